This design comes from an exercise in tuning for small area, a short achievable clock period and few clock cycles per item on the open sky130 flow, not from production work. RTL that was checked went through simulation tests only; none was proved equivalent to the original. Order is by start time. A run may have started before the one above it ended, and the first run may already hold edits. Not every run is shown, and edits may drop behaviour that the tests do not exercise. The RTL of runs 2 to 5, 12, 16 to 18, 23 and 24 was laid out without a check of its function. Power is estimated from default activity; no workload was simulated. No driver is modelled on the clock port, so clocking that relies on it looks cheaper here than on a real chip.

File: flow/run.sh
#!/bin/bash
# synth_recipe.tcl (not shown) runs the flow's synth.tcl, then flattens the netlist and writes it again
# the make line also repeats each setting of config.mk as NAME=value (left out here)
make -C /OpenROAD-flow-scripts/flow DESIGN_CONFIG=/design/flow/config.mk WORK_HOME=/design/flow/orfs CLKGATE_MAP_FILE= SYNTH_SCRIPT=/design/flow/synth_recipe.tcl finish
File: flow/config.mk
export PLATFORM = sky130hd
export DESIGN_NAME = arp_cache
export DESIGN_NICKNAME = arp_cache
export VERILOG_FILES = /design/flow/design.v
export SDC_FILE = /design/flow/constraint.sdc
export NUM_CORES = 4
export LEC_CHECK = 0
export CAP_MARGIN = 20
export CORE_MARGIN = 2
export CORE_UTILIZATION = 40
export SLEW_MARGIN = 20
File: flow/constraint.sdc
create_clock -name core_clock -period 5.0 [get_ports {clk}]
set_input_delay 1.0000 -clock core_clock [delete_from_list [all_inputs] [get_ports {clk}]]
set_output_delay 1.0000 -clock core_clock [all_outputs]
set_load 0.01 [all_outputs]
File: flow/design.v
package arp_pkg;
  localparam int IP_W  = 32;
  localparam int MAC_W = 48;
  typedef struct packed {
    logic             mode;
    logic [IP_W-1:0]  ip_addr;
    logic [MAC_W-1:0] mac_in;
  } in_t;
  typedef struct packed {
    logic             hit;
    logic [MAC_W-1:0] mac_out;
  } out_t;
  localparam logic MODE_LOOKUP = 1'b0;
  localparam logic MODE_ADD    = 1'b1;
endpackage
module arp_cell (
  input  logic                      clk,
  input  logic                      wr_en,
  input  logic [arp_pkg::IP_W-1:0]  wr_ip,
  input  logic [arp_pkg::MAC_W-1:0] wr_mac,
  input  logic [arp_pkg::IP_W-1:0]  key,
  output logic                      match,
  output logic [arp_pkg::MAC_W-1:0] mac
);
  logic [arp_pkg::IP_W-1:0] ip;
  always_ff @(posedge clk) begin
    if (wr_en) begin
      ip  <= wr_ip;
      mac <= wr_mac;
    end
  end
  assign match = (ip == key);
endmodule
module arp_cache_table #(
  parameter int ENTRIES = 16
) (
  input  logic clk,
  input  logic rst,
  input  logic req_valid,
  output logic req_stall,
  input  arp_pkg::in_t  req,
  output logic rsp_valid,
  input  logic rsp_stall,
  output arp_pkg::out_t rsp
);
  localparam int IDX_W = (ENTRIES > 1) ? $clog2(ENTRIES) : 1;
  logic hold;
  logic accept;
  assign accept    = req_valid && !hold;
  assign req_stall = hold;
  logic                      v0;
  logic                      add0;
  logic [arp_pkg::IP_W-1:0]  ip0;
  logic [arp_pkg::MAC_W-1:0] mac0;
  always_ff @(posedge clk) begin
    if (rst) begin
      v0 <= 1'b0;
    end else if (!hold) begin
      v0 <= accept;
    end
  end
  always_ff @(posedge clk) begin
    if (!hold) begin
      add0 <= req.mode;
      ip0  <= req.ip_addr;
      mac0 <= req.mac_in;
    end
  end
  logic                      v1;
  logic                      add1;
  logic                      hit1;
  logic [ENTRIES-1:0]        sel1;
  logic [arp_pkg::IP_W-1:0]  ip1;
  logic [arp_pkg::MAC_W-1:0] mac1;
  logic [ENTRIES-1:0]                      valid;
  logic [ENTRIES-1:0]                      match_raw;
  logic [ENTRIES-1:0]                      wr_en;
  logic [ENTRIES-1:0][arp_pkg::MAC_W-1:0]  slot_mac;
  for (genvar i = 0; i < ENTRIES; i++) begin : g_slot
    assign wr_en[i] = v1 && add1 && sel1[i];
    arp_cell u_cell (
      .clk    (clk),
      .wr_en  (wr_en[i]),
      .wr_ip  (ip1),
      .wr_mac (mac1),
      .key    (ip0),
      .match  (match_raw[i]),
      .mac    (slot_mac[i])
    );
  end
  logic [IDX_W-1:0]   rep;         
  logic [ENTRIES-1:0] rep_oh;
  logic [ENTRIES-1:0] first_empty;
  logic [ENTRIES-1:0] hit_vec;
  logic [ENTRIES-1:0] alloc;
  logic [ENTRIES-1:0] sel0;
  logic               eq01;
  logic               any_hit;
  logic               full;
  logic               adv;
  assign eq01 = (ip0 == ip1);
  assign full = valid[ENTRIES-1];    
  always_comb begin
    for (int i = 0; i < ENTRIES; i++) begin
      if (wr_en[i]) hit_vec[i] = eq01;
      else          hit_vec[i] = valid[i] && match_raw[i];
      first_empty[i] = !valid[i] && ((i == 0) ? 1'b1 : valid[(i == 0) ? 0 : i-1]);
      rep_oh[i]      = (rep == IDX_W'(i));
    end
    any_hit = |hit_vec;
    alloc   = full ? rep_oh : first_empty;
    sel0    = hit_vec | ((add0 && !any_hit) ? alloc : '0);
  end
  assign adv = !hold && v0 && add0 && !any_hit;
  always_ff @(posedge clk) begin
    if (rst) begin
      valid <= '0;
      rep   <= IDX_W'(1);
    end else if (adv) begin
      if (full) rep <= IDX_W'(rep + 1'b1);
      else      valid <= valid | first_empty;
    end
  end
  always_ff @(posedge clk) begin
    if (rst) begin
      v1 <= 1'b0;
    end else if (!hold) begin
      v1 <= v0;
    end
  end
  always_ff @(posedge clk) begin
    if (!hold) begin
      add1 <= add0;
      hit1 <= any_hit;
      sel1 <= sel0;
      ip1  <= ip0;
      mac1 <= mac0;
    end
  end
  logic [arp_pkg::MAC_W-1:0] rd_mac;
  logic                      push;
  always_comb begin
    rd_mac = '0;
    for (int i = 0; i < ENTRIES; i++) begin
      rd_mac = rd_mac | (slot_mac[i] & {arp_pkg::MAC_W{sel1[i]}});
    end
  end
  assign push = !hold && v1 && !add1;
  logic                      sv;
  logic                      s_hit;
  logic [arp_pkg::MAC_W-1:0] s_mac;
  logic                      pop;
  logic                      rv_next;
  logic                      sv_next;
  assign pop  = rsp_valid && !rsp_stall;
  assign hold = sv;
  always_comb begin
    if (!rsp_valid || pop) begin
      rv_next = sv || push;
      sv_next = sv && push;
    end else begin
      rv_next = 1'b1;
      sv_next = sv || push;
    end
  end
  always_ff @(posedge clk) begin
    if (rst) begin
      rsp_valid <= 1'b0;
      sv        <= 1'b0;
    end else begin
      rsp_valid <= rv_next;
      sv        <= sv_next;
    end
  end
  always_ff @(posedge clk) begin
    if (!rsp_valid || pop) begin
      if (sv) begin
        rsp.hit     <= s_hit;
        rsp.mac_out <= s_mac;
      end else if (push) begin
        rsp.hit     <= hit1;
        rsp.mac_out <= rd_mac;
      end
    end
    if (push && rsp_valid && !pop) begin
      s_hit <= hit1;
      s_mac <= rd_mac;
    end
  end
endmodule
module arp_cache (
  input  logic        clk,
  input  logic        rst,
  input  logic        req_valid,
  output logic        req_stall,
  input  logic        req_mode,
  input  logic [31:0] req_ip,
  input  logic [47:0] req_mac,
  output logic        rsp_valid,
  input  logic        rsp_stall,
  output logic        rsp_hit,
  output logic [47:0] rsp_mac
);
  arp_pkg::in_t  req;
  arp_pkg::out_t rsp;
  assign req.mode    = req_mode;
  assign req.ip_addr = req_ip;
  assign req.mac_in  = req_mac;
  assign rsp_hit     = rsp.hit;
  assign rsp_mac     = rsp.mac_out;
  arp_cache_table #(.ENTRIES(16)) u_table (
    .clk(clk), .rst(rst), .req_valid(req_valid), .req_stall(req_stall), .req(req),
    .rsp_valid(rsp_valid), .rsp_stall(rsp_stall), .rsp(rsp)
  );
endmodule
==> metrics.log, run 1 <==
INFO  metric ys_seq_elements = 1,581
INFO  metric finalMaxSlewViolations = 0
INFO  metric rsz0062_at_grt = false
INFO  metric timing.critical_path.from = u_table.ip0[18]$_DFFE_PN_
INFO  metric portBuffers = 135
INFO  metric mapped_nets = 3,505
INFO  metric most_frequent_standard_cell_in_the_layout_excluding_fill_and_tap_cells = edfxtp_1
INFO  metric share_clk_of_total_power = 0.430
INFO  metric wl_per_cell = about 32 microns
INFO  metric synth_fa_ha_area_frac = 0.000823
INFO  metric synthDistinctLibCells = 55
INFO  metric timing.hold.worst.class = flip-flop to flip-flop
INFO  metric floorplan.die_area = 155,000 sq um
INFO  metric comb_power_share = 0.034
INFO  metric yosysTopAreaCell = edfxtp_1
INFO  metric groute.layer.met2.usage = 0.371
INFO  metric final_area = between 70,000 and 80,000 sq um
INFO  metric timing.critical_path.fanout_max = 13
INFO  metric clock_path_buffers = 3
INFO  metric power.ir.vdd_worst = 0.330 mV
INFO  metric final.setup.tns = 0 ns
INFO  metric gr-max-usage-layer = met2
INFO  metric detail_route.first_pass.iterations = 6
INFO  metric synth_top_area_cells = edfxtp_1 (77%), xnor2_1 (5.7%), a221oi_1 (2.8%)
INFO  metric ant_nets = 0
INFO  metric design.portCount = approximately 140
INFO  metric drt_drc_violations_left = 0
INFO  metric crit_slowest_cell = edfxtp_1
INFO  metric power_switching_share = 0.215
INFO  metric netlist_instances = 3,416
INFO  metric cts.root.buffer_cell = clkbuf_16
INFO  metric ctsHtreeMaxLevel = 4
INFO  metric layout.cells.non_filler = just under 6,000
INFO  metric initial_utilization = 0.401
INFO  metric gr-usage-all-layers = 0.236
INFO  metric grt_max_degree = 92
INFO  metric portion_of_total_power_attributed_to_sequential_cells = 0.536
INFO  metric layout-drive-gt1-share = 0.114
INFO  metric vias_in_the_first_global_route = between 30,000 and 40,000
INFO  metric critPathBufInv = 2
INFO  metric synth-simple-area-share = 0.0551
INFO  metric cts_sinks = around 1,600
INFO  metric tritoncts = built
INFO  metric critical_path_class = flip-flop to flip-flop
INFO  metric dpl.cell_count = 5,553
INFO  metric cp.required = 5.51 ns
INFO  metric internal-power = approximately 22,000 uW
INFO  metric post_cts.repair.setup_buffers = 0
INFO  metric dp_hpwl = roughly 110,000 microns
INFO  metric cts.hold.buffers_added = 0
INFO  metric hold_violation_count_in_the_final_report = 0
INFO  metric first_pass_grt_wire_length = 259,000 microns
INFO  metric cts.reportedPaths.clkPinSlew = around 0.060 ns
INFO  metric asyncSetResetFlopFracSynth = 0
INFO  metric maxCapViolCount = 0
INFO  metric gp_routability_congestion = roughly 0.97
INFO  metric maximum_achievable_frequency = 244 MHz
INFO  metric core_area = about 150,000 sq um
INFO  metric finalSetupViolCount = 0
INFO  metric mostFrequentLayoutCells = edfxtp_1 (1,557), xnor2_1 (399), nand4_1 (202)
INFO  metric synth_compound_area_frac = 0.0647
INFO  metric cellPowerDensity = around 390 nW/um^2
INFO  metric vias_per_cell = ~6
INFO  metric synthXorXnorAreaFrac = 0.0768
INFO  metric timing_worst_slew_pin_value = approximately 1.2 ns
INFO  metric timing.critical_path.to_type = flip-flop
INFO  metric number_of_antenna_violations_at_the_first_check_in_global_routing = 2
INFO  metric drt_iter0_markers = 4,570
INFO  metric synth_sequential_area_ratio = 0.777
INFO  metric min_from = u_table.mac0[22]$_DFFE_PN_
INFO  metric worstPathArrival = about 4.6 ns
INFO  metric cpLargestDelayFamily = simple AND/OR/NAND/NOR gates
INFO  metric synth.cell_area = about 60,000 sq um
INFO  metric routed-via-count = around 35,000
INFO  metric final_period_minus_worst_setup_slack = approximately 4 ns
INFO  metric post_synthesis_mux_area_share = 0.00977
INFO  metric cts-buffers-inserted = 161
INFO  metric max_clock_skew = 0.0389 ns
INFO  metric timing.max_slew.rel_slack = 0.204
INFO  metric power_leakage = 0.0219 uW
INFO  metric post_cts_resized = 0
INFO  metric power_spent_charging_and_discharging_nets = between 5000 and 6000 uW
INFO  metric nets = ~3,800
INFO  metric clock_insertion_delay_worst_skew = just over 0.8 ns
INFO  metric critical_path_s_largest_stage_delay = 0.97 ns
INFO  metric met1_usage = 0.322
INFO  metric chipWidth = 394 microns
INFO  metric critPathMostFrequentCell = buf_4
INFO  metric detailed_route_wl = around 190,000 microns
INFO  metric cp_cell_sequence = xnor2_1 -> nand4_1 -> nor4_1 -> buf_4 -> and2_1 -> a32oi_1 -> and4b_4 -> nand3_2 -> buf_4 -> o21ai_1
INFO  metric chipHeight = around 400 microns
INFO  metric synth_enable_flop_cells = roughly 1,600
INFO  metric synth_flop_cell = edfxtp_1
INFO  metric post_synth.cell_area_avg = between 15 and 20 sq um
INFO  metric dominant_combinational_cell_family_by_area_after_synthesis = XOR/XNOR gates
INFO  metric reg2reg_from = u_table.ip0[18]$_DFFE_PN_
INFO  metric finalCoreUtilization = 0.464
INFO  metric layout_worst_path_cycle_share = 0.821
INFO  metric area_growth = 15.6%
INFO  metric synth_warnings = 2
INFO  metric grt.met3_usage = 0.0372
INFO  metric antenna_diodes = 0
INFO  metric finalHoldWorstSlack = slightly above 0.4 ns
INFO  metric overflow = 0
INFO  metric floorplan.rows = between 100 and 150
INFO  metric run_status = timing/DRC/antenna clean
INFO  metric synth_top_area_frac = 0.769
INFO  metric detailed_place.area = 65,100 sq um
INFO  metric worstSetupStartpointType = flip-flop
==> cell type report <==
cell class	count	area, sq um
tap	2030	2540
fill	12900	81200
inverter	39	184
timing repair buffer	276	2520
clock inverter	94	933
clock buffer	204	4270
multi-input combinational	1628	12600
sequential	1581	47200
==> metrics by stage <==
stage	worst slack, ns	power [uW]
floorplan	0.628	15500
finish	0.896	27700
detailed placement	1.07	16100
CTS	1.07	27900
global placement	1.13	16100
global route	0.884	28400
==> state kept, by name (all words and copies together) (netlist names), 4 cells and up <==
register and cells:
u_table.rep 4, u_table.valid 16, u_table.mac0 48, u_table.ip0 32, u_table.sel1 16, u_table.rsp 49, u_table.mac1 48, u_table.s_mac 48
u_table.g_slot.u_cell.mac 768, u_table.g_slot.u_cell.ip 512, u_table.ip1 32
==> worst reg2reg max path, cell delays in order, from the launching register on <==
cell and delay (ns):
edfxtp_1 0.97, xnor2_1 0.22, nand4_1 0.37, nor4_1 0.65, buf_4 0.25, and2_1 0.29
a32oi_1 0.19, and4b_4 0.31, nand3_2 0.25, buf_4 0.25, o21ai_1 0.08
==> power by group through the flow <==
stage               clock, uW  sequential, uW  combinational, uW
floorplan                   0           15000                487
global placement            0           15100                921
detailed placement          0           15100                927
CTS                     12100           14900                932
global route            12600           14900                979
finish                  11900           14900                947
==> kinds of logic (layout without fill, tap and decap cells) <==
logic type / after synthesis / in the layout
buf+inv: 207 / 613
mux: 53 / 53
xor+xnor: 533 / 533
fa+ha+maj: 4 / 4
flops: 1581 / 1581
simple gates: 573 / 573
compound gates: 465 / 465
==> final timing paths <==
kind | endpoint | slack, ns | cells past startpoint
worst max-delay path | u_table.sel1[14]$_DFFE_PN_ | 0.90 | 10
worst min-delay path | u_table.mac1[22]$_DFFE_PN_ | 0.41 | 0
worst max register to register | u_table.sel1[14]$_DFFE_PN_ | 0.90 | 10
worst min register to register | u_table.mac1[22]$_DFFE_PN_ | 0.41 | 0
==> layer usage <==
| metal | wire length [microns] | vias to the layer above |
|---|---|---|
| li1 | - | 14300 |
| met2 | 87100 | 1869 |
| met1 | 75700 | 18000 |
| met3 | 14700 | 384 |
| met4 | 9410 | 0 |
| met5 | 0 | - |
==> Yosys cell counts, types with 3 or more instances <==
cell,number
edfxtp_1,1557
xnor2_1,399
nand4_1,202
a221oi_1,192
a22o_1,192
xor2_1,134
clkbuf_1,81
nand2_1,72
nor4_1,69
mux2_2,51
nor3_1,49
nor2_1,43
buf_4,41
inv_1,39
nand3_1,39
buf_2,27
nand2b_1,25
dfxtp_1,24
buf_1,16
a31oi_1,15
o21ai_0,14
o32ai_1,14
nor4b_1,11
nand4b_1,10
o21bai_1,10
and3_1,9
nor2b_1,8
nor4bb_1,8
a21oi_1,5
and4_1,5
o2111ai_1,5
or4_1,5
a2111oi_0,4
ha_1,4
o211ai_1,4
and2_1,3
buf_6,3
o21ai_1,3
Testbench counts, summed over its fixed seeds: cycles 18,018, items 18,000.
==> inputs of run 2 (changes only) <==
--- a/flow/design.v
+++ b/flow/design.v
@@ -52,6 +52,31 @@
   logic                      add0;
   logic [arp_pkg::IP_W-1:0]  ip0;
   logic [arp_pkg::MAC_W-1:0] mac0;
+  logic [ENTRIES-1:0]        hit0;
+  logic [ENTRIES-1:0]                      valid;
+  logic [ENTRIES-1:0]                      match;
+  logic [ENTRIES-1:0]                      wr_en;
+  logic [ENTRIES-1:0][arp_pkg::MAC_W-1:0]  slot_mac;
+  for (genvar i = 0; i < ENTRIES; i++) begin : g_slot
+    arp_cell u_cell (
+      .clk    (clk),
+      .wr_en  (wr_en[i]),
+      .wr_ip  (ip0),
+      .wr_mac (mac0),
+      .key    (req.ip_addr),
+      .match  (match[i]),
+      .mac    (slot_mac[i])
+    );
+  end
+  logic               eq_prev;
+  logic [ENTRIES-1:0] hit_in;
+  assign eq_prev = (req.ip_addr == ip0);
+  always_comb begin
+    for (int i = 0; i < ENTRIES; i++) begin
+      if (wr_en[i]) hit_in[i] = eq_prev;
+      else          hit_in[i] = valid[i] && match[i];
+    end
+  end
   always_ff @(posedge clk) begin
     if (rst) begin
       v0 <= 1'b0;
@@ -64,54 +89,29 @@
       add0 <= req.mode;
       ip0  <= req.ip_addr;
       mac0 <= req.mac_in;
+      hit0 <= hit_in;
     end
-  end
-  logic                      v1;
-  logic                      add1;
-  logic                      hit1;
-  logic [ENTRIES-1:0]        sel1;
-  logic [arp_pkg::IP_W-1:0]  ip1;
-  logic [arp_pkg::MAC_W-1:0] mac1;
-  logic [ENTRIES-1:0]                      valid;
-  logic [ENTRIES-1:0]                      match_raw;
-  logic [ENTRIES-1:0]                      wr_en;
-  logic [ENTRIES-1:0][arp_pkg::MAC_W-1:0]  slot_mac;
-  for (genvar i = 0; i < ENTRIES; i++) begin : g_slot
-    assign wr_en[i] = v1 && add1 && sel1[i];
-    arp_cell u_cell (
-      .clk    (clk),
-      .wr_en  (wr_en[i]),
-      .wr_ip  (ip1),
-      .wr_mac (mac1),
-      .key    (ip0),
-      .match  (match_raw[i]),
-      .mac    (slot_mac[i])
-    );
   end
   logic [IDX_W-1:0]   rep;         
   logic [ENTRIES-1:0] rep_oh;
   logic [ENTRIES-1:0] first_empty;
-  logic [ENTRIES-1:0] hit_vec;
   logic [ENTRIES-1:0] alloc;
-  logic [ENTRIES-1:0] sel0;
-  logic               eq01;
   logic               any_hit;
   logic               full;
+  logic               do_add;
   logic               adv;
-  assign eq01 = (ip0 == ip1);
   assign full = valid[ENTRIES-1];    
   always_comb begin
     for (int i = 0; i < ENTRIES; i++) begin
-      if (wr_en[i]) hit_vec[i] = eq01;
-      else          hit_vec[i] = valid[i] && match_raw[i];
       first_empty[i] = !valid[i] && ((i == 0) ? 1'b1 : valid[(i == 0) ? 0 : i-1]);
       rep_oh[i]      = (rep == IDX_W'(i));
     end
-    any_hit = |hit_vec;
+    any_hit = |hit0;
     alloc   = full ? rep_oh : first_empty;
-    sel0    = hit_vec | ((add0 && !any_hit) ? alloc : '0);
+    do_add  = !hold && v0 && add0;
+    wr_en   = {ENTRIES{do_add}} & (hit0 | (any_hit ? '0 : alloc));
   end
-  assign adv = !hold && v0 && add0 && !any_hit;
+  assign adv = do_add && !any_hit;
   always_ff @(posedge clk) begin
     if (rst) begin
       valid <= '0;
@@ -121,31 +121,15 @@
       else      valid <= valid | first_empty;
     end
   end
-  always_ff @(posedge clk) begin
-    if (rst) begin
-      v1 <= 1'b0;
-    end else if (!hold) begin
-      v1 <= v0;
-    end
-  end
-  always_ff @(posedge clk) begin
-    if (!hold) begin
-      add1 <= add0;
-      hit1 <= any_hit;
-      sel1 <= sel0;
-      ip1  <= ip0;
-      mac1 <= mac0;
-    end
-  end
   logic [arp_pkg::MAC_W-1:0] rd_mac;
   logic                      push;
   always_comb begin
     rd_mac = '0;
     for (int i = 0; i < ENTRIES; i++) begin
-      rd_mac = rd_mac | (slot_mac[i] & {arp_pkg::MAC_W{sel1[i]}});
+      rd_mac = rd_mac | (slot_mac[i] & {arp_pkg::MAC_W{hit0[i]}});
     end
   end
-  assign push = !hold && v1 && !add1;
+  assign push = !hold && v0 && !add0;
   logic                      sv;
   logic                      s_hit;
   logic [arp_pkg::MAC_W-1:0] s_mac;
@@ -157,7 +141,7 @@
   always_comb begin
     if (!rsp_valid || pop) begin
       rv_next = sv || push;
-      sv_next = sv && push;
+      sv_next = 1'b0;
     end else begin
       rv_next = 1'b1;
       sv_next = sv || push;
@@ -178,12 +162,12 @@
         rsp.hit     <= s_hit;
         rsp.mac_out <= s_mac;
       end else if (push) begin
-        rsp.hit     <= hit1;
+        rsp.hit     <= any_hit;
         rsp.mac_out <= rd_mac;
       end
     end
     if (push && rsp_valid && !pop) begin
-      s_hit <= hit1;
+      s_hit <= any_hit;
       s_mac <= rd_mac;
     end
   end
--- a/flow/config.mk
+++ b/flow/config.mk
@@ -8,4 +8,5 @@
 export CAP_MARGIN = 20
 export CORE_MARGIN = 2
 export CORE_UTILIZATION = 40
+export SETUP_SLACK_MARGIN = 2.6
 export SLEW_MARGIN = 20
==> run 2 against run 1 <==
Still clean. Synthesized cell count decreased by 11%. Cell area increased by 0.12%. Worst hold slack improved by 0.10 ns. Final cell count decreased by 5.7%. First-iteration DRC count increased by 21%. Clock power decreased by 7%. Area after synthesis decreased by 6.9%. Largest cell class unchanged.
==> metrics.log, run 2 <==
INFO  metric finalSetupViolCount = 0 (unchanged)
INFO  metric hold_violation_count_in_the_final_report = 0 (unchanged)
INFO  metric most_frequent_standard_cell_in_the_layout_excluding_fill_and_tap_cells = edfxtp_1 (unchanged)
INFO  metric design.portCount = 136 (unchanged)
INFO  metric initial_utilization = 0.401 (about the same)
INFO  metric cp.required = 5.50 ns (was 5.51 ns)
INFO  metric portion_of_total_power_attributed_to_sequential_cells = 0.538 (was 0.536)
INFO  metric gp_routability_congestion = 0.865 (was 0.968)
INFO  metric wl_per_cell = 34.4 microns (was 31.9 microns)
INFO  metric layout-drive-gt1-share = 0.201 (was 0.114)
INFO  metric number_of_antenna_violations_at_the_first_check_in_global_routing = 7 (was 2)
INFO  metric layout.cells.non_filler = 5,518 (was 5,852)
INFO  metric detail_route.first_pass.iterations = 8 (was 6)
INFO  metric fin_total_pwr = 26,000 uW (was 27,700 uW)
INFO  metric dp_hpwl = 90,300 microns (was 109,000 microns)
INFO  metric drt_iter0_markers = 5,549 (was 4,570)
INFO  metric timing_worst_slew_pin_value = 1.11 ns (was 1.19 ns)
INFO  metric largest_registers = u_table.g_slot.u_cell.mac x768, u_table.g_slot.u_cell.ip x512, u_table.rsp x49 (unchanged)
INFO  metric timing.hold.worst.class = flip-flop to flip-flop (unchanged)
INFO  metric maximum_achievable_frequency = 387 MHz (was 244 MHz)
INFO  metric finalCoreUtilization = 0.499 (was 0.464)
INFO  metric cts.root.buffer_cell = clkbuf_16 (unchanged)
INFO  metric core_area = 141,000 sq um (was 152,000 sq um)
INFO  metric critPathMostFrequentCell = buf_6 (was buf_4)
INFO  metric final_period_minus_worst_setup_slack = 2.58 ns (was 4.10 ns)
INFO  metric vias_per_cell = 6.00 (was 5.91)
INFO  metric netlist_instances = 3,057 (was 3,416)
INFO  metric max_reg_flops = 768 (unchanged)
INFO  metric critical_path_class = flip-flop to flip-flop (unchanged)
INFO  metric rsz0062_at_grt = true (was false)
INFO  metric antenna_diodes = 0 (unchanged)
INFO  metric timing.max_slew.rel_slack = 0.259 (was 0.204)
INFO  metric crit_slowest_cell = edfxtp_1 (unchanged)
INFO  metric timing.critical_path.to_type = flip-flop (unchanged)
INFO  metric nFillCells = 11,400 (was 12,900)
INFO  metric cp_cell_sequence = nor4_4 -> buf_4 -> and4_4 -> buf_6 -> a21oi_4 -> nor2_4 -> buf_6 -> clkbuf_16 (was xnor2_1 -> nand4_1 -> nor4_1 -> buf_4 -> and2_1 -> a32oi_1 -> and4b_4 -> nand3_2 -> buf_4 -> o21ai_1)
INFO  metric power.ir.vdd_worst = 0.293 mV (was 0.330 mV)
INFO  metric power_spent_charging_and_discharging_nets = 5540 uW (was 5970 uW)
INFO  metric synth_top_area_cells = edfxtp_1 (78%), xnor2_1 (7.2%), a22o_1 (3.0%) (was edfxtp_1 (77%), xnor2_1 (5.7%), a221oi_1 (2.8%))
INFO  metric detailedPlace.worstSlack = 0.782 ns (was 1.07 ns)
INFO  metric synth_enable_flop_cells = 1,475 (was 1,557)
INFO  metric synth_fa_ha_area_frac = 0.000884 (was 0.000823)
INFO  metric maxCapViolCount = 0 (unchanged)
INFO  metric floorplan.die_area = 145,000 sq um (was 155,000 sq um)
INFO  metric vias_in_the_first_global_route = 30,900 (was 33,400)
INFO  metric synth_sequential_area_ratio = 0.790 (was 0.777)
INFO  metric chipHeight = 380 microns (was 394 microns)
INFO  metric synthXorXnorAreaFrac = 0.0843 (was 0.0768)
INFO  metric dpl.cell_count = 5,048 (was 5,553)
INFO  metric layout_worst_path_cycle_share = 0.517 (was 0.821)
INFO  metric yosys.cell_count.top_type = edfxtp_1 (unchanged)
INFO  metric ys_seq_elements = 1,498 (was 1,581)
INFO  metric comb_power_share = 0.035 (was 0.034)
INFO  metric yosysTopAreaCell = edfxtp_1 (unchanged)
INFO  metric chipWidth = 380 microns (was 394 microns)
INFO  metric final.setup.tns = 0 ns (unchanged)
INFO  metric portBuffers = 135 (unchanged)
INFO  metric overflow = 0 (unchanged)
INFO  metric synth_flop_cell = edfxtp_1 (unchanged)
INFO  metric nets = 3,605 (was 3,776)
INFO  metric cts-buffers-inserted = 151 (was 161)
INFO  metric max_clock_skew = 0.0760 ns (was 0.0389 ns)
INFO  metric power_leakage = 0.0223 uW (was 0.0219 uW)
INFO  metric ant_nets = 0 (unchanged)
INFO  metric grt_max_degree = 53 (was 92)
INFO  metric first_pass_grt_wire_length = 243,000 microns (was 259,000 microns)
INFO  metric largest-register = u_table.g_slot.u_cell.mac (unchanged)
INFO  metric detailed_route_wl = 190,000 microns (was 187,000 microns)
INFO  metric internal-power = 20,500 uW (was 21,800 uW)
INFO  metric synth.cell_area = 56,600 sq um (was 60,800 sq um)
INFO  metric mapped_nets = 3,146 (was 3,505)
INFO  metric timing.critical_path.fanout_max = 6 (was 13)
INFO  metric finalMaxSlewViolations = 0 (unchanged)
INFO  metric share_clk_of_total_power = 0.427 (was 0.430)
INFO  metric synth_compound_area_frac = 0.0654 (was 0.0647)
INFO  metric cts.reportedPaths.clkPinSlew = 0.06 ns (about the same)
INFO  metric gr-usage-all-layers = 0.240 (was 0.236)
INFO  metric synth-simple-area-share = 0.0316 (was 0.0551)
INFO  metric ctsHtreeMaxLevel = 4 (unchanged)
INFO  metric asyncSetResetFlopFracSynth = 0 (unchanged)
INFO  metric synthDistinctLibCells = 36 (was 55)
INFO  metric worst_slack = 2.42 ns (was 0.896 ns)
INFO  metric cts_sinks = 1,498 (was 1,581)
INFO  metric power_switching_share = 0.213 (was 0.215)
INFO  metric worstSetupStartpointType = flip-flop (unchanged)
INFO  metric critical_path_s_largest_stage_delay = 0.52 ns (was 0.97 ns)
INFO  metric worstPathArrival = 3.09 ns (was 4.61 ns)
INFO  metric synth_common_cells = edfxtp_1 (1,475), xnor2_1 (468), a22o_1 (192) (was edfxtp_1 (1,557), xnor2_1 (399), nand4_1 (202))
INFO  metric mostFrequentLayoutCells = edfxtp_1 (1,475), xnor2_1 (462), clkbuf_16 (211) (was edfxtp_1 (1,557), xnor2_1 (399), nand4_1 (202))
INFO  metric routed-via-count = 33,100 (was 34,600)
INFO  metric cts.hold.buffers_added = 0 (unchanged)
INFO  metric clock_path_buffers = 3 (unchanged)
INFO  metric tritoncts = built (unchanged)
INFO  metric post_synth.cell_area_avg = 18.5 sq um (was 17.8 sq um)
INFO  metric synth_top_area_frac = 0.782 (was 0.769)
INFO  metric synth_warnings = 2 (unchanged)
INFO  metric post_synthesis_mux_area_share = 0.0129 (was 0.00977)
INFO  metric run_status = timing/DRC/antenna clean (unchanged)
INFO  metric floorplan.rows = 138 (was 143)
INFO  metric dominant_combinational_cell_family_by_area_after_synthesis = XOR/XNOR gates (unchanged)
INFO  metric area_growth = 24.3% (was 15.6%)
INFO  metric cellPowerDensity = 370 nW/um^2 (was 394 nW/um^2)
INFO  metric clock_insertion_delay_worst_skew = 0.81 ns (about the same)
INFO  metric drt_drc_violations_left = 0 (unchanged)
run 2: changes by cell type after synthesis, moves of 16 or more:
cell / previous run / this run
nand2_1: 72 / 7
nand3_1: 39 / 22
buf_4: 41 / 0
xor2_1: 134 / 77
inv_1: 39 / 16
a21oi_1: 5 / 33
nor3_1: 49 / 17
nor4_1: 69 / 38
nand2b_1: 25 / 4
buf_2: 27 / 77
edfxtp_1: 1557 / 1475
xnor2_1: 399 / 468
nand4_1: 202 / 165
mux2i_1: 2 / 18
run 2: layout make-up:
cell class              instances  area [sq um]  area share
inverters                      18          75.1     0.00107
multi-input cells            1371         11700       0.166
clock buffers                 192          4020      0.0571
clock inverters                73           751      0.0107
repair buffers                476          6760      0.0960
flip-flops and latches       1498         44800       0.636
well taps                    1890          2360      0.0336
run 2: critical path: cells and delay by family (launching register included):
family	cells	cell delay [ns]
AO/OA/AOI/OAI	1	0.05
flip-flops	1	0.52
buffers and inverters	4	0.71
AND/OR/NAND/NOR	3	1.01
run 2: cell families (layout without fill, tap and decap cells):
group	count (synthesis)	after routing
flops	1498	1498
xor+xnor	545	545
compound gates	436	436
simple gates	315	319
buf+inv	192	759
mux	67	67
fa+ha+maj	4	4
run 2: worst paths after layout:
path                                                  from                                        to  slack (ns)  cells after the start
worst min register to register  u_table.s_mac[8]$_DFFE_PP_                  u_table.rsp[8]$_DFFE_PP_        0.51                      1
worst min-delay path            u_table.s_mac[8]$_DFFE_PP_                  u_table.rsp[8]$_DFFE_PP_        0.51                      1
worst max register to register   u_table.hit0[7]$_DFFE_PN_  u_table.g_slot[0].u_cell.ip[8]$_DFFE_PP_        2.42                      8
worst max-delay path             u_table.hit0[7]$_DFFE_PN_  u_table.g_slot[0].u_cell.ip[8]$_DFFE_PP_        2.42                      8
run 2: power groups by stage:
stage                     registers (uW)  logic (uW)  clock network [uW]
final                              14000         909               11100
after CTS                          14000         845               11200
after detailed placement           14300         805                   0
after floorplan                    14200         383                   0
after global placement             14300         807                   0
after global routing               14000         936               11700
run 2: per-layer routing:
metal,routed length [microns],vias to the layer above,global-route usage
li1,-,13200,-
met1,72100,17100,0.329
met2,87900,2318,0.381
met3,21100,452,0.0478
met4,8860,8,0.0827
met5,53,-,0
run 2: per-stage QoR:
| step | cell area [sq um] | hold WS (ns) |
|---|---|---|
| final | 70400 | 0.512 |
| after global placement | 61100 | 0.507 |
| after global routing | 70400 | 0.529 |
| after floorplan | 57000 | 0.481 |
| after detailed placement | 61200 | 0.512 |
| after CTS | 67900 | 0.510 |
run 2: repair_timing:
item                       in CTS  in global routing
pin swaps                      27                 20
gates cloned                   31                 69
setup endpoints to repair    1377                975
setup buffers                  73                 32
gates resized for setup       425                167
==> inputs of run 3 (changes only) <==
--- a/flow/config.mk
+++ b/flow/config.mk
@@ -7,6 +7,7 @@
 export LEC_CHECK = 0
 export CAP_MARGIN = 20
 export CORE_MARGIN = 2
-export CORE_UTILIZATION = 40
+export CORE_UTILIZATION = 60
+export CTS_BUF_LIST = sky130_fd_sc_hd__clkbuf_8
 export SETUP_SLACK_MARGIN = 2.6
 export SLEW_MARGIN = 20
==> run 3 against run 2 <==
Total power fell by 7.5%. Still clean on timing, DRC and antenna. Largest cell class unchanged. Final cell count fell by 10%. Highest routed layer unchanged. Critical endpoint is now rsp_hit. Synthesized cell count did not move. Area after synthesis did not move.
==> metrics.log, run 3 <==
INFO  metric cp.required = 4.00 ns (was 5.50 ns)
INFO  metric synthDistinctLibCells = 36 (unchanged)
INFO  metric chipWidth = 311 microns (was 380 microns)
INFO  metric yosys.cell_count.top_type = edfxtp_1 (unchanged)
INFO  metric worst_slack = 2.42 ns (about the same)
INFO  metric vias_in_the_first_global_route = 32,300 (was 30,900)
INFO  metric area_growth = 18.6% (was 24.3%)
INFO  metric layout_worst_path_cycle_share = 0.515 (was 0.517)
INFO  metric power.ir.vdd_worst = 0.296 mV (was 0.293 mV)
INFO  metric crit_slowest_cell = edfxtp_1 (unchanged)
INFO  metric worstSetupStartpointType = flip-flop (unchanged)
INFO  metric nFillCells = 5,952 (was 11,400)
INFO  metric core_area = 93,500 sq um (was 141,000 sq um)
INFO  metric cts.root.buffer_cell = clkbuf_8 (was clkbuf_16)
INFO  metric timing.hold.worst.class = flip-flop to flip-flop (unchanged)
INFO  metric cts-buffers-inserted = 228 (was 151)
INFO  metric first_pass_grt_wire_length = 242,000 microns (was 243,000 microns)
INFO  metric mapped_nets = 3,146 (unchanged)
INFO  metric critical_path_s_largest_stage_delay = 0.48 ns (was 0.52 ns)
INFO  metric power_leakage = 0.0217 uW (was 0.0223 uW)
INFO  metric drt_iter0_markers = 4,927 (was 5,549)
INFO  metric cts_sinks = 1,498 (unchanged)
INFO  metric yosysTopAreaCell = edfxtp_1 (unchanged)
INFO  metric chipHeight = 311 microns (was 380 microns)
INFO  metric timing.critical_path.fanout_max = 1 (was 6)
INFO  metric vias_per_cell = 6.67 (was 6.00)
INFO  metric largest_registers = u_table.g_slot.u_cell.mac x768, u_table.g_slot.u_cell.ip x512, u_table.rsp x49 (unchanged)
INFO  metric dp_hpwl = 87,400 microns (was 90,300 microns)
INFO  metric mostFrequentLayoutCells = edfxtp_1 (1,475), xnor2_1 (464), clkbuf_8 (232) (was edfxtp_1 (1,475), xnor2_1 (462), clkbuf_16 (211))
INFO  metric finalHoldWorstSlack = 0.458 ns (was 0.512 ns)
INFO  metric gp_routability_congestion = 0.946 (was 0.865)
INFO  metric maxCapViolCount = 0 (unchanged)
INFO  metric design.portCount = 136 (unchanged)
INFO  metric gr-usage-all-layers = 0.359 (was 0.240)
INFO  metric finalCoreUtilization = 0.719 (was 0.499)
INFO  metric clock_path_buffers = 3 (unchanged)
INFO  metric hold_violation_count_in_the_final_report = 0 (unchanged)
INFO  metric ant_nets = 0 (unchanged)
INFO  metric floorplan.die_area = 96,900 sq um (was 145,000 sq um)
INFO  metric run_status = timing/DRC/antenna clean (unchanged)
INFO  metric cellPowerDensity = 358 nW/um^2 (was 370 nW/um^2)
INFO  metric netlist_instances = 3,057 (unchanged)
INFO  metric routed-via-count = 33,100 (about the same)
INFO  metric timing.max_slew.rel_slack = 0.262 (was 0.259)
INFO  metric cp_cell_sequence = buf_2 (was nor4_4 -> buf_4 -> and4_4 -> buf_6 -> a21oi_4 -> nor2_4 -> buf_6 -> clkbuf_16)
INFO  metric clock_insertion_delay_worst_skew = 0.92 ns (was 0.81 ns)
INFO  metric final_period_minus_worst_setup_slack = 2.58 ns (about the same)
INFO  metric rsz0062_at_grt = true (unchanged)
INFO  metric maximum_achievable_frequency = 388 MHz (was 387 MHz)
INFO  metric cpLargestDelayFamily = flip-flops (was simple AND/OR/NAND/NOR gates)
INFO  metric synth_common_cells = edfxtp_1 (1,475), xnor2_1 (468), a22o_1 (192) (unchanged)
INFO  metric synth_sequential_area_ratio = 0.790 (unchanged)
INFO  metric wl_per_cell = 36.6 microns (was 34.4 microns)
INFO  metric overflow = 0 (unchanged)
INFO  metric post_synth.cell_area_avg = 18.5 sq um (unchanged)
INFO  metric cts.hold.buffers_added = 0 (unchanged)
INFO  metric ys_seq_elements = 1,498 (unchanged)
INFO  metric drt_drc_violations_left = 0 (unchanged)
INFO  metric cts.reportedPaths.clkPinSlew = 0.07 ns (was 0.06 ns)
INFO  metric final.setup.tns = 0 ns (unchanged)
INFO  metric initial_utilization = 0.606 (was 0.401)
INFO  metric tritoncts = built (unchanged)
INFO  metric critical_path_class = flip-flop to output port (was flip-flop to flip-flop)
INFO  metric max_reg_flops = 768 (unchanged)
INFO  metric floorplan.rows = 112 (was 138)
INFO  metric synth_top_area_frac = 0.782 (unchanged)
INFO  metric detail_route.first_pass.iterations = 7 (was 8)
INFO  metric multi_input_area = 11,700 sq um (about the same)
INFO  metric nets = 3,612 (was 3,605)
INFO  metric ctsHtreeMaxLevel = 4 (unchanged)
INFO  metric detailed_route_wl = 181,000 microns (was 190,000 microns)
INFO  metric asyncSetResetFlopFracSynth = 0 (unchanged)
INFO  metric finalSetupViolCount = 0 (unchanged)
INFO  metric synth.cell_area = 56,600 sq um (unchanged)
INFO  metric grt_max_degree = 64 (was 53)
INFO  metric number_of_antenna_violations_at_the_first_check_in_global_routing = 4 (was 7)
INFO  metric fin_total_pwr = 24,100 uW (was 26,000 uW)
INFO  metric portBuffers = 135 (unchanged)
INFO  metric finalMaxSlewViolations = 0 (unchanged)
INFO  metric timing.critical_path.to_type = output port (was flip-flop)
INFO  metric synth_flop_cell = edfxtp_1 (unchanged)
INFO  metric worstPathArrival = 1.58 ns (was 3.09 ns)
INFO  metric most_frequent_standard_cell_in_the_layout_excluding_fill_and_tap_cells = edfxtp_1 (unchanged)
INFO  metric register_area = 44,800 sq um (about the same)
INFO  metric largest-register = u_table.g_slot.u_cell.mac (unchanged)
INFO  metric max_clock_skew = 0.0416 ns (was 0.0760 ns)
INFO  metric detailedPlace.worstSlack = 0.666 ns (was 0.782 ns)
INFO  metric critPathBufInv = 1 (was 4)
INFO  metric synth_warnings = 2 (unchanged)
INFO  metric layout-drive-gt1-share = 0.196 (was 0.201)
INFO  metric timing_worst_slew_pin_value = 1.11 ns (about the same)
INFO  metric synth_top_area_cells = edfxtp_1 (78%), xnor2_1 (7.2%), a22o_1 (3.0%) (unchanged)
INFO  metric synth_enable_flop_cells = 1,475 (unchanged)
[run 3: cell count changes in the layout (fill, tap and decap cells not counted), sizes merged, moves of 3 or more]
cell           previous run  this run
inv                      24        91
buf                     338       295
clkinv                   54        95
clkbuf                  251       265
bufinv                   11         4
clkdlybuf4s50            58        64
clkdlybuf4s15            10         5
dlymetal6s2s              0         5
dlygate4sd2              10         6
clkinvlp                  2         5
[run 3: cell families (layout without fill, tap and decap cells)]
logic type,count (synthesis),in the layout,share of synthesized area
muxes,67,67,0.0129
other,0,2,0
adders and majority gates,4,4,0.000884
DFF,1498,1498,0.790
AOI/OAI and AO/OA,436,436,0.0654
and+or+nand+nor,315,317,0.0316
buffers and inverters,192,835,0.0147
xor gates and xnor gates,545,545,0.0843
[run 3: stage by stage]
stage,cell area (sq um),std cells
after global placement,60500,4423
final,67200,4958
after CTS,65800,4889
after detailed placement,60500,4424
after global routing,67200,4957
after floorplan,57000,3057
[run 3: layout make-up]
cell class              instances  share of cell area
well taps                    1254              0.0234
inverters                      18             0.00112
multi-input cells            1369               0.174
diodes                          2           0.0000745
flip-flops and latches       1498               0.666
clock buffers                 232              0.0475
clock inverters               177              0.0127
repair buffers                408              0.0749
[run 3: power breakdown]
part / internal (uW) / switching, uW / total (uW) / leakage [uW]
sequential: 13900 / 115 / 14000 / 0.0136
clock: 4490 / 4680 / 9170 / 0.00233
combinational: 336 / 580 / 916 / 0.00576
[run 3: per-layer routing]
| metal | vias up | share of wire | GRT usage |
|---|---|---|---|
| met4 | 2 | 0.052 | 0.158 |
| li1 | 13200 | - | - |
| met2 | 2418 | 0.48 | 0.580 |
| met5 | - | 0.000072 | 0 |
| met1 | 17000 | 0.36 | 0.481 |
| met3 | 457 | 0.11 | 0.0682 |
[run 3: repair_timing]
item | in CTS | in global routing
setup endpoints to repair | 1447 | 877
cloned | 20 | 36
setup buffers | 36 | 31
pin swaps | 18 | 17
resized for setup | 345 | 71
[run 3: worst paths after layout]
path / startpoint / endpoint / slack (ns) / depth (start not counted)
max: u_table.rsp[48]$_DFFE_PP_ / rsp_hit / 2.42 / 1
min: u_table.ip0[22]$_DFFE_PN_ / u_table.g_slot[11].u_cell.ip[22]$_DFFE_PP_ / 0.46 / 0
max reg2reg: u_table.hit0[8]$_DFFE_PN_ / u_table.g_slot[7].u_cell.mac[6]$_DFFE_PP_ / 2.46 / 7
min reg2reg: u_table.ip0[22]$_DFFE_PN_ / u_table.g_slot[11].u_cell.ip[22]$_DFFE_PP_ / 0.46 / 0
==> inputs of run 4 (changes only) <==
--- a/flow/config.mk
+++ b/flow/config.mk
@@ -8,6 +8,7 @@
 export CAP_MARGIN = 20
 export CORE_MARGIN = 2
 export CORE_UTILIZATION = 60
-export CTS_BUF_LIST = sky130_fd_sc_hd__clkbuf_8
+export CTS_CLUSTER_DIAMETER = 100
+export CTS_CLUSTER_SIZE = 30
 export SETUP_SLACK_MARGIN = 2.6
 export SLEW_MARGIN = 20
==> run 4 against run 3 <==
Routed wire length decreased by 5.4%. Combinational power down 1%. Non-clock buffer count fell by 28. Core utilization decreased by 3.0 points. Setup slack improved by 0.12 ns. Still clean on timing, DRC and antenna. Critical path depth rose by 3. Critical endpoint is now u_table.rsp[0]$_DFFE_PP_.
==> metrics.log, run 4 <==
INFO  metric run_status = timing/DRC/antenna clean (unchanged)
INFO  metric detailed_route_wl = 171,000 microns (was 181,000 microns)
INFO  metric critical_path_class = flip-flop to flip-flop (was flip-flop to output port)
INFO  metric cts.root.buffer_cell = clkbuf_16 (was clkbuf_8)
INFO  metric vias_per_cell = 6.83 (was 6.67)
INFO  metric synth_enable_flop_cells = 1,475 (unchanged)
INFO  metric cts.hold.buffers_added = 0 (unchanged)
INFO  metric synth_top_area_cells = edfxtp_1 (78%), xnor2_1 (7.2%), a22o_1 (3.0%) (unchanged)
INFO  metric ant_nets = 0 (unchanged)
INFO  metric clock_path_buffers = 3 (unchanged)
INFO  metric cts.reportedPaths.clkPinSlew = 0.12 ns (was 0.07 ns)
INFO  metric gp_routability_congestion = 0.946 (unchanged)
INFO  metric initial_utilization = 0.606 (unchanged)
INFO  metric cp_cell_sequence = buf_4 -> a221oi_1 -> nand4_1 -> mux2_2 (was buf_2)
INFO  metric cp.required = 5.48 ns (was 4.00 ns)
INFO  metric nFillCells = 6,123 (was 5,952)
INFO  metric finalMaxSlewViolations = 0 (unchanged)
INFO  metric tritoncts = built (unchanged)
INFO  metric gr-usage-all-layers = 0.346 (was 0.359)
INFO  metric dominant_combinational_cell_family_by_area_after_synthesis = XOR/XNOR gates (unchanged)
INFO  metric synth_flop_cell = edfxtp_1 (unchanged)
INFO  metric cts-buffers-inserted = 55 (was 228)
INFO  metric area_growth = 13.6% (was 18.6%)
INFO  metric detailedPlace.worstSlack = 0.666 ns (unchanged)
INFO  metric maximum_achievable_frequency = 408 MHz (was 388 MHz)
INFO  metric post_synthesis_mux_area_share = 0.0129 (unchanged)
INFO  metric groute.layer.met2.usage = 0.566 (was 0.580)
INFO  metric final_period_minus_worst_setup_slack = 2.45 ns (was 2.58 ns)
INFO  metric nets = 3,411 (was 3,612)
INFO  metric detailed_place.area = 60,500 sq um (unchanged)
INFO  metric reg2reg_slack = 2.55 ns (was 2.46 ns)
INFO  metric worstSetupStartpointType = flip-flop (unchanged)
INFO  metric worstPathArrival = 2.93 ns (was 1.58 ns)
INFO  metric timing.max_slew.rel_slack = 0.262 (about the same)
INFO  metric max_reg_flops = 768 (unchanged)
INFO  metric power_leakage = 0.0199 uW (was 0.0217 uW)
INFO  metric floorplan.die_area = 96,900 sq um (unchanged)
INFO  metric synthDistinctLibCells = 36 (unchanged)
INFO  metric met1_usage = 0.474 (was 0.481)
INFO  metric chipHeight = 311 microns (unchanged)
INFO  metric min_path_cells = 0 (unchanged)
INFO  metric synth_top_area_frac = 0.782 (unchanged)
INFO  metric timing_worst_slew_pin_value = 1.11 ns (about the same)
INFO  metric layout-drive-gt1-share = 0.138 (was 0.196)
INFO  metric vias_in_the_first_global_route = 30,700 (was 32,300)
INFO  metric largest_registers = u_table.g_slot.u_cell.mac x768, u_table.g_slot.u_cell.ip x512, u_table.rsp x49 (unchanged)
INFO  metric finalSetupViolCount = 0 (unchanged)
INFO  metric worst_slack = 2.55 ns (was 2.42 ns)
INFO  metric synth.cell_area = 56,600 sq um (unchanged)
INFO  metric largest-register = u_table.g_slot.u_cell.mac (unchanged)
INFO  metric timing.critical_path.fanout_max = 49 (was 1)
INFO  metric gr-max-usage-layer = met2 (unchanged)
INFO  metric synth_fa_ha_area_frac = 0.000884 (unchanged)
INFO  metric chipWidth = 311 microns (unchanged)
INFO  metric grt_max_degree = 64 (unchanged)
INFO  metric crit_slowest_cell = a221oi_1 (was edfxtp_1)
INFO  metric final.setup.tns = 0 ns (unchanged)
INFO  metric core_area = 93,500 sq um (unchanged)
INFO  metric first_pass_grt_wire_length = 234,000 microns (was 242,000 microns)
INFO  metric post_synth.cell_area_avg = 18.5 sq um (unchanged)
INFO  metric maxCapViolCount = 0 (unchanged)
INFO  metric ys_seq_elements = 1,498 (unchanged)
INFO  metric ff2ff_path_depth = 4 (was 7)
INFO  metric ctsHtreeMaxLevel = 2 (was 4)
INFO  metric design.portCount = 136 (unchanged)
INFO  metric asyncSetResetFlopFracSynth = 0 (unchanged)
INFO  metric cellPowerDensity = 320 nW/um^2 (was 358 nW/um^2)
INFO  metric dp_hpwl = 87,400 microns (unchanged)
INFO  metric synth_sequential_area_ratio = 0.790 (unchanged)
INFO  metric layout_worst_path_cycle_share = 0.491 (was 0.515)
INFO  metric mapped_nets = 3,146 (unchanged)
INFO  metric timing.hold.worst.class = flip-flop to flip-flop (unchanged)
INFO  metric critical_path_s_largest_stage_delay = 0.51 ns (was 0.48 ns)
INFO  metric hold_violation_count_in_the_final_report = 0 (unchanged)
INFO  metric rsz0062_at_grt = true (unchanged)
INFO  metric cts_sinks = 1,498 (unchanged)
INFO  metric mostFrequentLayoutCells = edfxtp_1 (1,475), xnor2_1 (459), a22o_1 (192) (was edfxtp_1 (1,475), xnor2_1 (464), clkbuf_8 (232))
INFO  metric overflow = 0 (unchanged)
INFO  metric timing.critical_path.to_type = flip-flop (was output port)
INFO  metric floorplan.rows = 112 (unchanged)
INFO  metric yosysTopAreaCell = edfxtp_1 (unchanged)
INFO  metric finalCoreUtilization = 0.688 (was 0.719)
INFO  metric drt_iter0_markers = 4,807 (was 4,927)
INFO  metric final_area = 64,400 sq um (was 67,200 sq um)
INFO  metric synth-simple-area-share = 0.0316 (unchanged)
INFO  metric power.ir.vdd_worst = 0.268 mV (was 0.296 mV)
INFO  metric synth_compound_area_frac = 0.0654 (unchanged)
INFO  metric max_clock_skew = 0.0281 ns (was 0.0416 ns)
INFO  metric portBuffers = 135 (unchanged)
INFO  metric yosys.cell_count.top_type = edfxtp_1 (unchanged)
INFO  metric netlist_instances = 3,057 (unchanged)
INFO  metric routed-via-count = 31,400 (was 33,100)
INFO  metric number_of_antenna_violations_at_the_first_check_in_global_routing = 3 (was 4)
INFO  metric clock_insertion_delay_worst_skew = 0.73 ns (was 0.92 ns)
INFO  metric wl_per_cell = 37.3 microns (was 36.6 microns)
INFO  metric grt.met3_usage = 0.0447 (was 0.0682)
INFO  metric synthXorXnorAreaFrac = 0.0843 (unchanged)
INFO  metric drt_drc_violations_left = 0 (unchanged)
INFO  metric most_frequent_standard_cell_in_the_layout_excluding_fill_and_tap_cells = edfxtp_1 (unchanged)
INFO  metric detail_route.first_pass.iterations = 5 (was 7)
INFO  metric synth_warnings = 2 (unchanged)
INFO  metric synth_common_cells = edfxtp_1 (1,475), xnor2_1 (468), a22o_1 (192) (unchanged)
==> run 4: cell counts after synthesis <==
No cell type changed its count.
==> run 4: metal layers <==
layer	vias to the layer above	routed length [microns]	part of all wire
met5	-	0	0
met4	0	8570	0.050
met3	342	16900	0.099
met2	2049	83100	0.49
met1	16400	62800	0.37
li1	12700	-	-
==> run 4: final timing paths <==
kind                                                endpoint                      start
setup / recovery                    u_table.rsp[0]$_DFFE_PP_  u_table.hit0[7]$_DFFE_PN_
hold / removal    u_table.g_slot[11].u_cell.ip[22]$_DFFE_PP_  u_table.ip0[22]$_DFFE_PN_
setup reg to reg                    u_table.rsp[0]$_DFFE_PP_  u_table.hit0[7]$_DFFE_PN_
hold reg to reg   u_table.g_slot[11].u_cell.ip[22]$_DFFE_PP_  u_table.ip0[22]$_DFFE_PN_
==> run 4: per-stage QoR <==
stage / hold WS [ns] / instances / total power (uW)
finish: 0.466 / 4600 / 20600
global route: 0.476 / 4600 / 21000
CTS: 0.466 / 4565 / 20600
detailed placement: 0.441 / 4424 / 15100
global placement: 0.435 / 4423 / 15100
floorplan: 0.481 / 3057 / 14600
==> run 4: area by class of cell <==
type / count / area, sq um / area share
Antenna cell: 1 / 2.50 / 0.0000389
Clock inverter: 2 / 25.0 / 0.000389
Tap cell: 1254 / 1570 / 0.0244
Multi-Input combinational cell: 1369 / 11800 / 0.183
Timing Repair Buffer: 380 / 4660 / 0.0724
Sequential cell: 1498 / 44800 / 0.696
Clock buffer: 78 / 1480 / 0.0231
Inverter: 18 / 75.1 / 0.00117
==> run 4: where the power goes <==
part           total [uW]  switching [uW]  internal (uW)
registers           14000             116          13900
clock network        5690            3600           2090
logic                 906             567            338
==> run 4: critical path: cells and delay by family (launching register included) <==
kind / cells / cell delay [ns]
AO/OA/AOI/OAI: 1 / 0.51
buffers and inverters: 1 / 0.49
flip-flops: 1 / 0.49
multiplexers: 1 / 0.35
AND/OR/NAND/NOR: 1 / 0.31
==> run 4: cell families after synthesis <==
kind of cell	count (synthesis)
multiplexers	67
XOR/XNOR	545
flip-flops	1498
buffers and inverters	192
AO/OA/AOI/OAI	436
adder cells (fa/ha/maj)	4
AND/OR/NAND/NOR	315
==> run 4: what timing repair did <==
action | CTS | global route
setup endpoints to repair | 1444 | 940
hold endpoints to repair | 0 | 0
gates resized for setup | 296 | 86
setup buffers | 44 | 14
pin swaps | 23 | 15
gates cloned | 17 | 20
==> inputs of run 5 (changes only) <==
--- a/flow/design.v
+++ b/flow/design.v
@@ -44,15 +44,17 @@
   output arp_pkg::out_t rsp
 );
   localparam int IDX_W = (ENTRIES > 1) ? $clog2(ENTRIES) : 1;
-  logic hold;
-  logic accept;
-  assign accept    = req_valid && !hold;
-  assign req_stall = hold;
   logic                      v0;
   logic                      add0;
   logic [arp_pkg::IP_W-1:0]  ip0;
   logic [arp_pkg::MAC_W-1:0] mac0;
   logic [ENTRIES-1:0]        hit0;
+  logic blocked;
+  logic hold;
+  logic accept;
+  assign hold      = blocked && rsp_stall;
+  assign req_stall = hold;
+  assign accept    = req_valid && !hold;
   logic [ENTRIES-1:0]                      valid;
   logic [ENTRIES-1:0]                      match;
   logic [ENTRIES-1:0]                      wr_en;
@@ -108,7 +110,7 @@
     end
     any_hit = |hit0;
     alloc   = full ? rep_oh : first_empty;
-    do_add  = !hold && v0 && add0;
+    do_add  = v0 && add0;
     wr_en   = {ENTRIES{do_add}} & (hit0 | (any_hit ? '0 : alloc));
   end
   assign adv = do_add && !any_hit;
@@ -123,52 +125,30 @@
   end
   logic [arp_pkg::MAC_W-1:0] rd_mac;
   logic                      push;
+  logic                      load_rsp;
+  logic                      rv_next;
   always_comb begin
     rd_mac = '0;
     for (int i = 0; i < ENTRIES; i++) begin
       rd_mac = rd_mac | (slot_mac[i] & {arp_pkg::MAC_W{hit0[i]}});
     end
   end
-  assign push = !hold && v0 && !add0;
-  logic                      sv;
-  logic                      s_hit;
-  logic [arp_pkg::MAC_W-1:0] s_mac;
-  logic                      pop;
-  logic                      rv_next;
-  logic                      sv_next;
-  assign pop  = rsp_valid && !rsp_stall;
-  assign hold = sv;
-  always_comb begin
-    if (!rsp_valid || pop) begin
-      rv_next = sv || push;
-      sv_next = 1'b0;
+  assign push     = v0 && !add0;
+  assign load_rsp = !(rsp_valid && rsp_stall);
+  assign rv_next  = load_rsp ? push : 1'b1;
+  always_ff @(posedge clk) begin
+    if (rst) begin
+      rsp_valid <= 1'b0;
+      blocked   <= 1'b0;
     end else begin
-      rv_next = 1'b1;
-      sv_next = sv || push;
+      rsp_valid <= rv_next;
+      blocked   <= rv_next && (hold ? 1'b1 : (accept && req.mode == arp_pkg::MODE_LOOKUP));
     end
   end
   always_ff @(posedge clk) begin
-    if (rst) begin
-      rsp_valid <= 1'b0;
-      sv        <= 1'b0;
-    end else begin
-      rsp_valid <= rv_next;
-      sv        <= sv_next;
-    end
-  end
-  always_ff @(posedge clk) begin
-    if (!rsp_valid || pop) begin
-      if (sv) begin
-        rsp.hit     <= s_hit;
-        rsp.mac_out <= s_mac;
-      end else if (push) begin
-        rsp.hit     <= any_hit;
-        rsp.mac_out <= rd_mac;
-      end
-    end
-    if (push && rsp_valid && !pop) begin
-      s_hit <= any_hit;
-      s_mac <= rd_mac;
+    if (load_rsp) begin
+      rsp.hit     <= any_hit;
+      rsp.mac_out <= rd_mac;
     end
   end
 endmodule
==> run 5 against run 4 <==
Sequential cell count shrank 49. Still clean. Maximum frequency is 0.24% lower. Sequential share of layout area increased by 0.76 points. Core utilization down 0.45 points. Critical path depth up 2. Non-clock buffer count grew 4. Register-to-register slack barely moved. Global-route usage down 0.38 points. Cell area down 4.3%.
==> metrics.log, run 5 <==
INFO  metric wl_per_cell = 36.6 microns (was 37.3 microns)
INFO  metric finalHoldWorstSlack = 0.547 ns (was 0.466 ns)
INFO  metric maxCapViolCount = 0 (unchanged)
INFO  metric chipHeight = 306 microns (was 311 microns)
INFO  metric nets = 3,317 (was 3,411)
INFO  metric synth_sequential_area_ratio = 0.793 (was 0.790)
INFO  metric final.setup.tns = 0 ns (unchanged)
INFO  metric timing_worst_slew_pin_value = 1.09 ns (was 1.11 ns)
INFO  metric vias_in_the_first_global_route = 29,300 (was 30,700)
INFO  metric critical_path_s_largest_stage_delay = 0.52 ns (was 0.51 ns)
INFO  metric cts.reportedPaths.clkPinSlew = 0.12 ns (about the same)
INFO  metric yosysTopAreaCell = edfxtp_1 (unchanged)
INFO  metric first_pass_grt_wire_length = 223,000 microns (was 234,000 microns)
INFO  metric maximum_achievable_frequency = 407 MHz (was 408 MHz)
INFO  metric max_clock_skew = 0.0375 ns (was 0.0281 ns)
INFO  metric floorplan.rows = 110 (was 112)
INFO  metric worstSetupStartpointType = flip-flop (unchanged)
INFO  metric synth_warnings = 2 (unchanged)
INFO  metric critPathMostFrequentCell = buf_4
INFO  metric ant_nets = 0 (unchanged)
INFO  metric clock_path_buffers = 3 (unchanged)
INFO  metric cellPowerDensity = 328 nW/um^2 (was 320 nW/um^2)
INFO  metric drt_iter0_markers = 4,532 (was 4,807)
INFO  metric rsz0062_at_grt = true (unchanged)
INFO  metric tritoncts = built (unchanged)
INFO  metric asyncSetResetFlopFracSynth = 0 (unchanged)
INFO  metric finalSetupViolCount = 0 (unchanged)
INFO  metric netlist_instances = 2,954 (was 3,057)
INFO  metric timing.critical_path.from = u_table.hit0[7]$_DFFE_PN_ (unchanged)
INFO  metric gp_routability_congestion = 0.914 (was 0.946)
INFO  metric chipWidth = 306 microns (was 311 microns)
INFO  metric mostFrequentLayoutCells = edfxtp_1 (1,426), xnor2_1 (461), a22o_1 (192), a221oi_1 (192), nand4_1 (166) (was edfxtp_1 (1,475), xnor2_1 (459), a22o_1 (192))
INFO  metric detail_route.first_pass.iterations = 6 (was 5)
INFO  metric area_growth = 12.9% (was 13.6%)
INFO  metric design.portCount = 136 (unchanged)
INFO  metric mapped_nets = 3,043 (was 3,146)
INFO  metric power.ir.vdd_worst = 0.417 mV (was 0.268 mV)
INFO  metric number_of_antenna_violations_at_the_first_check_in_global_routing = 1 (was 3)
INFO  metric dp_hpwl = 84,700 microns (was 87,400 microns)
INFO  metric final_area = 61,600 sq um (was 64,400 sq um)
INFO  metric overflow = 0 (unchanged)
INFO  metric synth.cell_area = 54,600 sq um (was 56,600 sq um)
INFO  metric ys_seq_elements = 1,449 (was 1,498)
INFO  metric synth_flop_cell = edfxtp_1 (unchanged)
INFO  metric gr-usage-all-layers = 0.342 (was 0.346)
INFO  metric clock_insertion_delay_worst_skew = 0.69 ns (was 0.73 ns)
INFO  metric layout_worst_path_cycle_share = 0.492 (was 0.491)
INFO  metric routed-via-count = 30,100 (was 31,400)
INFO  metric finalMaxSlewViolations = 0 (unchanged)
INFO  metric worstPathArrival = 2.78 ns (was 2.93 ns)
INFO  metric cts.root.buffer_cell = clkbuf_16 (unchanged)
INFO  metric cts-buffers-inserted = 54 (was 55)
INFO  metric synth_top_area_frac = 0.785 (was 0.782)
INFO  metric initial_utilization = 0.606 (about the same)
INFO  metric largest_registers = u_table.g_slot.u_cell.mac x768, u_table.g_slot.u_cell.ip x512, u_table.rsp x49 (unchanged)
INFO  metric detailed_route_wl = 162,000 microns (was 171,000 microns)
INFO  metric power_leakage = 0.0193 uW (was 0.0199 uW)
INFO  metric max_reg_flops = 768 (unchanged)
INFO  metric floorplan.die_area = 93,400 sq um (was 96,900 sq um)
INFO  metric vias_per_cell = 6.81 (was 6.83)
INFO  metric min_from = u_table.valid[11]$_SDFFE_PP0P_ (was u_table.ip0[22]$_DFFE_PN_)
INFO  metric post_synth.cell_area_avg = 18.5 sq um (about the same)
INFO  metric run_status = timing/DRC/antenna clean (unchanged)
INFO  metric most_frequent_standard_cell_in_the_layout_excluding_fill_and_tap_cells = edfxtp_1 (unchanged)
INFO  metric largest-register = u_table.g_slot.u_cell.mac (unchanged)
INFO  metric portBuffers = 135 (unchanged)
INFO  metric cp.required = 5.32 ns (was 5.48 ns)
INFO  metric synth_common_cells = edfxtp_1 (1,426), xnor2_1 (469), a221oi_1 (192), a22o_1 (192), nand4_1 (166) (was edfxtp_1 (1,475), xnor2_1 (468), a22o_1 (192))
INFO  metric synth_enable_flop_cells = 1,426 (was 1,475)
INFO  metric layout-drive-gt1-share = 0.125 (was 0.138)
INFO  metric reg2reg_from = u_table.hit0[7]$_DFFE_PN_ (unchanged)
INFO  metric synthDistinctLibCells = 31 (was 36)
INFO  metric antenna_diodes = 0 (was 1)
INFO  metric synth_top_area_cells = edfxtp_1 (78%), xnor2_1 (7.5%), a221oi_1 (3.1%) (was edfxtp_1 (78%), xnor2_1 (7.2%), a22o_1 (3.0%))
INFO  metric drt_drc_violations_left = 0 (unchanged)
INFO  metric final_period_minus_worst_setup_slack = 2.46 ns (was 2.45 ns)
INFO  metric hold_violation_count_in_the_final_report = 0 (unchanged)
INFO  metric cp_cell_sequence = nor4_4 -> buf_4 -> and4_4 -> a21oi_2 -> nor2_4 -> buf_4 (was buf_4 -> a221oi_1 -> nand4_1 -> mux2_2)
INFO  metric timing.max_slew.rel_slack = 0.271 (was 0.262)
INFO  metric timing.hold.worst.class = flip-flop to flip-flop (unchanged)
INFO  metric nFillCells = 5,970 (was 6,123)
INFO  metric cts.hold.buffers_added = 0 (unchanged)
INFO  metric timing.critical_path.to_type = flip-flop (unchanged)
INFO  metric timing.critical_path.fanout_max = 25 (was 49)
INFO  metric critical_path_class = flip-flop to flip-flop (unchanged)
INFO  metric crit_slowest_cell = edfxtp_1 (was a221oi_1)
INFO  metric detailed_place.area = 58,000 sq um (was 60,500 sq um)
INFO  metric grt_max_degree = 65 (was 64)
INFO  metric cts_sinks = 1,449 (was 1,498)
INFO  metric yosys.cell_count.top_type = edfxtp_1 (unchanged)
INFO  metric ctsHtreeMaxLevel = 2 (unchanged)
INFO  metric core_area = 90,000 sq um (was 93,500 sq um)
==> run 5: where the power goes <==
group | switching, uW | internal, uW | total [uW]
sequential | 144 | 13400 | 13600
combinational | 610 | 392 | 1000
clock | 3510 | 2120 | 5620
total | 4260 | 16000 | 20200
==> run 5: critical path, delay by kind of cell, from the launching register on <==
kind            cells  cell delay [ns]
simple gates        3             0.81
buf+inv             2             0.64
flops               1             0.52
compound gates      1             0.09
==> run 5: final cells by class <==
| class | instances | area (sq um) | share of cell area |
|---|---|---|---|
| Sequential cell | 1449 | 43300 | 0.703 |
| Multi-Input combinational cell | 1323 | 11000 | 0.179 |
| Clock inverter | 6 | 87.6 | 0.00142 |
| Inverter | 16 | 60.1 | 0.000976 |
| Timing Repair Buffer | 384 | 4180 | 0.0679 |
| Tap cell | 1176 | 1470 | 0.0239 |
| Clock buffer | 76 | 1460 | 0.0236 |
==> run 5: final timing paths <==
| kind | to | slack (ns) | cells past startpoint |
|---|---|---|---|
| worst max-delay path | u_table.g_slot[13].u_cell.mac[29]$_DFFE_PP_ | 2.54 | 6 |
| worst min-delay path | u_table.valid[11]$_SDFFE_PP0P_ | 0.55 | 2 |
| worst max register to register | u_table.g_slot[13].u_cell.mac[29]$_DFFE_PP_ | 2.54 | 6 |
| worst min register to register | u_table.valid[11]$_SDFFE_PP0P_ | 0.55 | 2 |
==> run 5: repair_timing <==
action,CTS,global route
pin swaps,17,17
setup buffers,30,57
setup endpoints to repair,1414,897
gates cloned,12,10
resized for setup,257,86
==> run 5: layer usage <==
layer,wire [microns],GRT usage
met5,11,0
met4,6480,0.120
met3,14900,0.0381
met2,79500,0.570
met1,61000,0.475
==> run 5: cells by family after synthesis <==
family                     Yosys count  synth area share
adders and majority gates            4          0.000917
xor gates and xnor gates           547            0.0878
and+or+nand+nor                    317            0.0328
DFF                               1449             0.793
muxes                               17           0.00312
buffers and inverters              186            0.0145
AOI/OAI and AO/OA                  434            0.0674
==> run 5: stage by stage <==
stage               power [uW]  utilization  setup WS, ns  instances
finish                   20200        0.684          2.54       4430
global route             20700        0.684          2.53       4430
global placement         14800        0.644         0.736       4238
floorplan                14300            -          2.06       2954
CTS                      20200        0.674          2.46       4363
detailed placement       14800        0.645         0.927       4239
==> inputs of run 6 (changes only) <==
--- a/flow/design.v
+++ b/flow/design.v
@@ -89,10 +89,12 @@
   always_ff @(posedge clk) begin
     if (!hold) begin
       add0 <= req.mode;
-      ip0  <= req.ip_addr;
-      mac0 <= req.mac_in;
       hit0 <= hit_in;
     end
+  end
+  always_ff @(posedge clk) begin
+    ip0  <= req.ip_addr;
+    mac0 <= req.mac_in;
   end
   logic [IDX_W-1:0]   rep;         
   logic [ENTRIES-1:0] rep_oh;
==> flow/flow/run.sh (new file) <==
#!/bin/bash
# layout flow: the standard flow, with buf_2 cells as the port buffers
export BUFFER_PORTS_ARGS="-buffer_cell sky130_fd_sc_hd__buf_2"
bash standard.sh > standard.log 2>&1
==> flow/standard.sh (new file) <==
#!/bin/bash
# synth_recipe.tcl (not shown) runs the flow's synth.tcl, then flattens the netlist and writes it again
# the make line also repeats each setting of config.mk as NAME=value (left out here)
make -C /OpenROAD-flow-scripts/flow DESIGN_CONFIG=/design/flow/config.mk WORK_HOME=/design/flow/orfs CLKGATE_MAP_FILE= SYNTH_SCRIPT=/design/flow/synth_recipe.tcl "${@:-finish}"
--- a/flow/config.mk
+++ b/flow/config.mk
@@ -7,7 +7,7 @@
 export LEC_CHECK = 0
 export CAP_MARGIN = 20
 export CORE_MARGIN = 2
-export CORE_UTILIZATION = 60
+export CORE_UTILIZATION = 70
 export CTS_CLUSTER_DIAMETER = 100
 export CTS_CLUSTER_SIZE = 30
 export SETUP_SLACK_MARGIN = 2.6
removed: flow/run.sh
==> run 6 against run 5 <==
First-iteration DRC count is 7.4% higher. Global-route usage is 3.5 points higher. Sequential power hardly changed. Combinational power is 12% lower. Largest power group unchanged. Highest routed layer is now met4.
==> metrics.log, run 6 <==
INFO  metric multi_input_area = 10,900 sq um (was 11,000 sq um)
INFO  metric ff2ff_path_depth = 7 (was 6)
INFO  metric nets = 3,223 (was 3,317)
INFO  metric layout_worst_path_cycle_share = 0.505 (was 0.492)
INFO  metric synth.cell_area = 53,800 sq um (was 54,600 sq um)
INFO  metric ys_seq_elements = 1,449 (unchanged)
INFO  metric maximum_achievable_frequency = 396 MHz (was 407 MHz)
INFO  metric routed-via-count = 29,700 (was 30,100)
INFO  metric clock_insertion_delay_worst_skew = 0.68 ns (was 0.69 ns)
INFO  metric floorplan.die_area = 79,000 sq um (was 93,400 sq um)
INFO  metric first_pass_grt_wire_length = 206,000 microns (was 223,000 microns)
INFO  metric holdPathEnd = u_table.mac0[19]$_DFF_P_ (was u_table.valid[11]$_SDFFE_PP0P_)
INFO  metric drt_iter0_markers = 4,868 (was 4,532)
INFO  metric timing_worst_slew_pin_value = 1.00 ns (was 1.09 ns)
INFO  metric reg2reg_from = u_table.hit0[14]$_DFFE_PN_ (was u_table.hit0[7]$_DFFE_PN_)
INFO  metric cts-buffers-inserted = 54 (unchanged)
INFO  metric core_area = 75,900 sq um (was 90,000 sq um)
INFO  metric share_clk_of_total_power = 0.280 (was 0.278)
INFO  metric most_frequent_standard_cell_in_the_layout_excluding_fill_and_tap_cells = edfxtp_1 (unchanged)
INFO  metric synth_sequential_area_ratio = 0.790 (was 0.793)
INFO  metric detailed_route_wl = 151,000 microns (was 162,000 microns)
INFO  metric crit_slowest_cell = nor4_4 (was edfxtp_1)
INFO  metric cts_sinks = 1,449 (unchanged)
INFO  metric mapped_nets = 3,047 (was 3,043)
INFO  metric ctsHtreeMaxLevel = 2 (unchanged)
INFO  metric power_leakage = 0.0183 uW (was 0.0193 uW)
INFO  metric power_spent_charging_and_discharging_nets = 4160 uW (was 4260 uW)
INFO  metric gp_routability_congestion = 0.920 (was 0.914)
INFO  metric max_reg_flops = 768 (unchanged)
INFO  metric nFillCells = 4,148 (was 5,970)
INFO  metric layout-drive-gt1-share = 0.128 (was 0.125)
INFO  metric timing.max_slew.rel_slack = 0.332 (was 0.271)
INFO  metric netlist_instances = 2,958 (was 2,954)
INFO  metric grt_max_degree = 67 (was 65)
INFO  metric worstSetupStartpointType = flip-flop (unchanged)
INFO  metric cts.root.buffer_cell = clkbuf_16 (unchanged)
INFO  metric synth_flop_cell = edfxtp_1 (unchanged)
INFO  metric overflow = 0 (unchanged)
INFO  metric detailed_place.area = 56,000 sq um (was 58,000 sq um)
INFO  metric worstPathArrival = 3.02 ns (was 2.78 ns)
INFO  metric yosys.cell_count.top_type = edfxtp_1 (unchanged)
INFO  metric gr-usage-all-layers = 0.377 (was 0.342)
INFO  metric power.ir.vdd_worst = 0.442 mV (was 0.417 mV)
INFO  metric synth_warnings = 2 (unchanged)
INFO  metric maxCapViolCount = 0 (unchanged)
INFO  metric finalSetupViolCount = 0 (unchanged)
INFO  metric largest_registers = u_table.g_slot.u_cell.mac x768, u_table.g_slot.u_cell.ip x512, u_table.rsp x49 (unchanged)
INFO  metric max_clock_skew = 0.0308 ns (was 0.0375 ns)
INFO  metric hold_violation_count_in_the_final_report = 0 (unchanged)
INFO  metric chipHeight = 281 microns (was 306 microns)
INFO  metric dpl.cell_count = 4,054 (was 4,239)
INFO  metric cellPowerDensity = 338 nW/um^2 (was 328 nW/um^2)
INFO  metric floorplan.rows = 101 (was 110)
INFO  metric mostFrequentLayoutCells = edfxtp_1 (1,346), xnor2_1 (461), a22o_1 (192), a221oi_1 (192), nand4_1 (168) (was edfxtp_1 (1,426), xnor2_1 (461), a22o_1 (192), a221oi_1 (192), nand4_1 (166))
INFO  metric drt_drc_violations_left = 0 (unchanged)
INFO  metric portion_of_total_power_attributed_to_sequential_cells = 0.675 (was 0.672)
INFO  metric vias_per_cell = 7.07 (was 6.81)
INFO  metric post_synth.cell_area_avg = 18.2 sq um (was 18.5 sq um)
INFO  metric final.setup.tns = 0 ns (unchanged)
INFO  metric ant_nets = 0 (unchanged)
INFO  metric register_area = 42,500 sq um (was 43,300 sq um)
INFO  metric portBuffers = 135 (unchanged)
INFO  metric worstReg2RegEnd = u_table.hit0[14]$_DFFE_PN_ (was u_table.g_slot[13].u_cell.mac[29]$_DFFE_PP_)
INFO  metric timing.critical_path.fanout_max = 6 (was 25)
INFO  metric critical_path_s_largest_stage_delay = 0.51 ns (was 0.52 ns)
INFO  metric rsz0062_at_grt = true (unchanged)
INFO  metric synth_common_cells = edfxtp_1 (1,346), xnor2_1 (464), a221oi_1 (192), a22o_1 (192), nand4_1 (168) (was edfxtp_1 (1,426), xnor2_1 (469), a221oi_1 (192), a22o_1 (192), nand4_1 (166))
INFO  metric layout.cells.non_filler = 4,207 (was 4,430)
INFO  metric min_from = req_mac[19] (was u_table.valid[11]$_SDFFE_PP0P_)
INFO  metric min_path_cells = 1 (was 2)
INFO  metric number_of_antenna_violations_at_the_first_check_in_global_routing = 0 (was 1)
INFO  metric asyncSetResetFlopFracSynth = 0 (unchanged)
INFO  metric finalMaxSlewViolations = 0 (unchanged)
INFO  metric final_area = 58,900 sq um (was 61,600 sq um)
INFO  metric cts.reportedPaths.clkPinSlew = 0.12 ns (about the same)
INFO  metric vias_in_the_first_global_route = 28,100 (was 29,300)
INFO  metric reg2reg_slack = 2.47 ns (was 2.54 ns)
INFO  metric run_status = timing/DRC/antenna clean (unchanged)
INFO  metric comb_power_share = 0.044 (was 0.050)
INFO  metric finalCoreUtilization = 0.775 (was 0.684)
INFO  metric tritoncts = built (unchanged)
INFO  metric cp.required = 5.49 ns (was 5.32 ns)
INFO  metric timing.critical_path.to_type = flip-flop (unchanged)
INFO  metric wl_per_cell = 35.9 microns (was 36.6 microns)
INFO  metric timing.hold.worst.class = primary input to flip-flop (was flip-flop to flip-flop)
INFO  metric antenna_diodes = 0 (unchanged)
INFO  metric largest-register = u_table.g_slot.u_cell.mac (unchanged)
INFO  metric internal-power = 15,700 uW (was 16,000 uW)
INFO  metric power_switching_share = 0.209 (was 0.211)
INFO  metric final_period_minus_worst_setup_slack = 2.53 ns (was 2.46 ns)
INFO  metric initial_utilization = 0.708 (was 0.606)
INFO  metric cp_cell_sequence = nor4_4 -> and4_4 -> a21oi_4 -> nor2_4 -> buf_12 -> buf_16 -> mux2i_2 (was nor4_4 -> buf_4 -> and4_4 -> a21oi_2 -> nor2_4 -> buf_4)
INFO  metric area_growth = 9.47% (was 12.9%)
INFO  metric cts.hold.buffers_added = 0 (unchanged)
INFO  metric synth_top_area_cells = edfxtp_1 (75%), xnor2_1 (7.6%), dfxtp_1 (3.8%) (was edfxtp_1 (78%), xnor2_1 (7.5%), a221oi_1 (3.1%))
INFO  metric fin_total_pwr = 19,900 uW (was 20,200 uW)
INFO  metric clock_path_buffers = 3 (unchanged)
INFO  metric yosysTopAreaCell = edfxtp_1 (unchanged)
INFO  metric detail_route.first_pass.iterations = 6 (unchanged)
INFO  metric design.portCount = 136 (unchanged)
INFO  metric chipWidth = 281 microns (was 306 microns)
INFO  metric synthDistinctLibCells = 35 (was 31)
INFO  metric synth_top_area_frac = 0.752 (was 0.785)
INFO  metric synth_enable_flop_cells = 1,346 (was 1,426)
INFO  metric dp_hpwl = 79,700 microns (was 84,700 microns)
INFO  metric critical_path_class = flip-flop to flip-flop (unchanged)
[run 6: worst max path at each step]
stage                                               end                        from  depth (start not counted)
final                        u_table.hit0[14]$_DFFE_PN_  u_table.hit0[14]$_DFFE_PN_                          7
after global routing      u_table.valid[5]$_SDFFE_PP0P_  u_table.hit0[15]$_DFFE_PN_                          7
after CTS                    u_table.hit0[14]$_DFFE_PN_                  req_ip[19]                          6
after detailed placement     u_table.hit0[14]$_DFFE_PN_                  req_ip[13]                          6
after global placement       u_table.hit0[14]$_DFFE_PN_                  req_ip[13]                          7
after floorplan              u_table.hit0[13]$_DFFE_PN_   u_table.hit0[3]$_DFFE_PN_                          7
[run 6: power groups by stage]
stage / combinational (uW) / sequential, uW / clock [uW]
6_report: 882 / 13400 / 5580
5_1_grt: 906 / 13500 / 5930
4_1_cts: 850 / 13400 / 5570
3_5_place_dp: 828 / 13700 / 0
3_3_place_gp: 821 / 13700 / 0
2_1_floorplan: 414 / 13700 / 0
[run 6: logic make-up (layout without fill, tap and decap cells)]
logic type,Yosys count,after routing,synth area share
DFF,1449,1449,0.790
xor gates and xnor gates,542,542,0.0883
AOI/OAI and AO/OA,438,438,0.0690
and+or+nand+nor,315,319,0.0333
buffers and inverters,193,408,0.0152
muxes,17,17,0.00316
adders and majority gates,4,4,0.000931
[run 6: worst max-delay path: cells and delay by family (launching register included)]
| family | cells | cell delay, ns |
|---|---|---|
| simple gates | 3 | 1.12 |
| flops | 1 | 0.45 |
| buf+inv | 2 | 0.40 |
| mux | 1 | 0.29 |
| compound gates | 1 | 0.08 |
[run 6: cell type report]
| type | count | area share |
|---|---|---|
| sequential | 1449 | 0.722 |
| inverter | 23 | 0.00147 |
| timing repair buffer | 286 | 0.0427 |
| clock buffer | 95 | 0.0259 |
| tap | 1030 | 0.0219 |
| clock inverter | 4 | 0.00102 |
| multi-input combinational | 1320 | 0.185 |
[run 6: per-layer routing]
| metal | GRT usage | up-vias | wire length, microns |
|---|---|---|---|
| met5 | 0 | - | 0 |
| met4 | 0.189 | 0 | 9220 |
| met3 | 0.0520 | 380 | 16400 |
| met2 | 0.614 | 2166 | 72500 |
| met1 | 0.509 | 15200 | 53100 |
| li1 | - | 12000 | - |
[run 6: stage by stage]
stage                     worst slack, ns  hold slack [ns]
after global routing                 2.43            0.393
final                                2.47            0.411
after floorplan                      2.06            0.454
after CTS                            2.54            0.390
after global placement               1.10            0.412
after detailed placement             1.36            0.431
[run 6: repair_timing]
item	CTS	global route
setup buffers	17	20
pin swaps	11	6
gates resized for setup	77	60
gates cloned	7	10
endpoints found under the setup margin	1314	988
Testbench counts for the RTL of run 6, summed over its fixed seeds: cycles 18,012, items 18,000.
==> inputs of run 7 (changes only) <==
==> flow/flow/run.sh (replaced) <==
#!/bin/bash
# layout flow: the standard flow, with buf_2 cells as the port buffers and no dummy clock loads
export BUFFER_PORTS_ARGS="-buffer_cell sky130_fd_sc_hd__buf_2"
export CTS_ARGS="-sink_clustering_enable -repair_clock_nets -sink_clustering_size 30 -sink_clustering_max_diameter 100 -dont_use_dummy_load"
bash standard.sh > standard.log 2>&1
==> run 7 against run 6 <==
Worst hold slack improved by 0.011 ns. Sequential power barely moved. Total power decreased by 1.5%. Routed wire length fell by 0.44%. Clock power shrank 5.4%. Count of clock-buffer cells in the layout fell by 41. Critical path depth shrank 1. Largest cell class unchanged. Sequential cell count is the same. Global-route usage is 0.18 points higher.
==> metrics.log, run 7 <==
INFO  metric portBuffers = 135 (unchanged)
INFO  metric maxCapViolCount = 0 (unchanged)
INFO  metric detail_route.first_pass.iterations = 6 (unchanged)
INFO  metric power.ir.vdd_worst = 0.300 mV (was 0.442 mV)
INFO  metric internal-power = 15,600 uW (was 15,700 uW)
INFO  metric synth.cell_area = 53,800 sq um (unchanged)
INFO  metric synthDistinctLibCells = 35 (unchanged)
INFO  metric portion_of_total_power_attributed_to_sequential_cells = 0.686 (was 0.675)
INFO  metric yosys.cell_count.top_type = edfxtp_1 (unchanged)
INFO  metric cts-buffers-inserted = 54 (unchanged)
INFO  metric design.portCount = 136 (unchanged)
INFO  metric met1_usage = 0.511 (was 0.509)
INFO  metric final.setup.tns = 0 ns (unchanged)
INFO  metric chipHeight = 281 microns (unchanged)
INFO  metric layout-drive-gt1-share = 0.126 (was 0.128)
INFO  metric cellPowerDensity = 335 nW/um^2 (was 338 nW/um^2)
INFO  metric yosysTopAreaCell = edfxtp_1 (unchanged)
INFO  metric nets = 3,214 (was 3,223)
INFO  metric share_clk_of_total_power = 0.269 (was 0.280)
INFO  metric min_from = req_mac[47] (was req_mac[19])
INFO  metric ctsHtreeMaxLevel = 2 (unchanged)
INFO  metric area_growth = 8.83% (was 9.47%)
INFO  metric grt.met3_usage = 0.0515 (was 0.0520)
INFO  metric max_clock_skew = 0.0679 ns (was 0.0308 ns)
INFO  metric cp.required = 5.50 ns (was 5.49 ns)
INFO  metric timing.critical_path.from = req_ip[23] (was u_table.hit0[14]$_DFFE_PN_)
INFO  metric cts.root.buffer_cell = clkbuf_16 (unchanged)
INFO  metric finalCoreUtilization = 0.770 (was 0.775)
INFO  metric detailed_route_wl = 151,000 microns (about the same)
INFO  metric timing.critical_path.to_type = flip-flop (unchanged)
INFO  metric vias_per_cell = 7.13 (was 7.07)
INFO  metric dp_hpwl = 79,700 microns (unchanged)
INFO  metric drt_drc_violations_left = 0 (unchanged)
INFO  metric reg2reg_from = u_table.hit0[2]$_DFFE_PN_ (was u_table.hit0[14]$_DFFE_PN_)
INFO  metric cts.reportedPaths.clkPinSlew = 0.11 ns (was 0.12 ns)
INFO  metric synth_flop_cell = edfxtp_1 (unchanged)
INFO  metric finalMaxSlewViolations = 0 (unchanged)
INFO  metric chipWidth = 281 microns (unchanged)
INFO  metric overflow = 0 (unchanged)
INFO  metric grt_max_degree = 67 (unchanged)
INFO  metric clock_path_buffers = 3 (unchanged)
INFO  metric power_switching_share = 0.206 (was 0.209)
INFO  metric synth_top_area_cells = edfxtp_1 (75%), xnor2_1 (7.6%), dfxtp_1 (3.8%) (unchanged)
INFO  metric number_of_antenna_violations_at_the_first_check_in_global_routing = 2 (was 0)
INFO  metric worst_slack = 2.52 ns (was 2.47 ns)
INFO  metric critical_path_class = primary input to flip-flop (was flip-flop to flip-flop)
INFO  metric largest-register = u_table.g_slot.u_cell.mac (unchanged)
INFO  metric largest_registers = u_table.g_slot.u_cell.mac x768, u_table.g_slot.u_cell.ip x512, u_table.rsp x49 (unchanged)
INFO  metric ff2ff_path_depth = 8 (was 7)
INFO  metric final_period_minus_worst_setup_slack = 2.48 ns (was 2.53 ns)
INFO  metric wl_per_cell = 36.3 microns (was 35.9 microns)
INFO  metric floorplan.die_area = 79,000 sq um (unchanged)
INFO  metric synth_sequential_area_ratio = 0.790 (unchanged)
INFO  metric timing.max_slew.rel_slack = 0.320 (was 0.332)
INFO  metric cts.hold.buffers_added = 0 (unchanged)
INFO  metric vias_in_the_first_global_route = 28,200 (was 28,100)
INFO  metric gr-usage-all-layers = 0.379 (was 0.377)
INFO  metric floorplan.rows = 101 (unchanged)
INFO  metric run_status = timing/DRC/antenna clean (unchanged)
INFO  metric final_area = 58,500 sq um (was 58,900 sq um)
INFO  metric synth_warnings = 2 (unchanged)
INFO  metric synth_top_area_frac = 0.752 (unchanged)
INFO  metric timing.critical_path.fanout_max = 18 (was 6)
INFO  metric gr-max-usage-layer = met2 (unchanged)
INFO  metric post_synth.cell_area_avg = 18.2 sq um (unchanged)
INFO  metric initial_utilization = 0.708 (unchanged)
INFO  metric clock_insertion_delay_worst_skew = 0.68 ns (about the same)
INFO  metric cts_sinks = 1,449 (unchanged)
INFO  metric hold_violation_count_in_the_final_report = 0 (unchanged)
INFO  metric mostFrequentLayoutCells = edfxtp_1 (1,346), xnor2_1 (461), a22o_1 (192), a221oi_1 (192), nand4_1 (168) (unchanged)
INFO  metric worstPathArrival = 2.98 ns (was 3.02 ns)
INFO  metric power_spent_charging_and_discharging_nets = 4040 uW (was 4160 uW)
INFO  metric layout_worst_path_cycle_share = 0.495 (was 0.505)
INFO  metric nFillCells = 4,214 (was 4,148)
INFO  metric rsz0062_at_grt = true (unchanged)
INFO  metric maximum_achievable_frequency = 404 MHz (was 396 MHz)
INFO  metric synth_common_cells = edfxtp_1 (1,346), xnor2_1 (464), a221oi_1 (192), a22o_1 (192), nand4_1 (168) (unchanged)
INFO  metric synth_enable_flop_cells = 1,346 (unchanged)
INFO  metric detailedPlace.worstSlack = 1.36 ns (unchanged)
INFO  metric tritoncts = built (unchanged)
INFO  metric comb_power_share = 0.045 (was 0.044)
INFO  metric mapped_nets = 3,047 (unchanged)
INFO  metric most_frequent_standard_cell_in_the_layout_excluding_fill_and_tap_cells = edfxtp_1 (unchanged)
INFO  metric max_reg_flops = 768 (unchanged)
INFO  metric min_path_cells = 1 (unchanged)
INFO  metric timing.hold.worst.class = primary input to flip-flop (unchanged)
INFO  metric netlist_instances = 2,958 (unchanged)
INFO  metric detailed_place.area = 56,000 sq um (unchanged)
INFO  metric gp_routability_congestion = 0.920 (unchanged)
INFO  metric worstSetupStartpointType = primary input (was flip-flop)
INFO  metric antenna_diodes = 0 (unchanged)
INFO  metric finalSetupViolCount = 0 (unchanged)
INFO  metric drt_iter0_markers = 4,368 (was 4,868)
INFO  metric ys_seq_elements = 1,449 (unchanged)
INFO  metric asyncSetResetFlopFracSynth = 0 (unchanged)
INFO  metric power_leakage = 0.0182 uW (was 0.0183 uW)
INFO  metric core_area = 75,900 sq um (unchanged)
INFO  metric routed-via-count = 29,600 (was 29,700)
INFO  metric timing_worst_slew_pin_value = 1.01 ns (was 1.00 ns)
INFO  metric ant_nets = 0 (unchanged)
INFO  metric first_pass_grt_wire_length = 207,000 microns (was 206,000 microns)
INFO  metric groute.layer.met2.usage = 0.618 (was 0.614)
## run 7: cell counts after synthesis
Identical to the previous run, type by type.
## run 7: timing repair
action | 4_1_cts | 5_1_grt
setup endpoints to repair | 1314 | 724
resized for setup | 84 | 57
pin swaps | 11 | 5
cloned | 9 | 4
hold endpoints to repair | 0 | 0
setup buffers | 18 | 14
## run 7: metal layers
metal,up-vias,part of all wire
met1,15100,0.35
met3,381,0.10
met5,-,0.00011
met4,2,0.059
li1,11900,-
met2,2201,0.48
## run 7: worst max-delay path: stages
cell and delay, ns:
buf_4 0.25, xnor2_1 0.43, nand4_1 0.51, nor4_1 0.46
nand4_1 0.12, mux2i_1 0.16
## run 7: final timing paths
check | end | slack (ns)
max reg2reg | u_table.hit0[14]$_DFFE_PN_ | 2.59
min reg2reg | u_table.g_slot[7].u_cell.ip[29]$_DFFE_PP_ | 0.46
min | u_table.mac0[47]$_DFF_P_ | 0.42
max | u_table.hit0[0]$_DFFE_PN_ | 2.52
## run 7: layout make-up
class / count / area (sq um) / share of cell area
flip-flops and latches: 1449 / 42500 / 0.726
multi-input cells: 1320 / 10900 / 0.186
repair buffers: 277 / 2400 / 0.0410
clock buffers: 54 / 1350 / 0.0231
well taps: 1030 / 1290 / 0.0220
inverters: 23 / 86.3 / 0.00148
## run 7: per-stage QoR
stage | hold WS [ns] | instances | total power [uW]
after floorplan | 0.454 | 2958 | 14100
after global routing | 0.402 | 4153 | 20000
after CTS | 0.400 | 4135 | 19600
after detailed placement | 0.431 | 4054 | 14500
final | 0.421 | 4153 | 19600
after global placement | 0.412 | 4054 | 14500
## run 7: cells by family (layout without fill, tap and decap cells)
logic type,after synthesis,after routing,share of synthesized area
buf+inv,193,354,0.0152
fa+ha+maj,4,4,0.000931
compound gates,438,438,0.0690
flops,1449,1449,0.790
simple gates,315,319,0.0333
xor+xnor,542,542,0.0883
mux,17,17,0.00316
## run 7: power groups by stage
stage / sequential (uW) / clock, uW / combinational [uW]
3_3_place_gp: 13700 / 0 / 821
4_1_cts: 13400 / 5270 / 852
5_1_grt: 13500 / 5610 / 906
6_report: 13400 / 5280 / 882
2_1_floorplan: 13700 / 0 / 414
3_5_place_dp: 13700 / 0 / 828
==> inputs of run 8 (changes only) <==
--- a/flow/config.mk
+++ b/flow/config.mk
@@ -5,6 +5,7 @@
 export SDC_FILE = /design/flow/constraint.sdc
 export NUM_CORES = 4
 export LEC_CHECK = 0
+export ABC_CLOCK_PERIOD_IN_PS = 1500
 export CAP_MARGIN = 20
 export CORE_MARGIN = 2
 export CORE_UTILIZATION = 70
==> run 8 against run 7 <==
Die area stayed put. Synthesized cell count unchanged. Final cell count is the same. Total power unchanged. Worst hold slack did not move. Sequential power is essentially flat. Register-to-register slack about the same. Critical path depth did not move. Cell area unchanged. Via count unchanged. Setup slack stayed put. Combinational power is essentially flat.
==> metrics.log, run 8 <==
INFO  metric run_status = timing/DRC/antenna clean (unchanged)
INFO  metric synth_sequential_area_ratio = 0.790 (unchanged)
INFO  metric critical_path_class = primary input to flip-flop (unchanged)
INFO  metric synth_enable_flop_cells = 1,346 (unchanged)
INFO  metric maxCapViolCount = 0 (unchanged)
INFO  metric synth_flop_cell = edfxtp_1 (unchanged)
INFO  metric core_area = 75,900 sq um (unchanged)
INFO  metric timing.hold.worst.class = primary input to flip-flop (unchanged)
INFO  metric final.setup.tns = 0 ns (unchanged)
INFO  metric timing.critical_path.to_type = flip-flop (unchanged)
INFO  metric finalSetupViolCount = 0 (unchanged)
INFO  metric timing_worst_slew_pin_value = 1.01 ns (unchanged)
INFO  metric synth_common_cells = edfxtp_1 (1,346), xnor2_1 (464), a221oi_1 (192), a22o_1 (192), nand4_1 (168) (unchanged)
INFO  metric detail_route.first_pass.iterations = 6 (unchanged)
INFO  metric maximum_achievable_frequency = 404 MHz (unchanged)
INFO  metric timing.max_slew.rel_slack = 0.320 (unchanged)
INFO  metric largest-register = u_table.g_slot.u_cell.mac (unchanged)
INFO  metric final_period_minus_worst_setup_slack = 2.48 ns (unchanged)
INFO  metric cts-buffers-inserted = 54 (unchanged)
INFO  metric initial_utilization = 0.708 (unchanged)
INFO  metric clock_insertion_delay_worst_skew = 0.68 ns (about the same)
INFO  metric layout-drive-gt1-share = 0.126 (unchanged)
INFO  metric grt_max_degree = 67 (unchanged)
INFO  metric routed-via-count = 29,600 (unchanged)
INFO  metric ctsHtreeMaxLevel = 2 (unchanged)
INFO  metric gr-usage-all-layers = 0.379 (unchanged)
INFO  metric drt_iter0_markers = 4,368 (unchanged)
INFO  metric yosysTopAreaCell = edfxtp_1 (unchanged)
INFO  metric number_of_antenna_violations_at_the_first_check_in_global_routing = 2 (unchanged)
INFO  metric finalMaxSlewViolations = 0 (unchanged)
INFO  metric nets = 3,214 (unchanged)
INFO  metric mapped_nets = 3,047 (unchanged)
INFO  metric floorplan.die_area = 79,000 sq um (unchanged)
INFO  metric portBuffers = 135 (unchanged)
INFO  metric chipWidth = 281 microns (unchanged)
INFO  metric max_clock_skew = 0.0679 ns (unchanged)
INFO  metric dp_hpwl = 79,700 microns (unchanged)
INFO  metric hold_violation_count_in_the_final_report = 0 (unchanged)
INFO  metric ant_nets = 0 (unchanged)
INFO  metric antenna_diodes = 0 (unchanged)
INFO  metric area_growth = 8.83% (unchanged)
INFO  metric cts.reportedPaths.clkPinSlew = 0.11 ns (about the same)
INFO  metric synthDistinctLibCells = 35 (unchanged)
INFO  metric worstPathArrival = 2.98 ns (about the same)
INFO  metric cellPowerDensity = 335 nW/um^2 (unchanged)
INFO  metric design.portCount = 136 (unchanged)
INFO  metric ys_seq_elements = 1,449 (unchanged)
INFO  metric max_reg_flops = 768 (unchanged)
INFO  metric cts_sinks = 1,449 (unchanged)
INFO  metric power.ir.vdd_worst = 0.300 mV (unchanged)
INFO  metric mostFrequentLayoutCells = edfxtp_1 (1,346), xnor2_1 (461), a22o_1 (192), a221oi_1 (192), nand4_1 (168) (unchanged)
INFO  metric detailed_route_wl = 151,000 microns (unchanged)
INFO  metric wl_per_cell = 36.3 microns (unchanged)
INFO  metric overflow = 0 (unchanged)
INFO  metric first_pass_grt_wire_length = 207,000 microns (unchanged)
INFO  metric layout_worst_path_cycle_share = 0.495 (unchanged)
INFO  metric drt_drc_violations_left = 0 (unchanged)
INFO  metric cts.root.buffer_cell = clkbuf_16 (unchanged)
INFO  metric clock_path_buffers = 3 (unchanged)
INFO  metric gp_routability_congestion = 0.920 (unchanged)
INFO  metric vias_in_the_first_global_route = 28,200 (unchanged)
INFO  metric synth_top_area_cells = edfxtp_1 (75%), xnor2_1 (7.6%), dfxtp_1 (3.8%) (unchanged)
INFO  metric largest_registers = u_table.g_slot.u_cell.mac x768, u_table.g_slot.u_cell.ip x512, u_table.rsp x49 (unchanged)
INFO  metric power_leakage = 0.0182 uW (unchanged)
INFO  metric tritoncts = built (unchanged)
INFO  metric synth_top_area_frac = 0.752 (unchanged)
INFO  metric asyncSetResetFlopFracSynth = 0 (unchanged)
INFO  metric rsz0062_at_grt = true (unchanged)
INFO  metric worstSetupStartpointType = primary input (unchanged)
INFO  metric post_synth.cell_area_avg = 18.2 sq um (unchanged)
INFO  metric timing.critical_path.fanout_max = 18 (unchanged)
INFO  metric yosys.cell_count.top_type = edfxtp_1 (unchanged)
INFO  metric vias_per_cell = 7.13 (unchanged)
INFO  metric cp.required = 5.50 ns (about the same)
INFO  metric synth.cell_area = 53,800 sq um (unchanged)
INFO  metric most_frequent_standard_cell_in_the_layout_excluding_fill_and_tap_cells = edfxtp_1 (unchanged)
INFO  metric finalCoreUtilization = 0.770 (unchanged)
INFO  metric synth_warnings = 2 (unchanged)
INFO  metric floorplan.rows = 101 (unchanged)
INFO  metric chipHeight = 281 microns (unchanged)
INFO  metric netlist_instances = 2,958 (unchanged)
==> run 8: power by group <==
group	switching [uW]	internal, uW	leakage [uW]	total, uW
logic	589	293	0.00436	882
clock network	3330	1950	0.000665	5280
registers	121	13300	0.0132	13400
total	4040	15600	0.0182	19600
==> run 8: worst max-delay path, cell delays in order <==
cell     delay (ns)
buf_4          0.25
xnor2_1        0.43
nand4_1        0.51
nor4_1         0.46
nand4_1        0.12
mux2i_1        0.16
==> run 8: worst paths after layout <==
kind                        startpoint                                         to  slack, ns  cells past startpoint
max                         req_ip[23]                  u_table.hit0[0]$_DFFE_PN_       2.52                      6
min                        req_mac[47]                   u_table.mac0[47]$_DFF_P_       0.42                      1
max reg2reg  u_table.hit0[2]$_DFFE_PN_                 u_table.hit0[14]$_DFFE_PN_       2.59                      8
min reg2reg    u_table.ip0[29]$_DFF_P_  u_table.g_slot[7].u_cell.ip[29]$_DFFE_PP_       0.46                      0
==> run 8: kinds of logic after synthesis <==
kind of cell / Yosys count / synth area share
fa+ha+maj: 4 / 0.000931
xor+xnor: 542 / 0.0883
mux: 17 / 0.00316
flops: 1449 / 0.790
simple gates: 315 / 0.0333
compound gates: 438 / 0.0690
buf+inv: 193 / 0.0152
==> run 8: layout make-up <==
type / instances / area (sq um)
well taps: 1030 / 1290
clock buffers: 54 / 1350
multi-input cells: 1320 / 10900
repair buffers: 277 / 2400
fillers: 4214 / 17400
inverters: 23 / 86.3
flip-flops and latches: 1449 / 42500
==> run 8: per-stage QoR <==
step                      instances  worst slack (ns)  power [uW]  instance area [sq um]  hold WS, ns
final                          4153              2.52       19600                  58500        0.421
after global routing           4153              2.55       20000                  58500        0.402
after global placement         4054              1.10       14500                  56000        0.412
after detailed placement       4054              1.36       14500                  56000        0.431
after floorplan                2958              2.06       14100                  53900        0.454
after CTS                      4135              2.52       19600                  58200        0.400
==> run 8: repair_timing <==
| action | 4_1_cts | 5_1_grt |
|---|---|---|
| resized for setup | 84 | 57 |
| setup buffers | 18 | 14 |
| gates cloned | 9 | 4 |
| hold buffers | 0 | 0 |
| pin swaps | 11 | 5 |
| setup endpoints to repair | 1314 | 724 |
==> run 8: layer usage <==
metal  vias up  routed length [microns]  share of wire  global-route usage
met4         2                     8830          0.059               0.191
met2      2201                    73000           0.48               0.618
met5         -                       16        0.00011                   0
met3       381                    15300           0.10              0.0515
li1      11900                        -              -                   -
met1     15100                    53400           0.35               0.511
==> inputs of run 9 (changes only) <==
--- a/flow/config.mk
+++ b/flow/config.mk
@@ -5,7 +5,7 @@
 export SDC_FILE = /design/flow/constraint.sdc
 export NUM_CORES = 4
 export LEC_CHECK = 0
-export ABC_CLOCK_PERIOD_IN_PS = 1500
+export ABC_AREA = 1
 export CAP_MARGIN = 20
 export CORE_MARGIN = 2
 export CORE_UTILIZATION = 70
==> run 9 against run 8 <==
Clock power is 0.8% higher. Register-to-register slack worse by 0.02 ns. Setup slack got worse by 0.069 ns. Still clean.
==> metrics.log, run 9 <==
INFO  metric layout.cells.non_filler = 5,541 (was 4,153)
INFO  metric timing.critical_path.to_type = flip-flop (unchanged)
INFO  metric mostFrequentLayoutCells = edfxtp_1 (1,346), nand2_1 (1,175), nor2_1 (264) (was edfxtp_1 (1,346), xnor2_1 (461), a22o_1 (192), a221oi_1 (192), nand4_1 (168))
INFO  metric timing.hold.worst.class = primary input to flip-flop (unchanged)
INFO  metric cp.required = 5.54 ns (was 5.50 ns)
INFO  metric detail_route.first_pass.iterations = 7 (was 6)
INFO  metric ys_seq_elements = 1,449 (unchanged)
INFO  metric area_growth = 8.51% (was 8.83%)
INFO  metric ant_nets = 0 (unchanged)
INFO  metric synth_sequential_area_ratio = 0.754 (was 0.790)
INFO  metric holdPathEnd = u_table.mac0[40]$_DFF_P_ (was u_table.mac0[47]$_DFF_P_)
INFO  metric synth_warnings = 2 (unchanged)
INFO  metric timing.max_slew.rel_slack = 0.345 (was 0.320)
INFO  metric synthDistinctLibCells = 45 (was 35)
INFO  metric cts.reportedPaths.clkPinSlew = 0.11 ns (about the same)
INFO  metric chipHeight = 288 microns (was 281 microns)
INFO  metric finalMaxSlewViolations = 0 (unchanged)
INFO  metric cts-buffers-inserted = 54 (unchanged)
INFO  metric hold_violation_count_in_the_final_report = 0 (unchanged)
INFO  metric max_clock_skew = 0.0651 ns (was 0.0679 ns)
INFO  metric timing_worst_slew_pin_value = 0.975 ns (was 1.01 ns)
INFO  metric routed-via-count = 36,700 (was 29,600)
INFO  metric min_from = req_mac[40] (was req_mac[47])
INFO  metric vias_per_cell = 6.63 (was 7.13)
INFO  metric number_of_antenna_violations_at_the_first_check_in_global_routing = 5 (was 2)
INFO  metric synth-simple-area-share = 0.131 (was 0.0333)
INFO  metric asyncSetResetFlopFracSynth = 0 (unchanged)
INFO  metric layout_worst_path_cycle_share = 0.509 (was 0.495)
INFO  metric synth_common_cells = edfxtp_1 (1,346), nand2_1 (1,193), nor2_1 (266) (was edfxtp_1 (1,346), xnor2_1 (464), a221oi_1 (192), a22o_1 (192), nand4_1 (168))
INFO  metric dp_hpwl = 92,800 microns (was 79,700 microns)
INFO  metric synth_enable_flop_cells = 1,346 (unchanged)
INFO  metric post_synth.cell_area_avg = 13.1 sq um (was 18.2 sq um)
INFO  metric finalSetupViolCount = 0 (unchanged)
INFO  metric final.setup.tns = 0 ns (unchanged)
INFO  metric grt_max_degree = 55 (was 67)
INFO  metric power.ir.vdd_worst = 0.341 mV (was 0.300 mV)
INFO  metric tritoncts = built (unchanged)
INFO  metric overflow = 0 (unchanged)
INFO  metric first_pass_grt_wire_length = 234,000 microns (was 207,000 microns)
INFO  metric synth_compound_area_frac = 0.0506 (was 0.0690)
INFO  metric mapped_nets = 4,386 (was 3,047)
INFO  metric final_area = 61,100 sq um (was 58,500 sq um)
INFO  metric post_synthesis_mux_area_share = 0 (was 0.00316)
INFO  metric worstReg2RegEnd = u_table.g_slot[14].u_cell.mac[11]$_DFFE_PP_ (was u_table.hit0[14]$_DFFE_PN_)
INFO  metric chipWidth = 288 microns (was 281 microns)
INFO  metric floorplan.rows = 104 (was 101)
INFO  metric largest-register = u_table.g_slot.u_cell.mac (unchanged)
INFO  metric floorplan.die_area = 82,700 sq um (was 79,000 sq um)
INFO  metric drt_iter0_markers = 6,851 (was 4,368)
INFO  metric min_path_cells = 1 (unchanged)
INFO  metric reg2reg_from = u_table.hit0[13]$_DFFE_PN_ (was u_table.hit0[2]$_DFFE_PN_)
INFO  metric maximum_achievable_frequency = 393 MHz (was 404 MHz)
INFO  metric ctsHtreeMaxLevel = 2 (unchanged)
INFO  metric synth_fa_ha_area_frac = 0.000889 (was 0.000931)
INFO  metric gp_routability_congestion = 0.975 (was 0.920)
INFO  metric wl_per_cell = 30.4 microns (was 36.3 microns)
INFO  metric most_frequent_standard_cell_in_the_layout_excluding_fill_and_tap_cells = edfxtp_1 (unchanged)
INFO  metric ff2ff_path_depth = 10 (was 8)
INFO  metric synth_top_area_frac = 0.718 (was 0.752)
INFO  metric synth.cell_area = 56,300 sq um (was 53,800 sq um)
INFO  metric portBuffers = 135 (unchanged)
INFO  metric synthXorXnorAreaFrac = 0.0325 (was 0.0883)
INFO  metric final_period_minus_worst_setup_slack = 2.55 ns (was 2.48 ns)
INFO  metric cts_sinks = 1,449 (unchanged)
INFO  metric power_leakage = 0.0213 uW (was 0.0182 uW)
INFO  metric clock_path_buffers = 3 (unchanged)
INFO  metric synth_top_area_cells = edfxtp_1 (72%), nand2_1 (8.0%), dfxtp_1 (3.7%) (was edfxtp_1 (75%), xnor2_1 (7.6%), dfxtp_1 (3.8%))
INFO  metric netlist_instances = 4,297 (was 2,958)
INFO  metric reg2reg_slack = 2.57 ns (was 2.59 ns)
INFO  metric synth_flop_cell = edfxtp_1 (unchanged)
INFO  metric core_area = 80,000 sq um (was 75,900 sq um)
INFO  metric yosys.cell_count.top_type = edfxtp_1 (unchanged)
INFO  metric worstPathArrival = 3.09 ns (was 2.98 ns)
INFO  metric rsz0062_at_grt = true (unchanged)
INFO  metric worstSetupStartpointType = primary input (unchanged)
INFO  metric design.portCount = 136 (unchanged)
INFO  metric dominant_combinational_cell_family_by_area_after_synthesis = simple AND/OR/NAND/NOR gates (was XOR/XNOR gates)
INFO  metric nets = 4,566 (was 3,214)
INFO  metric critical_path_class = primary input to flip-flop (unchanged)
INFO  metric run_status = timing/DRC/antenna clean (unchanged)
INFO  metric clock_insertion_delay_worst_skew = 0.68 ns (about the same)
INFO  metric cts.root.buffer_cell = clkbuf_16 (unchanged)
INFO  metric dpl.cell_count = 5,407 (was 4,054)
INFO  metric gr-usage-all-layers = 0.405 (was 0.379)
INFO  metric timing.critical_path.fanout_max = 20 (was 18)
INFO  metric vias_in_the_first_global_route = 33,300 (was 28,200)
INFO  metric detailed_place.area = 58,200 sq um (was 56,000 sq um)
INFO  metric initial_utilization = 0.704 (was 0.708)
INFO  metric detailed_route_wl = 169,000 microns (was 151,000 microns)
INFO  metric maxCapViolCount = 0 (unchanged)
INFO  metric yosysTopAreaCell = edfxtp_1 (unchanged)
INFO  metric layout-drive-gt1-share = 0.103 (was 0.126)
INFO  metric max_reg_flops = 768 (unchanged)
INFO  metric cellPowerDensity = 325 nW/um^2 (was 335 nW/um^2)
INFO  metric largest_registers = u_table.g_slot.u_cell.mac x768, u_table.g_slot.u_cell.ip x512, u_table.rsp x49 (unchanged)
INFO  metric drt_drc_violations_left = 0 (unchanged)
[run 9: per-layer routing]
| layer | up-vias | global-route usage | wire [microns] |
|---|---|---|---|
| met5 | - | 0 | 13 |
| met4 | 2 | 0.149 | 7820 |
| met3 | 490 | 0.135 | 28300 |
| met2 | 3138 | 0.575 | 71100 |
| met1 | 17700 | 0.591 | 61500 |
| li1 | 15400 | - | - |
[run 9: cell families (layout without fill, tap and decap cells)]
group | after synthesis | after routing
AOI/OAI and AO/OA | 474 | 474
xor gates and xnor gates | 209 | 209
adders and majority gates | 4 | 4
buffers and inverters | 381 | 559
DFF | 1449 | 1449
other | 0 | 6
and+or+nand+nor | 1780 | 1780
[run 9: layout make-up]
cell class / instances / area [sq um]
clock buffers: 54 / 1350
well taps: 1060 / 1330
fillers: 4873 / 18900
inverters: 210 / 1040
flip-flops and latches: 1449 / 42500
repair buffers: 269 / 2330
repair inverters: 26 / 251
diodes: 6 / 15.0
multi-input cells: 2467 / 12300
[run 9: worst max-delay path by stage]
| stage | cells after the start | start | end |
|---|---|---|---|
| after floorplan | 8 | u_table.hit0[7]$_DFFE_PN_ | u_table.g_slot[11].u_cell.ip[0]$_DFFE_PP_ |
| after global placement | 9 | u_table.hit0[13]$_DFFE_PN_ | u_table.g_slot[9].u_cell.mac[4]$_DFFE_PP_ |
| after detailed placement | 9 | u_table.hit0[13]$_DFFE_PN_ | u_table.g_slot[9].u_cell.mac[4]$_DFFE_PP_ |
| after CTS | 10 | u_table.hit0[13]$_DFFE_PN_ | u_table.g_slot[9].u_cell.mac[11]$_DFFE_PP_ |
| after global routing | 10 | u_table.hit0[13]$_DFFE_PN_ | u_table.g_slot[14].u_cell.mac[25]$_DFFE_PP_ |
| final | 8 | req_ip[1] | u_table.hit0[7]$_DFFE_PN_ |
[run 9: what timing repair did]
item,in CTS,in global routing
gates resized for setup,148,63
pin swaps,5,1
endpoints found under the setup margin,1297,609
hold buffers,0,0
setup buffers,27,7
cloned,30,10
endpoints found under the hold margin,0,0
[run 9: worst max-delay path, cell delays in order]
cell and delay [ns]:
buf_2 0.24, inv_2 0.51, o21ai_0 0.43, nor3_1 0.28
nand2_1 0.07, nor2_1 0.26, nand3_1 0.17, nand2_1 0.10
[run 9: per-stage QoR]
step                      power [uW]  utilization  worst slack, ns  hold slack, ns
after detailed placement       14700        0.727             1.48           0.445
after floorplan                14200            -             1.83           0.445
after global routing           20200        0.763             2.53           0.403
final                          19800        0.763             2.45           0.422
after global placement         14700        0.727             1.49           0.420
after CTS                      19700        0.758             2.58           0.388
[run 9: report_power, final]
part / internal [uW] / switching, uW / total (uW)
clock: 1950 / 3370 / 5320
sequential: 13400 / 135 / 13500
combinational: 280 / 757 / 1040
==> inputs of run 10 (changes only) <==
--- a/flow/design.v
+++ b/flow/design.v
@@ -96,33 +96,33 @@
     ip0  <= req.ip_addr;
     mac0 <= req.mac_in;
   end
-  logic [IDX_W-1:0]   rep;         
-  logic [ENTRIES-1:0] rep_oh;
-  logic [ENTRIES-1:0] first_empty;
+  logic [IDX_W-1:0]   alloc_idx;
+  logic               full;
   logic [ENTRIES-1:0] alloc;
   logic               any_hit;
-  logic               full;
   logic               do_add;
   logic               adv;
-  assign full = valid[ENTRIES-1];    
   always_comb begin
     for (int i = 0; i < ENTRIES; i++) begin
-      first_empty[i] = !valid[i] && ((i == 0) ? 1'b1 : valid[(i == 0) ? 0 : i-1]);
-      rep_oh[i]      = (rep == IDX_W'(i));
+      valid[i] = full || (alloc_idx > IDX_W'(i));
+      alloc[i] = (alloc_idx == IDX_W'(i));
     end
     any_hit = |hit0;
-    alloc   = full ? rep_oh : first_empty;
     do_add  = v0 && add0;
     wr_en   = {ENTRIES{do_add}} & (hit0 | (any_hit ? '0 : alloc));
   end
   assign adv = do_add && !any_hit;
   always_ff @(posedge clk) begin
     if (rst) begin
-      valid <= '0;
-      rep   <= IDX_W'(1);
+      alloc_idx <= '0;
+      full      <= 1'b0;
     end else if (adv) begin
-      if (full) rep <= IDX_W'(rep + 1'b1);
-      else      valid <= valid | first_empty;
+      if (!full && alloc_idx == IDX_W'(ENTRIES - 1)) begin
+        full      <= 1'b1;
+        alloc_idx <= IDX_W'(1 % ENTRIES);
+      end else begin
+        alloc_idx <= IDX_W'(alloc_idx + 1'b1);
+      end
     end
   end
   logic [arp_pkg::MAC_W-1:0] rd_mac;
--- a/flow/config.mk
+++ b/flow/config.mk
@@ -5,7 +5,6 @@
 export SDC_FILE = /design/flow/constraint.sdc
 export NUM_CORES = 4
 export LEC_CHECK = 0
-export ABC_AREA = 1
 export CAP_MARGIN = 20
 export CORE_MARGIN = 2
 export CORE_UTILIZATION = 70
==> run 10 against run 9 <==
Still clean on timing, DRC and antenna. Clock skew is 0.0026 ns lower. Clock power decreased by 2%. Count of clock-buffer cells in the layout decreased by 1. Critical path depth fell by 2. Synthesized cell count decreased by 33%. Area after synthesis down 5.4%. Maximum frequency grew 3.3%. Worst hold slack got worse by 0.0071 ns. Combinational power down 14%. Largest power group unchanged.
==> metrics.log, run 10 <==
INFO  metric run_status = timing/DRC/antenna clean (unchanged)
INFO  metric maximum_achievable_frequency = 406 MHz (was 393 MHz)
INFO  metric gr-max-usage-layer = met2 (was met1)
INFO  metric layout_worst_path_cycle_share = 0.493 (was 0.509)
INFO  metric synth_flop_cell = edfxtp_1 (unchanged)
INFO  metric detail_route.first_pass.iterations = 5 (was 7)
INFO  metric final_area = 58,500 sq um (was 61,100 sq um)
INFO  metric reg2reg_slack = 2.54 ns (was 2.57 ns)
INFO  metric cts-buffers-inserted = 53 (was 54)
INFO  metric overflow = 0 (unchanged)
INFO  metric finalCoreUtilization = 0.773 (was 0.763)
INFO  metric grt_max_degree = 57 (was 55)
INFO  metric wl_per_cell = 37.6 microns (was 30.4 microns)
INFO  metric reg2reg_from = u_table.alloc_idx[0]$_SDFFE_PP0P_ (was u_table.hit0[13]$_DFFE_PN_)
INFO  metric initial_utilization = 0.704 (about the same)
INFO  metric synth_common_cells = edfxtp_1 (1,346), xnor2_1 (404), a221oi_1 (192), a22o_1 (192), nand4_1 (155) (was edfxtp_1 (1,346), nand2_1 (1,193), nor2_1 (266))
INFO  metric dp_hpwl = 79,000 microns (was 92,800 microns)
INFO  metric power_leakage = 0.0183 uW (was 0.0213 uW)
INFO  metric area_growth = 9.72% (was 8.51%)
INFO  metric dpl.cell_count = 3,930 (was 5,407)
INFO  metric core_area = 75,700 sq um (was 80,000 sq um)
INFO  metric ant_nets = 0 (unchanged)
INFO  metric timing.hold.worst.class = primary input to flip-flop (unchanged)
INFO  metric synth.cell_area = 53,300 sq um (was 56,300 sq um)
INFO  metric synth_enable_flop_cells = 1,346 (unchanged)
INFO  metric grt.met3_usage = 0.0540 (was 0.135)
INFO  metric timing_worst_slew_pin_value = 1.00 ns (was 0.975 ns)
INFO  metric maxCapViolCount = 0 (unchanged)
INFO  metric gp_routability_congestion = 0.950 (was 0.975)
INFO  metric worstReg2RegEnd = u_table.hit0[9]$_DFFE_PN_ (was u_table.g_slot[14].u_cell.mac[11]$_DFFE_PP_)
INFO  metric timing.critical_path.fanout_max = 18 (was 20)
INFO  metric cts.hold.buffers_added = 0 (unchanged)
INFO  metric tritoncts = built (unchanged)
INFO  metric nFillCells = 4,097 (was 4,873)
INFO  metric ff2ff_path_depth = 7 (was 10)
INFO  metric final.setup.tns = 0 ns (unchanged)
INFO  metric min_path_cells = 1 (unchanged)
INFO  metric layout-drive-gt1-share = 0.138 (was 0.103)
INFO  metric clock_insertion_delay_worst_skew = 0.68 ns (about the same)
INFO  metric synth_sequential_area_ratio = 0.791 (was 0.754)
INFO  metric mapped_nets = 2,971 (was 4,386)
INFO  metric rsz0062_at_grt = true (unchanged)
INFO  metric holdPathEnd = u_table.mac0[32]$_DFF_P_ (was u_table.mac0[40]$_DFF_P_)
INFO  metric most_frequent_standard_cell_in_the_layout_excluding_fill_and_tap_cells = edfxtp_1 (unchanged)
INFO  metric detailed_place.area = 55,500 sq um (was 58,200 sq um)
INFO  metric yosys.cell_count.top_type = edfxtp_1 (unchanged)
INFO  metric register_area = 42,200 sq um (was 42,500 sq um)
INFO  metric floorplan.rows = 101 (was 104)
INFO  metric hold_violation_count_in_the_final_report = 0 (unchanged)
INFO  metric power.ir.vdd_worst = 0.430 mV (was 0.341 mV)
INFO  metric chipHeight = 280 microns (was 288 microns)
INFO  metric layout.cells.non_filler = 4,057 (was 5,541)
INFO  metric portBuffers = 135 (unchanged)
INFO  metric finalHoldWorstSlack = 0.415 ns (was 0.422 ns)
INFO  metric worstSetupStartpointType = primary input (unchanged)
INFO  metric cp.required = 5.48 ns (was 5.54 ns)
INFO  metric design.portCount = 136 (unchanged)
INFO  metric detailed_route_wl = 152,000 microns (was 169,000 microns)
INFO  metric finalSetupViolCount = 0 (unchanged)
INFO  metric ctsHtreeMaxLevel = 2 (unchanged)
INFO  metric first_pass_grt_wire_length = 207,000 microns (was 234,000 microns)
INFO  metric multi_input_area = 10,800 sq um (was 12,300 sq um)
INFO  metric floorplan.die_area = 78,400 sq um (was 82,700 sq um)
INFO  metric worstPathArrival = 2.95 ns (was 3.09 ns)
INFO  metric routed-via-count = 29,400 (was 36,700)
INFO  metric vias_per_cell = 7.25 (was 6.63)
INFO  metric nets = 3,169 (was 4,566)
INFO  metric min_from = req_mac[32] (was req_mac[40])
INFO  metric critical_path_class = primary input to flip-flop (unchanged)
INFO  metric netlist_instances = 2,882 (was 4,297)
INFO  metric chipWidth = 280 microns (was 288 microns)
INFO  metric max_clock_skew = 0.0625 ns (was 0.0651 ns)
INFO  metric clock_path_buffers = 3 (unchanged)
INFO  metric yosysTopAreaCell = edfxtp_1 (unchanged)
INFO  metric synthDistinctLibCells = 40 (was 45)
INFO  metric synth_warnings = 2 (unchanged)
INFO  metric met1_usage = 0.515 (was 0.591)
INFO  metric cellPowerDensity = 333 nW/um^2 (was 325 nW/um^2)
INFO  metric groute.layer.met2.usage = 0.624 (was 0.575)
INFO  metric finalMaxSlewViolations = 0 (unchanged)
INFO  metric drt_iter0_markers = 4,737 (was 6,851)
INFO  metric vias_in_the_first_global_route = 28,400 (was 33,300)
INFO  metric cts.reportedPaths.clkPinSlew = 0.11 ns (about the same)
INFO  metric largest_registers = u_table.g_slot.u_cell.mac x768, u_table.g_slot.u_cell.ip x512, u_table.rsp x49 (unchanged)
INFO  metric synth_top_area_frac = 0.758 (was 0.718)
INFO  metric cts_sinks = 1,434 (was 1,449)
INFO  metric max_reg_flops = 768 (unchanged)
INFO  metric timing.max_slew.rel_slack = 0.325 (was 0.345)
INFO  metric timing.critical_path.to_type = flip-flop (unchanged)
INFO  metric drt_drc_violations_left = 0 (unchanged)
INFO  metric number_of_antenna_violations_at_the_first_check_in_global_routing = 2 (was 5)
INFO  metric largest-register = u_table.g_slot.u_cell.mac (unchanged)
INFO  metric synth_top_area_cells = edfxtp_1 (76%), xnor2_1 (6.6%), dfxtp_1 (3.3%) (was edfxtp_1 (72%), nand2_1 (8.0%), dfxtp_1 (3.7%))
INFO  metric cts.root.buffer_cell = clkbuf_16 (unchanged)
INFO  metric final_period_minus_worst_setup_slack = 2.46 ns (was 2.55 ns)
INFO  metric gr-usage-all-layers = 0.382 (was 0.405)
INFO  metric ys_seq_elements = 1,434 (was 1,449)
INFO  metric mostFrequentLayoutCells = edfxtp_1 (1,346), xnor2_1 (403), a22o_1 (192), a221oi_1 (192), nand4_1 (155) (was edfxtp_1 (1,346), nand2_1 (1,175), nor2_1 (264))
INFO  metric asyncSetResetFlopFracSynth = 0 (unchanged)
INFO  metric post_synth.cell_area_avg = 18.5 sq um (was 13.1 sq um)
-- run 10: cell count changes in the layout (fill, tap and decap cells not counted), moves of 133 or more --
| cell | delta |
|---|---|
| nand2_1 | -1167 |
| xnor2_1 | +260 |
| nor2_1 | -255 |
| o21ai_0 | -237 |
| a22o_1 | +159 |
| inv_1 | -149 |
| a221oi_1 | +133 |
| nand3_1 | -133 |
-- run 10: how the worst max path moves through the flow --
stage | end | slack (ns) | cells after the start | from
after floorplan | u_table.hit0[11]$_DFFE_PN_ | 1.99 | 8 | u_table.hit0[11]$_DFFE_PN_
after global placement | u_table.hit0[13]$_DFFE_PN_ | 1.40 | 7 | req_ip[29]
after detailed placement | u_table.hit0[8]$_DFFE_PN_ | 1.39 | 7 | req_ip[14]
after CTS | u_table.g_slot[3].u_cell.mac[42]$_DFFE_PP_ | 2.59 | 5 | u_table.hit0[7]$_DFFE_PN_
after global routing | u_table.hit0[9]$_DFFE_PN_ | 2.57 | 7 | u_table.alloc_idx[0]$_SDFFE_PP0P_
final | u_table.hit0[9]$_DFFE_PN_ | 2.54 | 6 | req_ip[6]
-- run 10: what timing repair did --
| action | CTS | global route |
|---|---|---|
| setup buffers | 30 | 15 |
| gates cloned | 16 | 12 |
| pin swaps | 17 | 18 |
| endpoints found under the setup margin | 1298 | 1188 |
| resized for setup | 119 | 43 |
-- run 10: metrics by stage --
| step | setup slack [ns] | total power [uW] |
|---|---|---|
| final | 2.54 | 19500 |
| after CTS | 2.59 | 19400 |
| after global placement | 1.40 | 14400 |
| after global routing | 2.57 | 19800 |
| after floorplan | 1.99 | 14000 |
| after detailed placement | 1.39 | 14400 |
-- run 10: report_power, final --
| part | internal, uW | switching [uW] |
|---|---|---|
| registers | 13200 | 128 |
| clock network | 1910 | 3310 |
| logic | 300 | 593 |
| total | 15400 | 4030 |
-- run 10: cell families after synthesis --
group / Yosys count / synth area share
compound gates: 427 / 0.0683
xor+xnor: 545 / 0.0896
fa+ha+maj: 4 / 0.000939
flops: 1434 / 0.791
mux: 16 / 0.00300
simple gates: 283 / 0.0314
buf+inv: 173 / 0.0154
-- run 10: cell type report --
cell class	instances	area share
clock buffer	53	0.0227
multi-input combinational	1281	0.184
sequential	1434	0.721
timing repair buffer	303	0.0501
tap	978	0.0209
antenna	1	0.0000428
inverter	7	0.000449
-- run 10: per-layer routing --
metal  vias to the layer above  share of wire  routed length (microns)
li1                      11800              -                        -
met1                     15000           0.35                    53500
met2                      2241           0.48                    73300
met3                       400           0.11                    16400
met4                         0          0.061                     9270
met5                         -              0                        0
-- run 10: worst max-delay path, stage by stage --
cell and delay (ns):
buf_4 0.39, xor2_1 0.13, nor4_1 0.61, nand4_1 0.22, or4_1 0.42, mux2i_1 0.17
Testbench counts for the RTL of run 10, summed over its fixed seeds: cycles 18,012, items 18,000.
==> inputs of run 11 (changes only) <==
--- a/flow/config.mk
+++ b/flow/config.mk
@@ -7,8 +7,8 @@
 export LEC_CHECK = 0
 export CAP_MARGIN = 20
 export CORE_MARGIN = 2
-export CORE_UTILIZATION = 70
+export CORE_UTILIZATION = 75
 export CTS_CLUSTER_DIAMETER = 100
 export CTS_CLUSTER_SIZE = 30
-export SETUP_SLACK_MARGIN = 2.6
+export SETUP_SLACK_MARGIN = 2.5
 export SLEW_MARGIN = 20
==> run 11 against run 10 <==
Setup slack worse by 0.16 ns. Still clean. Clock power decreased by 1%. Highest routed layer unchanged. Routed wire length decreased by 3.1%. Die area fell by 6.6%.
==> metrics.log, run 11 <==
INFO  metric ff2ff_path_depth = 5 (was 7)
INFO  metric routed.top_layer = met4 (unchanged)
INFO  metric power.ir.vdd_worst = 0.323 mV (was 0.430 mV)
INFO  metric worstSetupStartpointType = primary input (unchanged)
INFO  metric max_clock_skew = 0.0540 ns (was 0.0625 ns)
INFO  metric detailed_place.area = 55,300 sq um (was 55,500 sq um)
INFO  metric mapped_nets = 2,971 (unchanged)
INFO  metric routed-via-count = 29,700 (was 29,400)
INFO  metric synth_sequential_area_ratio = 0.791 (unchanged)
INFO  metric synth_warnings = 2 (unchanged)
INFO  metric detail_route.first_pass.iterations = 6 (was 5)
INFO  metric cp.depth = 7 (was 6)
INFO  metric rsz0062_at_grt = true (unchanged)
INFO  metric cp_cell_sequence = buf_2 -> buf_4 -> xnor2_1 -> nand4_1 -> nor4_1 -> nand4_1 -> mux2i_1 (was buf_4 -> xor2_1 -> nor4_1 -> nand4_1 -> or4_1 -> mux2i_1)
INFO  metric largest_registers = u_table.g_slot.u_cell.mac x768, u_table.g_slot.u_cell.ip x512, u_table.rsp x49 (unchanged)
INFO  metric synth_flop_cell = edfxtp_1 (unchanged)
INFO  metric drt_drc_violations_left = 0 (unchanged)
INFO  metric max_reg_flops = 768 (unchanged)
INFO  metric gr-usage-all-layers = 0.405 (was 0.382)
INFO  metric reg2reg_from = u_table.hit0[7]$_DFFE_PN_ (was u_table.alloc_idx[0]$_SDFFE_PP0P_)
INFO  metric multi_input_area = 10,600 sq um (was 10,800 sq um)
INFO  metric cts.reportedPaths.clkPinSlew = 0.11 ns (about the same)
INFO  metric ys_seq_elements = 1,434 (unchanged)
INFO  metric netlist_instances = 2,882 (unchanged)
INFO  metric critPathMostFrequentCell = nand4_1
INFO  metric power_leakage = 0.0179 uW (was 0.0183 uW)
INFO  metric cts-buffers-inserted = 53 (unchanged)
INFO  metric design.portCount = 136 (unchanged)
INFO  metric finalMaxSlewViolations = 0 (unchanged)
INFO  metric wl_met2 = 72,500 microns (was 73,300 microns)
INFO  metric detailedPlace.worstSlack = 1.48 ns (was 1.39 ns)
INFO  metric timing_worst_slew_pin_value = 1.09 ns (was 1.00 ns)
INFO  metric vias_in_the_first_global_route = 29,400 (was 28,400)
INFO  metric timing.hold.worst.class = primary input to flip-flop (unchanged)
INFO  metric synth_top_area_frac = 0.758 (unchanged)
INFO  metric maximum_achievable_frequency = 380 MHz (was 406 MHz)
INFO  metric synth.cell_area = 53,300 sq um (unchanged)
INFO  metric hold_violation_count_in_the_final_report = 0 (unchanged)
INFO  metric cpLargestDelayFamily = simple AND/OR/NAND/NOR gates (unchanged)
INFO  metric finalSetupViolCount = 0 (unchanged)
INFO  metric number_of_antenna_violations_at_the_first_check_in_global_routing = 0 (was 2)
INFO  metric floorplan.die_area = 73,200 sq um (was 78,400 sq um)
INFO  metric chipWidth = 271 microns (was 280 microns)
INFO  metric run_status = timing/DRC/antenna clean (unchanged)
INFO  metric floorplan.rows = 97 (was 101)
INFO  metric layout-drive-gt1-share = 0.119 (was 0.138)
INFO  metric largest-register = u_table.g_slot.u_cell.mac (unchanged)
INFO  metric post_synth.cell_area_avg = 18.5 sq um (unchanged)
INFO  metric fin_total_pwr = 19,400 uW (was 19,500 uW)
INFO  metric wl_per_cell = 37.2 microns (was 37.6 microns)
INFO  metric ant_nets = 0 (unchanged)
INFO  metric worstReg2RegEnd = u_table.g_slot[7].u_cell.ip[16]$_DFFE_PP_ (was u_table.hit0[9]$_DFFE_PN_)
INFO  metric clock_insertion_delay_worst_skew = 0.68 ns (about the same)
INFO  metric final.setup.tns = 0 ns (unchanged)
INFO  metric critPathBufInv = 2 (was 1)
INFO  metric overflow = 0 (unchanged)
INFO  metric cp.required = 5.52 ns (was 5.48 ns)
INFO  metric nets = 3,121 (was 3,169)
INFO  metric dp_hpwl = 77,700 microns (was 79,000 microns)
INFO  metric cts_sinks = 1,434 (unchanged)
INFO  metric grt_max_degree = 61 (was 57)
INFO  metric initial_utilization = 0.760 (was 0.704)
INFO  metric timing.critical_path.from = req_ip[5] (was req_ip[6])
INFO  metric timing.max_slew.rel_slack = 0.271 (was 0.325)
INFO  metric yosys.cell_count.top_type = edfxtp_1 (unchanged)
INFO  metric register_area = 42,200 sq um (about the same)
INFO  metric tritoncts = built (unchanged)
INFO  metric drt_iter0_markers = 5,448 (was 4,737)
INFO  metric worst_setup_path_endpoint = u_table.hit0[11]$_DFFE_PN_ (was u_table.hit0[9]$_DFFE_PN_)
INFO  metric critical_path_s_largest_stage_delay = 0.76 ns (was 0.61 ns)
INFO  metric final_period_minus_worst_setup_slack = 2.63 ns (was 2.46 ns)
INFO  metric cts.root.buffer_cell = clkbuf_16 (unchanged)
INFO  metric portBuffers = 135 (unchanged)
INFO  metric gp_routability_congestion = 0.950 (about the same)
INFO  metric met3RoutedLength = 17,500 microns (was 16,400 microns)
INFO  metric worstPathArrival = 3.15 ns (was 2.95 ns)
INFO  metric worst_slack = 2.37 ns (was 2.54 ns)
INFO  metric nFillCells = 3,401 (was 4,097)
INFO  metric wl_met1 = 49,200 microns (was 53,500 microns)
INFO  metric vias_per_cell = 7.47 (was 7.25)
INFO  metric maxCapViolCount = 0 (unchanged)
INFO  metric timing.critical_path.to_type = flip-flop (unchanged)
INFO  metric layout_worst_path_cycle_share = 0.526 (was 0.493)
INFO  metric ctsHtreeMaxLevel = 2 (unchanged)
INFO  metric detailed_route_wl = 148,000 microns (was 152,000 microns)
INFO  metric area_growth = 7.75% (was 9.72%)
INFO  metric crit_slowest_cell = nor4_1 (unchanged)
INFO  metric most_frequent_standard_cell_in_the_layout_excluding_fill_and_tap_cells = edfxtp_1 (unchanged)
INFO  metric clock_path_buffers = 3 (unchanged)
INFO  metric critical_path_class = primary input to flip-flop (unchanged)
INFO  metric first_pass_grt_wire_length = 207,000 microns (about the same)
INFO  metric synth_top_area_cells = edfxtp_1 (76%), xnor2_1 (6.6%), dfxtp_1 (3.3%) (unchanged)
INFO  metric core_area = 70,100 sq um (was 75,700 sq um)
INFO  metric reg2reg_slack = 2.47 ns (was 2.54 ns)
INFO  metric chipHeight = 271 microns (was 280 microns)
INFO  metric finalCoreUtilization = 0.819 (was 0.773)
INFO  metric synth_common_cells = edfxtp_1 (1,346), xnor2_1 (404), a221oi_1 (192), a22o_1 (192), nand4_1 (155) (unchanged)
INFO  metric synthDistinctLibCells = 40 (unchanged)
INFO  metric cts.hold.buffers_added = 0 (unchanged)
INFO  metric asyncSetResetFlopFracSynth = 0 (unchanged)
INFO  metric yosysTopAreaCell = edfxtp_1 (unchanged)
INFO  metric synth_enable_flop_cells = 1,346 (unchanged)
INFO  metric cellPowerDensity = 337 nW/um^2 (was 333 nW/um^2)
INFO  metric final_area = 57,400 sq um (was 58,500 sq um)
INFO  metric mostFrequentLayoutCells = edfxtp_1 (1,346), xnor2_1 (403), a22o_1 (192), a221oi_1 (192), nand4_1 (155) (unchanged)
INFO  metric timing.critical_path.fanout_max = 17 (was 18)
-- run 11: cell count changes in the layout (fill, tap and decap cells not counted), moves of 3 or more --
cell and change:
clkbuf_4 +5, buf_2 +7, nor4_1 +11, buf_4 -24, clkbuf_16 -10, clkbuf_8 +3, nor4_2 -9, buf_16 -12
buf_12 -5, a31oi_4 -3, buf_6 -10
-- run 11: repair_timing --
action | 4_1_cts | 5_1_grt
pin swaps | 9 | 7
endpoints found under the setup margin | 1297 | 668
gates cloned | 6 | 1
resized for setup | 72 | 36
hold endpoints to repair | 0 | 0
setup buffers | 18 | 3
-- run 11: logic make-up (layout without fill, tap and decap cells) --
logic type                 after synthesis  count (layout)  share of synthesized area
DFF                                   1434            1434                      0.791
xor gates and xnor gates               545             545                     0.0896
AOI/OAI and AO/OA                      427             427                     0.0683
and+or+nand+nor                        283             287                     0.0314
buffers and inverters                  173             317                     0.0154
muxes                                   16              16                    0.00300
adders and majority gates                4               4                   0.000939
other                                    0               1                          0
-- run 11: report_power, final --
part           switching [uW]  leakage (uW)  internal, uW
clock                    3260      0.000653          1910
combinational             578       0.00421           283
sequential                134        0.0130         13200
total                    3970        0.0179         15400
-- run 11: worst min path at each step --
stage	startpoint	to	slack, ns	depth (start not counted)
final	req_mac[46]	u_table.mac0[46]$_DFF_P_	0.41	1
after global routing	req_mac[15]	u_table.mac0[15]$_DFF_P_	0.40	1
after CTS	req_mac[15]	u_table.mac0[15]$_DFF_P_	0.38	1
after detailed placement	u_table.g_slot[13].u_cell.mac[28]$_DFFE_PP_	u_table.rsp[28]$_DFFE_PN_	0.54	2
after global placement	u_table.g_slot[13].u_cell.mac[28]$_DFFE_PP_	u_table.rsp[28]$_DFFE_PN_	0.53	2
after floorplan	u_table.v0$_SDFFE_PP0N_	u_table.v0$_SDFFE_PP0N_	0.45	2
-- run 11: per-stage QoR --
stage               std cells  hold WS (ns)
finish                   3971         0.408
global route             3970         0.399
CTS                      3966         0.382
detailed placement       3889         0.539
global placement         3887         0.531
floorplan                2882         0.448
-- run 11: area by class of cell --
type                       instances  share of cell area
antenna                            1           0.0000436
clock buffer                      53              0.0231
sequential                      1434               0.735
timing repair buffer             257              0.0361
inverter                           7            0.000458
multi-input combinational       1279               0.185
tap                              940              0.0205
-- run 11: routing by layer --
metal	track usage	up-vias
met2	0.667	2531
met3	0.0594	459
met4	0.208	0
met1	0.538	15000
li1	-	11700
met5	0	-
==> inputs of run 12 (changes only) <==
--- a/flow/design.v
+++ b/flow/design.v
@@ -44,17 +44,20 @@
   output arp_pkg::out_t rsp
 );
   localparam int IDX_W = (ENTRIES > 1) ? $clog2(ENTRIES) : 1;
-  logic                      v0;
-  logic                      add0;
+  logic                      lk0;       
+  logic                      ad0;       
   logic [arp_pkg::IP_W-1:0]  ip0;
   logic [arp_pkg::MAC_W-1:0] mac0;
-  logic [ENTRIES-1:0]        hit0;
+  logic [ENTRIES-1:0]        hit_rd0;   
+  logic [ENTRIES-1:0]        hit_wr0;   
   logic blocked;
   logic hold;
   logic accept;
+  logic acc_add;
   assign hold      = blocked && rsp_stall;
   assign req_stall = hold;
   assign accept    = req_valid && !hold;
+  assign acc_add   = accept && req.mode == arp_pkg::MODE_ADD;
   logic [ENTRIES-1:0]                      valid;
   logic [ENTRIES-1:0]                      match;
   logic [ENTRIES-1:0]                      wr_en;
@@ -81,42 +84,45 @@
   end
   always_ff @(posedge clk) begin
     if (rst) begin
-      v0 <= 1'b0;
+      lk0 <= 1'b0;
     end else if (!hold) begin
-      v0 <= accept;
+      lk0 <= accept && req.mode == arp_pkg::MODE_LOOKUP;
+    end
+  end
+  always_ff @(posedge clk) begin
+    if (rst) begin
+      ad0 <= 1'b0;
+    end else begin
+      ad0 <= acc_add;
     end
   end
   always_ff @(posedge clk) begin
     if (!hold) begin
-      add0 <= req.mode;
-      hit0 <= hit_in;
+      hit_rd0 <= hit_in;
     end
   end
   always_ff @(posedge clk) begin
-    ip0  <= req.ip_addr;
-    mac0 <= req.mac_in;
+    hit_wr0 <= hit_in & {ENTRIES{acc_add}};
+    ip0     <= req.ip_addr;
+    mac0    <= req.mac_in;
   end
   logic [IDX_W-1:0]   alloc_idx;
   logic               full;
   logic [ENTRIES-1:0] alloc;
-  logic               any_hit;
-  logic               do_add;
-  logic               adv;
+  logic               new_slot;
   always_comb begin
     for (int i = 0; i < ENTRIES; i++) begin
       valid[i] = full || (alloc_idx > IDX_W'(i));
       alloc[i] = (alloc_idx == IDX_W'(i));
     end
-    any_hit = |hit0;
-    do_add  = v0 && add0;
-    wr_en   = {ENTRIES{do_add}} & (hit0 | (any_hit ? '0 : alloc));
+    new_slot = ad0 && !(|hit_wr0);
+    wr_en    = hit_wr0 | (alloc & {ENTRIES{new_slot}});
   end
-  assign adv = do_add && !any_hit;
   always_ff @(posedge clk) begin
     if (rst) begin
       alloc_idx <= '0;
       full      <= 1'b0;
-    end else if (adv) begin
+    end else if (new_slot) begin
       if (!full && alloc_idx == IDX_W'(ENTRIES - 1)) begin
         full      <= 1'b1;
         alloc_idx <= IDX_W'(1 % ENTRIES);
@@ -126,18 +132,16 @@
     end
   end
   logic [arp_pkg::MAC_W-1:0] rd_mac;
-  logic                      push;
   logic                      load_rsp;
   logic                      rv_next;
   always_comb begin
     rd_mac = '0;
     for (int i = 0; i < ENTRIES; i++) begin
-      rd_mac = rd_mac | (slot_mac[i] & {arp_pkg::MAC_W{hit0[i]}});
+      rd_mac = rd_mac | (slot_mac[i] & {arp_pkg::MAC_W{hit_rd0[i]}});
     end
   end
-  assign push     = v0 && !add0;
   assign load_rsp = !(rsp_valid && rsp_stall);
-  assign rv_next  = load_rsp ? push : 1'b1;
+  assign rv_next  = load_rsp ? lk0 : 1'b1;
   always_ff @(posedge clk) begin
     if (rst) begin
       rsp_valid <= 1'b0;
@@ -149,7 +153,7 @@
   end
   always_ff @(posedge clk) begin
     if (load_rsp) begin
-      rsp.hit     <= any_hit;
+      rsp.hit     <= |hit_rd0;
       rsp.mac_out <= rd_mac;
     end
   end
--- a/flow/config.mk
+++ b/flow/config.mk
@@ -7,7 +7,7 @@
 export LEC_CHECK = 0
 export CAP_MARGIN = 20
 export CORE_MARGIN = 2
-export CORE_UTILIZATION = 75
+export CORE_UTILIZATION = 70
 export CTS_CLUSTER_DIAMETER = 100
 export CTS_CLUSTER_SIZE = 30
 export SETUP_SLACK_MARGIN = 2.5
==> run 12 against run 11 <==
Sequential cell count is 16 higher. Sequential share of layout area is 3.0 points lower. Maximum frequency is 1.6% lower. Critical path depth is 2 higher. Combinational power is 2.9% higher. Die area is 7.7% higher. Synthesized cell count is 1.1% higher. Area after synthesis is 0.66% higher. Global-route usage is 1.2 points lower. Worst hold slack worse by 0.021 ns. Critical path type is now flip-flop to flip-flop.
==> metrics.log, run 12 <==
INFO  metric run_status = timing/DRC/antenna clean (unchanged)
INFO  metric share_clk_of_total_power = 0.270 (was 0.267)
INFO  metric synth_flop_cell = edfxtp_1 (unchanged)
INFO  metric nets = 3,291 (was 3,121)
INFO  metric timing.critical_path.to_type = flip-flop (unchanged)
INFO  metric max_clock_skew = 0.0856 ns (was 0.0540 ns)
INFO  metric initial_utilization = 0.706 (was 0.760)
INFO  metric maxCapViolCount = 0 (unchanged)
INFO  metric timing.max_slew.rel_slack = 0.287 (was 0.271)
INFO  metric chipHeight = 281 microns (was 271 microns)
INFO  metric synth_sequential_area_ratio = 0.792 (was 0.791)
INFO  metric cellPowerDensity = 325 nW/um^2 (was 337 nW/um^2)
INFO  metric largest-register = u_table.g_slot.u_cell.mac (unchanged)
INFO  metric layout.cells.non_filler = 4,232 (was 3,971)
INFO  metric critical_path_class = flip-flop to flip-flop (was primary input to flip-flop)
INFO  metric yosys.cell_count.top_type = edfxtp_1 (unchanged)
INFO  metric timing.hold.worst.class = primary input to flip-flop (unchanged)
INFO  metric overflow = 0 (unchanged)
INFO  metric worstSetupStartpointType = flip-flop (was primary input)
INFO  metric reg2reg_from = u_table.hit_wr0[11]$_DFF_P_ (was u_table.hit0[7]$_DFFE_PN_)
INFO  metric power.ir.vdd_worst = 0.365 mV (was 0.323 mV)
INFO  metric detailed_route_wl = 159,000 microns (was 148,000 microns)
INFO  metric floorplan.die_area = 78,900 sq um (was 73,200 sq um)
INFO  metric worstPathArrival = 3.05 ns (was 3.15 ns)
INFO  metric ant_nets = 0 (unchanged)
INFO  metric drt_iter0_markers = 5,024 (was 5,448)
INFO  metric area_growth = 12.5% (was 7.75%)
INFO  metric worstReg2RegEnd = u_table.g_slot[0].u_cell.mac[3]$_DFFE_PP_ (was u_table.g_slot[7].u_cell.ip[16]$_DFFE_PP_)
INFO  metric comb_power_share = 0.045 (was 0.044)
INFO  metric power_spent_charging_and_discharging_nets = 4090 uW (was 3970 uW)
INFO  metric ff2ff_path_depth = 9 (was 5)
INFO  metric vias_per_cell = 7.21 (was 7.47)
INFO  metric tritoncts = built (unchanged)
INFO  metric synth.cell_area = 53,600 sq um (was 53,300 sq um)
INFO  metric mostFrequentLayoutCells = edfxtp_1 (1,345), xnor2_1 (329), xor2_1 (216) (was edfxtp_1 (1,346), xnor2_1 (403), a22o_1 (192), a221oi_1 (192), nand4_1 (155))
INFO  metric yosysTopAreaCell = edfxtp_1 (unchanged)
INFO  metric reg2reg_slack = 2.33 ns (was 2.47 ns)
INFO  metric synth_enable_flop_cells = 1,345 (was 1,346)
INFO  metric cts-buffers-inserted = 54 (was 53)
INFO  metric power_switching_share = 0.208 (was 0.205)
INFO  metric routed-via-count = 30,500 (was 29,700)
INFO  metric maximum_achievable_frequency = 374 MHz (was 380 MHz)
INFO  metric synthDistinctLibCells = 39 (was 40)
INFO  metric post_synth.cell_area_avg = 18.4 sq um (was 18.5 sq um)
INFO  metric final_area = 60,400 sq um (was 57,400 sq um)
INFO  metric grt_max_degree = 50 (was 61)
INFO  metric portion_of_total_power_attributed_to_sequential_cells = 0.685 (was 0.689)
INFO  metric number_of_antenna_violations_at_the_first_check_in_global_routing = 1 (was 0)
INFO  metric cts_sinks = 1,450 (was 1,434)
INFO  metric final.setup.tns = 0 ns (unchanged)
INFO  metric finalMaxSlewViolations = 0 (unchanged)
INFO  metric detail_route.first_pass.iterations = 8 (was 6)
INFO  metric timing.critical_path.from = u_table.hit_wr0[11]$_DFF_P_ (was req_ip[5])
INFO  metric cts.root.buffer_cell = clkbuf_16 (unchanged)
INFO  metric hold_violation_count_in_the_final_report = 0 (unchanged)
INFO  metric timing_worst_slew_pin_value = 1.07 ns (was 1.09 ns)
INFO  metric cp.required = 5.37 ns (was 5.52 ns)
INFO  metric cts.hold.buffers_added = 0 (unchanged)
INFO  metric final_period_minus_worst_setup_slack = 2.67 ns (was 2.63 ns)
INFO  metric layout_worst_path_cycle_share = 0.534 (was 0.526)
INFO  metric vias_in_the_first_global_route = 29,100 (was 29,400)
INFO  metric clock_insertion_delay_worst_skew = 0.70 ns (was 0.68 ns)
INFO  metric timing.critical_path.fanout_max = 24 (was 17)
INFO  metric rsz0062_at_grt = true (unchanged)
INFO  metric holdPathEnd = u_table.mac0[27]$_DFF_P_ (was u_table.mac0[46]$_DFF_P_)
INFO  metric first_pass_grt_wire_length = 213,000 microns (was 207,000 microns)
INFO  metric design.portCount = 136 (unchanged)
INFO  metric most_frequent_standard_cell_in_the_layout_excluding_fill_and_tap_cells = edfxtp_1 (unchanged)
INFO  metric synth_warnings = 2 (unchanged)
INFO  metric cts.reportedPaths.clkPinSlew = 0.11 ns (about the same)
INFO  metric synth_common_cells = edfxtp_1 (1,345), xnor2_1 (329), xor2_1 (216) (was edfxtp_1 (1,346), xnor2_1 (404), a221oi_1 (192), a22o_1 (192), nand4_1 (155))
INFO  metric netlist_instances = 2,914 (was 2,882)
INFO  metric max_reg_flops = 768 (unchanged)
INFO  metric synth_top_area_frac = 0.753 (was 0.758)
INFO  metric min_path_cells = 1 (unchanged)
INFO  metric fin_total_pwr = 19,600 uW (was 19,400 uW)
INFO  metric power_leakage = 0.0194 uW (was 0.0179 uW)
INFO  metric floorplan.rows = 101 (was 97)
INFO  metric clock_path_buffers = 3 (unchanged)
INFO  metric gp_routability_congestion = 0.880 (was 0.950)
INFO  metric dp_hpwl = 78,900 microns (was 77,700 microns)
INFO  metric chipWidth = 281 microns (was 271 microns)
INFO  metric layout-drive-gt1-share = 0.160 (was 0.119)
INFO  metric finalSetupViolCount = 0 (unchanged)
INFO  metric mapped_nets = 3,003 (was 2,971)
INFO  metric min_from = req_mac[27] (was req_mac[46])
INFO  metric core_area = 75,900 sq um (was 70,100 sq um)
INFO  metric asyncSetResetFlopFracSynth = 0 (unchanged)
INFO  metric gr-usage-all-layers = 0.393 (was 0.405)
INFO  metric largest_registers = u_table.g_slot.u_cell.mac x768, u_table.g_slot.u_cell.ip x512, u_table.rsp x49 (unchanged)
INFO  metric detailed_place.area = 56,200 sq um (was 55,300 sq um)
INFO  metric wl_per_cell = 37.6 microns (was 37.2 microns)
INFO  metric portBuffers = 135 (unchanged)
INFO  metric ctsHtreeMaxLevel = 2 (unchanged)
INFO  metric ys_seq_elements = 1,450 (was 1,434)
INFO  metric synth_top_area_cells = edfxtp_1 (75%), xnor2_1 (5.4%), dfxtp_1 (3.9%) (was edfxtp_1 (76%), xnor2_1 (6.6%), dfxtp_1 (3.3%))
INFO  metric dpl.cell_count = 4,036 (was 3,889)
INFO  metric drt_drc_violations_left = 0 (unchanged)
INFO  metric internal-power = 15,600 uW (was 15,400 uW)
[run 12: cell types whose count changed after synthesis, sizes merged, moves of 6 or more]
cell | previous run | this run
xnor2 | 404 | 329
xor2 | 141 | 216
nor4 | 52 | 71
dfxtp | 88 | 105
clkbuf | 91 | 77
nor2 | 26 | 14
nand4 | 155 | 144
nor2b | 2 | 13
inv | 7 | 16
a21oi | 8 | 14
[run 12: area by class of cell]
type	count	area [sq um]
Timing Repair inverter	9	67.6
Multi-Input combinational cell	1295	10900
Sequential cell	1450	42500
Antenna cell	2	5.00
Timing Repair Buffer	376	4170
Tap cell	1030	1290
Clock buffer	54	1350
Inverter	16	118
Fill cell	3984	15600
[run 12: kinds of logic (layout without fill, tap and decap cells)]
family	count (synthesis)	count (layout)	synth area share
AO/OA/AOI/OAI	430	433	0.0682
XOR/XNOR	545	545	0.0890
adder cells (fa/ha/maj)	4	4	0.000933
buffers and inverters	173	455	0.0143
flip-flops	1450	1450	0.792
multiplexers	12	12	0.00224
other	0	2	0
AND/OR/NAND/NOR	300	301	0.0334
[run 12: how the worst max path moves through the flow]
stage,end,cells after the start
after detailed placement,u_table.g_slot[15].u_cell.ip[29]$_DFFE_PP_,7
after global placement,u_table.g_slot[15].u_cell.ip[29]$_DFFE_PP_,7
after global routing,u_table.g_slot[0].u_cell.mac[3]$_DFFE_PP_,9
after CTS,u_table.g_slot[10].u_cell.mac[3]$_DFFE_PN_,3
after floorplan,u_table.g_slot[2].u_cell.ip[0]$_DFFE_PP_,6
final,u_table.g_slot[0].u_cell.mac[3]$_DFFE_PP_,9
[run 12: metal layers]
metal / global-route usage / up-vias / part of all wire
li1: - / 12100 / -
met1: 0.519 / 15400 / 0.34
met2: 0.644 / 2515 / 0.48
met3: 0.0769 / 484 / 0.12
met4: 0.176 / 2 / 0.059
met5: 0 / - / 0.00010
[run 12: timing repair]
item / in CTS / in global routing
cloned: 31 / 25
setup buffers: 57 / 27
gates resized for setup: 134 / 73
endpoints found under the setup margin: 1318 / 1298
pin swaps: 9 / 11
[run 12: power groups by stage]
stage / clock network [uW] / registers, uW / logic (uW)
2_1_floorplan: 0 / 13700 / 388
3_3_place_gp: 0 / 13700 / 793
3_5_place_dp: 0 / 13700 / 804
4_1_cts: 5270 / 13400 / 838
5_1_grt: 5630 / 13500 / 904
6_report: 5310 / 13500 / 886
[run 12: through the flow]
stage | hold slack (ns) | setup slack [ns] | utilization
final | 0.388 | 2.33 | 0.795
after global routing | 0.388 | 2.29 | 0.795
after global placement | 0.440 | 1.30 | 0.740
after detailed placement | 0.455 | 1.29 | 0.740
after CTS | 0.392 | 2.36 | 0.780
after floorplan | 0.432 | 2.27 | -
[run 12: critical path, stage by stage (launching register included)]
cell	delay (ns)
dfxtp_2	0.39
nor4_4	0.33
nand4_1	0.23
nor4_4	0.27
buf_6	0.19
buf_4	0.13
a31oi_4	0.17
clkinvlp_4	0.20
buf_8	0.14
buf_16	0.22
==> inputs of run 13 (changes only) <==
==> flow/design.v: back to that of run 10 <==
==> flow/config.mk (replaced) <==
export PLATFORM = sky130hd
export DESIGN_NAME = arp_cache
export DESIGN_NICKNAME = arp_cache
export VERILOG_FILES = /design/flow/design.v
export SDC_FILE = /design/flow/constraint.sdc
export NUM_CORES = 4
export LEC_CHECK = 0
export CAP_MARGIN = 10
export CORE_MARGIN = 2
export CORE_UTILIZATION = 70
export CTS_CLUSTER_DIAMETER = 100
export CTS_CLUSTER_SIZE = 30
export SETUP_SLACK_MARGIN = 2.6
export SLEW_MARGIN = 10
export TNS_END_PERCENT = 20
==> run 13 against run 12 <==
Synthesized cell count decreased by 1.1%. First-iteration DRC count decreased by 4.8%. Total power decreased by 1.1%. Non-clock buffer count decreased by 83. Via count decreased by 3.9%. Critical path depth decreased by 5. Die area decreased by 0.65%.
==> metrics.log, run 13 <==
INFO  metric run_status = timing/DRC/antenna clean (unchanged)
INFO  metric reg2reg_from = u_table.hit0[5]$_DFFE_PN_ (was u_table.hit_wr0[11]$_DFF_P_)
INFO  metric comb_power_share = 0.045 (about the same)
INFO  metric synth_enable_flop_cells = 1,346 (was 1,345)
INFO  metric fin_total_pwr = 19,400 uW (was 19,600 uW)
INFO  metric synthDistinctLibCells = 40 (was 39)
INFO  metric synthXorXnorAreaFrac = 0.0896 (was 0.0890)
INFO  metric cts.hold.buffers_added = 0 (unchanged)
INFO  metric chipHeight = 280 microns (was 281 microns)
INFO  metric cp.depth = 4 (was 9)
INFO  metric worstPathArrival = 1.48 ns (was 3.05 ns)
INFO  metric share_clk_of_total_power = 0.268 (was 0.270)
INFO  metric synth-simple-area-share = 0.0314 (was 0.0334)
INFO  metric synth_compound_area_frac = 0.0683 (was 0.0682)
INFO  metric power_leakage = 0.0182 uW (was 0.0194 uW)
INFO  metric vias_per_cell = 7.24 (was 7.21)
INFO  metric timing.max_slew.rel_slack = 0.318 (was 0.287)
INFO  metric synth_warnings = 2 (unchanged)
INFO  metric post_synth.cell_area_avg = 18.5 sq um (was 18.4 sq um)
INFO  metric most_frequent_standard_cell_in_the_layout_excluding_fill_and_tap_cells = edfxtp_1 (unchanged)
INFO  metric cts.root.buffer_cell = clkbuf_16 (unchanged)
INFO  metric yosysTopAreaCell = edfxtp_1 (unchanged)
INFO  metric nets = 3,159 (was 3,291)
INFO  metric routed-via-count = 29,300 (was 30,500)
INFO  metric clock_insertion_delay_worst_skew = 0.68 ns (was 0.70 ns)
INFO  metric power_switching_share = 0.207 (was 0.208)
INFO  metric hold_violation_count_in_the_final_report = 0 (unchanged)
INFO  metric max_reg_flops = 768 (unchanged)
INFO  metric nFillCells = 4,147 (was 3,984)
INFO  metric ys_seq_elements = 1,434 (was 1,450)
INFO  metric drt_drc_violations_left = 0 (unchanged)
INFO  metric cts.reportedPaths.clkPinSlew = 0.10 ns (was 0.11 ns)
INFO  metric synth_fa_ha_area_frac = 0.000939 (was 0.000933)
INFO  metric layout_worst_path_cycle_share = 0.496 (was 0.534)
INFO  metric cts-buffers-inserted = 53 (was 54)
INFO  metric critPathBufInv = 3 (was 5)
INFO  metric max_clock_skew = 0.0612 ns (was 0.0856 ns)
INFO  metric ant_nets = 0 (unchanged)
INFO  metric crit_slowest_cell = buf_6 (was dfxtp_2)
INFO  metric detailed_route_wl = 150,000 microns (was 159,000 microns)
INFO  metric initial_utilization = 0.704 (was 0.706)
INFO  metric gp_routability_congestion = 0.950 (was 0.880)
INFO  metric mostFrequentLayoutCells = edfxtp_1 (1,346), xnor2_1 (403), a22o_1 (192), a221oi_1 (192), nand4_1 (155) (was edfxtp_1 (1,345), xnor2_1 (329), xor2_1 (216))
INFO  metric synth_flop_cell = edfxtp_1 (unchanged)
INFO  metric dp_hpwl = 79,000 microns (was 78,900 microns)
INFO  metric critical_path_class = primary input to output port (was flip-flop to flip-flop)
INFO  metric timing.hold.worst.class = primary input to flip-flop (unchanged)
INFO  metric grt_max_degree = 57 (was 50)
INFO  metric cp_cell_sequence = buf_6 -> nand2_8 -> inv_2 -> buf_2 (was nor4_4 -> nand4_1 -> nor4_4 -> buf_6 -> buf_4 -> a31oi_4 -> clkinvlp_4 -> buf_8 -> buf_16)
INFO  metric worstReg2RegEnd = u_table.g_slot[5].u_cell.mac[22]$_DFFE_PP_ (was u_table.g_slot[0].u_cell.mac[3]$_DFFE_PP_)
INFO  metric number_of_antenna_violations_at_the_first_check_in_global_routing = 3 (was 1)
INFO  metric largest-register = u_table.g_slot.u_cell.mac (unchanged)
INFO  metric cellPowerDensity = 334 nW/um^2 (was 325 nW/um^2)
INFO  metric synth_sequential_area_ratio = 0.791 (was 0.792)
INFO  metric tritoncts = built (unchanged)
INFO  metric area_growth = 9.20% (was 12.5%)
INFO  metric cpLargestDelayFamily = buffers and inverters (unchanged)
INFO  metric rsz0062_at_grt = true (unchanged)
INFO  metric drt_iter0_markers = 4,782 (was 5,024)
INFO  metric synth_top_area_cells = edfxtp_1 (76%), xnor2_1 (6.6%), dfxtp_1 (3.3%) (was edfxtp_1 (75%), xnor2_1 (5.4%), dfxtp_1 (3.9%))
INFO  metric design.portCount = 136 (unchanged)
INFO  metric maximum_achievable_frequency = 403 MHz (was 374 MHz)
INFO  metric final.setup.tns = 0 ns (unchanged)
INFO  metric wl_per_cell = 37.1 microns (was 37.6 microns)
INFO  metric largest_registers = u_table.g_slot.u_cell.mac x768, u_table.g_slot.u_cell.ip x512, u_table.rsp x49 (unchanged)
INFO  metric reg2reg_slack = 2.53 ns (was 2.33 ns)
INFO  metric first_pass_grt_wire_length = 207,000 microns (was 213,000 microns)
INFO  metric power.ir.vdd_worst = 0.435 mV (was 0.365 mV)
INFO  metric worstSetupStartpointType = primary input (was flip-flop)
INFO  metric finalHoldWorstSlack = 0.419 ns (was 0.388 ns)
INFO  metric synth_common_cells = edfxtp_1 (1,346), xnor2_1 (404), a221oi_1 (192), a22o_1 (192), nand4_1 (155) (was edfxtp_1 (1,345), xnor2_1 (329), xor2_1 (216))
INFO  metric worst_setup_path_endpoint = req_stall (was u_table.g_slot[0].u_cell.mac[3]$_DFFE_PP_)
INFO  metric finalSetupViolCount = 0 (unchanged)
INFO  metric power_spent_charging_and_discharging_nets = 4020 uW (was 4090 uW)
INFO  metric netlist_instances = 2,882 (was 2,914)
INFO  metric final_area = 58,200 sq um (was 60,400 sq um)
INFO  metric ctsHtreeMaxLevel = 2 (unchanged)
INFO  metric detail_route.first_pass.iterations = 5 (was 8)
INFO  metric cts_sinks = 1,434 (was 1,450)
INFO  metric asyncSetResetFlopFracSynth = 0 (unchanged)
INFO  metric portion_of_total_power_attributed_to_sequential_cells = 0.686 (was 0.685)
INFO  metric vias_in_the_first_global_route = 28,400 (was 29,100)
INFO  metric overflow = 0 (unchanged)
INFO  metric timing.critical_path.to_type = output port (was flip-flop)
INFO  metric internal-power = 15,400 uW (was 15,600 uW)
INFO  metric finalMaxSlewViolations = 0 (unchanged)
INFO  metric timing.critical_path.fanout_max = 10 (was 24)
INFO  metric post_synthesis_mux_area_share = 0.00301 (was 0.00224)
INFO  metric cp.required = 4.00 ns (was 5.37 ns)
INFO  metric dominant_combinational_cell_family_by_area_after_synthesis = XOR/XNOR gates (unchanged)
INFO  metric chipWidth = 280 microns (was 281 microns)
INFO  metric maxCapViolCount = 0 (unchanged)
INFO  metric clock_path_buffers = 3 (unchanged)
INFO  metric floorplan.rows = 101 (unchanged)
INFO  metric floorplan.die_area = 78,400 sq um (was 78,900 sq um)
INFO  metric ff2ff_path_depth = 6 (was 9)
INFO  metric layout-drive-gt1-share = 0.134 (was 0.160)
INFO  metric yosys.cell_count.top_type = edfxtp_1 (unchanged)
INFO  metric critical_path_s_largest_stage_delay = 0.14 ns (was 0.39 ns)
INFO  metric core_area = 75,700 sq um (was 75,900 sq um)
INFO  metric mapped_nets = 2,971 (was 3,003)
INFO  metric synth_top_area_frac = 0.758 (was 0.753)
INFO  metric detailed_place.area = 55,500 sq um (was 56,200 sq um)
INFO  metric final_period_minus_worst_setup_slack = 2.48 ns (was 2.67 ns)
INFO  metric portBuffers = 135 (unchanged)
INFO  metric synth.cell_area = 53,300 sq um (was 53,600 sq um)
INFO  metric timing.critical_path.from = rsp_stall (was u_table.hit_wr0[11]$_DFF_P_)
INFO  metric timing_worst_slew_pin_value = 1.02 ns (was 1.07 ns)
INFO  metric gr-usage-all-layers = 0.382 (was 0.393)
==> run 13: cell types whose count changed after synthesis, moves of 8 or more <==
| cell | change |
|---|---|
| nor2b_1 | -11 |
| buf_6 | +9 |
| nor4_1 | -18 |
| nor2_2 | +8 |
| nand4_1 | +11 |
| inv_1 | -10 |
| xor2_1 | -75 |
| clkbuf_1 | +14 |
| dfxtp_1 | -17 |
| xnor2_1 | +75 |
==> run 13: worst register-to-register path: stages (launching register included) <==
cell and delay (ns):
edfxtp_1 0.54, buf_6 0.39, buf_6 0.36, a31oi_1 0.17, nor2_4 0.23, buf_12 0.15
buf_16 0.30
==> run 13: per-stage QoR <==
| step | cells | worst slack (ns) | util |
|---|---|---|---|
| 6_report | 4047 | 2.52 | 0.769 |
| 5_1_grt | 4046 | 2.53 | 0.769 |
| 4_1_cts | 4027 | 2.51 | 0.764 |
| 3_5_place_dp | 3930 | 1.39 | 0.733 |
| 3_3_place_gp | 3930 | 1.40 | 0.733 |
| 2_1_floorplan | 2882 | 1.99 | - |
==> run 13: layout make-up <==
class / instances / area (sq um) / share of cell area
tap: 978 / 1220 / 0.0210
multi-input combinational: 1281 / 10800 / 0.185
timing repair buffer: 293 / 2670 / 0.0458
sequential: 1434 / 42200 / 0.725
clock buffer: 53 / 1330 / 0.0228
antenna: 1 / 2.50 / 0.0000430
inverter: 7 / 26.3 / 0.000451
==> run 13: power groups by stage <==
stage,Combinational (uW),Sequential (uW),Clock [uW]
global placement,808,13600,0
finish,878,13300,5220
CTS,855,13300,5200
floorplan,413,13600,0
global route,902,13400,5550
detailed placement,814,13600,0
==> run 13: timing repair <==
action | in CTS | in global routing
resized for setup | 101 | 38
setup buffers | 28 | 14
pin swaps | 13 | 15
endpoints found under the setup margin | 1298 | 1199
cloned | 16 | 5
endpoints found under the hold margin | 0 | 0
==> run 13: cells by family (layout without fill, tap and decap cells) <==
kind of cell	after synthesis	after routing
xor gates and xnor gates	545	545
muxes	16	16
DFF	1434	1434
buffers and inverters	173	353
and+or+nand+nor	283	289
adders and majority gates	4	4
other	0	1
AOI/OAI and AO/OA	427	427
==> run 13: routing by layer <==
metal,GRT usage,vias to the layer above,wire [microns]
met5,0,-,0
met4,0.187,0,8760
met3,0.0543,394,15600
met2,0.624,2185,72500
met1,0.515,15000,53200
li1,-,11800,-
==> run 13: how the worst min path moves through the flow <==
stage                            startpoint                                   endpoint  slack (ns)  depth (start not counted)
global placement    u_table.ip0[18]$_DFF_P_  u_table.g_slot[7].u_cell.ip[18]$_DFFE_PP_        0.41                          0
floorplan           u_table.v0$_SDFFE_PP0N_                    u_table.v0$_SDFFE_PP0N_        0.45                          2
CTS                              req_mac[1]                    u_table.mac0[1]$_DFF_P_        0.39                          1
detailed placement  u_table.ip0[18]$_DFF_P_  u_table.g_slot[7].u_cell.ip[18]$_DFFE_PP_        0.43                          0
global route                    req_mac[32]                   u_table.mac0[32]$_DFF_P_        0.40                          1
finish                           req_mac[1]                    u_table.mac0[1]$_DFF_P_        0.42                          1
Testbench counts for the RTL of run 13, summed over its fixed seeds: cycles 18,012, items 18,000.
==> inputs of run 14 (changes only) <==
--- a/flow/config.mk
+++ b/flow/config.mk
@@ -5,11 +5,12 @@
 export SDC_FILE = /design/flow/constraint.sdc
 export NUM_CORES = 4
 export LEC_CHECK = 0
-export CAP_MARGIN = 10
+export CAP_MARGIN = 20
 export CORE_MARGIN = 2
 export CORE_UTILIZATION = 70
 export CTS_CLUSTER_DIAMETER = 100
 export CTS_CLUSTER_SIZE = 30
+export PLACE_DENSITY = 0.8
 export SETUP_SLACK_MARGIN = 2.6
-export SLEW_MARGIN = 10
+export SLEW_MARGIN = 20
 export TNS_END_PERCENT = 20
==> run 14 against run 13 <==
Synthesized cell count is the same. Combinational power is essentially flat. Via count grew 1.2%. Non-clock buffer count shrank 25. Maximum frequency shrank 3.4%.
==> metrics.log, run 14 <==
INFO  metric run_status = timing/DRC/antenna clean (unchanged)
INFO  metric drt_drc_violations_left = 0 (unchanged)
INFO  metric wl_per_cell = 37.1 microns (about the same)
INFO  metric design.portCount = 136 (unchanged)
INFO  metric max_reg_flops = 768 (unchanged)
INFO  metric drt_iter0_markers = 5,362 (was 4,782)
INFO  metric vias_per_cell = 7.38 (was 7.24)
INFO  metric synthDistinctLibCells = 40 (unchanged)
INFO  metric synth_enable_flop_cells = 1,346 (unchanged)
INFO  metric final_area = 57,800 sq um (was 58,200 sq um)
INFO  metric rsz0062_at_grt = true (unchanged)
INFO  metric detail_route.first_pass.iterations = 8 (was 5)
INFO  metric ant_nets = 0 (unchanged)
INFO  metric routed-via-count = 29,700 (was 29,300)
INFO  metric maximum_achievable_frequency = 390 MHz (was 403 MHz)
INFO  metric synth_top_area_cells = edfxtp_1 (76%), xnor2_1 (6.6%), dfxtp_1 (3.3%) (unchanged)
INFO  metric layout_worst_path_cycle_share = 0.513 (was 0.496)
INFO  metric timing.critical_path.fanout_max = 8 (was 10)
INFO  metric synth_sequential_area_ratio = 0.791 (unchanged)
INFO  metric dp_hpwl = 80,500 microns (was 79,000 microns)
INFO  metric floorplan.die_area = 78,400 sq um (unchanged)
INFO  metric final_period_minus_worst_setup_slack = 2.57 ns (was 2.48 ns)
INFO  metric layout.cells.non_filler = 4,021 (was 4,047)
INFO  metric layout-drive-gt1-share = 0.129 (was 0.134)
INFO  metric mapped_nets = 2,971 (unchanged)
INFO  metric maxCapViolCount = 0 (unchanged)
INFO  metric power_leakage = 0.0180 uW (was 0.0182 uW)
INFO  metric cellPowerDensity = 336 nW/um^2 (was 334 nW/um^2)
INFO  metric max_clock_skew = 0.0636 ns (was 0.0612 ns)
INFO  metric yosysTopAreaCell = edfxtp_1 (unchanged)
INFO  metric synth_warnings = 2 (unchanged)
INFO  metric cts.hold.buffers_added = 0 (unchanged)
INFO  metric chipHeight = 280 microns (unchanged)
INFO  metric synth_flop_cell = edfxtp_1 (unchanged)
INFO  metric worstSetupStartpointType = flip-flop (was primary input)
INFO  metric nFillCells = 4,021 (was 4,147)
INFO  metric cts-buffers-inserted = 53 (unchanged)
INFO  metric netlist_instances = 2,882 (unchanged)
INFO  metric first_pass_grt_wire_length = 206,000 microns (was 207,000 microns)
INFO  metric core_area = 75,700 sq um (unchanged)
INFO  metric overflow = 0 (unchanged)
INFO  metric synth.cell_area = 53,300 sq um (unchanged)
INFO  metric area_growth = 8.53% (was 9.20%)
INFO  metric ctsHtreeMaxLevel = 2 (unchanged)
INFO  metric asyncSetResetFlopFracSynth = 0 (unchanged)
INFO  metric finalMaxSlewViolations = 0 (unchanged)
INFO  metric yosys.cell_count.top_type = edfxtp_1 (unchanged)
INFO  metric number_of_antenna_violations_at_the_first_check_in_global_routing = 3 (unchanged)
INFO  metric cts.reportedPaths.clkPinSlew = 0.12 ns (was 0.10 ns)
INFO  metric power.ir.vdd_worst = 0.348 mV (was 0.435 mV)
INFO  metric detailed_route_wl = 149,000 microns (was 150,000 microns)
INFO  metric post_synth.cell_area_avg = 18.5 sq um (unchanged)
INFO  metric floorplan.rows = 101 (unchanged)
INFO  metric largest_registers = u_table.g_slot.u_cell.mac x768, u_table.g_slot.u_cell.ip x512, u_table.rsp x49 (unchanged)
INFO  metric gp_routability_congestion = 1.02 (was 0.950)
INFO  metric timing.hold.worst.class = primary input to flip-flop (unchanged)
INFO  metric initial_utilization = 0.704 (unchanged)
INFO  metric cts.root.buffer_cell = clkbuf_16 (unchanged)
INFO  metric tritoncts = built (unchanged)
INFO  metric synth_common_cells = edfxtp_1 (1,346), xnor2_1 (404), a221oi_1 (192), a22o_1 (192), nand4_1 (155) (unchanged)
INFO  metric clock_insertion_delay_worst_skew = 0.69 ns (was 0.68 ns)
INFO  metric cts_sinks = 1,434 (unchanged)
INFO  metric final.setup.tns = 0 ns (unchanged)
INFO  metric worstPathArrival = 2.93 ns (was 1.48 ns)
INFO  metric ys_seq_elements = 1,434 (unchanged)
INFO  metric timing.critical_path.to_type = flip-flop (was output port)
INFO  metric portBuffers = 135 (unchanged)
INFO  metric gr-usage-all-layers = 0.378 (was 0.382)
INFO  metric chipWidth = 280 microns (unchanged)
INFO  metric detailed_place.area = 55,400 sq um (was 55,500 sq um)
INFO  metric hold_violation_count_in_the_final_report = 0 (unchanged)
INFO  metric synth_top_area_frac = 0.758 (unchanged)
INFO  metric finalSetupViolCount = 0 (unchanged)
INFO  metric vias_in_the_first_global_route = 28,500 (was 28,400)
INFO  metric most_frequent_standard_cell_in_the_layout_excluding_fill_and_tap_cells = edfxtp_1 (unchanged)
INFO  metric dpl.cell_count = 3,931 (was 3,930)
INFO  metric largest-register = u_table.g_slot.u_cell.mac (unchanged)
INFO  metric clock_path_buffers = 3 (unchanged)
INFO  metric cp.required = 5.37 ns (was 4.00 ns)
INFO  metric grt_max_degree = 64 (was 57)
INFO  metric timing.max_slew.rel_slack = 0.240 (was 0.318)
INFO  metric timing_worst_slew_pin_value = 1.13 ns (was 1.02 ns)
INFO  metric nets = 3,133 (was 3,159)
INFO  metric mostFrequentLayoutCells = edfxtp_1 (1,346), xnor2_1 (403), a22o_1 (192), a221oi_1 (192), nand4_1 (155) (unchanged)
INFO  metric critical_path_class = flip-flop to flip-flop (was primary input to output port)
## run 14: critical path: stages, from the launching register on
cell      delay, ns
edfxtp_1       0.44
nor4_2         0.43
and4_4         0.37
buf_4          0.14
a31oi_4        0.15
nor2_4         0.25
buf_4          0.29
buf_4          0.20
## run 14: routing by layer
metal  global-route usage  share of wire
met5                    0        0.00025
met4                0.182          0.059
met3               0.0621           0.13
met2                0.602           0.47
met1                0.521           0.35
## run 14: cells by family after synthesis
logic type / count (synthesis) / share of synthesized area
simple gates: 283 / 0.0314
xor+xnor: 545 / 0.0896
mux: 16 / 0.00300
buf+inv: 173 / 0.0154
fa+ha+maj: 4 / 0.000939
flops: 1434 / 0.791
compound gates: 427 / 0.0683
## run 14: area by class of cell
type	count	area [sq um]	area share
diodes	1	2.50	0.0000433
clock buffers	53	1330	0.0229
inverters	7	28.8	0.000498
multi-input cells	1280	10800	0.186
flip-flops and latches	1434	42200	0.729
well taps	978	1220	0.0212
repair buffers	268	2300	0.0398
## run 14: path summary, 6_finish.rpt
path                                                   startpoint                                         to  slack (ns)  depth (start not counted)
worst max-delay path                   u_table.hit0[10]$_DFFE_PN_  u_table.g_slot[6].u_cell.ip[10]$_DFFE_PP_        2.43                          7
worst min-delay path                                   req_mac[9]                    u_table.mac0[9]$_DFF_P_        0.40                          1
worst max register to register         u_table.hit0[10]$_DFFE_PN_  u_table.g_slot[6].u_cell.ip[10]$_DFFE_PP_        2.43                          7
worst min register to register  u_table.alloc_idx[1]$_SDFFE_PP0P_          u_table.alloc_idx[1]$_SDFFE_PP0P_        0.55                          2
## run 14: what timing repair did
item / in CTS / in global routing
setup buffers: 20 / 4
gates cloned: 7 / 5
gates resized for setup: 99 / 68
endpoints found under the setup margin: 1297 / 1003
pin swaps: 11 / 7
## run 14: through the flow
stage               worst slack [ns]  power, uW  hold WS [ns]   util
floorplan                       1.99      14000         0.448      -
global placement                1.33      14400         0.524  0.732
detailed placement              1.28      14400         0.527  0.732
CTS                             2.45      19400         0.389  0.759
global route                    2.46      19800         0.392  0.764
finish                          2.43      19400         0.403  0.764
## run 14: report_power, final
group          internal (uW)  total (uW)  switching, uW
logic                    290         880            591
registers              13200       13300            128
clock network           1910        5200           3290
==> inputs of run 15 (changes only) <==
==> flow/flow/run.sh (replaced) <==
#!/bin/bash
# layout flow: the standard flow with buf_2 port buffers, the input buffers of the
# high-fanout inputs upsized after global placement, and no dummy clock loads
export BUFFER_PORTS_ARGS="-buffer_cell sky130_fd_sc_hd__buf_2"
export POST_GLOBAL_PLACE_TCL="$(pwd)/flow/post_gp.tcl"
export CTS_ARGS="-sink_clustering_enable -repair_clock_nets -sink_clustering_size 30 -sink_clustering_max_diameter 100 -dont_use_dummy_load"
bash standard.sh > standard.log 2>&1
==> flow/flow/post_gp.tcl (new file) <==
# after global placement: upsize the port buffers of the inputs with many loads
# (req_ip feeds the compare of every slot; rsp_stall, req_valid and req_mode feed the hold logic)
set block [ord::get_db_block]
foreach bt [$block getBTerms] {
  set name [$bt getName]
  if {[string match "req_ip*" $name] || $name eq "rsp_stall" || $name eq "req_valid" || $name eq "req_mode"} {
    set net [$bt getNet]
    foreach it [$net getITerms] {
      set inst [$it getInst]
      if {[[$inst getMaster] getName] ne "sky130_fd_sc_hd__buf_8"} {
        puts "upsizing port buffer [$inst getName] of $name"
        replace_cell [$inst getName] sky130_fd_sc_hd__buf_8
      }
    }
  }
}
--- a/flow/config.mk
+++ b/flow/config.mk
@@ -10,7 +10,6 @@
 export CORE_UTILIZATION = 70
 export CTS_CLUSTER_DIAMETER = 100
 export CTS_CLUSTER_SIZE = 30
-export PLACE_DENSITY = 0.8
 export SETUP_SLACK_MARGIN = 2.6
 export SLEW_MARGIN = 20
 export TNS_END_PERCENT = 20
==> run 15 against run 14 <==
Routed wire length rose by 1.0%. Highest routed layer is now met4. Sequential cell count did not move. Die area did not move. Critical path depth fell by 2. Clock skew rose by 0.0045 ns. Global-route usage rose by 0.20 points.
==> metrics.log, run 15 <==
INFO  metric run_status = timing/DRC/antenna clean (unchanged)
INFO  metric final.setup.tns = 0 ns (unchanged)
INFO  metric comb_power_share = 0.046 (was 0.045)
INFO  metric critical_path_class = flip-flop to flip-flop (unchanged)
INFO  metric max_clock_skew = 0.0682 ns (was 0.0636 ns)
INFO  metric share_clk_of_total_power = 0.268 (about the same)
INFO  metric chipHeight = 280 microns (unchanged)
INFO  metric synth-simple-area-share = 0.0314 (unchanged)
INFO  metric cp_cell_sequence = nor2b_1 -> a31oi_1 -> nor2_4 -> buf_16 -> mux2i_1 (was nor4_2 -> and4_4 -> buf_4 -> a31oi_4 -> nor2_4 -> buf_4 -> buf_4)
INFO  metric timing.critical_path.fanout_max = 41 (was 8)
INFO  metric floorplan.die_area = 78,400 sq um (unchanged)
INFO  metric rsz0062_at_grt = true (unchanged)
INFO  metric largest_registers = u_table.g_slot.u_cell.mac x768, u_table.g_slot.u_cell.ip x512, u_table.rsp x49 (unchanged)
INFO  metric synthXorXnorAreaFrac = 0.0896 (unchanged)
INFO  metric ant_nets = 0 (unchanged)
INFO  metric yosysTopAreaCell = edfxtp_1 (unchanged)
INFO  metric detailedPlace.worstSlack = 1.54 ns (was 1.28 ns)
INFO  metric synth_fa_ha_area_frac = 0.000939 (unchanged)
INFO  metric maximum_achievable_frequency = 402 MHz (was 390 MHz)
INFO  metric design.portCount = 136 (unchanged)
INFO  metric vias_in_the_first_global_route = 28,600 (was 28,500)
INFO  metric final_period_minus_worst_setup_slack = 2.49 ns (was 2.57 ns)
INFO  metric nets = 3,154 (was 3,133)
INFO  metric clock_insertion_delay_worst_skew = 0.69 ns (about the same)
INFO  metric tritoncts = built (unchanged)
INFO  metric layout_worst_path_cycle_share = 0.498 (was 0.513)
INFO  metric post_synthesis_mux_area_share = 0.00301 (unchanged)
INFO  metric synth_sequential_area_ratio = 0.791 (unchanged)
INFO  metric hold_violation_count_in_the_final_report = 0 (unchanged)
INFO  metric power_switching_share = 0.206 (about the same)
INFO  metric antenna_diodes = 0 (was 1)
INFO  metric synth_top_area_frac = 0.758 (unchanged)
INFO  metric synth_flop_cell = edfxtp_1 (unchanged)
INFO  metric power_leakage = 0.0183 uW (was 0.0180 uW)
INFO  metric clock_path_buffers = 3 (unchanged)
INFO  metric finalSetupViolCount = 0 (unchanged)
INFO  metric worst_slack = 2.51 ns (was 2.43 ns)
INFO  metric portion_of_total_power_attributed_to_sequential_cells = 0.686 (was 0.687)
INFO  metric crit_slowest_cell = dfxtp_1 (was edfxtp_1)
INFO  metric critPathBufInv = 1 (was 3)
INFO  metric asyncSetResetFlopFracSynth = 0 (unchanged)
INFO  metric power.ir.vdd_worst = 0.383 mV (was 0.348 mV)
INFO  metric synth_top_area_cells = edfxtp_1 (76%), xnor2_1 (6.6%), dfxtp_1 (3.3%) (unchanged)
INFO  metric yosys.cell_count.top_type = edfxtp_1 (unchanged)
INFO  metric ys_seq_elements = 1,434 (unchanged)
INFO  metric critical_path_s_largest_stage_delay = 0.61 ns (was 0.44 ns)
INFO  metric most_frequent_standard_cell_in_the_layout_excluding_fill_and_tap_cells = edfxtp_1 (unchanged)
INFO  metric largest-register = u_table.g_slot.u_cell.mac (unchanged)
INFO  metric cpLargestDelayFamily = simple AND/OR/NAND/NOR gates (unchanged)
INFO  metric wl_per_cell = 37.3 microns (was 37.1 microns)
INFO  metric internal-power = 15,400 uW (about the same)
INFO  metric number_of_antenna_violations_at_the_first_check_in_global_routing = 2 (was 3)
INFO  metric mapped_nets = 2,971 (unchanged)
INFO  metric finalMaxSlewViolations = 0 (unchanged)
INFO  metric fin_total_pwr = 19,500 uW (was 19,400 uW)
INFO  metric ctsHtreeMaxLevel = 2 (unchanged)
INFO  metric worstSetupStartpointType = flip-flop (unchanged)
INFO  metric netlist_instances = 2,882 (unchanged)
INFO  metric chipWidth = 280 microns (unchanged)
INFO  metric cts-buffers-inserted = 53 (unchanged)
INFO  metric register_area = 42,200 sq um (about the same)
INFO  metric dp_hpwl = 79,200 microns (was 80,500 microns)
INFO  metric grt_max_degree = 57 (was 64)
INFO  metric routed-via-count = 29,300 (was 29,700)
INFO  metric mostFrequentLayoutCells = edfxtp_1 (1,346), xnor2_1 (404), a22o_1 (192), a221oi_1 (192), nand4_1 (155) (was edfxtp_1 (1,346), xnor2_1 (403), a22o_1 (192), a221oi_1 (192), nand4_1 (155))
INFO  metric detail_route.first_pass.iterations = 5 (was 8)
INFO  metric drt_iter0_markers = 4,467 (was 5,362)
INFO  metric timing.hold.worst.class = primary input to flip-flop (unchanged)
INFO  metric vias_per_cell = 7.25 (was 7.38)
INFO  metric initial_utilization = 0.704 (unchanged)
INFO  metric max_reg_flops = 768 (unchanged)
INFO  metric timing.max_slew.rel_slack = 0.302 (was 0.240)
INFO  metric synth_common_cells = edfxtp_1 (1,346), xnor2_1 (404), a221oi_1 (192), a22o_1 (192), nand4_1 (155) (unchanged)
INFO  metric cts.reportedPaths.clkPinSlew = 0.12 ns (about the same)
INFO  metric synth_warnings = 2 (unchanged)
INFO  metric power_spent_charging_and_discharging_nets = 4010 uW (about the same)
INFO  metric synth_enable_flop_cells = 1,346 (unchanged)
INFO  metric synthDistinctLibCells = 40 (unchanged)
INFO  metric cp.required = 5.39 ns (was 5.37 ns)
INFO  metric dominant_combinational_cell_family_by_area_after_synthesis = XOR/XNOR gates (unchanged)
INFO  metric portBuffers = 135 (unchanged)
INFO  metric overflow = 0 (unchanged)
INFO  metric synth_compound_area_frac = 0.0683 (unchanged)
INFO  metric cts_sinks = 1,434 (unchanged)
INFO  metric cts.root.buffer_cell = clkbuf_16 (unchanged)
INFO  metric synth.cell_area = 53,300 sq um (unchanged)
INFO  metric area_growth = 9.38% (was 8.53%)
INFO  metric first_pass_grt_wire_length = 207,000 microns (was 206,000 microns)
INFO  metric floorplan.rows = 101 (unchanged)
INFO  metric cellPowerDensity = 334 nW/um^2 (was 336 nW/um^2)
INFO  metric maxCapViolCount = 0 (unchanged)
INFO  metric detailed_route_wl = 151,000 microns (was 149,000 microns)
INFO  metric post_synth.cell_area_avg = 18.5 sq um (unchanged)
INFO  metric gr-usage-all-layers = 0.380 (was 0.378)
INFO  metric nFillCells = 4,148 (was 4,021)
INFO  metric cts.hold.buffers_added = 0 (unchanged)
INFO  metric worstPathArrival = 2.88 ns (was 2.93 ns)
INFO  metric timing.critical_path.to_type = flip-flop (unchanged)
INFO  metric core_area = 75,700 sq um (unchanged)
INFO  metric timing_worst_slew_pin_value = 1.05 ns (was 1.13 ns)
INFO  metric drt_drc_violations_left = 0 (unchanged)
INFO  metric multi_input_area = 10,700 sq um (was 10,800 sq um)
INFO  metric layout-drive-gt1-share = 0.129 (about the same)
-- run 15: cell counts after synthesis --
Identical to the previous run, type by type.
-- run 15: power by group through the flow --
stage               Combinational, uW  Sequential, uW  Clock [uW]
floorplan                         413           13600           0
global placement                  808           13600           0
detailed placement                846           13600           0
CTS                               871           13300        5190
global route                      924           13400        5540
finish                            900           13300        5210
-- run 15: path summary, 6_finish.rpt --
| kind | startpoint | endpoint | slack, ns | cells after the start |
|---|---|---|---|---|
| hold reg to reg | u_table.ip0[18]$_DFF_P_ | u_table.g_slot[7].u_cell.ip[18]$_DFFE_PP_ | 0.43 | 0 |
| setup / recovery | u_table.alloc_idx[2]$_SDFFE_PP0P_ | u_table.hit0[5]$_DFFE_PN_ | 2.51 | 5 |
| setup reg to reg | u_table.alloc_idx[2]$_SDFFE_PP0P_ | u_table.hit0[5]$_DFFE_PN_ | 2.51 | 5 |
| hold / removal | req_mac[1] | u_table.mac0[1]$_DFF_P_ | 0.40 | 1 |
-- run 15: through the flow --
step | hold slack, ns | area, sq um | util | std cells
5_1_grt | 0.395 | 58300 | 0.770 | 4041
6_report | 0.404 | 58300 | 0.770 | 4041
4_1_cts | 0.388 | 57900 | 0.765 | 4023
3_5_place_dp | 0.425 | 55800 | 0.737 | 3930
3_3_place_gp | 0.410 | 55500 | 0.733 | 3930
2_1_floorplan | 0.448 | 53500 | - | 2882
-- run 15: cell type report --
type,instances,share of cell area
clock buffers,53,0.0228
inverters,7,0.000451
multi-input cells,1281,0.183
flip-flops and latches,1434,0.724
well taps,978,0.0210
repair buffers,288,0.0490
-- run 15: what timing repair did --
action                                   CTS  global route
gates resized for setup                   56            40
endpoints found under the setup margin  1298          1023
setup buffers                             27             9
cloned                                    13             9
pin swaps                                 11            10
-- run 15: logic make-up after synthesis --
logic type               after synthesis
adder cells (fa/ha/maj)                4
flip-flops                          1434
AND/OR/NAND/NOR                      283
AO/OA/AOI/OAI                        427
XOR/XNOR                             545
multiplexers                          16
buffers and inverters                173
-- run 15: worst register-to-register path: stages, from the launching register on --
cell and delay (ns):
dfxtp_1 0.61, nor2b_1 0.57, a31oi_1 0.24, nor2_4 0.28, buf_16 0.35, mux2i_1 0.15
-- run 15: routing by layer --
metal,global-route usage,vias up,routed length [microns]
met3,0.0507,389,15500
met1,0.505,15000,53000
met5,0,-,0
met4,0.188,0,8930
met2,0.631,2138,73300
li1,-,11800,-
==> inputs of run 16 (changes only) <==
==> flow/design.v: back to that of run 12 <==
==> run 16 against run 15 <==
Final cell count grew 3.4%. Non-clock buffer count increased by 34. Routed wire length rose by 5.4%. Worst hold slack gained 0.012 ns. Clock skew grew 0.017 ns. Sequential share of layout area is 1.0 points lower. Die area rose by 0.65%. Sequential power about the same. Largest cell class unchanged. Largest power group unchanged.
==> metrics.log, run 16 <==
INFO  metric core_area = 75,900 sq um (was 75,700 sq um)
INFO  metric chipHeight = 281 microns (was 280 microns)
INFO  metric synth_top_area_cells = edfxtp_1 (75%), xnor2_1 (5.4%), dfxtp_1 (3.9%) (was edfxtp_1 (76%), xnor2_1 (6.6%), dfxtp_1 (3.3%))
INFO  metric finalSetupViolCount = 0 (unchanged)
INFO  metric clock_insertion_delay_worst_skew = 0.68 ns (was 0.69 ns)
INFO  metric hold_violation_count_in_the_final_report = 0 (unchanged)
INFO  metric max_clock_skew = 0.0856 ns (was 0.0682 ns)
INFO  metric floorplan.rows = 101 (unchanged)
INFO  metric timing_worst_slew_pin_value = 1.19 ns (was 1.05 ns)
INFO  metric synthDistinctLibCells = 39 (was 40)
INFO  metric portBuffers = 135 (unchanged)
INFO  metric layout-drive-gt1-share = 0.139 (was 0.129)
INFO  metric final.setup.tns = 0 ns (unchanged)
INFO  metric synth_warnings = 2 (unchanged)
INFO  metric cts-buffers-inserted = 54 (was 53)
INFO  metric asyncSetResetFlopFracSynth = 0 (unchanged)
INFO  metric worst_slack = 2.23 ns (was 2.51 ns)
INFO  metric yosysTopAreaCell = edfxtp_1 (unchanged)
INFO  metric power_leakage = 0.0190 uW (was 0.0183 uW)
INFO  metric synth_flop_cell = edfxtp_1 (unchanged)
INFO  metric netlist_instances = 2,914 (was 2,882)
INFO  metric chipWidth = 281 microns (was 280 microns)
INFO  metric cts.root.buffer_cell = clkbuf_16 (unchanged)
INFO  metric timing.hold.worst.class = primary input to flip-flop (unchanged)
INFO  metric ctsHtreeMaxLevel = 2 (unchanged)
INFO  metric synth.cell_area = 53,600 sq um (was 53,300 sq um)
INFO  metric cp.required = 5.58 ns (was 5.39 ns)
INFO  metric cellPowerDensity = 329 nW/um^2 (was 334 nW/um^2)
INFO  metric power.ir.vdd_worst = 0.395 mV (was 0.383 mV)
INFO  metric wl_per_cell = 38.0 microns (was 37.3 microns)
INFO  metric dp_hpwl = 80,700 microns (was 79,200 microns)
INFO  metric design.portCount = 136 (unchanged)
INFO  metric mostFrequentLayoutCells = edfxtp_1 (1,345), xnor2_1 (329), xor2_1 (216) (was edfxtp_1 (1,346), xnor2_1 (404), a22o_1 (192), a221oi_1 (192), nand4_1 (155))
INFO  metric reg2reg_slack = 2.24 ns (was 2.51 ns)
INFO  metric overflow = 0 (unchanged)
INFO  metric tritoncts = built (unchanged)
INFO  metric gr-usage-all-layers = 0.402 (was 0.380)
INFO  metric mapped_nets = 3,003 (was 2,971)
INFO  metric reg2reg_from = u_table.ip0[7]$_DFF_P_ (was u_table.alloc_idx[2]$_SDFFE_PP0P_)
INFO  metric post_synth.cell_area_avg = 18.4 sq um (was 18.5 sq um)
INFO  metric detail_route.first_pass.iterations = 8 (was 5)
INFO  metric critical_path_class = primary input to flip-flop (was flip-flop to flip-flop)
INFO  metric cts_sinks = 1,450 (was 1,434)
INFO  metric timing.critical_path.to_type = flip-flop (unchanged)
INFO  metric grt_max_degree = 52 (was 57)
INFO  metric nFillCells = 4,062 (was 4,148)
INFO  metric timing.max_slew.rel_slack = 0.206 (was 0.302)
INFO  metric cts.reportedPaths.clkPinSlew = 0.11 ns (was 0.12 ns)
INFO  metric ys_seq_elements = 1,450 (was 1,434)
INFO  metric area_growth = 11.0% (was 9.38%)
INFO  metric detailedPlace.worstSlack = 1.30 ns (was 1.54 ns)
INFO  metric worstPathArrival = 3.35 ns (was 2.88 ns)
INFO  metric min_from = req_mac[23] (was req_mac[1])
INFO  metric initial_utilization = 0.706 (was 0.704)
INFO  metric synth_enable_flop_cells = 1,345 (was 1,346)
INFO  metric maxCapViolCount = 0 (unchanged)
INFO  metric first_pass_grt_wire_length = 217,000 microns (was 207,000 microns)
INFO  metric timing.critical_path.fanout_max = 10 (was 41)
INFO  metric number_of_antenna_violations_at_the_first_check_in_global_routing = 3 (was 2)
INFO  metric vias_per_cell = 7.26 (was 7.25)
INFO  metric floorplan.die_area = 78,900 sq um (was 78,400 sq um)
INFO  metric maximum_achievable_frequency = 361 MHz (was 402 MHz)
INFO  metric finalMaxSlewViolations = 0 (unchanged)
INFO  metric run_status = timing/DRC/antenna clean (unchanged)
INFO  metric worstSetupStartpointType = primary input (was flip-flop)
INFO  metric synth_top_area_frac = 0.753 (was 0.758)
INFO  metric timing.critical_path.from = req_ip[4] (was u_table.alloc_idx[2]$_SDFFE_PP0P_)
INFO  metric final_period_minus_worst_setup_slack = 2.77 ns (was 2.49 ns)
INFO  metric most_frequent_standard_cell_in_the_layout_excluding_fill_and_tap_cells = edfxtp_1 (unchanged)
INFO  metric layout_worst_path_cycle_share = 0.554 (was 0.498)
INFO  metric synth_sequential_area_ratio = 0.792 (was 0.791)
INFO  metric max_reg_flops = 768 (unchanged)
INFO  metric vias_in_the_first_global_route = 29,400 (was 28,600)
INFO  metric synth_common_cells = edfxtp_1 (1,345), xnor2_1 (329), xor2_1 (216) (was edfxtp_1 (1,346), xnor2_1 (404), a221oi_1 (192), a22o_1 (192), nand4_1 (155))
INFO  metric largest_registers = u_table.g_slot.u_cell.mac x768, u_table.g_slot.u_cell.ip x512, u_table.rsp x49 (unchanged)
INFO  metric routed-via-count = 30,300 (was 29,300)
INFO  metric ant_nets = 0 (unchanged)
INFO  metric nets = 3,236 (was 3,154)
INFO  metric drt_iter0_markers = 5,377 (was 4,467)
INFO  metric detailed_route_wl = 159,000 microns (was 151,000 microns)
INFO  metric clock_path_buffers = 3 (unchanged)
INFO  metric largest-register = u_table.g_slot.u_cell.mac (unchanged)
INFO  metric rsz0062_at_grt = true (unchanged)
INFO  metric drt_drc_violations_left = 0 (unchanged)
INFO  metric yosys.cell_count.top_type = edfxtp_1 (unchanged)
run 16: timing repair:
action | 4_1_cts | 5_1_grt
pin swaps | 5 | 4
gates resized for setup | 45 | 37
hold buffers | 0 | 0
endpoints found under the setup margin | 1316 | 1292
setup buffers | 44 | 13
gates cloned | 31 | 7
run 16: area by class of cell:
| type | count | area (sq um) | area share |
|---|---|---|---|
| Inverter | 16 | 118 | 0.00197 |
| Sequential cell | 1450 | 42500 | 0.714 |
| Antenna cell | 3 | 7.51 | 0.000126 |
| Tap cell | 1030 | 1290 | 0.0216 |
| Timing Repair Buffer | 322 | 3540 | 0.0595 |
| Clock buffer | 54 | 1350 | 0.0227 |
| Timing Repair inverter | 8 | 55.1 | 0.000924 |
| Multi-Input combinational cell | 1295 | 10700 | 0.180 |
run 16: metrics by stage:
| step | area, sq um | total power [uW] | hold slack, ns | util | cells |
|---|---|---|---|---|---|
| 2_1_floorplan | 53900 | 14100 | 0.432 | - | 2914 |
| 3_3_place_gp | 56100 | 14500 | 0.441 | 0.738 | 4025 |
| 3_5_place_dp | 56400 | 14500 | 0.471 | 0.743 | 4025 |
| 4_1_cts | 59000 | 19500 | 0.405 | 0.777 | 4154 |
| 5_1_grt | 59600 | 20000 | 0.394 | 0.784 | 4175 |
| 6_report | 59600 | 19600 | 0.416 | 0.784 | 4178 |
run 16: power by group:
part | internal [uW] | switching [uW]
Clock | 1950 | 3340
Combinational | 294 | 561
Sequential | 13300 | 129
Total | 15600 | 4030
run 16: per-layer routing:
metal / vias to the layer above / GRT usage / share of wire
met3: 521 / 0.0631 / 0.12
met4: 2 / 0.243 / 0.072
met5: - / 0 / 0.000082
met1: 15300 / 0.530 / 0.34
met2: 2495 / 0.642 / 0.47
li1: 12000 / - / -
run 16: critical path, cell delays in order:
cell       delay (ns)
buf_8            0.15
buf_4            0.20
xor2_1           0.17
nor4_1           0.36
nand4_1          0.31
a2111oi_0        0.82
nand2_1          0.16
a21oi_1          0.17
run 16: kinds of logic after synthesis:
family,share of synthesized area
flip-flops,0.792
XOR/XNOR,0.0890
AO/OA/AOI/OAI,0.0682
AND/OR/NAND/NOR,0.0334
buffers and inverters,0.0143
multiplexers,0.00224
adder cells (fa/ha/maj),0.000933
run 16: worst paths after layout:
check	to	depth (start not counted)
worst max register to register	u_table.hit_wr0[5]$_DFF_P_	6
worst min-delay path	u_table.mac0[23]$_DFF_P_	1
worst min register to register	u_table.lk0$_SDFFE_PP0N_	2
worst max-delay path	u_table.hit_wr0[6]$_DFF_P_	8
==> inputs of run 17 (changes only) <==
--- a/flow/design.v
+++ b/flow/design.v
@@ -44,20 +44,17 @@
   output arp_pkg::out_t rsp
 );
   localparam int IDX_W = (ENTRIES > 1) ? $clog2(ENTRIES) : 1;
-  logic                      lk0;       
-  logic                      ad0;       
+  logic                      v0;
+  logic                      add0;
   logic [arp_pkg::IP_W-1:0]  ip0;
   logic [arp_pkg::MAC_W-1:0] mac0;
-  logic [ENTRIES-1:0]        hit_rd0;   
-  logic [ENTRIES-1:0]        hit_wr0;   
+  logic [ENTRIES-1:0]        hit0;
   logic blocked;
   logic hold;
   logic accept;
-  logic acc_add;
   assign hold      = blocked && rsp_stall;
   assign req_stall = hold;
   assign accept    = req_valid && !hold;
-  assign acc_add   = accept && req.mode == arp_pkg::MODE_ADD;
   logic [ENTRIES-1:0]                      valid;
   logic [ENTRIES-1:0]                      match;
   logic [ENTRIES-1:0]                      wr_en;
@@ -84,64 +81,62 @@
   end
   always_ff @(posedge clk) begin
     if (rst) begin
-      lk0 <= 1'b0;
+      v0 <= 1'b0;
     end else if (!hold) begin
-      lk0 <= accept && req.mode == arp_pkg::MODE_LOOKUP;
-    end
-  end
-  always_ff @(posedge clk) begin
-    if (rst) begin
-      ad0 <= 1'b0;
-    end else begin
-      ad0 <= acc_add;
+      v0 <= accept;
     end
   end
   always_ff @(posedge clk) begin
     if (!hold) begin
-      hit_rd0 <= hit_in;
+      add0 <= req.mode;
+      hit0 <= hit_in;
     end
   end
   always_ff @(posedge clk) begin
-    hit_wr0 <= hit_in & {ENTRIES{acc_add}};
-    ip0     <= req.ip_addr;
-    mac0    <= req.mac_in;
+    ip0  <= req.ip_addr;
+    mac0 <= req.mac_in;
   end
-  logic [IDX_W-1:0]   alloc_idx;
+  logic [ENTRIES-1:0] alloc;
   logic               full;
-  logic [ENTRIES-1:0] alloc;
-  logic               new_slot;
+  logic               any_hit;
+  logic               do_add;
+  logic               adv;
   always_comb begin
     for (int i = 0; i < ENTRIES; i++) begin
-      valid[i] = full || (alloc_idx > IDX_W'(i));
-      alloc[i] = (alloc_idx == IDX_W'(i));
+      valid[i] = full;
+      for (int j = i + 1; j < ENTRIES; j++) valid[i] = valid[i] || alloc[j];
     end
-    new_slot = ad0 && !(|hit_wr0);
-    wr_en    = hit_wr0 | (alloc & {ENTRIES{new_slot}});
+    any_hit = |hit0;
+    do_add  = v0 && add0;
+    wr_en   = {ENTRIES{do_add}} & (hit0 | (any_hit ? '0 : alloc));
   end
+  assign adv = do_add && !any_hit;
   always_ff @(posedge clk) begin
     if (rst) begin
-      alloc_idx <= '0;
-      full      <= 1'b0;
-    end else if (new_slot) begin
-      if (!full && alloc_idx == IDX_W'(ENTRIES - 1)) begin
-        full      <= 1'b1;
-        alloc_idx <= IDX_W'(1 % ENTRIES);
+      alloc <= ENTRIES'(1);
+      full  <= 1'b0;
+    end else if (adv) begin
+      if (!full && alloc[ENTRIES-1]) begin
+        full  <= 1'b1;
+        alloc <= ENTRIES'(1) << (1 % ENTRIES);
       end else begin
-        alloc_idx <= IDX_W'(alloc_idx + 1'b1);
+        alloc <= {alloc[ENTRIES-2:0], alloc[ENTRIES-1]};
       end
     end
   end
   logic [arp_pkg::MAC_W-1:0] rd_mac;
+  logic                      push;
   logic                      load_rsp;
   logic                      rv_next;
   always_comb begin
     rd_mac = '0;
     for (int i = 0; i < ENTRIES; i++) begin
-      rd_mac = rd_mac | (slot_mac[i] & {arp_pkg::MAC_W{hit_rd0[i]}});
+      rd_mac = rd_mac | (slot_mac[i] & {arp_pkg::MAC_W{hit0[i]}});
     end
   end
+  assign push     = v0 && !add0;
   assign load_rsp = !(rsp_valid && rsp_stall);
-  assign rv_next  = load_rsp ? lk0 : 1'b1;
+  assign rv_next  = load_rsp ? push : 1'b1;
   always_ff @(posedge clk) begin
     if (rst) begin
       rsp_valid <= 1'b0;
@@ -153,7 +148,7 @@
   end
   always_ff @(posedge clk) begin
     if (load_rsp) begin
-      rsp.hit     <= |hit_rd0;
+      rsp.hit     <= any_hit;
       rsp.mac_out <= rd_mac;
     end
   end
==> run 17 against run 16 <==
Sequential cell count fell by 4. Cell area decreased by 2.0%. Worst hold slack worse by 0.015 ns. Combinational power grew 2%. Area after synthesis fell by 0.14%. Final cell count is 2.8% lower. Clock power hardly changed. First-iteration DRC count is 12% lower. Routed wire length down 5.4%. Setup slack improved by 0.15 ns. Critical path depth shrank 3. Count of clock-buffer cells in the layout unchanged. Critical path type is now flip-flop to flip-flop.
==> metrics.log, run 17 <==
INFO  metric floorplan.die_area = 78,800 sq um (was 78,900 sq um)
INFO  metric dp_hpwl = 76,900 microns (was 80,700 microns)
INFO  metric floorplan.rows = 101 (unchanged)
INFO  metric reg2reg_from = u_table.hit0[7]$_DFFE_PN_ (was u_table.ip0[7]$_DFF_P_)
INFO  metric cts_sinks = 1,446 (was 1,450)
INFO  metric finalHoldWorstSlack = 0.401 ns (was 0.416 ns)
INFO  metric vias_per_cell = 7.27 (was 7.26)
INFO  metric gr-usage-all-layers = 0.381 (was 0.402)
INFO  metric maxCapViolCount = 0 (unchanged)
INFO  metric detail_route.first_pass.iterations = 6 (was 8)
INFO  metric rsz0062_at_grt = true (unchanged)
INFO  metric clock_path_buffers = 3 (unchanged)
INFO  metric power.ir.vdd_worst = 0.281 mV (was 0.395 mV)
INFO  metric drt_iter0_markers = 4,712 (was 5,377)
INFO  metric mapped_nets = 2,996 (was 3,003)
INFO  metric final_period_minus_worst_setup_slack = 2.62 ns (was 2.77 ns)
INFO  metric synth_sequential_area_ratio = 0.792 (about the same)
INFO  metric synth_flop_cell = edfxtp_1 (unchanged)
INFO  metric ctsHtreeMaxLevel = 2 (unchanged)
INFO  metric mostFrequentLayoutCells = edfxtp_1 (1,346), xnor2_1 (476), a22o_1 (192), a221oi_1 (192), nand4_1 (170) (was edfxtp_1 (1,345), xnor2_1 (329), xor2_1 (216))
INFO  metric yosys.cell_count.top_type = edfxtp_1 (unchanged)
INFO  metric clock_insertion_delay_worst_skew = 0.69 ns (was 0.68 ns)
INFO  metric synth_enable_flop_cells = 1,346 (was 1,345)
INFO  metric timing_worst_slew_pin_value = 1.02 ns (was 1.19 ns)
INFO  metric worstPathArrival = 2.92 ns (was 3.35 ns)
INFO  metric final.setup.tns = 0 ns (unchanged)
INFO  metric number_of_antenna_violations_at_the_first_check_in_global_routing = 0 (was 3)
INFO  metric synthDistinctLibCells = 37 (was 39)
INFO  metric groute.layer.met2.usage = 0.626 (was 0.642)
INFO  metric critical_path_class = flip-flop to flip-flop (was primary input to flip-flop)
INFO  metric design.portCount = 136 (unchanged)
INFO  metric synth_top_area_frac = 0.754 (was 0.753)
INFO  metric synth_top_area_cells = edfxtp_1 (75%), xnor2_1 (7.8%), dfxtp_1 (3.7%) (was edfxtp_1 (75%), xnor2_1 (5.4%), dfxtp_1 (3.9%))
INFO  metric critical_path_s_largest_stage_delay = 0.81 ns (was 0.82 ns)
INFO  metric nets = 3,170 (was 3,236)
INFO  metric detailed_place.area = 56,000 sq um (was 56,400 sq um)
INFO  metric layout-drive-gt1-share = 0.121 (was 0.139)
INFO  metric core_area = 75,800 sq um (was 75,900 sq um)
INFO  metric post_synth.cell_area_avg = 18.4 sq um (about the same)
INFO  metric dpl.cell_count = 3,952 (was 4,025)
INFO  metric chipWidth = 281 microns (about the same)
INFO  metric synth.cell_area = 53,600 sq um (about the same)
INFO  metric max_clock_skew = 0.0944 ns (was 0.0856 ns)
INFO  metric hold_violation_count_in_the_final_report = 0 (unchanged)
INFO  metric layout_worst_path_cycle_share = 0.525 (was 0.554)
INFO  metric portBuffers = 135 (unchanged)
INFO  metric power_leakage = 0.0182 uW (was 0.0190 uW)
INFO  metric min_from = req_mac[28] (was req_mac[23])
INFO  metric ys_seq_elements = 1,446 (was 1,450)
INFO  metric max_reg_flops = 768 (unchanged)
INFO  metric cellPowerDensity = 335 nW/um^2 (was 329 nW/um^2)
INFO  metric grt.met3_usage = 0.0597 (was 0.0631)
INFO  metric overflow = 0 (unchanged)
INFO  metric timing.critical_path.to_type = flip-flop (unchanged)
INFO  metric maximum_achievable_frequency = 381 MHz (was 361 MHz)
INFO  metric timing.hold.worst.class = primary input to flip-flop (unchanged)
INFO  metric finalCoreUtilization = 0.770 (was 0.784)
INFO  metric gr-max-usage-layer = met2 (unchanged)
INFO  metric routed-via-count = 29,500 (was 30,300)
INFO  metric finalMaxSlewViolations = 0 (unchanged)
INFO  metric grt_max_degree = 77 (was 52)
INFO  metric first_pass_grt_wire_length = 207,000 microns (was 217,000 microns)
INFO  metric vias_in_the_first_global_route = 28,600 (was 29,400)
INFO  metric nFillCells = 4,231 (was 4,062)
INFO  metric cts.reportedPaths.clkPinSlew = 0.12 ns (was 0.11 ns)
INFO  metric cts-buffers-inserted = 54 (unchanged)
INFO  metric final_area = 58,400 sq um (was 59,600 sq um)
INFO  metric initial_utilization = 0.707 (was 0.706)
INFO  metric detailed_route_wl = 150,000 microns (was 159,000 microns)
INFO  metric tritoncts = built (unchanged)
INFO  metric antenna_diodes = 0 (was 3)
INFO  metric yosysTopAreaCell = edfxtp_1 (unchanged)
INFO  metric largest_registers = u_table.g_slot.u_cell.mac x768, u_table.g_slot.u_cell.ip x512, u_table.rsp x49 (unchanged)
INFO  metric chipHeight = 281 microns (about the same)
INFO  metric most_frequent_standard_cell_in_the_layout_excluding_fill_and_tap_cells = edfxtp_1 (unchanged)
INFO  metric largest-register = u_table.g_slot.u_cell.mac (unchanged)
INFO  metric synth_common_cells = edfxtp_1 (1,346), xnor2_1 (476), a221oi_1 (192), a22o_1 (192), nand4_1 (170) (was edfxtp_1 (1,345), xnor2_1 (329), xor2_1 (216))
INFO  metric run_status = timing/DRC/antenna clean (unchanged)
INFO  metric worstSetupStartpointType = flip-flop (was primary input)
INFO  metric timing.max_slew.rel_slack = 0.322 (was 0.206)
INFO  metric timing.critical_path.from = u_table.hit0[7]$_DFFE_PN_ (was req_ip[4])
INFO  metric drt_drc_violations_left = 0 (unchanged)
INFO  metric netlist_instances = 2,911 (was 2,914)
INFO  metric timing.critical_path.fanout_max = 10 (unchanged)
INFO  metric wl_per_cell = 37.0 microns (was 38.0 microns)
INFO  metric finalSetupViolCount = 0 (unchanged)
INFO  metric cp.required = 5.30 ns (was 5.58 ns)
INFO  metric layout.cells.non_filler = 4,061 (was 4,178)
INFO  metric asyncSetResetFlopFracSynth = 0 (unchanged)
INFO  metric area_growth = 8.98% (was 11.0%)
INFO  metric cp_cell_sequence = nor4_2 -> and4_4 -> buf_12 -> a21oi_1 -> nor2_2 (was buf_8 -> buf_4 -> xor2_1 -> nor4_1 -> nand4_1 -> a2111oi_0 -> nand2_1 -> a21oi_1)
INFO  metric crit_slowest_cell = nor2_2 (was a2111oi_0)
INFO  metric met1_usage = 0.505 (was 0.530)
INFO  metric synth_warnings = 2 (unchanged)
INFO  metric cts.root.buffer_cell = clkbuf_16 (unchanged)
INFO  metric ant_nets = 0 (unchanged)
-- run 17: path summary, 6_finish.rpt --
kind                                                                 end  slack [ns]  depth (start not counted)
worst max-delay path            u_table.g_slot[2].u_cell.ip[1]$_DFFE_PP_        2.38                          5
worst min-delay path                            u_table.mac0[28]$_DFF_P_        0.40                          1
worst min register to register            u_table.alloc[11]$_SDFFE_PP0P_        0.50                          2
worst max register to register  u_table.g_slot[2].u_cell.ip[1]$_DFFE_PP_        2.38                          5
-- run 17: metal layers --
layer | vias to the layer above | part of all wire
met5 | - | 0
met3 | 387 | 0.11
met1 | 15000 | 0.35
met4 | 0 | 0.058
li1 | 11800 | -
met2 | 2277 | 0.48
-- run 17: per-stage QoR --
stage,setup WS (ns),power (uW)
detailed placement,1.64,14500
global route,2.41,20000
CTS,2.29,19600
global placement,1.52,14500
floorplan,2.02,14100
finish,2.38,19600
-- run 17: timing repair --
item | 4_1_cts | 5_1_grt
setup buffers | 27 | 11
pin swaps | 9 | 7
hold buffers | 0 | 0
resized for setup | 28 | 39
endpoints found under the setup margin | 1307 | 1151
gates cloned | 11 | 6
-- run 17: cell type report --
| class | instances | area (sq um) | area share |
|---|---|---|---|
| clock buffer | 54 | 1350 | 0.0231 |
| multi-input combinational | 1296 | 10500 | 0.180 |
| timing repair buffer | 284 | 2840 | 0.0487 |
| tap | 978 | 1220 | 0.0210 |
| inverter | 3 | 11.3 | 0.000193 |
| sequential | 1446 | 42400 | 0.727 |
-- run 17: logic make-up (layout without fill, tap and decap cells) --
family	count (synthesis)	after routing	synth area share
DFF	1446	1446	0.792
and+or+nand+nor	308	310	0.0340
muxes	16	16	0.00299
buffers and inverters	171	341	0.0152
AOI/OAI and AO/OA	427	427	0.0672
xor gates and xnor gates	543	543	0.0888
-- run 17: critical path: cells and delay by family (launching register included) --
| family | cells | cell delay (ns) |
|---|---|---|
| buffers and inverters | 1 | 0.12 |
| AO/OA/AOI/OAI | 1 | 0.20 |
| AND/OR/NAND/NOR | 3 | 1.45 |
| flip-flops | 1 | 0.47 |
-- run 17: power by group --
| part | internal, uW | switching (uW) |
|---|---|---|
| registers | 13300 | 126 |
| clock network | 1950 | 3330 |
| logic | 309 | 564 |
==> inputs of run 18 (changes only) <==
==> flow/run.sh (new file) <==
#!/bin/bash
# synth_recipe.tcl (not shown) runs the flow's synth.tcl, then flattens the netlist and writes it again
# the make line also repeats each setting of config.mk as NAME=value (left out here)
make -C /OpenROAD-flow-scripts/flow DESIGN_CONFIG=/design/flow/config.mk WORK_HOME=/design/flow/orfs CLKGATE_MAP_FILE= SYNTH_SCRIPT=/design/flow/synth_recipe.tcl finish
removed: flow/flow/run.sh
removed: flow/flow/post_gp.tcl
removed: flow/standard.sh
==> run 18 against run 17 <==
Still clean on timing, DRC and antenna. Clock power is 5.7% higher. Critical path depth is 2 higher. Final cell count is 2.6% higher. Total power is 2.2% higher. Die area stayed put. Worst hold slack better by 0.065 ns. Count of clock-buffer cells in the layout is 44 higher. Maximum frequency is 1.1% higher. Setup slack better by 0.028 ns. Sequential cell count stayed put. Critical path type is now primary input to flip-flop. Largest cell class unchanged. Highest routed layer is now met5.
==> metrics.log, run 18 <==
INFO  metric run_status = timing/DRC/antenna clean (unchanged)
INFO  metric layout-drive-gt1-share = 0.109 (was 0.121)
INFO  metric synth_flop_cell = edfxtp_1 (unchanged)
INFO  metric chipWidth = 281 microns (unchanged)
INFO  metric finalMaxSlewViolations = 0 (unchanged)
INFO  metric cp_cell_sequence = clkbuf_4 -> buf_8 -> xor2_1 -> nor4_1 -> nand4_1 -> or4_1 -> mux2i_1 (was nor4_2 -> and4_4 -> buf_12 -> a21oi_1 -> nor2_2)
INFO  metric clock_path_buffers = 3 (unchanged)
INFO  metric core_area = 75,800 sq um (unchanged)
INFO  metric timing.critical_path.to_type = flip-flop (unchanged)
INFO  metric vias_per_cell = 7.20 (was 7.27)
INFO  metric floorplan.rows = 101 (unchanged)
INFO  metric chipHeight = 281 microns (unchanged)
INFO  metric cts.reportedPaths.clkPinSlew = 0.12 ns (about the same)
INFO  metric final_period_minus_worst_setup_slack = 2.60 ns (was 2.62 ns)
INFO  metric mostFrequentLayoutCells = edfxtp_1 (1,346), xnor2_1 (475), a22o_1 (192), a221oi_1 (192), nand4_1 (170) (was edfxtp_1 (1,346), xnor2_1 (476), a22o_1 (192), a221oi_1 (192), nand4_1 (170))
INFO  metric critical_path_s_largest_stage_delay = 0.61 ns (was 0.81 ns)
INFO  metric synthDistinctLibCells = 37 (unchanged)
INFO  metric power.ir.vdd_worst = 0.360 mV (was 0.281 mV)
INFO  metric cts-buffers-inserted = 54 (unchanged)
INFO  metric worstPathArrival = 3.14 ns (was 2.92 ns)
INFO  metric worst_slack = 2.40 ns (was 2.38 ns)
INFO  metric detailed_route_wl = 153,000 microns (was 150,000 microns)
INFO  metric cts.root.buffer_cell = clkbuf_16 (unchanged)
INFO  metric detailed_place.area = 56,600 sq um (was 56,000 sq um)
INFO  metric routed-via-count = 30,000 (was 29,500)
INFO  metric power_leakage = 0.0192 uW (was 0.0182 uW)
INFO  metric critical_path_class = primary input to flip-flop (was flip-flop to flip-flop)
INFO  metric tritoncts = built (unchanged)
INFO  metric crit_slowest_cell = or4_1 (was nor2_2)
INFO  metric initial_utilization = 0.707 (unchanged)
INFO  metric cp.required = 5.54 ns (was 5.30 ns)
INFO  metric asyncSetResetFlopFracSynth = 0 (unchanged)
INFO  metric timing.hold.worst.class = flip-flop to flip-flop (was primary input to flip-flop)
INFO  metric dp_hpwl = 81,200 microns (was 76,900 microns)
INFO  metric synth_top_area_cells = edfxtp_1 (75%), xnor2_1 (7.8%), dfxtp_1 (3.7%) (unchanged)
INFO  metric netlist_instances = 2,911 (unchanged)
INFO  metric wl_per_cell = 36.7 microns (was 37.0 microns)
INFO  metric detail_route.first_pass.iterations = 8 (was 6)
INFO  metric final.setup.tns = 0 ns (unchanged)
INFO  metric first_pass_grt_wire_length = 209,000 microns (was 207,000 microns)
INFO  metric synth.cell_area = 53,600 sq um (unchanged)
INFO  metric cts_sinks = 1,446 (unchanged)
INFO  metric largest_registers = u_table.g_slot.u_cell.mac x768, u_table.g_slot.u_cell.ip x512, u_table.rsp x49 (unchanged)
INFO  metric cellPowerDensity = 335 nW/um^2 (about the same)
INFO  metric finalSetupViolCount = 0 (unchanged)
INFO  metric cpLargestDelayFamily = simple AND/OR/NAND/NOR gates (unchanged)
INFO  metric mapped_nets = 2,996 (unchanged)
INFO  metric most_frequent_standard_cell_in_the_layout_excluding_fill_and_tap_cells = edfxtp_1 (unchanged)
INFO  metric synth_warnings = 2 (unchanged)
INFO  metric worstSetupStartpointType = primary input (was flip-flop)
INFO  metric timing_worst_slew_pin_value = 1.11 ns (was 1.02 ns)
INFO  metric largest-register = u_table.g_slot.u_cell.mac (unchanged)
INFO  metric detailedPlace.worstSlack = 1.02 ns (was 1.64 ns)
INFO  metric yosysTopAreaCell = edfxtp_1 (unchanged)
INFO  metric maximum_achievable_frequency = 385 MHz (was 381 MHz)
INFO  metric timing.max_slew.rel_slack = 0.260 (was 0.322)
INFO  metric drt_drc_violations_left = 0 (unchanged)
INFO  metric nets = 3,228 (was 3,170)
INFO  metric final_area = 59,800 sq um (was 58,400 sq um)
INFO  metric ant_nets = 0 (unchanged)
INFO  metric max_reg_flops = 768 (unchanged)
INFO  metric post_synth.cell_area_avg = 18.4 sq um (unchanged)
INFO  metric synth_top_area_frac = 0.754 (unchanged)
INFO  metric gr-usage-all-layers = 0.383 (was 0.381)
INFO  metric portBuffers = 135 (unchanged)
INFO  metric drt_iter0_markers = 4,589 (was 4,712)
INFO  metric rsz0062_at_grt = true (unchanged)
INFO  metric synth_enable_flop_cells = 1,346 (unchanged)
INFO  metric hold_violation_count_in_the_final_report = 0 (unchanged)
INFO  metric overflow = 0 (unchanged)
INFO  metric design.portCount = 136 (unchanged)
INFO  metric vias_in_the_first_global_route = 29,000 (was 28,600)
INFO  metric yosys.cell_count.top_type = edfxtp_1 (unchanged)
INFO  metric ctsHtreeMaxLevel = 2 (unchanged)
INFO  metric layout_worst_path_cycle_share = 0.519 (was 0.525)
INFO  metric maxCapViolCount = 0 (unchanged)
INFO  metric critPathBufInv = 2 (was 1)
INFO  metric timing.critical_path.fanout_max = 10 (unchanged)
INFO  metric ys_seq_elements = 1,446 (unchanged)
INFO  metric max_clock_skew = 0.0400 ns (was 0.0944 ns)
INFO  metric area_growth = 11.5% (was 8.98%)
INFO  metric grt_max_degree = 60 (was 77)
INFO  metric floorplan.die_area = 78,800 sq um (unchanged)
INFO  metric synth_sequential_area_ratio = 0.792 (unchanged)
INFO  metric number_of_antenna_violations_at_the_first_check_in_global_routing = 2 (was 0)
INFO  metric clock_insertion_delay_worst_skew = 0.69 ns (about the same)
INFO  metric gp_routability_congestion = about 0.96
INFO  metric synth_common_cells = edfxtp_1 (1,346), xnor2_1 (476), a221oi_1 (192), a22o_1 (192), nand4_1 (170) (unchanged)
-- run 18: layer usage --
metal | vias up | global-route usage | wire, microns
met5 | - | 0 | 13
met1 | 15400 | 0.509 | 53500
met3 | 414 | 0.0553 | 16200
li1 | 12000 | - | -
met2 | 2191 | 0.624 | 74100
met4 | 2 | 0.208 | 9100
-- run 18: cells by family after synthesis --
group           count (synthesis)  synth area share
compound gates                427            0.0672
xor+xnor                      543            0.0888
buf+inv                       171            0.0152
simple gates                  308            0.0340
flops                        1446             0.792
mux                            16           0.00299
-- run 18: where the power goes --
group          switching, uW  internal [uW]
logic                    598            382
registers                135          13300
clock network           3450           2140
total                   4180          15800
-- run 18: metrics by stage --
step | power [uW] | utilization | hold slack (ns) | std cells
global placement | 14600 | 0.747 | 0.426 | 3989
detailed placement | 14600 | 0.747 | 0.439 | 3989
floorplan | 14100 | - | 0.453 | 2911
global route | 20400 | 0.788 | 0.468 | 4167
CTS | 19900 | 0.777 | 0.466 | 4118
finish | 20000 | 0.788 | 0.467 | 4167
-- run 18: final cells by class --
cell class,instances,area (sq um)
Antenna cell,1,2.50
Fill cell,4140,16100
Inverter,3,13.8
Clock inverter,3,62.6
Multi-Input combinational cell,1296,10800
Sequential cell,1446,42400
Tap cell,978,1220
Timing Repair Buffer,342,3740
Clock buffer,98,1540
-- run 18: final timing paths --
kind	to	slack (ns)	cells after the start	from
worst max-delay path	u_table.hit0[13]$_DFFE_PN_	2.40	7	req_ip[23]
worst min register to register	u_table.g_slot[12].u_cell.ip[10]$_DFFE_PP_	0.47	0	u_table.ip0[10]$_DFF_P_
worst min-delay path	u_table.g_slot[12].u_cell.ip[10]$_DFFE_PP_	0.47	0	u_table.ip0[10]$_DFF_P_
worst max register to register	u_table.g_slot[3].u_cell.ip[26]$_DFFE_PP_	2.47	4	u_table.hit0[3]$_DFFE_PN_
-- run 18: timing repair --
item / CTS / global route
gates resized for setup: 161 / 151
setup buffers: 22 / 41
gates cloned: 6 / 7
hold buffers: 0 / 0
endpoints found under the setup margin: 1363 / 1159
pin swaps: 14 / 11
==> inputs of run 19 (changes only) <==
--- a/flow/design.v
+++ b/flow/design.v
@@ -96,15 +96,16 @@
     ip0  <= req.ip_addr;
     mac0 <= req.mac_in;
   end
+  logic [IDX_W-1:0]   alloc_idx;
+  logic               full;
   logic [ENTRIES-1:0] alloc;
-  logic               full;
   logic               any_hit;
   logic               do_add;
   logic               adv;
   always_comb begin
     for (int i = 0; i < ENTRIES; i++) begin
-      valid[i] = full;
-      for (int j = i + 1; j < ENTRIES; j++) valid[i] = valid[i] || alloc[j];
+      valid[i] = full || (alloc_idx > IDX_W'(i));
+      alloc[i] = (alloc_idx == IDX_W'(i));
     end
     any_hit = |hit0;
     do_add  = v0 && add0;
@@ -113,14 +114,14 @@
   assign adv = do_add && !any_hit;
   always_ff @(posedge clk) begin
     if (rst) begin
-      alloc <= ENTRIES'(1);
-      full  <= 1'b0;
+      alloc_idx <= '0;
+      full      <= 1'b0;
     end else if (adv) begin
-      if (!full && alloc[ENTRIES-1]) begin
-        full  <= 1'b1;
-        alloc <= ENTRIES'(1) << (1 % ENTRIES);
+      if (!full && alloc_idx == IDX_W'(ENTRIES - 1)) begin
+        full      <= 1'b1;
+        alloc_idx <= IDX_W'(1 % ENTRIES);
       end else begin
-        alloc <= {alloc[ENTRIES-2:0], alloc[ENTRIES-1]};
+        alloc_idx <= IDX_W'(alloc_idx + 1'b1);
       end
     end
   end
==> flow/flow/run.sh (new file) <==
#!/bin/bash
# layout flow: the standard flow, with buf_2 cells as the port buffers and no dummy clock loads
export BUFFER_PORTS_ARGS="-buffer_cell sky130_fd_sc_hd__buf_2"
export CTS_ARGS="-sink_clustering_enable -repair_clock_nets -sink_clustering_size 30 -sink_clustering_max_diameter 100 -dont_use_dummy_load"
bash standard.sh > standard.log 2>&1
==> flow/standard.sh (new file) <==
#!/bin/bash
# synth_recipe.tcl (not shown) runs the flow's synth.tcl, then flattens the netlist and writes it again
# the make line also repeats each setting of config.mk as NAME=value (left out here)
make -C /OpenROAD-flow-scripts/flow DESIGN_CONFIG=/design/flow/config.mk WORK_HOME=/design/flow/orfs CLKGATE_MAP_FILE= SYNTH_SCRIPT=/design/flow/synth_recipe.tcl "${@:-finish}"
removed: flow/run.sh
==> run 19 against run 18 <==
Area after synthesis fell by 0.52%. Routed wire length shrank 1.8%. Critical path depth shrank 3. Core utilization is 1.9 points lower. Sequential power about the same. Critical path type is now primary input to output port. Largest cell class unchanged. Largest power group unchanged.
==> metrics.log, run 19 <==
INFO  metric run_status = timing/DRC/antenna clean (unchanged)
INFO  metric netlist_instances = 2,882 (was 2,911)
INFO  metric gp_routability_congestion = 0.950 (was 0.957)
INFO  metric finalHoldWorstSlack = 0.419 ns (was 0.467 ns)
INFO  metric area_growth = 9.20% (was 11.5%)
INFO  metric hold_violation_count_in_the_final_report = 0 (unchanged)
INFO  metric first_pass_grt_wire_length = 207,000 microns (was 209,000 microns)
INFO  metric cellPowerDensity = 334 nW/um^2 (was 335 nW/um^2)
INFO  metric layout-drive-gt1-share = 0.134 (was 0.109)
INFO  metric timing.hold.worst.class = primary input to flip-flop (was flip-flop to flip-flop)
INFO  metric power_leakage = 0.0182 uW (was 0.0192 uW)
INFO  metric synth_common_cells = edfxtp_1 (1,346), xnor2_1 (404), a221oi_1 (192), a22o_1 (192), nand4_1 (155) (was edfxtp_1 (1,346), xnor2_1 (476), a221oi_1 (192), a22o_1 (192), nand4_1 (170))
INFO  metric vias_in_the_first_global_route = 28,400 (was 29,000)
INFO  metric worstSetupStartpointType = primary input (unchanged)
INFO  metric cp.required = 4.00 ns (was 5.54 ns)
INFO  metric reg2reg_slack = 2.53 ns (was 2.47 ns)
INFO  metric worstPathArrival = 1.48 ns (was 3.14 ns)
INFO  metric dp_hpwl = 79,000 microns (was 81,200 microns)
INFO  metric routed-via-count = 29,300 (was 30,000)
INFO  metric max_clock_skew = 0.0612 ns (was 0.0400 ns)
INFO  metric wl_per_cell = 37.1 microns (was 36.7 microns)
INFO  metric cts.root.buffer_cell = clkbuf_16 (unchanged)
INFO  metric chipWidth = 280 microns (was 281 microns)
INFO  metric cts-buffers-inserted = 53 (was 54)
INFO  metric clock_path_buffers = 3 (unchanged)
INFO  metric asyncSetResetFlopFracSynth = 0 (unchanged)
INFO  metric timing_worst_slew_pin_value = 1.02 ns (was 1.11 ns)
INFO  metric min_path_cells = 1 (was 0)
INFO  metric finalSetupViolCount = 0 (unchanged)
INFO  metric synth_warnings = 2 (unchanged)
INFO  metric timing.critical_path.from = rsp_stall (was req_ip[23])
INFO  metric tritoncts = built (unchanged)
INFO  metric ff2ff_path_depth = 6 (was 4)
INFO  metric reg2reg_from = u_table.hit0[5]$_DFFE_PN_ (was u_table.hit0[3]$_DFFE_PN_)
INFO  metric power.ir.vdd_worst = 0.435 mV (was 0.360 mV)
INFO  metric cts_sinks = 1,434 (was 1,446)
INFO  metric yosysTopAreaCell = edfxtp_1 (unchanged)
INFO  metric chipHeight = 280 microns (was 281 microns)
INFO  metric critical_path_class = primary input to output port (was primary input to flip-flop)
INFO  metric cts.reportedPaths.clkPinSlew = 0.10 ns (was 0.12 ns)
INFO  metric synth_top_area_frac = 0.758 (was 0.754)
INFO  metric ant_nets = 0 (unchanged)
INFO  metric mostFrequentLayoutCells = edfxtp_1 (1,346), xnor2_1 (403), a22o_1 (192), a221oi_1 (192), nand4_1 (155) (was edfxtp_1 (1,346), xnor2_1 (475), a22o_1 (192), a221oi_1 (192), nand4_1 (170))
INFO  metric min_from = req_mac[1] (was u_table.ip0[10]$_DFF_P_)
INFO  metric largest-register = u_table.g_slot.u_cell.mac (unchanged)
INFO  metric synth.cell_area = 53,300 sq um (was 53,600 sq um)
INFO  metric initial_utilization = 0.704 (was 0.707)
INFO  metric nets = 3,159 (was 3,228)
INFO  metric mapped_nets = 2,971 (was 2,996)
INFO  metric worst_slack = 2.52 ns (was 2.40 ns)
INFO  metric overflow = 0 (unchanged)
INFO  metric design.portCount = 136 (unchanged)
INFO  metric ys_seq_elements = 1,434 (was 1,446)
INFO  metric detailedPlace.worstSlack = 1.39 ns (was 1.02 ns)
INFO  metric layout_worst_path_cycle_share = 0.496 (was 0.519)
INFO  metric clock_insertion_delay_worst_skew = 0.68 ns (was 0.69 ns)
INFO  metric cts.hold.buffers_added = 0 (unchanged)
INFO  metric timing.critical_path.to_type = output port (was flip-flop)
INFO  metric number_of_antenna_violations_at_the_first_check_in_global_routing = 3 (was 2)
INFO  metric yosys.cell_count.top_type = edfxtp_1 (unchanged)
INFO  metric floorplan.die_area = 78,400 sq um (was 78,800 sq um)
INFO  metric drt_drc_violations_left = 0 (unchanged)
INFO  metric finalMaxSlewViolations = 0 (unchanged)
INFO  metric rsz0062_at_grt = true (unchanged)
INFO  metric synthDistinctLibCells = 40 (was 37)
INFO  metric core_area = 75,700 sq um (was 75,800 sq um)
INFO  metric gr-usage-all-layers = 0.382 (was 0.383)
INFO  metric post_synth.cell_area_avg = 18.5 sq um (was 18.4 sq um)
INFO  metric maxCapViolCount = 0 (unchanged)
INFO  metric grt_max_degree = 57 (was 60)
INFO  metric most_frequent_standard_cell_in_the_layout_excluding_fill_and_tap_cells = edfxtp_1 (unchanged)
INFO  metric max_reg_flops = 768 (unchanged)
INFO  metric final_period_minus_worst_setup_slack = 2.48 ns (was 2.60 ns)
INFO  metric detail_route.first_pass.iterations = 5 (was 8)
INFO  metric portBuffers = 135 (unchanged)
INFO  metric maximum_achievable_frequency = 403 MHz (was 385 MHz)
INFO  metric synth_sequential_area_ratio = 0.791 (was 0.792)
INFO  metric synth_flop_cell = edfxtp_1 (unchanged)
INFO  metric ctsHtreeMaxLevel = 2 (unchanged)
INFO  metric synth_enable_flop_cells = 1,346 (unchanged)
INFO  metric vias_per_cell = 7.24 (was 7.20)
INFO  metric timing.critical_path.fanout_max = 10 (unchanged)
INFO  metric final.setup.tns = 0 ns (unchanged)
INFO  metric floorplan.rows = 101 (unchanged)
INFO  metric holdPathEnd = u_table.mac0[1]$_DFF_P_ (was u_table.g_slot[12].u_cell.ip[10]$_DFFE_PP_)
INFO  metric timing.max_slew.rel_slack = 0.318 (was 0.260)
INFO  metric detailed_route_wl = 150,000 microns (was 153,000 microns)
INFO  metric drt_iter0_markers = 4,782 (was 4,589)
INFO  metric largest_registers = u_table.g_slot.u_cell.mac x768, u_table.g_slot.u_cell.ip x512, u_table.rsp x49 (unchanged)
INFO  metric synth_top_area_cells = edfxtp_1 (76%), xnor2_1 (6.6%), dfxtp_1 (3.3%) (was edfxtp_1 (75%), xnor2_1 (7.8%), dfxtp_1 (3.7%))
INFO  metric worstReg2RegEnd = u_table.g_slot[5].u_cell.mac[22]$_DFFE_PP_ (was u_table.g_slot[3].u_cell.ip[26]$_DFFE_PP_)
## run 19: cell count changes after synthesis, sizes merged, moves of 10 or more
cell,before,now
xor2,67,141
a31oi,0,18
dfxtp,100,88
xnor2,476,404
nand3,26,11
a21oi,34,8
nand4,170,155
nand2,21,11
## run 19: how the worst max path moves through the flow
stage	end	slack, ns	cells after the start
3_3_place_gp	u_table.hit0[13]$_DFFE_PN_	1.40	7
6_report	req_stall	2.52	4
4_1_cts	req_stall	2.51	4
5_1_grt	req_stall	2.53	4
2_1_floorplan	u_table.hit0[11]$_DFFE_PN_	1.99	8
3_5_place_dp	u_table.hit0[8]$_DFFE_PN_	1.39	7
## run 19: timing repair
item,in CTS,in global routing
endpoints found under the hold margin,0,0
setup endpoints to repair,1298,1199
setup buffers,28,14
gates cloned,16,5
pin swaps,13,15
gates resized for setup,101,38
## run 19: critical path, stage by stage
cell	delay (ns)
buf_6	0.14
nand2_8	0.12
inv_2	0.09
buf_2	0.12
## run 19: area by class of cell
cell class,count,area (sq um)
Sequential cell,1434,42200
Fill cell,4147,17500
Multi-Input combinational cell,1281,10800
Timing Repair Buffer,293,2670
Clock buffer,53,1330
Tap cell,978,1220
Inverter,7,26.3
Antenna cell,1,2.50
## run 19: cell families after synthesis
group	Yosys count	synth area share
simple gates	283	0.0314
fa+ha+maj	4	0.000939
xor+xnor	545	0.0896
compound gates	427	0.0683
mux	16	0.00300
flops	1434	0.791
buf+inv	173	0.0154
## run 19: report_power, final
part	internal (uW)	leakage (uW)	switching, uW
logic	292	0.00453	586
clock network	1910	0.000653	3300
registers	13200	0.0130	127
## run 19: per-stage QoR
step                instance area, sq um  utilization  power [uW]  std cells
CTS                                57800        0.764       19400       4027
floorplan                          53500            -       14000       2882
global route                       58200        0.769       19800       4046
finish                             58200        0.769       19400       4047
detailed placement                 55500        0.733       14400       3930
global placement                   55500        0.733       14400       3930
## run 19: layer usage
metal  share of wire  vias to the layer above  routed length, microns  GRT usage
met5               0                        -                       0          0
met4           0.058                        0                    8760      0.187
met3            0.10                      394                   15600     0.0543
met2            0.48                     2185                   72500      0.624
met1            0.35                    15000                   53200      0.515
li1                -                    11800                       -          -
Testbench counts for the RTL of run 19, summed over its fixed seeds: cycles 18,012, items 18,000.
==> inputs of run 20 (changes only) <==
--- a/flow/config.mk
+++ b/flow/config.mk
@@ -5,11 +5,11 @@
 export SDC_FILE = /design/flow/constraint.sdc
 export NUM_CORES = 4
 export LEC_CHECK = 0
-export CAP_MARGIN = 20
+export CAP_MARGIN = 40
 export CORE_MARGIN = 2
 export CORE_UTILIZATION = 70
 export CTS_CLUSTER_DIAMETER = 100
 export CTS_CLUSTER_SIZE = 30
 export SETUP_SLACK_MARGIN = 2.6
-export SLEW_MARGIN = 20
+export SLEW_MARGIN = 60
 export TNS_END_PERCENT = 20
==> run 20 against run 19 <==
Maximum frequency shrank 2.3%. Setup slack lost 0.058 ns. Global-route usage shrank 0.27 points. Total power is essentially flat. Worst hold slack lost 0.0014 ns. Routed wire length grew 0.27%. First-iteration DRC count shrank 6.6%. Combinational power grew 0.7%. Largest cell class unchanged.
==> metrics.log, run 20 <==
INFO  metric run_status = timing/DRC/antenna clean (unchanged)
INFO  metric final_area = 58,700 sq um (was 58,200 sq um)
INFO  metric first_pass_grt_wire_length = 207,000 microns (about the same)
INFO  metric critical_path_s_largest_stage_delay = 0.50 ns (was 0.14 ns)
INFO  metric finalMaxSlewViolations = 0 (unchanged)
INFO  metric worstPathArrival = 2.91 ns (was 1.48 ns)
INFO  metric clock_insertion_delay_worst_skew = 0.68 ns (about the same)
INFO  metric timing.max_slew.rel_slack = 0.598 (was 0.318)
INFO  metric ant_nets = 0 (unchanged)
INFO  metric cp_cell_sequence = nor4_4 -> and4_4 -> a31oi_1 -> nor2_4 -> buf_4 -> bufbuf_16 (was buf_6 -> nand2_8 -> inv_2 -> buf_2)
INFO  metric detail_route.first_pass.iterations = 5 (unchanged)
INFO  metric tritoncts = built (unchanged)
INFO  metric cpLargestDelayFamily = simple AND/OR/NAND/NOR gates (was buffers and inverters)
INFO  metric power_leakage = 0.0184 uW (was 0.0182 uW)
INFO  metric critical_path_class = flip-flop to flip-flop (was primary input to output port)
INFO  metric vias_in_the_first_global_route = 28,400 (about the same)
INFO  metric core_area = 75,700 sq um (unchanged)
INFO  metric grt_max_degree = 55 (was 57)
INFO  metric cts.reportedPaths.clkPinSlew = 0.12 ns (was 0.10 ns)
INFO  metric antenna_diodes = 0 (was 1)
INFO  metric nFillCells = 4,134 (was 4,147)
INFO  metric ff2ff_path_depth = 6 (unchanged)
INFO  metric cts.root.buffer_cell = clkbuf_16 (unchanged)
INFO  metric wl_per_cell = 37.1 microns (about the same)
INFO  metric drt_iter0_markers = 4,468 (was 4,782)
INFO  metric dp_hpwl = 80,600 microns (was 79,000 microns)
INFO  metric nets = 3,170 (was 3,159)
INFO  metric ctsHtreeMaxLevel = 2 (unchanged)
INFO  metric chipWidth = 280 microns (unchanged)
INFO  metric portBuffers = 135 (unchanged)
INFO  metric post_synth.cell_area_avg = 18.5 sq um (unchanged)
INFO  metric register_area = 42,200 sq um (about the same)
INFO  metric layout-drive-gt1-share = 0.141 (was 0.134)
INFO  metric crit_slowest_cell = edfxtp_1 (was buf_6)
INFO  metric finalCoreUtilization = 0.775 (was 0.769)
INFO  metric min_from = req_mac[35] (was req_mac[1])
INFO  metric initial_utilization = 0.704 (unchanged)
INFO  metric cts-buffers-inserted = 53 (unchanged)
INFO  metric cellPowerDensity = 331 nW/um^2 (was 334 nW/um^2)
INFO  metric largest-register = u_table.g_slot.u_cell.mac (unchanged)
INFO  metric detailed_place.area = 56,000 sq um (was 55,500 sq um)
INFO  metric layout.cells.non_filler = 4,057 (was 4,047)
INFO  metric synth_top_area_frac = 0.758 (unchanged)
INFO  metric cts_sinks = 1,434 (unchanged)
INFO  metric final_period_minus_worst_setup_slack = 2.54 ns (was 2.48 ns)
INFO  metric finalSetupViolCount = 0 (unchanged)
INFO  metric most_frequent_standard_cell_in_the_layout_excluding_fill_and_tap_cells = edfxtp_1 (unchanged)
INFO  metric design.portCount = 136 (unchanged)
INFO  metric min_path_cells = 1 (unchanged)
INFO  metric mapped_nets = 2,971 (unchanged)
INFO  metric vias_per_cell = 7.27 (was 7.24)
INFO  metric floorplan.rows = 101 (unchanged)
INFO  metric timing.hold.worst.class = primary input to flip-flop (unchanged)
INFO  metric asyncSetResetFlopFracSynth = 0 (unchanged)
INFO  metric rsz0062_at_grt = true (unchanged)
INFO  metric critPathBufInv = 2 (was 3)
INFO  metric max_reg_flops = 768 (unchanged)
INFO  metric detailed_route_wl = 150,000 microns (about the same)
INFO  metric maxCapViolCount = 0 (unchanged)
INFO  metric number_of_antenna_violations_at_the_first_check_in_global_routing = 3 (unchanged)
INFO  metric area_growth = 10.1% (was 9.20%)
INFO  metric finalHoldWorstSlack = 0.418 ns (was 0.419 ns)
INFO  metric mostFrequentLayoutCells = edfxtp_1 (1,346), xnor2_1 (402), a22o_1 (192), a221oi_1 (192), nand4_1 (155) (was edfxtp_1 (1,346), xnor2_1 (403), a22o_1 (192), a221oi_1 (192), nand4_1 (155))
INFO  metric synth_flop_cell = edfxtp_1 (unchanged)
INFO  metric reg2reg_slack = 2.46 ns (was 2.53 ns)
INFO  metric overflow = 0 (unchanged)
INFO  metric largest_registers = u_table.g_slot.u_cell.mac x768, u_table.g_slot.u_cell.ip x512, u_table.rsp x49 (unchanged)
INFO  metric netlist_instances = 2,882 (unchanged)
INFO  metric synth_sequential_area_ratio = 0.791 (unchanged)
INFO  metric cp.required = 5.37 ns (was 4.00 ns)
INFO  metric timing.critical_path.fanout_max = 24 (was 10)
INFO  metric worstSetupStartpointType = flip-flop (was primary input)
INFO  metric timing.critical_path.to_type = flip-flop (was output port)
INFO  metric floorplan.die_area = 78,400 sq um (unchanged)
INFO  metric yosysTopAreaCell = edfxtp_1 (unchanged)
INFO  metric maximum_achievable_frequency = 394 MHz (was 403 MHz)
INFO  metric layout_worst_path_cycle_share = 0.507 (was 0.496)
INFO  metric routed-via-count = 29,500 (was 29,300)
INFO  metric chipHeight = 280 microns (unchanged)
INFO  metric final.setup.tns = 0 ns (unchanged)
INFO  metric synth_common_cells = edfxtp_1 (1,346), xnor2_1 (404), a221oi_1 (192), a22o_1 (192), nand4_1 (155) (unchanged)
INFO  metric gp_routability_congestion = 0.950 (unchanged)
INFO  metric worstReg2RegEnd = u_table.g_slot[5].u_cell.mac[2]$_DFFE_PP_ (was u_table.g_slot[5].u_cell.mac[22]$_DFFE_PP_)
INFO  metric synth_top_area_cells = edfxtp_1 (76%), xnor2_1 (6.6%), dfxtp_1 (3.3%) (unchanged)
INFO  metric multi_input_area = 10,800 sq um (about the same)
INFO  metric ys_seq_elements = 1,434 (unchanged)
INFO  metric gr-usage-all-layers = 0.380 (was 0.382)
INFO  metric drt_drc_violations_left = 0 (unchanged)
INFO  metric synth_enable_flop_cells = 1,346 (unchanged)
INFO  metric reg2reg_from = u_table.hit0[11]$_DFFE_PN_ (was u_table.hit0[5]$_DFFE_PN_)
INFO  metric power.ir.vdd_worst = 0.328 mV (was 0.435 mV)
INFO  metric synthDistinctLibCells = 40 (unchanged)
INFO  metric yosys.cell_count.top_type = edfxtp_1 (unchanged)
INFO  metric clock_path_buffers = 3 (unchanged)
INFO  metric max_clock_skew = 0.0676 ns (was 0.0612 ns)
INFO  metric timing_worst_slew_pin_value = 0.599 ns (was 1.02 ns)
INFO  metric hold_violation_count_in_the_final_report = 0 (unchanged)
INFO  metric synth_warnings = 2 (unchanged)
INFO  metric holdPathEnd = u_table.mac0[35]$_DFF_P_ (was u_table.mac0[1]$_DFF_P_)
INFO  metric dpl.cell_count = 3,943 (was 3,930)
INFO  metric synth.cell_area = 53,300 sq um (unchanged)
## run 20: metrics by stage
stage,setup slack (ns),power [uW]
floorplan,1.99,14000
global placement,1.40,14400
detailed placement,1.56,14400
CTS,2.52,19400
global route,2.45,19800
finish,2.46,19400
## run 20: layout make-up
type | instances | share of cell area
Tap cell | 978 | 0.0208
Sequential cell | 1434 | 0.719
Inverter | 7 | 0.000448
Multi-Input combinational cell | 1278 | 0.183
Clock buffer | 53 | 0.0226
Timing Repair Buffer | 307 | 0.0540
## run 20: worst max-delay path by stage
stage,depth (start not counted),startpoint,endpoint,slack (ns)
6_report,6,u_table.hit0[11]$_DFFE_PN_,u_table.g_slot[5].u_cell.mac[2]$_DFFE_PP_,2.46
5_1_grt,6,u_table.hit0[11]$_DFFE_PN_,u_table.g_slot[4].u_cell.ip[25]$_DFFE_PP_,2.45
4_1_cts,7,req_ip[15],u_table.hit0[8]$_DFFE_PN_,2.52
3_5_place_dp,7,req_ip[23],u_table.hit0[13]$_DFFE_PN_,1.56
3_3_place_gp,7,req_ip[29],u_table.hit0[13]$_DFFE_PN_,1.40
2_1_floorplan,8,u_table.hit0[11]$_DFFE_PN_,u_table.hit0[11]$_DFFE_PN_,1.99
## run 20: kinds of logic after synthesis
logic type	after synthesis	share of synthesized area
AOI/OAI and AO/OA	427	0.0683
xor gates and xnor gates	545	0.0896
adders and majority gates	4	0.000939
buffers and inverters	173	0.0154
DFF	1434	0.791
muxes	16	0.00300
and+or+nand+nor	283	0.0314
## run 20: repair_timing
item                                     CTS  global route
setup buffers                             23            13
hold buffers                               0             0
pin swaps                                 13             8
endpoints found under the setup margin  1254          1112
cloned                                    13            11
resized for setup                         55            39
## run 20: power by group
group          leakage, uW  switching, uW  internal (uW)
Clock             0.000653           3280           1910
Sequential          0.0130            127          13200
Combinational      0.00472            585            299
Total               0.0184           3990          15400
## run 20: routing by layer
metal	global-route usage	up-vias	wire [microns]
li1	-	11800	-
met1	0.513	15100	52500
met2	0.616	2212	72400
met3	0.0548	418	16400
met4	0.188	2	9180
met5	0	-	15
==> inputs of run 21 (changes only) <==
==> flow/flow/run.sh (replaced) <==
#!/bin/bash
# layout flow: the standard flow, with buf_2 cells as the port buffers and no dummy clock loads
export BUFFER_PORTS_ARGS="-buffer_cell sky130_fd_sc_hd__buf_2"
export CTS_ARGS="-sink_clustering_enable -repair_clock_nets -sink_clustering_size 20 -sink_clustering_max_diameter 60 -dont_use_dummy_load"
bash standard.sh > standard.log 2>&1
==> flow/config.mk (replaced) <==
export PLATFORM = sky130hd
export DESIGN_NAME = arp_cache
export DESIGN_NICKNAME = arp_cache
export VERILOG_FILES = /design/flow/design.v
export SDC_FILE = /design/flow/constraint.sdc
export NUM_CORES = 4
export LEC_CHECK = 0
export CAP_MARGIN = 20
export CORE_MARGIN = 2
export CORE_UTILIZATION = 70
export SETUP_SLACK_MARGIN = 2.6
export SLEW_MARGIN = 20
export TNS_END_PERCENT = 20
==> run 21 against run 20 <==
First-iteration DRC count up 5.4%. Global-route usage about the same. Routed wire length is 1.5% higher. Count of clock-buffer cells in the layout up 34. Sequential share of layout area decreased by 0.60 points. Register-to-register slack hardly changed. Via count is 0.21% higher. Sequential cell count unchanged. Clock power increased by 28%. Critical path depth fell by 1. Critical endpoint is now u_table.hit0[4]$_DFFE_PN_. Highest routed layer is now met4.
==> metrics.log, run 21 <==
INFO  metric power.ir.vdd_worst = 0.375 mV (was 0.328 mV)
INFO  metric share_clk_of_total_power = 0.318 (was 0.267)
INFO  metric asyncSetResetFlopFracSynth = 0 (unchanged)
INFO  metric power_switching_share = 0.204 (was 0.206)
INFO  metric detailed_place.area = 55,500 sq um (was 56,000 sq um)
INFO  metric timing.critical_path.fanout_max = 51 (was 24)
INFO  metric hold_violation_count_in_the_final_report = 0 (unchanged)
INFO  metric drt_iter0_markers = 4,711 (was 4,468)
INFO  metric ys_seq_elements = 1,434 (unchanged)
INFO  metric cts_sinks = 1,434 (unchanged)
INFO  metric synth_top_area_cells = edfxtp_1 (76%), xnor2_1 (6.6%), dfxtp_1 (3.3%) (unchanged)
INFO  metric synth_top_area_frac = 0.758 (unchanged)
INFO  metric mapped_nets = 2,971 (unchanged)
INFO  metric crit_slowest_cell = nor2b_1 (was edfxtp_1)
INFO  metric max_clock_skew = 0.0450 ns (was 0.0676 ns)
INFO  metric worst_slack = 2.46 ns (about the same)
INFO  metric portion_of_total_power_attributed_to_sequential_cells = 0.640 (was 0.687)
INFO  metric first_pass_grt_wire_length = 206,000 microns (was 207,000 microns)
INFO  metric finalHoldWorstSlack = 0.439 ns (was 0.418 ns)
INFO  metric layout-drive-gt1-share = 0.145 (was 0.141)
INFO  metric portBuffers = 135 (unchanged)
INFO  metric yosysTopAreaCell = edfxtp_1 (unchanged)
INFO  metric critical_path_s_largest_stage_delay = 0.65 ns (was 0.50 ns)
INFO  metric final_area = 59,200 sq um (was 58,700 sq um)
INFO  metric tritoncts = built (unchanged)
INFO  metric ant_nets = 0 (unchanged)
INFO  metric post_synth.cell_area_avg = 18.5 sq um (unchanged)
INFO  metric cts.root.buffer_cell = clkbuf_16 (unchanged)
INFO  metric layout_worst_path_cycle_share = 0.508 (was 0.507)
INFO  metric synth_common_cells = edfxtp_1 (1,346), xnor2_1 (404), a221oi_1 (192), a22o_1 (192), nand4_1 (155) (unchanged)
INFO  metric dp_hpwl = 79,000 microns (was 80,600 microns)
INFO  metric initial_utilization = 0.704 (unchanged)
INFO  metric power_spent_charging_and_discharging_nets = 4260 uW (was 3990 uW)
INFO  metric cts-buffers-inserted = 87 (was 53)
INFO  metric design.portCount = 136 (unchanged)
INFO  metric mostFrequentLayoutCells = edfxtp_1 (1,346), xnor2_1 (403), a22o_1 (192), a221oi_1 (192), nand4_1 (155) (was edfxtp_1 (1,346), xnor2_1 (402), a22o_1 (192), a221oi_1 (192), nand4_1 (155))
INFO  metric cp_cell_sequence = nor2b_1 -> a41oi_1 -> nor2_4 -> buf_12 -> mux2i_1 (was nor4_4 -> and4_4 -> a31oi_1 -> nor2_4 -> buf_4 -> bufbuf_16)
INFO  metric synth_sequential_area_ratio = 0.791 (unchanged)
INFO  metric timing_worst_slew_pin_value = 1.04 ns (was 0.599 ns)
INFO  metric timing.max_slew.rel_slack = 0.310 (was 0.598)
INFO  metric critical_path_class = flip-flop to flip-flop (unchanged)
INFO  metric largest_registers = u_table.g_slot.u_cell.mac x768, u_table.g_slot.u_cell.ip x512, u_table.rsp x49 (unchanged)
INFO  metric most_frequent_standard_cell_in_the_layout_excluding_fill_and_tap_cells = edfxtp_1 (unchanged)
INFO  metric worstSetupStartpointType = flip-flop (unchanged)
INFO  metric run_status = timing/DRC/antenna clean (unchanged)
INFO  metric finalSetupViolCount = 0 (unchanged)
INFO  metric clock_insertion_delay_worst_skew = 0.66 ns (was 0.68 ns)
INFO  metric power_leakage = 0.0187 uW (was 0.0184 uW)
INFO  metric cp.required = 5.40 ns (was 5.37 ns)
INFO  metric synthDistinctLibCells = 40 (unchanged)
INFO  metric grt_max_degree = 82 (was 55)
INFO  metric synth_compound_area_frac = 0.0683 (unchanged)
INFO  metric cts.reportedPaths.clkPinSlew = 0.08 ns (was 0.12 ns)
INFO  metric yosys.cell_count.top_type = edfxtp_1 (unchanged)
INFO  metric area_growth = 11.0% (was 10.1%)
INFO  metric comb_power_share = 0.043 (was 0.046)
INFO  metric max_reg_flops = 768 (unchanged)
INFO  metric internal-power = 16,600 uW (was 15,400 uW)
INFO  metric wl_per_cell = 37.4 microns (was 37.1 microns)
INFO  metric maxCapViolCount = 0 (unchanged)
INFO  metric nets = 3,195 (was 3,170)
INFO  metric maximum_achievable_frequency = 394 MHz (about the same)
INFO  metric detail_route.first_pass.iterations = 5 (unchanged)
INFO  metric detailed_route_wl = 153,000 microns (was 150,000 microns)
INFO  metric core_area = 75,700 sq um (unchanged)
INFO  metric cellPowerDensity = 352 nW/um^2 (was 331 nW/um^2)
INFO  metric antenna_diodes = 0 (unchanged)
INFO  metric worstPathArrival = 2.94 ns (was 2.91 ns)
INFO  metric drt_drc_violations_left = 0 (unchanged)
INFO  metric floorplan.die_area = 78,400 sq um (unchanged)
INFO  metric clock_path_buffers = 3 (unchanged)
INFO  metric synthXorXnorAreaFrac = 0.0896 (unchanged)
INFO  metric overflow = 0 (unchanged)
INFO  metric timing.critical_path.to_type = flip-flop (unchanged)
INFO  metric finalCoreUtilization = 0.782 (was 0.775)
INFO  metric final.setup.tns = 0 ns (unchanged)
INFO  metric detailedPlace.worstSlack = 1.39 ns (was 1.56 ns)
INFO  metric synth_enable_flop_cells = 1,346 (unchanged)
INFO  metric synth.cell_area = 53,300 sq um (unchanged)
INFO  metric synth-simple-area-share = 0.0314 (unchanged)
INFO  metric floorplan.rows = 101 (unchanged)
INFO  metric post_synthesis_mux_area_share = 0.00301 (unchanged)
INFO  metric ctsHtreeMaxLevel = 3 (was 2)
INFO  metric critPathBufInv = 1 (was 2)
INFO  metric finalMaxSlewViolations = 0 (unchanged)
INFO  metric gp_routability_congestion = 0.950 (unchanged)
INFO  metric final_period_minus_worst_setup_slack = 2.54 ns (about the same)
INFO  metric synth_fa_ha_area_frac = 0.000939 (unchanged)
INFO  metric largest-register = u_table.g_slot.u_cell.mac (unchanged)
INFO  metric timing.hold.worst.class = primary input to flip-flop (unchanged)
INFO  metric cts.hold.buffers_added = 0 (unchanged)
INFO  metric gr-usage-all-layers = 0.380 (about the same)
INFO  metric vias_per_cell = 7.24 (was 7.27)
INFO  metric chipWidth = 280 microns (unchanged)
INFO  metric netlist_instances = 2,882 (unchanged)
INFO  metric rsz0062_at_grt = true (unchanged)
INFO  metric cpLargestDelayFamily = simple AND/OR/NAND/NOR gates (unchanged)
INFO  metric routed-via-count = 29,600 (was 29,500)
INFO  metric dominant_combinational_cell_family_by_area_after_synthesis = XOR/XNOR gates (unchanged)
INFO  metric number_of_antenna_violations_at_the_first_check_in_global_routing = 2 (was 3)
INFO  metric synth_warnings = 2 (unchanged)
INFO  metric vias_in_the_first_global_route = 28,600 (was 28,400)
INFO  metric synth_flop_cell = edfxtp_1 (unchanged)
INFO  metric chipHeight = 280 microns (unchanged)
==> run 21: changes by cell type in the layout (fill, tap and decap cells not counted), moves of 5 or more <==
cell       change
buf_16         -9
buf_4         -11
buf_6          +6
buf_8         -11
bufbuf_16      -5
clkbuf_16     +37
clkbuf_4      +16
dfxtp_1        +7
dfxtp_2        -6
==> run 21: through the flow <==
| step | cells | power [uW] |
|---|---|---|
| 3_3_place_gp | 3930 | 14400 |
| 3_5_place_dp | 3930 | 14400 |
| 2_1_floorplan | 2882 | 14000 |
| 6_report | 4082 | 20900 |
| 4_1_cts | 4048 | 20800 |
| 5_1_grt | 4082 | 21300 |
==> run 21: worst register-to-register path, stage by stage, from the launching register on <==
cell and delay, ns:
dfxtp_1 0.60, nor2b_1 0.65, a41oi_1 0.27, nor2_4 0.21
buf_12 0.32, mux2i_1 0.27
==> run 21: timing repair <==
action,CTS,global route
endpoints found under the setup margin,1298,1292
setup buffers,23,17
pin swaps,8,18
gates resized for setup,60,123
cloned,8,17
==> run 21: routing by layer <==
metal / part of all wire / vias to the layer above / track usage
li1: - / 11900 / -
met1: 0.35 / 15000 / 0.507
met2: 0.48 / 2286 / 0.617
met3: 0.11 / 399 / 0.0559
met4: 0.057 / 0 / 0.200
met5: 0 / - / 0
==> run 21: cell type report <==
class,instances,area [sq um]
flip-flops and latches,1434,42200
inverters,7,26.3
multi-input cells,1280,10800
clock buffers,87,2180
fillers,4032,16500
well taps,978,1220
repair buffers,296,2790
==> run 21: final timing paths <==
check / endpoint / depth (start not counted) / slack [ns] / start
setup / recovery: u_table.hit0[4]$_DFFE_PN_ / 5 / 2.46 / u_table.alloc_idx[2]$_SDFFE_PP0P_
hold / removal: u_table.mac0[5]$_DFF_P_ / 1 / 0.44 / req_mac[5]
setup reg to reg: u_table.hit0[4]$_DFFE_PN_ / 5 / 2.46 / u_table.alloc_idx[2]$_SDFFE_PP0P_
hold reg to reg: u_table.g_slot[7].u_cell.ip[18]$_DFFE_PP_ / 0 / 0.45 / u_table.ip0[18]$_DFF_P_
==> run 21: power groups by stage <==
stage,sequential [uW],clock [uW],combinational [uW]
floorplan,13600,0,413
global placement,13600,0,808
detailed placement,13600,0,814
CTS,13300,6640,843
global route,13400,6990,911
finish,13300,6630,889
==> run 21: logic make-up (layout without fill, tap and decap cells) <==
family,count (synthesis),after routing
DFF,1434,1434
xor gates and xnor gates,545,545
AOI/OAI and AO/OA,427,427
and+or+nand+nor,283,288
buffers and inverters,173,390
muxes,16,16
adders and majority gates,4,4
==> inputs of run 22 (changes only) <==
==> flow/flow/run.sh (replaced) <==
#!/bin/bash
# layout flow: the standard flow, with buf_2 cells as the port buffers and no dummy clock loads
export BUFFER_PORTS_ARGS="-buffer_cell sky130_fd_sc_hd__buf_2"
export CTS_ARGS="-sink_clustering_enable -repair_clock_nets -sink_clustering_size 30 -sink_clustering_max_diameter 100 -dont_use_dummy_load"
bash standard.sh > standard.log 2>&1
--- a/flow/config.mk
+++ b/flow/config.mk
@@ -8,6 +8,8 @@
 export CAP_MARGIN = 20
 export CORE_MARGIN = 2
 export CORE_UTILIZATION = 70
-export SETUP_SLACK_MARGIN = 2.6
+export CTS_CLUSTER_DIAMETER = 100
+export CTS_CLUSTER_SIZE = 30
+export SETUP_SLACK_MARGIN = 2.65
 export SLEW_MARGIN = 20
 export TNS_END_PERCENT = 20
==> run 22 against run 21 <==
Critical path type unchanged. Maximum frequency increased by 0.17%. Cell area decreased by 1.0%. Combinational power increased by 0.6%. Critical path depth unchanged. Highest routed layer unchanged. Total power decreased by 6.7%. Largest power group unchanged. Sequential cell count unchanged. Sequential share of layout area increased by 0.74 points. Still clean.
==> metrics.log, run 22 <==
INFO  metric yosysTopAreaCell = edfxtp_1 (unchanged)
INFO  metric timing_worst_slew_pin_value = 1.04 ns (about the same)
INFO  metric ff2ff_path_depth = 5 (unchanged)
INFO  metric cts.reportedPaths.clkPinSlew = 0.12 ns (was 0.08 ns)
INFO  metric min_from = req_mac[9] (was req_mac[5])
INFO  metric asyncSetResetFlopFracSynth = 0 (unchanged)
INFO  metric portBuffers = 135 (unchanged)
INFO  metric cp_cell_sequence = nor2b_1 -> a31oi_2 -> nor2_4 -> buf_12 -> buf_6 (was nor2b_1 -> a41oi_1 -> nor2_4 -> buf_12 -> mux2i_1)
INFO  metric number_of_antenna_violations_at_the_first_check_in_global_routing = 2 (unchanged)
INFO  metric wl_met1 = 53,300 microns (was 53,400 microns)
INFO  metric antenna_diodes = 0 (unchanged)
INFO  metric gp_routability_congestion = 0.950 (unchanged)
INFO  metric critical_path_s_largest_stage_delay = 0.64 ns (was 0.65 ns)
INFO  metric finalSetupViolCount = 0 (unchanged)
INFO  metric holdPathEnd = u_table.mac0[9]$_DFF_P_ (was u_table.mac0[5]$_DFF_P_)
INFO  metric initial_utilization = 0.704 (unchanged)
INFO  metric cellPowerDensity = 332 nW/um^2 (was 352 nW/um^2)
INFO  metric final_period_minus_worst_setup_slack = 2.54 ns (about the same)
INFO  metric final.setup.tns = 0 ns (unchanged)
INFO  metric power.ir.vdd_worst = 0.433 mV (was 0.375 mV)
INFO  metric detailed_route_wl = 153,000 microns (about the same)
INFO  metric post_synth.cell_area_avg = 18.5 sq um (unchanged)
INFO  metric synth.cell_area = 53,300 sq um (unchanged)
INFO  metric met3RoutedLength = 16,800 microns (was 16,500 microns)
INFO  metric crit_slowest_cell = nor2b_1 (unchanged)
INFO  metric wl_met2 = 74,300 microns (was 74,100 microns)
INFO  metric clock_path_buffers = 3 (unchanged)
INFO  metric maximum_achievable_frequency = 394 MHz (about the same)
INFO  metric mostFrequentLayoutCells = edfxtp_1 (1,346), xnor2_1 (403), a22o_1 (192), a221oi_1 (192), nand4_1 (155) (unchanged)
INFO  metric vias_per_cell = 7.30 (was 7.24)
INFO  metric clock_insertion_delay_worst_skew = 0.68 ns (was 0.66 ns)
INFO  metric cp.required = 5.33 ns (was 5.40 ns)
INFO  metric drt_drc_violations_left = 0 (unchanged)
INFO  metric routed-via-count = 29,700 (was 29,600)
INFO  metric first_pass_grt_wire_length = 208,000 microns (was 206,000 microns)
INFO  metric wl_per_cell = 37.7 microns (was 37.4 microns)
INFO  metric worstSetupStartpointType = flip-flop (unchanged)
INFO  metric vias_in_the_first_global_route = 28,400 (was 28,600)
INFO  metric synth_flop_cell = edfxtp_1 (unchanged)
INFO  metric ys_seq_elements = 1,434 (unchanged)
INFO  metric cts-buffers-inserted = 53 (was 87)
INFO  metric reg2reg_from = u_table.alloc_idx[3]$_SDFFE_PP0P_ (was u_table.alloc_idx[2]$_SDFFE_PP0P_)
INFO  metric synth_sequential_area_ratio = 0.791 (unchanged)
INFO  metric most_frequent_standard_cell_in_the_layout_excluding_fill_and_tap_cells = edfxtp_1 (unchanged)
INFO  metric routed.top_layer = met4 (unchanged)
INFO  metric synth_common_cells = edfxtp_1 (1,346), xnor2_1 (404), a221oi_1 (192), a22o_1 (192), nand4_1 (155) (unchanged)
INFO  metric grt_max_degree = 57 (was 82)
INFO  metric maxCapViolCount = 0 (unchanged)
INFO  metric synth_enable_flop_cells = 1,346 (unchanged)
INFO  metric synthDistinctLibCells = 40 (unchanged)
INFO  metric netlist_instances = 2,882 (unchanged)
INFO  metric power_leakage = 0.0184 uW (was 0.0187 uW)
INFO  metric floorplan.die_area = 78,400 sq um (unchanged)
INFO  metric timing.critical_path.fanout_max = 28 (was 51)
INFO  metric largest-register = u_table.g_slot.u_cell.mac (unchanged)
INFO  metric max_clock_skew = 0.0581 ns (was 0.0450 ns)
INFO  metric timing.max_slew.rel_slack = 0.305 (was 0.310)
INFO  metric finalMaxSlewViolations = 0 (unchanged)
INFO  metric timing.critical_path.to_type = flip-flop (unchanged)
INFO  metric design.portCount = 136 (unchanged)
INFO  metric layout_worst_path_cycle_share = 0.507 (was 0.508)
INFO  metric yosys.cell_count.top_type = edfxtp_1 (unchanged)
INFO  metric worstPathArrival = 2.87 ns (was 2.94 ns)
INFO  metric synth_top_area_cells = edfxtp_1 (76%), xnor2_1 (6.6%), dfxtp_1 (3.3%) (unchanged)
INFO  metric ctsHtreeMaxLevel = 2 (was 3)
INFO  metric max_reg_flops = 768 (unchanged)
INFO  metric largest_registers = u_table.g_slot.u_cell.mac x768, u_table.g_slot.u_cell.ip x512, u_table.rsp x49 (unchanged)
INFO  metric area_growth = 9.91% (was 11.0%)
INFO  metric overflow = 0 (unchanged)
INFO  metric worstReg2RegEnd = u_table.g_slot[9].u_cell.mac[10]$_DFFE_PP_ (was u_table.hit0[4]$_DFFE_PN_)
INFO  metric worst_slack = 2.46 ns (about the same)
INFO  metric chipWidth = 280 microns (unchanged)
INFO  metric chipHeight = 280 microns (unchanged)
INFO  metric dp_hpwl = 79,000 microns (unchanged)
INFO  metric cts.hold.buffers_added = 0 (unchanged)
INFO  metric run_status = timing/DRC/antenna clean (unchanged)
INFO  metric min_path_cells = 1 (unchanged)
INFO  metric nets = 3,179 (was 3,195)
INFO  metric mapped_nets = 2,971 (unchanged)
INFO  metric timing.hold.worst.class = primary input to flip-flop (unchanged)
INFO  metric core_area = 75,700 sq um (unchanged)
INFO  metric cts.root.buffer_cell = clkbuf_16 (unchanged)
INFO  metric critical_path_class = flip-flop to flip-flop (unchanged)
INFO  metric synth_top_area_frac = 0.758 (unchanged)
INFO  metric tritoncts = built (unchanged)
INFO  metric gr-usage-all-layers = 0.384 (was 0.380)
INFO  metric drt_iter0_markers = 5,178 (was 4,711)
INFO  metric floorplan.rows = 101 (unchanged)
INFO  metric reg2reg_slack = 2.46 ns (about the same)
INFO  metric cts_sinks = 1,434 (unchanged)
INFO  metric ant_nets = 0 (unchanged)
INFO  metric layout-drive-gt1-share = 0.142 (was 0.145)
INFO  metric detailedPlace.worstSlack = 1.39 ns (unchanged)
INFO  metric fin_total_pwr = 19,500 uW (was 20,900 uW)
INFO  metric synth_warnings = 2 (unchanged)
INFO  metric rsz0062_at_grt = true (unchanged)
INFO  metric detail_route.first_pass.iterations = 8 (was 5)
INFO  metric hold_violation_count_in_the_final_report = 0 (unchanged)
[run 22: cell families after synthesis]
| kind of cell | Yosys count | synth area share |
|---|---|---|
| xor+xnor | 545 | 0.0896 |
| compound gates | 427 | 0.0683 |
| buf+inv | 173 | 0.0154 |
| flops | 1434 | 0.791 |
| mux | 16 | 0.00300 |
| fa+ha+maj | 4 | 0.000939 |
| simple gates | 283 | 0.0314 |
[run 22: worst max path at each step]
stage | startpoint | to | slack (ns) | cells past startpoint
3_5_place_dp | req_ip[14] | u_table.hit0[8]$_DFFE_PN_ | 1.39 | 7
6_report | u_table.alloc_idx[3]$_SDFFE_PP0P_ | u_table.g_slot[9].u_cell.mac[10]$_DFFE_PP_ | 2.46 | 5
4_1_cts | rsp_stall | req_stall | 2.51 | 4
5_1_grt | u_table.alloc_idx[3]$_SDFFE_PP0P_ | u_table.g_slot[9].u_cell.mac[14]$_DFFE_PP_ | 2.45 | 5
3_3_place_gp | req_ip[29] | u_table.hit0[13]$_DFFE_PN_ | 1.40 | 7
2_1_floorplan | u_table.hit0[11]$_DFFE_PN_ | u_table.hit0[11]$_DFFE_PN_ | 1.99 | 8
[run 22: worst max-delay path: cells and delay by family, from the launching register on]
family / cells / cell delay (ns)
AND/OR/NAND/NOR: 2 / 0.84
flip-flops: 1 / 0.61
buffers and inverters: 2 / 0.52
AO/OA/AOI/OAI: 1 / 0.22
[run 22: per-layer routing]
metal	GRT usage	vias to the layer above
met5	0	-
met4	0.190	0
met3	0.0552	408
met2	0.626	2337
met1	0.516	15100
li1	-	11800
[run 22: area by class of cell]
type | instances | area (sq um)
Multi-Input combinational cell | 1281 | 10800
Timing Repair Buffer | 313 | 2980
Sequential cell | 1434 | 42200
Clock buffer | 53 | 1330
Tap cell | 978 | 1220
Inverter | 7 | 33.8
Fill cell | 4099 | 17100
[run 22: per-stage QoR]
step | hold slack, ns | util | cell area, sq um | cells
finish | 0.418 | 0.774 | 58600 | 4066
global route | 0.410 | 0.774 | 58600 | 4066
CTS | 0.393 | 0.765 | 57900 | 4034
detailed placement | 0.433 | 0.733 | 55500 | 3930
global placement | 0.410 | 0.733 | 55500 | 3930
floorplan | 0.448 | - | 53500 | 2882
[run 22: repair_timing]
item | CTS | global route
hold endpoints to repair | 0 | 0
pin swaps | 13 | 16
resized for setup | 111 | 57
setup buffers | 34 | 21
setup endpoints to repair | 1299 | 1262
cloned | 17 | 11
[run 22: report_power, final]
part | total [uW] | internal (uW) | switching (uW)
Clock | 5220 | 1910 | 3310
Sequential | 13300 | 13200 | 128
Combinational | 894 | 299 | 595
==> inputs of run 23 (changes only) <==
--- a/flow/design.v
+++ b/flow/design.v
@@ -48,7 +48,8 @@
   logic                      add0;
   logic [arp_pkg::IP_W-1:0]  ip0;
   logic [arp_pkg::MAC_W-1:0] mac0;
-  logic [ENTRIES-1:0]        hit0;
+  logic [ENTRIES-1:0]        hit0;      
+  logic [ENTRIES-1:0]        hit0_wr;   
   logic blocked;
   logic hold;
   logic accept;
@@ -93,35 +94,35 @@
     end
   end
   always_ff @(posedge clk) begin
-    ip0  <= req.ip_addr;
-    mac0 <= req.mac_in;
+    ip0     <= req.ip_addr;
+    mac0    <= req.mac_in;
+    hit0_wr <= hit_in;
   end
-  logic [IDX_W-1:0]   alloc_idx;
+  logic [ENTRIES-1:0] alloc;
   logic               full;
-  logic [ENTRIES-1:0] alloc;
   logic               any_hit;
   logic               do_add;
   logic               adv;
   always_comb begin
     for (int i = 0; i < ENTRIES; i++) begin
-      valid[i] = full || (alloc_idx > IDX_W'(i));
-      alloc[i] = (alloc_idx == IDX_W'(i));
+      valid[i] = full;
+      for (int j = i + 1; j < ENTRIES; j++) valid[i] = valid[i] || alloc[j];
     end
-    any_hit = |hit0;
+    any_hit = |hit0_wr;
     do_add  = v0 && add0;
-    wr_en   = {ENTRIES{do_add}} & (hit0 | (any_hit ? '0 : alloc));
+    wr_en   = {ENTRIES{do_add}} & (hit0_wr | (any_hit ? '0 : alloc));
   end
   assign adv = do_add && !any_hit;
   always_ff @(posedge clk) begin
     if (rst) begin
-      alloc_idx <= '0;
-      full      <= 1'b0;
+      alloc <= ENTRIES'(1);
+      full  <= 1'b0;
     end else if (adv) begin
-      if (!full && alloc_idx == IDX_W'(ENTRIES - 1)) begin
-        full      <= 1'b1;
-        alloc_idx <= IDX_W'(1 % ENTRIES);
+      if (!full && alloc[ENTRIES-1]) begin
+        full  <= 1'b1;
+        alloc <= ENTRIES'(1) << (1 % ENTRIES);
       end else begin
-        alloc_idx <= IDX_W'(alloc_idx + 1'b1);
+        alloc <= {alloc[ENTRIES-2:0], alloc[ENTRIES-1]};
       end
     end
   end
@@ -149,7 +150,7 @@
   end
   always_ff @(posedge clk) begin
     if (load_rsp) begin
-      rsp.hit     <= any_hit;
+      rsp.hit     <= |hit0;
       rsp.mac_out <= rd_mac;
     end
   end
==> flow/flow/run.sh (replaced) <==
#!/bin/bash
# layout flow: the standard flow with buf_2 port buffers, the input buffers of the
# high-fanout inputs upsized after global placement, and no dummy clock loads
export BUFFER_PORTS_ARGS="-buffer_cell sky130_fd_sc_hd__buf_2"
export POST_GLOBAL_PLACE_TCL="$(pwd)/flow/post_gp.tcl"
export CTS_ARGS="-sink_clustering_enable -repair_clock_nets -sink_clustering_size 30 -sink_clustering_max_diameter 100 -dont_use_dummy_load"
bash standard.sh > standard.log 2>&1
==> flow/flow/post_gp.tcl (new file) <==
# after global placement: upsize the port buffers of the inputs with many loads
# (req_ip feeds the compare of every slot; rsp_stall, req_valid and req_mode feed the hold logic)
set block [ord::get_db_block]
foreach bt [$block getBTerms] {
  set name [$bt getName]
  if {[string match "req_ip*" $name] || $name eq "rsp_stall" || $name eq "req_valid" || $name eq "req_mode"} {
    set net [$bt getNet]
    foreach it [$net getITerms] {
      set inst [$it getInst]
      if {[[$inst getMaster] getName] ne "sky130_fd_sc_hd__buf_8"} {
        puts "upsizing port buffer [$inst getName] of $name"
        replace_cell [$inst getName] sky130_fd_sc_hd__buf_8
      }
    }
  }
}
--- a/flow/config.mk
+++ b/flow/config.mk
@@ -10,6 +10,6 @@
 export CORE_UTILIZATION = 70
 export CTS_CLUSTER_DIAMETER = 100
 export CTS_CLUSTER_SIZE = 30
-export SETUP_SLACK_MARGIN = 2.65
+export SETUP_SLACK_MARGIN = 2.6
 export SLEW_MARGIN = 20
 export TNS_END_PERCENT = 20
==> run 23 against run 22 <==
Via count is 2.9% higher. Worst hold slack better by 0.0010 ns. Cell area up 0.76%. Register-to-register slack barely moved. Core utilization rose by 0.33 points. Routed wire length is 2.4% higher. Non-clock buffer count is 27 lower. Sequential power is essentially flat. Area after synthesis grew 0.88%.
==> metrics.log, run 23 <==
INFO  metric max_clock_skew = 0.0502 ns (was 0.0581 ns)
INFO  metric power.ir.vdd_worst = 0.470 mV (was 0.433 mV)
INFO  metric tritoncts = built (unchanged)
INFO  metric cts_sinks = 1,462 (was 1,434)
INFO  metric finalMaxSlewViolations = 0 (unchanged)
INFO  metric reg2reg_slack = 2.47 ns (was 2.46 ns)
INFO  metric area_growth = 9.79% (was 9.91%)
INFO  metric overflow = 0 (unchanged)
INFO  metric most_frequent_standard_cell_in_the_layout_excluding_fill_and_tap_cells = edfxtp_1 (unchanged)
INFO  metric design.portCount = 136 (unchanged)
INFO  metric wl_per_cell = 37.8 microns (was 37.7 microns)
INFO  metric routed-via-count = 30,600 (was 29,700)
INFO  metric mapped_nets = 2,999 (was 2,971)
INFO  metric ff2ff_path_depth = 5 (unchanged)
INFO  metric min_from = req_mac[2] (was req_mac[9])
INFO  metric detailed_route_wl = 157,000 microns (was 153,000 microns)
INFO  metric final_period_minus_worst_setup_slack = 2.68 ns (was 2.54 ns)
INFO  metric asyncSetResetFlopFracSynth = 0 (unchanged)
INFO  metric timing.hold.worst.class = primary input to flip-flop (unchanged)
INFO  metric vias_in_the_first_global_route = 29,500 (was 28,400)
INFO  metric timing.critical_path.to_type = flip-flop (unchanged)
INFO  metric cp.depth = 6 (was 5)
INFO  metric holdPathEnd = u_table.mac0[2]$_DFF_P_ (was u_table.mac0[9]$_DFF_P_)
INFO  metric vias_per_cell = 7.36 (was 7.30)
INFO  metric worstReg2RegEnd = u_table.hit0[4]$_DFFE_PN_ (was u_table.g_slot[9].u_cell.mac[10]$_DFFE_PP_)
INFO  metric synth_warnings = 2 (unchanged)
INFO  metric cpLargestDelayFamily = simple AND/OR/NAND/NOR gates (unchanged)
INFO  metric first_pass_grt_wire_length = 215,000 microns (was 208,000 microns)
INFO  metric crit_slowest_cell = nor4_1 (was nor2b_1)
INFO  metric detailedPlace.worstSlack = 1.63 ns (was 1.39 ns)
INFO  metric rsz0062_at_grt = true (unchanged)
INFO  metric hold_violation_count_in_the_final_report = 0 (unchanged)
INFO  metric synth_top_area_cells = edfxtp_1 (75%), xnor2_1 (7.7%), dfxtp_1 (4.3%) (was edfxtp_1 (76%), xnor2_1 (6.6%), dfxtp_1 (3.3%))
INFO  metric synth.cell_area = 53,800 sq um (was 53,300 sq um)
INFO  metric netlist_instances = 2,914 (was 2,882)
INFO  metric core_area = 75,900 sq um (was 75,700 sq um)
INFO  metric ys_seq_elements = 1,462 (was 1,434)
INFO  metric clock_insertion_delay_worst_skew = 0.68 ns (about the same)
INFO  metric cts.root.buffer_cell = clkbuf_16 (unchanged)
INFO  metric synth_enable_flop_cells = 1,346 (unchanged)
INFO  metric multi_input_area = 11,100 sq um (was 10,800 sq um)
INFO  metric chipHeight = 281 microns (was 280 microns)
INFO  metric chipWidth = 281 microns (was 280 microns)
INFO  metric dp_hpwl = 76,400 microns (was 79,000 microns)
INFO  metric cp_cell_sequence = buf_8 -> xnor2_1 -> nand4_1 -> nor4_1 -> nand2_1 -> o31ai_1 (was nor2b_1 -> a31oi_2 -> nor2_4 -> buf_12 -> buf_6)
INFO  metric timing.critical_path.fanout_max = 18 (was 28)
INFO  metric critical_path_class = primary input to flip-flop (was flip-flop to flip-flop)
INFO  metric nets = 3,209 (was 3,179)
INFO  metric maximum_achievable_frequency = 373 MHz (was 394 MHz)
INFO  metric finalCoreUtilization = 0.777 (was 0.774)
INFO  metric worstSetupStartpointType = primary input (was flip-flop)
INFO  metric cts.hold.buffers_added = 0 (unchanged)
INFO  metric portBuffers = 135 (unchanged)
INFO  metric floorplan.rows = 101 (unchanged)
INFO  metric worst_slack = 2.32 ns (was 2.46 ns)
INFO  metric cp.required = 5.44 ns (was 5.33 ns)
INFO  metric critical_path_s_largest_stage_delay = 0.59 ns (was 0.64 ns)
INFO  metric synth_flop_cell = edfxtp_1 (unchanged)
INFO  metric drt_iter0_markers = 5,270 (was 5,178)
INFO  metric layout-drive-gt1-share = 0.135 (was 0.142)
INFO  metric largest-register = u_table.g_slot.u_cell.mac (unchanged)
INFO  metric largest_registers = u_table.g_slot.u_cell.mac x768, u_table.g_slot.u_cell.ip x512, u_table.rsp x49 (unchanged)
INFO  metric synth_sequential_area_ratio = 0.795 (was 0.791)
INFO  metric min_path_cells = 1 (unchanged)
INFO  metric fin_total_pwr = 19,700 uW (was 19,500 uW)
INFO  metric gr-usage-all-layers = 0.395 (was 0.384)
INFO  metric detail_route.first_pass.iterations = 5 (was 8)
INFO  metric finalSetupViolCount = 0 (unchanged)
INFO  metric nFillCells = 4,108 (was 4,099)
INFO  metric synth_top_area_frac = 0.752 (was 0.758)
INFO  metric timing.max_slew.rel_slack = 0.332 (was 0.305)
INFO  metric synthDistinctLibCells = 38 (was 40)
INFO  metric worstPathArrival = 3.12 ns (was 2.87 ns)
INFO  metric power_leakage = 0.0185 uW (was 0.0184 uW)
INFO  metric critPathBufInv = 1 (was 2)
INFO  metric floorplan.die_area = 79,000 sq um (was 78,400 sq um)
INFO  metric max_reg_flops = 768 (unchanged)
INFO  metric cts-buffers-inserted = 54 (was 53)
INFO  metric run_status = timing/DRC/antenna clean (unchanged)
INFO  metric synth_common_cells = edfxtp_1 (1,346), xnor2_1 (473), a22o_1 (202) (was edfxtp_1 (1,346), xnor2_1 (404), a221oi_1 (192), a22o_1 (192), nand4_1 (155))
INFO  metric ant_nets = 0 (unchanged)
INFO  metric antenna_diodes = 0 (unchanged)
INFO  metric final.setup.tns = 0 ns (unchanged)
INFO  metric post_synth.cell_area_avg = 18.5 sq um (about the same)
INFO  metric mostFrequentLayoutCells = edfxtp_1 (1,346), xnor2_1 (472), a22o_1 (192), a221oi_1 (192), nand4_1 (171) (was edfxtp_1 (1,346), xnor2_1 (403), a22o_1 (192), a221oi_1 (192), nand4_1 (155))
INFO  metric yosys.cell_count.top_type = edfxtp_1 (unchanged)
INFO  metric cts.reportedPaths.clkPinSlew = 0.12 ns (about the same)
INFO  metric reg2reg_from = u_table.g_slot[4].u_cell.ip[15]$_DFFE_PP_ (was u_table.alloc_idx[3]$_SDFFE_PP0P_)
INFO  metric register_area = 42,800 sq um (was 42,200 sq um)
INFO  metric drt_drc_violations_left = 0 (unchanged)
INFO  metric maxCapViolCount = 0 (unchanged)
INFO  metric ctsHtreeMaxLevel = 2 (unchanged)
INFO  metric cellPowerDensity = 334 nW/um^2 (was 332 nW/um^2)
INFO  metric number_of_antenna_violations_at_the_first_check_in_global_routing = 4 (was 2)
INFO  metric grt_max_degree = 53 (was 57)
INFO  metric yosysTopAreaCell = edfxtp_1 (unchanged)
INFO  metric timing_worst_slew_pin_value = 1.00 ns (was 1.04 ns)
INFO  metric layout_worst_path_cycle_share = 0.536 (was 0.507)
INFO  metric initial_utilization = 0.708 (was 0.704)
INFO  metric clock_path_buffers = 3 (unchanged)
run 23: cell count changes after synthesis, sizes merged, moves of 11 or more:
cell    previous run  this run
a22o             192       203
nand2             11        27
clkbuf            91       105
xor2             141        70
buf               75        51
nand4            155       171
xnor2            404       473
dfxtp             88       116
nor2              26         6
a31oi             18         0
nand3             11        26
run 23: worst reg2reg max path: stages (launching register included):
cell and delay, ns:
edfxtp_1 0.40, xnor2_1 0.44, nand4_1 0.26, nor4_1 0.59, nand2_1 0.23, o31ai_1 0.39
run 23: power breakdown:
group	leakage (uW)	switching, uW	total (uW)	internal, uW
Sequential	0.0133	130	13500	13400
Clock	0.000665	3360	5310	1950
Combinational	0.00457	558	863	305
run 23: cell families after synthesis:
logic type             share of synthesized area
flip-flops                                 0.795
AND/OR/NAND/NOR                           0.0342
XOR/XNOR                                  0.0885
multiplexers                             0.00205
buffers and inverters                     0.0117
AO/OA/AOI/OAI                             0.0686
run 23: per-layer routing:
layer | wire length, microns | GRT usage
met4 | 9980 | 0.210
met1 | 53700 | 0.532
met5 | 34 | 0
met2 | 74500 | 0.633
met3 | 18700 | 0.0636
run 23: stage by stage:
step	std cells	instance area [sq um]	hold WS [ns]
detailed placement	4016	56500	0.482
CTS	4128	58600	0.390
floorplan	2914	54100	0.441
finish	4152	59000	0.419
global placement	4016	56100	0.450
global route	4152	59000	0.403
run 23: cell type report:
type,instances,area share
Sequential cell,1462,0.725
Inverter,2,0.000127
Clock buffer,54,0.0229
Timing Repair Buffer,286,0.0433
Multi-Input combinational cell,1318,0.187
Tap cell,1030,0.0218
run 23: how the worst max path moves through the flow:
stage | from | to | slack (ns)
final | req_ip[15] | u_table.hit0[4]$_DFFE_PN_ | 2.32
after CTS | req_ip[1] | u_table.hit0[13]$_DFFE_PN_ | 2.38
after floorplan | rsp_stall | u_table.blocked$_SDFF_PP0_ | 2.46
after global placement | req_ip[1] | u_table.hit0[13]$_DFFE_PN_ | 1.47
after global routing | u_table.blocked$_SDFF_PP0_ | req_stall | 2.45
after detailed placement | u_table.v0$_SDFFE_PP0N_ | u_table.g_slot[6].u_cell.mac[15]$_DFFE_PP_ | 1.63
run 23: what timing repair did:
action	in CTS	in global routing
gates resized for setup	24	47
cloned	24	6
setup buffers	34	18
setup endpoints to repair	1214	1159
pin swaps	17	4
==> inputs of run 24 (changes only) <==
==> flow/flow/run.sh (replaced) <==
#!/bin/bash
# layout flow: the standard flow, with buf_2 cells as the port buffers and no dummy clock loads
export BUFFER_PORTS_ARGS="-buffer_cell sky130_fd_sc_hd__buf_2"
export CTS_ARGS="-sink_clustering_enable -repair_clock_nets -sink_clustering_size 30 -sink_clustering_max_diameter 100 -dont_use_dummy_load"
bash standard.sh > standard.log 2>&1
removed: flow/flow/post_gp.tcl
==> run 24 against run 23 <==
Core utilization about the same. Highest routed layer is now met4. Critical path type is now flip-flop to flip-flop. Largest power group unchanged. Area after synthesis did not move. Count of clock-buffer cells in the layout unchanged. Synthesized cell count unchanged. Die area stayed put. Via count rose by 0.14%. Global-route usage increased by 0.18 points. First-iteration DRC count increased by 8.4%. Still clean.
==> metrics.log, run 24 <==
INFO  metric initial_utilization = 0.708 (unchanged)
INFO  metric synthDistinctLibCells = 38 (unchanged)
INFO  metric clock_path_buffers = 3 (unchanged)
INFO  metric critical_path_class = flip-flop to flip-flop (was primary input to flip-flop)
INFO  metric synth_warnings = 2 (unchanged)
INFO  metric timing.max_slew.rel_slack = 0.302 (was 0.332)
INFO  metric synth_sequential_area_ratio = 0.795 (unchanged)
INFO  metric grt_max_degree = 53 (unchanged)
INFO  metric detailed_place.area = 56,100 sq um (was 56,500 sq um)
INFO  metric cts.root.buffer_cell = clkbuf_16 (unchanged)
INFO  metric mostFrequentLayoutCells = edfxtp_1 (1,346), xnor2_1 (472), a22o_1 (192), a221oi_1 (192), nand4_1 (171) (unchanged)
INFO  metric final_period_minus_worst_setup_slack = 2.60 ns (was 2.68 ns)
INFO  metric dp_hpwl = 76,500 microns (was 76,400 microns)
INFO  metric drt_drc_violations_left = 0 (unchanged)
INFO  metric core_area = 75,900 sq um (unchanged)
INFO  metric chipWidth = 281 microns (unchanged)
INFO  metric dpl.cell_count = 4,016 (unchanged)
INFO  metric yosys.cell_count.top_type = edfxtp_1 (unchanged)
INFO  metric overflow = 0 (unchanged)
INFO  metric largest_registers = u_table.g_slot.u_cell.mac x768, u_table.g_slot.u_cell.ip x512, u_table.rsp x49 (unchanged)
INFO  metric ctsHtreeMaxLevel = 2 (unchanged)
INFO  metric first_pass_grt_wire_length = 216,000 microns (was 215,000 microns)
INFO  metric tritoncts = built (unchanged)
INFO  metric detail_route.first_pass.iterations = 6 (was 5)
INFO  metric wl_per_cell = 37.9 microns (was 37.8 microns)
INFO  metric number_of_antenna_violations_at_the_first_check_in_global_routing = 2 (was 4)
INFO  metric floorplan.die_area = 79,000 sq um (unchanged)
INFO  metric max_clock_skew = 0.0467 ns (was 0.0502 ns)
INFO  metric yosysTopAreaCell = edfxtp_1 (unchanged)
INFO  metric run_status = timing/DRC/antenna clean (unchanged)
INFO  metric layout-drive-gt1-share = 0.141 (was 0.135)
INFO  metric synth_top_area_frac = 0.752 (unchanged)
INFO  metric gr-usage-all-layers = 0.397 (was 0.395)
INFO  metric worstPathArrival = 2.91 ns (was 3.12 ns)
INFO  metric synth_common_cells = edfxtp_1 (1,346), xnor2_1 (473), a22o_1 (202) (unchanged)
INFO  metric maximum_achievable_frequency = 385 MHz (was 373 MHz)
INFO  metric final.setup.tns = 0 ns (unchanged)
INFO  metric timing_worst_slew_pin_value = 1.03 ns (was 1.00 ns)
INFO  metric chipHeight = 281 microns (unchanged)
INFO  metric ff2ff_path_depth = 4 (was 5)
INFO  metric post_synth.cell_area_avg = 18.5 sq um (unchanged)
INFO  metric cts_sinks = 1,462 (unchanged)
INFO  metric netlist_instances = 2,914 (unchanged)
INFO  metric power.ir.vdd_worst = 0.340 mV (was 0.470 mV)
INFO  metric routed-via-count = 30,600 (about the same)
INFO  metric gp_routability_congestion = 0.916
INFO  metric cellPowerDensity = 334 nW/um^2 (about the same)
INFO  metric timing.critical_path.fanout_max = 23 (was 18)
INFO  metric drt_iter0_markers = 5,712 (was 5,270)
INFO  metric largest-register = u_table.g_slot.u_cell.mac (unchanged)
INFO  metric nets = 3,217 (was 3,209)
INFO  metric portBuffers = 135 (unchanged)
INFO  metric asyncSetResetFlopFracSynth = 0 (unchanged)
INFO  metric power_leakage = 0.0186 uW (was 0.0185 uW)
INFO  metric max_reg_flops = 768 (unchanged)
INFO  metric vias_in_the_first_global_route = 29,600 (was 29,500)
INFO  metric cp.required = 5.31 ns (was 5.44 ns)
INFO  metric synth.cell_area = 53,800 sq um (unchanged)
INFO  metric finalSetupViolCount = 0 (unchanged)
INFO  metric rsz0062_at_grt = true (unchanged)
INFO  metric vias_per_cell = 7.35 (was 7.36)
INFO  metric timing.hold.worst.class = primary input to flip-flop (unchanged)
INFO  metric synth_top_area_cells = edfxtp_1 (75%), xnor2_1 (7.7%), dfxtp_1 (4.3%) (unchanged)
INFO  metric nFillCells = 4,189 (was 4,108)
INFO  metric worstSetupStartpointType = flip-flop (was primary input)
INFO  metric clock_insertion_delay_worst_skew = 0.68 ns (about the same)
INFO  metric floorplan.rows = 101 (unchanged)
INFO  metric cts-buffers-inserted = 54 (unchanged)
INFO  metric detailed_route_wl = 158,000 microns (was 157,000 microns)
INFO  metric hold_violation_count_in_the_final_report = 0 (unchanged)
INFO  metric finalMaxSlewViolations = 0 (unchanged)
INFO  metric maxCapViolCount = 0 (unchanged)
INFO  metric layout_worst_path_cycle_share = 0.520 (was 0.536)
INFO  metric synth_flop_cell = edfxtp_1 (unchanged)
INFO  metric ys_seq_elements = 1,462 (unchanged)
INFO  metric mapped_nets = 2,999 (unchanged)
INFO  metric layout.cells.non_filler = 4,161 (was 4,152)
INFO  metric cts.reportedPaths.clkPinSlew = 0.12 ns (about the same)
INFO  metric timing.critical_path.to_type = flip-flop (unchanged)
INFO  metric final_area = 59,000 sq um (about the same)
INFO  metric synth_enable_flop_cells = 1,346 (unchanged)
INFO  metric design.portCount = 136 (unchanged)
INFO  metric area_growth = 9.76% (was 9.79%)
INFO  metric most_frequent_standard_cell_in_the_layout_excluding_fill_and_tap_cells = edfxtp_1 (unchanged)
INFO  metric cts.hold.buffers_added = 0 (unchanged)
INFO  metric min_path_cells = 1 (unchanged)
INFO  metric ant_nets = 0 (unchanged)
[run 24: cell counts after synthesis]
No cell type changed its count.
[run 24: worst paths after layout]
kind / slack (ns) / to / from
worst min register to register: 0.51 / u_table.alloc[10]$_SDFFE_PP0P_ / u_table.alloc[10]$_SDFFE_PP0P_
worst max-delay path: 2.40 / u_table.g_slot[8].u_cell.mac[4]$_DFFE_PP_ / u_table.add0$_DFFE_PN_
worst min-delay path: 0.41 / u_table.mac0[0]$_DFF_P_ / req_mac[0]
worst max register to register: 2.40 / u_table.g_slot[8].u_cell.mac[4]$_DFFE_PP_ / u_table.add0$_DFFE_PN_
[run 24: kinds of logic (layout without fill, tap and decap cells)]
family                 Yosys count  count (layout)  share of synthesized area
flip-flops                    1462            1462                      0.795
AND/OR/NAND/NOR                310             311                     0.0342
AO/OA/AOI/OAI                  430             454                     0.0686
XOR/XNOR                       543             543                     0.0885
other                            0               1                          0
buffers and inverters          158             349                     0.0117
multiplexers                    11              11                    0.00205
[run 24: repair_timing]
| action | 4_1_cts | 5_1_grt |
|---|---|---|
| resized for setup | 47 | 113 |
| setup buffers | 40 | 20 |
| pin swaps | 17 | 14 |
| endpoints found under the setup margin | 1228 | 998 |
| cloned | 23 | 7 |
[run 24: layer usage]
metal | routed length, microns | share of wire | vias to the layer above | global-route usage
met2 | 75600 | 0.48 | 2587 | 0.639
li1 | - | - | 12100 | -
met4 | 9490 | 0.060 | 0 | 0.214
met3 | 19200 | 0.12 | 463 | 0.0683
met1 | 53600 | 0.34 | 15500 | 0.526
met5 | 0 | 0 | - | 0
[run 24: power breakdown]
| group | internal (uW) | leakage, uW | switching, uW |
|---|---|---|---|
| logic | 288 | 0.00461 | 561 |
| clock network | 1950 | 0.000665 | 3350 |
| registers | 13400 | 0.0133 | 131 |
[run 24: area by class of cell]
class / instances / area (sq um) / share of cell area
clock buffer: 54 / 1350 / 0.0229
multi-input combinational: 1319 / 11200 / 0.189
inverter: 2 / 7.51 / 0.000127
tap: 1030 / 1290 / 0.0218
sequential: 1462 / 42800 / 0.725
timing repair buffer: 293 / 2440 / 0.0413
antenna: 1 / 2.50 / 0.0000424
[run 24: metrics by stage]
stage                     hold slack, ns  worst slack, ns   util  total power [uW]
after global routing               0.401             2.45  0.777             20100
after detailed placement           0.486             1.50  0.739             14600
after global placement             0.450             1.47  0.739             14600
after floorplan                    0.441             2.46      -             14200
final                              0.414             2.40  0.777             19700
after CTS                          0.393             2.38  0.769             19700
[run 24: critical path, cell delays in order, from the launching register on]
cell      delay [ns]
edfxtp_1        0.38
and2_2          0.25
buf_12          0.25
and4_4          0.51
a32o_2          0.79
==> inputs of run 25 (changes only) <==
--- a/flow/design.v
+++ b/flow/design.v
@@ -48,8 +48,7 @@
   logic                      add0;
   logic [arp_pkg::IP_W-1:0]  ip0;
   logic [arp_pkg::MAC_W-1:0] mac0;
-  logic [ENTRIES-1:0]        hit0;      
-  logic [ENTRIES-1:0]        hit0_wr;   
+  logic [ENTRIES-1:0]        hit0;
   logic blocked;
   logic hold;
   logic accept;
@@ -94,35 +93,35 @@
     end
   end
   always_ff @(posedge clk) begin
-    ip0     <= req.ip_addr;
-    mac0    <= req.mac_in;
-    hit0_wr <= hit_in;
+    ip0  <= req.ip_addr;
+    mac0 <= req.mac_in;
   end
+  logic [IDX_W-1:0]   alloc_idx;
+  logic               full;
   logic [ENTRIES-1:0] alloc;
-  logic               full;
   logic               any_hit;
   logic               do_add;
   logic               adv;
   always_comb begin
     for (int i = 0; i < ENTRIES; i++) begin
-      valid[i] = full;
-      for (int j = i + 1; j < ENTRIES; j++) valid[i] = valid[i] || alloc[j];
+      valid[i] = full || (alloc_idx > IDX_W'(i));
+      alloc[i] = (alloc_idx == IDX_W'(i));
     end
-    any_hit = |hit0_wr;
+    any_hit = |hit0;
     do_add  = v0 && add0;
-    wr_en   = {ENTRIES{do_add}} & (hit0_wr | (any_hit ? '0 : alloc));
+    wr_en   = {ENTRIES{do_add}} & (hit0 | (any_hit ? '0 : alloc));
   end
   assign adv = do_add && !any_hit;
   always_ff @(posedge clk) begin
     if (rst) begin
-      alloc <= ENTRIES'(1);
-      full  <= 1'b0;
+      alloc_idx <= '0;
+      full      <= 1'b0;
     end else if (adv) begin
-      if (!full && alloc[ENTRIES-1]) begin
-        full  <= 1'b1;
-        alloc <= ENTRIES'(1) << (1 % ENTRIES);
+      if (!full && alloc_idx == IDX_W'(ENTRIES - 1)) begin
+        full      <= 1'b1;
+        alloc_idx <= IDX_W'(1 % ENTRIES);
       end else begin
-        alloc <= {alloc[ENTRIES-2:0], alloc[ENTRIES-1]};
+        alloc_idx <= IDX_W'(alloc_idx + 1'b1);
       end
     end
   end
@@ -150,7 +149,7 @@
   end
   always_ff @(posedge clk) begin
     if (load_rsp) begin
-      rsp.hit     <= |hit0;
+      rsp.hit     <= any_hit;
       rsp.mac_out <= rd_mac;
     end
   end
==> flow/flow/run.sh (replaced) <==
#!/bin/bash
# layout flow: the standard flow with buf_2 port buffers, a resizing step after global
# placement (flow/post_gp.tcl) and no dummy clock loads
export BUFFER_PORTS_ARGS="-buffer_cell sky130_fd_sc_hd__buf_2"
export POST_GLOBAL_PLACE_TCL="$(pwd)/flow/post_gp.tcl"
export CTS_ARGS="-sink_clustering_enable -repair_clock_nets -sink_clustering_size 30 -sink_clustering_max_diameter 100 -dont_use_dummy_load"
bash standard.sh > standard.log 2>&1
==> flow/flow/post_gp.tcl (new file) <==
# after global placement: give the 4-input nors (the last stages of the ip compare trees)
# twice the drive, as their rising output is slow on the long wires to the hit registers
set block [ord::get_db_block]
foreach inst [$block getInsts] {
  if {[[$inst getMaster] getName] eq "sky130_fd_sc_hd__nor4_1"} {
    replace_cell [$inst getName] sky130_fd_sc_hd__nor4_2
  }
}
==> run 25 against run 24 <==
Largest power group unchanged. Via count down 4.1%. Final cell count decreased by 2.7%. Core utilization down 0.49 points. Register-to-register slack gained 0.10 ns. Clock power down 1%. Area after synthesis decreased by 0.87%. First-iteration DRC count is 25% lower. Global-route usage decreased by 1.5 points. Sequential cell count shrank 28. Combinational power increased by 5.2%. Clock skew rose by 0.0084 ns. Cell area is 0.96% lower.
==> metrics.log, run 25 <==
INFO  metric comb_power_share = 0.046 (was 0.043)
INFO  metric nFillCells = 4,119 (was 4,189)
INFO  metric share_clk_of_total_power = 0.268 (was 0.269)
INFO  metric critical_path_class = flip-flop to flip-flop (unchanged)
INFO  metric gr-usage-all-layers = 0.382 (was 0.397)
INFO  metric design.portCount = 136 (unchanged)
INFO  metric most_frequent_standard_cell_in_the_layout_excluding_fill_and_tap_cells = edfxtp_1 (unchanged)
INFO  metric layout-drive-gt1-share = 0.145 (was 0.141)
INFO  metric chipWidth = 280 microns (was 281 microns)
INFO  metric maxCapViolCount = 0 (unchanged)
INFO  metric ys_seq_elements = 1,434 (was 1,462)
INFO  metric ctsHtreeMaxLevel = 2 (unchanged)
INFO  metric max_clock_skew = 0.0550 ns (was 0.0467 ns)
INFO  metric largest_registers = u_table.g_slot.u_cell.mac x768, u_table.g_slot.u_cell.ip x512, u_table.rsp x49 (unchanged)
INFO  metric final_area = 58,400 sq um (was 59,000 sq um)
INFO  metric hold_violation_count_in_the_final_report = 0 (unchanged)
INFO  metric post_synth.cell_area_avg = 18.5 sq um (about the same)
INFO  metric synth_common_cells = edfxtp_1 (1,346), xnor2_1 (404), a221oi_1 (192), a22o_1 (192), nand4_1 (155) (was edfxtp_1 (1,346), xnor2_1 (473), a22o_1 (202))
INFO  metric synth_sequential_area_ratio = 0.791 (was 0.795)
INFO  metric asyncSetResetFlopFracSynth = 0 (unchanged)
INFO  metric worstSetupStartpointType = flip-flop (unchanged)
INFO  metric layout_worst_path_cycle_share = 0.499 (was 0.520)
INFO  metric vias_in_the_first_global_route = 28,800 (was 29,600)
INFO  metric cp_cell_sequence = buf_8 -> buf_6 -> a31oi_1 -> nor2_4 -> buf_16 -> mux2i_1 (was and2_2 -> buf_12 -> and4_4 -> a32o_2)
INFO  metric timing.max_slew.rel_slack = 0.328 (was 0.302)
INFO  metric routed-via-count = 29,300 (was 30,600)
INFO  metric synth_top_area_frac = 0.758 (was 0.752)
INFO  metric initial_utilization = 0.704 (was 0.708)
INFO  metric mostFrequentLayoutCells = edfxtp_1 (1,346), xnor2_1 (404), a22o_1 (192), a221oi_1 (192), nand4_1 (155) (was edfxtp_1 (1,346), xnor2_1 (472), a22o_1 (192), a221oi_1 (192), nand4_1 (171))
INFO  metric portion_of_total_power_attributed_to_sequential_cells = 0.686 (was 0.688)
INFO  metric drt_iter0_markers = 4,264 (was 5,712)
INFO  metric synthDistinctLibCells = 40 (was 38)
INFO  metric maximum_achievable_frequency = 401 MHz (was 385 MHz)
INFO  metric yosysTopAreaCell = edfxtp_1 (unchanged)
INFO  metric internal-power = 15,400 uW (was 15,700 uW)
INFO  metric power.ir.vdd_worst = 0.379 mV (was 0.340 mV)
INFO  metric vias_per_cell = 7.25 (was 7.35)
INFO  metric wl_per_cell = 37.2 microns (was 37.9 microns)
INFO  metric largest-register = u_table.g_slot.u_cell.mac (unchanged)
INFO  metric synth_warnings = 2 (unchanged)
INFO  metric register_area = 42,200 sq um (was 42,800 sq um)
INFO  metric overflow = 0 (unchanged)
INFO  metric power_switching_share = 0.207 (was 0.205)
INFO  metric portBuffers = 135 (unchanged)
INFO  metric rsz0062_at_grt = true (unchanged)
INFO  metric floorplan.rows = 101 (unchanged)
INFO  metric synth_enable_flop_cells = 1,346 (unchanged)
INFO  metric timing.hold.worst.class = primary input to flip-flop (unchanged)
INFO  metric grt_max_degree = 70 (was 53)
INFO  metric cellPowerDensity = 333 nW/um^2 (was 334 nW/um^2)
INFO  metric timing_worst_slew_pin_value = 1.01 ns (was 1.03 ns)
INFO  metric layout.cells.non_filler = 4,048 (was 4,161)
INFO  metric crit_slowest_cell = edfxtp_1 (was a32o_2)
INFO  metric dp_hpwl = 79,200 microns (was 76,500 microns)
INFO  metric worstPathArrival = 2.88 ns (was 2.91 ns)
INFO  metric netlist_instances = 2,882 (was 2,914)
INFO  metric cts_sinks = 1,434 (was 1,462)
INFO  metric final_period_minus_worst_setup_slack = 2.49 ns (was 2.60 ns)
INFO  metric power_leakage = 0.0182 uW (was 0.0186 uW)
INFO  metric timing.critical_path.fanout_max = 41 (was 23)
INFO  metric critical_path_s_largest_stage_delay = 0.55 ns (was 0.79 ns)
INFO  metric yosys.cell_count.top_type = edfxtp_1 (unchanged)
INFO  metric cts-buffers-inserted = 53 (was 54)
INFO  metric detailed_route_wl = 150,000 microns (was 158,000 microns)
INFO  metric area_growth = 9.67% (was 9.76%)
INFO  metric core_area = 75,700 sq um (was 75,900 sq um)
INFO  metric floorplan.die_area = 78,400 sq um (was 79,000 sq um)
INFO  metric synth_flop_cell = edfxtp_1 (unchanged)
INFO  metric detailed_place.area = 55,800 sq um (was 56,100 sq um)
INFO  metric clock_path_buffers = 3 (unchanged)
INFO  metric ant_nets = 0 (unchanged)
INFO  metric power_spent_charging_and_discharging_nets = 4030 uW (was 4040 uW)
INFO  metric final.setup.tns = 0 ns (unchanged)
INFO  metric max_reg_flops = 768 (unchanged)
INFO  metric finalMaxSlewViolations = 0 (unchanged)
INFO  metric detail_route.first_pass.iterations = 5 (was 6)
INFO  metric chipHeight = 280 microns (was 281 microns)
INFO  metric synth_top_area_cells = edfxtp_1 (76%), xnor2_1 (6.6%), dfxtp_1 (3.3%) (was edfxtp_1 (75%), xnor2_1 (7.7%), dfxtp_1 (4.3%))
INFO  metric dpl.cell_count = 3,930 (was 4,016)
INFO  metric cts.reportedPaths.clkPinSlew = 0.11 ns (was 0.12 ns)
INFO  metric finalSetupViolCount = 0 (unchanged)
INFO  metric run_status = timing/DRC/antenna clean (unchanged)
INFO  metric drt_drc_violations_left = 0 (unchanged)
INFO  metric cts.root.buffer_cell = clkbuf_16 (unchanged)
INFO  metric finalHoldWorstSlack = 0.413 ns (was 0.414 ns)
INFO  metric first_pass_grt_wire_length = 208,000 microns (was 216,000 microns)
INFO  metric clock_insertion_delay_worst_skew = 0.68 ns (about the same)
INFO  metric nets = 3,160 (was 3,217)
INFO  metric mapped_nets = 2,971 (was 2,999)
INFO  metric tritoncts = built (unchanged)
INFO  metric multi_input_area = 11,000 sq um (was 11,200 sq um)
INFO  metric timing.critical_path.to_type = flip-flop (unchanged)
INFO  metric number_of_antenna_violations_at_the_first_check_in_global_routing = 1 (was 2)
INFO  metric synth.cell_area = 53,300 sq um (was 53,800 sq um)
INFO  metric fin_total_pwr = 19,400 uW (was 19,700 uW)
INFO  metric cp.required = 5.39 ns (was 5.31 ns)
-- run 25: kinds of logic (layout without fill, tap and decap cells) --
family,Yosys count,count (layout),share of synthesized area
adders and majority gates,4,4,0.000939
xor gates and xnor gates,545,545,0.0896
buffers and inverters,173,354,0.0154
DFF,1434,1434,0.791
other,0,1,0
AOI/OAI and AO/OA,427,427,0.0683
muxes,16,16,0.00300
and+or+nand+nor,283,289,0.0314
-- run 25: path summary, 6_finish.rpt --
check / startpoint / to / slack (ns) / cells after the start
setup / recovery: u_table.hit0[5]$_DFFE_PN_ / u_table.hit0[5]$_DFFE_PN_ / 2.51 / 6
hold reg to reg: u_table.ip0[18]$_DFF_P_ / u_table.g_slot[7].u_cell.ip[18]$_DFFE_PP_ / 0.43 / 0
setup reg to reg: u_table.hit0[5]$_DFFE_PN_ / u_table.hit0[5]$_DFFE_PN_ / 2.51 / 6
hold / removal: req_mac[46] / u_table.mac0[46]$_DFF_P_ / 0.41 / 1
-- run 25: final cells by class --
class                   count  area share
diodes                      1   0.0000428
flip-flops and latches   1434       0.722
well taps                 978      0.0209
multi-input cells        1281       0.188
clock buffers              53      0.0227
inverters                   7    0.000450
repair buffers            294      0.0463
-- run 25: metal layers --
| metal | track usage | wire length [microns] | vias up |
|---|---|---|---|
| met5 | 0 | 0 | - |
| met3 | 0.0598 | 15400 | 406 |
| met2 | 0.622 | 72800 | 2156 |
| met4 | 0.193 | 9090 | 0 |
| li1 | - | - | 11800 |
| met1 | 0.511 | 53100 | 15000 |
-- run 25: what timing repair did --
item,CTS,global route
setup buffers,34,8
hold buffers,0,0
hold endpoints to repair,0,0
resized for setup,96,37
gates cloned,16,6
pin swaps,15,12
setup endpoints to repair,1298,958
-- run 25: critical path, delay by kind of cell, from the launching register on --
family,cells,cell delay (ns)
mux,1,0.13
simple gates,1,0.29
compound gates,1,0.14
flops,1,0.55
buf+inv,3,1.01
-- run 25: power by group through the flow --
stage	registers, uW	logic, uW	clock network [uW]
global placement	13600	808	0
global route	13400	915	5570
detailed placement	13600	830	0
floorplan	13600	413	0
finish	13300	893	5220
CTS	13300	871	5210
-- run 25: through the flow --
stage,worst slack [ns],utilization
final,2.51,0.772
after CTS,2.52,0.768
after detailed placement,1.53,0.737
after floorplan,1.99,-
after global routing,2.50,0.772
after global placement,1.40,0.733
Testbench counts for the RTL of run 25, summed over its fixed seeds: cycles 18,012, items 18,000.
==> inputs of run 26 (changes only) <==
==> flow/flow/post_gp.tcl (replaced) <==
# after global placement: upsize the port buffers of the high-fanout inputs, and give the 4-input nors (the last stages of the ip compare trees)
# twice the drive, as their rising output is slow on the long wires to the hit registers
set block [ord::get_db_block]
foreach inst [$block getInsts] {
  if {[[$inst getMaster] getName] eq "sky130_fd_sc_hd__nor4_1"} {
    replace_cell [$inst getName] sky130_fd_sc_hd__nor4_2
  }
}
set block [ord::get_db_block]
foreach bt [$block getBTerms] {
  set name [$bt getName]
  if {[string match "req_ip*" $name] || $name eq "rsp_stall" || $name eq "req_valid" || $name eq "req_mode"} {
    set net [$bt getNet]
    foreach it [$net getITerms] {
      set inst [$it getInst]
      if {[[$inst getMaster] getName] ne "sky130_fd_sc_hd__buf_8"} {
        puts "upsizing port buffer [$inst getName] of $name"
        replace_cell [$inst getName] sky130_fd_sc_hd__buf_8
      }
    }
  }
}
==> run 26 against run 25 <==
Still clean on timing, DRC and antenna. Final cell count barely moved. Via count increased by 0.90%. Sequential cell count unchanged. Area after synthesis did not move. Largest cell class unchanged.
==> metrics.log, run 26 <==
INFO  metric rsz0062_at_grt = true (unchanged)
INFO  metric netlist_instances = 2,882 (unchanged)
INFO  metric mapped_nets = 2,971 (unchanged)
INFO  metric timing.critical_path.fanout_max = 34 (was 41)
INFO  metric routed-via-count = 29,600 (was 29,300)
INFO  metric nets = 3,164 (was 3,160)
INFO  metric timing.critical_path.to_type = flip-flop (unchanged)
INFO  metric tritoncts = built (unchanged)
INFO  metric synth_enable_flop_cells = 1,346 (unchanged)
INFO  metric run_status = timing/DRC/antenna clean (unchanged)
INFO  metric power_leakage = 0.0184 uW (was 0.0182 uW)
INFO  metric critical_path_s_largest_stage_delay = 0.47 ns (was 0.55 ns)
INFO  metric chipHeight = 280 microns (unchanged)
INFO  metric cts-buffers-inserted = 53 (unchanged)
INFO  metric overflow = 0 (unchanged)
INFO  metric chipWidth = 280 microns (unchanged)
INFO  metric synth_top_area_cells = edfxtp_1 (76%), xnor2_1 (6.6%), dfxtp_1 (3.3%) (unchanged)
INFO  metric hold_violation_count_in_the_final_report = 0 (unchanged)
INFO  metric finalSetupViolCount = 0 (unchanged)
INFO  metric synthXorXnorAreaFrac = 0.0896 (unchanged)
INFO  metric dominant_combinational_cell_family_by_area_after_synthesis = XOR/XNOR gates (unchanged)
INFO  metric synth_warnings = 2 (unchanged)
INFO  metric cts.root.buffer_cell = clkbuf_16 (unchanged)
INFO  metric most_frequent_standard_cell_in_the_layout_excluding_fill_and_tap_cells = edfxtp_1 (unchanged)
INFO  metric power.ir.vdd_worst = 0.379 mV (about the same)
INFO  metric critical_path_class = flip-flop to flip-flop (unchanged)
INFO  metric cp_cell_sequence = nor4_4 -> and4_4 -> a31oi_2 -> nor2_4 -> bufbuf_16 (was buf_8 -> buf_6 -> a31oi_1 -> nor2_4 -> buf_16 -> mux2i_1)
INFO  metric wl_per_cell = 37.7 microns (was 37.2 microns)
INFO  metric maxCapViolCount = 0 (unchanged)
INFO  metric asyncSetResetFlopFracSynth = 0 (unchanged)
INFO  metric max_reg_flops = 768 (unchanged)
INFO  metric area_growth = 10.5% (was 9.67%)
INFO  metric worst_slack = 2.50 ns (was 2.51 ns)
INFO  metric vias_per_cell = 7.31 (was 7.25)
INFO  metric layout.cells.non_filler = 4,051 (was 4,048)
INFO  metric maximum_achievable_frequency = 400 MHz (was 401 MHz)
INFO  metric post_synth.cell_area_avg = 18.5 sq um (unchanged)
INFO  metric floorplan.die_area = 78,400 sq um (unchanged)
INFO  metric detailed_route_wl = 153,000 microns (was 150,000 microns)
INFO  metric antenna_diodes = 0 (was 1)
INFO  metric fin_total_pwr = 19,500 uW (was 19,400 uW)
INFO  metric layout_worst_path_cycle_share = 0.500 (was 0.499)
INFO  metric critPathBufInv = 1 (was 3)
INFO  metric synth_flop_cell = edfxtp_1 (unchanged)
INFO  metric synth-simple-area-share = 0.0314 (unchanged)
INFO  metric cts_sinks = 1,434 (unchanged)
INFO  metric final.setup.tns = 0 ns (unchanged)
INFO  metric finalHoldWorstSlack = 0.416 ns (was 0.413 ns)
INFO  metric dpl.cell_count = 3,930 (unchanged)
INFO  metric clock_path_buffers = 3 (unchanged)
INFO  metric yosys.cell_count.top_type = edfxtp_1 (unchanged)
INFO  metric gr-usage-all-layers = 0.389 (was 0.382)
INFO  metric post_synthesis_mux_area_share = 0.00301 (unchanged)
INFO  metric ys_seq_elements = 1,434 (unchanged)
INFO  metric cpLargestDelayFamily = simple AND/OR/NAND/NOR gates (was buffers and inverters)
INFO  metric largest-register = u_table.g_slot.u_cell.mac (unchanged)
INFO  metric ant_nets = 0 (unchanged)
INFO  metric max_clock_skew = 0.0525 ns (was 0.0550 ns)
INFO  metric dp_hpwl = 79,500 microns (was 79,200 microns)
INFO  metric crit_slowest_cell = bufbuf_16 (was edfxtp_1)
INFO  metric initial_utilization = 0.704 (unchanged)
INFO  metric synth_fa_ha_area_frac = 0.000939 (unchanged)
INFO  metric floorplan.rows = 101 (unchanged)
INFO  metric largest_registers = u_table.g_slot.u_cell.mac x768, u_table.g_slot.u_cell.ip x512, u_table.rsp x49 (unchanged)
INFO  metric detail_route.first_pass.iterations = 7 (was 5)
INFO  metric timing_worst_slew_pin_value = 1.02 ns (was 1.01 ns)
INFO  metric layout-drive-gt1-share = 0.145 (about the same)
INFO  metric synthDistinctLibCells = 40 (unchanged)
INFO  metric number_of_antenna_violations_at_the_first_check_in_global_routing = 1 (unchanged)
INFO  metric timing.hold.worst.class = primary input to flip-flop (unchanged)
INFO  metric design.portCount = 136 (unchanged)
INFO  metric vias_in_the_first_global_route = 29,100 (was 28,800)
INFO  metric yosysTopAreaCell = edfxtp_1 (unchanged)
INFO  metric cts.hold.buffers_added = 0 (unchanged)
INFO  metric synth_sequential_area_ratio = 0.791 (unchanged)
INFO  metric synth_top_area_frac = 0.758 (unchanged)
INFO  metric finalMaxSlewViolations = 0 (unchanged)
INFO  metric synth_common_cells = edfxtp_1 (1,346), xnor2_1 (404), a221oi_1 (192), a22o_1 (192), nand4_1 (155) (unchanged)
INFO  metric worstSetupStartpointType = flip-flop (unchanged)
INFO  metric worstPathArrival = 2.87 ns (was 2.88 ns)
INFO  metric grt_max_degree = 55 (was 70)
INFO  metric cellPowerDensity = 331 nW/um^2 (was 333 nW/um^2)
INFO  metric cp.required = 5.36 ns (was 5.39 ns)
INFO  metric detailedPlace.worstSlack = 1.53 ns (about the same)
INFO  metric synth.cell_area = 53,300 sq um (unchanged)
INFO  metric mostFrequentLayoutCells = edfxtp_1 (1,346), xnor2_1 (404), a22o_1 (192), a221oi_1 (192), nand4_1 (155) (unchanged)
INFO  metric first_pass_grt_wire_length = 211,000 microns (was 208,000 microns)
INFO  metric core_area = 75,700 sq um (unchanged)
INFO  metric portBuffers = 135 (unchanged)
INFO  metric drt_drc_violations_left = 0 (unchanged)
INFO  metric ctsHtreeMaxLevel = 2 (unchanged)
INFO  metric clock_insertion_delay_worst_skew = 0.68 ns (about the same)
INFO  metric final_period_minus_worst_setup_slack = 2.50 ns (was 2.49 ns)
INFO  metric drt_iter0_markers = 4,850 (was 4,264)
INFO  metric cts.reportedPaths.clkPinSlew = 0.12 ns (was 0.11 ns)
INFO  metric synth_compound_area_frac = 0.0683 (unchanged)
INFO  metric timing.max_slew.rel_slack = 0.319 (was 0.328)
## run 26: changes by cell type in the layout (fill, tap and decap cells not counted), sizes merged
cell,change
bufbuf,+3
clkbuf,-4
diode,-1
buf,+5
## run 26: area by class of cell
class	instances	area [sq um]
sequential	1434	42200
timing repair buffer	298	3160
multi-input combinational	1281	10900
inverter	7	26.3
fill	4084	16800
tap	978	1220
clock buffer	53	1330
## run 26: worst register-to-register path: stages, from the launching register on
cell	delay, ns
edfxtp_1	0.46
nor4_4	0.46
and4_4	0.39
a31oi_2	0.13
nor2_4	0.26
bufbuf_16	0.48
## run 26: cell families (layout without fill, tap and decap cells)
kind of cell | count (synthesis) | count (layout)
AO/OA/AOI/OAI | 427 | 427
XOR/XNOR | 545 | 545
adder cells (fa/ha/maj) | 4 | 4
buffers and inverters | 173 | 358
flip-flops | 1434 | 1434
multiplexers | 16 | 16
AND/OR/NAND/NOR | 283 | 289
## run 26: worst paths after layout
| path | startpoint | to | slack (ns) | cells past startpoint |
|---|---|---|---|---|
| worst min register to register | u_table.ip0[18]$_DFF_P_ | u_table.g_slot[7].u_cell.ip[18]$_DFFE_PP_ | 0.47 | 0 |
| worst max-delay path | u_table.hit0[15]$_DFFE_PN_ | u_table.g_slot[6].u_cell.mac[40]$_DFFE_PP_ | 2.50 | 5 |
| worst max register to register | u_table.hit0[15]$_DFFE_PN_ | u_table.g_slot[6].u_cell.mac[40]$_DFFE_PP_ | 2.50 | 5 |
| worst min-delay path | req_mac[38] | u_table.mac0[38]$_DFF_P_ | 0.42 | 1 |
## run 26: timing repair
item                       in CTS  in global routing
resized for setup              65                 30
setup endpoints to repair    1297                981
gates cloned                   20                  7
pin swaps                      16                  7
setup buffers                  39                  2
## run 26: layer usage
metal | wire length [microns] | vias up | track usage
met2 | 73300 | 2347 | 0.631
met3 | 16700 | 387 | 0.0629
met4 | 9620 | 0 | 0.210
met1 | 53000 | 15100 | 0.515
met5 | 0 | - | 0
li1 | - | 11800 | -
## run 26: per-stage QoR
| step | cell area [sq um] | util |
|---|---|---|
| after global placement | 55500 | 0.733 |
| after CTS | 58600 | 0.774 |
| final | 58900 | 0.778 |
| after global routing | 58900 | 0.778 |
| after floorplan | 53500 | - |
| after detailed placement | 56100 | 0.742 |
## run 26: power breakdown
group          switching [uW]  total, uW  internal [uW]  leakage, uW
clock                    3310       5220           1910     0.000653
sequential                128      13300          13200       0.0130
combinational             599        916            317      0.00470
total                    4040      19500          15400       0.0184
==> inputs of run 27 (changes only) <==
==> flow/flow/run.sh (replaced) <==
#!/bin/bash
# layout flow: the standard flow, with buf_2 cells as the port buffers and no dummy clock loads
export BUFFER_PORTS_ARGS="-buffer_cell sky130_fd_sc_hd__buf_2"
export CTS_ARGS="-sink_clustering_enable -repair_clock_nets -sink_clustering_size 30 -sink_clustering_max_diameter 100 -dont_use_dummy_load"
bash standard.sh > standard.log 2>&1
--- a/flow/config.mk
+++ b/flow/config.mk
@@ -10,6 +10,7 @@
 export CORE_UTILIZATION = 70
 export CTS_CLUSTER_DIAMETER = 100
 export CTS_CLUSTER_SIZE = 30
+export GPL_ROUTABILITY_DRIVEN = 0
 export SETUP_SLACK_MARGIN = 2.6
 export SLEW_MARGIN = 20
 export TNS_END_PERCENT = 20
removed: flow/flow/post_gp.tcl
==> run 27 against run 26 <==
Still clean. Non-clock buffer count decreased by 35. Cell area decreased by 2.0%. Sequential share of layout area increased by 1.4 points. Die area unchanged. First-iteration DRC count decreased by 9.6%. Sequential power about the same. Critical path type is now primary input to flip-flop. Highest routed layer unchanged.
==> metrics.log, run 27 <==
INFO  metric timing.hold.worst.class = primary input to flip-flop (unchanged)
INFO  metric synth_warnings = 2 (unchanged)
INFO  metric critical_path_s_largest_stage_delay = 0.44 ns (was 0.47 ns)
INFO  metric asyncSetResetFlopFracSynth = 0 (unchanged)
INFO  metric synthDistinctLibCells = 40 (unchanged)
INFO  metric drt_iter0_markers = 4,386 (was 4,850)
INFO  metric dp_hpwl = 78,100 microns (was 79,500 microns)
INFO  metric cp.required = 5.53 ns (was 5.36 ns)
INFO  metric max_clock_skew = 0.0612 ns (was 0.0525 ns)
INFO  metric cts.reportedPaths.clkPinSlew = 0.12 ns (about the same)
INFO  metric largest-register = u_table.g_slot.u_cell.mac (unchanged)
INFO  metric wl_per_cell = 36.9 microns (was 37.7 microns)
INFO  metric crit_slowest_cell = a2111o_1 (was bufbuf_16)
INFO  metric post_synth.cell_area_avg = 18.5 sq um (unchanged)
INFO  metric rsz0062_at_grt = true (unchanged)
INFO  metric finalSetupViolCount = 0 (unchanged)
INFO  metric detailed_route_wl = 148,000 microns (was 153,000 microns)
INFO  metric detailedPlace.worstSlack = 1.41 ns (was 1.53 ns)
INFO  metric first_pass_grt_wire_length = 205,000 microns (was 211,000 microns)
INFO  metric dominant_combinational_cell_family_by_area_after_synthesis = XOR/XNOR gates (unchanged)
INFO  metric power_leakage = 0.0180 uW (was 0.0184 uW)
INFO  metric chipWidth = 280 microns (unchanged)
INFO  metric cts-buffers-inserted = 53 (unchanged)
INFO  metric nets = 3,126 (was 3,164)
INFO  metric gr-usage-all-layers = 0.379 (was 0.389)
INFO  metric yosys.cell_count.top_type = edfxtp_1 (unchanged)
INFO  metric timing_worst_slew_pin_value = 1.06 ns (was 1.02 ns)
INFO  metric finalHoldWorstSlack = 0.424 ns (was 0.416 ns)
INFO  metric maxCapViolCount = 0 (unchanged)
INFO  metric layout-drive-gt1-share = 0.122 (was 0.145)
INFO  metric most_frequent_standard_cell_in_the_layout_excluding_fill_and_tap_cells = edfxtp_1 (unchanged)
INFO  metric power.ir.vdd_worst = 0.438 mV (was 0.379 mV)
INFO  metric tritoncts = built (unchanged)
INFO  metric synth.cell_area = 53,300 sq um (unchanged)
INFO  metric grt_max_degree = 60 (was 55)
INFO  metric core_area = 75,700 sq um (unchanged)
INFO  metric register_area = 42,200 sq um (about the same)
INFO  metric antenna_diodes = 0 (unchanged)
INFO  metric timing.critical_path.from = req_ip[19] (was u_table.hit0[15]$_DFFE_PN_)
INFO  metric min_from = req_mac[33] (was req_mac[38])
INFO  metric cpLargestDelayFamily = simple AND/OR/NAND/NOR gates (unchanged)
INFO  metric drt_drc_violations_left = 0 (unchanged)
INFO  metric critical_path_class = primary input to flip-flop (was flip-flop to flip-flop)
INFO  metric synth_sequential_area_ratio = 0.791 (unchanged)
INFO  metric final_period_minus_worst_setup_slack = 2.50 ns (about the same)
INFO  metric synth_fa_ha_area_frac = 0.000939 (unchanged)
INFO  metric critPathBufInv = 2 (was 1)
INFO  metric largest_registers = u_table.g_slot.u_cell.mac x768, u_table.g_slot.u_cell.ip x512, u_table.rsp x49 (unchanged)
INFO  metric synthXorXnorAreaFrac = 0.0896 (unchanged)
INFO  metric run_status = timing/DRC/antenna clean (unchanged)
INFO  metric portBuffers = 135 (unchanged)
INFO  metric initial_utilization = 0.704 (unchanged)
INFO  metric dpl.cell_count = 3,921 (was 3,930)
INFO  metric hold_violation_count_in_the_final_report = 0 (unchanged)
INFO  metric finalMaxSlewViolations = 0 (unchanged)
INFO  metric fin_total_pwr = 19,400 uW (was 19,500 uW)
INFO  metric clock_path_buffers = 3 (unchanged)
INFO  metric synth_top_area_frac = 0.758 (unchanged)
INFO  metric mapped_nets = 2,971 (unchanged)
INFO  metric vias_per_cell = 7.29 (was 7.31)
INFO  metric number_of_antenna_violations_at_the_first_check_in_global_routing = 0 (was 1)
INFO  metric synth_common_cells = edfxtp_1 (1,346), xnor2_1 (404), a221oi_1 (192), a22o_1 (192), nand4_1 (155) (unchanged)
INFO  metric nFillCells = 4,237 (was 4,084)
INFO  metric detail_route.first_pass.iterations = 5 (was 7)
INFO  metric ctsHtreeMaxLevel = 2 (unchanged)
INFO  metric worst_slack = 2.50 ns (about the same)
INFO  metric routed-via-count = 29,300 (was 29,600)
INFO  metric maximum_achievable_frequency = 400 MHz (about the same)
INFO  metric synth_flop_cell = edfxtp_1 (unchanged)
INFO  metric multi_input_area = 10,600 sq um (was 10,900 sq um)
INFO  metric synth-simple-area-share = 0.0314 (unchanged)
INFO  metric netlist_instances = 2,882 (unchanged)
INFO  metric worstSetupStartpointType = primary input (was flip-flop)
INFO  metric overflow = 0 (unchanged)
INFO  metric floorplan.die_area = 78,400 sq um (unchanged)
INFO  metric yosysTopAreaCell = edfxtp_1 (unchanged)
INFO  metric synth_enable_flop_cells = 1,346 (unchanged)
INFO  metric floorplan.rows = 101 (unchanged)
INFO  metric synth_compound_area_frac = 0.0683 (unchanged)
INFO  metric clock_insertion_delay_worst_skew = 0.68 ns (about the same)
INFO  metric vias_in_the_first_global_route = 28,300 (was 29,100)
INFO  metric chipHeight = 280 microns (unchanged)
INFO  metric mostFrequentLayoutCells = edfxtp_1 (1,346), xnor2_1 (402), a22o_1 (192), a221oi_1 (192), nand4_1 (155) (was edfxtp_1 (1,346), xnor2_1 (404), a22o_1 (192), a221oi_1 (192), nand4_1 (155))
INFO  metric timing.critical_path.fanout_max = 12 (was 34)
INFO  metric ys_seq_elements = 1,434 (unchanged)
INFO  metric design.portCount = 136 (unchanged)
INFO  metric cts.root.buffer_cell = clkbuf_16 (unchanged)
INFO  metric cp_cell_sequence = buf_2 -> buf_6 -> xor2_1 -> nor4_1 -> nand3_1 -> a2111o_1 -> mux2i_1 (was nor4_4 -> and4_4 -> a31oi_2 -> nor2_4 -> bufbuf_16)
INFO  metric layout_worst_path_cycle_share = 0.500 (about the same)
INFO  metric reg2reg_from = u_table.hit0[1]$_DFFE_PN_ (was u_table.hit0[15]$_DFFE_PN_)
INFO  metric cellPowerDensity = 336 nW/um^2 (was 331 nW/um^2)
INFO  metric area_growth = 8.30% (was 10.5%)
INFO  metric ant_nets = 0 (unchanged)
INFO  metric max_reg_flops = 768 (unchanged)
INFO  metric timing.critical_path.to_type = flip-flop (unchanged)
INFO  metric cts_sinks = 1,434 (unchanged)
INFO  metric post_synthesis_mux_area_share = 0.00301 (unchanged)
INFO  metric layout.cells.non_filler = 4,013 (was 4,051)
INFO  metric worstPathArrival = 3.03 ns (was 2.87 ns)
INFO  metric synth_top_area_cells = edfxtp_1 (76%), xnor2_1 (6.6%), dfxtp_1 (3.3%) (unchanged)
INFO  metric timing.max_slew.rel_slack = 0.295 (was 0.319)
INFO  metric final.setup.tns = 0 ns (unchanged)
run 27: timing repair:
action,CTS,global route
gates resized for setup,99,31
endpoints found under the hold margin,0,0
gates cloned,10,3
hold buffers,0,0
endpoints found under the setup margin,1298,1273
pin swaps,10,6
setup buffers,21,5
run 27: kinds of logic (layout without fill, tap and decap cells):
group	count (synthesis)	after routing
multiplexers	16	16
flip-flops	1434	1434
XOR/XNOR	545	545
AND/OR/NAND/NOR	283	286
AO/OA/AOI/OAI	427	427
adder cells (fa/ha/maj)	4	4
buffers and inverters	173	323
run 27: worst reg2reg max path, cell delays in order (launching register included):
cell and delay, ns:
edfxtp_1 0.51, nor4_2 0.39, and4_4 0.36, a41oi_1 0.22, nor2_4 0.23, buf_12 0.16
buf_12 0.19, mux2i_1 0.28
run 27: final timing paths:
check / end / slack [ns] / depth (start not counted)
worst min-delay path: u_table.mac0[33]$_DFF_P_ / 0.42 / 1
worst max register to register: u_table.hit0[4]$_DFFE_PN_ / 2.50 / 7
worst min register to register: u_table.g_slot[0].u_cell.ip[6]$_DFFE_PP_ / 0.45 / 0
worst max-delay path: u_table.hit0[8]$_DFFE_PN_ / 2.50 / 7
run 27: cell type report:
class | count | share of cell area
Inverter | 7 | 0.000455
Clock buffer | 53 | 0.0230
Tap cell | 978 | 0.0212
Multi-Input combinational cell | 1278 | 0.184
Sequential cell | 1434 | 0.731
Timing Repair Buffer | 263 | 0.0402
run 27: metal layers:
| layer | GRT usage | routed length [microns] | up-vias |
|---|---|---|---|
| li1 | - | - | 11700 |
| met1 | 0.508 | 51500 | 15100 |
| met2 | 0.614 | 71800 | 2091 |
| met3 | 0.0501 | 15300 | 394 |
| met4 | 0.207 | 9620 | 0 |
| met5 | 0 | 0 | - |
run 27: power breakdown:
group          switching [uW]  internal, uW  leakage [uW]
sequential                132         13200        0.0130
clock                    3280          1910      0.000653
combinational             580           284       0.00431
total                    3990         15400        0.0180
run 27: per-stage QoR:
stage	util	cell area, sq um
2_1_floorplan	-	53500
3_3_place_gp	0.731	55300
3_5_place_dp	0.731	55300
4_1_cts	0.759	57500
5_1_grt	0.763	57700
6_report	0.763	57700
==> inputs of run 28 (changes only) <==
--- a/flow/config.mk
+++ b/flow/config.mk
@@ -7,10 +7,9 @@
 export LEC_CHECK = 0
 export CAP_MARGIN = 20
 export CORE_MARGIN = 2
-export CORE_UTILIZATION = 70
+export CORE_UTILIZATION = 65
 export CTS_CLUSTER_DIAMETER = 100
 export CTS_CLUSTER_SIZE = 30
-export GPL_ROUTABILITY_DRIVEN = 0
 export SETUP_SLACK_MARGIN = 2.6
 export SLEW_MARGIN = 20
 export TNS_END_PERCENT = 20
==> run 28 against run 27 <==
Global-route usage down 2.0 points. Via count rose by 0.28%. Still clean on timing, DRC and antenna. Critical path depth is 1 lower. Largest cell class unchanged. Count of clock-buffer cells in the layout did not move.
==> metrics.log, run 28 <==
INFO  metric yosys.cell_count.top_type = edfxtp_1 (unchanged)
INFO  metric nets = 3,160 (was 3,126)
INFO  metric finalMaxSlewViolations = 0 (unchanged)
INFO  metric detail_route.first_pass.iterations = 6 (was 5)
INFO  metric critical_path_class = primary input to flip-flop (unchanged)
INFO  metric largest-register = u_table.g_slot.u_cell.mac (unchanged)
INFO  metric synth_enable_flop_cells = 1,346 (unchanged)
INFO  metric timing.critical_path.fanout_max = 18 (was 12)
INFO  metric cellPowerDensity = 334 nW/um^2 (was 336 nW/um^2)
INFO  metric detailedPlace.worstSlack = 1.40 ns (was 1.41 ns)
INFO  metric detailed_route_wl = 154,000 microns (was 148,000 microns)
INFO  metric reg2reg_slack = 2.49 ns (was 2.50 ns)
INFO  metric max_clock_skew = 0.0534 ns (was 0.0612 ns)
INFO  metric rsz0062_at_grt = true (unchanged)
INFO  metric cts-buffers-inserted = 53 (unchanged)
INFO  metric timing.critical_path.to_type = flip-flop (unchanged)
INFO  metric dp_hpwl = 80,400 microns (was 78,100 microns)
INFO  metric gp_routability_congestion = 0.939
INFO  metric synth_warnings = 2 (unchanged)
INFO  metric core_area = 81,600 sq um (was 75,700 sq um)
INFO  metric layout.cells.non_filler = 4,139 (was 4,013)
INFO  metric finalSetupViolCount = 0 (unchanged)
INFO  metric worstReg2RegEnd = u_table.g_slot[15].u_cell.mac[43]$_DFFE_PP_ (was u_table.hit0[4]$_DFFE_PN_)
INFO  metric reg2reg_from = u_table.hit0[6]$_DFFE_PN_ (was u_table.hit0[1]$_DFFE_PN_)
INFO  metric tritoncts = built (unchanged)
INFO  metric ctsHtreeMaxLevel = 2 (unchanged)
INFO  metric final_period_minus_worst_setup_slack = 2.67 ns (was 2.50 ns)
INFO  metric number_of_antenna_violations_at_the_first_check_in_global_routing = 2 (was 0)
INFO  metric critPathMostFrequentCell = nand4_1
INFO  metric power.ir.vdd_worst = 0.391 mV (was 0.438 mV)
INFO  metric area_growth = 9.24% (was 8.30%)
INFO  metric synth_top_area_frac = 0.758 (unchanged)
INFO  metric mapped_nets = 2,971 (unchanged)
INFO  metric holdPathEnd = u_table.mac0[42]$_DFF_P_ (was u_table.mac0[33]$_DFF_P_)
INFO  metric ys_seq_elements = 1,434 (unchanged)
INFO  metric drt_drc_violations_left = 0 (unchanged)
INFO  metric vias_in_the_first_global_route = 28,100 (was 28,300)
INFO  metric clock_path_buffers = 3 (unchanged)
INFO  metric ant_nets = 0 (unchanged)
INFO  metric vias_per_cell = 7.09 (was 7.29)
INFO  metric largest_registers = u_table.g_slot.u_cell.mac x768, u_table.g_slot.u_cell.ip x512, u_table.rsp x49 (unchanged)
INFO  metric drt_iter0_markers = 4,331 (was 4,386)
INFO  metric synth.cell_area = 53,300 sq um (unchanged)
INFO  metric run_status = timing/DRC/antenna clean (unchanged)
INFO  metric synth_common_cells = edfxtp_1 (1,346), xnor2_1 (404), a221oi_1 (192), a22o_1 (192), nand4_1 (155) (unchanged)
INFO  metric initial_utilization = 0.653 (was 0.704)
INFO  metric crit_slowest_cell = nor3_1 (was a2111o_1)
INFO  metric min_path_cells = 1 (unchanged)
INFO  metric first_pass_grt_wire_length = 212,000 microns (was 205,000 microns)
INFO  metric portBuffers = 135 (unchanged)
INFO  metric floorplan.rows = 105 (was 101)
INFO  metric clock_insertion_delay_worst_skew = 0.68 ns (about the same)
INFO  metric cp.required = 5.52 ns (was 5.53 ns)
INFO  metric routed-via-count = 29,300 (about the same)
INFO  metric timing_worst_slew_pin_value = 1.09 ns (was 1.06 ns)
INFO  metric max_reg_flops = 768 (unchanged)
INFO  metric gr-usage-all-layers = 0.359 (was 0.379)
INFO  metric cts_sinks = 1,434 (unchanged)
INFO  metric cts.reportedPaths.clkPinSlew = 0.12 ns (about the same)
INFO  metric dpl.cell_count = 4,021 (was 3,921)
INFO  metric finalHoldWorstSlack = 0.425 ns (was 0.424 ns)
INFO  metric most_frequent_standard_cell_in_the_layout_excluding_fill_and_tap_cells = edfxtp_1 (unchanged)
INFO  metric worstPathArrival = 3.19 ns (was 3.03 ns)
INFO  metric mostFrequentLayoutCells = edfxtp_1 (1,346), xnor2_1 (404), a22o_1 (192), a221oi_1 (192), nand4_1 (155) (was edfxtp_1 (1,346), xnor2_1 (402), a22o_1 (192), a221oi_1 (192), nand4_1 (155))
INFO  metric ff2ff_path_depth = 5 (was 7)
INFO  metric design.portCount = 136 (unchanged)
INFO  metric worstSetupStartpointType = primary input (unchanged)
INFO  metric worst_slack = 2.33 ns (was 2.50 ns)
INFO  metric chipHeight = 290 microns (was 280 microns)
INFO  metric maxCapViolCount = 0 (unchanged)
INFO  metric timing.hold.worst.class = primary input to flip-flop (unchanged)
INFO  metric layout_worst_path_cycle_share = 0.534 (was 0.500)
INFO  metric synth_top_area_cells = edfxtp_1 (76%), xnor2_1 (6.6%), dfxtp_1 (3.3%) (unchanged)
INFO  metric synth_sequential_area_ratio = 0.791 (unchanged)
INFO  metric post_synth.cell_area_avg = 18.5 sq um (unchanged)
INFO  metric maximum_achievable_frequency = 375 MHz (was 400 MHz)
INFO  metric overflow = 0 (unchanged)
INFO  metric power_leakage = 0.0182 uW (was 0.0180 uW)
INFO  metric wl_per_cell = 37.3 microns (was 36.9 microns)
INFO  metric yosysTopAreaCell = edfxtp_1 (unchanged)
INFO  metric synth_flop_cell = edfxtp_1 (unchanged)
INFO  metric cp_cell_sequence = buf_4 -> xnor2_1 -> nand4_1 -> nor3_1 -> nand4_1 -> mux2i_1 (was buf_2 -> buf_6 -> xor2_1 -> nor4_1 -> nand3_1 -> a2111o_1 -> mux2i_1)
INFO  metric critical_path_s_largest_stage_delay = 0.63 ns (was 0.44 ns)
INFO  metric grt_max_degree = 65 (was 60)
INFO  metric asyncSetResetFlopFracSynth = 0 (unchanged)
INFO  metric cts.root.buffer_cell = clkbuf_16 (unchanged)
INFO  metric hold_violation_count_in_the_final_report = 0 (unchanged)
INFO  metric synthDistinctLibCells = 40 (unchanged)
INFO  metric antenna_diodes = 0 (unchanged)
INFO  metric min_from = req_mac[42] (was req_mac[33])
INFO  metric final.setup.tns = 0 ns (unchanged)
INFO  metric chipWidth = 290 microns (was 280 microns)
INFO  metric netlist_instances = 2,882 (unchanged)
INFO  metric timing.max_slew.rel_slack = 0.274 (was 0.295)
INFO  metric layout-drive-gt1-share = 0.132 (was 0.122)
INFO  metric floorplan.die_area = 84,300 sq um (was 78,400 sq um)
run 28: cell counts after synthesis:
Identical to the previous run, type by type.
run 28: worst max-delay path, delay by kind of cell:
kind                      cells  cell delay (ns)
and+or+nand+nor               3             1.14
muxes                         1             0.21
buffers and inverters         1             0.26
xor gates and xnor gates      1             0.56
run 28: repair_timing:
item,CTS,global route
resized for setup,58,94
pin swaps,14,12
hold buffers,0,0
endpoints found under the setup margin,1298,1228
gates cloned,5,11
setup buffers,28,21
run 28: cell families after synthesis:
family          count (synthesis)  share of synthesized area
compound gates                427                     0.0683
xor+xnor                      545                     0.0896
fa+ha+maj                       4                   0.000939
buf+inv                       173                     0.0154
flops                        1434                      0.791
mux                            16                    0.00300
simple gates                  283                     0.0314
run 28: routing by layer:
layer | up-vias | share of wire | global-route usage
li1 | 11800 | - | -
met2 | 2044 | 0.48 | 0.585
met5 | - | 0.00018 | 0
met3 | 376 | 0.10 | 0.0438
met1 | 15200 | 0.37 | 0.496
met4 | 4 | 0.051 | 0.156
run 28: layout make-up:
type                       count  area [sq um]
fill                        5051         23400
tap                         1070          1340
sequential                  1434         42200
multi-input combinational   1278         10600
timing repair buffer         297          2690
inverter                       7          31.3
clock buffer                  53          1330
run 28: stage by stage:
step | instance area, sq um | total power (uW) | utilization
2_1_floorplan | 53500 | 14000 | -
3_3_place_gp | 55600 | 14400 | 0.681
3_5_place_dp | 55600 | 14400 | 0.681
4_1_cts | 57500 | 19500 | 0.704
5_1_grt | 58200 | 19900 | 0.714
6_report | 58200 | 19500 | 0.714
run 28: how the worst max path moves through the flow:
stage / start / to / slack (ns)
after floorplan: u_table.hit0[11]$_DFFE_PN_ / u_table.hit0[11]$_DFFE_PN_ / 1.99
after global placement: req_ip[28] / u_table.hit0[10]$_DFFE_PN_ / 1.36
after detailed placement: req_ip[28] / u_table.hit0[14]$_DFFE_PN_ / 1.40
after CTS: req_ip[27] / u_table.hit0[13]$_DFFE_PN_ / 2.44
after global routing: u_table.hit0[14]$_DFFE_PN_ / u_table.g_slot[14].u_cell.ip[7]$_DFFE_PP_ / 2.51
final: req_ip[8] / u_table.hit0[14]$_DFFE_PN_ / 2.33
run 28: where the power goes:
group | total [uW] | internal, uW | switching, uW
Combinational | 899 | 300 | 599
Clock | 5240 | 1910 | 3330
Sequential | 13300 | 13200 | 122

==> what the ideal ports hide <==
No port has a modelled driver above. Below, the same layouts with a new extraction and two added sets of constraints.
Step 1 sets driving cells, clkbuf_16 on the clock port and buf_2 on the other inputs (assumed; they add their load-dependent delay and slew).
Step 2 also shifts input and output timing later by t, the mid clock arrival at the registers, as if the neighbouring blocks saw the same clock.
Slacks: no drivers / after step 1 / after step 2; pairs: no drivers / after step 1.
run | shift t [ns] | setup slack, ns | hold WS [ns] | clock arrival spread, ns
run 1 | 0.867 | 0.896 / 0.896 / 0.896 | 0.407 / 0.407 / 0.407 | 0.040 / 0.040
run 2 | 0.844 | 2.416 / 2.416 / 1.767 | 0.512 / 0.512 / 0.512 | 0.077 / 0.077
run 3 | 0.962 | 2.424 / 2.358 / 1.584 | 0.458 / 0.458 / 0.458 | 0.044 / 0.045
run 4 | 0.790 | 2.547 / 2.512 / 1.823 | 0.466 / 0.466 / 0.466 | 0.029 / 0.029
run 5 | 0.752 | 2.541 / 2.541 / 1.876 | 0.547 / 0.547 / 0.547 | 0.044 / 0.044
run 6 | 0.734 | 2.473 / 2.473 / 1.807 | 0.411 / 0.369 / 0.459 | 0.034 / 0.033
run 7 | 0.711 | 2.523 / 2.556 / 1.845 | 0.421 / 0.380 / 0.457 | 0.073 / 0.074
run 8 | 0.711 | 2.523 / 2.556 / 1.845 | 0.421 / 0.380 / 0.457 | 0.073 / 0.074
run 9 | 0.718 | 2.454 / 2.506 / 1.788 | 0.422 / 0.371 / 0.463 | 0.065 / 0.065
run 10 | 0.723 | 2.536 / 2.544 / 1.861 | 0.415 / 0.367 / 0.430 | 0.063 / 0.064
run 11 | 0.728 | 2.372 / 2.414 / 1.687 | 0.408 / 0.362 / 0.537 | 0.055 / 0.055
run 12 | 0.737 | 2.328 / 2.328 / 1.716 | 0.388 / 0.335 / 0.485 | 0.089 / 0.088
run 13 | 0.720 | 2.521 / 2.478 / 1.802 | 0.419 / 0.370 / 0.425 | 0.062 / 0.062
run 14 | 0.730 | 2.435 / 2.435 / 1.756 | 0.403 / 0.356 / 0.548 | 0.065 / 0.065
run 15 | 0.726 | 2.510 / 2.510 / 1.827 | 0.404 / 0.361 / 0.425 | 0.075 / 0.076
run 16 | 0.711 | 2.230 / 2.237 / 1.539 | 0.416 / 0.374 / 0.488 | 0.085 / 0.085
run 17 | 0.715 | 2.376 / 2.376 / 1.807 | 0.401 / 0.361 / 0.504 | 0.095 / 0.095
run 18 | 0.736 | 2.405 / 2.442 / 1.709 | 0.467 / 0.467 / 0.467 | 0.041 / 0.041
run 19 | 0.720 | 2.521 / 2.478 / 1.802 | 0.419 / 0.370 / 0.425 | 0.062 / 0.062
run 20 | 0.713 | 2.463 / 2.463 / 1.787 | 0.418 / 0.377 / 0.458 | 0.068 / 0.067
run 21 | 0.714 | 2.460 / 2.460 / 1.807 | 0.439 / 0.391 / 0.454 | 0.045 / 0.045
run 22 | 0.718 | 2.464 / 2.464 / 1.816 | 0.418 / 0.372 / 0.429 | 0.058 / 0.058
run 23 | 0.727 | 2.319 / 2.339 / 1.612 | 0.419 / 0.375 / 0.503 | 0.050 / 0.050
run 24 | 0.724 | 2.401 / 2.401 / 1.864 | 0.414 / 0.370 / 0.506 | 0.050 / 0.050
run 25 | 0.716 | 2.506 / 2.506 / 1.874 | 0.413 / 0.370 / 0.429 | 0.060 / 0.060
run 26 | 0.731 | 2.499 / 2.499 / 1.877 | 0.416 / 0.364 / 0.474 | 0.058 / 0.058
run 27 | 0.714 | 2.499 / 2.504 / 1.815 | 0.424 / 0.378 / 0.450 | 0.061 / 0.062
run 28 | 0.727 | 2.331 / 2.382 / 1.655 | 0.425 / 0.372 / 0.469 | 0.053 / 0.054
After both steps every run listed still meets setup and hold. The setup slack of run 3, which loses most, moves by -0.066 ns with the drivers and by -0.840 ns with both steps.
